This is an optimization exercise on Yosys and OpenROAD, whose aim is small area, a short achievable clock period and few clock cycles per item, not a production implementation.
Where RTL was checked, it was by simulation tests only, not by an equivalence proof against the original.
Order is by start time. A run may have started before the one above it ended, and the first run may already hold edits.
Some runs may be left out. An edit can pass the tests and still lose a function that they never use.
Function not checked in runs 4 to 6: the RTL went through the layout flow alone.

==> design/flow/design.v <==
module filter_store (
	input  logic        clk,
	input  logic        rst_n,
	input  logic        filter_valid,
	input  logic        busy,
	input  logic [7:0]  in_data,
	output logic [71:0] weights
);
	localparam int KER_TAPS = 9;
	logic [3:0] shift_cnt;
	logic       shift_en;
	assign shift_en = filter_valid && !busy && (shift_cnt != 4'(KER_TAPS));
	always_ff @(posedge clk or negedge rst_n) begin
		if (!rst_n) begin
			shift_cnt <= '0;
		end else if (!filter_valid) begin
			shift_cnt <= '0;
		end else if (shift_en) begin
			shift_cnt <= shift_cnt + 4'd1;
		end
	end
	always_ff @(posedge clk) begin
		if (shift_en) begin
			weights <= {in_data, weights[71:8]};
		end
	end
endmodule
module image_store #(
	parameter int IMG_MAX = 8
) (
	input  logic       clk,
	input  logic       rst_n,
	input  logic       image_valid,
	input  logic       busy,
	input  logic [7:0] in_data,
	input  logic [3:0] image_size,
	input  logic       pad_mode,
	input  logic       act_mode,
	output logic [3:0] size,
	output logic       pad_sel,
	output logic       act_sel,
	output logic       load_done,
	input  logic [3:0] rd_row,
	input  logic [3:0] rd_col,
	output logic [7:0] rd_pixel
);
	localparam int AW = $clog2(IMG_MAX);
	logic [7:0] mem [IMG_MAX*IMG_MAX];
	logic       loading;
	logic [3:0] wr_row;
	logic [3:0] wr_col;
	logic [3:0] eff_size;
	logic [3:0] last_idx;
	logic       wr_en;
	logic       row_end;
	logic       img_end;
	assign wr_en = image_valid && !busy;
	assign eff_size = loading ? size : image_size;
	assign last_idx = eff_size - 4'd1;
	assign row_end  = (wr_col == last_idx);
	assign img_end  = row_end && (wr_row == last_idx);
	always_ff @(posedge clk or negedge rst_n) begin
		if (!rst_n) begin
			loading   <= 1'b0;
			wr_row    <= '0;
			wr_col    <= '0;
			load_done <= 1'b0;
			size      <= '0;
			pad_sel   <= 1'b0;
			act_sel   <= 1'b0;
		end else begin
			load_done <= 1'b0;
			if (wr_en) begin
				if (!loading) begin
					size    <= image_size;
					pad_sel <= pad_mode;
					act_sel <= act_mode;
				end
				loading   <= !img_end;
				load_done <= img_end;
				if (!row_end) begin
					wr_col <= wr_col + 4'd1;
				end else begin
					wr_col <= '0;
					wr_row <= img_end ? '0 : wr_row + 4'd1;
				end
			end
		end
	end
	always_ff @(posedge clk) begin
		if (wr_en) begin
			mem[{wr_row[AW-1:0], wr_col[AW-1:0]}] <= in_data;
		end
		rd_pixel <= mem[{rd_row[AW-1:0], rd_col[AW-1:0]}];
	end
endmodule
module conv_sequencer #(
	parameter int IMG_MAX = 8
) (
	input  logic       clk,
	input  logic       rst_n,
	input  logic       load_done,
	input  logic [3:0] size,
	input  logic       pad_sel,
	input  logic       act_sel,
	output logic       busy,
	output logic [3:0] rd_row,
	output logic [3:0] rd_col,
	output logic       tap_valid,
	output logic [3:0] tap_index,
	output logic       tap_zero,
	output logic       first_tap,
	output logic       last_tap,
	output logic       act_out
);
	localparam int KER = 3;
	localparam logic [1:0] TAP_LAST  = 2'(KER - 1);
	localparam logic [1:0] DRAIN_CYC = 2'd2;
	logic       run;
	logic [1:0] drain;
	logic [3:0] out_r;
	logic [3:0] out_c;
	logic [1:0] tap_r;
	logic [1:0] tap_c;
	logic       act_q;
	logic [3:0] sz;
	logic [3:0] sz_last;
	logic [4:0] src_r;
	logic [4:0] src_c;
	logic [4:0] map_r;
	logic [4:0] map_c;
	logic       row_end;
	logic       img_end;
	assign sz      = (size > 4'(IMG_MAX)) ? 4'(IMG_MAX) : size;
	assign sz_last = sz - 4'd1;
	assign row_end = (out_c == sz_last);
	assign img_end = row_end && (out_r == sz_last);
	assign src_r = {1'b0, out_r} + {3'b000, tap_r} - 5'd1;
	assign src_c = {1'b0, out_c} + {3'b000, tap_c} - 5'd1;
	always_comb begin
		if (src_r[4]) begin
			map_r = {1'b1, 4'd0};
		end else if (src_r[3:0] >= sz) begin
			map_r = {1'b1, sz_last};
		end else begin
			map_r = {1'b0, src_r[3:0]};
		end
		if (src_c[4]) begin
			map_c = {1'b1, 4'd0};
		end else if (src_c[3:0] >= sz) begin
			map_c = {1'b1, sz_last};
		end else begin
			map_c = {1'b0, src_c[3:0]};
		end
	end
	assign rd_row    = map_r[3:0];
	assign rd_col    = map_c[3:0];
	assign tap_zero  = run && (pad_sel == 1'b0) && (map_r[4] || map_c[4]);
	assign tap_valid = run;
	assign tap_index = {2'b00, tap_r} * 4'(KER) + {2'b00, tap_c};
	assign first_tap = run && (tap_r == 2'd0) && (tap_c == 2'd0);
	assign last_tap  = run && (tap_r == TAP_LAST) && (tap_c == TAP_LAST);
	assign act_out   = act_q;
	assign busy      = load_done || run || (drain != 2'd0);
	always_ff @(posedge clk or negedge rst_n) begin
		if (!rst_n) begin
			run   <= 1'b0;
			drain <= '0;
			out_r <= '0;
			out_c <= '0;
			tap_r <= '0;
			tap_c <= '0;
			act_q <= 1'b0;
		end else if (load_done) begin
			run   <= 1'b1;
			out_r <= '0;
			out_c <= '0;
			tap_r <= '0;
			tap_c <= '0;
			act_q <= act_sel;
		end else if (run) begin
			if (tap_c != TAP_LAST) begin
				tap_c <= tap_c + 2'd1;
			end else begin
				tap_c <= '0;
				if (tap_r != TAP_LAST) begin
					tap_r <= tap_r + 2'd1;
				end else begin
					tap_r <= '0;
					if (!row_end) begin
						out_c <= out_c + 4'd1;
					end else begin
						out_c <= '0;
						if (!img_end) begin
							out_r <= out_r + 4'd1;
						end else begin
							out_r <= '0;
							run   <= 1'b0;
							drain <= DRAIN_CYC;
						end
					end
				end
			end
		end else if (drain != 2'd0) begin
			drain <= drain - 2'd1;
		end
	end
endmodule
module mac_act #(
	parameter int ALPHA = 10
) (
	input  logic        clk,
	input  logic        rst_n,
	input  logic [71:0] weights,
	input  logic [7:0]  rd_pixel,
	input  logic        tap_valid,
	input  logic [3:0]  tap_index,
	input  logic        tap_zero,
	input  logic        first_tap,
	input  logic        last_tap,
	input  logic        act_out,
	output logic        out_valid,
	output logic [15:0] out_data
);
	localparam logic signed [19:0] RES_MAX = 20'sh07fff;
	localparam logic signed [19:0] RES_MIN = -20'sh08000;
	logic              d_valid;
	logic              d_zero;
	logic              d_first;
	logic              d_last;
	logic [3:0]        d_index;
	logic signed [7:0] px;
	logic signed [7:0] wt;
	logic signed [15:0] prod;
	logic signed [19:0] acc;
	logic signed [19:0] base;
	logic signed [19:0] sum;
	logic signed [19:0] act_v;
	logic [15:0]        act_res;
	logic signed [31:0] quot;
	always_ff @(posedge clk or negedge rst_n) begin
		if (!rst_n) begin
			d_valid <= 1'b0;
			d_zero  <= 1'b0;
			d_first <= 1'b0;
			d_last  <= 1'b0;
			d_index <= '0;
		end else begin
			d_valid <= tap_valid;
			d_zero  <= tap_zero;
			d_first <= first_tap;
			d_last  <= last_tap;
			d_index <= tap_index;
		end
	end
	assign px   = d_zero ? 8'sd0 : rd_pixel;
	assign wt   = weights[8*d_index +: 8];
	assign prod = px * wt;
	assign base = d_first ? 20'sd0 : acc;
	assign sum  = base + {{4{prod[15]}}, prod};
	assign quot = sum / ALPHA;
	always_comb begin
		if (!sum[19]) begin
			act_v = sum;
		end else if (act_out == 1'b1) begin
			act_v = quot[19:0];
		end else begin
			act_v = '0;
		end
		if (act_v > RES_MAX) begin
			act_res = 16'h7fff;
		end else if (act_v < RES_MIN) begin
			act_res = 16'h8000;
		end else begin
			act_res = act_v[15:0];
		end
	end
	always_ff @(posedge clk) begin
		if (d_valid) begin
			acc <= sum;
		end
		if (d_valid && d_last) begin
			out_data <= act_res;
		end
	end
	always_ff @(posedge clk or negedge rst_n) begin
		if (!rst_n) begin
			out_valid <= 1'b0;
		end else begin
			out_valid <= d_valid && d_last;
		end
	end
endmodule
module conv_top #(
	parameter int IMG_MAX = 8,
	parameter int ALPHA   = 10
) (
	input  logic        clk,
	input  logic        rst_n,
	input  logic        filter_valid,
	input  logic        image_valid,
	input  logic [3:0]  image_size,
	input  logic        pad_mode,
	input  logic        act_mode,
	input  logic [7:0]  in_data,
	output logic        out_valid,
	output logic [15:0] out_data
);
	logic [71:0] weights;
	logic        busy;
	logic        load_done;
	logic [3:0]  size;
	logic        pad_sel;
	logic        act_sel;
	logic        act_run;
	logic [3:0]  rd_row;
	logic [3:0]  rd_col;
	logic [7:0]  rd_pixel;
	logic        tap_valid;
	logic [3:0]  tap_index;
	logic        tap_zero;
	logic        first_tap;
	logic        last_tap;
	filter_store filter_store_i (
		.clk          (clk),
		.rst_n        (rst_n),
		.filter_valid (filter_valid),
		.busy         (busy),
		.in_data      (in_data),
		.weights      (weights)
	);
	image_store #(.IMG_MAX(IMG_MAX)) image_store_i (
		.clk         (clk),
		.rst_n       (rst_n),
		.image_valid (image_valid),
		.busy        (busy),
		.in_data     (in_data),
		.image_size  (image_size),
		.pad_mode    (pad_mode),
		.act_mode    (act_mode),
		.size        (size),
		.pad_sel     (pad_sel),
		.act_sel     (act_sel),
		.load_done   (load_done),
		.rd_row      (rd_row),
		.rd_col      (rd_col),
		.rd_pixel    (rd_pixel)
	);
	conv_sequencer #(.IMG_MAX(IMG_MAX)) conv_sequencer_i (
		.clk       (clk),
		.rst_n     (rst_n),
		.load_done (load_done),
		.size      (size),
		.pad_sel   (pad_sel),
		.act_sel   (act_sel),
		.busy      (busy),
		.rd_row    (rd_row),
		.rd_col    (rd_col),
		.tap_valid (tap_valid),
		.tap_index (tap_index),
		.tap_zero  (tap_zero),
		.first_tap (first_tap),
		.last_tap  (last_tap),
		.act_out   (act_run)
	);
	mac_act #(.ALPHA(ALPHA)) mac_act_i (
		.clk       (clk),
		.rst_n     (rst_n),
		.weights   (weights),
		.rd_pixel  (rd_pixel),
		.tap_valid (tap_valid),
		.tap_index (tap_index),
		.tap_zero  (tap_zero),
		.first_tap (first_tap),
		.last_tap  (last_tap),
		.act_out   (act_run),
		.out_valid (out_valid),
		.out_data  (out_data)
	);
endmodule
==> design/flow/run.sh <==
#!/bin/bash
# synth_recipe.tcl (not shown) runs the flow's synth.tcl, then flattens the netlist and writes it again
# the make line also repeats each setting of config.mk as NAME=value (left out here)
make -C /OpenROAD-flow-scripts/flow DESIGN_CONFIG=/design/flow/config.mk WORK_HOME=/design/flow/orfs CLKGATE_MAP_FILE= SYNTH_SCRIPT=/design/flow/synth_recipe.tcl finish
==> design/flow/config.mk <==
export PLATFORM = sky130hd
export DESIGN_NAME = conv_top
export DESIGN_NICKNAME = conv_top
export VERILOG_FILES = /design/flow/design.v
export SDC_FILE = /design/flow/constraint.sdc
export NUM_CORES = 4
export LEC_CHECK = 0
export CAP_MARGIN = 20
export CORE_MARGIN = 2
export CORE_UTILIZATION = 40
export SLEW_MARGIN = 20
==> design/flow/constraint.sdc <==
create_clock -name core_clock -period 18.0 [get_ports {clk}]
set_input_delay 3.6000 -clock core_clock [delete_from_list [all_inputs] [get_ports {clk}]]
set_output_delay 3.6000 -clock core_clock [all_outputs]
set_load 0.01 [all_outputs]
==> impl_metrics.tcl, run 1 <==
set metrics [dict create \
    final_common_cell "edfxtp_1" \
    cts.sinks 673 \
    hp-class "reg2reg" \
    finalCritPeriodShare 0.922 \
    drtIter0Drc 1719 \
    post_synth_instance_area_um2 35400 \
    synth-seq-area-share 0.562 \
    critPathMaxFanout 15 \
    syn_to_final_growth_pct 10.5 \
    max_cap_violations 0 \
    critPathCaptureType "register" \
    grt_max_degree 211 \
    ys_types 128 \
    synthCells 2999 \
    critPathSlowestCell "dfrtp_2" \
    min_path_cells 0 \
    timing.rr.end "mac_act_i.out_data[0]$_SDFFCE_PN1P_" \
    ff2ff_path_depth 56 \
    avgSynthCellArea_um2 11.8 \
    synth-warning-count 4 \
    run_status "finished clean" \
    via_per_inst 5.74 \
    async_reset_ff_frac 0.0669 \
    max_freq_mhz 60.3 \
    cts_root_buf "clkbuf_16" \
    port_buffers 34 \
    required_ns 18.32 \
    firstDrtPassIters 5 \
    track_usage 0.191 \
    drive_gt1_frac 0.0908 \
    die_w_um 301 \
    die-area_um2 90900 \
    path_class "reg2reg" \
    grt_antenna_before_repair 0 \
    min_period_ns 16.59 \
    seq_area_um2 19900 \
    multi_input_area_um2 14300 \
    gp_congestion 0.855 \
    grt-ovfl-total 0 \
    routedWlPerCell_um 20.8 \
    core_area_um2 88100 \
    r2r_start "mac_act_i.d_index[0]$_DFF_PN0_" \
    cts_tree "done" \
    worstSkewPairLatency_ns 0.62 \
    num_rows 109 \
    postRouteAntennaNets 0 \
    start_kind "register" \
    maxSlewViolCount 0 \
    nFillCells 8097 \
    clockBufferDepth 3 \
    dpl.hpwl_mm 55.2 \
    cts_buffers 72 \
    crit_arrival_ns 16.91 \
    cts_max_level 3 \
    critPathCapture "mac_act_i.out_data[0]$_SDFFCE_PN1P_" \
    start_util 0.402 \
    setup_tns_ns 0 \
    io_pins 35 \
    grt_pass1_wl_mm 136 \
    grt_pass1_vias 23700 \
    vias 24000 \
    finalHoldViolCount 0 \
    ys_ff_latch 673 \
    drt_wl_total_mm 87.1 \
    final_nets 3127 \
    synth_edf_count 620 \
    clock_skew_ns 0.0248 \
    reg2reg_slack_ns 1.41 \
    synthFlopType "edfxtp_1" \
    slew_headroom 0.294 \
    diodes 0 \
    startpoint "mac_act_i.d_index[0]$_DFF_PN0_" \
    clkSlewWorstSetupHoldPaths_ns 0.06 \
    rsz0062_at_grt "false" \
    fp.dieH_um 301 \
    critPathMaxStageDelay_ns 0.58 \
    worst_pin_slew_ns 1.06 \
    setup_viol 0 \
    drc 0 \
    layout_common_cells "edfxtp_1, nand2_1, nor2_1" \
]
how the worst min path moves through the flow:
stage | from | to
6_report | filter_store_i.weights[53]$_DFFE_PP_ | filter_store_i.weights[45]$_DFFE_PP_
5_1_grt | filter_store_i.weights[49]$_DFFE_PP_ | filter_store_i.weights[41]$_DFFE_PP_
4_1_cts | filter_store_i.weights[49]$_DFFE_PP_ | filter_store_i.weights[41]$_DFFE_PP_
3_5_place_dp | filter_store_i.weights[35]$_DFFE_PP_ | filter_store_i.weights[27]$_DFFE_PP_
3_3_place_gp | filter_store_i.weights[49]$_DFFE_PP_ | filter_store_i.weights[41]$_DFFE_PP_
2_1_floorplan | image_store_i.pad_sel$_DFFE_PN0P_ | mac_act_i.d_zero$_DFF_PN0_
cell usage after synthesis (12+ instances only):
cell type	count	area (um^2)
edfxtp_1	620	18600
nand2_1	361	1360
nor2_1	204	766
a211oi_1	194	1460
and2_1	144	901
inv_1	136	510
clkbuf_1	134	503
a21oi_1	116	581
a31oi_1	96	601
ha_1	82	1030
xnor2_1	70	613
a311oi_1	69	604
fa_1	60	1200
o21ai_0	46	230
dfrtp_1	45	1130
nor3_1	39	195
nand3_1	36	180
nand2b_1	31	194
mux2i_1	30	300
nor2b_1	30	188
nand4_1	23	144
a21o_1	22	165
buf_1	21	78.8
xor2_1	20	175
a211o_1	18	158
nor4_1	17	106
mux4_2	16	360
or3_1	16	100
o21ai_1	14	70.1
a21oi_2	12	105
and3_1	12	75.1
o211ai_1	12	90.1
through the flow:
step,instance area [um^2],util,std cells,hold slack (ns),worst slack (ns)
global route,39100,0.444,4184,0.458,0.0288
detailed placement,36800,0.417,4055,0.436,0.675
global placement,36800,0.417,4055,0.426,1.27
finish,39100,0.444,4184,0.445,1.41
CTS,39000,0.443,4181,0.449,0.627
floorplan,35400,-,2999,0.405,3.14
cell type report:
class                           count  share of cell area
Clock buffer                       88              0.0482
Tap cell                         1165              0.0373
Sequential cell                   673               0.509
Multi-Input combinational cell   2010               0.367
Timing Repair Buffer               68              0.0150
Inverter                          142              0.0136
Clock inverter                     38              0.0100
logic make-up (layout without fill, tap and decap cells):
kind of cell	count (synthesis)	in the layout	share of synthesized area
AND/OR/NAND/NOR	971	971	0.134
AO/OA/AOI/OAI	745	745	0.158
flip-flops	673	673	0.562
buffers and inverters	316	336	0.0355
adder cells (fa/ha/maj)	144	144	0.0635
XOR/XNOR	98	98	0.0264
multiplexers	52	52	0.0207
critical path: cells and delay by family, from the launching register on:
| kind | cells | cell delay, ns |
|---|---|---|
| AOI/OAI and AO/OA | 26 | 6.89 |
| xor gates and xnor gates | 1 | 0.26 |
| adders and majority gates | 7 | 3.21 |
| buffers and inverters | 6 | 0.76 |
| DFF | 1 | 0.58 |
| muxes | 3 | 1.05 |
| and+or+nand+nor | 13 | 3.53 |
repair_timing:
item	4_1_cts	5_1_grt
resized for setup	0	12
setup buffers	0	3
endpoints found under the setup margin	0	15
endpoints found under the hold margin	0	0
hold buffers	0	0
state kept, by name, indices dropped and copies added (netlist names), 2 cells and up:
signal / flops
conv_sequencer_i.tap_c: 2
image_store_i.rd_pixel: 8
image_store_i.wr_col: 4
mac_act_i.acc: 20
image_store_i.size: 4
conv_sequencer_i.out_r: 4
mac_act_i.out_data: 16
conv_sequencer_i.drain: 2
conv_sequencer_i.tap_r: 2
image_store_i.wr_row: 4
filter_store_i.weights: 72
conv_sequencer_i.out_c: 4
image_store_i.mem: 512
filter_store_i.shift_cnt: 4
mac_act_i.d_index: 4
routing by layer:
metal / track usage / wire [um] / vias up
met3: 0.0272 / 4190 / 137
li1: - / - / 11200
met2: 0.323 / 42800 / 663
met5: 0 / 0 / -
met4: 0.0490 / 2090 / 0
met1: 0.257 / 38000 / 12000
Testbench counts, summed over its fixed seeds: cycles 46,838, results 4,631.
Power of run 1 is left out: the tool's default activity adds up to more than one toggle a clock period on the data nets, which glitch-free logic cannot reach.
==> run 2, diff against run 1 <==
==> design/flow/design.v (replaced) <==
module filter_store (
	input  logic        clk,
	input  logic        rst_n,
	input  logic        fv,
	input  logic [7:0]  din,
	output logic [71:0] weights
);
	logic [3:0] cnt;
	logic       en;
	assign en = fv && (cnt != 4'd9);
	always_ff @(posedge clk or negedge rst_n) begin
		if (!rst_n) begin
			cnt <= '0;
		end else if (!fv) begin
			cnt <= '0;
		end else if (en) begin
			cnt <= cnt + 4'd1;
		end
	end
	always_ff @(posedge clk) begin
		if (en) begin
			weights <= {din, weights[71:8]};
		end
	end
endmodule
module image_store (
	input  logic        clk,
	input  logic        shift,
	input  logic [7:0]  din,
	input  logic [5:0]  lsel,     
	output logic [71:0] win       
);
	logic [7:0] b0, b1, b2, m0, m1, m2, t0, t1, t2;
	logic [7:0] d [1:5];
	logic [7:0] e [1:5];
	always_ff @(posedge clk) begin
		if (shift) begin
			b0 <= din;
			b1 <= b0;
			b2 <= b1;
			d[5] <= b2;
			for (int k = 1; k < 5; k++) d[k] <= lsel[k] ? b2 : d[k+1];
			m0 <= lsel[0] ? b2 : d[1];
			m1 <= m0;
			m2 <= m1;
			e[5] <= m2;
			for (int k = 1; k < 5; k++) e[k] <= lsel[k] ? m2 : e[k+1];
			t0 <= lsel[0] ? m2 : e[1];
			t1 <= t0;
			t2 <= t1;
		end
	end
	assign win = {t2, t1, t0, m2, m1, m0, b2, b1, b0};
endmodule
module conv_sequencer (
	input  logic       clk,
	input  logic       rst_n,
	input  logic       iv,
	input  logic [3:0] isz,
	input  logic       ipad,
	input  logic       iact,
	output logic       shift,
	output logic [5:0] lsel,
	output logic       padm,
	output logic       actm,
	output logic       wv,
	output logic       wtop,
	output logic       wbot,
	output logic       wleft,
	output logic       wright
);
	logic       active;
	logic       tail;
	logic       prod_on;
	logic [2:0] nm1;
	logic [2:0] ir, ic;
	logic [2:0] orow, ocol;
	logic       start;
	logic       prod;
	logic       o_last;
	assign start  = iv && !active;
	assign shift  = iv || tail;
	assign prod   = shift && (prod_on || (iv && !start && ir == 3'd1 && ic == 3'd1));
	assign o_last = (orow == nm1) && (ocol == nm1);
	always_ff @(posedge clk or negedge rst_n) begin
		if (!rst_n) begin
			active  <= 1'b0;
			tail    <= 1'b0;
			prod_on <= 1'b0;
			nm1     <= '0;
			ir      <= '0;
			ic      <= '0;
			orow    <= '0;
			ocol    <= '0;
			lsel    <= '0;
			padm    <= 1'b0;
			actm    <= 1'b0;
			wv      <= 1'b0;
			wtop    <= 1'b0;
			wbot    <= 1'b0;
			wleft   <= 1'b0;
			wright  <= 1'b0;
		end else begin
			wv <= prod;
			if (start) begin
				active <= 1'b1;
				nm1    <= 3'(isz - 4'd1);
				padm   <= ipad;
				actm   <= iact;
				for (int k = 0; k < 6; k++) lsel[k] <= (isz == 4'(k + 3));
				ir     <= 3'd0;
				ic     <= 3'd1;
				orow   <= 3'd0;
				ocol   <= 3'd0;
			end else if (iv) begin
				if (ic == nm1) begin
					ic <= 3'd0;
					ir <= ir + 3'd1;
					if (ir == nm1) tail <= 1'b1;
				end else begin
					ic <= ic + 3'd1;
				end
			end
			if (prod) begin
				prod_on <= 1'b1;
				wtop    <= (orow == 3'd0);
				wbot    <= (orow == nm1);
				wleft   <= (ocol == 3'd0);
				wright  <= (ocol == nm1);
				if (ocol == nm1) begin
					ocol <= 3'd0;
					orow <= orow + 3'd1;
				end else begin
					ocol <= ocol + 3'd1;
				end
				if (o_last) begin
					active  <= 1'b0;
					tail    <= 1'b0;
					prod_on <= 1'b0;
				end
			end
		end
	end
endmodule
module mac_act (
	input  logic        clk,
	input  logic        rst_n,
	input  logic [71:0] weights,
	input  logic [71:0] win,
	input  logic        padm,
	input  logic        actm,
	input  logic        wv,
	input  logic        wtop,
	input  logic        wbot,
	input  logic        wleft,
	input  logic        wright,
	output logic        out_valid,
	output logic [15:0] out_data
);
	logic [7:0] raw [3][3];
	logic [7:0] cp [3][3];
	logic signed [7:0] x [3][3];
	logic signed [7:0] wt [3][3];
	logic signed [18:0] sum;
	logic signed [18:0] acc;
	logic               av;
	logic signed [37:0] qprod;
	logic [15:0]        res;
	always_comb begin
		for (int i = 0; i < 3; i++) begin
			for (int j = 0; j < 3; j++) begin
				raw[i][j] = win[8*(3*(2-i)+(2-j)) +: 8];
			end
		end
		for (int i = 0; i < 3; i++) begin
			cp[i][1] = raw[i][1];
			cp[i][0] = wleft  ? (padm ? raw[i][1] : 8'd0) : raw[i][0];
			cp[i][2] = wright ? (padm ? raw[i][1] : 8'd0) : raw[i][2];
		end
		for (int j = 0; j < 3; j++) begin
			x[1][j] = cp[1][j];
			x[0][j] = wtop ? (padm ? cp[1][j] : 8'd0) : cp[0][j];
			x[2][j] = wbot ? (padm ? cp[1][j] : 8'd0) : cp[2][j];
		end
		sum = '0;
		for (int i = 0; i < 3; i++) begin
			for (int j = 0; j < 3; j++) begin
				wt[i][j] = weights[8*(3*i+j) +: 8];
				sum = sum + 19'(x[i][j] * wt[i][j]);
			end
		end
	end
	always_ff @(posedge clk) begin
		if (wv) acc <= sum;
	end
	always_ff @(posedge clk or negedge rst_n) begin
		if (!rst_n) av <= 1'b0;
		else        av <= wv;
	end
	assign qprod = 38'(acc) * 38'sd52429 + 38'sd524287;
	always_comb begin
		if (!acc[18]) begin
			res = (acc > 19'sd32767) ? 16'h7fff : acc[15:0];
		end else if (actm) begin
			res = qprod[34:19];
		end else begin
			res = '0;
		end
	end
	always_ff @(posedge clk) begin
		if (av) out_data <= res;
	end
	always_ff @(posedge clk or negedge rst_n) begin
		if (!rst_n) out_valid <= 1'b0;
		else        out_valid <= av;
	end
endmodule
module conv_top (
	input  logic        clk,
	input  logic        rst_n,
	input  logic        filter_valid,
	input  logic        image_valid,
	input  logic [3:0]  image_size,
	input  logic        pad_mode,
	input  logic        act_mode,
	input  logic [7:0]  in_data,
	output logic        out_valid,
	output logic [15:0] out_data
);
	logic        fv, iv;
	logic [7:0]  din;
	logic [3:0]  isz;
	logic        ipad, iact;
	logic [71:0] weights;
	logic [71:0] win;
	logic        shift;
	logic [5:0]  lsel;
	logic        padm, actm;
	logic        wv, wtop, wbot, wleft, wright;
	always_ff @(posedge clk or negedge rst_n) begin
		if (!rst_n) begin
			fv <= 1'b0;
			iv <= 1'b0;
		end else begin
			fv <= filter_valid;
			iv <= image_valid;
		end
	end
	always_ff @(posedge clk) begin
		din  <= in_data;
		isz  <= image_size;
		ipad <= pad_mode;
		iact <= act_mode;
	end
	filter_store filter_store_i (
		.clk     (clk),
		.rst_n   (rst_n),
		.fv      (fv),
		.din     (din),
		.weights (weights)
	);
	conv_sequencer conv_sequencer_i (
		.clk    (clk),
		.rst_n  (rst_n),
		.iv     (iv),
		.isz    (isz),
		.ipad   (ipad),
		.iact   (iact),
		.shift  (shift),
		.lsel   (lsel),
		.padm   (padm),
		.actm   (actm),
		.wv     (wv),
		.wtop   (wtop),
		.wbot   (wbot),
		.wleft  (wleft),
		.wright (wright)
	);
	image_store image_store_i (
		.clk   (clk),
		.shift (shift),
		.din   (din),
		.lsel  (lsel),
		.win   (win)
	);
	mac_act mac_act_i (
		.clk       (clk),
		.rst_n     (rst_n),
		.weights   (weights),
		.win       (win),
		.padm      (padm),
		.actm      (actm),
		.wv        (wv),
		.wtop      (wtop),
		.wbot      (wbot),
		.wleft     (wleft),
		.wright    (wright),
		.out_valid (out_valid),
		.out_data  (out_data)
	);
endmodule
==> impl_metrics.tcl, run 2 <==
set metrics [dict create \
    run_status "finished clean" \
    min_path_cells 0 \
    grt_util_met2 0.316 \
    grt-ovfl-total 0 \
    diodes 0 \
    synthCells 4170 \
    num_rows 121 \
    max_freq_mhz 98.1 \
    worst_pin_slew_ns 1.12 \
    via_per_inst 4.85 \
    grt_antenna_before_repair 3 \
    core_area_um2 109000 \
    synthTopCellsByCount "inv_1, fa_1, ha_1" \
    grt_pass1_vias 29000 \
    maxSlewViolCount 0 \
    ys_types 64 \
    io_pins 35 \
    post_cts_buffers 0 \
    final_common_cell "inv_1" \
    drc 0 \
    path_class "reg2reg" \
    crit_path_frequent_cell "fa_1" \
    syn_to_final_growth_pct 7.72 \
    vias 27400 \
    ys_ff_latch 311 \
    drtIter0Drc 1531 \
    cts_max_level 2 \
    die-area_um2 112000 \
    grt_max_degree 81 \
    synth.area.top_cells "fa_1, edfxtp_1, ha_1" \
    drive_gt1_frac 0.0547 \
    r2r_start "conv_sequencer_i.padm$_DFFE_PN0P_" \
    finalHoldViolCount 0 \
    dpl.hpwl_mm 86.3 \
    grtUsageMet3 0.0339 \
    critPathTopFamily "adder cells" \
    cts.sinks 311 \
    start_util 0.402 \
    postRouteAntennaNets 0 \
    rsz0062_at_grt "false" \
    avgSynthCellArea_um2 10.5 \
    clockBufferDepth 3 \
    fp.dieH_um 334 \
    critPathMaxStageDelay_ns 0.91 \
    critPathMaxFanout 57 \
    cts_buffers 39 \
    crit_arrival_ns 10.53 \
    die_w_um 334 \
    reg2reg_slack_ns 7.81 \
    min_from "din[3]$_DFF_P_" \
    required_ns 18.34 \
    critPathCaptureType "register" \
    worstSkewPairLatency_ns 0.61 \
    critPathSlowestCell "a21oi_1" \
    cp_num_buf_inv 7 \
    synth_top_area_share 0.337 \
    top_usage_layer "met2" \
    crit_cells 35 \
    use_met1 0.262 \
    final_nets 5393 \
    timing.rr.end "mac_act_i.acc[18]$_DFFE_PP_" \
    post_cts_resized 0 \
    drt_wl_total_mm 104 \
    cts_root_buf "clkbuf_16" \
    synth_top_cell_by_area "fa_1" \
    ff2ff_path_depth 35 \
    clkSlewWorstSetupHoldPaths_ns 0.06 \
    synth_edf_count 259 \
    port_buffers 34 \
    synth-warning-count 11 \
    synthFlopType "edfxtp_1" \
    routedWlPerCell_um 18.4 \
    hold_end "image_store_i.b0[3]$_DFFE_PP_" \
    setup_viol 0 \
    yosysMostFrequentCell "inv_1" \
    grt_pass1_wl_mm 166 \
    min_period_ns 10.19 \
    hp-class "reg2reg" \
    finalCritPeriodShare 0.566 \
    slew_headroom 0.252 \
    post_synth_instance_area_um2 43600 \
    setup_tns_ns 0 \
    largest_reg_flops 72 \
    start_kind "register" \
    cts_tree "done" \
    clock_skew_ns 0.0580 \
    firstDrtPassIters 5 \
    gp_congestion 0.894 \
    synth-seq-area-share 0.207 \
    async_reset_ff_frac 0.122 \
    layout_common_cells "inv_1, fa_1, ha_1" \
    track_usage 0.193 \
    max_cap_violations 0 \
    cts_hold_buf 0 \
]
## run 2: cell types whose count changed after synthesis, moves of 135 or more
cell and delta:
ha_1 +349, fa_1 +674, and2_1 +135, a211oi_1 -191, inv_1 +916, edfxtp_1 -361
## run 2: worst max path at each step
stage                                       startpoint                           to  slack [ns]
detailed placement   conv_sequencer_i.padm$_DFFE_PN0P_  mac_act_i.acc[17]$_DFFE_PP_        7.87
global placement     conv_sequencer_i.padm$_DFFE_PN0P_  mac_act_i.acc[17]$_DFFE_PP_        7.98
floorplan           conv_sequencer_i.wleft$_DFFE_PN0P_  mac_act_i.acc[16]$_DFFE_PP_        9.26
CTS                  conv_sequencer_i.padm$_DFFE_PN0P_  mac_act_i.acc[17]$_DFFE_PP_        7.83
global route         conv_sequencer_i.padm$_DFFE_PN0P_  mac_act_i.acc[18]$_DFFE_PP_        7.12
finish               conv_sequencer_i.padm$_DFFE_PN0P_  mac_act_i.acc[18]$_DFFE_PP_        7.81
## run 2: metrics by stage
| stage | setup slack (ns) | cell area (um^2) | util | hold slack [ns] | instances |
|---|---|---|---|---|---|
| floorplan | 9.26 | 43600 | - | 0.398 | 4170 |
| global placement | 7.98 | 45700 | 0.421 | 0.423 | 5583 |
| detailed placement | 7.87 | 45700 | 0.421 | 0.426 | 5583 |
| CTS | 7.83 | 47000 | 0.433 | 0.439 | 5653 |
| global route | 7.12 | 47000 | 0.433 | 0.446 | 5653 |
| finish | 7.81 | 47000 | 0.433 | 0.435 | 5653 |
## run 2: area by class of cell
type	count	area, um^2
clock buffer	42	987
clock inverter	28	303
fill	10300	61600
inverter	1054	3960
multi-input combinational	2748	30400
sequential	311	9010
tap	1414	1770
timing repair buffer	56	500
## run 2: routing by layer
layer	wire, um	share of wire
met5	11	0.00011
met3	5160	0.050
met4	3290	0.032
met1	47300	0.46
met2	48200	0.46
## run 2: kinds of logic after synthesis
family          Yosys count  share of synthesized area
buf+inv                1111                     0.0957
simple gates            880                      0.107
compound gates          362                     0.0555
mux                     120                     0.0304
xor+xnor                221                     0.0444
fa+ha+maj              1165                      0.461
flops                   311                      0.207
Testbench counts for the RTL of run 2, summed over its fixed seeds: cycles 5,996, results 4,631.
Power of run 2 is left out for the same reason.
## Run 3: large edit since run 2, in outline
design/flow/design.v: 301 -> 2830 lines; modules unchanged: 4
  mac_act: edited, 73 -> 2602 lines, shown in part
==> module mac_act, changes in run 3, first 88 of 2592 lines <==
@@ -16,11 +16,1038 @@
 	logic [7:0] raw [3][3];
 	logic [7:0] cp [3][3];
-	logic signed [7:0] x [3][3];
-	logic signed [7:0] wt [3][3];
-	logic signed [18:0] sum;
-	logic signed [18:0] acc;
-	logic               av;
-	logic signed [37:0] qprod;
-	logic [15:0]        res;
+	logic [7:0] x [3][3];
+	logic b1_0_0, b2_0_0, bn_0_0;
+	logic pp_0_0_0;
+	logic pp_0_0_1;
+	logic pp_0_0_2;
+	logic pp_0_0_3;
+	logic pp_0_0_4;
+	logic pp_0_0_5;
+	logic pp_0_0_6;
+	logic pp_0_0_7;
+	logic pp_0_0_8;
+	logic b1_0_1, b2_0_1, bn_0_1;
+	logic pp_0_1_0;
+	logic pp_0_1_1;
+	logic pp_0_1_2;
+	logic pp_0_1_3;
+	logic pp_0_1_4;
+	logic pp_0_1_5;
+	logic pp_0_1_6;
+	logic pp_0_1_7;
+	logic pp_0_1_8;
+	logic b1_0_2, b2_0_2, bn_0_2;
+	logic pp_0_2_0;
+	logic pp_0_2_1;
+	logic pp_0_2_2;
+	logic pp_0_2_3;
+	logic pp_0_2_4;
+	logic pp_0_2_5;
+	logic pp_0_2_6;
+	logic pp_0_2_7;
+	logic pp_0_2_8;
+	logic b1_0_3, b2_0_3, bn_0_3;
+	logic pp_0_3_0;
+	logic pp_0_3_1;
+	logic pp_0_3_2;
+	logic pp_0_3_3;
+	logic pp_0_3_4;
+	logic pp_0_3_5;
+	logic pp_0_3_6;
+	logic pp_0_3_7;
+	logic pp_0_3_8;
+	logic b1_1_0, b2_1_0, bn_1_0;
+	logic pp_1_0_0;
+	logic pp_1_0_1;
+	logic pp_1_0_2;
+	logic pp_1_0_3;
+	logic pp_1_0_4;
+	logic pp_1_0_5;
+	logic pp_1_0_6;
+	logic pp_1_0_7;
+	logic pp_1_0_8;
+	logic b1_1_1, b2_1_1, bn_1_1;
+	logic pp_1_1_0;
+	logic pp_1_1_1;
+	logic pp_1_1_2;
+	logic pp_1_1_3;
+	logic pp_1_1_4;
+	logic pp_1_1_5;
+	logic pp_1_1_6;
+	logic pp_1_1_7;
+	logic pp_1_1_8;
+	logic b1_1_2, b2_1_2, bn_1_2;
+	logic pp_1_2_0;
+	logic pp_1_2_1;
+	logic pp_1_2_2;
+	logic pp_1_2_3;
+	logic pp_1_2_4;
+	logic pp_1_2_5;
+	logic pp_1_2_6;
+	logic pp_1_2_7;
+	logic pp_1_2_8;
+	logic b1_1_3, b2_1_3, bn_1_3;
+	logic pp_1_3_0;
+	logic pp_1_3_1;
+	logic pp_1_3_2;
+	logic pp_1_3_3;
+	logic pp_1_3_4;
+	logic pp_1_3_5;
==> impl_metrics.tcl, run 3 <==
set metrics [dict create \
    run_status "finished clean" \
    hold_ws_ns 0.350 \
    post-place-ws_ns 10.56 \
    fin_cells 5011 \
    r2r_start "conv_sequencer_i.padm$_DFFE_PN0P_" \
    synthTopCellsByCount "inv_1, fa_1, nand2_1" \
    die_w_um 306 \
    clock_skew_ns 0.0584 \
    firstDrtPassIters 6 \
    die-area_um2 93300 \
    vias 29900 \
    critPathMaxFanout 50 \
    start_kind "register" \
    setup_tns_ns 0 \
    slew_headroom 0.190 \
    start_util 0.404 \
    num_rows 110 \
    finalCritPeriodShare 0.415 \
    port_buffers 34 \
    grt_max_degree 79 \
    required_ns 18.51 \
    post_cts_buffers 0 \
    cts_hold_buf 0 \
    fin_ws_ns 10.53 \
    track_usage 0.250 \
    grt-ovfl-total 0 \
    cts_max_level 2 \
    diodes 0 \
    drtIter0Drc 3539 \
    grt_pass1_wl_mm 178 \
    cts.sinks 328 \
    max_freq_mhz 134 \
    final_nets 4298 \
    synth_edf_count 224 \
    via_per_inst 5.97 \
    dp.cells 4924 \
    io_pins 35 \
    fp.dieH_um 306 \
    drc 0 \
    maxSlewViolCount 0 \
    ys_ff_latch 328 \
    setup_viol 0 \
    final_common_cell "inv_1" \
    layout_common_cells "inv_1, fa_1, nand2_1" \
    synth_top_cell_by_area "fa_1" \
    largest_reg_flops 72 \
    worstSkewPairLatency_ns 0.65 \
    synth.area.top_cells "fa_1, edfxtp_1, inv_1" \
    cts_tree "done" \
    hp-class "reg2reg" \
    clockBufferDepth 3 \
    synth_top_area_share 0.217 \
    synthFlopType "edfxtp_1" \
    core_area_um2 90000 \
    crit_arrival_ns 7.98 \
    grt_antenna_before_repair 2 \
    drt_wl_total_mm 118 \
    cts_root_buf "clkbuf_16" \
    post_synth_instance_area_um2 36400 \
    rsz0062_at_grt "false" \
    yosysMostFrequentCell "inv_1" \
    min_from "conv_sequencer_i.wv$_DFF_PN0_" \
    worst_pin_slew_ns 1.21 \
    finalHoldViolCount 0 \
    async_reset_ff_frac 0.116 \
    synth-warning-count 10 \
    gp_congestion 0.964 \
    post_cts_resized 0 \
    postRouteAntennaNets 0 \
    max_cap_violations 0 \
    clkSlewWorstSetupHoldPaths_ns 0.06 \
    min_period_ns 7.47 \
    avgSynthCellArea_um2 9.12 \
    cts_buffers 44 \
    routedWlPerCell_um 23.6 \
    syn_to_final_growth_pct 7.15 \
    dpl.hpwl_mm 89.6 \
    path_class "reg2reg" \
    drive_gt1_frac 0.0798 \
    synthCells 3988 \
    ys_types 89 \
    grt_pass1_vias 27200 \
    critPathCaptureType "register" \
    synth-seq-area-share 0.247 \
    startpoint "conv_sequencer_i.padm$_DFFE_PN0P_" \
]
[run 3: changes by cell type after synthesis, sizes merged, moves of 139 or more]
cell | before | now
o21ai | 57 | 215
inv | 1052 | 478
fa | 734 | 395
and2 | 279 | 17
clkbuf | 44 | 282
o22ai | 5 | 170
ha | 431 | 85
maj3 | 0 | 139
[run 3: critical path, stage by stage, from the launching register on]
cell	delay, ns
dfrtp_2	0.38
buf_4	0.30
buf_4	0.37
and2_0	0.36
mux2_2	0.43
a22o_1	0.23
a22oi_1	0.91
nor2_1	0.07
a31oi_1	0.20
o221ai_1	0.20
fa_1	0.56
fa_1	0.51
fa_1	0.46
fa_1	0.44
fa_1	0.49
inv_1	0.05
fa_1	0.42
inv_1	0.08
fa_1	0.40
inv_1	0.08
fa_1	0.39
[run 3: per-stage QoR]
step                      cell area [um^2]   util
after floorplan                      36400      -
after global placement               37400  0.415
after detailed placement             37400  0.416
after CTS                            38900  0.432
after global routing                 39000  0.433
final                                39000  0.433
[run 3: cell families (layout without fill, tap and decap cells)]
logic type / count (synthesis) / in the layout / synth area share
adders and majority gates: 619 / 619 / 0.285
AOI/OAI and AO/OA: 1156 / 1156 / 0.214
and+or+nand+nor: 799 / 799 / 0.0999
buffers and inverters: 844 / 691 / 0.0888
xor gates and xnor gates: 140 / 140 / 0.0339
muxes: 102 / 102 / 0.0312
DFF: 328 / 328 / 0.247
[run 3: final cells by class]
cell class,instances,area (um^2)
tap,1176,1470
clock buffer,57,1220
inverter,485,1820
clock inverter,24,216
fill,8828,51100
timing repair buffer,125,1070
sequential,328,9000
multi-input combinational,2816,24200
[run 3: path summary, 6_finish.rpt]
check                                                         end  slack (ns)  cells after the start
worst max-delay path                     mac_act_i.sb[11]$_DFF_P_       10.53                     20
worst min register to register             mac_act_i.av$_DFF_PN0_        0.35                      0
min in group asynchronous       filter_store_i.cnt[0]$_DFFE_PN0P_        3.06                      2
worst min-delay path                       mac_act_i.av$_DFF_PN0_        0.35                      0
max in group asynchronous       conv_sequencer_i.padm$_DFFE_PN0P_       14.50                      2
worst max register to register           mac_act_i.sb[11]$_DFF_P_       10.53                     20
[run 3: layer usage]
metal  track usage  part of all wire  vias up
met5             0           0.00010        -
met4        0.0982             0.044        2
met3        0.0327             0.078      219
met2         0.386              0.45     1398
met1         0.355              0.43    14700
li1              -                 -    13600
Testbench counts for the RTL of run 3, summed over its fixed seeds: cycles 5,996, results 4,631.
Power of run 3 is left out for the same reason.
==> run 4: too many edits to list; what changed since run 3 <==
design/flow/design.v: 2830 -> 2335 lines; modules unchanged: 0
  conv_mac: new, 1834 lines, shown in part
  conv_act: new, 318 lines
  csa_fa: new, 10 lines
  csa_ha: new, 9 lines
  conv_top: edited, 84 -> 164 lines
  removed: filter_store, image_store, conv_sequencer, mac_act
==> module conv_mac as of run 4, first 81 of 1834 lines <==
module conv_mac (
	input  logic [71:0] weights,
	input  logic [71:0] win,      
	input  logic        padm,
	input  logic        wtop,
	input  logic        wbot,
	input  logic        wleft,
	input  logic        wright,
	output logic [18:0] row_a,
	output logic [18:0] row_b
);
	logic [7:0] raw [3][3];
	logic [7:0] cp [3][3];
	logic [7:0] x [3][3];
	always_comb begin
		for (int i = 0; i < 3; i++) begin
			for (int j = 0; j < 3; j++) begin
				raw[i][j] = win[8*(3*(2-i)+(2-j)) +: 8];
			end
		end
		for (int i = 0; i < 3; i++) begin
			cp[i][1] = raw[i][1];
			cp[i][0] = wleft  ? (padm ? raw[i][1] : 8'd0) : raw[i][0];
			cp[i][2] = wright ? (padm ? raw[i][1] : 8'd0) : raw[i][2];
		end
		for (int j = 0; j < 3; j++) begin
			x[1][j] = cp[1][j];
			x[0][j] = wtop ? (padm ? cp[1][j] : 8'd0) : cp[0][j];
			x[2][j] = wbot ? (padm ? cp[1][j] : 8'd0) : cp[2][j];
		end
	end
	logic b1_0_0, b2_0_0, bn_0_0;
	logic pp_0_0_0;
	logic pp_0_0_1;
	logic pp_0_0_2;
	logic pp_0_0_3;
	logic pp_0_0_4;
	logic pp_0_0_5;
	logic pp_0_0_6;
	logic pp_0_0_7;
	logic pp_0_0_8;
	logic b1_0_1, b2_0_1, bn_0_1;
	logic pp_0_1_0;
	logic pp_0_1_1;
	logic pp_0_1_2;
	logic pp_0_1_3;
	logic pp_0_1_4;
	logic pp_0_1_5;
	logic pp_0_1_6;
	logic pp_0_1_7;
	logic pp_0_1_8;
	logic b1_0_2, b2_0_2, bn_0_2;
	logic pp_0_2_0;
	logic pp_0_2_1;
	logic pp_0_2_2;
	logic pp_0_2_3;
	logic pp_0_2_4;
	logic pp_0_2_5;
	logic pp_0_2_6;
	logic pp_0_2_7;
	logic pp_0_2_8;
	logic b1_0_3, b2_0_3, bn_0_3;
	logic pp_0_3_0;
	logic pp_0_3_1;
	logic pp_0_3_2;
	logic pp_0_3_3;
	logic pp_0_3_4;
	logic pp_0_3_5;
	logic pp_0_3_6;
	logic pp_0_3_7;
	logic pp_0_3_8;
	logic b1_1_0, b2_1_0, bn_1_0;
	logic pp_1_0_0;
	logic pp_1_0_1;
	logic pp_1_0_2;
	logic pp_1_0_3;
	logic pp_1_0_4;
	logic pp_1_0_5;
	logic pp_1_0_6;
	logic pp_1_0_7;
	logic pp_1_0_8;
==> module conv_act as of run 4 <==
module conv_act (
	input  logic [18:0] sa,
	input  logic [18:0] sb,
	input  logic        actm,
	output logic [15:0] res
);
	logic [18:0] acc;
	logic [15:0] quot;
	logic [22:0] dra, drb, dsum;
	logic dv1;
	logic dv2;
	logic dv3;
	logic dv4;
	logic dv5;
	logic dv6;
	logic dv7;
	logic dv8;
	logic dv9;
	logic dv10;
	logic dv11;
	logic dv12;
	logic dv13;
	logic dv14;
	logic dv15;
	logic dv16;
	logic dv17;
	logic dv18;
	logic dv19;
	logic dv20;
	logic dv21;
	logic dv22;
	logic dv23;
	logic dv24;
	logic dv25;
	logic dv26;
	logic dv27;
	logic dv28;
	logic dv29;
	logic dv30;
	logic dv31;
	logic dv32;
	logic dv33;
	logic dv34;
	logic dv35;
	logic dv36;
	logic dv37;
	logic dv38;
	logic dv39;
	logic dv40;
	logic dv41;
	logic dv42;
	logic dv43;
	logic dv44;
	logic dv45;
	logic dv46;
	logic dv47;
	logic dv48;
	logic dv49;
	logic dv50;
	logic dv51;
	logic dv52;
	logic dv53;
	logic dv54;
	logic dv55;
	logic dv56;
	logic dv57;
	logic dv58;
	logic dv59;
	logic dv60;
	logic dv61;
	logic dv62;
	logic dv63;
	logic dv64;
	logic dv65;
	logic dv66;
	logic dv67;
	logic dv68;
	logic dv69;
	logic dv70;
	logic dv71;
	logic dv72;
	logic dv73;
	logic dv74;
	logic dv75;
	logic dv76;
	logic dv77;
	logic dv78;
	logic dv79;
	logic dv80;
	logic dv81;
	logic dv82;
	logic dv83;
	logic dv84;
	logic dv85;
	logic dv86;
	logic dv87;
	logic dv88;
	logic dv89;
	logic dv90;
	logic dv91;
	logic dv92;
	logic dv93;
	logic dv94;
	logic dv95;
	logic dv96;
	logic dv97;
	logic dv98;
	logic dv99;
	logic dv100;
	logic dv101;
	logic dv102;
	logic dv103;
	logic dv104;
	logic dv105;
	logic dv106;
	logic dv107;
	logic dv108;
	logic dv109;
	logic dv110;
	logic dv111;
	logic dv112;
	logic dv113;
	logic dv114;
	logic dv115;
	logic dv116;
	logic dv117;
	logic dv118;
	logic dv119;
	logic dv120;
	logic dv121;
	logic dv122;
	logic dv123;
	logic dv124;
	logic dv125;
	logic dv126;
	logic dv127;
	logic dv128;
	logic dv129;
	logic dv130;
	logic dv131;
	logic dv132;
	logic dv133;
	logic dv134;
	logic dv135;
	logic dv136;
	logic dv137;
	logic dv138;
	logic dv139;
	logic dv140;
	logic dv141;
	logic dv142;
	logic dv143;
	logic dv144;
	logic dv145;
	logic dv146;
	logic dv147;
	logic dv148;
	logic dv149;
	logic dv150;
	logic dv151;
	logic dv152;
	logic dv153;
	logic dv154;
	logic dv155;
	logic dv156;
	logic dv157;
	logic dv158;
	logic dv159;
	logic dv160;
	logic dv161;
	logic dv162;
	logic dv163;
	logic dv164;
	logic dv165;
	logic dv166;
	logic dv167;
	logic dv168;
	logic dv169;
	logic dv170;
	logic dv171;
	logic dv172;
	logic dv173;
	logic dv174;
	logic dv175;
	logic dv176;
	logic dv177;
	logic dv178;
	logic dv179;
	logic dv180;
	logic dv181;
	logic dv182;
	logic dv183;
	logic dv184;
	logic dv185;
	logic dv186;
	logic dv187;
	logic dv188;
	logic dv189;
	logic dv190;
	logic dv191;
	logic dv192;
	logic dv193;
	logic dv194;
	logic dv195;
	logic dv196;
	assign acc = sa + sb;
	csa_fa u_dv1 (.a(acc[12]), .b(acc[10]), .c(acc[9]), .s(dv1), .co(dv2));
	csa_fa u_dv3 (.a(acc[6]), .b(acc[5]), .c(acc[2]), .s(dv3), .co(dv4));
	csa_ha u_dv5 (.a(acc[1]), .b(dv1), .s(dv5), .co(dv6));
	csa_fa u_dv7 (.a(acc[13]), .b(acc[11]), .c(acc[10]), .s(dv7), .co(dv8));
	csa_fa u_dv9 (.a(acc[7]), .b(acc[6]), .c(acc[3]), .s(dv9), .co(dv10));
	csa_fa u_dv11 (.a(acc[2]), .b(dv2), .c(dv4), .s(dv11), .co(dv12));
	csa_fa u_dv13 (.a(dv7), .b(dv9), .c(dv6), .s(dv13), .co(dv14));
	csa_fa u_dv15 (.a(acc[14]), .b(acc[12]), .c(acc[11]), .s(dv15), .co(dv16));
	csa_fa u_dv17 (.a(acc[8]), .b(acc[7]), .c(acc[4]), .s(dv17), .co(dv18));
	csa_fa u_dv19 (.a(acc[3]), .b(acc[0]), .c(dv8), .s(dv19), .co(dv20));
	csa_fa u_dv21 (.a(dv10), .b(dv15), .c(dv17), .s(dv21), .co(dv22));
	csa_fa u_dv23 (.a(dv12), .b(dv19), .c(dv21), .s(dv23), .co(dv24));
	csa_fa u_dv25 (.a(acc[15]), .b(acc[13]), .c(acc[12]), .s(dv25), .co(dv26));
	csa_fa u_dv27 (.a(acc[9]), .b(acc[8]), .c(acc[5]), .s(dv27), .co(dv28));
	csa_fa u_dv29 (.a(acc[4]), .b(acc[1]), .c(acc[0]), .s(dv29), .co(dv30));
	csa_fa u_dv31 (.a(dv16), .b(dv18), .c(dv25), .s(dv31), .co(dv32));
	csa_fa u_dv33 (.a(dv27), .b(dv29), .c(dv20), .s(dv33), .co(dv34));
	csa_fa u_dv35 (.a(dv22), .b(dv31), .c(dv33), .s(dv35), .co(dv36));
	csa_fa u_dv37 (.a(acc[16]), .b(acc[14]), .c(acc[13]), .s(dv37), .co(dv38));
	csa_fa u_dv39 (.a(acc[10]), .b(acc[9]), .c(acc[6]), .s(dv39), .co(dv40));
	csa_fa u_dv41 (.a(acc[5]), .b(acc[2]), .c(acc[1]), .s(dv41), .co(dv42));
	csa_fa u_dv43 (.a(dv26), .b(dv28), .c(dv30), .s(dv43), .co(dv44));
	csa_fa u_dv45 (.a(dv37), .b(dv39), .c(dv41), .s(dv45), .co(dv46));
	csa_fa u_dv47 (.a(dv32), .b(dv43), .c(dv45), .s(dv47), .co(dv48));
	csa_ha u_dv49 (.a(dv34), .b(dv47), .s(dv49), .co(dv50));
	csa_fa u_dv51 (.a(acc[17]), .b(acc[15]), .c(acc[14]), .s(dv51), .co(dv52));
	csa_fa u_dv53 (.a(acc[11]), .b(acc[10]), .c(acc[7]), .s(dv53), .co(dv54));
	csa_fa u_dv55 (.a(acc[6]), .b(acc[3]), .c(acc[2]), .s(dv55), .co(dv56));
	csa_fa u_dv57 (.a(dv38), .b(dv40), .c(dv42), .s(dv57), .co(dv58));
	csa_fa u_dv59 (.a(dv51), .b(dv53), .c(dv55), .s(dv59), .co(dv60));
	csa_fa u_dv61 (.a(dv44), .b(dv46), .c(dv57), .s(dv61), .co(dv62));
	csa_fa u_dv63 (.a(dv59), .b(dv48), .c(dv61), .s(dv63), .co(dv64));
	csa_fa u_dv65 (.a(1'b1), .b(acc[16]), .c(acc[15]), .s(dv65), .co(dv66));
	csa_fa u_dv67 (.a(acc[12]), .b(acc[11]), .c(acc[8]), .s(dv67), .co(dv68));
	csa_fa u_dv69 (.a(acc[7]), .b(acc[4]), .c(acc[3]), .s(dv69), .co(dv70));
	csa_fa u_dv71 (.a(dv52), .b(dv54), .c(dv56), .s(dv71), .co(dv72));
	csa_fa u_dv73 (.a(dv65), .b(dv67), .c(dv69), .s(dv73), .co(dv74));
	csa_fa u_dv75 (.a(dv58), .b(dv60), .c(dv71), .s(dv75), .co(dv76));
	csa_fa u_dv77 (.a(dv73), .b(dv62), .c(dv75), .s(dv77), .co(dv78));
	csa_fa u_dv79 (.a(acc[17]), .b(acc[16]), .c(acc[13]), .s(dv79), .co(dv80));
	csa_fa u_dv81 (.a(acc[12]), .b(acc[9]), .c(acc[8]), .s(dv81), .co(dv82));
	csa_fa u_dv83 (.a(acc[5]), .b(acc[4]), .c(dv66), .s(dv83), .co(dv84));
	csa_fa u_dv85 (.a(dv68), .b(dv70), .c(dv79), .s(dv85), .co(dv86));
	csa_fa u_dv87 (.a(dv81), .b(dv72), .c(dv74), .s(dv87), .co(dv88));
	csa_fa u_dv89 (.a(dv83), .b(dv85), .c(dv76), .s(dv89), .co(dv90));
	csa_ha u_dv91 (.a(dv87), .b(dv78), .s(dv91), .co(dv92));
	csa_fa u_dv93 (.a(1'b1), .b(acc[17]), .c(acc[14]), .s(dv93), .co(dv94));
	csa_fa u_dv95 (.a(acc[13]), .b(acc[10]), .c(acc[9]), .s(dv95), .co(dv96));
	csa_fa u_dv97 (.a(acc[6]), .b(acc[5]), .c(dv80), .s(dv97), .co(dv98));
	csa_fa u_dv99 (.a(dv82), .b(dv93), .c(dv95), .s(dv99), .co(dv100));
	csa_fa u_dv101 (.a(dv84), .b(dv86), .c(dv97), .s(dv101), .co(dv102));
	csa_fa u_dv103 (.a(dv99), .b(dv88), .c(dv101), .s(dv103), .co(dv104));
	csa_ha u_dv105 (.a(dv90), .b(dv103), .s(dv105), .co(dv106));
	csa_fa u_dv107 (.a(acc[15]), .b(acc[14]), .c(acc[11]), .s(dv107), .co(dv108));
	csa_fa u_dv109 (.a(acc[10]), .b(acc[7]), .c(acc[6]), .s(dv109), .co(dv110));
	csa_fa u_dv111 (.a(dv94), .b(dv96), .c(dv107), .s(dv111), .co(dv112));
	csa_fa u_dv113 (.a(dv109), .b(dv98), .c(dv100), .s(dv113), .co(dv114));
	csa_fa u_dv115 (.a(dv111), .b(dv102), .c(dv113), .s(dv115), .co(dv116));
	csa_ha u_dv117 (.a(dv104), .b(dv115), .s(dv117), .co(dv118));
	csa_fa u_dv119 (.a(1'b1), .b(acc[16]), .c(acc[15]), .s(dv119), .co(dv120));
	csa_fa u_dv121 (.a(acc[12]), .b(acc[11]), .c(acc[8]), .s(dv121), .co(dv122));
	csa_fa u_dv123 (.a(acc[7]), .b(dv108), .c(dv110), .s(dv123), .co(dv124));
	csa_fa u_dv125 (.a(dv119), .b(dv121), .c(dv112), .s(dv125), .co(dv126));
	csa_fa u_dv127 (.a(dv123), .b(dv114), .c(dv125), .s(dv127), .co(dv128));
	csa_ha u_dv129 (.a(dv116), .b(dv127), .s(dv129), .co(dv130));
	csa_fa u_dv131 (.a(1'b1), .b(acc[17]), .c(acc[16]), .s(dv131), .co(dv132));
	csa_fa u_dv133 (.a(acc[13]), .b(acc[12]), .c(acc[9]), .s(dv133), .co(dv134));
	csa_fa u_dv135 (.a(acc[8]), .b(dv120), .c(dv122), .s(dv135), .co(dv136));
	csa_fa u_dv137 (.a(dv131), .b(dv133), .c(dv124), .s(dv137), .co(dv138));
	csa_fa u_dv139 (.a(dv135), .b(dv126), .c(dv137), .s(dv139), .co(dv140));
	csa_ha u_dv141 (.a(dv128), .b(dv139), .s(dv141), .co(dv142));
	csa_fa u_dv143 (.a(acc[17]), .b(acc[14]), .c(acc[13]), .s(dv143), .co(dv144));
	csa_fa u_dv145 (.a(acc[10]), .b(acc[9]), .c(dv132), .s(dv145), .co(dv146));
	csa_fa u_dv147 (.a(dv134), .b(dv143), .c(dv136), .s(dv147), .co(dv148));
	csa_fa u_dv149 (.a(dv145), .b(dv138), .c(dv147), .s(dv149), .co(dv150));
	csa_ha u_dv151 (.a(dv140), .b(dv149), .s(dv151), .co(dv152));
	csa_fa u_dv153 (.a(acc[15]), .b(acc[14]), .c(acc[11]), .s(dv153), .co(dv154));
	csa_fa u_dv155 (.a(acc[10]), .b(dv144), .c(dv153), .s(dv155), .co(dv156));
	csa_fa u_dv157 (.a(dv146), .b(dv155), .c(dv148), .s(dv157), .co(dv158));
	csa_ha u_dv159 (.a(dv150), .b(dv157), .s(dv159), .co(dv160));
	csa_fa u_dv161 (.a(1'b1), .b(acc[16]), .c(acc[15]), .s(dv161), .co(dv162));
	csa_fa u_dv163 (.a(acc[12]), .b(acc[11]), .c(dv154), .s(dv163), .co(dv164));
	csa_fa u_dv165 (.a(dv161), .b(dv156), .c(dv163), .s(dv165), .co(dv166));
	csa_ha u_dv167 (.a(dv165), .b(dv158), .s(dv167), .co(dv168));
	csa_fa u_dv169 (.a(1'b1), .b(acc[17]), .c(acc[16]), .s(dv169), .co(dv170));
	csa_fa u_dv171 (.a(acc[13]), .b(acc[12]), .c(dv162), .s(dv171), .co(dv172));
	csa_fa u_dv173 (.a(dv169), .b(dv164), .c(dv171), .s(dv173), .co(dv174));
	csa_ha u_dv175 (.a(dv166), .b(dv173), .s(dv175), .co(dv176));
	csa_fa u_dv177 (.a(acc[17]), .b(acc[14]), .c(acc[13]), .s(dv177), .co(dv178));
	csa_fa u_dv179 (.a(dv170), .b(dv177), .c(dv172), .s(dv179), .co(dv180));
	csa_ha u_dv181 (.a(dv174), .b(dv179), .s(dv181), .co(dv182));
	csa_fa u_dv183 (.a(acc[15]), .b(acc[14]), .c(dv178), .s(dv183), .co(dv184));
	csa_ha u_dv185 (.a(dv183), .b(dv180), .s(dv185), .co(dv186));
	csa_fa u_dv187 (.a(1'b1), .b(acc[16]), .c(acc[15]), .s(dv187), .co(dv188));
	csa_ha u_dv189 (.a(dv187), .b(dv184), .s(dv189), .co(dv190));
	csa_fa u_dv191 (.a(1'b1), .b(acc[17]), .c(acc[16]), .s(dv191), .co(dv192));
	csa_ha u_dv193 (.a(dv188), .b(dv191), .s(dv193), .co(dv194));
	csa_ha u_dv195 (.a(acc[17]), .b(dv192), .s(dv195), .co(dv196));
	assign dra = {1'b1, dv196, dv194, dv190, dv186, dv182, dv176, dv168, dv160, dv152, dv142, dv130, dv118, dv106, dv92, dv89, dv64, dv50, dv36, dv24, dv14, dv11, dv3};
	assign drb = {1'b0, 1'b0, dv195, dv193, dv189, dv185, dv181, dv175, dv167, dv159, dv151, dv141, dv129, dv117, dv105, dv91, dv77, dv63, dv49, dv35, dv23, dv13, dv5};
	assign dsum = dra + drb;
	assign quot = dsum[22:7];
	always_comb begin
		if (!acc[18]) begin
			res = (acc[17:15] != 3'd0) ? 16'h7fff : acc[15:0];
		end else if (actm) begin
			res = quot;
		end else begin
			res = '0;
		end
	end
endmodule
==> module csa_fa as of run 4 <==
module csa_fa (
	input  logic a,
	input  logic b,
	input  logic c,
	output logic s,
	output logic co
);
	assign s  = a ^ b ^ c;
	assign co = (a & b) | (a & c) | (b & c);
endmodule
==> module csa_ha as of run 4 <==
module csa_ha (
	input  logic a,
	input  logic b,
	output logic s,
	output logic co
);
	assign s  = a ^ b;
	assign co = a & b;
endmodule
==> module conv_top as of run 4 <==
module conv_top (
	input  logic        clk,
	input  logic        rst_n,
	input  logic        filter_valid,
	input  logic        image_valid,
	input  logic [3:0]  image_size,
	input  logic        pad_mode,
	input  logic        act_mode,
	input  logic [7:0]  in_data,
	output logic        out_valid,
	output logic [15:0] out_data
);
	logic [3:0]  fcnt;
	logic        fen;
	logic [71:0] weights;
	assign fen = filter_valid && (fcnt != 4'd9);
	always_ff @(posedge clk or negedge rst_n) begin
		if (!rst_n) begin
			fcnt <= '0;
		end else if (!filter_valid) begin
			fcnt <= '0;
		end else if (fen) begin
			fcnt <= fcnt + 4'd1;
		end
	end
	always_ff @(posedge clk) begin
		if (fen) begin
			weights <= {in_data, weights[71:8]};
		end
	end
	logic       active;    
	logic       tail;      
	logic       prod_on;   
	logic [2:0] nm1;       
	logic [5:0] lsel;      
	logic       padm;
	logic       actm;
	logic [2:0] ir, ic;    
	logic [2:0] orow, ocol;
	logic       start;
	logic       shift;
	logic       prod;
	logic       wv, wtop, wbot, wleft, wright;
	assign start = image_valid && !active;
	assign shift = image_valid || tail;
	assign prod  = prod_on ? tail || image_valid
	                       : image_valid && !start && (ir == 3'd1) && (ic == 3'd1);
	always_ff @(posedge clk or negedge rst_n) begin
		if (!rst_n) begin
			active  <= 1'b0;
			tail    <= 1'b0;
			prod_on <= 1'b0;
			nm1     <= '0;
			lsel    <= '0;
			padm    <= 1'b0;
			actm    <= 1'b0;
			ir      <= '0;
			ic      <= '0;
			orow    <= '0;
			ocol    <= '0;
			wv      <= 1'b0;
			wtop    <= 1'b0;
			wbot    <= 1'b0;
			wleft   <= 1'b0;
			wright  <= 1'b0;
		end else begin
			wv <= prod;
			if (start) begin
				active <= 1'b1;
				nm1    <= 3'(image_size - 4'd1);
				padm   <= pad_mode;
				actm   <= act_mode;
				for (int k = 0; k < 6; k++) lsel[k] <= (image_size == 4'(k + 3));
				ir     <= 3'd0;
				ic     <= 3'd1;
				orow   <= 3'd0;
				ocol   <= 3'd0;
			end else if (image_valid) begin
				if (ic == nm1) begin
					ic <= 3'd0;
					ir <= ir + 3'd1;
					if (ir == nm1) tail <= 1'b1;
				end else begin
					ic <= ic + 3'd1;
				end
			end
			if (prod) begin
				prod_on <= 1'b1;
				wtop    <= (orow == 3'd0);
				wbot    <= (orow == nm1);
				wleft   <= (ocol == 3'd0);
				wright  <= (ocol == nm1);
				if (ocol == nm1) begin
					ocol <= 3'd0;
					orow <= orow + 3'd1;
				end else begin
					ocol <= ocol + 3'd1;
				end
				if ((orow == nm1) && (ocol == nm1)) begin
					active  <= 1'b0;
					tail    <= 1'b0;
					prod_on <= 1'b0;
				end
			end
		end
	end
	logic [7:0] b0, b1, b2, m0, m1, m2, t0, t1, t2;
	logic [7:0] d [1:5];
	logic [7:0] e [1:5];
	always_ff @(posedge clk) begin
		if (shift) begin
			b0 <= in_data;
			b1 <= b0;
			b2 <= b1;
			d[5] <= b2;
			for (int k = 1; k < 5; k++) d[k] <= lsel[k] ? b2 : d[k+1];
			m0 <= lsel[0] ? b2 : d[1];
			m1 <= m0;
			m2 <= m1;
			e[5] <= m2;
			for (int k = 1; k < 5; k++) e[k] <= lsel[k] ? m2 : e[k+1];
			t0 <= lsel[0] ? m2 : e[1];
			t1 <= t0;
			t2 <= t1;
		end
	end
	logic [18:0] row_a, row_b;
	logic [18:0] sa, sb;
	logic        av;
	logic [15:0] res;
	conv_mac conv_mac_i (
		.weights (weights),
		.win     ({t2, t1, t0, m2, m1, m0, b2, b1, b0}),
		.padm    (padm),
		.wtop    (wtop),
		.wbot    (wbot),
		.wleft   (wleft),
		.wright  (wright),
		.row_a   (row_a),
		.row_b   (row_b)
	);
	always_ff @(posedge clk) begin
		sa <= row_a;
		sb <= row_b;
	end
	conv_act conv_act_i (
		.sa   (sa),
		.sb   (sb),
		.actm (actm),
		.res  (res)
	);
	always_ff @(posedge clk) begin
		out_data <= res;
	end
	always_ff @(posedge clk or negedge rst_n) begin
		if (!rst_n) begin
			av        <= 1'b0;
			out_valid <= 1'b0;
		end else begin
			av        <= wv;
			out_valid <= av;
		end
	end
endmodule
--- a/design/flow/config.mk
+++ b/design/flow/config.mk
@@ -6,6 +6,9 @@
 export NUM_CORES = 4
 export LEC_CHECK = 0
+export ABC_AREA = 1
 export CAP_MARGIN = 20
 export CORE_MARGIN = 2
 export CORE_UTILIZATION = 40
 export SLEW_MARGIN = 20
+export SYNTH_HIERARCHICAL = 1
+export SYNTH_MINIMUM_KEEP_SIZE = 0
==> impl_metrics.tcl, run 4 <==
set metrics [dict create \
    path_cells "buf_4 -> nand2_1 -> o21ai_2 -> inv_1 -> o21ai_0 -> inv_1 -> nand2_1 -> nand2_1 -> fa_1 -> fa_1 -> fa_1 -> fa_1 -> fa_1 -> fa_1 -> fa_1 -> fa_1" \
    core_area_um2 80300 \
    critPathMaxStageDelay_ns 0.61 \
    hp-class "reg2reg" \
    avgSynthCellArea_um2 8.46 \
    synth.area.top_cells "fa_1, edfxtp_1, nand2_1" \
    seq_area_um2 8710 \
    firstDrtPassIters 6 \
    synth_top_area_share 0.253 \
    post_cts_resized 0 \
    yosysMostFrequentCell "nand2_1" \
    synthCells 3826 \
    critPathCaptureType "register" \
    clkSlewWorstSetupHoldPaths_ns 0.06 \
    crit_arrival_ns 6.97 \
    post_synth_instance_area_um2 32400 \
    via_per_inst 5.43 \
    synth_edf_count 224 \
    post_cts_buffers 0 \
    start_util 0.403 \
    max_cap_violations 0 \
    max_freq_mhz 154 \
    drt_wl_total_mm 112 \
    vias 26500 \
    required_ns 18.46 \
    slew_headroom 0.286 \
    run_status "finished clean" \
    cts.sinks 314 \
    die_w_um 289 \
    critPathMaxFanout 54 \
    dpl.hpwl_mm 90.3 \
    cts_max_level 2 \
    largest_reg_flops 72 \
    drtIter0Drc 2716 \
    final_common_cell "nand2_1" \
    grt-ovfl-total 0 \
    synthTopCellsByCount "nand2_1, nand3_1, fa_1" \
    postRouteAntennaNets 0 \
    synth-warning-count 14 \
    routedWlPerCell_um 22.9 \
    grt_max_degree 81 \
    final_nets 4293 \
    ys_ff_latch 314 \
    setup_viol 0 \
    clockBufferDepth 3 \
    drive_gt1_frac 0.0717 \
    diodes 0 \
    post-place-ws_ns 11.50 \
    critPathSlowestCell "fa_1" \
    grt_antenna_before_repair 3 \
    ys_types 55 \
    die-area_um2 83200 \
    worst_pin_slew_ns 1.07 \
    fp.dieH_um 289 \
    gp_congestion 1.03 \
    grt_pass1_wl_mm 167 \
    clock_skew_ns 0.0285 \
    crit_path_frequent_cell "fa_1" \
    worstSkewPairLatency_ns 0.60 \
    num_rows 104 \
    io_pins 35 \
    synth-seq-area-share 0.269 \
    rsz0062_at_grt "false" \
    path_class "reg2reg" \
    maxSlewViolCount 0 \
    grt_pass1_vias 25800 \
    cts_tree "done" \
    fin_ws_ns 11.49 \
    track_usage 0.273 \
    setup_tns_ns 0 \
    cts_buffers 40 \
    synthFlopType "edfxtp_1" \
    min_period_ns 6.51 \
    synth_top_cell_by_area "fa_1" \
    finalHoldViolCount 0 \
    multi_input_area_um2 21400 \
    layout_common_cells "nand2_1, nand3_1, fa_1" \
    port_buffers 34 \
    async_reset_ff_frac 0.115 \
    cts_hold_buf 0 \
    syn_to_final_growth_pct 6.89 \
    start_kind "register" \
    finalCritPeriodShare 0.362 \
    cts_root_buf "clkbuf_16" \
    drc 0 \
    nFillCells 7947 \
]
==> run 4: changes by cell type in the layout (fill, tap and decap cells not counted), moves of 91 or more <==
cell     before   now
maj3_1      136     0
nand2_1     300  1314
a21oi_1     219    45
xnor2_1     108    17
o21ai_0     206   101
nand3_1      89   444
o22ai_1     170    29
inv_1       476   319
==> run 4: modules after synthesis (local to each module, per instance) <==
module,cells,flip-flops and latches
conv_top,667,314
csa_ha,1,0
conv_mac,2184,0
csa_fa,1,0
conv_act,541,0
==> run 4: final timing paths <==
check | slack [ns] | from | end | depth (start not counted)
max | 11.49 | padm$_DFFE_PN0P_ | sb[10]$_DFF_P_ | 16
min | 0.35 | wv$_DFF_PN0_ | av$_DFF_PN0_ | 0
max reg2reg | 11.49 | padm$_DFFE_PN0P_ | sb[10]$_DFF_P_ | 16
min reg2reg | 0.35 | wv$_DFF_PN0_ | av$_DFF_PN0_ | 0
max in group asynchronous | 14.25 | rst_n | padm$_DFFE_PN0P_ | 1
min in group asynchronous | 3.12 | rst_n | fcnt[1]$_DFFE_PN0P_ | 1
==> run 4: area by class of cell <==
class | instances | share of cell area
multi-input cells | 3012 | 0.618
well taps | 1060 | 0.0383
inverters | 372 | 0.0406
clock inverters | 25 | 0.00904
flip-flops and latches | 314 | 0.252
clock buffers | 49 | 0.0299
repair buffers | 48 | 0.0127
==> run 4: through the flow <==
| stage | hold WS [ns] | util | instances | instance area [um^2] |
|---|---|---|---|---|
| final | 0.352 | 0.431 | 4880 | 34600 |
| after global routing | 0.366 | 0.431 | 4880 | 34600 |
| after CTS | 0.353 | 0.431 | 4880 | 34600 |
| after detailed placement | 0.338 | 0.414 | 4806 | 33300 |
| after global placement | 0.334 | 0.414 | 4806 | 33300 |
| after floorplan | 0.331 | - | 3836 | 32400 |
==> run 4: cell families (layout without fill, tap and decap cells) <==
family          count (synthesis)  count (layout)  synth area share
compound gates                302             302            0.0519
xor+xnor                       98              98            0.0267
fa+ha+maj                     487             487             0.283
buf+inv                       510             494            0.0720
flops                         314             314             0.269
mux                            48              48            0.0167
other cells                     3              13          0.000348
simple gates                 2064            2064             0.280
==> run 4: critical path, delay by kind of cell, from the launching register on <==
kind / cells / cell delay [ns]
adder cells (fa/ha/maj): 8 / 3.93
AO/OA/AOI/OAI: 2 / 0.75
buffers and inverters: 3 / 0.79
AND/OR/NAND/NOR: 3 / 0.50
flip-flops: 1 / 0.33
==> run 4: per-layer routing <==
layer	track usage	vias up	wire length, um
li1	-	12300	-
met1	0.358	12800	45600
met2	0.438	1155	51000
met3	0.0466	263	8510
met4	0.134	4	6530
met5	0	-	31
Power of run 4 is left out for the same reason.
==> run 5, diff against run 4 <==
--- a/design/flow/design.v
+++ b/design/flow/design.v
@@ -1,15 +1,42 @@
+module conv_psel (
+	input  logic        top,
+	input  logic        bot,
+	input  logic        left,
+	input  logic        right,
+	input  logic        pad,
+	output logic [23:0] psel
+);
+	assign psel[0] = !top & !left;   
+	assign psel[1] = !top & left & pad;   
+	assign psel[2] = top & pad & !left;   
+	assign psel[3] = top & pad & left;   
+	assign psel[4] = !top;   
+	assign psel[5] = top & pad;   
+	assign psel[6] = !top & !right;   
+	assign psel[7] = !top & right & pad;   
+	assign psel[8] = top & pad & !right;   
+	assign psel[9] = top & pad & right;   
+	assign psel[10] = !left;   
+	assign psel[11] = left & pad;   
+	assign psel[12] = !right;   
+	assign psel[13] = right & pad;   
+	assign psel[14] = !bot & !left;   
+	assign psel[15] = !bot & left & pad;   
+	assign psel[16] = bot & pad & !left;   
+	assign psel[17] = bot & pad & left;   
+	assign psel[18] = !bot;   
+	assign psel[19] = bot & pad;   
+	assign psel[20] = !bot & !right;   
+	assign psel[21] = !bot & right & pad;   
+	assign psel[22] = bot & pad & !right;   
+	assign psel[23] = bot & pad & right;   
+endmodule
 module conv_mac (
 	input  logic [71:0] weights,
 	input  logic [71:0] win,      
-	input  logic        padm,
-	input  logic        wtop,
-	input  logic        wbot,
-	input  logic        wleft,
-	input  logic        wright,
-	output logic [18:0] row_a,
-	output logic [18:0] row_b
+	input  logic [23:0] psel,
+	output logic [56:0] rows
 );
 	logic [7:0] raw [3][3];
-	logic [7:0] cp [3][3];
 	logic [7:0] x [3][3];
 	always_comb begin
@@ -19,15 +46,14 @@
 			end
 		end
-		for (int i = 0; i < 3; i++) begin
-			cp[i][1] = raw[i][1];
-			cp[i][0] = wleft  ? (padm ? raw[i][1] : 8'd0) : raw[i][0];
-			cp[i][2] = wright ? (padm ? raw[i][1] : 8'd0) : raw[i][2];
-		end
-		for (int j = 0; j < 3; j++) begin
-			x[1][j] = cp[1][j];
-			x[0][j] = wtop ? (padm ? cp[1][j] : 8'd0) : cp[0][j];
-			x[2][j] = wbot ? (padm ? cp[1][j] : 8'd0) : cp[2][j];
-		end
 	end
+	assign x[0][0] = (raw[0][0] & {8{psel[0]}}) | (raw[0][1] & {8{psel[1]}}) | (raw[1][0] & {8{psel[2]}}) | (raw[1][1] & {8{psel[3]}});
+	assign x[0][1] = (raw[0][1] & {8{psel[4]}}) | (raw[1][1] & {8{psel[5]}});
+	assign x[0][2] = (raw[0][2] & {8{psel[6]}}) | (raw[0][1] & {8{psel[7]}}) | (raw[1][2] & {8{psel[8]}}) | (raw[1][1] & {8{psel[9]}});
+	assign x[1][0] = (raw[1][0] & {8{psel[10]}}) | (raw[1][1] & {8{psel[11]}});
+	assign x[1][1] = raw[1][1];
+	assign x[1][2] = (raw[1][2] & {8{psel[12]}}) | (raw[1][1] & {8{psel[13]}});
+	assign x[2][0] = (raw[2][0] & {8{psel[14]}}) | (raw[2][1] & {8{psel[15]}}) | (raw[1][0] & {8{psel[16]}}) | (raw[1][1] & {8{psel[17]}});
+	assign x[2][1] = (raw[2][1] & {8{psel[18]}}) | (raw[1][1] & {8{psel[19]}});
+	assign x[2][2] = (raw[2][2] & {8{psel[20]}}) | (raw[2][1] & {8{psel[21]}}) | (raw[1][2] & {8{psel[22]}}) | (raw[1][1] & {8{psel[23]}});
 	logic b1_0_0, b2_0_0, bn_0_0;
 	logic pp_0_0_0;
@@ -1030,36 +1056,4 @@
 	logic t639;
 	logic t640;
-	logic t641;
-	logic t642;
-	logic t643;
-	logic t644;
-	logic t645;
-	logic t646;
-	logic t647;
-	logic t648;
-	logic t649;
-	logic t650;
-	logic t651;
-	logic t652;
-	logic t653;
-	logic t654;
-	logic t655;
-	logic t656;
-	logic t657;
-	logic t658;
-	logic t659;
-	logic t660;
-	logic t661;
-	logic t662;
-	logic t663;
-	logic t664;
-	logic t665;
-	logic t666;
-	logic t667;
-	logic t668;
-	logic t669;
-	logic t670;
-	logic t671;
-	logic t672;
 	assign b1_0_0 = weights[0] ^ 1'b0;
 	assign b2_0_0 = (weights[1] & ~weights[0] & ~1'b0) | (~weights[1] & weights[0] & 1'b0);
@@ -1497,347 +1491,390 @@
 	csa_fa u_t3 (.a(bn_3_0), .b(bn_4_0), .c(bn_5_0), .s(t3), .co(t4));
 	csa_fa u_t5 (.a(bn_6_0), .b(bn_7_0), .c(bn_8_0), .s(t5), .co(t6));
-	csa_fa u_t7 (.a(pp_0_0_0), .b(pp_1_0_0), .c(pp_2_0_0), .s(t7), .co(t8));
-	csa_fa u_t9 (.a(pp_3_0_0), .b(pp_4_0_0), .c(pp_5_0_0), .s(t9), .co(t10));
-	csa_fa u_t11 (.a(pp_6_0_0), .b(pp_7_0_0), .c(pp_8_0_0), .s(t11), .co(t12));
-	csa_fa u_t13 (.a(t1), .b(t3), .c(t5), .s(t13), .co(t14));
-	csa_fa u_t15 (.a(t7), .b(t9), .c(t11), .s(t15), .co(t16));
-	csa_fa u_t17 (.a(pp_0_0_1), .b(pp_1_0_1), .c(pp_2_0_1), .s(t17), .co(t18));
-	csa_fa u_t19 (.a(pp_3_0_1), .b(pp_4_0_1), .c(pp_5_0_1), .s(t19), .co(t20));
-	csa_fa u_t21 (.a(pp_6_0_1), .b(pp_7_0_1), .c(pp_8_0_1), .s(t21), .co(t22));
-	csa_fa u_t23 (.a(t2), .b(t4), .c(t6), .s(t23), .co(t24));
-	csa_fa u_t25 (.a(t8), .b(t10), .c(t12), .s(t25), .co(t26));
-	csa_fa u_t27 (.a(t17), .b(t19), .c(t21), .s(t27), .co(t28));
-	csa_fa u_t29 (.a(t14), .b(t23), .c(t16), .s(t29), .co(t30));
-	csa_ha u_t31 (.a(t25), .b(t27), .s(t31), .co(t32));
-	csa_fa u_t33 (.a(bn_0_1), .b(bn_1_1), .c(bn_2_1), .s(t33), .co(t34));
-	csa_fa u_t35 (.a(bn_3_1), .b(bn_4_1), .c(bn_5_1), .s(t35), .co(t36));
-	csa_fa u_t37 (.a(bn_6_1), .b(bn_7_1), .c(bn_8_1), .s(t37), .co(t38));
-	csa_fa u_t39 (.a(pp_0_0_2), .b(pp_0_1_0), .c(pp_1_0_2), .s(t39), .co(t40));
-	csa_fa u_t41 (.a(pp_1_1_0), .b(pp_2_0_2), .c(pp_2_1_0), .s(t41), .co(t42));
-	csa_fa u_t43 (.a(pp_3_0_2), .b(pp_3_1_0), .c(pp_4_0_2), .s(t43), .co(t44));
-	csa_fa u_t45 (.a(pp_4_1_0), .b(pp_5_0_2), .c(pp_5_1_0), .s(t45), .co(t46));
-	csa_fa u_t47 (.a(pp_6_0_2), .b(pp_6_1_0), .c(pp_7_0_2), .s(t47), .co(t48));
-	csa_fa u_t49 (.a(pp_7_1_0), .b(pp_8_0_2), .c(pp_8_1_0), .s(t49), .co(t50));
-	csa_fa u_t51 (.a(t33), .b(t35), .c(t37), .s(t51), .co(t52));
-	csa_fa u_t53 (.a(t18), .b(t20), .c(t22), .s(t53), .co(t54));
-	csa_fa u_t55 (.a(t39), .b(t41), .c(t43), .s(t55), .co(t56));
-	csa_fa u_t57 (.a(t45), .b(t47), .c(t49), .s(t57), .co(t58));
-	csa_fa u_t59 (.a(t24), .b(t51), .c(t26), .s(t59), .co(t60));
-	csa_fa u_t61 (.a(t28), .b(t53), .c(t55), .s(t61), .co(t62));
-	csa_fa u_t63 (.a(t57), .b(t32), .c(t30), .s(t63), .co(t64));
-	csa_ha u_t65 (.a(t59), .b(t61), .s(t65), .co(t66));
-	csa_fa u_t67 (.a(pp_0_0_3), .b(pp_0_1_1), .c(pp_1_0_3), .s(t67), .co(t68));
-	csa_fa u_t69 (.a(pp_1_1_1), .b(pp_2_0_3), .c(pp_2_1_1), .s(t69), .co(t70));
-	csa_fa u_t71 (.a(pp_3_0_3), .b(pp_3_1_1), .c(pp_4_0_3), .s(t71), .co(t72));
-	csa_fa u_t73 (.a(pp_4_1_1), .b(pp_5_0_3), .c(pp_5_1_1), .s(t73), .co(t74));
-	csa_fa u_t75 (.a(pp_6_0_3), .b(pp_6_1_1), .c(pp_7_0_3), .s(t75), .co(t76));
-	csa_fa u_t77 (.a(pp_7_1_1), .b(pp_8_0_3), .c(pp_8_1_1), .s(t77), .co(t78));
-	csa_fa u_t79 (.a(t34), .b(t36), .c(t38), .s(t79), .co(t80));
-	csa_fa u_t81 (.a(t40), .b(t42), .c(t44), .s(t81), .co(t82));
-	csa_fa u_t83 (.a(t46), .b(t48), .c(t50), .s(t83), .co(t84));
-	csa_fa u_t85 (.a(t67), .b(t69), .c(t71), .s(t85), .co(t86));
-	csa_fa u_t87 (.a(t73), .b(t75), .c(t77), .s(t87), .co(t88));
-	csa_fa u_t89 (.a(t52), .b(t79), .c(t54), .s(t89), .co(t90));
-	csa_fa u_t91 (.a(t56), .b(t58), .c(t81), .s(t91), .co(t92));
-	csa_fa u_t93 (.a(t83), .b(t85), .c(t87), .s(t93), .co(t94));
-	csa_fa u_t95 (.a(t60), .b(t89), .c(t62), .s(t95), .co(t96));
-	csa_fa u_t97 (.a(t91), .b(t93), .c(t64), .s(t97), .co(t98));
-	csa_ha u_t99 (.a(t66), .b(t95), .s(t99), .co(t100));
-	csa_fa u_t101 (.a(bn_0_2), .b(bn_1_2), .c(bn_2_2), .s(t101), .co(t102));
-	csa_fa u_t103 (.a(bn_3_2), .b(bn_4_2), .c(bn_5_2), .s(t103), .co(t104));
-	csa_fa u_t105 (.a(bn_6_2), .b(bn_7_2), .c(bn_8_2), .s(t105), .co(t106));
-	csa_fa u_t107 (.a(pp_0_0_4), .b(pp_0_1_2), .c(pp_0_2_0), .s(t107), .co(t108));
-	csa_fa u_t109 (.a(pp_1_0_4), .b(pp_1_1_2), .c(pp_1_2_0), .s(t109), .co(t110));
-	csa_fa u_t111 (.a(pp_2_0_4), .b(pp_2_1_2), .c(pp_2_2_0), .s(t111), .co(t112));
-	csa_fa u_t113 (.a(pp_3_0_4), .b(pp_3_1_2), .c(pp_3_2_0), .s(t113), .co(t114));
-	csa_fa u_t115 (.a(pp_4_0_4), .b(pp_4_1_2), .c(pp_4_2_0), .s(t115), .co(t116));
-	csa_fa u_t117 (.a(pp_5_0_4), .b(pp_5_1_2), .c(pp_5_2_0), .s(t117), .co(t118));
-	csa_fa u_t119 (.a(pp_6_0_4), .b(pp_6_1_2), .c(pp_6_2_0), .s(t119), .co(t120));
-	csa_fa u_t121 (.a(pp_7_0_4), .b(pp_7_1_2), .c(pp_7_2_0), .s(t121), .co(t122));
-	csa_fa u_t123 (.a(pp_8_0_4), .b(pp_8_1_2), .c(pp_8_2_0), .s(t123), .co(t124));
-	csa_fa u_t125 (.a(t101), .b(t103), .c(t105), .s(t125), .co(t126));
-	csa_fa u_t127 (.a(t68), .b(t70), .c(t72), .s(t127), .co(t128));
-	csa_fa u_t129 (.a(t74), .b(t76), .c(t78), .s(t129), .co(t130));
-	csa_fa u_t131 (.a(t107), .b(t109), .c(t111), .s(t131), .co(t132));
-	csa_fa u_t133 (.a(t113), .b(t115), .c(t117), .s(t133), .co(t134));
-	csa_fa u_t135 (.a(t119), .b(t121), .c(t123), .s(t135), .co(t136));
-	csa_fa u_t137 (.a(t80), .b(t125), .c(t82), .s(t137), .co(t138));
-	csa_fa u_t139 (.a(t84), .b(t86), .c(t88), .s(t139), .co(t140));
-	csa_fa u_t141 (.a(t127), .b(t129), .c(t131), .s(t141), .co(t142));
-	csa_fa u_t143 (.a(t133), .b(t135), .c(t90), .s(t143), .co(t144));
-	csa_fa u_t145 (.a(t92), .b(t137), .c(t94), .s(t145), .co(t146));
-	csa_fa u_t147 (.a(t139), .b(t141), .c(t143), .s(t147), .co(t148));
-	csa_fa u_t149 (.a(t96), .b(t145), .c(t98), .s(t149), .co(t150));
-	csa_ha u_t151 (.a(t100), .b(t147), .s(t151), .co(t152));
-	csa_fa u_t153 (.a(pp_0_0_5), .b(pp_0_1_3), .c(pp_0_2_1), .s(t153), .co(t154));
-	csa_fa u_t155 (.a(pp_1_0_5), .b(pp_1_1_3), .c(pp_1_2_1), .s(t155), .co(t156));
-	csa_fa u_t157 (.a(pp_2_0_5), .b(pp_2_1_3), .c(pp_2_2_1), .s(t157), .co(t158));
-	csa_fa u_t159 (.a(pp_3_0_5), .b(pp_3_1_3), .c(pp_3_2_1), .s(t159), .co(t160));
-	csa_fa u_t161 (.a(pp_4_0_5), .b(pp_4_1_3), .c(pp_4_2_1), .s(t161), .co(t162));
-	csa_fa u_t163 (.a(pp_5_0_5), .b(pp_5_1_3), .c(pp_5_2_1), .s(t163), .co(t164));
-	csa_fa u_t165 (.a(pp_6_0_5), .b(pp_6_1_3), .c(pp_6_2_1), .s(t165), .co(t166));
-	csa_fa u_t167 (.a(pp_7_0_5), .b(pp_7_1_3), .c(pp_7_2_1), .s(t167), .co(t168));
-	csa_fa u_t169 (.a(pp_8_0_5), .b(pp_8_1_3), .c(pp_8_2_1), .s(t169), .co(t170));
-	csa_fa u_t171 (.a(t102), .b(t104), .c(t106), .s(t171), .co(t172));
-	csa_fa u_t173 (.a(t108), .b(t110), .c(t112), .s(t173), .co(t174));
-	csa_fa u_t175 (.a(t114), .b(t116), .c(t118), .s(t175), .co(t176));
-	csa_fa u_t177 (.a(t120), .b(t122), .c(t124), .s(t177), .co(t178));
-	csa_fa u_t179 (.a(t153), .b(t155), .c(t157), .s(t179), .co(t180));
-	csa_fa u_t181 (.a(t159), .b(t161), .c(t163), .s(t181), .co(t182));
-	csa_fa u_t183 (.a(t165), .b(t167), .c(t169), .s(t183), .co(t184));
-	csa_fa u_t185 (.a(t126), .b(t171), .c(t128), .s(t185), .co(t186));
-	csa_fa u_t187 (.a(t130), .b(t132), .c(t134), .s(t187), .co(t188));
-	csa_fa u_t189 (.a(t136), .b(t173), .c(t175), .s(t189), .co(t190));
-	csa_fa u_t191 (.a(t177), .b(t179), .c(t181), .s(t191), .co(t192));
-	csa_fa u_t193 (.a(t183), .b(t138), .c(t140), .s(t193), .co(t194));
-	csa_fa u_t195 (.a(t185), .b(t142), .c(t187), .s(t195), .co(t196));
-	csa_fa u_t197 (.a(t189), .b(t191), .c(t144), .s(t197), .co(t198));
-	csa_fa u_t199 (.a(t146), .b(t193), .c(t195), .s(t199), .co(t200));
-	csa_fa u_t201 (.a(t148), .b(t197), .c(t199), .s(t201), .co(t202));
-	csa_ha u_t203 (.a(t152), .b(t150), .s(t203), .co(t204));
-	csa_fa u_t205 (.a(bn_0_3), .b(bn_1_3), .c(bn_2_3), .s(t205), .co(t206));
-	csa_fa u_t207 (.a(bn_3_3), .b(bn_4_3), .c(bn_5_3), .s(t207), .co(t208));
-	csa_fa u_t209 (.a(bn_6_3), .b(bn_7_3), .c(bn_8_3), .s(t209), .co(t210));
-	csa_fa u_t211 (.a(pp_0_0_6), .b(pp_0_1_4), .c(pp_0_2_2), .s(t211), .co(t212));
-	csa_fa u_t213 (.a(pp_0_3_0), .b(pp_1_0_6), .c(pp_1_1_4), .s(t213), .co(t214));
-	csa_fa u_t215 (.a(pp_1_2_2), .b(pp_1_3_0), .c(pp_2_0_6), .s(t215), .co(t216));
-	csa_fa u_t217 (.a(pp_2_1_4), .b(pp_2_2_2), .c(pp_2_3_0), .s(t217), .co(t218));
-	csa_fa u_t219 (.a(pp_3_0_6), .b(pp_3_1_4), .c(pp_3_2_2), .s(t219), .co(t220));
-	csa_fa u_t221 (.a(pp_3_3_0), .b(pp_4_0_6), .c(pp_4_1_4), .s(t221), .co(t222));
-	csa_fa u_t223 (.a(pp_4_2_2), .b(pp_4_3_0), .c(pp_5_0_6), .s(t223), .co(t224));
-	csa_fa u_t225 (.a(pp_5_1_4), .b(pp_5_2_2), .c(pp_5_3_0), .s(t225), .co(t226));
-	csa_fa u_t227 (.a(pp_6_0_6), .b(pp_6_1_4), .c(pp_6_2_2), .s(t227), .co(t228));
-	csa_fa u_t229 (.a(pp_6_3_0), .b(pp_7_0_6), .c(pp_7_1_4), .s(t229), .co(t230));
-	csa_fa u_t231 (.a(pp_7_2_2), .b(pp_7_3_0), .c(pp_8_0_6), .s(t231), .co(t232));
-	csa_fa u_t233 (.a(pp_8_1_4), .b(pp_8_2_2), .c(pp_8_3_0), .s(t233), .co(t234));
+	csa_fa u_t7 (.a(t1), .b(t3), .c(t5), .s(t7), .co(t8));
+	csa_fa u_t9 (.a(t7), .b(pp_0_0_0), .c(pp_1_0_0), .s(t9), .co(t10));
+	csa_fa u_t11 (.a(pp_2_0_0), .b(pp_3_0_0), .c(pp_4_0_0), .s(t11), .co(t12));
+	csa_fa u_t13 (.a(pp_5_0_0), .b(pp_6_0_0), .c(pp_7_0_0), .s(t13), .co(t14));
+	csa_ha u_t15 (.a(pp_8_0_0), .b(t9), .s(t15), .co(t16));
+	csa_fa u_t17 (.a(t2), .b(t4), .c(t6), .s(t17), .co(t18));
+	csa_fa u_t19 (.a(t17), .b(t8), .c(pp_0_0_1), .s(t19), .co(t20));
+	csa_fa u_t21 (.a(pp_1_0_1), .b(pp_2_0_1), .c(pp_3_0_1), .s(t21), .co(t22));
+	csa_fa u_t23 (.a(pp_4_0_1), .b(pp_5_0_1), .c(pp_6_0_1), .s(t23), .co(t24));
+	csa_fa u_t25 (.a(pp_7_0_1), .b(pp_8_0_1), .c(t10), .s(t25), .co(t26));
+	csa_fa u_t27 (.a(t12), .b(t14), .c(t19), .s(t27), .co(t28));
+	csa_fa u_t29 (.a(t21), .b(t23), .c(t16), .s(t29), .co(t30));
+	csa_fa u_t31 (.a(bn_0_1), .b(bn_1_1), .c(bn_2_1), .s(t31), .co(t32));
+	csa_fa u_t33 (.a(bn_3_1), .b(bn_4_1), .c(bn_5_1), .s(t33), .co(t34));
+	csa_fa u_t35 (.a(bn_6_1), .b(bn_7_1), .c(bn_8_1), .s(t35), .co(t36));
+	csa_fa u_t37 (.a(t31), .b(t33), .c(t35), .s(t37), .co(t38));
+	csa_fa u_t39 (.a(t18), .b(t37), .c(pp_0_0_2), .s(t39), .co(t40));
+	csa_fa u_t41 (.a(pp_0_1_0), .b(pp_1_0_2), .c(pp_1_1_0), .s(t41), .co(t42));
+	csa_fa u_t43 (.a(pp_2_0_2), .b(pp_2_1_0), .c(pp_3_0_2), .s(t43), .co(t44));
+	csa_fa u_t45 (.a(pp_3_1_0), .b(pp_4_0_2), .c(pp_4_1_0), .s(t45), .co(t46));
+	csa_fa u_t47 (.a(pp_5_0_2), .b(pp_5_1_0), .c(pp_6_0_2), .s(t47), .co(t48));
+	csa_fa u_t49 (.a(pp_6_1_0), .b(pp_7_0_2), .c(pp_7_1_0), .s(t49), .co(t50));
+	csa_fa u_t51 (.a(pp_8_0_2), .b(pp_8_1_0), .c(t20), .s(t51), .co(t52));
+	csa_fa u_t53 (.a(t22), .b(t24), .c(t39), .s(t53), .co(t54));
+	csa_fa u_t55 (.a(t41), .b(t43), .c(t45), .s(t55), .co(t56));
+	csa_fa u_t57 (.a(t47), .b(t49), .c(t26), .s(t57), .co(t58));
+	csa_fa u_t59 (.a(t28), .b(t51), .c(t53), .s(t59), .co(t60));
+	csa_ha u_t61 (.a(t55), .b(t30), .s(t61), .co(t62));
+	csa_fa u_t63 (.a(t32), .b(t34), .c(t36), .s(t63), .co(t64));
+	csa_fa u_t65 (.a(t63), .b(t38), .c(pp_0_0_3), .s(t65), .co(t66));
+	csa_fa u_t67 (.a(pp_0_1_1), .b(pp_1_0_3), .c(pp_1_1_1), .s(t67), .co(t68));
+	csa_fa u_t69 (.a(pp_2_0_3), .b(pp_2_1_1), .c(pp_3_0_3), .s(t69), .co(t70));
+	csa_fa u_t71 (.a(pp_3_1_1), .b(pp_4_0_3), .c(pp_4_1_1), .s(t71), .co(t72));
+	csa_fa u_t73 (.a(pp_5_0_3), .b(pp_5_1_1), .c(pp_6_0_3), .s(t73), .co(t74));
+	csa_fa u_t75 (.a(pp_6_1_1), .b(pp_7_0_3), .c(pp_7_1_1), .s(t75), .co(t76));
+	csa_fa u_t77 (.a(pp_8_0_3), .b(pp_8_1_1), .c(t40), .s(t77), .co(t78));
+	csa_fa u_t79 (.a(t42), .b(t44), .c(t46), .s(t79), .co(t80));
+	csa_fa u_t81 (.a(t48), .b(t50), .c(t65), .s(t81), .co(t82));
+	csa_fa u_t83 (.a(t67), .b(t69), .c(t71), .s(t83), .co(t84));
+	csa_fa u_t85 (.a(t73), .b(t75), .c(t52), .s(t85), .co(t86));
+	csa_fa u_t87 (.a(t54), .b(t56), .c(t77), .s(t87), .co(t88));
+	csa_fa u_t89 (.a(t79), .b(t81), .c(t83), .s(t89), .co(t90));
+	csa_fa u_t91 (.a(t58), .b(t85), .c(t60), .s(t91), .co(t92));
+	csa_ha u_t93 (.a(t62), .b(t87), .s(t93), .co(t94));
+	csa_fa u_t95 (.a(bn_0_2), .b(bn_1_2), .c(bn_2_2), .s(t95), .co(t96));
+	csa_fa u_t97 (.a(bn_3_2), .b(bn_4_2), .c(bn_5_2), .s(t97), .co(t98));
+	csa_fa u_t99 (.a(bn_6_2), .b(bn_7_2), .c(bn_8_2), .s(t99), .co(t100));
+	csa_fa u_t101 (.a(t95), .b(t97), .c(t99), .s(t101), .co(t102));
+	csa_fa u_t103 (.a(t64), .b(t101), .c(pp_0_0_4), .s(t103), .co(t104));
+	csa_fa u_t105 (.a(pp_0_1_2), .b(pp_0_2_0), .c(pp_1_0_4), .s(t105), .co(t106));
+	csa_fa u_t107 (.a(pp_1_1_2), .b(pp_1_2_0), .c(pp_2_0_4), .s(t107), .co(t108));
+	csa_fa u_t109 (.a(pp_2_1_2), .b(pp_2_2_0), .c(pp_3_0_4), .s(t109), .co(t110));
+	csa_fa u_t111 (.a(pp_3_1_2), .b(pp_3_2_0), .c(pp_4_0_4), .s(t111), .co(t112));
+	csa_fa u_t113 (.a(pp_4_1_2), .b(pp_4_2_0), .c(pp_5_0_4), .s(t113), .co(t114));
+	csa_fa u_t115 (.a(pp_5_1_2), .b(pp_5_2_0), .c(pp_6_0_4), .s(t115), .co(t116));
+	csa_fa u_t117 (.a(pp_6_1_2), .b(pp_6_2_0), .c(pp_7_0_4), .s(t117), .co(t118));
+	csa_fa u_t119 (.a(pp_7_1_2), .b(pp_7_2_0), .c(pp_8_0_4), .s(t119), .co(t120));
+	csa_fa u_t121 (.a(pp_8_1_2), .b(pp_8_2_0), .c(t66), .s(t121), .co(t122));
+	csa_fa u_t123 (.a(t68), .b(t70), .c(t72), .s(t123), .co(t124));
+	csa_fa u_t125 (.a(t74), .b(t76), .c(t103), .s(t125), .co(t126));
+	csa_fa u_t127 (.a(t105), .b(t107), .c(t109), .s(t127), .co(t128));
+	csa_fa u_t129 (.a(t111), .b(t113), .c(t115), .s(t129), .co(t130));
+	csa_fa u_t131 (.a(t117), .b(t119), .c(t78), .s(t131), .co(t132));
+	csa_fa u_t133 (.a(t80), .b(t82), .c(t84), .s(t133), .co(t134));
+	csa_fa u_t135 (.a(t121), .b(t123), .c(t125), .s(t135), .co(t136));
+	csa_fa u_t137 (.a(t127), .b(t129), .c(t86), .s(t137), .co(t138));
+	csa_fa u_t139 (.a(t88), .b(t131), .c(t90), .s(t139), .co(t140));
+	csa_fa u_t141 (.a(t133), .b(t135), .c(t94), .s(t141), .co(t142));
+	csa_ha u_t143 (.a(t137), .b(t92), .s(t143), .co(t144));
+	csa_fa u_t145 (.a(t96), .b(t98), .c(t100), .s(t145), .co(t146));
+	csa_fa u_t147 (.a(t145), .b(t102), .c(pp_0_0_5), .s(t147), .co(t148));
+	csa_fa u_t149 (.a(pp_0_1_3), .b(pp_0_2_1), .c(pp_1_0_5), .s(t149), .co(t150));
+	csa_fa u_t151 (.a(pp_1_1_3), .b(pp_1_2_1), .c(pp_2_0_5), .s(t151), .co(t152));
+	csa_fa u_t153 (.a(pp_2_1_3), .b(pp_2_2_1), .c(pp_3_0_5), .s(t153), .co(t154));
+	csa_fa u_t155 (.a(pp_3_1_3), .b(pp_3_2_1), .c(pp_4_0_5), .s(t155), .co(t156));
+	csa_fa u_t157 (.a(pp_4_1_3), .b(pp_4_2_1), .c(pp_5_0_5), .s(t157), .co(t158));
+	csa_fa u_t159 (.a(pp_5_1_3), .b(pp_5_2_1), .c(pp_6_0_5), .s(t159), .co(t160));
+	csa_fa u_t161 (.a(pp_6_1_3), .b(pp_6_2_1), .c(pp_7_0_5), .s(t161), .co(t162));
+	csa_fa u_t163 (.a(pp_7_1_3), .b(pp_7_2_1), .c(pp_8_0_5), .s(t163), .co(t164));
+	csa_fa u_t165 (.a(pp_8_1_3), .b(pp_8_2_1), .c(t104), .s(t165), .co(t166));
+	csa_fa u_t167 (.a(t106), .b(t108), .c(t110), .s(t167), .co(t168));
+	csa_fa u_t169 (.a(t112), .b(t114), .c(t116), .s(t169), .co(t170));
+	csa_fa u_t171 (.a(t118), .b(t120), .c(t147), .s(t171), .co(t172));
+	csa_fa u_t173 (.a(t149), .b(t151), .c(t153), .s(t173), .co(t174));
+	csa_fa u_t175 (.a(t155), .b(t157), .c(t159), .s(t175), .co(t176));
+	csa_fa u_t177 (.a(t161), .b(t163), .c(t122), .s(t177), .co(t178));
+	csa_fa u_t179 (.a(t124), .b(t126), .c(t128), .s(t179), .co(t180));
+	csa_fa u_t181 (.a(t130), .b(t165), .c(t167), .s(t181), .co(t182));
+	csa_fa u_t183 (.a(t169), .b(t171), .c(t173), .s(t183), .co(t184));
+	csa_fa u_t185 (.a(t175), .b(t132), .c(t134), .s(t185), .co(t186));
+	csa_fa u_t187 (.a(t177), .b(t136), .c(t179), .s(t187), .co(t188));
+	csa_fa u_t189 (.a(t181), .b(t183), .c(t138), .s(t189), .co(t190));
+	csa_fa u_t191 (.a(t140), .b(t185), .c(t187), .s(t191), .co(t192));
+	csa_ha u_t193 (.a(t142), .b(t144), .s(t193), .co(t194));
+	csa_fa u_t195 (.a(bn_0_3), .b(bn_1_3), .c(bn_2_3), .s(t195), .co(t196));
+	csa_fa u_t197 (.a(bn_3_3), .b(bn_4_3), .c(bn_5_3), .s(t197), .co(t198));
+	csa_fa u_t199 (.a(bn_6_3), .b(bn_7_3), .c(bn_8_3), .s(t199), .co(t200));
+	csa_fa u_t201 (.a(t195), .b(t197), .c(t199), .s(t201), .co(t202));
+	csa_fa u_t203 (.a(t146), .b(t201), .c(pp_0_0_6), .s(t203), .co(t204));
+	csa_fa u_t205 (.a(pp_0_1_4), .b(pp_0_2_2), .c(pp_0_3_0), .s(t205), .co(t206));
+	csa_fa u_t207 (.a(pp_1_0_6), .b(pp_1_1_4), .c(pp_1_2_2), .s(t207), .co(t208));
+	csa_fa u_t209 (.a(pp_1_3_0), .b(pp_2_0_6), .c(pp_2_1_4), .s(t209), .co(t210));
+	csa_fa u_t211 (.a(pp_2_2_2), .b(pp_2_3_0), .c(pp_3_0_6), .s(t211), .co(t212));
+	csa_fa u_t213 (.a(pp_3_1_4), .b(pp_3_2_2), .c(pp_3_3_0), .s(t213), .co(t214));
+	csa_fa u_t215 (.a(pp_4_0_6), .b(pp_4_1_4), .c(pp_4_2_2), .s(t215), .co(t216));
+	csa_fa u_t217 (.a(pp_4_3_0), .b(pp_5_0_6), .c(pp_5_1_4), .s(t217), .co(t218));
+	csa_fa u_t219 (.a(pp_5_2_2), .b(pp_5_3_0), .c(pp_6_0_6), .s(t219), .co(t220));
+	csa_fa u_t221 (.a(pp_6_1_4), .b(pp_6_2_2), .c(pp_6_3_0), .s(t221), .co(t222));
+	csa_fa u_t223 (.a(pp_7_0_6), .b(pp_7_1_4), .c(pp_7_2_2), .s(t223), .co(t224));
+	csa_fa u_t225 (.a(pp_7_3_0), .b(pp_8_0_6), .c(pp_8_1_4), .s(t225), .co(t226));
+	csa_fa u_t227 (.a(pp_8_2_2), .b(pp_8_3_0), .c(t148), .s(t227), .co(t228));
+	csa_fa u_t229 (.a(t150), .b(t152), .c(t154), .s(t229), .co(t230));
+	csa_fa u_t231 (.a(t156), .b(t158), .c(t160), .s(t231), .co(t232));
+	csa_fa u_t233 (.a(t162), .b(t164), .c(t203), .s(t233), .co(t234));
 	csa_fa u_t235 (.a(t205), .b(t207), .c(t209), .s(t235), .co(t236));
-	csa_fa u_t237 (.a(t154), .b(t156), .c(t158), .s(t237), .co(t238));
-	csa_fa u_t239 (.a(t160), .b(t162), .c(t164), .s(t239), .co(t240));
-	csa_fa u_t241 (.a(t166), .b(t168), .c(t170), .s(t241), .co(t242));
-	csa_fa u_t243 (.a(t211), .b(t213), .c(t215), .s(t243), .co(t244));
-	csa_fa u_t245 (.a(t217), .b(t219), .c(t221), .s(t245), .co(t246));
-	csa_fa u_t247 (.a(t223), .b(t225), .c(t227), .s(t247), .co(t248));
-	csa_fa u_t249 (.a(t229), .b(t231), .c(t233), .s(t249), .co(t250));
-	csa_fa u_t251 (.a(t172), .b(t235), .c(t174), .s(t251), .co(t252));
-	csa_fa u_t253 (.a(t176), .b(t178), .c(t180), .s(t253), .co(t254));
-	csa_fa u_t255 (.a(t182), .b(t184), .c(t237), .s(t255), .co(t256));
-	csa_fa u_t257 (.a(t239), .b(t241), .c(t243), .s(t257), .co(t258));
-	csa_fa u_t259 (.a(t245), .b(t247), .c(t249), .s(t259), .co(t260));
-	csa_fa u_t261 (.a(t186), .b(t188), .c(t190), .s(t261), .co(t262));
-	csa_fa u_t263 (.a(t251), .b(t192), .c(t253), .s(t263), .co(t264));
-	csa_fa u_t265 (.a(t255), .b(t257), .c(t259), .s(t265), .co(t266));
-	csa_fa u_t267 (.a(t194), .b(t196), .c(t261), .s(t267), .co(t268));
-	csa_fa u_t269 (.a(t263), .b(t198), .c(t265), .s(t269), .co(t270));
-	csa_fa u_t271 (.a(t200), .b(t267), .c(t269), .s(t271), .co(t272));
-	csa_ha u_t273 (.a(t204), .b(t202), .s(t273), .co(t274));
-	csa_fa u_t275 (.a(pp_0_0_7), .b(pp_0_1_5), .c(pp_0_2_3), .s(t275), .co(t276));
-	csa_fa u_t277 (.a(pp_0_3_1), .b(pp_1_0_7), .c(pp_1_1_5), .s(t277), .co(t278));
-	csa_fa u_t279 (.a(pp_1_2_3), .b(pp_1_3_1), .c(pp_2_0_7), .s(t279), .co(t280));
-	csa_fa u_t281 (.a(pp_2_1_5), .b(pp_2_2_3), .c(pp_2_3_1), .s(t281), .co(t282));
-	csa_fa u_t283 (.a(pp_3_0_7), .b(pp_3_1_5), .c(pp_3_2_3), .s(t283), .co(t284));
-	csa_fa u_t285 (.a(pp_3_3_1), .b(pp_4_0_7), .c(pp_4_1_5), .s(t285), .co(t286));
-	csa_fa u_t287 (.a(pp_4_2_3), .b(pp_4_3_1), .c(pp_5_0_7), .s(t287), .co(t288));
-	csa_fa u_t289 (.a(pp_5_1_5), .b(pp_5_2_3), .c(pp_5_3_1), .s(t289), .co(t290));
-	csa_fa u_t291 (.a(pp_6_0_7), .b(pp_6_1_5), .c(pp_6_2_3), .s(t291), .co(t292));
-	csa_fa u_t293 (.a(pp_6_3_1), .b(pp_7_0_7), .c(pp_7_1_5), .s(t293), .co(t294));
-	csa_fa u_t295 (.a(pp_7_2_3), .b(pp_7_3_1), .c(pp_8_0_7), .s(t295), .co(t296));
-	csa_fa u_t297 (.a(pp_8_1_5), .b(pp_8_2_3), .c(pp_8_3_1), .s(t297), .co(t298));
-	csa_fa u_t299 (.a(t206), .b(t208), .c(t210), .s(t299), .co(t300));
-	csa_fa u_t301 (.a(t212), .b(t214), .c(t216), .s(t301), .co(t302));
-	csa_fa u_t303 (.a(t218), .b(t220), .c(t222), .s(t303), .co(t304));
-	csa_fa u_t305 (.a(t224), .b(t226), .c(t228), .s(t305), .co(t306));
+	csa_fa u_t237 (.a(t211), .b(t213), .c(t215), .s(t237), .co(t238));
+	csa_fa u_t239 (.a(t217), .b(t219), .c(t221), .s(t239), .co(t240));
+	csa_fa u_t241 (.a(t223), .b(t225), .c(t166), .s(t241), .co(t242));
+	csa_fa u_t243 (.a(t168), .b(t170), .c(t172), .s(t243), .co(t244));
+	csa_fa u_t245 (.a(t174), .b(t176), .c(t227), .s(t245), .co(t246));
+	csa_fa u_t247 (.a(t229), .b(t231), .c(t233), .s(t247), .co(t248));
+	csa_fa u_t249 (.a(t235), .b(t237), .c(t239), .s(t249), .co(t250));
+	csa_fa u_t251 (.a(t178), .b(t180), .c(t182), .s(t251), .co(t252));
+	csa_fa u_t253 (.a(t241), .b(t184), .c(t243), .s(t253), .co(t254));
+	csa_fa u_t255 (.a(t245), .b(t247), .c(t249), .s(t255), .co(t256));
+	csa_fa u_t257 (.a(t186), .b(t188), .c(t251), .s(t257), .co(t258));
+	csa_fa u_t259 (.a(t253), .b(t190), .c(t255), .s(t259), .co(t260));
+	csa_ha u_t261 (.a(t192), .b(t194), .s(t261), .co(t262));
+	csa_fa u_t263 (.a(t196), .b(t198), .c(t200), .s(t263), .co(t264));
+	csa_fa u_t265 (.a(t263), .b(t202), .c(pp_0_0_7), .s(t265), .co(t266));
+	csa_fa u_t267 (.a(pp_0_1_5), .b(pp_0_2_3), .c(pp_0_3_1), .s(t267), .co(t268));
+	csa_fa u_t269 (.a(pp_1_0_7), .b(pp_1_1_5), .c(pp_1_2_3), .s(t269), .co(t270));
+	csa_fa u_t271 (.a(pp_1_3_1), .b(pp_2_0_7), .c(pp_2_1_5), .s(t271), .co(t272));
+	csa_fa u_t273 (.a(pp_2_2_3), .b(pp_2_3_1), .c(pp_3_0_7), .s(t273), .co(t274));
+	csa_fa u_t275 (.a(pp_3_1_5), .b(pp_3_2_3), .c(pp_3_3_1), .s(t275), .co(t276));
+	csa_fa u_t277 (.a(pp_4_0_7), .b(pp_4_1_5), .c(pp_4_2_3), .s(t277), .co(t278));
+	csa_fa u_t279 (.a(pp_4_3_1), .b(pp_5_0_7), .c(pp_5_1_5), .s(t279), .co(t280));
+	csa_fa u_t281 (.a(pp_5_2_3), .b(pp_5_3_1), .c(pp_6_0_7), .s(t281), .co(t282));
+	csa_fa u_t283 (.a(pp_6_1_5), .b(pp_6_2_3), .c(pp_6_3_1), .s(t283), .co(t284));
+	csa_fa u_t285 (.a(pp_7_0_7), .b(pp_7_1_5), .c(pp_7_2_3), .s(t285), .co(t286));
+	csa_fa u_t287 (.a(pp_7_3_1), .b(pp_8_0_7), .c(pp_8_1_5), .s(t287), .co(t288));
+	csa_fa u_t289 (.a(pp_8_2_3), .b(pp_8_3_1), .c(t204), .s(t289), .co(t290));
+	csa_fa u_t291 (.a(t206), .b(t208), .c(t210), .s(t291), .co(t292));
+	csa_fa u_t293 (.a(t212), .b(t214), .c(t216), .s(t293), .co(t294));
+	csa_fa u_t295 (.a(t218), .b(t220), .c(t222), .s(t295), .co(t296));
+	csa_fa u_t297 (.a(t224), .b(t226), .c(t265), .s(t297), .co(t298));
+	csa_fa u_t299 (.a(t267), .b(t269), .c(t271), .s(t299), .co(t300));
+	csa_fa u_t301 (.a(t273), .b(t275), .c(t277), .s(t301), .co(t302));
+	csa_fa u_t303 (.a(t279), .b(t281), .c(t283), .s(t303), .co(t304));
+	csa_fa u_t305 (.a(t285), .b(t287), .c(t228), .s(t305), .co(t306));
 	csa_fa u_t307 (.a(t230), .b(t232), .c(t234), .s(t307), .co(t308));
-	csa_fa u_t309 (.a(t275), .b(t277), .c(t279), .s(t309), .co(t310));
-	csa_fa u_t311 (.a(t281), .b(t283), .c(t285), .s(t311), .co(t312));
-	csa_fa u_t313 (.a(t287), .b(t289), .c(t291), .s(t313), .co(t314));
-	csa_fa u_t315 (.a(t293), .b(t295), .c(t297), .s(t315), .co(t316));
-	csa_fa u_t317 (.a(t236), .b(t299), .c(t238), .s(t317), .co(t318));
-	csa_fa u_t319 (.a(t240), .b(t242), .c(t244), .s(t319), .co(t320));
-	csa_fa u_t321 (.a(t246), .b(t248), .c(t250), .s(t321), .co(t322));
-	csa_fa u_t323 (.a(t301), .b(t303), .c(t305), .s(t323), .co(t324));
-	csa_fa u_t325 (.a(t307), .b(t309), .c(t311), .s(t325), .co(t326));
-	csa_fa u_t327 (.a(t313), .b(t315), .c(t252), .s(t327), .co(t328));
-	csa_fa u_t329 (.a(t254), .b(t256), .c(t317), .s(t329), .co(t330));
-	csa_fa u_t331 (.a(t258), .b(t260), .c(t319), .s(t331), .co(t332));
-	csa_fa u_t333 (.a(t321), .b(t323), .c(t325), .s(t333), .co(t334));
-	csa_fa u_t335 (.a(t262), .b(t327), .c(t264), .s(t335), .co(t336));
-	csa_fa u_t337 (.a(t329), .b(t266), .c(t331), .s(t337), .co(t338));
-	csa_fa u_t339 (.a(t333), .b(t268), .c(t335), .s(t339), .co(t340));
-	csa_fa u_t341 (.a(t270), .b(t337), .c(t339), .s(t341), .co(t342));
-	csa_ha u_t343 (.a(t272), .b(t274), .s(t343), .co(t344));
-	csa_fa u_t345 (.a(1'b1), .b(pp_0_0_8), .c(pp_0_1_6), .s(t345), .co(t346));
-	csa_fa u_t347 (.a(pp_0_2_4), .b(pp_0_3_2), .c(pp_1_0_8), .s(t347), .co(t348));
-	csa_fa u_t349 (.a(pp_1_1_6), .b(pp_1_2_4), .c(pp_1_3_2), .s(t349), .co(t350));
-	csa_fa u_t351 (.a(pp_2_0_8), .b(pp_2_1_6), .c(pp_2_2_4), .s(t351), .co(t352));
-	csa_fa u_t353 (.a(pp_2_3_2), .b(pp_3_0_8), .c(pp_3_1_6), .s(t353), .co(t354));
-	csa_fa u_t355 (.a(pp_3_2_4), .b(pp_3_3_2), .c(pp_4_0_8), .s(t355), .co(t356));
-	csa_fa u_t357 (.a(pp_4_1_6), .b(pp_4_2_4), .c(pp_4_3_2), .s(t357), .co(t358));
-	csa_fa u_t359 (.a(pp_5_0_8), .b(pp_5_1_6), .c(pp_5_2_4), .s(t359), .co(t360));
-	csa_fa u_t361 (.a(pp_5_3_2), .b(pp_6_0_8), .c(pp_6_1_6), .s(t361), .co(t362));
-	csa_fa u_t363 (.a(pp_6_2_4), .b(pp_6_3_2), .c(pp_7_0_8), .s(t363), .co(t364));
-	csa_fa u_t365 (.a(pp_7_1_6), .b(pp_7_2_4), .c(pp_7_3_2), .s(t365), .co(t366));
-	csa_fa u_t367 (.a(pp_8_0_8), .b(pp_8_1_6), .c(pp_8_2_4), .s(t367), .co(t368));
-	csa_fa u_t369 (.a(pp_8_3_2), .b(t276), .c(t278), .s(t369), .co(t370));
-	csa_fa u_t371 (.a(t280), .b(t282), .c(t284), .s(t371), .co(t372));
-	csa_fa u_t373 (.a(t286), .b(t288), .c(t290), .s(t373), .co(t374));
-	csa_fa u_t375 (.a(t292), .b(t294), .c(t296), .s(t375), .co(t376));
-	csa_fa u_t377 (.a(t298), .b(t345), .c(t347), .s(t377), .co(t378));
-	csa_fa u_t379 (.a(t349), .b(t351), .c(t353), .s(t379), .co(t380));
-	csa_fa u_t381 (.a(t355), .b(t357), .c(t359), .s(t381), .co(t382));
-	csa_fa u_t383 (.a(t361), .b(t363), .c(t365), .s(t383), .co(t384));
-	csa_fa u_t385 (.a(t367), .b(t300), .c(t302), .s(t385), .co(t386));
-	csa_fa u_t387 (.a(t304), .b(t306), .c(t308), .s(t387), .co(t388));
-	csa_fa u_t389 (.a(t310), .b(t312), .c(t314), .s(t389), .co(t390));
-	csa_fa u_t391 (.a(t316), .b(t369), .c(t371), .s(t391), .co(t392));
-	csa_fa u_t393 (.a(t373), .b(t375), .c(t377), .s(t393), .co(t394));
-	csa_fa u_t395 (.a(t379), .b(t381), .c(t383), .s(t395), .co(t396));
-	csa_fa u_t397 (.a(t318), .b(t320), .c(t322), .s(t397), .co(t398));
-	csa_fa u_t399 (.a(t324), .b(t385), .c(t387), .s(t399), .co(t400));
-	csa_fa u_t401 (.a(t326), .b(t389), .c(t391), .s(t401), .co(t402));
-	csa_fa u_t403 (.a(t393), .b(t395), .c(t328), .s(t403), .co(t404));
-	csa_fa u_t405 (.a(t330), .b(t332), .c(t397), .s(t405), .co(t406));
-	csa_fa u_t407 (.a(t399), .b(t334), .c(t401), .s(t407), .co(t408));
-	csa_fa u_t409 (.a(t403), .b(t336), .c(t338), .s(t409), .co(t410));
-	csa_fa u_t411 (.a(t405), .b(t407), .c(t340), .s(t411), .co(t412));
-	csa_fa u_t413 (.a(t409), .b(t342), .c(t411), .s(t413), .co(t414));
-	csa_fa u_t415 (.a(1'b1), .b(pp_0_1_7), .c(pp_0_2_5), .s(t415), .co(t416));
-	csa_fa u_t417 (.a(pp_0_3_3), .b(pp_1_1_7), .c(pp_1_2_5), .s(t417), .co(t418));
-	csa_fa u_t419 (.a(pp_1_3_3), .b(pp_2_1_7), .c(pp_2_2_5), .s(t419), .co(t420));
-	csa_fa u_t421 (.a(pp_2_3_3), .b(pp_3_1_7), .c(pp_3_2_5), .s(t421), .co(t422));
-	csa_fa u_t423 (.a(pp_3_3_3), .b(pp_4_1_7), .c(pp_4_2_5), .s(t423), .co(t424));
-	csa_fa u_t425 (.a(pp_4_3_3), .b(pp_5_1_7), .c(pp_5_2_5), .s(t425), .co(t426));
-	csa_fa u_t427 (.a(pp_5_3_3), .b(pp_6_1_7), .c(pp_6_2_5), .s(t427), .co(t428));
-	csa_fa u_t429 (.a(pp_6_3_3), .b(pp_7_1_7), .c(pp_7_2_5), .s(t429), .co(t430));
-	csa_fa u_t431 (.a(pp_7_3_3), .b(pp_8_1_7), .c(pp_8_2_5), .s(t431), .co(t432));
-	csa_fa u_t433 (.a(pp_8_3_3), .b(t346), .c(t348), .s(t433), .co(t434));
-	csa_fa u_t435 (.a(t350), .b(t352), .c(t354), .s(t435), .co(t436));
-	csa_fa u_t437 (.a(t356), .b(t358), .c(t360), .s(t437), .co(t438));
-	csa_fa u_t439 (.a(t362), .b(t364), .c(t366), .s(t439), .co(t440));
-	csa_fa u_t441 (.a(t368), .b(t415), .c(t417), .s(t441), .co(t442));
-	csa_fa u_t443 (.a(t419), .b(t421), .c(t423), .s(t443), .co(t444));
-	csa_fa u_t445 (.a(t425), .b(t427), .c(t429), .s(t445), .co(t446));
-	csa_fa u_t447 (.a(t431), .b(t370), .c(t372), .s(t447), .co(t448));
-	csa_fa u_t449 (.a(t374), .b(t376), .c(t378), .s(t449), .co(t450));
-	csa_fa u_t451 (.a(t380), .b(t382), .c(t384), .s(t451), .co(t452));
-	csa_fa u_t453 (.a(t433), .b(t435), .c(t437), .s(t453), .co(t454));
-	csa_fa u_t455 (.a(t439), .b(t441), .c(t443), .s(t455), .co(t456));
-	csa_fa u_t457 (.a(t445), .b(t386), .c(t388), .s(t457), .co(t458));
-	csa_fa u_t459 (.a(t390), .b(t392), .c(t447), .s(t459), .co(t460));
-	csa_fa u_t461 (.a(t394), .b(t396), .c(t449), .s(t461), .co(t462));
-	csa_fa u_t463 (.a(t451), .b(t453), .c(t455), .s(t463), .co(t464));
-	csa_fa u_t465 (.a(t398), .b(t400), .c(t457), .s(t465), .co(t466));
-	csa_fa u_t467 (.a(t402), .b(t459), .c(t461), .s(t467), .co(t468));
-	csa_fa u_t469 (.a(t404), .b(t463), .c(t406), .s(t469), .co(t470));
-	csa_fa u_t471 (.a(t465), .b(t408), .c(t467), .s(t471), .co(t472));
-	csa_fa u_t473 (.a(t410), .b(t469), .c(t471), .s(t473), .co(t474));
-	csa_ha u_t475 (.a(t412), .b(t473), .s(t475), .co(t476));
-	csa_fa u_t477 (.a(pp_0_1_8), .b(pp_0_2_6), .c(pp_0_3_4), .s(t477), .co(t478));
-	csa_fa u_t479 (.a(pp_1_1_8), .b(pp_1_2_6), .c(pp_1_3_4), .s(t479), .co(t480));
-	csa_fa u_t481 (.a(pp_2_1_8), .b(pp_2_2_6), .c(pp_2_3_4), .s(t481), .co(t482));
-	csa_fa u_t483 (.a(pp_3_1_8), .b(pp_3_2_6), .c(pp_3_3_4), .s(t483), .co(t484));
-	csa_fa u_t485 (.a(pp_4_1_8), .b(pp_4_2_6), .c(pp_4_3_4), .s(t485), .co(t486));
-	csa_fa u_t487 (.a(pp_5_1_8), .b(pp_5_2_6), .c(pp_5_3_4), .s(t487), .co(t488));
-	csa_fa u_t489 (.a(pp_6_1_8), .b(pp_6_2_6), .c(pp_6_3_4), .s(t489), .co(t490));
-	csa_fa u_t491 (.a(pp_7_1_8), .b(pp_7_2_6), .c(pp_7_3_4), .s(t491), .co(t492));
-	csa_fa u_t493 (.a(pp_8_1_8), .b(pp_8_2_6), .c(pp_8_3_4), .s(t493), .co(t494));
-	csa_fa u_t495 (.a(t416), .b(t418), .c(t420), .s(t495), .co(t496));
-	csa_fa u_t497 (.a(t422), .b(t424), .c(t426), .s(t497), .co(t498));
-	csa_fa u_t499 (.a(t428), .b(t430), .c(t432), .s(t499), .co(t500));
-	csa_fa u_t501 (.a(t477), .b(t479), .c(t481), .s(t501), .co(t502));
-	csa_fa u_t503 (.a(t483), .b(t485), .c(t487), .s(t503), .co(t504));
-	csa_fa u_t505 (.a(t489), .b(t491), .c(t493), .s(t505), .co(t506));
-	csa_fa u_t507 (.a(t434), .b(t436), .c(t438), .s(t507), .co(t508));
-	csa_fa u_t509 (.a(t440), .b(t442), .c(t444), .s(t509), .co(t510));
-	csa_fa u_t511 (.a(t446), .b(t495), .c(t497), .s(t511), .co(t512));
-	csa_fa u_t513 (.a(t499), .b(t501), .c(t503), .s(t513), .co(t514));
-	csa_fa u_t515 (.a(t505), .b(t448), .c(t450), .s(t515), .co(t516));
-	csa_fa u_t517 (.a(t452), .b(t454), .c(t507), .s(t517), .co(t518));
-	csa_fa u_t519 (.a(t456), .b(t509), .c(t511), .s(t519), .co(t520));
-	csa_fa u_t521 (.a(t513), .b(t458), .c(t460), .s(t521), .co(t522));
-	csa_fa u_t523 (.a(t462), .b(t515), .c(t517), .s(t523), .co(t524));
-	csa_fa u_t525 (.a(t464), .b(t519), .c(t466), .s(t525), .co(t526));
-	csa_fa u_t527 (.a(t521), .b(t468), .c(t523), .s(t527), .co(t528));
-	csa_fa u_t529 (.a(t470), .b(t525), .c(t472), .s(t529), .co(t530));
-	csa_fa u_t531 (.a(t527), .b(t474), .c(t529), .s(t531), .co(t532));
-	csa_fa u_t533 (.a(pp_0_2_7), .b(pp_0_3_5), .c(pp_1_2_7), .s(t533), .co(t534));
-	csa_fa u_t535 (.a(pp_1_3_5), .b(pp_2_2_7), .c(pp_2_3_5), .s(t535), .co(t536));
-	csa_fa u_t537 (.a(pp_3_2_7), .b(pp_3_3_5), .c(pp_4_2_7), .s(t537), .co(t538));
-	csa_fa u_t539 (.a(pp_4_3_5), .b(pp_5_2_7), .c(pp_5_3_5), .s(t539), .co(t540));
-	csa_fa u_t541 (.a(pp_6_2_7), .b(pp_6_3_5), .c(pp_7_2_7), .s(t541), .co(t542));
-	csa_fa u_t543 (.a(pp_7_3_5), .b(pp_8_2_7), .c(pp_8_3_5), .s(t543), .co(t544));
-	csa_fa u_t545 (.a(t478), .b(t480), .c(t482), .s(t545), .co(t546));
-	csa_fa u_t547 (.a(t484), .b(t486), .c(t488), .s(t547), .co(t548));
-	csa_fa u_t549 (.a(t490), .b(t492), .c(t494), .s(t549), .co(t550));
-	csa_fa u_t551 (.a(t533), .b(t535), .c(t537), .s(t551), .co(t552));
-	csa_fa u_t553 (.a(t539), .b(t541), .c(t543), .s(t553), .co(t554));
-	csa_fa u_t555 (.a(t496), .b(t498), .c(t500), .s(t555), .co(t556));
-	csa_fa u_t557 (.a(t502), .b(t504), .c(t506), .s(t557), .co(t558));
-	csa_fa u_t559 (.a(t545), .b(t547), .c(t549), .s(t559), .co(t560));
-	csa_fa u_t561 (.a(t551), .b(t553), .c(t508), .s(t561), .co(t562));
-	csa_fa u_t563 (.a(t510), .b(t512), .c(t555), .s(t563), .co(t564));
-	csa_fa u_t565 (.a(t514), .b(t557), .c(t559), .s(t565), .co(t566));
-	csa_fa u_t567 (.a(t516), .b(t518), .c(t561), .s(t567), .co(t568));
-	csa_fa u_t569 (.a(t520), .b(t563), .c(t565), .s(t569), .co(t570));
-	csa_fa u_t571 (.a(t522), .b(t524), .c(t567), .s(t571), .co(t572));
-	csa_fa u_t573 (.a(t569), .b(t526), .c(t528), .s(t573), .co(t574));
-	csa_fa u_t575 (.a(t571), .b(t530), .c(t573), .s(t575), .co(t576));
-	csa_fa u_t577 (.a(pp_0_2_8), .b(pp_0_3_6), .c(pp_1_2_8), .s(t577), .co(t578));
-	csa_fa u_t579 (.a(pp_1_3_6), .b(pp_2_2_8), .c(pp_2_3_6), .s(t579), .co(t580));
-	csa_fa u_t581 (.a(pp_3_2_8), .b(pp_3_3_6), .c(pp_4_2_8), .s(t581), .co(t582));
-	csa_fa u_t583 (.a(pp_4_3_6), .b(pp_5_2_8), .c(pp_5_3_6), .s(t583), .co(t584));
-	csa_fa u_t585 (.a(pp_6_2_8), .b(pp_6_3_6), .c(pp_7_2_8), .s(t585), .co(t586));
-	csa_fa u_t587 (.a(pp_7_3_6), .b(pp_8_2_8), .c(pp_8_3_6), .s(t587), .co(t588));
-	csa_fa u_t589 (.a(t534), .b(t536), .c(t538), .s(t589), .co(t590));
-	csa_fa u_t591 (.a(t540), .b(t542), .c(t544), .s(t591), .co(t592));
-	csa_fa u_t593 (.a(t577), .b(t579), .c(t581), .s(t593), .co(t594));
-	csa_fa u_t595 (.a(t583), .b(t585), .c(t587), .s(t595), .co(t596));
-	csa_fa u_t597 (.a(t546), .b(t548), .c(t550), .s(t597), .co(t598));
-	csa_fa u_t599 (.a(t552), .b(t554), .c(t589), .s(t599), .co(t600));
+	csa_fa u_t309 (.a(t236), .b(t238), .c(t240), .s(t309), .co(t310));
+	csa_fa u_t311 (.a(t289), .b(t291), .c(t293), .s(t311), .co(t312));
+	csa_fa u_t313 (.a(t295), .b(t297), .c(t299), .s(t313), .co(t314));
+	csa_fa u_t315 (.a(t301), .b(t303), .c(t242), .s(t315), .co(t316));
+	csa_fa u_t317 (.a(t244), .b(t246), .c(t305), .s(t317), .co(t318));
+	csa_fa u_t319 (.a(t248), .b(t250), .c(t307), .s(t319), .co(t320));
+	csa_fa u_t321 (.a(t309), .b(t311), .c(t313), .s(t321), .co(t322));
+	csa_fa u_t323 (.a(t252), .b(t315), .c(t254), .s(t323), .co(t324));
+	csa_fa u_t325 (.a(t317), .b(t256), .c(t319), .s(t325), .co(t326));
+	csa_fa u_t327 (.a(t321), .b(t258), .c(t323), .s(t327), .co(t328));
+	csa_ha u_t329 (.a(t260), .b(t325), .s(t329), .co(t330));
+	csa_fa u_t331 (.a(1'b1), .b(t264), .c(pp_0_0_8), .s(t331), .co(t332));
+	csa_fa u_t333 (.a(pp_0_1_6), .b(pp_0_2_4), .c(pp_0_3_2), .s(t333), .co(t334));
+	csa_fa u_t335 (.a(pp_1_0_8), .b(pp_1_1_6), .c(pp_1_2_4), .s(t335), .co(t336));
+	csa_fa u_t337 (.a(pp_1_3_2), .b(pp_2_0_8), .c(pp_2_1_6), .s(t337), .co(t338));
+	csa_fa u_t339 (.a(pp_2_2_4), .b(pp_2_3_2), .c(pp_3_0_8), .s(t339), .co(t340));
+	csa_fa u_t341 (.a(pp_3_1_6), .b(pp_3_2_4), .c(pp_3_3_2), .s(t341), .co(t342));
+	csa_fa u_t343 (.a(pp_4_0_8), .b(pp_4_1_6), .c(pp_4_2_4), .s(t343), .co(t344));
+	csa_fa u_t345 (.a(pp_4_3_2), .b(pp_5_0_8), .c(pp_5_1_6), .s(t345), .co(t346));
+	csa_fa u_t347 (.a(pp_5_2_4), .b(pp_5_3_2), .c(pp_6_0_8), .s(t347), .co(t348));
+	csa_fa u_t349 (.a(pp_6_1_6), .b(pp_6_2_4), .c(pp_6_3_2), .s(t349), .co(t350));
+	csa_fa u_t351 (.a(pp_7_0_8), .b(pp_7_1_6), .c(pp_7_2_4), .s(t351), .co(t352));
+	csa_fa u_t353 (.a(pp_7_3_2), .b(pp_8_0_8), .c(pp_8_1_6), .s(t353), .co(t354));
+	csa_fa u_t355 (.a(pp_8_2_4), .b(pp_8_3_2), .c(t266), .s(t355), .co(t356));
+	csa_fa u_t357 (.a(t268), .b(t270), .c(t272), .s(t357), .co(t358));
+	csa_fa u_t359 (.a(t274), .b(t276), .c(t278), .s(t359), .co(t360));
+	csa_fa u_t361 (.a(t280), .b(t282), .c(t284), .s(t361), .co(t362));
+	csa_fa u_t363 (.a(t286), .b(t288), .c(t331), .s(t363), .co(t364));
+	csa_fa u_t365 (.a(t333), .b(t335), .c(t337), .s(t365), .co(t366));
+	csa_fa u_t367 (.a(t339), .b(t341), .c(t343), .s(t367), .co(t368));
+	csa_fa u_t369 (.a(t345), .b(t347), .c(t349), .s(t369), .co(t370));
+	csa_fa u_t371 (.a(t351), .b(t353), .c(t290), .s(t371), .co(t372));
+	csa_fa u_t373 (.a(t292), .b(t294), .c(t296), .s(t373), .co(t374));
+	csa_fa u_t375 (.a(t298), .b(t300), .c(t302), .s(t375), .co(t376));
+	csa_fa u_t377 (.a(t304), .b(t355), .c(t357), .s(t377), .co(t378));
+	csa_fa u_t379 (.a(t359), .b(t361), .c(t363), .s(t379), .co(t380));
+	csa_fa u_t381 (.a(t365), .b(t367), .c(t369), .s(t381), .co(t382));
+	csa_fa u_t383 (.a(t306), .b(t308), .c(t310), .s(t383), .co(t384));
+	csa_fa u_t385 (.a(t312), .b(t371), .c(t373), .s(t385), .co(t386));
+	csa_fa u_t387 (.a(t314), .b(t375), .c(t377), .s(t387), .co(t388));
+	csa_fa u_t389 (.a(t379), .b(t381), .c(t316), .s(t389), .co(t390));
+	csa_fa u_t391 (.a(t318), .b(t320), .c(t383), .s(t391), .co(t392));
+	csa_fa u_t393 (.a(t385), .b(t322), .c(t387), .s(t393), .co(t394));
+	csa_fa u_t395 (.a(t389), .b(t324), .c(t326), .s(t395), .co(t396));
+	csa_fa u_t397 (.a(t391), .b(t393), .c(t330), .s(t397), .co(t398));
+	csa_fa u_t399 (.a(1'b1), .b(pp_0_1_7), .c(pp_0_2_5), .s(t399), .co(t400));
+	csa_fa u_t401 (.a(pp_0_3_3), .b(pp_1_1_7), .c(pp_1_2_5), .s(t401), .co(t402));
+	csa_fa u_t403 (.a(pp_1_3_3), .b(pp_2_1_7), .c(pp_2_2_5), .s(t403), .co(t404));
+	csa_fa u_t405 (.a(pp_2_3_3), .b(pp_3_1_7), .c(pp_3_2_5), .s(t405), .co(t406));
+	csa_fa u_t407 (.a(pp_3_3_3), .b(pp_4_1_7), .c(pp_4_2_5), .s(t407), .co(t408));
+	csa_fa u_t409 (.a(pp_4_3_3), .b(pp_5_1_7), .c(pp_5_2_5), .s(t409), .co(t410));
+	csa_fa u_t411 (.a(pp_5_3_3), .b(pp_6_1_7), .c(pp_6_2_5), .s(t411), .co(t412));
+	csa_fa u_t413 (.a(pp_6_3_3), .b(pp_7_1_7), .c(pp_7_2_5), .s(t413), .co(t414));
+	csa_fa u_t415 (.a(pp_7_3_3), .b(pp_8_1_7), .c(pp_8_2_5), .s(t415), .co(t416));
+	csa_fa u_t417 (.a(pp_8_3_3), .b(t332), .c(t334), .s(t417), .co(t418));
+	csa_fa u_t419 (.a(t336), .b(t338), .c(t340), .s(t419), .co(t420));
+	csa_fa u_t421 (.a(t342), .b(t344), .c(t346), .s(t421), .co(t422));
+	csa_fa u_t423 (.a(t348), .b(t350), .c(t352), .s(t423), .co(t424));
+	csa_fa u_t425 (.a(t354), .b(t399), .c(t401), .s(t425), .co(t426));
+	csa_fa u_t427 (.a(t403), .b(t405), .c(t407), .s(t427), .co(t428));
+	csa_fa u_t429 (.a(t409), .b(t411), .c(t413), .s(t429), .co(t430));
+	csa_fa u_t431 (.a(t415), .b(t356), .c(t358), .s(t431), .co(t432));
+	csa_fa u_t433 (.a(t360), .b(t362), .c(t364), .s(t433), .co(t434));
+	csa_fa u_t435 (.a(t366), .b(t368), .c(t370), .s(t435), .co(t436));
+	csa_fa u_t437 (.a(t417), .b(t419), .c(t421), .s(t437), .co(t438));
+	csa_fa u_t439 (.a(t423), .b(t425), .c(t427), .s(t439), .co(t440));
+	csa_fa u_t441 (.a(t429), .b(t372), .c(t374), .s(t441), .co(t442));
+	csa_fa u_t443 (.a(t376), .b(t378), .c(t431), .s(t443), .co(t444));
+	csa_fa u_t445 (.a(t380), .b(t382), .c(t433), .s(t445), .co(t446));
+	csa_fa u_t447 (.a(t435), .b(t437), .c(t439), .s(t447), .co(t448));
+	csa_fa u_t449 (.a(t384), .b(t386), .c(t441), .s(t449), .co(t450));
+	csa_fa u_t451 (.a(t388), .b(t443), .c(t445), .s(t451), .co(t452));
+	csa_fa u_t453 (.a(t390), .b(t447), .c(t392), .s(t453), .co(t454));
+	csa_fa u_t455 (.a(t449), .b(t394), .c(t451), .s(t455), .co(t456));
+	csa_ha u_t457 (.a(t396), .b(t453), .s(t457), .co(t458));
+	csa_fa u_t459 (.a(pp_0_1_8), .b(pp_0_2_6), .c(pp_0_3_4), .s(t459), .co(t460));
+	csa_fa u_t461 (.a(pp_1_1_8), .b(pp_1_2_6), .c(pp_1_3_4), .s(t461), .co(t462));
+	csa_fa u_t463 (.a(pp_2_1_8), .b(pp_2_2_6), .c(pp_2_3_4), .s(t463), .co(t464));
+	csa_fa u_t465 (.a(pp_3_1_8), .b(pp_3_2_6), .c(pp_3_3_4), .s(t465), .co(t466));
+	csa_fa u_t467 (.a(pp_4_1_8), .b(pp_4_2_6), .c(pp_4_3_4), .s(t467), .co(t468));
+	csa_fa u_t469 (.a(pp_5_1_8), .b(pp_5_2_6), .c(pp_5_3_4), .s(t469), .co(t470));
+	csa_fa u_t471 (.a(pp_6_1_8), .b(pp_6_2_6), .c(pp_6_3_4), .s(t471), .co(t472));
+	csa_fa u_t473 (.a(pp_7_1_8), .b(pp_7_2_6), .c(pp_7_3_4), .s(t473), .co(t474));
+	csa_fa u_t475 (.a(pp_8_1_8), .b(pp_8_2_6), .c(pp_8_3_4), .s(t475), .co(t476));
+	csa_fa u_t477 (.a(t400), .b(t402), .c(t404), .s(t477), .co(t478));
+	csa_fa u_t479 (.a(t406), .b(t408), .c(t410), .s(t479), .co(t480));
+	csa_fa u_t481 (.a(t412), .b(t414), .c(t416), .s(t481), .co(t482));
+	csa_fa u_t483 (.a(t459), .b(t461), .c(t463), .s(t483), .co(t484));
+	csa_fa u_t485 (.a(t465), .b(t467), .c(t469), .s(t485), .co(t486));
+	csa_fa u_t487 (.a(t471), .b(t473), .c(t475), .s(t487), .co(t488));
+	csa_fa u_t489 (.a(t418), .b(t420), .c(t422), .s(t489), .co(t490));
+	csa_fa u_t491 (.a(t424), .b(t426), .c(t428), .s(t491), .co(t492));
+	csa_fa u_t493 (.a(t430), .b(t477), .c(t479), .s(t493), .co(t494));
+	csa_fa u_t495 (.a(t481), .b(t483), .c(t485), .s(t495), .co(t496));
+	csa_fa u_t497 (.a(t487), .b(t432), .c(t434), .s(t497), .co(t498));
+	csa_fa u_t499 (.a(t436), .b(t438), .c(t489), .s(t499), .co(t500));
+	csa_fa u_t501 (.a(t440), .b(t491), .c(t493), .s(t501), .co(t502));
+	csa_fa u_t503 (.a(t495), .b(t442), .c(t444), .s(t503), .co(t504));
+	csa_fa u_t505 (.a(t446), .b(t497), .c(t499), .s(t505), .co(t506));
+	csa_fa u_t507 (.a(t448), .b(t501), .c(t450), .s(t507), .co(t508));
+	csa_fa u_t509 (.a(t503), .b(t452), .c(t505), .s(t509), .co(t510));
+	csa_fa u_t511 (.a(t454), .b(t507), .c(t456), .s(t511), .co(t512));
+	csa_fa u_t513 (.a(pp_0_2_7), .b(pp_0_3_5), .c(pp_1_2_7), .s(t513), .co(t514));
+	csa_fa u_t515 (.a(pp_1_3_5), .b(pp_2_2_7), .c(pp_2_3_5), .s(t515), .co(t516));
+	csa_fa u_t517 (.a(pp_3_2_7), .b(pp_3_3_5), .c(pp_4_2_7), .s(t517), .co(t518));
+	csa_fa u_t519 (.a(pp_4_3_5), .b(pp_5_2_7), .c(pp_5_3_5), .s(t519), .co(t520));
+	csa_fa u_t521 (.a(pp_6_2_7), .b(pp_6_3_5), .c(pp_7_2_7), .s(t521), .co(t522));
+	csa_fa u_t523 (.a(pp_7_3_5), .b(pp_8_2_7), .c(pp_8_3_5), .s(t523), .co(t524));
+	csa_fa u_t525 (.a(t460), .b(t462), .c(t464), .s(t525), .co(t526));
+	csa_fa u_t527 (.a(t466), .b(t468), .c(t470), .s(t527), .co(t528));
+	csa_fa u_t529 (.a(t472), .b(t474), .c(t476), .s(t529), .co(t530));
+	csa_fa u_t531 (.a(t513), .b(t515), .c(t517), .s(t531), .co(t532));
+	csa_fa u_t533 (.a(t519), .b(t521), .c(t523), .s(t533), .co(t534));
+	csa_fa u_t535 (.a(t478), .b(t480), .c(t482), .s(t535), .co(t536));
+	csa_fa u_t537 (.a(t484), .b(t486), .c(t488), .s(t537), .co(t538));
+	csa_fa u_t539 (.a(t525), .b(t527), .c(t529), .s(t539), .co(t540));
+	csa_fa u_t541 (.a(t531), .b(t533), .c(t490), .s(t541), .co(t542));
+	csa_fa u_t543 (.a(t492), .b(t494), .c(t535), .s(t543), .co(t544));
+	csa_fa u_t545 (.a(t496), .b(t537), .c(t539), .s(t545), .co(t546));
+	csa_fa u_t547 (.a(t498), .b(t500), .c(t541), .s(t547), .co(t548));
+	csa_fa u_t549 (.a(t502), .b(t543), .c(t545), .s(t549), .co(t550));
+	csa_fa u_t551 (.a(t504), .b(t506), .c(t547), .s(t551), .co(t552));
+	csa_fa u_t553 (.a(t549), .b(t508), .c(t510), .s(t553), .co(t554));
+	csa_fa u_t555 (.a(pp_0_2_8), .b(pp_0_3_6), .c(pp_1_2_8), .s(t555), .co(t556));
+	csa_fa u_t557 (.a(pp_1_3_6), .b(pp_2_2_8), .c(pp_2_3_6), .s(t557), .co(t558));
+	csa_fa u_t559 (.a(pp_3_2_8), .b(pp_3_3_6), .c(pp_4_2_8), .s(t559), .co(t560));
+	csa_fa u_t561 (.a(pp_4_3_6), .b(pp_5_2_8), .c(pp_5_3_6), .s(t561), .co(t562));
+	csa_fa u_t563 (.a(pp_6_2_8), .b(pp_6_3_6), .c(pp_7_2_8), .s(t563), .co(t564));
+	csa_fa u_t565 (.a(pp_7_3_6), .b(pp_8_2_8), .c(pp_8_3_6), .s(t565), .co(t566));
+	csa_fa u_t567 (.a(t514), .b(t516), .c(t518), .s(t567), .co(t568));
+	csa_fa u_t569 (.a(t520), .b(t522), .c(t524), .s(t569), .co(t570));
+	csa_fa u_t571 (.a(t555), .b(t557), .c(t559), .s(t571), .co(t572));
+	csa_fa u_t573 (.a(t561), .b(t563), .c(t565), .s(t573), .co(t574));
+	csa_fa u_t575 (.a(t526), .b(t528), .c(t530), .s(t575), .co(t576));
+	csa_fa u_t577 (.a(t532), .b(t534), .c(t567), .s(t577), .co(t578));
+	csa_fa u_t579 (.a(t569), .b(t571), .c(t573), .s(t579), .co(t580));
+	csa_fa u_t581 (.a(t536), .b(t538), .c(t540), .s(t581), .co(t582));
+	csa_fa u_t583 (.a(t575), .b(t577), .c(t579), .s(t583), .co(t584));
+	csa_fa u_t585 (.a(t542), .b(t544), .c(t546), .s(t585), .co(t586));
+	csa_fa u_t587 (.a(t581), .b(t583), .c(t548), .s(t587), .co(t588));
+	csa_fa u_t589 (.a(t550), .b(t585), .c(t552), .s(t589), .co(t590));
+	csa_fa u_t591 (.a(pp_0_3_7), .b(pp_1_3_7), .c(pp_2_3_7), .s(t591), .co(t592));
+	csa_fa u_t593 (.a(pp_3_3_7), .b(pp_4_3_7), .c(pp_5_3_7), .s(t593), .co(t594));
+	csa_fa u_t595 (.a(pp_6_3_7), .b(pp_7_3_7), .c(pp_8_3_7), .s(t595), .co(t596));
+	csa_fa u_t597 (.a(t556), .b(t558), .c(t560), .s(t597), .co(t598));
+	csa_fa u_t599 (.a(t562), .b(t564), .c(t566), .s(t599), .co(t600));
 	csa_fa u_t601 (.a(t591), .b(t593), .c(t595), .s(t601), .co(t602));
-	csa_fa u_t603 (.a(t556), .b(t558), .c(t560), .s(t603), .co(t604));
-	csa_fa u_t605 (.a(t597), .b(t599), .c(t601), .s(t605), .co(t606));
-	csa_fa u_t607 (.a(t562), .b(t564), .c(t566), .s(t607), .co(t608));
-	csa_fa u_t609 (.a(t603), .b(t605), .c(t568), .s(t609), .co(t610));
-	csa_fa u_t611 (.a(t570), .b(t607), .c(t572), .s(t611), .co(t612));
-	csa_fa u_t613 (.a(t609), .b(t574), .c(t611), .s(t613), .co(t614));
-	csa_fa u_t615 (.a(pp_0_3_7), .b(pp_1_3_7), .c(pp_2_3_7), .s(t615), .co(t616));
-	csa_fa u_t617 (.a(pp_3_3_7), .b(pp_4_3_7), .c(pp_5_3_7), .s(t617), .co(t618));
-	csa_fa u_t619 (.a(pp_6_3_7), .b(pp_7_3_7), .c(pp_8_3_7), .s(t619), .co(t620));
-	csa_fa u_t621 (.a(t578), .b(t580), .c(t582), .s(t621), .co(t622));
-	csa_fa u_t623 (.a(t584), .b(t586), .c(t588), .s(t623), .co(t624));
-	csa_fa u_t625 (.a(t615), .b(t617), .c(t619), .s(t625), .co(t626));
-	csa_fa u_t627 (.a(t590), .b(t592), .c(t594), .s(t627), .co(t628));
-	csa_fa u_t629 (.a(t596), .b(t621), .c(t623), .s(t629), .co(t630));
-	csa_fa u_t631 (.a(t625), .b(t598), .c(t600), .s(t631), .co(t632));
-	csa_fa u_t633 (.a(t602), .b(t627), .c(t629), .s(t633), .co(t634));
-	csa_fa u_t635 (.a(t604), .b(t631), .c(t606), .s(t635), .co(t636));
-	csa_fa u_t637 (.a(t633), .b(t608), .c(t635), .s(t637), .co(t638));
-	csa_fa u_t639 (.a(t610), .b(t637), .c(t612), .s(t639), .co(t640));
-	csa_fa u_t641 (.a(pp_0_3_8), .b(pp_1_3_8), .c(pp_2_3_8), .s(t641), .co(t642));
-	csa_fa u_t643 (.a(pp_3_3_8), .b(pp_4_3_8), .c(pp_5_3_8), .s(t643), .co(t644));
-	csa_fa u_t645 (.a(pp_6_3_8), .b(pp_7_3_8), .c(pp_8_3_8), .s(t645), .co(t646));
-	csa_fa u_t647 (.a(t616), .b(t618), .c(t620), .s(t647), .co(t648));
-	csa_fa u_t649 (.a(t641), .b(t643), .c(t645), .s(t649), .co(t650));
-	csa_fa u_t651 (.a(t622), .b(t624), .c(t626), .s(t651), .co(t652));
-	csa_fa u_t653 (.a(t647), .b(t649), .c(t628), .s(t653), .co(t654));
-	csa_fa u_t655 (.a(t630), .b(t651), .c(t632), .s(t655), .co(t656));
-	csa_fa u_t657 (.a(t634), .b(t653), .c(t655), .s(t657), .co(t658));
-	csa_fa u_t659 (.a(t636), .b(t657), .c(t638), .s(t659), .co(t660));
-	csa_fa u_t661 (.a(t642), .b(t644), .c(t646), .s(t661), .co(t662));
-	csa_fa u_t663 (.a(t648), .b(t650), .c(t661), .s(t663), .co(t664));
-	csa_fa u_t665 (.a(t652), .b(t663), .c(t654), .s(t665), .co(t666));
-	csa_fa u_t667 (.a(t656), .b(t665), .c(t658), .s(t667), .co(t668));
-	csa_fa u_t669 (.a(1'b1), .b(t662), .c(t664), .s(t669), .co(t670));
-	csa_ha u_t671 (.a(t669), .b(t666), .s(t671), .co(t672));
-	assign row_a = {1'b1, t670, t668, t660, t640, t614, t576, t532, t476, t414, t344, t341, t271, t201, t149, t97, t63, t29, t13};
-	assign row_b = {1'b0, t672, t671, t667, t659, t639, t613, t575, t531, t475, t413, t343, t273, t203, t151, t99, t65, t31, t15};
+	csa_fa u_t603 (.a(t568), .b(t570), .c(t572), .s(t603), .co(t604));
+	csa_fa u_t605 (.a(t574), .b(t597), .c(t599), .s(t605), .co(t606));
+	csa_fa u_t607 (.a(t601), .b(t576), .c(t578), .s(t607), .co(t608));
+	csa_fa u_t609 (.a(t580), .b(t603), .c(t605), .s(t609), .co(t610));
+	csa_fa u_t611 (.a(t582), .b(t607), .c(t584), .s(t611), .co(t612));
+	csa_fa u_t613 (.a(t609), .b(t586), .c(t611), .s(t613), .co(t614));
+	csa_fa u_t615 (.a(pp_0_3_8), .b(pp_1_3_8), .c(pp_2_3_8), .s(t615), .co(t616));
+	csa_fa u_t617 (.a(pp_3_3_8), .b(pp_4_3_8), .c(pp_5_3_8), .s(t617), .co(t618));
+	csa_fa u_t619 (.a(pp_6_3_8), .b(pp_7_3_8), .c(pp_8_3_8), .s(t619), .co(t620));
+	csa_fa u_t621 (.a(t592), .b(t594), .c(t596), .s(t621), .co(t622));
+	csa_fa u_t623 (.a(t615), .b(t617), .c(t619), .s(t623), .co(t624));
+	csa_fa u_t625 (.a(t598), .b(t600), .c(t602), .s(t625), .co(t626));
+	csa_fa u_t627 (.a(t621), .b(t623), .c(t604), .s(t627), .co(t628));
+	csa_fa u_t629 (.a(t606), .b(t625), .c(t608), .s(t629), .co(t630));
+	csa_fa u_t631 (.a(t610), .b(t627), .c(t629), .s(t631), .co(t632));
+	csa_fa u_t633 (.a(t616), .b(t618), .c(t620), .s(t633), .co(t634));
+	csa_fa u_t635 (.a(t622), .b(t624), .c(t633), .s(t635), .co(t636));
+	csa_fa u_t637 (.a(t626), .b(t635), .c(t628), .s(t637), .co(t638));
+	csa_ha u_t639 (.a(1'b1), .b(t634), .s(t639), .co(t640));
+	assign rows[18:0] = {1'b1, t640, t636, t630, t612, t588, t587, t551, t509, t455, t328, t262, t257, t189, t139, t89, t57, t25, t11};
+	assign rows[37:19] = {1'b0, 1'b0, t638, t632, t614, t590, t554, t512, t458, t398, t395, t327, t259, t191, t141, t91, t59, t27, t13};
+	assign rows[56:38] = {1'b0, 1'b0, t639, t637, t631, t613, t589, t553, t511, t457, t397, t329, t261, t193, t143, t93, t61, t29, t15};
+endmodule
+module conv_sum (
+	input  logic [56:0] rows,
+	output logic [18:0] acc
+);
+	logic [18:0] ra, rb;
+	logic s1;
+	logic s2;
+	logic s3;
+	logic s4;
+	logic s5;
+	logic s6;
+	logic s7;
+	logic s8;
+	logic s9;
+	logic s10;
+	logic s11;
+	logic s12;
+	logic s13;
+	logic s14;
+	logic s15;
+	logic s16;
+	logic s17;
+	logic s18;
+	logic s19;
+	logic s20;
+	logic s21;
+	logic s22;
+	logic s23;
+	logic s24;
+	logic s25;
+	logic s26;
+	logic s27;
+	logic s28;
+	logic s29;
+	logic s30;
+	logic s31;
+	logic s32;
+	logic s33;
+	logic s34;
+	csa_ha u_s1 (.a(rows[0]), .b(rows[19]), .s(s1), .co(s2));
+	csa_fa u_s3 (.a(rows[1]), .b(rows[20]), .c(rows[39]), .s(s3), .co(s4));
+	csa_fa u_s5 (.a(rows[2]), .b(rows[21]), .c(rows[40]), .s(s5), .co(s6));
+	csa_fa u_s7 (.a(rows[3]), .b(rows[22]), .c(rows[41]), .s(s7), .co(s8));
+	csa_fa u_s9 (.a(rows[4]), .b(rows[23]), .c(rows[42]), .s(s9), .co(s10));
+	csa_fa u_s11 (.a(rows[5]), .b(rows[24]), .c(rows[43]), .s(s11), .co(s12));
+	csa_fa u_s13 (.a(rows[6]), .b(rows[25]), .c(rows[44]), .s(s13), .co(s14));
+	csa_fa u_s15 (.a(rows[7]), .b(rows[26]), .c(rows[45]), .s(s15), .co(s16));
+	csa_fa u_s17 (.a(rows[8]), .b(rows[27]), .c(rows[46]), .s(s17), .co(s18));
+	csa_fa u_s19 (.a(rows[9]), .b(rows[28]), .c(rows[47]), .s(s19), .co(s20));
+	csa_fa u_s21 (.a(rows[10]), .b(rows[29]), .c(rows[48]), .s(s21), .co(s22));
+	csa_fa u_s23 (.a(rows[11]), .b(rows[30]), .c(rows[49]), .s(s23), .co(s24));
+	csa_fa u_s25 (.a(rows[12]), .b(rows[31]), .c(rows[50]), .s(s25), .co(s26));
+	csa_fa u_s27 (.a(rows[13]), .b(rows[32]), .c(rows[51]), .s(s27), .co(s28));
+	csa_fa u_s29 (.a(rows[14]), .b(rows[33]), .c(rows[52]), .s(s29), .co(s30));
+	csa_fa u_s31 (.a(rows[15]), .b(rows[34]), .c(rows[53]), .s(s31), .co(s32));
+	csa_fa u_s33 (.a(rows[16]), .b(rows[35]), .c(rows[54]), .s(s33), .co(s34));
+	assign ra = {rows[18], rows[17], s32, s30, s28, s26, s24, s22, s20, s18, s16, s14, s12, s10, s8, s6, s4, s2, rows[38]};
+	assign rb = {1'b0, s34, s33, s31, s29, s27, s25, s23, s21, s19, s17, s15, s13, s11, s9, s7, s5, s3, s1};
+	assign acc = ra + rb;
 endmodule
 module conv_act (
-	input  logic [18:0] sa,
-	input  logic [18:0] sb,
+	input  logic [18:0] acc,
 	input  logic        actm,
 	output logic [15:0] res
 );
-	logic [18:0] acc;
 	logic [15:0] quot;
 	logic [22:0] dra, drb, dsum;
@@ -2038,5 +2075,4 @@
 	logic dv195;
 	logic dv196;
-	assign acc = sa + sb;
 	csa_fa u_dv1 (.a(acc[12]), .b(acc[10]), .c(acc[9]), .s(dv1), .co(dv2));
 	csa_fa u_dv3 (.a(acc[6]), .b(acc[5]), .c(acc[2]), .s(dv3), .co(dv4));
@@ -2212,5 +2248,6 @@
 	logic       shift;
 	logic       prod;
-	logic       wv, wtop, wbot, wleft, wright;
+	logic       wv;
+	logic [23:0] psel_d, psel;
 	assign start = image_valid && !active;
 	assign shift = image_valid || tail;
@@ -2231,8 +2268,4 @@
 			ocol    <= '0;
 			wv      <= 1'b0;
-			wtop    <= 1'b0;
-			wbot    <= 1'b0;
-			wleft   <= 1'b0;
-			wright  <= 1'b0;
 		end else begin
 			wv <= prod;
@@ -2258,8 +2291,4 @@
 			if (prod) begin
 				prod_on <= 1'b1;
-				wtop    <= (orow == 3'd0);
-				wbot    <= (orow == nm1);
-				wleft   <= (ocol == 3'd0);
-				wright  <= (ocol == nm1);
 				if (ocol == nm1) begin
 					ocol <= 3'd0;
@@ -2276,4 +2305,15 @@
 		end
 	end
+	conv_psel conv_psel_i (
+		.top   (orow == 3'd0),
+		.bot   (orow == nm1),
+		.left  (ocol == 3'd0),
+		.right (ocol == nm1),
+		.pad   (padm),
+		.psel  (psel_d)
+	);
+	always_ff @(posedge clk) begin
+		psel <= psel_d;
+	end
 	logic [7:0] b0, b1, b2, m0, m1, m2, t0, t1, t2;
 	logic [7:0] d [1:5];
@@ -2296,26 +2336,26 @@
 		end
 	end
-	logic [18:0] row_a, row_b;
-	logic [18:0] sa, sb;
-	logic        av;
+	logic [56:0] rows_d, rows;
+	logic [18:0] acc_d, acc;
 	logic [15:0] res;
+	logic        v1, v2;
 	conv_mac conv_mac_i (
 		.weights (weights),
 		.win     ({t2, t1, t0, m2, m1, m0, b2, b1, b0}),
-		.padm    (padm),
-		.wtop    (wtop),
-		.wbot    (wbot),
-		.wleft   (wleft),
-		.wright  (wright),
-		.row_a   (row_a),
-		.row_b   (row_b)
+		.psel    (psel),
+		.rows    (rows_d)
+	);
+	always_ff @(posedge clk) begin
+		rows <= rows_d;
+	end
+	conv_sum conv_sum_i (
+		.rows (rows),
+		.acc  (acc_d)
 	);
 	always_ff @(posedge clk) begin
-		sa <= row_a;
-		sb <= row_b;
+		acc <= acc_d;
 	end
 	conv_act conv_act_i (
-		.sa   (sa),
-		.sb   (sb),
+		.acc  (acc),
 		.actm (actm),
 		.res  (res)
@@ -2326,9 +2366,11 @@
 	always_ff @(posedge clk or negedge rst_n) begin
 		if (!rst_n) begin
-			av        <= 1'b0;
+			v1        <= 1'b0;
+			v2        <= 1'b0;
 			out_valid <= 1'b0;
 		end else begin
-			av        <= wv;
-			out_valid <= av;
+			v1        <= wv;
+			v2        <= v1;
+			out_valid <= v2;
 		end
 	end
==> impl_metrics.tcl, run 5 <==
set metrics [dict create \
    run_status "finished clean" \
    nFillCells 8406 \
    maxSlewViolCount 0 \
    crit_arrival_ns 5.92 \
    die-area_um2 88100 \
    clockBufferDepth 3 \
    drc 0 \
    dp.cells 5052 \
    fin_cells 5136 \
    grt_max_degree 85 \
    critPathMaxFanout 70 \
    grt_pass1_wl_mm 162 \
    vias 27200 \
    io_pins 35 \
    hp-class "reg2reg" \
    track_usage 0.245 \
    post_synth_instance_area_um2 34300 \
    final_nets 4461 \
    cts_tree "done" \
    start_kind "input port" \
    worst_pin_slew_ns 0.971 \
    grt_antenna_before_repair 2 \
    worstSkewPairLatency_ns 0.61 \
    gp_congestion 1.04 \
    layout_common_cells "nand2_1, fa_1, nand3_1" \
    synth-warning-count 13 \
    post-place-ws_ns 11.51 \
    finalHoldViolCount 0 \
    syn_to_final_growth_pct 6.68 \
    firstDrtPassIters 6 \
    synthCells 4031 \
    path_class "in2reg" \
    clkSlewWorstSetupHoldPaths_ns 0.06 \
    fp.dieH_um 297 \
    clock_skew_ns 0.0204 \
    fin_ws_ns 12.31 \
    routedWlPerCell_um 21.1 \
    start_util 0.403 \
    max_cap_violations 0 \
    final_common_cell "nand2_1" \
    setup_tns_ns 0 \
    cts_max_level 2 \
    drt_wl_total_mm 108 \
    core_area_um2 85000 \
    die_w_um 297 \
    min_period_ns 5.69 \
    grt-ovfl-total 0 \
    slew_headroom 0.353 \
    post_cts_resized 0 \
    drive_gt1_frac 0.105 \
    critPathCaptureType "register" \
    avgSynthCellArea_um2 8.50 \
    finalCritPeriodShare 0.316 \
    port_buffers 34 \
    via_per_inst 5.29 \
    drtIter0Drc 2640 \
    cts_buffers 44 \
    largest_reg_flops 72 \
    num_rows 107 \
    required_ns 18.23 \
    dpl.hpwl_mm 86.3 \
    cts_hold_buf 0 \
    final_core_utilization 0.430 \
    cts.sinks 369 \
    cts_root_buf "clkbuf_16" \
    post_cts_buffers 0 \
    postRouteAntennaNets 0 \
    grt_pass1_vias 25500 \
    rsz0062_at_grt "false" \
    max_freq_mhz 176 \
    setup_viol 0 \
]
[run 5: through the flow]
step           area (um^2)  hold WS, ns
2_1_floorplan        34300        0.331
4_1_cts              36500        0.353
6_report             36600        0.350
5_1_grt              36600        0.369
3_3_place_gp         35000        0.333
3_5_place_dp         35000        0.340
[run 5: path summary, 6_finish.rpt]
kind | from | end | slack, ns | cells after the start
max | image_valid | e[2][5]$_DFFE_PN_ | 12.31 | 4
min | wv$_DFF_PN0_ | v1$_DFF_PN0_ | 0.35 | 0
max reg2reg | weights[27]$_DFFE_PP_ | rows[48]$_DFF_P_ | 12.60 | 12
min reg2reg | wv$_DFF_PN0_ | v1$_DFF_PN0_ | 0.35 | 0
max in group asynchronous | rst_n | fcnt[1]$_DFFE_PN0P_ | 14.43 | 1
min in group asynchronous | rst_n | ic[0]$_DFFE_PN0P_ | 3.07 | 1
[run 5: layout make-up]
type                    instances  area, um^2  share of cell area
repair buffers                 38         378              0.0103
inverters                     303        1180              0.0322
diodes                          1        2.50           0.0000684
well taps                    1144        1430              0.0391
clock inverters                24         328             0.00896
flip-flops and latches        369        9790               0.268
clock buffers                  58        1260              0.0344
multi-input cells            3199       22200               0.607
[run 5: worst max-delay path, stage by stage]
cell and delay, ns:
clkdlybuf4s50_1 0.63, or2_4 0.55, buf_12 0.32, buf_4 0.74
[run 5: layer usage]
layer,GRT usage,wire length [um],vias to the layer above
met3,0.0304,7870,196
met1,0.337,45700,13100
met2,0.383,48700,1125
met4,0.117,5780,0
met5,0,0,-
li1,-,-,12700
Power of run 5 is left out for the same reason.
==> run 6, diff against run 5 <==
==> design/flow/flow/run.sh (new file) <==
#!/bin/bash
# The standard layout, with the resizer's setup repair aimed at a margin below the
# clock period (the period and constraints themselves are unchanged).
set -euo pipefail
bash standard.sh SETUP_SLACK_MARGIN=13 finish > flow_make.log 2>&1
==> design/flow/standard.sh (new file) <==
#!/bin/bash
# synth_recipe.tcl (not shown) runs the flow's synth.tcl, then flattens the netlist and writes it again
# the make line also repeats each setting of config.mk as NAME=value (left out here)
make -C /OpenROAD-flow-scripts/flow DESIGN_CONFIG=/design/flow/config.mk WORK_HOME=/design/flow/orfs CLKGATE_MAP_FILE= SYNTH_SCRIPT=/design/flow/synth_recipe.tcl "${@:-finish}"
removed: design/flow/run.sh
==> impl_metrics.tcl, run 6 <==
set metrics [dict create \
    seq_area_um2 9800 \
    drive_gt1_frac 0.149 \
    final_common_cell "nand2_1" \
    ff2ff_path_depth 9 \
    cts_root_buf "clkbuf_16" \
    hold_ws_ns 0.347 \
    max_cap_violations 0 \
    dpl.hpwl_mm 86.8 \
    drtIter0Drc 2711 \
    via_per_inst 5.24 \
    grt_pass1_vias 26100 \
    min_from "wv$_DFF_PN0_" \
    final_core_utilization 0.446 \
    cts_buffers 44 \
    multi_input_area_um2 22300 \
    drt_wl_total_mm 111 \
    cts_tree "done" \
    fp.dieH_um 297 \
    avgSynthCellArea_um2 8.50 \
    start_util 0.403 \
    critPathTopFamily "buffers and inverters" \
    gp_congestion 1.01 \
    max_freq_mhz 202 \
    path_class "in2reg" \
    synth-warning-count 13 \
    final_nets 4619 \
    critPathMaxFanout 80 \
    layout_common_cells "nand2_1, nand3_1, fa_1" \
    maxSlewViolCount 0 \
    die-area_um2 88100 \
    setup_viol 0 \
    hold_end "v1$_DFF_PN0_" \
    cts.sinks 369 \
    fin_cells 5292 \
    rsz0062_at_grt "true" \
    critPathCaptureType "register" \
    die_w_um 297 \
    path_cells "clkdlybuf4s50_1 -> or2_4 -> buf_16" \
    critPathSlowestCell "clkdlybuf4s50_1" \
    grt_max_degree 81 \
    cts_max_level 2 \
    nFillCells 8327 \
    grt_pass1_wl_mm 166 \
    min_period_ns 4.96 \
    required_ns 18.27 \
    grt-ovfl-total 0 \
    r2r_start "weights[31]$_DFFE_PP_" \
    timing.rr.end "rows[48]$_DFF_P_" \
    start_kind "input port" \
    io_pins 35 \
    reg2reg_slack_ns 13.07 \
    clkSlewWorstSetupHoldPaths_ns 0.06 \
    num_rows 107 \
    hp-class "reg2reg" \
    port_buffers 34 \
    critPathMaxStageDelay_ns 0.76 \
    core_area_um2 85000 \
    clock_skew_ns 0.0456 \
    synthCells 4031 \
    finalCritPeriodShare 0.276 \
    finalHoldViolCount 0 \
    postRouteAntennaNets 0 \
    clockBufferDepth 3 \
    track_usage 0.251 \
    routedWlPerCell_um 21.0 \
    firstDrtPassIters 8 \
    crit_arrival_ns 5.23 \
    min_path_cells 0 \
    diodes 0 \
    largest_reg_flops 72 \
    cp_num_buf_inv 2 \
    vias 27800 \
    run_status "finished clean" \
    drc 0 \
    grt_antenna_before_repair 1 \
    dp.cells 5054 \
    worst_pin_slew_ns 0.900 \
    post_synth_instance_area_um2 34300 \
    worstSkewPairLatency_ns 0.63 \
    setup_tns_ns 0 \
    slew_headroom 0.400 \
    syn_to_final_growth_pct 10.6 \
]
run 6: worst max-delay path by stage:
stage,start,to,slack (ns),depth (start not counted)
5_1_grt,weights[13]$_DFFE_PP_,rows[48]$_DFF_P_,12.93,15
2_1_floorplan,image_valid,prod_on$_DFFE_PN0P_,12.64,6
3_5_place_dp,image_valid,b0[5]$_DFFE_PN_,11.54,3
3_3_place_gp,image_valid,b0[5]$_DFFE_PN_,11.54,3
4_1_cts,weights[15]$_DFFE_PP_,rows[48]$_DFF_P_,13.01,14
6_report,image_valid,d[3][3]$_DFFE_PN_,13.04,3
run 6: stage by stage:
stage          area, um^2  setup slack [ns]
6_report            37900             13.04
4_1_cts             37500             13.01
3_5_place_dp        35000             11.54
5_1_grt             37900             12.93
3_3_place_gp        35000             11.54
2_1_floorplan       34300             12.64
run 6: area by class of cell:
cell class	instances	area share
Timing Repair Buffer	193	0.0448
Timing Repair inverter	1	0.000132
Tap cell	1144	0.0377
Clock inverter	24	0.00716
Sequential cell	369	0.258
Multi-Input combinational cell	3201	0.589
Inverter	303	0.0320
Clock buffer	57	0.0311
run 6: worst reg2reg max path: stages (launching register included):
cell and delay, ns:
edfxtp_1 0.54, fa_2 0.63, fa_1 0.46, fa_1 0.42, fa_1 0.51, fa_1 0.46
fa_1 0.50, fa_1 0.47, fa_2 0.39, fa_1 0.44
run 6: repair_timing:
item / in CTS / in global routing
pin swaps: 4 / 3
hold buffers: 0 / 0
setup buffers: 114 / 40
setup endpoints to repair: 165 / 90
resized for setup: 30 / 43
gates cloned: 3 / 0
run 6: layer usage:
metal  track usage  vias up  wire length [um]
li1              -    13100                 -
met1         0.337    13300             45800
met2         0.399     1213             50800
met3        0.0364      195              8700
met4         0.120        2              6000
met5             0        -                13
Power of run 6 is left out for the same reason.
--- run 7: outline of the changes from run 6 ---
design/flow/design.v: 2377 -> 2449 lines; modules unchanged: 6
  conv_mac: edited, 1780 -> 1852 lines, shown in part
==> module conv_mac, changes in run 7, first 79 of 1047 lines <==
@@ -24,4 +24,5 @@
 	assign x[2][2] = (raw[2][2] & {8{psel[20]}}) | (raw[2][1] & {8{psel[21]}}) | (raw[1][2] & {8{psel[22]}}) | (raw[1][1] & {8{psel[23]}});
 	logic b1_0_0, b2_0_0, bn_0_0;
+	logic [7:0] xn_0_0;
 	logic pp_0_0_0;
 	logic pp_0_0_1;
@@ -34,4 +35,5 @@
 	logic pp_0_0_8;
 	logic b1_0_1, b2_0_1, bn_0_1;
+	logic [7:0] xn_0_1;
 	logic pp_0_1_0;
 	logic pp_0_1_1;
@@ -44,4 +46,5 @@
 	logic pp_0_1_8;
 	logic b1_0_2, b2_0_2, bn_0_2;
+	logic [7:0] xn_0_2;
 	logic pp_0_2_0;
 	logic pp_0_2_1;
@@ -54,4 +57,5 @@
 	logic pp_0_2_8;
 	logic b1_0_3, b2_0_3, bn_0_3;
+	logic [7:0] xn_0_3;
 	logic pp_0_3_0;
 	logic pp_0_3_1;
@@ -64,4 +68,5 @@
 	logic pp_0_3_8;
 	logic b1_1_0, b2_1_0, bn_1_0;
+	logic [7:0] xn_1_0;
 	logic pp_1_0_0;
 	logic pp_1_0_1;
@@ -74,4 +79,5 @@
 	logic pp_1_0_8;
 	logic b1_1_1, b2_1_1, bn_1_1;
+	logic [7:0] xn_1_1;
 	logic pp_1_1_0;
 	logic pp_1_1_1;
@@ -84,4 +90,5 @@
 	logic pp_1_1_8;
 	logic b1_1_2, b2_1_2, bn_1_2;
+	logic [7:0] xn_1_2;
 	logic pp_1_2_0;
 	logic pp_1_2_1;
@@ -94,4 +101,5 @@
 	logic pp_1_2_8;
 	logic b1_1_3, b2_1_3, bn_1_3;
+	logic [7:0] xn_1_3;
 	logic pp_1_3_0;
 	logic pp_1_3_1;
@@ -104,4 +112,5 @@
 	logic pp_1_3_8;
 	logic b1_2_0, b2_2_0, bn_2_0;
+	logic [7:0] xn_2_0;
 	logic pp_2_0_0;
 	logic pp_2_0_1;
@@ -114,4 +123,5 @@
 	logic pp_2_0_8;
 	logic b1_2_1, b2_2_1, bn_2_1;
+	logic [7:0] xn_2_1;
 	logic pp_2_1_0;
 	logic pp_2_1_1;
@@ -124,4 +134,5 @@
 	logic pp_2_1_8;
 	logic b1_2_2, b2_2_2, bn_2_2;
+	logic [7:0] xn_2_2;
 	logic pp_2_2_0;
 	logic pp_2_2_1;
@@ -134,4 +145,5 @@
 	logic pp_2_2_8;
 	logic b1_2_3, b2_2_3, bn_2_3;
+	logic [7:0] xn_2_3;
 	logic pp_2_3_0;
 	logic pp_2_3_1;
@@ -144,4 +156,5 @@
 	logic pp_2_3_8;
 	logic b1_3_0, b2_3_0, bn_3_0;
+	logic [7:0] xn_3_0;
 	logic pp_3_0_0;
 	logic pp_3_0_1;
@@ -154,4 +167,5 @@
--- a/design/flow/config.mk
+++ b/design/flow/config.mk
@@ -6,5 +6,4 @@
 export NUM_CORES = 4
 export LEC_CHECK = 0
-export ABC_AREA = 1
 export CAP_MARGIN = 20
 export CORE_MARGIN = 2
==> impl_metrics.tcl, run 7 <==
set metrics [dict create \
    run_status "finished clean" \
    critPathCaptureType "register" \
    cts_max_level 2 \
    cts_root_buf "clkbuf_16" \
    reg2reg_slack_ns 12.95 \
    cts_buffers 43 \
    timing.rr.end "rows[48]$_DFF_P_" \
    max_cap_violations 0 \
    post_synth_instance_area_um2 30600 \
    drive_gt1_frac 0.234 \
    drt_wl_total_mm 91.9 \
    track_usage 0.233 \
    finalInstanceArea_um2 34800 \
    routedWlPerCell_um 25.6 \
    num_rows 101 \
    critPathSlowestCell "fa_1" \
    maxSlewViolCount 0 \
    crit_arrival_ns 5.51 \
    min_path_cells 0 \
    max_freq_mhz 198 \
    dpl.hpwl_mm 71.8 \
    crit_path_frequent_cell "fa_2" \
    start_kind "register" \
    critPathMaxStageDelay_ns 0.63 \
    slew_headroom 0.270 \
    clkSlewWorstSetupHoldPaths_ns 0.06 \
    min_period_ns 5.05 \
    clock_skew_ns 0.0379 \
    worst_pin_slew_ns 1.08 \
    grt-ovfl-total 0 \
    finalHoldViolCount 0 \
    critPathTopFamily "adder cells" \
    grt_max_degree 86 \
    core_area_um2 75800 \
    cp_num_buf_inv 0 \
    diodes 0 \
    min_from "wv$_DFF_PN0_" \
    setup_viol 0 \
    start_util 0.404 \
    grt_pass1_wl_mm 134 \
    ff2ff_path_depth 11 \
    synthCells 2469 \
    fp.dieH_um 281 \
    drtIter0Drc 1823 \
    worstSkewPairLatency_ns 0.60 \
    grt_pass1_vias 20600 \
    port_buffers 34 \
    postRouteAntennaNets 0 \
    required_ns 18.45 \
    layout_common_cells "fa_1, xnor2_1, edfxtp_1" \
    cts.sinks 369 \
    grt_antenna_before_repair 0 \
    path_cells "a22oi_1 -> nand2_2 -> xnor2_1 -> a22o_1 -> fa_1 -> fa_2 -> fa_1 -> fa_2 -> fa_2 -> fa_2 -> fa_1" \
    io_pins 35 \
    firstDrtPassIters 5 \
    drc 0 \
    gp_congestion 0.997 \
    rsz0062_at_grt "true" \
    setup_tns_ns 0 \
    syn_to_final_growth_pct 13.7 \
    die_w_um 281 \
    hp-class "reg2reg" \
    r2r_start "m2[3]$_DFFE_PN_" \
    via_per_inst 5.70 \
    die-area_um2 78800 \
    avgSynthCellArea_um2 12.4 \
    synth-warning-count 13 \
    largest_reg_flops 72 \
    hold_end "v1$_DFF_PN0_" \
    finalCritPeriodShare 0.281 \
    path_class "reg2reg" \
    placed_area_um2 31500 \
    cts_tree "done" \
    cts_hold_buf 0 \
    final_common_cell "fa_1" \
    clockBufferDepth 3 \
    critPathMaxFanout 4 \
    vias 20500 \
    final_nets 3111 \
]
[run 7: final cells by class]
cell class,count,area (um^2)
fill,6814,41000
multi-input combinational,1883,20200
sequential,369,9810
timing repair buffer,231,1870
clock buffer,61,1230
tap,978,1220
clock inverter,18,259
inverter,50,195
[run 7: what timing repair did]
item / in CTS / in global routing
gates resized for setup: 105 / 53
pin swaps: 17 / 43
setup buffers: 117 / 66
cloned: 2 / 0
setup endpoints to repair: 212 / 37
[run 7: routing by layer]
layer,GRT usage,up-vias,share of wire
li1,-,9067,-
met1,0.307,10400,0.41
met2,0.388,787,0.48
met3,0.0304,161,0.063
met4,0.0994,0,0.046
met5,0,-,0
[run 7: worst max-delay path by stage]
stage / startpoint / slack [ns] / end / cells past startpoint
2_1_floorplan: image_valid / 12.73 / b0[0]$_DFFE_PN_ / 2
3_3_place_gp: image_valid / 11.43 / b1[6]$_DFFE_PN_ / 3
3_5_place_dp: image_valid / 11.33 / b1[6]$_DFFE_PN_ / 3
4_1_cts: weights[69]$_DFFE_PP_ / 12.95 / rows[48]$_DFF_P_ / 12
5_1_grt: m1[3]$_DFFE_PN_ / 12.90 / rows[48]$_DFF_P_ / 11
6_report: m2[3]$_DFFE_PN_ / 12.95 / rows[48]$_DFF_P_ / 11
[run 7: worst reg2reg max path, stage by stage, from the launching register on]
cell	delay, ns
edfxtp_1	0.54
a22oi_1	0.27
nand2_2	0.19
xnor2_1	0.20
a22o_1	0.26
fa_1	0.63
fa_2	0.52
fa_1	0.49
fa_2	0.58
fa_2	0.44
fa_2	0.37
fa_1	0.44
[run 7: per-stage QoR]
stage	setup WS (ns)	cells	hold WS (ns)	utilization
2_1_floorplan	12.73	2479	0.331	-
3_3_place_gp	11.43	3326	0.337	0.415
3_5_place_dp	11.33	3326	0.344	0.415
4_1_cts	12.95	3524	0.349	0.451
5_1_grt	12.90	3590	0.359	0.459
6_report	12.95	3590	0.347	0.459
Testbench counts for the RTL of run 7, summed over its fixed seeds: cycles 5,996, results 4,631.
Power of run 7 is left out for the same reason.
==> run 8, diff against run 7 <==
==> design/flow/run.sh (new file) <==
#!/bin/bash
# synth_recipe.tcl (not shown) runs the flow's synth.tcl, then flattens the netlist and writes it again
# the make line also repeats each setting of config.mk as NAME=value (left out here)
make -C /OpenROAD-flow-scripts/flow DESIGN_CONFIG=/design/flow/config.mk WORK_HOME=/design/flow/orfs CLKGATE_MAP_FILE= SYNTH_SCRIPT=/design/flow/synth_recipe.tcl finish
removed: design/flow/flow/run.sh
removed: design/flow/standard.sh
==> impl_metrics.tcl, run 8 <==
set metrics [dict create \
    setup_viol 0 \
    min_period_ns 5.99 \
    drive_gt1_frac 0.113 \
    fp.dieH_um 281 \
    required_ns 18.47 \
    track_usage 0.231 \
    post_cts_buffers 0 \
    critPathCaptureType "register" \
    firstDrtPassIters 5 \
    final_common_cell "fa_1" \
    avgSynthCellArea_um2 12.4 \
    grt-ovfl-total 0 \
    finalHoldViolCount 0 \
    layout_common_cells "fa_1, xnor2_1, edfxtp_1" \
    cts_buffers 43 \
    max_freq_mhz 167 \
    critPathTopFamily "adder cells" \
    clkSlewWorstSetupHoldPaths_ns 0.07 \
    setup_tns_ns 0 \
    largest_reg_flops 72 \
    start_util 0.404 \
    die_w_um 281 \
    synthCells 2469 \
    cts_root_buf "clkbuf_16" \
    cp_num_buf_inv 0 \
    critPathSlowestCell "nor2b_1" \
    grt_pass1_vias 20400 \
    cts_max_level 2 \
    nFillCells 6980 \
    gp_congestion 0.998 \
    synth-warning-count 13 \
    post_synth_instance_area_um2 30600 \
    multi_input_area_um2 19700 \
    port_buffers 34 \
    dpl.hpwl_mm 73.5 \
    finalCritPeriodShare 0.333 \
    vias 19600 \
    rsz0062_at_grt "false" \
    grt_antenna_before_repair 1 \
    syn_to_final_growth_pct 7.31 \
    crit_arrival_ns 6.46 \
    core_area_um2 75800 \
    via_per_inst 5.74 \
    drt_wl_total_mm 89.3 \
    num_rows 101 \
    max_cap_violations 0 \
    grt_max_degree 94 \
    worst_pin_slew_ns 1.33 \
    path_class "reg2reg" \
    worstSkewPairLatency_ns 0.60 \
    clock_skew_ns 0.0311 \
    die-area_um2 78800 \
    grt_pass1_wl_mm 133 \
    slew_headroom 0.106 \
    critPathMaxFanout 10 \
    crit_path_frequent_cell "fa_1" \
    hp-class "reg2reg" \
    drtIter0Drc 1433 \
    cts.sinks 369 \
    clockBufferDepth 3 \
    run_status "finished clean" \
    cts_tree "done" \
    post_cts_resized 0 \
    maxSlewViolCount 0 \
    cts_hold_buf 0 \
    path_cells "ha_1 -> nor2b_1 -> fa_1 -> fa_1 -> fa_1 -> fa_1 -> fa_1 -> fa_1 -> fa_1 -> fa_1 -> fa_1" \
    routedWlPerCell_um 26.2 \
    start_kind "register" \
    critPathMaxStageDelay_ns 0.80 \
    io_pins 35 \
    postRouteAntennaNets 0 \
    seq_area_um2 9790 \
    final_nets 2929 \
    drc 0 \
]
## run 8: layout make-up
class | count | share of cell area
Sequential cell | 369 | 0.298
Multi-Input combinational cell | 1881 | 0.600
Tap cell | 978 | 0.0372
Antenna cell | 1 | 0.0000761
Timing Repair Buffer | 51 | 0.0142
Clock buffer | 60 | 0.0385
Clock inverter | 18 | 0.00636
Inverter | 50 | 0.00571
## run 8: final timing paths
kind	startpoint	endpoint	slack (ns)	depth (start not counted)
worst max-delay path	weights[45]$_DFFE_PP_	rows[48]$_DFF_P_	12.01	11
worst min-delay path	wv$_DFF_PN0_	v1$_DFF_PN0_	0.35	0
worst max register to register	weights[45]$_DFFE_PP_	rows[48]$_DFF_P_	12.01	11
worst min register to register	wv$_DFF_PN0_	v1$_DFF_PN0_	0.35	0
max in group asynchronous	rst_n	actm$_DFFE_PN0P_	14.45	1
min in group asynchronous	rst_n	nm1[0]$_DFFE_PN0P_	3.08	1
## run 8: worst register-to-register path, cell delays in order (launching register included)
cell,delay (ns)
edfxtp_1,0.50
ha_1,0.25
nor2b_1,0.80
fa_1,0.61
fa_1,0.50
fa_1,0.43
fa_1,0.49
fa_1,0.46
fa_1,0.45
fa_1,0.50
fa_1,0.45
fa_1,0.42
## run 8: routing by layer
layer  wire, um  GRT usage  vias to the layer above
met1      37900      0.306                    10100
li1           -          -                     8684
met5          0          0                        -
met3       4740     0.0294                      153
met4       4500      0.106                        0
met2      42200      0.379                      653
## run 8: through the flow
step | instance area, um^2 | hold slack, ns | setup slack, ns | cells | util
after detailed placement | 31400 | 0.339 | 11.32 | 3329 | 0.414
final | 32900 | 0.349 | 12.01 | 3408 | 0.433
after floorplan | 30700 | 0.331 | 11.78 | 2479 | -
after global placement | 31400 | 0.335 | 11.42 | 3329 | 0.414
after global routing | 32900 | 0.373 | 11.82 | 3407 | 0.433
after CTS | 32900 | 0.355 | 11.94 | 3407 | 0.433
Power of run 8 is left out for the same reason.
==> run 9, diff against run 8 <==
--- a/design/flow/design.v
+++ b/design/flow/design.v
@@ -36,5 +36,5 @@
 	input  logic [71:0] win,      
 	input  logic [23:0] psel,
-	output logic [56:0] rows
+	output logic [94:0] rows
 );
 	logic [7:0] raw [3][3];
@@ -1030,66 +1030,4 @@
 	logic t577;
 	logic t578;
-	logic t579;
-	logic t580;
-	logic t581;
-	logic t582;
-	logic t583;
-	logic t584;
-	logic t585;
-	logic t586;
-	logic t587;
-	logic t588;
-	logic t589;
-	logic t590;
-	logic t591;
-	logic t592;
-	logic t593;
-	logic t594;
-	logic t595;
-	logic t596;
-	logic t597;
-	logic t598;
-	logic t599;
-	logic t600;
-	logic t601;
-	logic t602;
-	logic t603;
-	logic t604;
-	logic t605;
-	logic t606;
-	logic t607;
-	logic t608;
-	logic t609;
-	logic t610;
-	logic t611;
-	logic t612;
-	logic t613;
-	logic t614;
-	logic t615;
-	logic t616;
-	logic t617;
-	logic t618;
-	logic t619;
-	logic t620;
-	logic t621;
-	logic t622;
-	logic t623;
-	logic t624;
-	logic t625;
-	logic t626;
-	logic t627;
-	logic t628;
-	logic t629;
-	logic t630;
-	logic t631;
-	logic t632;
-	logic t633;
-	logic t634;
-	logic t635;
-	logic t636;
-	logic t637;
-	logic t638;
-	logic t639;
-	logic t640;
 	assign b1_0_0 = weights[0] ^ 1'b0;
 	assign b2_0_0 = (weights[1] & ~weights[0] & ~1'b0) | (~weights[1] & weights[0] & 1'b0);
@@ -1566,324 +1504,295 @@
 	csa_fa u_t9 (.a(t7), .b(pp_0_0_0), .c(pp_1_0_0), .s(t9), .co(t10));
 	csa_fa u_t11 (.a(pp_2_0_0), .b(pp_3_0_0), .c(pp_4_0_0), .s(t11), .co(t12));
-	csa_fa u_t13 (.a(pp_5_0_0), .b(pp_6_0_0), .c(pp_7_0_0), .s(t13), .co(t14));
-	csa_ha u_t15 (.a(pp_8_0_0), .b(t9), .s(t15), .co(t16));
-	csa_fa u_t17 (.a(t2), .b(t4), .c(t6), .s(t17), .co(t18));
-	csa_fa u_t19 (.a(t17), .b(t8), .c(pp_0_0_1), .s(t19), .co(t20));
-	csa_fa u_t21 (.a(pp_1_0_1), .b(pp_2_0_1), .c(pp_3_0_1), .s(t21), .co(t22));
-	csa_fa u_t23 (.a(pp_4_0_1), .b(pp_5_0_1), .c(pp_6_0_1), .s(t23), .co(t24));
-	csa_fa u_t25 (.a(pp_7_0_1), .b(pp_8_0_1), .c(t10), .s(t25), .co(t26));
-	csa_fa u_t27 (.a(t12), .b(t14), .c(t19), .s(t27), .co(t28));
-	csa_fa u_t29 (.a(t21), .b(t23), .c(t16), .s(t29), .co(t30));
-	csa_fa u_t31 (.a(bn_0_1), .b(bn_1_1), .c(bn_2_1), .s(t31), .co(t32));
-	csa_fa u_t33 (.a(bn_3_1), .b(bn_4_1), .c(bn_5_1), .s(t33), .co(t34));
-	csa_fa u_t35 (.a(bn_6_1), .b(bn_7_1), .c(bn_8_1), .s(t35), .co(t36));
-	csa_fa u_t37 (.a(t31), .b(t33), .c(t35), .s(t37), .co(t38));
-	csa_fa u_t39 (.a(t18), .b(t37), .c(pp_0_0_2), .s(t39), .co(t40));
-	csa_fa u_t41 (.a(pp_0_1_0), .b(pp_1_0_2), .c(pp_1_1_0), .s(t41), .co(t42));
-	csa_fa u_t43 (.a(pp_2_0_2), .b(pp_2_1_0), .c(pp_3_0_2), .s(t43), .co(t44));
-	csa_fa u_t45 (.a(pp_3_1_0), .b(pp_4_0_2), .c(pp_4_1_0), .s(t45), .co(t46));
-	csa_fa u_t47 (.a(pp_5_0_2), .b(pp_5_1_0), .c(pp_6_0_2), .s(t47), .co(t48));
-	csa_fa u_t49 (.a(pp_6_1_0), .b(pp_7_0_2), .c(pp_7_1_0), .s(t49), .co(t50));
-	csa_fa u_t51 (.a(pp_8_0_2), .b(pp_8_1_0), .c(t20), .s(t51), .co(t52));
-	csa_fa u_t53 (.a(t22), .b(t24), .c(t39), .s(t53), .co(t54));
-	csa_fa u_t55 (.a(t41), .b(t43), .c(t45), .s(t55), .co(t56));
-	csa_fa u_t57 (.a(t47), .b(t49), .c(t26), .s(t57), .co(t58));
-	csa_fa u_t59 (.a(t28), .b(t51), .c(t53), .s(t59), .co(t60));
-	csa_ha u_t61 (.a(t55), .b(t30), .s(t61), .co(t62));
-	csa_fa u_t63 (.a(t32), .b(t34), .c(t36), .s(t63), .co(t64));
-	csa_fa u_t65 (.a(t63), .b(t38), .c(pp_0_0_3), .s(t65), .co(t66));
-	csa_fa u_t67 (.a(pp_0_1_1), .b(pp_1_0_3), .c(pp_1_1_1), .s(t67), .co(t68));
-	csa_fa u_t69 (.a(pp_2_0_3), .b(pp_2_1_1), .c(pp_3_0_3), .s(t69), .co(t70));
-	csa_fa u_t71 (.a(pp_3_1_1), .b(pp_4_0_3), .c(pp_4_1_1), .s(t71), .co(t72));
-	csa_fa u_t73 (.a(pp_5_0_3), .b(pp_5_1_1), .c(pp_6_0_3), .s(t73), .co(t74));
-	csa_fa u_t75 (.a(pp_6_1_1), .b(pp_7_0_3), .c(pp_7_1_1), .s(t75), .co(t76));
-	csa_fa u_t77 (.a(pp_8_0_3), .b(pp_8_1_1), .c(t40), .s(t77), .co(t78));
-	csa_fa u_t79 (.a(t42), .b(t44), .c(t46), .s(t79), .co(t80));
-	csa_fa u_t81 (.a(t48), .b(t50), .c(t65), .s(t81), .co(t82));
-	csa_fa u_t83 (.a(t67), .b(t69), .c(t71), .s(t83), .co(t84));
-	csa_fa u_t85 (.a(t73), .b(t75), .c(t52), .s(t85), .co(t86));
-	csa_fa u_t87 (.a(t54), .b(t56), .c(t77), .s(t87), .co(t88));
-	csa_fa u_t89 (.a(t79), .b(t81), .c(t83), .s(t89), .co(t90));
-	csa_fa u_t91 (.a(t58), .b(t85), .c(t60), .s(t91), .co(t92));
-	csa_ha u_t93 (.a(t62), .b(t87), .s(t93), .co(t94));
-	csa_fa u_t95 (.a(bn_0_2), .b(bn_1_2), .c(bn_2_2), .s(t95), .co(t96));
-	csa_fa u_t97 (.a(bn_3_2), .b(bn_4_2), .c(bn_5_2), .s(t97), .co(t98));
-	csa_fa u_t99 (.a(bn_6_2), .b(bn_7_2), .c(bn_8_2), .s(t99), .co(t100));
-	csa_fa u_t101 (.a(t95), .b(t97), .c(t99), .s(t101), .co(t102));
-	csa_fa u_t103 (.a(t64), .b(t101), .c(pp_0_0_4), .s(t103), .co(t104));
-	csa_fa u_t105 (.a(pp_0_1_2), .b(pp_0_2_0), .c(pp_1_0_4), .s(t105), .co(t106));
-	csa_fa u_t107 (.a(pp_1_1_2), .b(pp_1_2_0), .c(pp_2_0_4), .s(t107), .co(t108));
-	csa_fa u_t109 (.a(pp_2_1_2), .b(pp_2_2_0), .c(pp_3_0_4), .s(t109), .co(t110));
-	csa_fa u_t111 (.a(pp_3_1_2), .b(pp_3_2_0), .c(pp_4_0_4), .s(t111), .co(t112));
-	csa_fa u_t113 (.a(pp_4_1_2), .b(pp_4_2_0), .c(pp_5_0_4), .s(t113), .co(t114));
-	csa_fa u_t115 (.a(pp_5_1_2), .b(pp_5_2_0), .c(pp_6_0_4), .s(t115), .co(t116));
-	csa_fa u_t117 (.a(pp_6_1_2), .b(pp_6_2_0), .c(pp_7_0_4), .s(t117), .co(t118));
-	csa_fa u_t119 (.a(pp_7_1_2), .b(pp_7_2_0), .c(pp_8_0_4), .s(t119), .co(t120));
-	csa_fa u_t121 (.a(pp_8_1_2), .b(pp_8_2_0), .c(t66), .s(t121), .co(t122));
-	csa_fa u_t123 (.a(t68), .b(t70), .c(t72), .s(t123), .co(t124));
-	csa_fa u_t125 (.a(t74), .b(t76), .c(t103), .s(t125), .co(t126));
-	csa_fa u_t127 (.a(t105), .b(t107), .c(t109), .s(t127), .co(t128));
-	csa_fa u_t129 (.a(t111), .b(t113), .c(t115), .s(t129), .co(t130));
-	csa_fa u_t131 (.a(t117), .b(t119), .c(t78), .s(t131), .co(t132));
-	csa_fa u_t133 (.a(t80), .b(t82), .c(t84), .s(t133), .co(t134));
-	csa_fa u_t135 (.a(t121), .b(t123), .c(t125), .s(t135), .co(t136));
-	csa_fa u_t137 (.a(t127), .b(t129), .c(t86), .s(t137), .co(t138));
-	csa_fa u_t139 (.a(t88), .b(t131), .c(t90), .s(t139), .co(t140));
-	csa_fa u_t141 (.a(t133), .b(t135), .c(t94), .s(t141), .co(t142));
-	csa_ha u_t143 (.a(t137), .b(t92), .s(t143), .co(t144));
-	csa_fa u_t145 (.a(t96), .b(t98), .c(t100), .s(t145), .co(t146));
-	csa_fa u_t147 (.a(t145), .b(t102), .c(pp_0_0_5), .s(t147), .co(t148));
-	csa_fa u_t149 (.a(pp_0_1_3), .b(pp_0_2_1), .c(pp_1_0_5), .s(t149), .co(t150));
-	csa_fa u_t151 (.a(pp_1_1_3), .b(pp_1_2_1), .c(pp_2_0_5), .s(t151), .co(t152));
-	csa_fa u_t153 (.a(pp_2_1_3), .b(pp_2_2_1), .c(pp_3_0_5), .s(t153), .co(t154));
-	csa_fa u_t155 (.a(pp_3_1_3), .b(pp_3_2_1), .c(pp_4_0_5), .s(t155), .co(t156));
-	csa_fa u_t157 (.a(pp_4_1_3), .b(pp_4_2_1), .c(pp_5_0_5), .s(t157), .co(t158));
-	csa_fa u_t159 (.a(pp_5_1_3), .b(pp_5_2_1), .c(pp_6_0_5), .s(t159), .co(t160));
-	csa_fa u_t161 (.a(pp_6_1_3), .b(pp_6_2_1), .c(pp_7_0_5), .s(t161), .co(t162));
-	csa_fa u_t163 (.a(pp_7_1_3), .b(pp_7_2_1), .c(pp_8_0_5), .s(t163), .co(t164));
-	csa_fa u_t165 (.a(pp_8_1_3), .b(pp_8_2_1), .c(t104), .s(t165), .co(t166));
-	csa_fa u_t167 (.a(t106), .b(t108), .c(t110), .s(t167), .co(t168));
-	csa_fa u_t169 (.a(t112), .b(t114), .c(t116), .s(t169), .co(t170));
-	csa_fa u_t171 (.a(t118), .b(t120), .c(t147), .s(t171), .co(t172));
-	csa_fa u_t173 (.a(t149), .b(t151), .c(t153), .s(t173), .co(t174));
-	csa_fa u_t175 (.a(t155), .b(t157), .c(t159), .s(t175), .co(t176));
-	csa_fa u_t177 (.a(t161), .b(t163), .c(t122), .s(t177), .co(t178));
-	csa_fa u_t179 (.a(t124), .b(t126), .c(t128), .s(t179), .co(t180));
-	csa_fa u_t181 (.a(t130), .b(t165), .c(t167), .s(t181), .co(t182));
-	csa_fa u_t183 (.a(t169), .b(t171), .c(t173), .s(t183), .co(t184));
-	csa_fa u_t185 (.a(t175), .b(t132), .c(t134), .s(t185), .co(t186));
-	csa_fa u_t187 (.a(t177), .b(t136), .c(t179), .s(t187), .co(t188));
-	csa_fa u_t189 (.a(t181), .b(t183), .c(t138), .s(t189), .co(t190));
-	csa_fa u_t191 (.a(t140), .b(t185), .c(t187), .s(t191), .co(t192));
-	csa_ha u_t193 (.a(t142), .b(t144), .s(t193), .co(t194));
-	csa_fa u_t195 (.a(bn_0_3), .b(bn_1_3), .c(bn_2_3), .s(t195), .co(t196));
-	csa_fa u_t197 (.a(bn_3_3), .b(bn_4_3), .c(bn_5_3), .s(t197), .co(t198));
-	csa_fa u_t199 (.a(bn_6_3), .b(bn_7_3), .c(bn_8_3), .s(t199), .co(t200));
-	csa_fa u_t201 (.a(t195), .b(t197), .c(t199), .s(t201), .co(t202));
-	csa_fa u_t203 (.a(t146), .b(t201), .c(pp_0_0_6), .s(t203), .co(t204));
-	csa_fa u_t205 (.a(pp_0_1_4), .b(pp_0_2_2), .c(pp_0_3_0), .s(t205), .co(t206));
-	csa_fa u_t207 (.a(pp_1_0_6), .b(pp_1_1_4), .c(pp_1_2_2), .s(t207), .co(t208));
-	csa_fa u_t209 (.a(pp_1_3_0), .b(pp_2_0_6), .c(pp_2_1_4), .s(t209), .co(t210));
-	csa_fa u_t211 (.a(pp_2_2_2), .b(pp_2_3_0), .c(pp_3_0_6), .s(t211), .co(t212));
-	csa_fa u_t213 (.a(pp_3_1_4), .b(pp_3_2_2), .c(pp_3_3_0), .s(t213), .co(t214));
-	csa_fa u_t215 (.a(pp_4_0_6), .b(pp_4_1_4), .c(pp_4_2_2), .s(t215), .co(t216));
-	csa_fa u_t217 (.a(pp_4_3_0), .b(pp_5_0_6), .c(pp_5_1_4), .s(t217), .co(t218));
-	csa_fa u_t219 (.a(pp_5_2_2), .b(pp_5_3_0), .c(pp_6_0_6), .s(t219), .co(t220));
-	csa_fa u_t221 (.a(pp_6_1_4), .b(pp_6_2_2), .c(pp_6_3_0), .s(t221), .co(t222));
-	csa_fa u_t223 (.a(pp_7_0_6), .b(pp_7_1_4), .c(pp_7_2_2), .s(t223), .co(t224));
-	csa_fa u_t225 (.a(pp_7_3_0), .b(pp_8_0_6), .c(pp_8_1_4), .s(t225), .co(t226));
-	csa_fa u_t227 (.a(pp_8_2_2), .b(pp_8_3_0), .c(t148), .s(t227), .co(t228));
-	csa_fa u_t229 (.a(t150), .b(t152), .c(t154), .s(t229), .co(t230));
-	csa_fa u_t231 (.a(t156), .b(t158), .c(t160), .s(t231), .co(t232));
-	csa_fa u_t233 (.a(t162), .b(t164), .c(t203), .s(t233), .co(t234));
-	csa_fa u_t235 (.a(t205), .b(t207), .c(t209), .s(t235), .co(t236));
-	csa_fa u_t237 (.a(t211), .b(t213), .c(t215), .s(t237), .co(t238));
-	csa_fa u_t239 (.a(t217), .b(t219), .c(t221), .s(t239), .co(t240));
-	csa_fa u_t241 (.a(t223), .b(t225), .c(t166), .s(t241), .co(t242));
-	csa_fa u_t243 (.a(t168), .b(t170), .c(t172), .s(t243), .co(t244));
-	csa_fa u_t245 (.a(t174), .b(t176), .c(t227), .s(t245), .co(t246));
-	csa_fa u_t247 (.a(t229), .b(t231), .c(t233), .s(t247), .co(t248));
-	csa_fa u_t249 (.a(t235), .b(t237), .c(t239), .s(t249), .co(t250));
-	csa_fa u_t251 (.a(t178), .b(t180), .c(t182), .s(t251), .co(t252));
-	csa_fa u_t253 (.a(t241), .b(t184), .c(t243), .s(t253), .co(t254));
-	csa_fa u_t255 (.a(t245), .b(t247), .c(t249), .s(t255), .co(t256));
-	csa_fa u_t257 (.a(t186), .b(t188), .c(t251), .s(t257), .co(t258));
-	csa_fa u_t259 (.a(t253), .b(t190), .c(t255), .s(t259), .co(t260));
-	csa_ha u_t261 (.a(t192), .b(t194), .s(t261), .co(t262));
-	csa_fa u_t263 (.a(t196), .b(t198), .c(t200), .s(t263), .co(t264));
-	csa_fa u_t265 (.a(t263), .b(t202), .c(pp_0_0_7), .s(t265), .co(t266));
-	csa_fa u_t267 (.a(pp_0_1_5), .b(pp_0_2_3), .c(pp_0_3_1), .s(t267), .co(t268));
-	csa_fa u_t269 (.a(pp_1_0_7), .b(pp_1_1_5), .c(pp_1_2_3), .s(t269), .co(t270));
-	csa_fa u_t271 (.a(pp_1_3_1), .b(pp_2_0_7), .c(pp_2_1_5), .s(t271), .co(t272));
-	csa_fa u_t273 (.a(pp_2_2_3), .b(pp_2_3_1), .c(pp_3_0_7), .s(t273), .co(t274));
-	csa_fa u_t275 (.a(pp_3_1_5), .b(pp_3_2_3), .c(pp_3_3_1), .s(t275), .co(t276));
-	csa_fa u_t277 (.a(pp_4_0_7), .b(pp_4_1_5), .c(pp_4_2_3), .s(t277), .co(t278));
-	csa_fa u_t279 (.a(pp_4_3_1), .b(pp_5_0_7), .c(pp_5_1_5), .s(t279), .co(t280));
-	csa_fa u_t281 (.a(pp_5_2_3), .b(pp_5_3_1), .c(pp_6_0_7), .s(t281), .co(t282));
-	csa_fa u_t283 (.a(pp_6_1_5), .b(pp_6_2_3), .c(pp_6_3_1), .s(t283), .co(t284));
-	csa_fa u_t285 (.a(pp_7_0_7), .b(pp_7_1_5), .c(pp_7_2_3), .s(t285), .co(t286));
-	csa_fa u_t287 (.a(pp_7_3_1), .b(pp_8_0_7), .c(pp_8_1_5), .s(t287), .co(t288));
-	csa_fa u_t289 (.a(pp_8_2_3), .b(pp_8_3_1), .c(t204), .s(t289), .co(t290));
-	csa_fa u_t291 (.a(t206), .b(t208), .c(t210), .s(t291), .co(t292));
-	csa_fa u_t293 (.a(t212), .b(t214), .c(t216), .s(t293), .co(t294));
-	csa_fa u_t295 (.a(t218), .b(t220), .c(t222), .s(t295), .co(t296));
-	csa_fa u_t297 (.a(t224), .b(t226), .c(t265), .s(t297), .co(t298));
-	csa_fa u_t299 (.a(t267), .b(t269), .c(t271), .s(t299), .co(t300));
-	csa_fa u_t301 (.a(t273), .b(t275), .c(t277), .s(t301), .co(t302));
-	csa_fa u_t303 (.a(t279), .b(t281), .c(t283), .s(t303), .co(t304));
-	csa_fa u_t305 (.a(t285), .b(t287), .c(t228), .s(t305), .co(t306));
-	csa_fa u_t307 (.a(t230), .b(t232), .c(t234), .s(t307), .co(t308));
-	csa_fa u_t309 (.a(t236), .b(t238), .c(t240), .s(t309), .co(t310));
-	csa_fa u_t311 (.a(t289), .b(t291), .c(t293), .s(t311), .co(t312));
-	csa_fa u_t313 (.a(t295), .b(t297), .c(t299), .s(t313), .co(t314));
-	csa_fa u_t315 (.a(t301), .b(t303), .c(t242), .s(t315), .co(t316));
-	csa_fa u_t317 (.a(t244), .b(t246), .c(t305), .s(t317), .co(t318));
-	csa_fa u_t319 (.a(t248), .b(t250), .c(t307), .s(t319), .co(t320));
-	csa_fa u_t321 (.a(t309), .b(t311), .c(t313), .s(t321), .co(t322));
-	csa_fa u_t323 (.a(t252), .b(t315), .c(t254), .s(t323), .co(t324));
-	csa_fa u_t325 (.a(t317), .b(t256), .c(t319), .s(t325), .co(t326));
-	csa_fa u_t327 (.a(t321), .b(t258), .c(t323), .s(t327), .co(t328));
-	csa_ha u_t329 (.a(t260), .b(t325), .s(t329), .co(t330));
-	csa_fa u_t331 (.a(1'b1), .b(t264), .c(pp_0_0_8), .s(t331), .co(t332));
-	csa_fa u_t333 (.a(pp_0_1_6), .b(pp_0_2_4), .c(pp_0_3_2), .s(t333), .co(t334));
-	csa_fa u_t335 (.a(pp_1_0_8), .b(pp_1_1_6), .c(pp_1_2_4), .s(t335), .co(t336));
-	csa_fa u_t337 (.a(pp_1_3_2), .b(pp_2_0_8), .c(pp_2_1_6), .s(t337), .co(t338));
-	csa_fa u_t339 (.a(pp_2_2_4), .b(pp_2_3_2), .c(pp_3_0_8), .s(t339), .co(t340));
-	csa_fa u_t341 (.a(pp_3_1_6), .b(pp_3_2_4), .c(pp_3_3_2), .s(t341), .co(t342));
-	csa_fa u_t343 (.a(pp_4_0_8), .b(pp_4_1_6), .c(pp_4_2_4), .s(t343), .co(t344));
-	csa_fa u_t345 (.a(pp_4_3_2), .b(pp_5_0_8), .c(pp_5_1_6), .s(t345), .co(t346));
-	csa_fa u_t347 (.a(pp_5_2_4), .b(pp_5_3_2), .c(pp_6_0_8), .s(t347), .co(t348));
-	csa_fa u_t349 (.a(pp_6_1_6), .b(pp_6_2_4), .c(pp_6_3_2), .s(t349), .co(t350));
-	csa_fa u_t351 (.a(pp_7_0_8), .b(pp_7_1_6), .c(pp_7_2_4), .s(t351), .co(t352));
-	csa_fa u_t353 (.a(pp_7_3_2), .b(pp_8_0_8), .c(pp_8_1_6), .s(t353), .co(t354));
-	csa_fa u_t355 (.a(pp_8_2_4), .b(pp_8_3_2), .c(t266), .s(t355), .co(t356));
-	csa_fa u_t357 (.a(t268), .b(t270), .c(t272), .s(t357), .co(t358));
-	csa_fa u_t359 (.a(t274), .b(t276), .c(t278), .s(t359), .co(t360));
-	csa_fa u_t361 (.a(t280), .b(t282), .c(t284), .s(t361), .co(t362));
-	csa_fa u_t363 (.a(t286), .b(t288), .c(t331), .s(t363), .co(t364));
-	csa_fa u_t365 (.a(t333), .b(t335), .c(t337), .s(t365), .co(t366));
-	csa_fa u_t367 (.a(t339), .b(t341), .c(t343), .s(t367), .co(t368));
-	csa_fa u_t369 (.a(t345), .b(t347), .c(t349), .s(t369), .co(t370));
-	csa_fa u_t371 (.a(t351), .b(t353), .c(t290), .s(t371), .co(t372));
-	csa_fa u_t373 (.a(t292), .b(t294), .c(t296), .s(t373), .co(t374));
-	csa_fa u_t375 (.a(t298), .b(t300), .c(t302), .s(t375), .co(t376));
-	csa_fa u_t377 (.a(t304), .b(t355), .c(t357), .s(t377), .co(t378));
-	csa_fa u_t379 (.a(t359), .b(t361), .c(t363), .s(t379), .co(t380));
-	csa_fa u_t381 (.a(t365), .b(t367), .c(t369), .s(t381), .co(t382));
-	csa_fa u_t383 (.a(t306), .b(t308), .c(t310), .s(t383), .co(t384));
-	csa_fa u_t385 (.a(t312), .b(t371), .c(t373), .s(t385), .co(t386));
-	csa_fa u_t387 (.a(t314), .b(t375), .c(t377), .s(t387), .co(t388));
-	csa_fa u_t389 (.a(t379), .b(t381), .c(t316), .s(t389), .co(t390));
-	csa_fa u_t391 (.a(t318), .b(t320), .c(t383), .s(t391), .co(t392));
-	csa_fa u_t393 (.a(t385), .b(t322), .c(t387), .s(t393), .co(t394));
-	csa_fa u_t395 (.a(t389), .b(t324), .c(t326), .s(t395), .co(t396));
-	csa_fa u_t397 (.a(t391), .b(t393), .c(t330), .s(t397), .co(t398));
-	csa_fa u_t399 (.a(1'b1), .b(pp_0_1_7), .c(pp_0_2_5), .s(t399), .co(t400));
-	csa_fa u_t401 (.a(pp_0_3_3), .b(pp_1_1_7), .c(pp_1_2_5), .s(t401), .co(t402));
-	csa_fa u_t403 (.a(pp_1_3_3), .b(pp_2_1_7), .c(pp_2_2_5), .s(t403), .co(t404));
-	csa_fa u_t405 (.a(pp_2_3_3), .b(pp_3_1_7), .c(pp_3_2_5), .s(t405), .co(t406));
-	csa_fa u_t407 (.a(pp_3_3_3), .b(pp_4_1_7), .c(pp_4_2_5), .s(t407), .co(t408));
-	csa_fa u_t409 (.a(pp_4_3_3), .b(pp_5_1_7), .c(pp_5_2_5), .s(t409), .co(t410));
-	csa_fa u_t411 (.a(pp_5_3_3), .b(pp_6_1_7), .c(pp_6_2_5), .s(t411), .co(t412));
-	csa_fa u_t413 (.a(pp_6_3_3), .b(pp_7_1_7), .c(pp_7_2_5), .s(t413), .co(t414));
-	csa_fa u_t415 (.a(pp_7_3_3), .b(pp_8_1_7), .c(pp_8_2_5), .s(t415), .co(t416));
-	csa_fa u_t417 (.a(pp_8_3_3), .b(t332), .c(t334), .s(t417), .co(t418));
-	csa_fa u_t419 (.a(t336), .b(t338), .c(t340), .s(t419), .co(t420));
-	csa_fa u_t421 (.a(t342), .b(t344), .c(t346), .s(t421), .co(t422));
-	csa_fa u_t423 (.a(t348), .b(t350), .c(t352), .s(t423), .co(t424));
-	csa_fa u_t425 (.a(t354), .b(t399), .c(t401), .s(t425), .co(t426));
-	csa_fa u_t427 (.a(t403), .b(t405), .c(t407), .s(t427), .co(t428));
-	csa_fa u_t429 (.a(t409), .b(t411), .c(t413), .s(t429), .co(t430));
-	csa_fa u_t431 (.a(t415), .b(t356), .c(t358), .s(t431), .co(t432));
-	csa_fa u_t433 (.a(t360), .b(t362), .c(t364), .s(t433), .co(t434));
-	csa_fa u_t435 (.a(t366), .b(t368), .c(t370), .s(t435), .co(t436));
-	csa_fa u_t437 (.a(t417), .b(t419), .c(t421), .s(t437), .co(t438));
-	csa_fa u_t439 (.a(t423), .b(t425), .c(t427), .s(t439), .co(t440));
-	csa_fa u_t441 (.a(t429), .b(t372), .c(t374), .s(t441), .co(t442));
-	csa_fa u_t443 (.a(t376), .b(t378), .c(t431), .s(t443), .co(t444));
-	csa_fa u_t445 (.a(t380), .b(t382), .c(t433), .s(t445), .co(t446));
-	csa_fa u_t447 (.a(t435), .b(t437), .c(t439), .s(t447), .co(t448));
-	csa_fa u_t449 (.a(t384), .b(t386), .c(t441), .s(t449), .co(t450));
-	csa_fa u_t451 (.a(t388), .b(t443), .c(t445), .s(t451), .co(t452));
-	csa_fa u_t453 (.a(t390), .b(t447), .c(t392), .s(t453), .co(t454));
-	csa_fa u_t455 (.a(t449), .b(t394), .c(t451), .s(t455), .co(t456));
-	csa_ha u_t457 (.a(t396), .b(t453), .s(t457), .co(t458));
-	csa_fa u_t459 (.a(pp_0_1_8), .b(pp_0_2_6), .c(pp_0_3_4), .s(t459), .co(t460));
-	csa_fa u_t461 (.a(pp_1_1_8), .b(pp_1_2_6), .c(pp_1_3_4), .s(t461), .co(t462));
-	csa_fa u_t463 (.a(pp_2_1_8), .b(pp_2_2_6), .c(pp_2_3_4), .s(t463), .co(t464));
-	csa_fa u_t465 (.a(pp_3_1_8), .b(pp_3_2_6), .c(pp_3_3_4), .s(t465), .co(t466));
-	csa_fa u_t467 (.a(pp_4_1_8), .b(pp_4_2_6), .c(pp_4_3_4), .s(t467), .co(t468));
-	csa_fa u_t469 (.a(pp_5_1_8), .b(pp_5_2_6), .c(pp_5_3_4), .s(t469), .co(t470));
-	csa_fa u_t471 (.a(pp_6_1_8), .b(pp_6_2_6), .c(pp_6_3_4), .s(t471), .co(t472));
-	csa_fa u_t473 (.a(pp_7_1_8), .b(pp_7_2_6), .c(pp_7_3_4), .s(t473), .co(t474));
-	csa_fa u_t475 (.a(pp_8_1_8), .b(pp_8_2_6), .c(pp_8_3_4), .s(t475), .co(t476));
-	csa_fa u_t477 (.a(t400), .b(t402), .c(t404), .s(t477), .co(t478));
-	csa_fa u_t479 (.a(t406), .b(t408), .c(t410), .s(t479), .co(t480));
-	csa_fa u_t481 (.a(t412), .b(t414), .c(t416), .s(t481), .co(t482));
-	csa_fa u_t483 (.a(t459), .b(t461), .c(t463), .s(t483), .co(t484));
-	csa_fa u_t485 (.a(t465), .b(t467), .c(t469), .s(t485), .co(t486));
-	csa_fa u_t487 (.a(t471), .b(t473), .c(t475), .s(t487), .co(t488));
-	csa_fa u_t489 (.a(t418), .b(t420), .c(t422), .s(t489), .co(t490));
-	csa_fa u_t491 (.a(t424), .b(t426), .c(t428), .s(t491), .co(t492));
-	csa_fa u_t493 (.a(t430), .b(t477), .c(t479), .s(t493), .co(t494));
-	csa_fa u_t495 (.a(t481), .b(t483), .c(t485), .s(t495), .co(t496));
-	csa_fa u_t497 (.a(t487), .b(t432), .c(t434), .s(t497), .co(t498));
-	csa_fa u_t499 (.a(t436), .b(t438), .c(t489), .s(t499), .co(t500));
-	csa_fa u_t501 (.a(t440), .b(t491), .c(t493), .s(t501), .co(t502));
-	csa_fa u_t503 (.a(t495), .b(t442), .c(t444), .s(t503), .co(t504));
-	csa_fa u_t505 (.a(t446), .b(t497), .c(t499), .s(t505), .co(t506));
-	csa_fa u_t507 (.a(t448), .b(t501), .c(t450), .s(t507), .co(t508));
-	csa_fa u_t509 (.a(t503), .b(t452), .c(t505), .s(t509), .co(t510));
-	csa_fa u_t511 (.a(t454), .b(t507), .c(t456), .s(t511), .co(t512));
-	csa_fa u_t513 (.a(pp_0_2_7), .b(pp_0_3_5), .c(pp_1_2_7), .s(t513), .co(t514));
-	csa_fa u_t515 (.a(pp_1_3_5), .b(pp_2_2_7), .c(pp_2_3_5), .s(t515), .co(t516));
-	csa_fa u_t517 (.a(pp_3_2_7), .b(pp_3_3_5), .c(pp_4_2_7), .s(t517), .co(t518));
-	csa_fa u_t519 (.a(pp_4_3_5), .b(pp_5_2_7), .c(pp_5_3_5), .s(t519), .co(t520));
-	csa_fa u_t521 (.a(pp_6_2_7), .b(pp_6_3_5), .c(pp_7_2_7), .s(t521), .co(t522));
-	csa_fa u_t523 (.a(pp_7_3_5), .b(pp_8_2_7), .c(pp_8_3_5), .s(t523), .co(t524));
-	csa_fa u_t525 (.a(t460), .b(t462), .c(t464), .s(t525), .co(t526));
-	csa_fa u_t527 (.a(t466), .b(t468), .c(t470), .s(t527), .co(t528));
-	csa_fa u_t529 (.a(t472), .b(t474), .c(t476), .s(t529), .co(t530));
-	csa_fa u_t531 (.a(t513), .b(t515), .c(t517), .s(t531), .co(t532));
-	csa_fa u_t533 (.a(t519), .b(t521), .c(t523), .s(t533), .co(t534));
-	csa_fa u_t535 (.a(t478), .b(t480), .c(t482), .s(t535), .co(t536));
-	csa_fa u_t537 (.a(t484), .b(t486), .c(t488), .s(t537), .co(t538));
-	csa_fa u_t539 (.a(t525), .b(t527), .c(t529), .s(t539), .co(t540));
-	csa_fa u_t541 (.a(t531), .b(t533), .c(t490), .s(t541), .co(t542));
-	csa_fa u_t543 (.a(t492), .b(t494), .c(t535), .s(t543), .co(t544));
-	csa_fa u_t545 (.a(t496), .b(t537), .c(t539), .s(t545), .co(t546));
-	csa_fa u_t547 (.a(t498), .b(t500), .c(t541), .s(t547), .co(t548));
-	csa_fa u_t549 (.a(t502), .b(t543), .c(t545), .s(t549), .co(t550));
-	csa_fa u_t551 (.a(t504), .b(t506), .c(t547), .s(t551), .co(t552));
-	csa_fa u_t553 (.a(t549), .b(t508), .c(t510), .s(t553), .co(t554));
-	csa_fa u_t555 (.a(pp_0_2_8), .b(pp_0_3_6), .c(pp_1_2_8), .s(t555), .co(t556));
-	csa_fa u_t557 (.a(pp_1_3_6), .b(pp_2_2_8), .c(pp_2_3_6), .s(t557), .co(t558));
-	csa_fa u_t559 (.a(pp_3_2_8), .b(pp_3_3_6), .c(pp_4_2_8), .s(t559), .co(t560));
-	csa_fa u_t561 (.a(pp_4_3_6), .b(pp_5_2_8), .c(pp_5_3_6), .s(t561), .co(t562));
-	csa_fa u_t563 (.a(pp_6_2_8), .b(pp_6_3_6), .c(pp_7_2_8), .s(t563), .co(t564));
-	csa_fa u_t565 (.a(pp_7_3_6), .b(pp_8_2_8), .c(pp_8_3_6), .s(t565), .co(t566));
-	csa_fa u_t567 (.a(t514), .b(t516), .c(t518), .s(t567), .co(t568));
-	csa_fa u_t569 (.a(t520), .b(t522), .c(t524), .s(t569), .co(t570));
-	csa_fa u_t571 (.a(t555), .b(t557), .c(t559), .s(t571), .co(t572));
-	csa_fa u_t573 (.a(t561), .b(t563), .c(t565), .s(t573), .co(t574));
-	csa_fa u_t575 (.a(t526), .b(t528), .c(t530), .s(t575), .co(t576));
-	csa_fa u_t577 (.a(t532), .b(t534), .c(t567), .s(t577), .co(t578));
-	csa_fa u_t579 (.a(t569), .b(t571), .c(t573), .s(t579), .co(t580));
-	csa_fa u_t581 (.a(t536), .b(t538), .c(t540), .s(t581), .co(t582));
-	csa_fa u_t583 (.a(t575), .b(t577), .c(t579), .s(t583), .co(t584));
-	csa_fa u_t585 (.a(t542), .b(t544), .c(t546), .s(t585), .co(t586));
-	csa_fa u_t587 (.a(t581), .b(t583), .c(t548), .s(t587), .co(t588));
-	csa_fa u_t589 (.a(t550), .b(t585), .c(t552), .s(t589), .co(t590));
-	csa_fa u_t591 (.a(pp_0_3_7), .b(pp_1_3_7), .c(pp_2_3_7), .s(t591), .co(t592));
-	csa_fa u_t593 (.a(pp_3_3_7), .b(pp_4_3_7), .c(pp_5_3_7), .s(t593), .co(t594));
-	csa_fa u_t595 (.a(pp_6_3_7), .b(pp_7_3_7), .c(pp_8_3_7), .s(t595), .co(t596));
-	csa_fa u_t597 (.a(t556), .b(t558), .c(t560), .s(t597), .co(t598));
-	csa_fa u_t599 (.a(t562), .b(t564), .c(t566), .s(t599), .co(t600));
-	csa_fa u_t601 (.a(t591), .b(t593), .c(t595), .s(t601), .co(t602));
-	csa_fa u_t603 (.a(t568), .b(t570), .c(t572), .s(t603), .co(t604));
-	csa_fa u_t605 (.a(t574), .b(t597), .c(t599), .s(t605), .co(t606));
-	csa_fa u_t607 (.a(t601), .b(t576), .c(t578), .s(t607), .co(t608));
-	csa_fa u_t609 (.a(t580), .b(t603), .c(t605), .s(t609), .co(t610));
-	csa_fa u_t611 (.a(t582), .b(t607), .c(t584), .s(t611), .co(t612));
-	csa_fa u_t613 (.a(t609), .b(t586), .c(t611), .s(t613), .co(t614));
-	csa_fa u_t615 (.a(pp_0_3_8), .b(pp_1_3_8), .c(pp_2_3_8), .s(t615), .co(t616));
-	csa_fa u_t617 (.a(pp_3_3_8), .b(pp_4_3_8), .c(pp_5_3_8), .s(t617), .co(t618));
-	csa_fa u_t619 (.a(pp_6_3_8), .b(pp_7_3_8), .c(pp_8_3_8), .s(t619), .co(t620));
-	csa_fa u_t621 (.a(t592), .b(t594), .c(t596), .s(t621), .co(t622));
-	csa_fa u_t623 (.a(t615), .b(t617), .c(t619), .s(t623), .co(t624));
-	csa_fa u_t625 (.a(t598), .b(t600), .c(t602), .s(t625), .co(t626));
-	csa_fa u_t627 (.a(t621), .b(t623), .c(t604), .s(t627), .co(t628));
-	csa_fa u_t629 (.a(t606), .b(t625), .c(t608), .s(t629), .co(t630));
-	csa_fa u_t631 (.a(t610), .b(t627), .c(t629), .s(t631), .co(t632));
-	csa_fa u_t633 (.a(t616), .b(t618), .c(t620), .s(t633), .co(t634));
-	csa_fa u_t635 (.a(t622), .b(t624), .c(t633), .s(t635), .co(t636));
-	csa_fa u_t637 (.a(t626), .b(t635), .c(t628), .s(t637), .co(t638));
-	csa_ha u_t639 (.a(1'b1), .b(t634), .s(t639), .co(t640));
-	assign rows[18:0] = {1'b1, t640, t636, t630, t612, t588, t587, t551, t509, t455, t328, t262, t257, t189, t139, t89, t57, t25, t11};
-	assign rows[37:19] = {1'b0, 1'b0, t638, t632, t614, t590, t554, t512, t458, t398, t395, t327, t259, t191, t141, t91, t59, t27, t13};
-	assign rows[56:38] = {1'b0, 1'b0, t639, t637, t631, t613, t589, t553, t511, t457, t397, t329, t261, t193, t143, t93, t61, t29, t15};
+	csa_ha u_t13 (.a(pp_5_0_0), .b(pp_6_0_0), .s(t13), .co(t14));
+	csa_fa u_t15 (.a(t2), .b(t4), .c(t6), .s(t15), .co(t16));
+	csa_fa u_t17 (.a(t15), .b(t8), .c(pp_0_0_1), .s(t17), .co(t18));
+	csa_fa u_t19 (.a(pp_1_0_1), .b(pp_2_0_1), .c(pp_3_0_1), .s(t19), .co(t20));
+	csa_fa u_t21 (.a(pp_4_0_1), .b(pp_5_0_1), .c(pp_6_0_1), .s(t21), .co(t22));
+	csa_fa u_t23 (.a(pp_7_0_1), .b(pp_8_0_1), .c(t14), .s(t23), .co(t24));
+	csa_ha u_t25 (.a(t10), .b(t12), .s(t25), .co(t26));
+	csa_fa u_t27 (.a(bn_0_1), .b(bn_1_1), .c(bn_2_1), .s(t27), .co(t28));
+	csa_fa u_t29 (.a(bn_3_1), .b(bn_4_1), .c(bn_5_1), .s(t29), .co(t30));
+	csa_fa u_t31 (.a(bn_6_1), .b(bn_7_1), .c(bn_8_1), .s(t31), .co(t32));
+	csa_fa u_t33 (.a(t27), .b(t29), .c(t31), .s(t33), .co(t34));
+	csa_fa u_t35 (.a(t16), .b(t33), .c(pp_0_0_2), .s(t35), .co(t36));
+	csa_fa u_t37 (.a(pp_0_1_0), .b(pp_1_0_2), .c(pp_1_1_0), .s(t37), .co(t38));
+	csa_fa u_t39 (.a(pp_2_0_2), .b(pp_2_1_0), .c(pp_3_0_2), .s(t39), .co(t40));
+	csa_fa u_t41 (.a(pp_3_1_0), .b(pp_4_0_2), .c(pp_4_1_0), .s(t41), .co(t42));
+	csa_fa u_t43 (.a(pp_5_0_2), .b(pp_5_1_0), .c(pp_6_0_2), .s(t43), .co(t44));
+	csa_fa u_t45 (.a(pp_6_1_0), .b(pp_7_0_2), .c(pp_7_1_0), .s(t45), .co(t46));
+	csa_fa u_t47 (.a(pp_8_0_2), .b(pp_8_1_0), .c(t18), .s(t47), .co(t48));
+	csa_fa u_t49 (.a(t20), .b(t22), .c(t35), .s(t49), .co(t50));
+	csa_fa u_t51 (.a(t37), .b(t39), .c(t41), .s(t51), .co(t52));
+	csa_fa u_t53 (.a(t43), .b(t45), .c(t24), .s(t53), .co(t54));
+	csa_fa u_t55 (.a(t28), .b(t30), .c(t32), .s(t55), .co(t56));
+	csa_fa u_t57 (.a(t55), .b(t34), .c(pp_0_0_3), .s(t57), .co(t58));
+	csa_fa u_t59 (.a(pp_0_1_1), .b(pp_1_0_3), .c(pp_1_1_1), .s(t59), .co(t60));
+	csa_fa u_t61 (.a(pp_2_0_3), .b(pp_2_1_1), .c(pp_3_0_3), .s(t61), .co(t62));
+	csa_fa u_t63 (.a(pp_3_1_1), .b(pp_4_0_3), .c(pp_4_1_1), .s(t63), .co(t64));
+	csa_fa u_t65 (.a(pp_5_0_3), .b(pp_5_1_1), .c(pp_6_0_3), .s(t65), .co(t66));
+	csa_fa u_t67 (.a(pp_6_1_1), .b(pp_7_0_3), .c(pp_7_1_1), .s(t67), .co(t68));
+	csa_fa u_t69 (.a(pp_8_0_3), .b(pp_8_1_1), .c(t36), .s(t69), .co(t70));
+	csa_fa u_t71 (.a(t38), .b(t40), .c(t42), .s(t71), .co(t72));
+	csa_fa u_t73 (.a(t44), .b(t46), .c(t57), .s(t73), .co(t74));
+	csa_fa u_t75 (.a(t59), .b(t61), .c(t63), .s(t75), .co(t76));
+	csa_fa u_t77 (.a(t65), .b(t67), .c(t48), .s(t77), .co(t78));
+	csa_fa u_t79 (.a(t50), .b(t52), .c(t69), .s(t79), .co(t80));
+	csa_ha u_t81 (.a(t71), .b(t73), .s(t81), .co(t82));
+	csa_fa u_t83 (.a(bn_0_2), .b(bn_1_2), .c(bn_2_2), .s(t83), .co(t84));
+	csa_fa u_t85 (.a(bn_3_2), .b(bn_4_2), .c(bn_5_2), .s(t85), .co(t86));
+	csa_fa u_t87 (.a(bn_6_2), .b(bn_7_2), .c(bn_8_2), .s(t87), .co(t88));
+	csa_fa u_t89 (.a(t83), .b(t85), .c(t87), .s(t89), .co(t90));
+	csa_fa u_t91 (.a(t56), .b(t89), .c(pp_0_0_4), .s(t91), .co(t92));
+	csa_fa u_t93 (.a(pp_0_1_2), .b(pp_0_2_0), .c(pp_1_0_4), .s(t93), .co(t94));
+	csa_fa u_t95 (.a(pp_1_1_2), .b(pp_1_2_0), .c(pp_2_0_4), .s(t95), .co(t96));
+	csa_fa u_t97 (.a(pp_2_1_2), .b(pp_2_2_0), .c(pp_3_0_4), .s(t97), .co(t98));
+	csa_fa u_t99 (.a(pp_3_1_2), .b(pp_3_2_0), .c(pp_4_0_4), .s(t99), .co(t100));
+	csa_fa u_t101 (.a(pp_4_1_2), .b(pp_4_2_0), .c(pp_5_0_4), .s(t101), .co(t102));
+	csa_fa u_t103 (.a(pp_5_1_2), .b(pp_5_2_0), .c(pp_6_0_4), .s(t103), .co(t104));
+	csa_fa u_t105 (.a(pp_6_1_2), .b(pp_6_2_0), .c(pp_7_0_4), .s(t105), .co(t106));
+	csa_fa u_t107 (.a(pp_7_1_2), .b(pp_7_2_0), .c(pp_8_0_4), .s(t107), .co(t108));
+	csa_fa u_t109 (.a(pp_8_1_2), .b(pp_8_2_0), .c(t58), .s(t109), .co(t110));
+	csa_fa u_t111 (.a(t60), .b(t62), .c(t64), .s(t111), .co(t112));
+	csa_fa u_t113 (.a(t66), .b(t68), .c(t91), .s(t113), .co(t114));
+	csa_fa u_t115 (.a(t93), .b(t95), .c(t97), .s(t115), .co(t116));
+	csa_fa u_t117 (.a(t99), .b(t101), .c(t103), .s(t117), .co(t118));
+	csa_fa u_t119 (.a(t105), .b(t107), .c(t70), .s(t119), .co(t120));
+	csa_fa u_t121 (.a(t72), .b(t74), .c(t76), .s(t121), .co(t122));
+	csa_fa u_t123 (.a(t109), .b(t111), .c(t113), .s(t123), .co(t124));
+	csa_fa u_t125 (.a(t115), .b(t117), .c(t78), .s(t125), .co(t126));
+	csa_ha u_t127 (.a(t82), .b(t80), .s(t127), .co(t128));
+	csa_fa u_t129 (.a(t84), .b(t86), .c(t88), .s(t129), .co(t130));
+	csa_fa u_t131 (.a(t129), .b(t90), .c(pp_0_0_5), .s(t131), .co(t132));
+	csa_fa u_t133 (.a(pp_0_1_3), .b(pp_0_2_1), .c(pp_1_0_5), .s(t133), .co(t134));
+	csa_fa u_t135 (.a(pp_1_1_3), .b(pp_1_2_1), .c(pp_2_0_5), .s(t135), .co(t136));
+	csa_fa u_t137 (.a(pp_2_1_3), .b(pp_2_2_1), .c(pp_3_0_5), .s(t137), .co(t138));
+	csa_fa u_t139 (.a(pp_3_1_3), .b(pp_3_2_1), .c(pp_4_0_5), .s(t139), .co(t140));
+	csa_fa u_t141 (.a(pp_4_1_3), .b(pp_4_2_1), .c(pp_5_0_5), .s(t141), .co(t142));
+	csa_fa u_t143 (.a(pp_5_1_3), .b(pp_5_2_1), .c(pp_6_0_5), .s(t143), .co(t144));
+	csa_fa u_t145 (.a(pp_6_1_3), .b(pp_6_2_1), .c(pp_7_0_5), .s(t145), .co(t146));
+	csa_fa u_t147 (.a(pp_7_1_3), .b(pp_7_2_1), .c(pp_8_0_5), .s(t147), .co(t148));
+	csa_fa u_t149 (.a(pp_8_1_3), .b(pp_8_2_1), .c(t92), .s(t149), .co(t150));
+	csa_fa u_t151 (.a(t94), .b(t96), .c(t98), .s(t151), .co(t152));
+	csa_fa u_t153 (.a(t100), .b(t102), .c(t104), .s(t153), .co(t154));
+	csa_fa u_t155 (.a(t106), .b(t108), .c(t131), .s(t155), .co(t156));
+	csa_fa u_t157 (.a(t133), .b(t135), .c(t137), .s(t157), .co(t158));
+	csa_fa u_t159 (.a(t139), .b(t141), .c(t143), .s(t159), .co(t160));
+	csa_fa u_t161 (.a(t145), .b(t147), .c(t110), .s(t161), .co(t162));
+	csa_fa u_t163 (.a(t112), .b(t114), .c(t116), .s(t163), .co(t164));
+	csa_fa u_t165 (.a(t118), .b(t149), .c(t151), .s(t165), .co(t166));
+	csa_fa u_t167 (.a(t153), .b(t155), .c(t157), .s(t167), .co(t168));
+	csa_fa u_t169 (.a(t159), .b(t120), .c(t122), .s(t169), .co(t170));
+	csa_fa u_t171 (.a(t161), .b(t124), .c(t163), .s(t171), .co(t172));
+	csa_ha u_t173 (.a(t165), .b(t167), .s(t173), .co(t174));
+	csa_fa u_t175 (.a(bn_0_3), .b(bn_1_3), .c(bn_2_3), .s(t175), .co(t176));
+	csa_fa u_t177 (.a(bn_3_3), .b(bn_4_3), .c(bn_5_3), .s(t177), .co(t178));
+	csa_fa u_t179 (.a(bn_6_3), .b(bn_7_3), .c(bn_8_3), .s(t179), .co(t180));
+	csa_fa u_t181 (.a(t175), .b(t177), .c(t179), .s(t181), .co(t182));
+	csa_fa u_t183 (.a(t130), .b(t181), .c(pp_0_0_6), .s(t183), .co(t184));
+	csa_fa u_t185 (.a(pp_0_1_4), .b(pp_0_2_2), .c(pp_0_3_0), .s(t185), .co(t186));
+	csa_fa u_t187 (.a(pp_1_0_6), .b(pp_1_1_4), .c(pp_1_2_2), .s(t187), .co(t188));
+	csa_fa u_t189 (.a(pp_1_3_0), .b(pp_2_0_6), .c(pp_2_1_4), .s(t189), .co(t190));
+	csa_fa u_t191 (.a(pp_2_2_2), .b(pp_2_3_0), .c(pp_3_0_6), .s(t191), .co(t192));
+	csa_fa u_t193 (.a(pp_3_1_4), .b(pp_3_2_2), .c(pp_3_3_0), .s(t193), .co(t194));
+	csa_fa u_t195 (.a(pp_4_0_6), .b(pp_4_1_4), .c(pp_4_2_2), .s(t195), .co(t196));
+	csa_fa u_t197 (.a(pp_4_3_0), .b(pp_5_0_6), .c(pp_5_1_4), .s(t197), .co(t198));
+	csa_fa u_t199 (.a(pp_5_2_2), .b(pp_5_3_0), .c(pp_6_0_6), .s(t199), .co(t200));
+	csa_fa u_t201 (.a(pp_6_1_4), .b(pp_6_2_2), .c(pp_6_3_0), .s(t201), .co(t202));
+	csa_fa u_t203 (.a(pp_7_0_6), .b(pp_7_1_4), .c(pp_7_2_2), .s(t203), .co(t204));
+	csa_fa u_t205 (.a(pp_7_3_0), .b(pp_8_0_6), .c(pp_8_1_4), .s(t205), .co(t206));
+	csa_fa u_t207 (.a(pp_8_2_2), .b(pp_8_3_0), .c(t132), .s(t207), .co(t208));
+	csa_fa u_t209 (.a(t134), .b(t136), .c(t138), .s(t209), .co(t210));
+	csa_fa u_t211 (.a(t140), .b(t142), .c(t144), .s(t211), .co(t212));
+	csa_fa u_t213 (.a(t146), .b(t148), .c(t183), .s(t213), .co(t214));
+	csa_fa u_t215 (.a(t185), .b(t187), .c(t189), .s(t215), .co(t216));
+	csa_fa u_t217 (.a(t191), .b(t193), .c(t195), .s(t217), .co(t218));
+	csa_fa u_t219 (.a(t197), .b(t199), .c(t201), .s(t219), .co(t220));
+	csa_fa u_t221 (.a(t203), .b(t205), .c(t150), .s(t221), .co(t222));
+	csa_fa u_t223 (.a(t152), .b(t154), .c(t156), .s(t223), .co(t224));
+	csa_fa u_t225 (.a(t158), .b(t160), .c(t207), .s(t225), .co(t226));
+	csa_fa u_t227 (.a(t209), .b(t211), .c(t213), .s(t227), .co(t228));
+	csa_fa u_t229 (.a(t215), .b(t217), .c(t219), .s(t229), .co(t230));
+	csa_fa u_t231 (.a(t162), .b(t164), .c(t166), .s(t231), .co(t232));
+	csa_fa u_t233 (.a(t221), .b(t168), .c(t223), .s(t233), .co(t234));
+	csa_fa u_t235 (.a(t225), .b(t227), .c(t229), .s(t235), .co(t236));
+	csa_ha u_t237 (.a(t170), .b(t174), .s(t237), .co(t238));
+	csa_fa u_t239 (.a(t176), .b(t178), .c(t180), .s(t239), .co(t240));
+	csa_fa u_t241 (.a(t239), .b(t182), .c(pp_0_0_7), .s(t241), .co(t242));
+	csa_fa u_t243 (.a(pp_0_1_5), .b(pp_0_2_3), .c(pp_0_3_1), .s(t243), .co(t244));
+	csa_fa u_t245 (.a(pp_1_0_7), .b(pp_1_1_5), .c(pp_1_2_3), .s(t245), .co(t246));
+	csa_fa u_t247 (.a(pp_1_3_1), .b(pp_2_0_7), .c(pp_2_1_5), .s(t247), .co(t248));
+	csa_fa u_t249 (.a(pp_2_2_3), .b(pp_2_3_1), .c(pp_3_0_7), .s(t249), .co(t250));
+	csa_fa u_t251 (.a(pp_3_1_5), .b(pp_3_2_3), .c(pp_3_3_1), .s(t251), .co(t252));
+	csa_fa u_t253 (.a(pp_4_0_7), .b(pp_4_1_5), .c(pp_4_2_3), .s(t253), .co(t254));
+	csa_fa u_t255 (.a(pp_4_3_1), .b(pp_5_0_7), .c(pp_5_1_5), .s(t255), .co(t256));
+	csa_fa u_t257 (.a(pp_5_2_3), .b(pp_5_3_1), .c(pp_6_0_7), .s(t257), .co(t258));
+	csa_fa u_t259 (.a(pp_6_1_5), .b(pp_6_2_3), .c(pp_6_3_1), .s(t259), .co(t260));
+	csa_fa u_t261 (.a(pp_7_0_7), .b(pp_7_1_5), .c(pp_7_2_3), .s(t261), .co(t262));
+	csa_fa u_t263 (.a(pp_7_3_1), .b(pp_8_0_7), .c(pp_8_1_5), .s(t263), .co(t264));
+	csa_fa u_t265 (.a(pp_8_2_3), .b(pp_8_3_1), .c(t184), .s(t265), .co(t266));
+	csa_fa u_t267 (.a(t186), .b(t188), .c(t190), .s(t267), .co(t268));
+	csa_fa u_t269 (.a(t192), .b(t194), .c(t196), .s(t269), .co(t270));
+	csa_fa u_t271 (.a(t198), .b(t200), .c(t202), .s(t271), .co(t272));
+	csa_fa u_t273 (.a(t204), .b(t206), .c(t241), .s(t273), .co(t274));
+	csa_fa u_t275 (.a(t243), .b(t245), .c(t247), .s(t275), .co(t276));
+	csa_fa u_t277 (.a(t249), .b(t251), .c(t253), .s(t277), .co(t278));
+	csa_fa u_t279 (.a(t255), .b(t257), .c(t259), .s(t279), .co(t280));
+	csa_fa u_t281 (.a(t261), .b(t263), .c(t208), .s(t281), .co(t282));
+	csa_fa u_t283 (.a(t210), .b(t212), .c(t214), .s(t283), .co(t284));
+	csa_fa u_t285 (.a(t216), .b(t218), .c(t220), .s(t285), .co(t286));
+	csa_fa u_t287 (.a(t265), .b(t267), .c(t269), .s(t287), .co(t288));
+	csa_fa u_t289 (.a(t271), .b(t273), .c(t275), .s(t289), .co(t290));
+	csa_fa u_t291 (.a(t277), .b(t279), .c(t222), .s(t291), .co(t292));
+	csa_fa u_t293 (.a(t224), .b(t226), .c(t281), .s(t293), .co(t294));
+	csa_fa u_t295 (.a(t228), .b(t230), .c(t283), .s(t295), .co(t296));
+	csa_fa u_t297 (.a(t285), .b(t287), .c(t289), .s(t297), .co(t298));
+	csa_fa u_t299 (.a(t232), .b(t291), .c(t234), .s(t299), .co(t300));
+	csa_ha u_t301 (.a(t293), .b(t236), .s(t301), .co(t302));
+	csa_fa u_t303 (.a(1'b1), .b(t240), .c(pp_0_0_8), .s(t303), .co(t304));
+	csa_fa u_t305 (.a(pp_0_1_6), .b(pp_0_2_4), .c(pp_0_3_2), .s(t305), .co(t306));
+	csa_fa u_t307 (.a(pp_1_0_8), .b(pp_1_1_6), .c(pp_1_2_4), .s(t307), .co(t308));
+	csa_fa u_t309 (.a(pp_1_3_2), .b(pp_2_0_8), .c(pp_2_1_6), .s(t309), .co(t310));
+	csa_fa u_t311 (.a(pp_2_2_4), .b(pp_2_3_2), .c(pp_3_0_8), .s(t311), .co(t312));
+	csa_fa u_t313 (.a(pp_3_1_6), .b(pp_3_2_4), .c(pp_3_3_2), .s(t313), .co(t314));
+	csa_fa u_t315 (.a(pp_4_0_8), .b(pp_4_1_6), .c(pp_4_2_4), .s(t315), .co(t316));
+	csa_fa u_t317 (.a(pp_4_3_2), .b(pp_5_0_8), .c(pp_5_1_6), .s(t317), .co(t318));
+	csa_fa u_t319 (.a(pp_5_2_4), .b(pp_5_3_2), .c(pp_6_0_8), .s(t319), .co(t320));
+	csa_fa u_t321 (.a(pp_6_1_6), .b(pp_6_2_4), .c(pp_6_3_2), .s(t321), .co(t322));
+	csa_fa u_t323 (.a(pp_7_0_8), .b(pp_7_1_6), .c(pp_7_2_4), .s(t323), .co(t324));
+	csa_fa u_t325 (.a(pp_7_3_2), .b(pp_8_0_8), .c(pp_8_1_6), .s(t325), .co(t326));
+	csa_fa u_t327 (.a(pp_8_2_4), .b(pp_8_3_2), .c(t242), .s(t327), .co(t328));
+	csa_fa u_t329 (.a(t244), .b(t246), .c(t248), .s(t329), .co(t330));
+	csa_fa u_t331 (.a(t250), .b(t252), .c(t254), .s(t331), .co(t332));
+	csa_fa u_t333 (.a(t256), .b(t258), .c(t260), .s(t333), .co(t334));
+	csa_fa u_t335 (.a(t262), .b(t264), .c(t303), .s(t335), .co(t336));
+	csa_fa u_t337 (.a(t305), .b(t307), .c(t309), .s(t337), .co(t338));
+	csa_fa u_t339 (.a(t311), .b(t313), .c(t315), .s(t339), .co(t340));
+	csa_fa u_t341 (.a(t317), .b(t319), .c(t321), .s(t341), .co(t342));
+	csa_fa u_t343 (.a(t323), .b(t325), .c(t266), .s(t343), .co(t344));
+	csa_fa u_t345 (.a(t268), .b(t270), .c(t272), .s(t345), .co(t346));
+	csa_fa u_t347 (.a(t274), .b(t276), .c(t278), .s(t347), .co(t348));
+	csa_fa u_t349 (.a(t280), .b(t327), .c(t329), .s(t349), .co(t350));
+	csa_fa u_t351 (.a(t331), .b(t333), .c(t335), .s(t351), .co(t352));
+	csa_fa u_t353 (.a(t337), .b(t339), .c(t341), .s(t353), .co(t354));
+	csa_fa u_t355 (.a(t282), .b(t284), .c(t286), .s(t355), .co(t356));
+	csa_fa u_t357 (.a(t288), .b(t343), .c(t345), .s(t357), .co(t358));
+	csa_fa u_t359 (.a(t290), .b(t347), .c(t349), .s(t359), .co(t360));
+	csa_fa u_t361 (.a(t351), .b(t353), .c(t292), .s(t361), .co(t362));
+	csa_fa u_t363 (.a(t294), .b(t296), .c(t355), .s(t363), .co(t364));
+	csa_fa u_t365 (.a(t357), .b(t298), .c(t359), .s(t365), .co(t366));
+	csa_fa u_t367 (.a(1'b1), .b(pp_0_1_7), .c(pp_0_2_5), .s(t367), .co(t368));
+	csa_fa u_t369 (.a(pp_0_3_3), .b(pp_1_1_7), .c(pp_1_2_5), .s(t369), .co(t370));
+	csa_fa u_t371 (.a(pp_1_3_3), .b(pp_2_1_7), .c(pp_2_2_5), .s(t371), .co(t372));
+	csa_fa u_t373 (.a(pp_2_3_3), .b(pp_3_1_7), .c(pp_3_2_5), .s(t373), .co(t374));
+	csa_fa u_t375 (.a(pp_3_3_3), .b(pp_4_1_7), .c(pp_4_2_5), .s(t375), .co(t376));
+	csa_fa u_t377 (.a(pp_4_3_3), .b(pp_5_1_7), .c(pp_5_2_5), .s(t377), .co(t378));
+	csa_fa u_t379 (.a(pp_5_3_3), .b(pp_6_1_7), .c(pp_6_2_5), .s(t379), .co(t380));
+	csa_fa u_t381 (.a(pp_6_3_3), .b(pp_7_1_7), .c(pp_7_2_5), .s(t381), .co(t382));
+	csa_fa u_t383 (.a(pp_7_3_3), .b(pp_8_1_7), .c(pp_8_2_5), .s(t383), .co(t384));
+	csa_fa u_t385 (.a(pp_8_3_3), .b(t304), .c(t306), .s(t385), .co(t386));
+	csa_fa u_t387 (.a(t308), .b(t310), .c(t312), .s(t387), .co(t388));
+	csa_fa u_t389 (.a(t314), .b(t316), .c(t318), .s(t389), .co(t390));
+	csa_fa u_t391 (.a(t320), .b(t322), .c(t324), .s(t391), .co(t392));
+	csa_fa u_t393 (.a(t326), .b(t367), .c(t369), .s(t393), .co(t394));
+	csa_fa u_t395 (.a(t371), .b(t373), .c(t375), .s(t395), .co(t396));
+	csa_fa u_t397 (.a(t377), .b(t379), .c(t381), .s(t397), .co(t398));
+	csa_fa u_t399 (.a(t383), .b(t328), .c(t330), .s(t399), .co(t400));
+	csa_fa u_t401 (.a(t332), .b(t334), .c(t336), .s(t401), .co(t402));
+	csa_fa u_t403 (.a(t338), .b(t340), .c(t342), .s(t403), .co(t404));
+	csa_fa u_t405 (.a(t385), .b(t387), .c(t389), .s(t405), .co(t406));
+	csa_fa u_t407 (.a(t391), .b(t393), .c(t395), .s(t407), .co(t408));
+	csa_fa u_t409 (.a(t397), .b(t344), .c(t346), .s(t409), .co(t410));
+	csa_fa u_t411 (.a(t348), .b(t350), .c(t399), .s(t411), .co(t412));
+	csa_fa u_t413 (.a(t352), .b(t354), .c(t401), .s(t413), .co(t414));
+	csa_fa u_t415 (.a(t403), .b(t405), .c(t407), .s(t415), .co(t416));
+	csa_fa u_t417 (.a(t356), .b(t358), .c(t409), .s(t417), .co(t418));
+	csa_fa u_t419 (.a(t360), .b(t411), .c(t413), .s(t419), .co(t420));
+	csa_ha u_t421 (.a(t362), .b(t415), .s(t421), .co(t422));
+	csa_fa u_t423 (.a(pp_0_1_8), .b(pp_0_2_6), .c(pp_0_3_4), .s(t423), .co(t424));
+	csa_fa u_t425 (.a(pp_1_1_8), .b(pp_1_2_6), .c(pp_1_3_4), .s(t425), .co(t426));
+	csa_fa u_t427 (.a(pp_2_1_8), .b(pp_2_2_6), .c(pp_2_3_4), .s(t427), .co(t428));
+	csa_fa u_t429 (.a(pp_3_1_8), .b(pp_3_2_6), .c(pp_3_3_4), .s(t429), .co(t430));
+	csa_fa u_t431 (.a(pp_4_1_8), .b(pp_4_2_6), .c(pp_4_3_4), .s(t431), .co(t432));
+	csa_fa u_t433 (.a(pp_5_1_8), .b(pp_5_2_6), .c(pp_5_3_4), .s(t433), .co(t434));
+	csa_fa u_t435 (.a(pp_6_1_8), .b(pp_6_2_6), .c(pp_6_3_4), .s(t435), .co(t436));
+	csa_fa u_t437 (.a(pp_7_1_8), .b(pp_7_2_6), .c(pp_7_3_4), .s(t437), .co(t438));
+	csa_fa u_t439 (.a(pp_8_1_8), .b(pp_8_2_6), .c(pp_8_3_4), .s(t439), .co(t440));
+	csa_fa u_t441 (.a(t368), .b(t370), .c(t372), .s(t441), .co(t442));
+	csa_fa u_t443 (.a(t374), .b(t376), .c(t378), .s(t443), .co(t444));
+	csa_fa u_t445 (.a(t380), .b(t382), .c(t384), .s(t445), .co(t446));
+	csa_fa u_t447 (.a(t423), .b(t425), .c(t427), .s(t447), .co(t448));
+	csa_fa u_t449 (.a(t429), .b(t431), .c(t433), .s(t449), .co(t450));
+	csa_fa u_t451 (.a(t435), .b(t437), .c(t439), .s(t451), .co(t452));
+	csa_fa u_t453 (.a(t386), .b(t388), .c(t390), .s(t453), .co(t454));
+	csa_fa u_t455 (.a(t392), .b(t394), .c(t396), .s(t455), .co(t456));
+	csa_fa u_t457 (.a(t398), .b(t441), .c(t443), .s(t457), .co(t458));
+	csa_fa u_t459 (.a(t445), .b(t447), .c(t449), .s(t459), .co(t460));
+	csa_fa u_t461 (.a(t451), .b(t400), .c(t402), .s(t461), .co(t462));
+	csa_fa u_t463 (.a(t404), .b(t406), .c(t453), .s(t463), .co(t464));
+	csa_fa u_t465 (.a(t408), .b(t455), .c(t457), .s(t465), .co(t466));
+	csa_fa u_t467 (.a(t459), .b(t410), .c(t412), .s(t467), .co(t468));
+	csa_fa u_t469 (.a(t414), .b(t461), .c(t463), .s(t469), .co(t470));
+	csa_fa u_t471 (.a(t416), .b(t465), .c(t418), .s(t471), .co(t472));
+	csa_fa u_t473 (.a(pp_0_2_7), .b(pp_0_3_5), .c(pp_1_2_7), .s(t473), .co(t474));
+	csa_fa u_t475 (.a(pp_1_3_5), .b(pp_2_2_7), .c(pp_2_3_5), .s(t475), .co(t476));
+	csa_fa u_t477 (.a(pp_3_2_7), .b(pp_3_3_5), .c(pp_4_2_7), .s(t477), .co(t478));
+	csa_fa u_t479 (.a(pp_4_3_5), .b(pp_5_2_7), .c(pp_5_3_5), .s(t479), .co(t480));
+	csa_fa u_t481 (.a(pp_6_2_7), .b(pp_6_3_5), .c(pp_7_2_7), .s(t481), .co(t482));
+	csa_fa u_t483 (.a(pp_7_3_5), .b(pp_8_2_7), .c(pp_8_3_5), .s(t483), .co(t484));
+	csa_fa u_t485 (.a(t424), .b(t426), .c(t428), .s(t485), .co(t486));
+	csa_fa u_t487 (.a(t430), .b(t432), .c(t434), .s(t487), .co(t488));
+	csa_fa u_t489 (.a(t436), .b(t438), .c(t440), .s(t489), .co(t490));
+	csa_fa u_t491 (.a(t473), .b(t475), .c(t477), .s(t491), .co(t492));
+	csa_fa u_t493 (.a(t479), .b(t481), .c(t483), .s(t493), .co(t494));
+	csa_fa u_t495 (.a(t442), .b(t444), .c(t446), .s(t495), .co(t496));
+	csa_fa u_t497 (.a(t448), .b(t450), .c(t452), .s(t497), .co(t498));
+	csa_fa u_t499 (.a(t485), .b(t487), .c(t489), .s(t499), .co(t500));
+	csa_fa u_t501 (.a(t491), .b(t493), .c(t454), .s(t501), .co(t502));
+	csa_fa u_t503 (.a(t456), .b(t458), .c(t495), .s(t503), .co(t504));
+	csa_fa u_t505 (.a(t460), .b(t497), .c(t499), .s(t505), .co(t506));
+	csa_fa u_t507 (.a(t462), .b(t464), .c(t501), .s(t507), .co(t508));
+	csa_fa u_t509 (.a(t466), .b(t503), .c(t505), .s(t509), .co(t510));
+	csa_fa u_t511 (.a(pp_0_2_8), .b(pp_0_3_6), .c(pp_1_2_8), .s(t511), .co(t512));
+	csa_fa u_t513 (.a(pp_1_3_6), .b(pp_2_2_8), .c(pp_2_3_6), .s(t513), .co(t514));
+	csa_fa u_t515 (.a(pp_3_2_8), .b(pp_3_3_6), .c(pp_4_2_8), .s(t515), .co(t516));
+	csa_fa u_t517 (.a(pp_4_3_6), .b(pp_5_2_8), .c(pp_5_3_6), .s(t517), .co(t518));
+	csa_fa u_t519 (.a(pp_6_2_8), .b(pp_6_3_6), .c(pp_7_2_8), .s(t519), .co(t520));
+	csa_fa u_t521 (.a(pp_7_3_6), .b(pp_8_2_8), .c(pp_8_3_6), .s(t521), .co(t522));
+	csa_fa u_t523 (.a(t474), .b(t476), .c(t478), .s(t523), .co(t524));
+	csa_fa u_t525 (.a(t480), .b(t482), .c(t484), .s(t525), .co(t526));
+	csa_fa u_t527 (.a(t511), .b(t513), .c(t515), .s(t527), .co(t528));
+	csa_fa u_t529 (.a(t517), .b(t519), .c(t521), .s(t529), .co(t530));
+	csa_fa u_t531 (.a(t486), .b(t488), .c(t490), .s(t531), .co(t532));
+	csa_fa u_t533 (.a(t492), .b(t494), .c(t523), .s(t533), .co(t534));
+	csa_fa u_t535 (.a(t525), .b(t527), .c(t529), .s(t535), .co(t536));
+	csa_fa u_t537 (.a(t496), .b(t498), .c(t500), .s(t537), .co(t538));
+	csa_fa u_t539 (.a(t531), .b(t533), .c(t535), .s(t539), .co(t540));
+	csa_fa u_t541 (.a(t502), .b(t504), .c(t506), .s(t541), .co(t542));
+	csa_fa u_t543 (.a(pp_0_3_7), .b(pp_1_3_7), .c(pp_2_3_7), .s(t543), .co(t544));
+	csa_fa u_t545 (.a(pp_3_3_7), .b(pp_4_3_7), .c(pp_5_3_7), .s(t545), .co(t546));
+	csa_fa u_t547 (.a(pp_6_3_7), .b(pp_7_3_7), .c(pp_8_3_7), .s(t547), .co(t548));
+	csa_fa u_t549 (.a(t512), .b(t514), .c(t516), .s(t549), .co(t550));
+	csa_fa u_t551 (.a(t518), .b(t520), .c(t522), .s(t551), .co(t552));
+	csa_fa u_t553 (.a(t543), .b(t545), .c(t547), .s(t553), .co(t554));
+	csa_fa u_t555 (.a(t524), .b(t526), .c(t528), .s(t555), .co(t556));
+	csa_fa u_t557 (.a(t530), .b(t549), .c(t551), .s(t557), .co(t558));
+	csa_fa u_t559 (.a(t553), .b(t532), .c(t534), .s(t559), .co(t560));
+	csa_fa u_t561 (.a(t536), .b(t555), .c(t557), .s(t561), .co(t562));
+	csa_fa u_t563 (.a(pp_0_3_8), .b(pp_1_3_8), .c(pp_2_3_8), .s(t563), .co(t564));
+	csa_fa u_t565 (.a(pp_3_3_8), .b(pp_4_3_8), .c(pp_5_3_8), .s(t565), .co(t566));
+	csa_fa u_t567 (.a(pp_6_3_8), .b(pp_7_3_8), .c(pp_8_3_8), .s(t567), .co(t568));
+	csa_fa u_t569 (.a(t544), .b(t546), .c(t548), .s(t569), .co(t570));
+	csa_fa u_t571 (.a(t563), .b(t565), .c(t567), .s(t571), .co(t572));
+	csa_fa u_t573 (.a(t550), .b(t552), .c(t554), .s(t573), .co(t574));
+	csa_fa u_t575 (.a(t569), .b(t571), .c(t556), .s(t575), .co(t576));
+	csa_fa u_t577 (.a(t564), .b(t566), .c(t568), .s(t577), .co(t578));
+	assign rows[18:0] = {1'b1, 1'b0, 1'b1, t570, t558, t538, t537, t468, t467, t364, t361, t295, t172, t128, t119, t75, t26, t17, pp_7_0_0};
+	assign rows[37:19] = {1'b0, 1'b0, t578, t572, t573, t559, t539, t470, t422, t417, t302, t238, t231, t126, t121, t54, t47, t19, pp_8_0_0};
+	assign rows[56:38] = {1'b0, 1'b0, 1'b0, t574, t560, t540, t508, t507, t420, t366, t300, t297, t233, t169, t123, t77, t49, t21, t9};
+	assign rows[75:57] = {1'b0, 1'b0, 1'b0, t576, t562, t542, t510, t472, t469, t419, t363, t299, t235, t171, t125, t79, t51, t23, t11};
+	assign rows[94:76] = {1'b0, 1'b0, 1'b0, t577, t575, t561, t541, t509, t471, t421, t365, t301, t237, t173, t127, t81, t53, t25, t13};
 endmodule
 module conv_sum (
-	input  logic [56:0] rows,
+	input  logic [94:0] rows,
 	output logic [18:0] acc
 );
@@ -1923,23 +1832,119 @@
 	logic s33;
 	logic s34;
-	csa_ha u_s1 (.a(rows[0]), .b(rows[19]), .s(s1), .co(s2));
-	csa_fa u_s3 (.a(rows[1]), .b(rows[20]), .c(rows[39]), .s(s3), .co(s4));
-	csa_fa u_s5 (.a(rows[2]), .b(rows[21]), .c(rows[40]), .s(s5), .co(s6));
-	csa_fa u_s7 (.a(rows[3]), .b(rows[22]), .c(rows[41]), .s(s7), .co(s8));
-	csa_fa u_s9 (.a(rows[4]), .b(rows[23]), .c(rows[42]), .s(s9), .co(s10));
-	csa_fa u_s11 (.a(rows[5]), .b(rows[24]), .c(rows[43]), .s(s11), .co(s12));
-	csa_fa u_s13 (.a(rows[6]), .b(rows[25]), .c(rows[44]), .s(s13), .co(s14));
-	csa_fa u_s15 (.a(rows[7]), .b(rows[26]), .c(rows[45]), .s(s15), .co(s16));
-	csa_fa u_s17 (.a(rows[8]), .b(rows[27]), .c(rows[46]), .s(s17), .co(s18));
-	csa_fa u_s19 (.a(rows[9]), .b(rows[28]), .c(rows[47]), .s(s19), .co(s20));
-	csa_fa u_s21 (.a(rows[10]), .b(rows[29]), .c(rows[48]), .s(s21), .co(s22));
-	csa_fa u_s23 (.a(rows[11]), .b(rows[30]), .c(rows[49]), .s(s23), .co(s24));
-	csa_fa u_s25 (.a(rows[12]), .b(rows[31]), .c(rows[50]), .s(s25), .co(s26));
-	csa_fa u_s27 (.a(rows[13]), .b(rows[32]), .c(rows[51]), .s(s27), .co(s28));
-	csa_fa u_s29 (.a(rows[14]), .b(rows[33]), .c(rows[52]), .s(s29), .co(s30));
-	csa_fa u_s31 (.a(rows[15]), .b(rows[34]), .c(rows[53]), .s(s31), .co(s32));
-	csa_fa u_s33 (.a(rows[16]), .b(rows[35]), .c(rows[54]), .s(s33), .co(s34));
-	assign ra = {rows[18], rows[17], s32, s30, s28, s26, s24, s22, s20, s18, s16, s14, s12, s10, s8, s6, s4, s2, rows[38]};
-	assign rb = {1'b0, s34, s33, s31, s29, s27, s25, s23, s21, s19, s17, s15, s13, s11, s9, s7, s5, s3, s1};
+	logic s35;
+	logic s36;
+	logic s37;
+	logic s38;
+	logic s39;
+	logic s40;
+	logic s41;
+	logic s42;
+	logic s43;
+	logic s44;
+	logic s45;
+	logic s46;
+	logic s47;
+	logic s48;
+	logic s49;
+	logic s50;
+	logic s51;
+	logic s52;
+	logic s53;
+	logic s54;
+	logic s55;
+	logic s56;
+	logic s57;
+	logic s58;
+	logic s59;
+	logic s60;
+	logic s61;
+	logic s62;
+	logic s63;
+	logic s64;
+	logic s65;
+	logic s66;
+	logic s67;
+	logic s68;
+	logic s69;
+	logic s70;
+	logic s71;
+	logic s72;
+	logic s73;
+	logic s74;
+	logic s75;
+	logic s76;
+	logic s77;
+	logic s78;
+	logic s79;
+	logic s80;
+	logic s81;
+	logic s82;
+	logic s83;
+	logic s84;
+	logic s85;
+	logic s86;
+	logic s87;
+	logic s88;
+	logic s89;
+	logic s90;
+	logic s91;
+	logic s92;
+	logic s93;
+	logic s94;
+	logic s95;
+	logic s96;
+	logic s97;
+	logic s98;
+	csa_fa u_s1 (.a(rows[0]), .b(rows[19]), .c(rows[38]), .s(s1), .co(s2));
+	csa_ha u_s3 (.a(rows[57]), .b(rows[76]), .s(s3), .co(s4));
+	csa_fa u_s5 (.a(rows[1]), .b(rows[20]), .c(rows[39]), .s(s5), .co(s6));
+	csa_fa u_s7 (.a(rows[58]), .b(rows[77]), .c(s4), .s(s7), .co(s8));
+	csa_ha u_s9 (.a(s2), .b(s5), .s(s9), .co(s10));
+	csa_fa u_s11 (.a(rows[2]), .b(rows[21]), .c(rows[40]), .s(s11), .co(s12));
+	csa_fa u_s13 (.a(rows[59]), .b(rows[78]), .c(s6), .s(s13), .co(s14));
+	csa_fa u_s15 (.a(s11), .b(s8), .c(s10), .s(s15), .co(s16));
+	csa_fa u_s17 (.a(rows[3]), .b(rows[22]), .c(rows[41]), .s(s17), .co(s18));
+	csa_fa u_s19 (.a(rows[60]), .b(rows[79]), .c(s12), .s(s19), .co(s20));
+	csa_fa u_s21 (.a(s17), .b(s14), .c(s19), .s(s21), .co(s22));
+	csa_fa u_s23 (.a(rows[4]), .b(rows[23]), .c(rows[42]), .s(s23), .co(s24));
+	csa_fa u_s25 (.a(rows[61]), .b(rows[80]), .c(s18), .s(s25), .co(s26));
+	csa_fa u_s27 (.a(s23), .b(s20), .c(s25), .s(s27), .co(s28));
+	csa_fa u_s29 (.a(rows[5]), .b(rows[24]), .c(rows[43]), .s(s29), .co(s30));
+	csa_fa u_s31 (.a(rows[62]), .b(rows[81]), .c(s24), .s(s31), .co(s32));
+	csa_fa u_s33 (.a(s29), .b(s26), .c(s31), .s(s33), .co(s34));
+	csa_fa u_s35 (.a(rows[6]), .b(rows[25]), .c(rows[44]), .s(s35), .co(s36));
+	csa_fa u_s37 (.a(rows[63]), .b(rows[82]), .c(s30), .s(s37), .co(s38));
+	csa_fa u_s39 (.a(s35), .b(s32), .c(s37), .s(s39), .co(s40));
+	csa_fa u_s41 (.a(rows[7]), .b(rows[26]), .c(rows[45]), .s(s41), .co(s42));
+	csa_fa u_s43 (.a(rows[64]), .b(rows[83]), .c(s36), .s(s43), .co(s44));
+	csa_fa u_s45 (.a(s41), .b(s38), .c(s43), .s(s45), .co(s46));
+	csa_fa u_s47 (.a(rows[8]), .b(rows[27]), .c(rows[46]), .s(s47), .co(s48));
+	csa_fa u_s49 (.a(rows[65]), .b(rows[84]), .c(s42), .s(s49), .co(s50));
+	csa_fa u_s51 (.a(s47), .b(s44), .c(s49), .s(s51), .co(s52));
+	csa_fa u_s53 (.a(rows[9]), .b(rows[28]), .c(rows[47]), .s(s53), .co(s54));
+	csa_fa u_s55 (.a(rows[66]), .b(rows[85]), .c(s48), .s(s55), .co(s56));
+	csa_fa u_s57 (.a(s53), .b(s50), .c(s55), .s(s57), .co(s58));
+	csa_fa u_s59 (.a(rows[10]), .b(rows[29]), .c(rows[48]), .s(s59), .co(s60));
+	csa_fa u_s61 (.a(rows[67]), .b(rows[86]), .c(s54), .s(s61), .co(s62));
+	csa_fa u_s63 (.a(s59), .b(s56), .c(s61), .s(s63), .co(s64));
+	csa_fa u_s65 (.a(rows[11]), .b(rows[30]), .c(rows[49]), .s(s65), .co(s66));
+	csa_fa u_s67 (.a(rows[68]), .b(rows[87]), .c(s60), .s(s67), .co(s68));
+	csa_fa u_s69 (.a(s65), .b(s62), .c(s67), .s(s69), .co(s70));
+	csa_fa u_s71 (.a(rows[12]), .b(rows[31]), .c(rows[50]), .s(s71), .co(s72));
+	csa_fa u_s73 (.a(rows[69]), .b(rows[88]), .c(s66), .s(s73), .co(s74));
+	csa_fa u_s75 (.a(s71), .b(s68), .c(s73), .s(s75), .co(s76));
+	csa_fa u_s77 (.a(rows[13]), .b(rows[32]), .c(rows[51]), .s(s77), .co(s78));
+	csa_fa u_s79 (.a(rows[70]), .b(rows[89]), .c(s72), .s(s79), .co(s80));
+	csa_fa u_s81 (.a(s77), .b(s74), .c(s79), .s(s81), .co(s82));
+	csa_fa u_s83 (.a(rows[14]), .b(rows[33]), .c(rows[52]), .s(s83), .co(s84));
+	csa_fa u_s85 (.a(rows[71]), .b(rows[90]), .c(s78), .s(s85), .co(s86));
+	csa_fa u_s87 (.a(s83), .b(s80), .c(s85), .s(s87), .co(s88));
+	csa_fa u_s89 (.a(rows[15]), .b(rows[34]), .c(rows[53]), .s(s89), .co(s90));
+	csa_fa u_s91 (.a(rows[72]), .b(rows[91]), .c(s84), .s(s91), .co(s92));
+	csa_fa u_s93 (.a(s89), .b(s86), .c(s91), .s(s93), .co(s94));
+	csa_fa u_s95 (.a(rows[16]), .b(rows[35]), .c(s90), .s(s95), .co(s96));
+	csa_ha u_s97 (.a(s92), .b(s95), .s(s97), .co(s98));
+	assign ra = {rows[18], s96, s94, s88, s82, s76, s70, s64, s58, s52, s46, s40, s34, s28, s22, s16, s13, s7, s1};
+	assign rb = {1'b0, s98, s97, s93, s87, s81, s75, s69, s63, s57, s51, s45, s39, s33, s27, s21, s15, s9, s3};
 	assign acc = ra + rb;
 endmodule
@@ -2408,5 +2413,5 @@
 		end
 	end
-	logic [56:0] rows_d, rows;
+	logic [94:0] rows_d, rows;
 	logic [18:0] acc_d, acc;
 	logic [15:0] res;
==> design/flow/flow/run.sh (new file) <==
#!/bin/bash
# The standard layout, with the resizer's setup repair aimed at a margin below the
# clock period (the period and constraints themselves are unchanged).
set -euo pipefail
bash standard.sh SETUP_SLACK_MARGIN=13.3 finish > flow_make.log 2>&1
==> design/flow/standard.sh (new file) <==
#!/bin/bash
# synth_recipe.tcl (not shown) runs the flow's synth.tcl, then flattens the netlist and writes it again
# the make line also repeats each setting of config.mk as NAME=value (left out here)
make -C /OpenROAD-flow-scripts/flow DESIGN_CONFIG=/design/flow/config.mk WORK_HOME=/design/flow/orfs CLKGATE_MAP_FILE= SYNTH_SCRIPT=/design/flow/synth_recipe.tcl "${@:-finish}"
removed: design/flow/run.sh
==> impl_metrics.tcl, run 9 <==
set metrics [dict create \
    critPathMaxFanout 1 \
    finalHoldViolCount 0 \
    run_status "finished clean" \
    drive_gt1_frac 0.190 \
    grt-ovfl-total 0 \
    dp.cells 3420 \
    grt_antenna_before_repair 1 \
    setup_tns_ns 0 \
    drt_wl_total_mm 94.5 \
    cts_root_buf "clkbuf_16" \
    postRouteAntennaNets 0 \
    die_w_um 284 \
    cts_hold_buf 0 \
    crit_arrival_ns 1.13 \
    layout_common_cells "fa_1, xnor2_1, edfxtp_1" \
    rsz0062_at_grt "true" \
    cts.sinks 399 \
    num_rows 102 \
    critPathMaxStageDelay_ns 0.37 \
    drtIter0Drc 1455 \
    critPathTopFamily "flip-flops" \
    cts_tree "done" \
    clockBufferDepth 3 \
    finalCritPeriodShare 0.263 \
    gp_congestion 0.975 \
    ff2ff_path_depth 9 \
    r2r_start "m2[5]$_DFFE_PN_" \
    worstSkewPairLatency_ns 0.63 \
    grt_pass1_vias 21000 \
    startpoint "out_valid$_DFF_PN0_" \
    track_usage 0.234 \
    dpl.hpwl_mm 75.0 \
    fin_cells 3636 \
    port_buffers 34 \
    firstDrtPassIters 5 \
    path_cells "buf_2" \
    drc 0 \
    grt_pass1_wl_mm 139 \
    max_cap_violations 0 \
    syn_to_final_growth_pct 10.7 \
    die-area_um2 80900 \
    grt_max_degree 95 \
    slew_headroom 0.376 \
    setup_viol 0 \
    synthCells 2530 \
    min_period_ns 4.73 \
    worst_pin_slew_ns 0.936 \
    fp.dieH_um 284 \
    routedWlPerCell_um 26.0 \
    cp_num_buf_inv 1 \
    avgSynthCellArea_um2 12.4 \
    final_common_cell "fa_1" \
    final_nets 3091 \
    via_per_inst 5.62 \
    timing.rr.end "rows[66]$_DFF_P_" \
    clkSlewWorstSetupHoldPaths_ns 0.06 \
    io_pins 35 \
    path_class "reg2out" \
    largest_reg_flops 83 \
    vias 20400 \
    finalInstanceArea_um2 34800 \
    clock_skew_ns 0.0453 \
    start_kind "register" \
    critPathSlowestCell "dfrtp_1" \
    reg2reg_slack_ns 13.32 \
    start_util 0.405 \
    cts_max_level 2 \
    critPathCapture "out_valid" \
    maxSlewViolCount 0 \
    synth-warning-count 13 \
    cts_buffers 47 \
    required_ns 14.40 \
    placed_area_um2 32100 \
    critPathCaptureType "primary output" \
    crit_cells 1 \
    post_synth_instance_area_um2 31500 \
    hp-class "reg2reg" \
    max_freq_mhz 211 \
    core_area_um2 77700 \
]
-- run 9: area by class of cell --
type                            instances  area [um^2]
Fill cell                            7017        42900
Multi-Input combinational cell       1885        20000
Clock buffer                           60         1250
Inverter                               50          190
Sequential cell                       399        10400
Tap cell                             1040         1300
Timing Repair Buffer                  174         1370
Antenna cell                            1         2.50
Clock inverter                         27          309
-- run 9: per-stage QoR --
stage | util | hold WS (ns) | setup slack [ns]
global route | 0.448 | 0.356 | 13.22
global placement | 0.413 | 0.334 | 11.43
CTS | 0.442 | 0.345 | 13.24
floorplan | - | 0.331 | 12.73
detailed placement | 0.413 | 0.340 | 11.38
finish | 0.448 | 0.344 | 13.27
-- run 9: what timing repair did --
action,in CTS,in global routing
gates resized for setup,148,24
cloned,3,1
setup buffers,79,45
pin swaps,1,5
setup endpoints to repair,279,95
-- run 9: worst min-delay path by stage --
stage	startpoint	cells past startpoint	end
3_5_place_dp	wv$_DFF_PN0_	0	v1$_DFF_PN0_
2_1_floorplan	v2$_DFF_PN0_	0	out_valid$_DFF_PN0_
6_report	v2$_DFF_PN0_	0	out_valid$_DFF_PN0_
3_3_place_gp	v1$_DFF_PN0_	0	v2$_DFF_PN0_
4_1_cts	v2$_DFF_PN0_	0	out_valid$_DFF_PN0_
5_1_grt	v2$_DFF_PN0_	0	out_valid$_DFF_PN0_
-- run 9: layer usage --
layer / global-route usage / wire length (um)
met5: 0 / 0
met4: 0.0934 / 4540
met3: 0.0268 / 4530
met2: 0.393 / 45200
met1: 0.309 / 40200
Testbench counts for the RTL of run 9, summed over its fixed seeds: cycles 5,996, results 4,631.
Power of run 9 is left out for the same reason.
==> run 10, diff against run 9 <==
==> design/flow/flow/run.sh (replaced) <==
#!/bin/bash
# The standard layout, with the resizer's setup repair aimed at a margin below the
# clock period (the period and constraints themselves are unchanged).
set -euo pipefail
bash standard.sh SETUP_SLACK_MARGIN=13.4 finish > flow_make.log 2>&1
--- a/design/flow/config.mk
+++ b/design/flow/config.mk
@@ -8,5 +8,7 @@
 export CAP_MARGIN = 20
 export CORE_MARGIN = 2
-export CORE_UTILIZATION = 40
+export CORE_UTILIZATION = 55
+export CTS_CLUSTER_DIAMETER = 60
+export CTS_CLUSTER_SIZE = 25
 export SLEW_MARGIN = 20
 export SYNTH_HIERARCHICAL = 1
==> impl_metrics.tcl, run 10 <==
set metrics [dict create \
    required_ns 14.40 \
    port_buffers 34 \
    drc 0 \
    hold_end "v1$_DFF_PN0_" \
    synth-warning-count 13 \
    path_class "reg2out" \
    critPathMaxFanout 1 \
    cts_max_level 2 \
    grt_pass1_vias 20900 \
    final_nets 3063 \
    rsz0062_at_grt "true" \
    critPathMaxStageDelay_ns 0.37 \
    top_usage_layer "met2" \
    grtUsageMet3 0.0540 \
    via_per_inst 6.29 \
    cts.sinks 399 \
    max_freq_mhz 214 \
    min_path_cells 0 \
    critPathSlowestCell "dfrtp_1" \
    syn_to_final_growth_pct 8.72 \
    use_met1 0.446 \
    finalCritPeriodShare 0.260 \
    io_pins 35 \
    cts_tree "done" \
    worst_pin_slew_ns 0.986 \
    drt_wl_total_mm 91.3 \
    track_usage 0.314 \
    min_from "wv$_DFF_PN0_" \
    cp_num_buf_inv 1 \
    post_synth_instance_area_um2 31500 \
    grt_util_met2 0.500 \
    run_status "finished clean" \
    setup_viol 0 \
    slew_headroom 0.339 \
    start_util 0.557 \
    dpl.hpwl_mm 71.4 \
    grt_pass1_wl_mm 136 \
    dp.cells 3138 \
    start_kind "register" \
    r2r_start "weights[4]$_DFFE_PP_" \
    avgSynthCellArea_um2 12.4 \
    drive_gt1_frac 0.187 \
    layout_common_cells "fa_1, xnor2_1, edfxtp_1" \
    firstDrtPassIters 6 \
    hold_ws_ns 0.353 \
    postRouteAntennaNets 0 \
    setup_tns_ns 0 \
    maxSlewViolCount 0 \
    grt-ovfl-total 0 \
    core_area_um2 56500 \
    post-place-ws_ns 11.34 \
    synthCells 2530 \
    die_w_um 243 \
    critPathCaptureType "primary output" \
    worstSkewPairLatency_ns 0.61 \
    nFillCells 4542 \
    path_cells "buf_2" \
    crit_arrival_ns 1.08 \
    gp_congestion 0.989 \
    die-area_um2 59100 \
    max_cap_violations 0 \
    largest_reg_flops 83 \
    final_common_cell "fa_1" \
    timing.rr.end "rows[86]$_DFF_P_" \
    startpoint "out_valid$_DFF_PN0_" \
    min_period_ns 4.68 \
    diodes 0 \
    grt_max_degree 73 \
    clkSlewWorstSetupHoldPaths_ns 0.08 \
    grt_antenna_before_repair 0 \
    clockBufferDepth 3 \
    fin_cells 3312 \
    critPathTopFamily "flip-flops" \
    drtIter0Drc 1924 \
    fp.dieH_um 243 \
    clock_skew_ns 0.0367 \
    hp-class "reg2reg" \
    reg2reg_slack_ns 13.41 \
    finalHoldViolCount 0 \
    cts_buffers 35 \
    fin_ws_ns 13.32 \
    num_rows 87 \
    ff2ff_path_depth 11 \
    cts_root_buf "clkbuf_16" \
    vias 20800 \
    routedWlPerCell_um 27.6 \
]
## run 10: per-layer routing
| metal | wire length (um) | vias to the layer above |
|---|---|---|
| met4 | 2650 | 0 |
| met3 | 7360 | 150 |
| met2 | 42700 | 857 |
| li1 | - | 9014 |
| met5 | 0 | - |
| met1 | 38600 | 10800 |
## run 10: cell type report
cell class                 instances  area (um^2)  share of cell area
clock buffer                      36          890              0.0260
sequential                       399        10400               0.305
clock inverter                    28          358              0.0105
multi-input combinational       1884        20000               0.586
inverter                          50          193             0.00563
timing repair buffer             159         1340              0.0391
tap                              756          946              0.0276
## run 10: what timing repair did
action                     CTS  global route
cloned                       3             0
setup buffers               71            36
setup endpoints to repair  311            92
resized for setup          151            46
pin swaps                    4            11
hold buffers                 0             0
## run 10: worst max-delay path by stage
stage,to,cells after the start
after floorplan,b0[0]$_DFFE_PN_,2
after detailed placement,b0[4]$_DFFE_PN_,3
after global routing,out_valid,1
after global placement,b0[1]$_DFFE_PN_,3
after CTS,out_valid,1
final,out_valid,1
## run 10: metrics by stage
step	cell area, um^2	util
2_1_floorplan	31600	-
3_3_place_gp	31800	0.562
3_5_place_dp	31800	0.562
4_1_cts	33800	0.597
5_1_grt	34200	0.606
6_report	34200	0.606
Power of run 10 is left out for the same reason.
==> run 11, diff against run 10 <==
--- a/design/flow/config.mk
+++ b/design/flow/config.mk
@@ -9,6 +9,6 @@
 export CORE_MARGIN = 2
 export CORE_UTILIZATION = 55
-export CTS_CLUSTER_DIAMETER = 60
-export CTS_CLUSTER_SIZE = 25
+export CTS_CLUSTER_DIAMETER = 80
+export CTS_CLUSTER_SIZE = 35
 export SLEW_MARGIN = 20
 export SYNTH_HIERARCHICAL = 1
==> impl_metrics.tcl, run 11 <==
set metrics [dict create \
    timing.rr.end "rows[86]$_DFF_P_" \
    via_per_inst 6.29 \
    start_util 0.557 \
    finalCritPeriodShare 0.263 \
    gp_congestion 0.989 \
    die-area_um2 59100 \
    clockBufferDepth 3 \
    grt_antenna_before_repair 0 \
    drc 0 \
    crit_arrival_ns 1.14 \
    avgSynthCellArea_um2 12.4 \
    critPathSlowestCell "dfrtp_1" \
    largest_reg_flops 83 \
    worstSkewPairLatency_ns 0.64 \
    track_usage 0.311 \
    critPathMaxFanout 1 \
    final_common_cell "fa_1" \
    path_class "reg2out" \
    dpl.hpwl_mm 71.4 \
    synth-warning-count 13 \
    grt_pass1_vias 20800 \
    reg2reg_slack_ns 13.44 \
    r2r_start "weights[62]$_DFFE_PP_" \
    finalHoldViolCount 0 \
    num_rows 87 \
    firstDrtPassIters 5 \
    max_freq_mhz 211 \
    rsz0062_at_grt "true" \
    maxSlewViolCount 0 \
    hp-class "reg2reg" \
    grt_pass1_wl_mm 136 \
    required_ns 14.40 \
    cts_max_level 1 \
    min_path_cells 0 \
    cts_root_buf "clkbuf_16" \
    slew_headroom 0.352 \
    critPathMaxStageDelay_ns 0.38 \
    diodes 0 \
    min_period_ns 4.74 \
    critPathTopFamily "flip-flops" \
    grt_max_degree 97 \
    final_nets 3061 \
    synthCells 2530 \
    die_w_um 243 \
    clock_skew_ns 0.0460 \
    worst_pin_slew_ns 0.967 \
    layout_common_cells "fa_1, xnor2_1, edfxtp_1" \
    routedWlPerCell_um 27.5 \
    clkSlewWorstSetupHoldPaths_ns 0.11 \
    core_area_um2 56500 \
    post_synth_instance_area_um2 31500 \
    min_from "v1$_DFF_PN0_" \
    hold_ws_ns 0.349 \
    setup_viol 0 \
    syn_to_final_growth_pct 8.06 \
    drive_gt1_frac 0.185 \
    ff2ff_path_depth 11 \
    setup_tns_ns 0 \
    cts.sinks 399 \
    start_kind "register" \
    cts_buffers 26 \
    port_buffers 34 \
    startpoint "out_valid$_DFF_PN0_" \
    max_cap_violations 0 \
    drtIter0Drc 1948 \
    hold_end "v2$_DFF_PN0_" \
    cts_hold_buf 0 \
    cp_num_buf_inv 1 \
    grt-ovfl-total 0 \
    crit_cells 1 \
    drt_wl_total_mm 90.7 \
    critPathCaptureType "primary output" \
    fp.dieH_um 243 \
    run_status "finished clean" \
    postRouteAntennaNets 0 \
    cts_tree "done" \
    vias 20800 \
    path_cells "buf_2" \
    io_pins 35 \
]
==> run 11: area by class of cell <==
| cell class | instances | area [um^2] |
|---|---|---|
| Multi-Input combinational cell | 1884 | 20000 |
| Fill cell | 4558 | 22500 |
| Timing Repair Buffer | 166 | 1370 |
| Clock buffer | 27 | 664 |
| Clock inverter | 21 | 359 |
| Tap cell | 756 | 946 |
| Inverter | 50 | 190 |
| Sequential cell | 399 | 10500 |
==> run 11: per-stage QoR <==
| stage | std cells | instance area (um^2) | utilization | setup WS [ns] |
|---|---|---|---|---|
| 2_1_floorplan | 2540 | 31600 | - | 12.73 |
| 3_3_place_gp | 3138 | 31800 | 0.562 | 11.43 |
| 3_5_place_dp | 3138 | 31800 | 0.562 | 11.34 |
| 4_1_cts | 3259 | 33500 | 0.593 | 13.22 |
| 5_1_grt | 3303 | 34000 | 0.602 | 13.21 |
| 6_report | 3303 | 34000 | 0.602 | 13.26 |
==> run 11: worst max-delay path by stage <==
stage,end,slack [ns]
4_1_cts,out_valid,13.22
5_1_grt,out_valid,13.21
2_1_floorplan,b0[0]$_DFFE_PN_,12.73
6_report,out_valid,13.26
3_3_place_gp,b0[1]$_DFFE_PN_,11.43
3_5_place_dp,b0[4]$_DFFE_PN_,11.34
==> run 11: repair_timing <==
action,in CTS,in global routing
setup endpoints to repair,311,138
gates resized for setup,153,42
setup buffers,71,44
cloned,2,0
pin swaps,4,12
==> run 11: routing by layer <==
metal,vias to the layer above,track usage,wire [um]
li1,8973,-,-
met1,10800,0.442,38400
met2,805,0.501,42800
met3,146,0.0505,7240
met4,0,0.0772,2310
met5,-,0,0
Power of run 11 is left out for the same reason.
==> run 12, diff against run 11 <==
--- a/design/flow/design.v
+++ b/design/flow/design.v
@@ -2336,12 +2336,4 @@
 			tail    <= 1'b0;
 			prod_on <= 1'b0;
-			nm1     <= '0;
-			lsel    <= '0;
-			padm    <= 1'b0;
-			actm    <= 1'b0;
-			ir      <= '0;
-			ic      <= '0;
-			orow    <= '0;
-			ocol    <= '0;
 			wv      <= 1'b0;
 		end else begin
@@ -2349,17 +2341,32 @@
 			if (start) begin
 				active <= 1'b1;
-				nm1    <= 3'(image_size - 4'd1);
-				padm   <= pad_mode;
-				actm   <= act_mode;
-				for (int k = 0; k < 6; k++) lsel[k] <= (image_size == 4'(k + 3));
-				ir     <= 3'd0;
-				ic     <= 3'd1;
-				orow   <= 3'd0;
-				ocol   <= 3'd0;
-			end else if (image_valid) begin
+			end else if (image_valid && (ic == nm1) && (ir == nm1)) begin
+				tail <= 1'b1;
+			end
+			if (prod) begin
+				prod_on <= 1'b1;
+				if ((orow == nm1) && (ocol == nm1)) begin
+					active  <= 1'b0;
+					tail    <= 1'b0;
+					prod_on <= 1'b0;
+				end
+			end
+		end
+	end
+	always_ff @(posedge clk) begin
+		if (start) begin
+			nm1  <= 3'(image_size - 4'd1);
+			padm <= pad_mode;
+			actm <= act_mode;
+			for (int k = 0; k < 6; k++) lsel[k] <= (image_size == 4'(k + 3));
+			ir   <= 3'd0;
+			ic   <= 3'd1;
+			orow <= 3'd0;
+			ocol <= 3'd0;
+		end else begin
+			if (image_valid) begin
 				if (ic == nm1) begin
 					ic <= 3'd0;
 					ir <= ir + 3'd1;
-					if (ir == nm1) tail <= 1'b1;
 				end else begin
 					ic <= ic + 3'd1;
@@ -2367,5 +2374,4 @@
 			end
 			if (prod) begin
-				prod_on <= 1'b1;
 				if (ocol == nm1) begin
 					ocol <= 3'd0;
@@ -2374,9 +2380,4 @@
 					ocol <= ocol + 3'd1;
 				end
-				if ((orow == nm1) && (ocol == nm1)) begin
-					active  <= 1'b0;
-					tail    <= 1'b0;
-					prod_on <= 1'b0;
-				end
 			end
 		end
--- a/design/flow/config.mk
+++ b/design/flow/config.mk
@@ -9,6 +9,6 @@
 export CORE_MARGIN = 2
 export CORE_UTILIZATION = 55
-export CTS_CLUSTER_DIAMETER = 80
-export CTS_CLUSTER_SIZE = 35
+export CTS_CLUSTER_DIAMETER = 60
+export CTS_CLUSTER_SIZE = 25
 export SLEW_MARGIN = 20
 export SYNTH_HIERARCHICAL = 1
==> impl_metrics.tcl, run 12 <==
set metrics [dict create \
    critPathMaxFanout 1 \
    drc 0 \
    routedWlPerCell_um 27.6 \
    setup_viol 0 \
    grt_max_degree 80 \
    track_usage 0.313 \
    cts.sinks 399 \
    synthCells 2516 \
    worstSkewPairLatency_ns 0.61 \
    postRouteAntennaNets 0 \
    cts_root_buf "clkbuf_16" \
    port_buffers 34 \
    start_kind "register" \
    max_freq_mhz 213 \
    required_ns 14.40 \
    worst_pin_slew_ns 0.985 \
    die_w_um 243 \
    multi_input_area_um2 19900 \
    finalHoldViolCount 0 \
    critPathMaxStageDelay_ns 0.37 \
    num_rows 87 \
    rsz0062_at_grt "true" \
    via_per_inst 6.21 \
    grt-ovfl-total 0 \
    maxSlewViolCount 0 \
    path_cells "buf_2" \
    clkSlewWorstSetupHoldPaths_ns 0.08 \
    dpl.hpwl_mm 71.0 \
    core_area_um2 56400 \
    vias 20500 \
    nFillCells 4580 \
    final_nets 3052 \
    drtIter0Drc 1837 \
    slew_headroom 0.342 \
    largest_reg_flops 83 \
    critPathTopFamily "flip-flops" \
    grt_pass1_wl_mm 135 \
    cts_tree "done" \
    cp_num_buf_inv 1 \
    min_period_ns 4.70 \
    start_util 0.556 \
    firstDrtPassIters 6 \
    final_common_cell "fa_1" \
    die-area_um2 58900 \
    drive_gt1_frac 0.182 \
    syn_to_final_growth_pct 8.59 \
    hp-class "reg2reg" \
    crit_arrival_ns 1.10 \
    gp_congestion 0.989 \
    critPathSlowestCell "dfrtp_1" \
    io_pins 35 \
    critPathCaptureType "primary output" \
    clockBufferDepth 3 \
    max_cap_violations 0 \
    finalCritPeriodShare 0.261 \
    run_status "finished clean" \
    cts_max_level 2 \
    cts_buffers 37 \
    fp.dieH_um 243 \
    post_synth_instance_area_um2 31300 \
    placed_area_um2 31600 \
    avgSynthCellArea_um2 12.5 \
    path_class "reg2out" \
    setup_tns_ns 0 \
    grt_pass1_vias 20600 \
    clock_skew_ns 0.0472 \
    finalInstanceArea_um2 34000 \
    grt_antenna_before_repair 1 \
    seq_area_um2 10400 \
    synth-warning-count 13 \
    drt_wl_total_mm 91.2 \
    layout_common_cells "fa_1, xnor2_1, edfxtp_1" \
]
run 12: area by class of cell:
class | instances | share of cell area
Multi-Input combinational cell | 1879 | 0.585
Sequential cell | 399 | 0.307
Timing Repair Buffer | 151 | 0.0366
Tap cell | 756 | 0.0278
Clock buffer | 41 | 0.0277
Clock inverter | 27 | 0.0105
Inverter | 50 | 0.00577
Antenna cell | 2 | 0.000147
run 12: metal layers:
metal  routed length, um  up-vias  part of all wire  global-route usage
met1               38900    10600              0.43               0.447
met2               42100      828              0.46               0.495
li1                    -     8945                 -                   -
met4                2810        0             0.031              0.0870
met3                7410      144             0.081              0.0563
met5                   0        -                 0                   0
run 12: path summary, 6_finish.rpt:
check	from	end	slack [ns]	depth (start not counted)
max	out_valid$_DFF_PN0_	out_valid	13.30	1
min	v2$_DFF_PN0_	out_valid$_DFF_PN0_	0.36	0
max reg2reg	m1[5]$_DFFE_PN_	rows[86]$_DFF_P_	13.34	10
min reg2reg	v2$_DFF_PN0_	out_valid$_DFF_PN0_	0.36	0
max in group asynchronous	rst_n	prod_on$_DFFE_PN0P_	14.27	1
min in group asynchronous	rst_n	v1$_DFF_PN0_	3.36	1
run 12: repair_timing:
action | CTS | global route
endpoints found under the hold margin | 0 | 0
setup endpoints to repair | 303 | 76
resized for setup | 157 | 24
setup buffers | 79 | 23
gates cloned | 5 | 0
hold buffers | 0 | 0
pin swaps | 3 | 2
run 12: through the flow:
stage / util / instances / hold WS, ns / worst slack (ns)
global placement: 0.561 / 3128 / 0.333 / 11.50
CTS: 0.599 / 3280 / 0.363 / 13.27
global route: 0.603 / 3303 / 0.371 / 13.26
floorplan: - / 2526 / 0.331 / 12.73
finish: 0.603 / 3305 / 0.361 / 13.30
detailed placement: 0.561 / 3128 / 0.345 / 11.42
Testbench counts for the RTL of run 12, summed over its fixed seeds: cycles 5,996, results 4,631.
Power of run 12 is left out for the same reason.
==> run 13, diff against run 12 <==
--- a/design/flow/design.v
+++ b/design/flow/design.v
@@ -36,5 +36,5 @@
 	input  logic [71:0] win,      
 	input  logic [23:0] psel,
-	output logic [94:0] rows
+	output logic [66:0] rows
 );
 	logic [7:0] raw [3][3];
@@ -1030,4 +1030,76 @@
 	logic t577;
 	logic t578;
+	logic t579;
+	logic t580;
+	logic t581;
+	logic t582;
+	logic t583;
+	logic t584;
+	logic t585;
+	logic t586;
+	logic t587;
+	logic t588;
+	logic t589;
+	logic t590;
+	logic t591;
+	logic t592;
+	logic t593;
+	logic t594;
+	logic t595;
+	logic t596;
+	logic t597;
+	logic t598;
+	logic t599;
+	logic t600;
+	logic t601;
+	logic t602;
+	logic t603;
+	logic t604;
+	logic t605;
+	logic t606;
+	logic t607;
+	logic t608;
+	logic t609;
+	logic t610;
+	logic t611;
+	logic t612;
+	logic t613;
+	logic t614;
+	logic t615;
+	logic t616;
+	logic t617;
+	logic t618;
+	logic t619;
+	logic t620;
+	logic t621;
+	logic t622;
+	logic t623;
+	logic t624;
+	logic t625;
+	logic t626;
+	logic t627;
+	logic t628;
+	logic t629;
+	logic t630;
+	logic t631;
+	logic t632;
+	logic t633;
+	logic t634;
+	logic t635;
+	logic t636;
+	logic t637;
+	logic t638;
+	logic t639;
+	logic t640;
+	logic t641;
+	logic t642;
+	logic t643;
+	logic t644;
+	logic t645;
+	logic t646;
+	logic t647;
+	logic t648;
+	logic t649;
+	logic t650;
 	assign b1_0_0 = weights[0] ^ 1'b0;
 	assign b2_0_0 = (weights[1] & ~weights[0] & ~1'b0) | (~weights[1] & weights[0] & 1'b0);
@@ -1503,296 +1575,328 @@
 	csa_fa u_t7 (.a(t1), .b(t3), .c(t5), .s(t7), .co(t8));
 	csa_fa u_t9 (.a(t7), .b(pp_0_0_0), .c(pp_1_0_0), .s(t9), .co(t10));
-	csa_fa u_t11 (.a(pp_2_0_0), .b(pp_3_0_0), .c(pp_4_0_0), .s(t11), .co(t12));
-	csa_ha u_t13 (.a(pp_5_0_0), .b(pp_6_0_0), .s(t13), .co(t14));
-	csa_fa u_t15 (.a(t2), .b(t4), .c(t6), .s(t15), .co(t16));
-	csa_fa u_t17 (.a(t15), .b(t8), .c(pp_0_0_1), .s(t17), .co(t18));
-	csa_fa u_t19 (.a(pp_1_0_1), .b(pp_2_0_1), .c(pp_3_0_1), .s(t19), .co(t20));
-	csa_fa u_t21 (.a(pp_4_0_1), .b(pp_5_0_1), .c(pp_6_0_1), .s(t21), .co(t22));
-	csa_fa u_t23 (.a(pp_7_0_1), .b(pp_8_0_1), .c(t14), .s(t23), .co(t24));
-	csa_ha u_t25 (.a(t10), .b(t12), .s(t25), .co(t26));
-	csa_fa u_t27 (.a(bn_0_1), .b(bn_1_1), .c(bn_2_1), .s(t27), .co(t28));
-	csa_fa u_t29 (.a(bn_3_1), .b(bn_4_1), .c(bn_5_1), .s(t29), .co(t30));
-	csa_fa u_t31 (.a(bn_6_1), .b(bn_7_1), .c(bn_8_1), .s(t31), .co(t32));
-	csa_fa u_t33 (.a(t27), .b(t29), .c(t31), .s(t33), .co(t34));
-	csa_fa u_t35 (.a(t16), .b(t33), .c(pp_0_0_2), .s(t35), .co(t36));
-	csa_fa u_t37 (.a(pp_0_1_0), .b(pp_1_0_2), .c(pp_1_1_0), .s(t37), .co(t38));
-	csa_fa u_t39 (.a(pp_2_0_2), .b(pp_2_1_0), .c(pp_3_0_2), .s(t39), .co(t40));
-	csa_fa u_t41 (.a(pp_3_1_0), .b(pp_4_0_2), .c(pp_4_1_0), .s(t41), .co(t42));
-	csa_fa u_t43 (.a(pp_5_0_2), .b(pp_5_1_0), .c(pp_6_0_2), .s(t43), .co(t44));
-	csa_fa u_t45 (.a(pp_6_1_0), .b(pp_7_0_2), .c(pp_7_1_0), .s(t45), .co(t46));
-	csa_fa u_t47 (.a(pp_8_0_2), .b(pp_8_1_0), .c(t18), .s(t47), .co(t48));
-	csa_fa u_t49 (.a(t20), .b(t22), .c(t35), .s(t49), .co(t50));
-	csa_fa u_t51 (.a(t37), .b(t39), .c(t41), .s(t51), .co(t52));
-	csa_fa u_t53 (.a(t43), .b(t45), .c(t24), .s(t53), .co(t54));
-	csa_fa u_t55 (.a(t28), .b(t30), .c(t32), .s(t55), .co(t56));
-	csa_fa u_t57 (.a(t55), .b(t34), .c(pp_0_0_3), .s(t57), .co(t58));
-	csa_fa u_t59 (.a(pp_0_1_1), .b(pp_1_0_3), .c(pp_1_1_1), .s(t59), .co(t60));
-	csa_fa u_t61 (.a(pp_2_0_3), .b(pp_2_1_1), .c(pp_3_0_3), .s(t61), .co(t62));
-	csa_fa u_t63 (.a(pp_3_1_1), .b(pp_4_0_3), .c(pp_4_1_1), .s(t63), .co(t64));
-	csa_fa u_t65 (.a(pp_5_0_3), .b(pp_5_1_1), .c(pp_6_0_3), .s(t65), .co(t66));
-	csa_fa u_t67 (.a(pp_6_1_1), .b(pp_7_0_3), .c(pp_7_1_1), .s(t67), .co(t68));
-	csa_fa u_t69 (.a(pp_8_0_3), .b(pp_8_1_1), .c(t36), .s(t69), .co(t70));
-	csa_fa u_t71 (.a(t38), .b(t40), .c(t42), .s(t71), .co(t72));
-	csa_fa u_t73 (.a(t44), .b(t46), .c(t57), .s(t73), .co(t74));
-	csa_fa u_t75 (.a(t59), .b(t61), .c(t63), .s(t75), .co(t76));
-	csa_fa u_t77 (.a(t65), .b(t67), .c(t48), .s(t77), .co(t78));
-	csa_fa u_t79 (.a(t50), .b(t52), .c(t69), .s(t79), .co(t80));
-	csa_ha u_t81 (.a(t71), .b(t73), .s(t81), .co(t82));
-	csa_fa u_t83 (.a(bn_0_2), .b(bn_1_2), .c(bn_2_2), .s(t83), .co(t84));
-	csa_fa u_t85 (.a(bn_3_2), .b(bn_4_2), .c(bn_5_2), .s(t85), .co(t86));
-	csa_fa u_t87 (.a(bn_6_2), .b(bn_7_2), .c(bn_8_2), .s(t87), .co(t88));
-	csa_fa u_t89 (.a(t83), .b(t85), .c(t87), .s(t89), .co(t90));
-	csa_fa u_t91 (.a(t56), .b(t89), .c(pp_0_0_4), .s(t91), .co(t92));
-	csa_fa u_t93 (.a(pp_0_1_2), .b(pp_0_2_0), .c(pp_1_0_4), .s(t93), .co(t94));
-	csa_fa u_t95 (.a(pp_1_1_2), .b(pp_1_2_0), .c(pp_2_0_4), .s(t95), .co(t96));
-	csa_fa u_t97 (.a(pp_2_1_2), .b(pp_2_2_0), .c(pp_3_0_4), .s(t97), .co(t98));
-	csa_fa u_t99 (.a(pp_3_1_2), .b(pp_3_2_0), .c(pp_4_0_4), .s(t99), .co(t100));
-	csa_fa u_t101 (.a(pp_4_1_2), .b(pp_4_2_0), .c(pp_5_0_4), .s(t101), .co(t102));
-	csa_fa u_t103 (.a(pp_5_1_2), .b(pp_5_2_0), .c(pp_6_0_4), .s(t103), .co(t104));
-	csa_fa u_t105 (.a(pp_6_1_2), .b(pp_6_2_0), .c(pp_7_0_4), .s(t105), .co(t106));
-	csa_fa u_t107 (.a(pp_7_1_2), .b(pp_7_2_0), .c(pp_8_0_4), .s(t107), .co(t108));
-	csa_fa u_t109 (.a(pp_8_1_2), .b(pp_8_2_0), .c(t58), .s(t109), .co(t110));
-	csa_fa u_t111 (.a(t60), .b(t62), .c(t64), .s(t111), .co(t112));
-	csa_fa u_t113 (.a(t66), .b(t68), .c(t91), .s(t113), .co(t114));
-	csa_fa u_t115 (.a(t93), .b(t95), .c(t97), .s(t115), .co(t116));
-	csa_fa u_t117 (.a(t99), .b(t101), .c(t103), .s(t117), .co(t118));
-	csa_fa u_t119 (.a(t105), .b(t107), .c(t70), .s(t119), .co(t120));
-	csa_fa u_t121 (.a(t72), .b(t74), .c(t76), .s(t121), .co(t122));
-	csa_fa u_t123 (.a(t109), .b(t111), .c(t113), .s(t123), .co(t124));
-	csa_fa u_t125 (.a(t115), .b(t117), .c(t78), .s(t125), .co(t126));
-	csa_ha u_t127 (.a(t82), .b(t80), .s(t127), .co(t128));
-	csa_fa u_t129 (.a(t84), .b(t86), .c(t88), .s(t129), .co(t130));
-	csa_fa u_t131 (.a(t129), .b(t90), .c(pp_0_0_5), .s(t131), .co(t132));
-	csa_fa u_t133 (.a(pp_0_1_3), .b(pp_0_2_1), .c(pp_1_0_5), .s(t133), .co(t134));
-	csa_fa u_t135 (.a(pp_1_1_3), .b(pp_1_2_1), .c(pp_2_0_5), .s(t135), .co(t136));
-	csa_fa u_t137 (.a(pp_2_1_3), .b(pp_2_2_1), .c(pp_3_0_5), .s(t137), .co(t138));
-	csa_fa u_t139 (.a(pp_3_1_3), .b(pp_3_2_1), .c(pp_4_0_5), .s(t139), .co(t140));
-	csa_fa u_t141 (.a(pp_4_1_3), .b(pp_4_2_1), .c(pp_5_0_5), .s(t141), .co(t142));
-	csa_fa u_t143 (.a(pp_5_1_3), .b(pp_5_2_1), .c(pp_6_0_5), .s(t143), .co(t144));
-	csa_fa u_t145 (.a(pp_6_1_3), .b(pp_6_2_1), .c(pp_7_0_5), .s(t145), .co(t146));
-	csa_fa u_t147 (.a(pp_7_1_3), .b(pp_7_2_1), .c(pp_8_0_5), .s(t147), .co(t148));
-	csa_fa u_t149 (.a(pp_8_1_3), .b(pp_8_2_1), .c(t92), .s(t149), .co(t150));
-	csa_fa u_t151 (.a(t94), .b(t96), .c(t98), .s(t151), .co(t152));
-	csa_fa u_t153 (.a(t100), .b(t102), .c(t104), .s(t153), .co(t154));
-	csa_fa u_t155 (.a(t106), .b(t108), .c(t131), .s(t155), .co(t156));
-	csa_fa u_t157 (.a(t133), .b(t135), .c(t137), .s(t157), .co(t158));
-	csa_fa u_t159 (.a(t139), .b(t141), .c(t143), .s(t159), .co(t160));
-	csa_fa u_t161 (.a(t145), .b(t147), .c(t110), .s(t161), .co(t162));
-	csa_fa u_t163 (.a(t112), .b(t114), .c(t116), .s(t163), .co(t164));
-	csa_fa u_t165 (.a(t118), .b(t149), .c(t151), .s(t165), .co(t166));
-	csa_fa u_t167 (.a(t153), .b(t155), .c(t157), .s(t167), .co(t168));
-	csa_fa u_t169 (.a(t159), .b(t120), .c(t122), .s(t169), .co(t170));
-	csa_fa u_t171 (.a(t161), .b(t124), .c(t163), .s(t171), .co(t172));
-	csa_ha u_t173 (.a(t165), .b(t167), .s(t173), .co(t174));
-	csa_fa u_t175 (.a(bn_0_3), .b(bn_1_3), .c(bn_2_3), .s(t175), .co(t176));
-	csa_fa u_t177 (.a(bn_3_3), .b(bn_4_3), .c(bn_5_3), .s(t177), .co(t178));
-	csa_fa u_t179 (.a(bn_6_3), .b(bn_7_3), .c(bn_8_3), .s(t179), .co(t180));
-	csa_fa u_t181 (.a(t175), .b(t177), .c(t179), .s(t181), .co(t182));
-	csa_fa u_t183 (.a(t130), .b(t181), .c(pp_0_0_6), .s(t183), .co(t184));
-	csa_fa u_t185 (.a(pp_0_1_4), .b(pp_0_2_2), .c(pp_0_3_0), .s(t185), .co(t186));
-	csa_fa u_t187 (.a(pp_1_0_6), .b(pp_1_1_4), .c(pp_1_2_2), .s(t187), .co(t188));
-	csa_fa u_t189 (.a(pp_1_3_0), .b(pp_2_0_6), .c(pp_2_1_4), .s(t189), .co(t190));
-	csa_fa u_t191 (.a(pp_2_2_2), .b(pp_2_3_0), .c(pp_3_0_6), .s(t191), .co(t192));
-	csa_fa u_t193 (.a(pp_3_1_4), .b(pp_3_2_2), .c(pp_3_3_0), .s(t193), .co(t194));
-	csa_fa u_t195 (.a(pp_4_0_6), .b(pp_4_1_4), .c(pp_4_2_2), .s(t195), .co(t196));
-	csa_fa u_t197 (.a(pp_4_3_0), .b(pp_5_0_6), .c(pp_5_1_4), .s(t197), .co(t198));
-	csa_fa u_t199 (.a(pp_5_2_2), .b(pp_5_3_0), .c(pp_6_0_6), .s(t199), .co(t200));
-	csa_fa u_t201 (.a(pp_6_1_4), .b(pp_6_2_2), .c(pp_6_3_0), .s(t201), .co(t202));
-	csa_fa u_t203 (.a(pp_7_0_6), .b(pp_7_1_4), .c(pp_7_2_2), .s(t203), .co(t204));
-	csa_fa u_t205 (.a(pp_7_3_0), .b(pp_8_0_6), .c(pp_8_1_4), .s(t205), .co(t206));
-	csa_fa u_t207 (.a(pp_8_2_2), .b(pp_8_3_0), .c(t132), .s(t207), .co(t208));
-	csa_fa u_t209 (.a(t134), .b(t136), .c(t138), .s(t209), .co(t210));
-	csa_fa u_t211 (.a(t140), .b(t142), .c(t144), .s(t211), .co(t212));
-	csa_fa u_t213 (.a(t146), .b(t148), .c(t183), .s(t213), .co(t214));
-	csa_fa u_t215 (.a(t185), .b(t187), .c(t189), .s(t215), .co(t216));
-	csa_fa u_t217 (.a(t191), .b(t193), .c(t195), .s(t217), .co(t218));
-	csa_fa u_t219 (.a(t197), .b(t199), .c(t201), .s(t219), .co(t220));
-	csa_fa u_t221 (.a(t203), .b(t205), .c(t150), .s(t221), .co(t222));
-	csa_fa u_t223 (.a(t152), .b(t154), .c(t156), .s(t223), .co(t224));
-	csa_fa u_t225 (.a(t158), .b(t160), .c(t207), .s(t225), .co(t226));
-	csa_fa u_t227 (.a(t209), .b(t211), .c(t213), .s(t227), .co(t228));
-	csa_fa u_t229 (.a(t215), .b(t217), .c(t219), .s(t229), .co(t230));
-	csa_fa u_t231 (.a(t162), .b(t164), .c(t166), .s(t231), .co(t232));
-	csa_fa u_t233 (.a(t221), .b(t168), .c(t223), .s(t233), .co(t234));
-	csa_fa u_t235 (.a(t225), .b(t227), .c(t229), .s(t235), .co(t236));
-	csa_ha u_t237 (.a(t170), .b(t174), .s(t237), .co(t238));
-	csa_fa u_t239 (.a(t176), .b(t178), .c(t180), .s(t239), .co(t240));
-	csa_fa u_t241 (.a(t239), .b(t182), .c(pp_0_0_7), .s(t241), .co(t242));
-	csa_fa u_t243 (.a(pp_0_1_5), .b(pp_0_2_3), .c(pp_0_3_1), .s(t243), .co(t244));
-	csa_fa u_t245 (.a(pp_1_0_7), .b(pp_1_1_5), .c(pp_1_2_3), .s(t245), .co(t246));
-	csa_fa u_t247 (.a(pp_1_3_1), .b(pp_2_0_7), .c(pp_2_1_5), .s(t247), .co(t248));
-	csa_fa u_t249 (.a(pp_2_2_3), .b(pp_2_3_1), .c(pp_3_0_7), .s(t249), .co(t250));
-	csa_fa u_t251 (.a(pp_3_1_5), .b(pp_3_2_3), .c(pp_3_3_1), .s(t251), .co(t252));
-	csa_fa u_t253 (.a(pp_4_0_7), .b(pp_4_1_5), .c(pp_4_2_3), .s(t253), .co(t254));
-	csa_fa u_t255 (.a(pp_4_3_1), .b(pp_5_0_7), .c(pp_5_1_5), .s(t255), .co(t256));
-	csa_fa u_t257 (.a(pp_5_2_3), .b(pp_5_3_1), .c(pp_6_0_7), .s(t257), .co(t258));
-	csa_fa u_t259 (.a(pp_6_1_5), .b(pp_6_2_3), .c(pp_6_3_1), .s(t259), .co(t260));
-	csa_fa u_t261 (.a(pp_7_0_7), .b(pp_7_1_5), .c(pp_7_2_3), .s(t261), .co(t262));
-	csa_fa u_t263 (.a(pp_7_3_1), .b(pp_8_0_7), .c(pp_8_1_5), .s(t263), .co(t264));
-	csa_fa u_t265 (.a(pp_8_2_3), .b(pp_8_3_1), .c(t184), .s(t265), .co(t266));
-	csa_fa u_t267 (.a(t186), .b(t188), .c(t190), .s(t267), .co(t268));
-	csa_fa u_t269 (.a(t192), .b(t194), .c(t196), .s(t269), .co(t270));
-	csa_fa u_t271 (.a(t198), .b(t200), .c(t202), .s(t271), .co(t272));
-	csa_fa u_t273 (.a(t204), .b(t206), .c(t241), .s(t273), .co(t274));
-	csa_fa u_t275 (.a(t243), .b(t245), .c(t247), .s(t275), .co(t276));
-	csa_fa u_t277 (.a(t249), .b(t251), .c(t253), .s(t277), .co(t278));
-	csa_fa u_t279 (.a(t255), .b(t257), .c(t259), .s(t279), .co(t280));
-	csa_fa u_t281 (.a(t261), .b(t263), .c(t208), .s(t281), .co(t282));
-	csa_fa u_t283 (.a(t210), .b(t212), .c(t214), .s(t283), .co(t284));
-	csa_fa u_t285 (.a(t216), .b(t218), .c(t220), .s(t285), .co(t286));
-	csa_fa u_t287 (.a(t265), .b(t267), .c(t269), .s(t287), .co(t288));
-	csa_fa u_t289 (.a(t271), .b(t273), .c(t275), .s(t289), .co(t290));
-	csa_fa u_t291 (.a(t277), .b(t279), .c(t222), .s(t291), .co(t292));
-	csa_fa u_t293 (.a(t224), .b(t226), .c(t281), .s(t293), .co(t294));
-	csa_fa u_t295 (.a(t228), .b(t230), .c(t283), .s(t295), .co(t296));
-	csa_fa u_t297 (.a(t285), .b(t287), .c(t289), .s(t297), .co(t298));
-	csa_fa u_t299 (.a(t232), .b(t291), .c(t234), .s(t299), .co(t300));
-	csa_ha u_t301 (.a(t293), .b(t236), .s(t301), .co(t302));
-	csa_fa u_t303 (.a(1'b1), .b(t240), .c(pp_0_0_8), .s(t303), .co(t304));
-	csa_fa u_t305 (.a(pp_0_1_6), .b(pp_0_2_4), .c(pp_0_3_2), .s(t305), .co(t306));
-	csa_fa u_t307 (.a(pp_1_0_8), .b(pp_1_1_6), .c(pp_1_2_4), .s(t307), .co(t308));
-	csa_fa u_t309 (.a(pp_1_3_2), .b(pp_2_0_8), .c(pp_2_1_6), .s(t309), .co(t310));
-	csa_fa u_t311 (.a(pp_2_2_4), .b(pp_2_3_2), .c(pp_3_0_8), .s(t311), .co(t312));
-	csa_fa u_t313 (.a(pp_3_1_6), .b(pp_3_2_4), .c(pp_3_3_2), .s(t313), .co(t314));
-	csa_fa u_t315 (.a(pp_4_0_8), .b(pp_4_1_6), .c(pp_4_2_4), .s(t315), .co(t316));
-	csa_fa u_t317 (.a(pp_4_3_2), .b(pp_5_0_8), .c(pp_5_1_6), .s(t317), .co(t318));
-	csa_fa u_t319 (.a(pp_5_2_4), .b(pp_5_3_2), .c(pp_6_0_8), .s(t319), .co(t320));
-	csa_fa u_t321 (.a(pp_6_1_6), .b(pp_6_2_4), .c(pp_6_3_2), .s(t321), .co(t322));
-	csa_fa u_t323 (.a(pp_7_0_8), .b(pp_7_1_6), .c(pp_7_2_4), .s(t323), .co(t324));
-	csa_fa u_t325 (.a(pp_7_3_2), .b(pp_8_0_8), .c(pp_8_1_6), .s(t325), .co(t326));
-	csa_fa u_t327 (.a(pp_8_2_4), .b(pp_8_3_2), .c(t242), .s(t327), .co(t328));
-	csa_fa u_t329 (.a(t244), .b(t246), .c(t248), .s(t329), .co(t330));
-	csa_fa u_t331 (.a(t250), .b(t252), .c(t254), .s(t331), .co(t332));
-	csa_fa u_t333 (.a(t256), .b(t258), .c(t260), .s(t333), .co(t334));
-	csa_fa u_t335 (.a(t262), .b(t264), .c(t303), .s(t335), .co(t336));
-	csa_fa u_t337 (.a(t305), .b(t307), .c(t309), .s(t337), .co(t338));
-	csa_fa u_t339 (.a(t311), .b(t313), .c(t315), .s(t339), .co(t340));
-	csa_fa u_t341 (.a(t317), .b(t319), .c(t321), .s(t341), .co(t342));
-	csa_fa u_t343 (.a(t323), .b(t325), .c(t266), .s(t343), .co(t344));
-	csa_fa u_t345 (.a(t268), .b(t270), .c(t272), .s(t345), .co(t346));
-	csa_fa u_t347 (.a(t274), .b(t276), .c(t278), .s(t347), .co(t348));
-	csa_fa u_t349 (.a(t280), .b(t327), .c(t329), .s(t349), .co(t350));
-	csa_fa u_t351 (.a(t331), .b(t333), .c(t335), .s(t351), .co(t352));
-	csa_fa u_t353 (.a(t337), .b(t339), .c(t341), .s(t353), .co(t354));
-	csa_fa u_t355 (.a(t282), .b(t284), .c(t286), .s(t355), .co(t356));
-	csa_fa u_t357 (.a(t288), .b(t343), .c(t345), .s(t357), .co(t358));
-	csa_fa u_t359 (.a(t290), .b(t347), .c(t349), .s(t359), .co(t360));
-	csa_fa u_t361 (.a(t351), .b(t353), .c(t292), .s(t361), .co(t362));
-	csa_fa u_t363 (.a(t294), .b(t296), .c(t355), .s(t363), .co(t364));
-	csa_fa u_t365 (.a(t357), .b(t298), .c(t359), .s(t365), .co(t366));
-	csa_fa u_t367 (.a(1'b1), .b(pp_0_1_7), .c(pp_0_2_5), .s(t367), .co(t368));
-	csa_fa u_t369 (.a(pp_0_3_3), .b(pp_1_1_7), .c(pp_1_2_5), .s(t369), .co(t370));
-	csa_fa u_t371 (.a(pp_1_3_3), .b(pp_2_1_7), .c(pp_2_2_5), .s(t371), .co(t372));
-	csa_fa u_t373 (.a(pp_2_3_3), .b(pp_3_1_7), .c(pp_3_2_5), .s(t373), .co(t374));
-	csa_fa u_t375 (.a(pp_3_3_3), .b(pp_4_1_7), .c(pp_4_2_5), .s(t375), .co(t376));
-	csa_fa u_t377 (.a(pp_4_3_3), .b(pp_5_1_7), .c(pp_5_2_5), .s(t377), .co(t378));
-	csa_fa u_t379 (.a(pp_5_3_3), .b(pp_6_1_7), .c(pp_6_2_5), .s(t379), .co(t380));
-	csa_fa u_t381 (.a(pp_6_3_3), .b(pp_7_1_7), .c(pp_7_2_5), .s(t381), .co(t382));
-	csa_fa u_t383 (.a(pp_7_3_3), .b(pp_8_1_7), .c(pp_8_2_5), .s(t383), .co(t384));
-	csa_fa u_t385 (.a(pp_8_3_3), .b(t304), .c(t306), .s(t385), .co(t386));
+	csa_ha u_t11 (.a(pp_2_0_0), .b(pp_3_0_0), .s(t11), .co(t12));
+	csa_fa u_t13 (.a(pp_4_0_0), .b(pp_5_0_0), .c(pp_6_0_0), .s(t13), .co(t14));
+	csa_fa u_t15 (.a(pp_7_0_0), .b(pp_8_0_0), .c(t11), .s(t15), .co(t16));
+	csa_fa u_t17 (.a(t9), .b(t13), .c(t15), .s(t17), .co(t18));
+	csa_fa u_t19 (.a(t2), .b(t4), .c(t6), .s(t19), .co(t20));
+	csa_fa u_t21 (.a(t19), .b(t8), .c(pp_0_0_1), .s(t21), .co(t22));
+	csa_fa u_t23 (.a(pp_1_0_1), .b(pp_2_0_1), .c(pp_3_0_1), .s(t23), .co(t24));
+	csa_fa u_t25 (.a(pp_4_0_1), .b(pp_5_0_1), .c(pp_6_0_1), .s(t25), .co(t26));
+	csa_fa u_t27 (.a(pp_7_0_1), .b(pp_8_0_1), .c(t12), .s(t27), .co(t28));
+	csa_ha u_t29 (.a(t10), .b(t14), .s(t29), .co(t30));
+	csa_fa u_t31 (.a(t21), .b(t23), .c(t25), .s(t31), .co(t32));
+	csa_fa u_t33 (.a(t16), .b(t29), .c(t27), .s(t33), .co(t34));
+	csa_fa u_t35 (.a(t31), .b(t18), .c(t33), .s(t35), .co(t36));
+	csa_fa u_t37 (.a(bn_0_1), .b(bn_1_1), .c(bn_2_1), .s(t37), .co(t38));
+	csa_fa u_t39 (.a(bn_3_1), .b(bn_4_1), .c(bn_5_1), .s(t39), .co(t40));
+	csa_fa u_t41 (.a(bn_6_1), .b(bn_7_1), .c(bn_8_1), .s(t41), .co(t42));
+	csa_fa u_t43 (.a(t37), .b(t39), .c(t41), .s(t43), .co(t44));
+	csa_fa u_t45 (.a(t20), .b(t43), .c(pp_0_0_2), .s(t45), .co(t46));
+	csa_fa u_t47 (.a(pp_0_1_0), .b(pp_1_0_2), .c(pp_1_1_0), .s(t47), .co(t48));
+	csa_fa u_t49 (.a(pp_2_0_2), .b(pp_2_1_0), .c(pp_3_0_2), .s(t49), .co(t50));
+	csa_fa u_t51 (.a(pp_3_1_0), .b(pp_4_0_2), .c(pp_4_1_0), .s(t51), .co(t52));
+	csa_fa u_t53 (.a(pp_5_0_2), .b(pp_5_1_0), .c(pp_6_0_2), .s(t53), .co(t54));
+	csa_fa u_t55 (.a(pp_6_1_0), .b(pp_7_0_2), .c(pp_7_1_0), .s(t55), .co(t56));
+	csa_fa u_t57 (.a(pp_8_0_2), .b(pp_8_1_0), .c(t22), .s(t57), .co(t58));
+	csa_fa u_t59 (.a(t24), .b(t26), .c(t45), .s(t59), .co(t60));
+	csa_fa u_t61 (.a(t47), .b(t49), .c(t51), .s(t61), .co(t62));
+	csa_fa u_t63 (.a(t53), .b(t55), .c(t28), .s(t63), .co(t64));
+	csa_ha u_t65 (.a(t30), .b(t32), .s(t65), .co(t66));
+	csa_fa u_t67 (.a(t57), .b(t59), .c(t61), .s(t67), .co(t68));
+	csa_fa u_t69 (.a(t34), .b(t63), .c(t65), .s(t69), .co(t70));
+	csa_fa u_t71 (.a(t67), .b(t36), .c(t69), .s(t71), .co(t72));
+	csa_fa u_t73 (.a(t38), .b(t40), .c(t42), .s(t73), .co(t74));
+	csa_fa u_t75 (.a(t73), .b(t44), .c(pp_0_0_3), .s(t75), .co(t76));
+	csa_fa u_t77 (.a(pp_0_1_1), .b(pp_1_0_3), .c(pp_1_1_1), .s(t77), .co(t78));
+	csa_fa u_t79 (.a(pp_2_0_3), .b(pp_2_1_1), .c(pp_3_0_3), .s(t79), .co(t80));
+	csa_fa u_t81 (.a(pp_3_1_1), .b(pp_4_0_3), .c(pp_4_1_1), .s(t81), .co(t82));
+	csa_fa u_t83 (.a(pp_5_0_3), .b(pp_5_1_1), .c(pp_6_0_3), .s(t83), .co(t84));
+	csa_fa u_t85 (.a(pp_6_1_1), .b(pp_7_0_3), .c(pp_7_1_1), .s(t85), .co(t86));
+	csa_fa u_t87 (.a(pp_8_0_3), .b(pp_8_1_1), .c(t46), .s(t87), .co(t88));
+	csa_fa u_t89 (.a(t48), .b(t50), .c(t52), .s(t89), .co(t90));
+	csa_fa u_t91 (.a(t54), .b(t56), .c(t75), .s(t91), .co(t92));
+	csa_fa u_t93 (.a(t77), .b(t79), .c(t81), .s(t93), .co(t94));
+	csa_fa u_t95 (.a(t83), .b(t85), .c(t58), .s(t95), .co(t96));
+	csa_fa u_t97 (.a(t60), .b(t62), .c(t87), .s(t97), .co(t98));
+	csa_fa u_t99 (.a(t89), .b(t91), .c(t93), .s(t99), .co(t100));
+	csa_ha u_t101 (.a(t64), .b(t66), .s(t101), .co(t102));
+	csa_fa u_t103 (.a(t95), .b(t68), .c(t97), .s(t103), .co(t104));
+	csa_fa u_t105 (.a(t101), .b(t99), .c(t70), .s(t105), .co(t106));
+	csa_ha u_t107 (.a(t103), .b(t72), .s(t107), .co(t108));
+	csa_fa u_t109 (.a(bn_0_2), .b(bn_1_2), .c(bn_2_2), .s(t109), .co(t110));
+	csa_fa u_t111 (.a(bn_3_2), .b(bn_4_2), .c(bn_5_2), .s(t111), .co(t112));
+	csa_fa u_t113 (.a(bn_6_2), .b(bn_7_2), .c(bn_8_2), .s(t113), .co(t114));
+	csa_fa u_t115 (.a(t109), .b(t111), .c(t113), .s(t115), .co(t116));
+	csa_fa u_t117 (.a(t74), .b(t115), .c(pp_0_0_4), .s(t117), .co(t118));
+	csa_fa u_t119 (.a(pp_0_1_2), .b(pp_0_2_0), .c(pp_1_0_4), .s(t119), .co(t120));
+	csa_fa u_t121 (.a(pp_1_1_2), .b(pp_1_2_0), .c(pp_2_0_4), .s(t121), .co(t122));
+	csa_fa u_t123 (.a(pp_2_1_2), .b(pp_2_2_0), .c(pp_3_0_4), .s(t123), .co(t124));
+	csa_fa u_t125 (.a(pp_3_1_2), .b(pp_3_2_0), .c(pp_4_0_4), .s(t125), .co(t126));
+	csa_fa u_t127 (.a(pp_4_1_2), .b(pp_4_2_0), .c(pp_5_0_4), .s(t127), .co(t128));
+	csa_fa u_t129 (.a(pp_5_1_2), .b(pp_5_2_0), .c(pp_6_0_4), .s(t129), .co(t130));
+	csa_fa u_t131 (.a(pp_6_1_2), .b(pp_6_2_0), .c(pp_7_0_4), .s(t131), .co(t132));
+	csa_fa u_t133 (.a(pp_7_1_2), .b(pp_7_2_0), .c(pp_8_0_4), .s(t133), .co(t134));
+	csa_fa u_t135 (.a(pp_8_1_2), .b(pp_8_2_0), .c(t76), .s(t135), .co(t136));
+	csa_fa u_t137 (.a(t78), .b(t80), .c(t82), .s(t137), .co(t138));
+	csa_fa u_t139 (.a(t84), .b(t86), .c(t117), .s(t139), .co(t140));
+	csa_fa u_t141 (.a(t119), .b(t121), .c(t123), .s(t141), .co(t142));
+	csa_fa u_t143 (.a(t125), .b(t127), .c(t129), .s(t143), .co(t144));
+	csa_fa u_t145 (.a(t131), .b(t133), .c(t88), .s(t145), .co(t146));
+	csa_fa u_t147 (.a(t90), .b(t92), .c(t94), .s(t147), .co(t148));
+	csa_fa u_t149 (.a(t135), .b(t137), .c(t139), .s(t149), .co(t150));
+	csa_fa u_t151 (.a(t141), .b(t143), .c(t96), .s(t151), .co(t152));
+	csa_fa u_t153 (.a(t98), .b(t145), .c(t100), .s(t153), .co(t154));
+	csa_ha u_t155 (.a(t102), .b(t147), .s(t155), .co(t156));
+	csa_fa u_t157 (.a(t149), .b(t155), .c(t151), .s(t157), .co(t158));
+	csa_ha u_t159 (.a(t104), .b(t153), .s(t159), .co(t160));
+	csa_fa u_t161 (.a(t110), .b(t112), .c(t114), .s(t161), .co(t162));
+	csa_fa u_t163 (.a(t161), .b(t116), .c(pp_0_0_5), .s(t163), .co(t164));
+	csa_fa u_t165 (.a(pp_0_1_3), .b(pp_0_2_1), .c(pp_1_0_5), .s(t165), .co(t166));
+	csa_fa u_t167 (.a(pp_1_1_3), .b(pp_1_2_1), .c(pp_2_0_5), .s(t167), .co(t168));
+	csa_fa u_t169 (.a(pp_2_1_3), .b(pp_2_2_1), .c(pp_3_0_5), .s(t169), .co(t170));
+	csa_fa u_t171 (.a(pp_3_1_3), .b(pp_3_2_1), .c(pp_4_0_5), .s(t171), .co(t172));
+	csa_fa u_t173 (.a(pp_4_1_3), .b(pp_4_2_1), .c(pp_5_0_5), .s(t173), .co(t174));
+	csa_fa u_t175 (.a(pp_5_1_3), .b(pp_5_2_1), .c(pp_6_0_5), .s(t175), .co(t176));
+	csa_fa u_t177 (.a(pp_6_1_3), .b(pp_6_2_1), .c(pp_7_0_5), .s(t177), .co(t178));
+	csa_fa u_t179 (.a(pp_7_1_3), .b(pp_7_2_1), .c(pp_8_0_5), .s(t179), .co(t180));
+	csa_fa u_t181 (.a(pp_8_1_3), .b(pp_8_2_1), .c(t118), .s(t181), .co(t182));
+	csa_fa u_t183 (.a(t120), .b(t122), .c(t124), .s(t183), .co(t184));
+	csa_fa u_t185 (.a(t126), .b(t128), .c(t130), .s(t185), .co(t186));
+	csa_fa u_t187 (.a(t132), .b(t134), .c(t163), .s(t187), .co(t188));
+	csa_fa u_t189 (.a(t165), .b(t167), .c(t169), .s(t189), .co(t190));
+	csa_fa u_t191 (.a(t171), .b(t173), .c(t175), .s(t191), .co(t192));
+	csa_fa u_t193 (.a(t177), .b(t179), .c(t136), .s(t193), .co(t194));
+	csa_fa u_t195 (.a(t138), .b(t140), .c(t142), .s(t195), .co(t196));
+	csa_fa u_t197 (.a(t144), .b(t181), .c(t183), .s(t197), .co(t198));
+	csa_fa u_t199 (.a(t185), .b(t187), .c(t189), .s(t199), .co(t200));
+	csa_fa u_t201 (.a(t191), .b(t146), .c(t148), .s(t201), .co(t202));
+	csa_fa u_t203 (.a(t193), .b(t150), .c(t195), .s(t203), .co(t204));
+	csa_fa u_t205 (.a(t197), .b(t199), .c(t152), .s(t205), .co(t206));
+	csa_fa u_t207 (.a(t156), .b(t154), .c(t201), .s(t207), .co(t208));
+	csa_ha u_t209 (.a(t203), .b(t158), .s(t209), .co(t210));
+	csa_fa u_t211 (.a(bn_0_3), .b(bn_1_3), .c(bn_2_3), .s(t211), .co(t212));
+	csa_fa u_t213 (.a(bn_3_3), .b(bn_4_3), .c(bn_5_3), .s(t213), .co(t214));
+	csa_fa u_t215 (.a(bn_6_3), .b(bn_7_3), .c(bn_8_3), .s(t215), .co(t216));
+	csa_fa u_t217 (.a(t211), .b(t213), .c(t215), .s(t217), .co(t218));
+	csa_fa u_t219 (.a(t162), .b(t217), .c(pp_0_0_6), .s(t219), .co(t220));
+	csa_fa u_t221 (.a(pp_0_1_4), .b(pp_0_2_2), .c(pp_0_3_0), .s(t221), .co(t222));
+	csa_fa u_t223 (.a(pp_1_0_6), .b(pp_1_1_4), .c(pp_1_2_2), .s(t223), .co(t224));
+	csa_fa u_t225 (.a(pp_1_3_0), .b(pp_2_0_6), .c(pp_2_1_4), .s(t225), .co(t226));
+	csa_fa u_t227 (.a(pp_2_2_2), .b(pp_2_3_0), .c(pp_3_0_6), .s(t227), .co(t228));
+	csa_fa u_t229 (.a(pp_3_1_4), .b(pp_3_2_2), .c(pp_3_3_0), .s(t229), .co(t230));
+	csa_fa u_t231 (.a(pp_4_0_6), .b(pp_4_1_4), .c(pp_4_2_2), .s(t231), .co(t232));
+	csa_fa u_t233 (.a(pp_4_3_0), .b(pp_5_0_6), .c(pp_5_1_4), .s(t233), .co(t234));
+	csa_fa u_t235 (.a(pp_5_2_2), .b(pp_5_3_0), .c(pp_6_0_6), .s(t235), .co(t236));
+	csa_fa u_t237 (.a(pp_6_1_4), .b(pp_6_2_2), .c(pp_6_3_0), .s(t237), .co(t238));
+	csa_fa u_t239 (.a(pp_7_0_6), .b(pp_7_1_4), .c(pp_7_2_2), .s(t239), .co(t240));
+	csa_fa u_t241 (.a(pp_7_3_0), .b(pp_8_0_6), .c(pp_8_1_4), .s(t241), .co(t242));
+	csa_fa u_t243 (.a(pp_8_2_2), .b(pp_8_3_0), .c(t164), .s(t243), .co(t244));
+	csa_fa u_t245 (.a(t166), .b(t168), .c(t170), .s(t245), .co(t246));
+	csa_fa u_t247 (.a(t172), .b(t174), .c(t176), .s(t247), .co(t248));
+	csa_fa u_t249 (.a(t178), .b(t180), .c(t219), .s(t249), .co(t250));
+	csa_fa u_t251 (.a(t221), .b(t223), .c(t225), .s(t251), .co(t252));
+	csa_fa u_t253 (.a(t227), .b(t229), .c(t231), .s(t253), .co(t254));
+	csa_fa u_t255 (.a(t233), .b(t235), .c(t237), .s(t255), .co(t256));
+	csa_fa u_t257 (.a(t239), .b(t241), .c(t182), .s(t257), .co(t258));
+	csa_fa u_t259 (.a(t184), .b(t186), .c(t188), .s(t259), .co(t260));
+	csa_fa u_t261 (.a(t190), .b(t192), .c(t243), .s(t261), .co(t262));
+	csa_fa u_t263 (.a(t245), .b(t247), .c(t249), .s(t263), .co(t264));
+	csa_fa u_t265 (.a(t251), .b(t253), .c(t255), .s(t265), .co(t266));
+	csa_fa u_t267 (.a(t194), .b(t196), .c(t198), .s(t267), .co(t268));
+	csa_fa u_t269 (.a(t257), .b(t200), .c(t259), .s(t269), .co(t270));
+	csa_fa u_t271 (.a(t261), .b(t263), .c(t265), .s(t271), .co(t272));
+	csa_ha u_t273 (.a(t202), .b(t204), .s(t273), .co(t274));
+	csa_ha u_t275 (.a(t267), .b(t269), .s(t275), .co(t276));
+	csa_ha u_t277 (.a(t206), .b(t271), .s(t277), .co(t278));
+	csa_fa u_t279 (.a(t212), .b(t214), .c(t216), .s(t279), .co(t280));
+	csa_fa u_t281 (.a(t279), .b(t218), .c(pp_0_0_7), .s(t281), .co(t282));
+	csa_fa u_t283 (.a(pp_0_1_5), .b(pp_0_2_3), .c(pp_0_3_1), .s(t283), .co(t284));
+	csa_fa u_t285 (.a(pp_1_0_7), .b(pp_1_1_5), .c(pp_1_2_3), .s(t285), .co(t286));
+	csa_fa u_t287 (.a(pp_1_3_1), .b(pp_2_0_7), .c(pp_2_1_5), .s(t287), .co(t288));
+	csa_fa u_t289 (.a(pp_2_2_3), .b(pp_2_3_1), .c(pp_3_0_7), .s(t289), .co(t290));
+	csa_fa u_t291 (.a(pp_3_1_5), .b(pp_3_2_3), .c(pp_3_3_1), .s(t291), .co(t292));
+	csa_fa u_t293 (.a(pp_4_0_7), .b(pp_4_1_5), .c(pp_4_2_3), .s(t293), .co(t294));
+	csa_fa u_t295 (.a(pp_4_3_1), .b(pp_5_0_7), .c(pp_5_1_5), .s(t295), .co(t296));
+	csa_fa u_t297 (.a(pp_5_2_3), .b(pp_5_3_1), .c(pp_6_0_7), .s(t297), .co(t298));
+	csa_fa u_t299 (.a(pp_6_1_5), .b(pp_6_2_3), .c(pp_6_3_1), .s(t299), .co(t300));
+	csa_fa u_t301 (.a(pp_7_0_7), .b(pp_7_1_5), .c(pp_7_2_3), .s(t301), .co(t302));
+	csa_fa u_t303 (.a(pp_7_3_1), .b(pp_8_0_7), .c(pp_8_1_5), .s(t303), .co(t304));
+	csa_fa u_t305 (.a(pp_8_2_3), .b(pp_8_3_1), .c(t220), .s(t305), .co(t306));
+	csa_fa u_t307 (.a(t222), .b(t224), .c(t226), .s(t307), .co(t308));
+	csa_fa u_t309 (.a(t228), .b(t230), .c(t232), .s(t309), .co(t310));
+	csa_fa u_t311 (.a(t234), .b(t236), .c(t238), .s(t311), .co(t312));
+	csa_fa u_t313 (.a(t240), .b(t242), .c(t281), .s(t313), .co(t314));
+	csa_fa u_t315 (.a(t283), .b(t285), .c(t287), .s(t315), .co(t316));
+	csa_fa u_t317 (.a(t289), .b(t291), .c(t293), .s(t317), .co(t318));
+	csa_fa u_t319 (.a(t295), .b(t297), .c(t299), .s(t319), .co(t320));
+	csa_fa u_t321 (.a(t301), .b(t303), .c(t244), .s(t321), .co(t322));
+	csa_fa u_t323 (.a(t246), .b(t248), .c(t250), .s(t323), .co(t324));
+	csa_fa u_t325 (.a(t252), .b(t254), .c(t256), .s(t325), .co(t326));
+	csa_fa u_t327 (.a(t305), .b(t307), .c(t309), .s(t327), .co(t328));
+	csa_fa u_t329 (.a(t311), .b(t313), .c(t315), .s(t329), .co(t330));
+	csa_fa u_t331 (.a(t317), .b(t319), .c(t258), .s(t331), .co(t332));
+	csa_fa u_t333 (.a(t260), .b(t262), .c(t321), .s(t333), .co(t334));
+	csa_fa u_t335 (.a(t264), .b(t266), .c(t323), .s(t335), .co(t336));
+	csa_fa u_t337 (.a(t325), .b(t327), .c(t329), .s(t337), .co(t338));
+	csa_fa u_t339 (.a(t268), .b(t331), .c(t270), .s(t339), .co(t340));
+	csa_ha u_t341 (.a(t333), .b(t272), .s(t341), .co(t342));
+	csa_ha u_t343 (.a(t335), .b(t337), .s(t343), .co(t344));
+	csa_fa u_t345 (.a(1'b1), .b(t280), .c(pp_0_0_8), .s(t345), .co(t346));
+	csa_fa u_t347 (.a(pp_0_1_6), .b(pp_0_2_4), .c(pp_0_3_2), .s(t347), .co(t348));
+	csa_fa u_t349 (.a(pp_1_0_8), .b(pp_1_1_6), .c(pp_1_2_4), .s(t349), .co(t350));
+	csa_fa u_t351 (.a(pp_1_3_2), .b(pp_2_0_8), .c(pp_2_1_6), .s(t351), .co(t352));
+	csa_fa u_t353 (.a(pp_2_2_4), .b(pp_2_3_2), .c(pp_3_0_8), .s(t353), .co(t354));
+	csa_fa u_t355 (.a(pp_3_1_6), .b(pp_3_2_4), .c(pp_3_3_2), .s(t355), .co(t356));
+	csa_fa u_t357 (.a(pp_4_0_8), .b(pp_4_1_6), .c(pp_4_2_4), .s(t357), .co(t358));
+	csa_fa u_t359 (.a(pp_4_3_2), .b(pp_5_0_8), .c(pp_5_1_6), .s(t359), .co(t360));
+	csa_fa u_t361 (.a(pp_5_2_4), .b(pp_5_3_2), .c(pp_6_0_8), .s(t361), .co(t362));
+	csa_fa u_t363 (.a(pp_6_1_6), .b(pp_6_2_4), .c(pp_6_3_2), .s(t363), .co(t364));
+	csa_fa u_t365 (.a(pp_7_0_8), .b(pp_7_1_6), .c(pp_7_2_4), .s(t365), .co(t366));
+	csa_fa u_t367 (.a(pp_7_3_2), .b(pp_8_0_8), .c(pp_8_1_6), .s(t367), .co(t368));
+	csa_fa u_t369 (.a(pp_8_2_4), .b(pp_8_3_2), .c(t282), .s(t369), .co(t370));
+	csa_fa u_t371 (.a(t284), .b(t286), .c(t288), .s(t371), .co(t372));
+	csa_fa u_t373 (.a(t290), .b(t292), .c(t294), .s(t373), .co(t374));
+	csa_fa u_t375 (.a(t296), .b(t298), .c(t300), .s(t375), .co(t376));
+	csa_fa u_t377 (.a(t302), .b(t304), .c(t345), .s(t377), .co(t378));
+	csa_fa u_t379 (.a(t347), .b(t349), .c(t351), .s(t379), .co(t380));
+	csa_fa u_t381 (.a(t353), .b(t355), .c(t357), .s(t381), .co(t382));
+	csa_fa u_t383 (.a(t359), .b(t361), .c(t363), .s(t383), .co(t384));
+	csa_fa u_t385 (.a(t365), .b(t367), .c(t306), .s(t385), .co(t386));
 	csa_fa u_t387 (.a(t308), .b(t310), .c(t312), .s(t387), .co(t388));
 	csa_fa u_t389 (.a(t314), .b(t316), .c(t318), .s(t389), .co(t390));
-	csa_fa u_t391 (.a(t320), .b(t322), .c(t324), .s(t391), .co(t392));
-	csa_fa u_t393 (.a(t326), .b(t367), .c(t369), .s(t393), .co(t394));
-	csa_fa u_t395 (.a(t371), .b(t373), .c(t375), .s(t395), .co(t396));
-	csa_fa u_t397 (.a(t377), .b(t379), .c(t381), .s(t397), .co(t398));
-	csa_fa u_t399 (.a(t383), .b(t328), .c(t330), .s(t399), .co(t400));
-	csa_fa u_t401 (.a(t332), .b(t334), .c(t336), .s(t401), .co(t402));
-	csa_fa u_t403 (.a(t338), .b(t340), .c(t342), .s(t403), .co(t404));
-	csa_fa u_t405 (.a(t385), .b(t387), .c(t389), .s(t405), .co(t406));
-	csa_fa u_t407 (.a(t391), .b(t393), .c(t395), .s(t407), .co(t408));
-	csa_fa u_t409 (.a(t397), .b(t344), .c(t346), .s(t409), .co(t410));
-	csa_fa u_t411 (.a(t348), .b(t350), .c(t399), .s(t411), .co(t412));
-	csa_fa u_t413 (.a(t352), .b(t354), .c(t401), .s(t413), .co(t414));
-	csa_fa u_t415 (.a(t403), .b(t405), .c(t407), .s(t415), .co(t416));
-	csa_fa u_t417 (.a(t356), .b(t358), .c(t409), .s(t417), .co(t418));
-	csa_fa u_t419 (.a(t360), .b(t411), .c(t413), .s(t419), .co(t420));
-	csa_ha u_t421 (.a(t362), .b(t415), .s(t421), .co(t422));
-	csa_fa u_t423 (.a(pp_0_1_8), .b(pp_0_2_6), .c(pp_0_3_4), .s(t423), .co(t424));
-	csa_fa u_t425 (.a(pp_1_1_8), .b(pp_1_2_6), .c(pp_1_3_4), .s(t425), .co(t426));
-	csa_fa u_t427 (.a(pp_2_1_8), .b(pp_2_2_6), .c(pp_2_3_4), .s(t427), .co(t428));
-	csa_fa u_t429 (.a(pp_3_1_8), .b(pp_3_2_6), .c(pp_3_3_4), .s(t429), .co(t430));
-	csa_fa u_t431 (.a(pp_4_1_8), .b(pp_4_2_6), .c(pp_4_3_4), .s(t431), .co(t432));
-	csa_fa u_t433 (.a(pp_5_1_8), .b(pp_5_2_6), .c(pp_5_3_4), .s(t433), .co(t434));
-	csa_fa u_t435 (.a(pp_6_1_8), .b(pp_6_2_6), .c(pp_6_3_4), .s(t435), .co(t436));
-	csa_fa u_t437 (.a(pp_7_1_8), .b(pp_7_2_6), .c(pp_7_3_4), .s(t437), .co(t438));
-	csa_fa u_t439 (.a(pp_8_1_8), .b(pp_8_2_6), .c(pp_8_3_4), .s(t439), .co(t440));
-	csa_fa u_t441 (.a(t368), .b(t370), .c(t372), .s(t441), .co(t442));
-	csa_fa u_t443 (.a(t374), .b(t376), .c(t378), .s(t443), .co(t444));
-	csa_fa u_t445 (.a(t380), .b(t382), .c(t384), .s(t445), .co(t446));
-	csa_fa u_t447 (.a(t423), .b(t425), .c(t427), .s(t447), .co(t448));
+	csa_fa u_t391 (.a(t320), .b(t369), .c(t371), .s(t391), .co(t392));
+	csa_fa u_t393 (.a(t373), .b(t375), .c(t377), .s(t393), .co(t394));
+	csa_fa u_t395 (.a(t379), .b(t381), .c(t383), .s(t395), .co(t396));
+	csa_fa u_t397 (.a(t322), .b(t324), .c(t326), .s(t397), .co(t398));
+	csa_fa u_t399 (.a(t328), .b(t385), .c(t387), .s(t399), .co(t400));
+	csa_fa u_t401 (.a(t330), .b(t389), .c(t391), .s(t401), .co(t402));
+	csa_fa u_t403 (.a(t393), .b(t395), .c(t332), .s(t403), .co(t404));
+	csa_fa u_t405 (.a(t334), .b(t336), .c(t397), .s(t405), .co(t406));
+	csa_ha u_t407 (.a(t399), .b(t338), .s(t407), .co(t408));
+	csa_ha u_t409 (.a(t401), .b(t403), .s(t409), .co(t410));
+	csa_fa u_t411 (.a(1'b1), .b(pp_0_1_7), .c(pp_0_2_5), .s(t411), .co(t412));
+	csa_fa u_t413 (.a(pp_0_3_3), .b(pp_1_1_7), .c(pp_1_2_5), .s(t413), .co(t414));
+	csa_fa u_t415 (.a(pp_1_3_3), .b(pp_2_1_7), .c(pp_2_2_5), .s(t415), .co(t416));
+	csa_fa u_t417 (.a(pp_2_3_3), .b(pp_3_1_7), .c(pp_3_2_5), .s(t417), .co(t418));
+	csa_fa u_t419 (.a(pp_3_3_3), .b(pp_4_1_7), .c(pp_4_2_5), .s(t419), .co(t420));
+	csa_fa u_t421 (.a(pp_4_3_3), .b(pp_5_1_7), .c(pp_5_2_5), .s(t421), .co(t422));
+	csa_fa u_t423 (.a(pp_5_3_3), .b(pp_6_1_7), .c(pp_6_2_5), .s(t423), .co(t424));
+	csa_fa u_t425 (.a(pp_6_3_3), .b(pp_7_1_7), .c(pp_7_2_5), .s(t425), .co(t426));
+	csa_fa u_t427 (.a(pp_7_3_3), .b(pp_8_1_7), .c(pp_8_2_5), .s(t427), .co(t428));
+	csa_fa u_t429 (.a(pp_8_3_3), .b(t346), .c(t348), .s(t429), .co(t430));
+	csa_fa u_t431 (.a(t350), .b(t352), .c(t354), .s(t431), .co(t432));
+	csa_fa u_t433 (.a(t356), .b(t358), .c(t360), .s(t433), .co(t434));
+	csa_fa u_t435 (.a(t362), .b(t364), .c(t366), .s(t435), .co(t436));
+	csa_fa u_t437 (.a(t368), .b(t411), .c(t413), .s(t437), .co(t438));
+	csa_fa u_t439 (.a(t415), .b(t417), .c(t419), .s(t439), .co(t440));
+	csa_fa u_t441 (.a(t421), .b(t423), .c(t425), .s(t441), .co(t442));
+	csa_fa u_t443 (.a(t427), .b(t370), .c(t372), .s(t443), .co(t444));
+	csa_fa u_t445 (.a(t374), .b(t376), .c(t378), .s(t445), .co(t446));
+	csa_fa u_t447 (.a(t380), .b(t382), .c(t384), .s(t447), .co(t448));
 	csa_fa u_t449 (.a(t429), .b(t431), .c(t433), .s(t449), .co(t450));
 	csa_fa u_t451 (.a(t435), .b(t437), .c(t439), .s(t451), .co(t452));
-	csa_fa u_t453 (.a(t386), .b(t388), .c(t390), .s(t453), .co(t454));
-	csa_fa u_t455 (.a(t392), .b(t394), .c(t396), .s(t455), .co(t456));
-	csa_fa u_t457 (.a(t398), .b(t441), .c(t443), .s(t457), .co(t458));
-	csa_fa u_t459 (.a(t445), .b(t447), .c(t449), .s(t459), .co(t460));
-	csa_fa u_t461 (.a(t451), .b(t400), .c(t402), .s(t461), .co(t462));
-	csa_fa u_t463 (.a(t404), .b(t406), .c(t453), .s(t463), .co(t464));
-	csa_fa u_t465 (.a(t408), .b(t455), .c(t457), .s(t465), .co(t466));
-	csa_fa u_t467 (.a(t459), .b(t410), .c(t412), .s(t467), .co(t468));
-	csa_fa u_t469 (.a(t414), .b(t461), .c(t463), .s(t469), .co(t470));
-	csa_fa u_t471 (.a(t416), .b(t465), .c(t418), .s(t471), .co(t472));
-	csa_fa u_t473 (.a(pp_0_2_7), .b(pp_0_3_5), .c(pp_1_2_7), .s(t473), .co(t474));
-	csa_fa u_t475 (.a(pp_1_3_5), .b(pp_2_2_7), .c(pp_2_3_5), .s(t475), .co(t476));
-	csa_fa u_t477 (.a(pp_3_2_7), .b(pp_3_3_5), .c(pp_4_2_7), .s(t477), .co(t478));
-	csa_fa u_t479 (.a(pp_4_3_5), .b(pp_5_2_7), .c(pp_5_3_5), .s(t479), .co(t480));
-	csa_fa u_t481 (.a(pp_6_2_7), .b(pp_6_3_5), .c(pp_7_2_7), .s(t481), .co(t482));
-	csa_fa u_t483 (.a(pp_7_3_5), .b(pp_8_2_7), .c(pp_8_3_5), .s(t483), .co(t484));
-	csa_fa u_t485 (.a(t424), .b(t426), .c(t428), .s(t485), .co(t486));
-	csa_fa u_t487 (.a(t430), .b(t432), .c(t434), .s(t487), .co(t488));
-	csa_fa u_t489 (.a(t436), .b(t438), .c(t440), .s(t489), .co(t490));
-	csa_fa u_t491 (.a(t473), .b(t475), .c(t477), .s(t491), .co(t492));
-	csa_fa u_t493 (.a(t479), .b(t481), .c(t483), .s(t493), .co(t494));
-	csa_fa u_t495 (.a(t442), .b(t444), .c(t446), .s(t495), .co(t496));
-	csa_fa u_t497 (.a(t448), .b(t450), .c(t452), .s(t497), .co(t498));
-	csa_fa u_t499 (.a(t485), .b(t487), .c(t489), .s(t499), .co(t500));
-	csa_fa u_t501 (.a(t491), .b(t493), .c(t454), .s(t501), .co(t502));
-	csa_fa u_t503 (.a(t456), .b(t458), .c(t495), .s(t503), .co(t504));
-	csa_fa u_t505 (.a(t460), .b(t497), .c(t499), .s(t505), .co(t506));
-	csa_fa u_t507 (.a(t462), .b(t464), .c(t501), .s(t507), .co(t508));
-	csa_fa u_t509 (.a(t466), .b(t503), .c(t505), .s(t509), .co(t510));
-	csa_fa u_t511 (.a(pp_0_2_8), .b(pp_0_3_6), .c(pp_1_2_8), .s(t511), .co(t512));
-	csa_fa u_t513 (.a(pp_1_3_6), .b(pp_2_2_8), .c(pp_2_3_6), .s(t513), .co(t514));
-	csa_fa u_t515 (.a(pp_3_2_8), .b(pp_3_3_6), .c(pp_4_2_8), .s(t515), .co(t516));
-	csa_fa u_t517 (.a(pp_4_3_6), .b(pp_5_2_8), .c(pp_5_3_6), .s(t517), .co(t518));
-	csa_fa u_t519 (.a(pp_6_2_8), .b(pp_6_3_6), .c(pp_7_2_8), .s(t519), .co(t520));
-	csa_fa u_t521 (.a(pp_7_3_6), .b(pp_8_2_8), .c(pp_8_3_6), .s(t521), .co(t522));
-	csa_fa u_t523 (.a(t474), .b(t476), .c(t478), .s(t523), .co(t524));
-	csa_fa u_t525 (.a(t480), .b(t482), .c(t484), .s(t525), .co(t526));
-	csa_fa u_t527 (.a(t511), .b(t513), .c(t515), .s(t527), .co(t528));
-	csa_fa u_t529 (.a(t517), .b(t519), .c(t521), .s(t529), .co(t530));
-	csa_fa u_t531 (.a(t486), .b(t488), .c(t490), .s(t531), .co(t532));
-	csa_fa u_t533 (.a(t492), .b(t494), .c(t523), .s(t533), .co(t534));
-	csa_fa u_t535 (.a(t525), .b(t527), .c(t529), .s(t535), .co(t536));
-	csa_fa u_t537 (.a(t496), .b(t498), .c(t500), .s(t537), .co(t538));
-	csa_fa u_t539 (.a(t531), .b(t533), .c(t535), .s(t539), .co(t540));
-	csa_fa u_t541 (.a(t502), .b(t504), .c(t506), .s(t541), .co(t542));
-	csa_fa u_t543 (.a(pp_0_3_7), .b(pp_1_3_7), .c(pp_2_3_7), .s(t543), .co(t544));
-	csa_fa u_t545 (.a(pp_3_3_7), .b(pp_4_3_7), .c(pp_5_3_7), .s(t545), .co(t546));
-	csa_fa u_t547 (.a(pp_6_3_7), .b(pp_7_3_7), .c(pp_8_3_7), .s(t547), .co(t548));
-	csa_fa u_t549 (.a(t512), .b(t514), .c(t516), .s(t549), .co(t550));
-	csa_fa u_t551 (.a(t518), .b(t520), .c(t522), .s(t551), .co(t552));
-	csa_fa u_t553 (.a(t543), .b(t545), .c(t547), .s(t553), .co(t554));
-	csa_fa u_t555 (.a(t524), .b(t526), .c(t528), .s(t555), .co(t556));
-	csa_fa u_t557 (.a(t530), .b(t549), .c(t551), .s(t557), .co(t558));
-	csa_fa u_t559 (.a(t553), .b(t532), .c(t534), .s(t559), .co(t560));
-	csa_fa u_t561 (.a(t536), .b(t555), .c(t557), .s(t561), .co(t562));
-	csa_fa u_t563 (.a(pp_0_3_8), .b(pp_1_3_8), .c(pp_2_3_8), .s(t563), .co(t564));
-	csa_fa u_t565 (.a(pp_3_3_8), .b(pp_4_3_8), .c(pp_5_3_8), .s(t565), .co(t566));
-	csa_fa u_t567 (.a(pp_6_3_8), .b(pp_7_3_8), .c(pp_8_3_8), .s(t567), .co(t568));
-	csa_fa u_t569 (.a(t544), .b(t546), .c(t548), .s(t569), .co(t570));
-	csa_fa u_t571 (.a(t563), .b(t565), .c(t567), .s(t571), .co(t572));
-	csa_fa u_t573 (.a(t550), .b(t552), .c(t554), .s(t573), .co(t574));
-	csa_fa u_t575 (.a(t569), .b(t571), .c(t556), .s(t575), .co(t576));
-	csa_fa u_t577 (.a(t564), .b(t566), .c(t568), .s(t577), .co(t578));
-	assign rows[18:0] = {1'b1, 1'b0, 1'b1, t570, t558, t538, t537, t468, t467, t364, t361, t295, t172, t128, t119, t75, t26, t17, pp_7_0_0};
-	assign rows[37:19] = {1'b0, 1'b0, t578, t572, t573, t559, t539, t470, t422, t417, t302, t238, t231, t126, t121, t54, t47, t19, pp_8_0_0};
-	assign rows[56:38] = {1'b0, 1'b0, 1'b0, t574, t560, t540, t508, t507, t420, t366, t300, t297, t233, t169, t123, t77, t49, t21, t9};
-	assign rows[75:57] = {1'b0, 1'b0, 1'b0, t576, t562, t542, t510, t472, t469, t419, t363, t299, t235, t171, t125, t79, t51, t23, t11};
-	assign rows[94:76] = {1'b0, 1'b0, 1'b0, t577, t575, t561, t541, t509, t471, t421, t365, t301, t237, t173, t127, t81, t53, t25, t13};
+	csa_fa u_t453 (.a(t441), .b(t386), .c(t388), .s(t453), .co(t454));
+	csa_fa u_t455 (.a(t390), .b(t392), .c(t443), .s(t455), .co(t456));
+	csa_fa u_t457 (.a(t394), .b(t396), .c(t445), .s(t457), .co(t458));
+	csa_fa u_t459 (.a(t447), .b(t449), .c(t451), .s(t459), .co(t460));
+	csa_fa u_t461 (.a(t398), .b(t400), .c(t453), .s(t461), .co(t462));
+	csa_fa u_t463 (.a(t402), .b(t455), .c(t457), .s(t463), .co(t464));
+	csa_ha u_t465 (.a(t404), .b(t459), .s(t465), .co(t466));
+	csa_fa u_t467 (.a(pp_0_1_8), .b(pp_0_2_6), .c(pp_0_3_4), .s(t467), .co(t468));
+	csa_fa u_t469 (.a(pp_1_1_8), .b(pp_1_2_6), .c(pp_1_3_4), .s(t469), .co(t470));
+	csa_fa u_t471 (.a(pp_2_1_8), .b(pp_2_2_6), .c(pp_2_3_4), .s(t471), .co(t472));
+	csa_fa u_t473 (.a(pp_3_1_8), .b(pp_3_2_6), .c(pp_3_3_4), .s(t473), .co(t474));
+	csa_fa u_t475 (.a(pp_4_1_8), .b(pp_4_2_6), .c(pp_4_3_4), .s(t475), .co(t476));
+	csa_fa u_t477 (.a(pp_5_1_8), .b(pp_5_2_6), .c(pp_5_3_4), .s(t477), .co(t478));
+	csa_fa u_t479 (.a(pp_6_1_8), .b(pp_6_2_6), .c(pp_6_3_4), .s(t479), .co(t480));
+	csa_fa u_t481 (.a(pp_7_1_8), .b(pp_7_2_6), .c(pp_7_3_4), .s(t481), .co(t482));
+	csa_fa u_t483 (.a(pp_8_1_8), .b(pp_8_2_6), .c(pp_8_3_4), .s(t483), .co(t484));
+	csa_fa u_t485 (.a(t412), .b(t414), .c(t416), .s(t485), .co(t486));
+	csa_fa u_t487 (.a(t418), .b(t420), .c(t422), .s(t487), .co(t488));
+	csa_fa u_t489 (.a(t424), .b(t426), .c(t428), .s(t489), .co(t490));
+	csa_fa u_t491 (.a(t467), .b(t469), .c(t471), .s(t491), .co(t492));
+	csa_fa u_t493 (.a(t473), .b(t475), .c(t477), .s(t493), .co(t494));
+	csa_fa u_t495 (.a(t479), .b(t481), .c(t483), .s(t495), .co(t496));
+	csa_fa u_t497 (.a(t430), .b(t432), .c(t434), .s(t497), .co(t498));
+	csa_fa u_t499 (.a(t436), .b(t438), .c(t440), .s(t499), .co(t500));
+	csa_fa u_t501 (.a(t442), .b(t485), .c(t487), .s(t501), .co(t502));
+	csa_fa u_t503 (.a(t489), .b(t491), .c(t493), .s(t503), .co(t504));
+	csa_fa u_t505 (.a(t495), .b(t444), .c(t446), .s(t505), .co(t506));
+	csa_fa u_t507 (.a(t448), .b(t450), .c(t497), .s(t507), .co(t508));
+	csa_fa u_t509 (.a(t452), .b(t499), .c(t501), .s(t509), .co(t510));
+	csa_fa u_t511 (.a(t503), .b(t454), .c(t456), .s(t511), .co(t512));
+	csa_fa u_t513 (.a(t458), .b(t505), .c(t507), .s(t513), .co(t514));
+	csa_ha u_t515 (.a(t460), .b(t509), .s(t515), .co(t516));
+	csa_fa u_t517 (.a(pp_0_2_7), .b(pp_0_3_5), .c(pp_1_2_7), .s(t517), .co(t518));
+	csa_fa u_t519 (.a(pp_1_3_5), .b(pp_2_2_7), .c(pp_2_3_5), .s(t519), .co(t520));
+	csa_fa u_t521 (.a(pp_3_2_7), .b(pp_3_3_5), .c(pp_4_2_7), .s(t521), .co(t522));
+	csa_fa u_t523 (.a(pp_4_3_5), .b(pp_5_2_7), .c(pp_5_3_5), .s(t523), .co(t524));
+	csa_fa u_t525 (.a(pp_6_2_7), .b(pp_6_3_5), .c(pp_7_2_7), .s(t525), .co(t526));
+	csa_fa u_t527 (.a(pp_7_3_5), .b(pp_8_2_7), .c(pp_8_3_5), .s(t527), .co(t528));
+	csa_fa u_t529 (.a(t468), .b(t470), .c(t472), .s(t529), .co(t530));
+	csa_fa u_t531 (.a(t474), .b(t476), .c(t478), .s(t531), .co(t532));
+	csa_fa u_t533 (.a(t480), .b(t482), .c(t484), .s(t533), .co(t534));
+	csa_fa u_t535 (.a(t517), .b(t519), .c(t521), .s(t535), .co(t536));
+	csa_fa u_t537 (.a(t523), .b(t525), .c(t527), .s(t537), .co(t538));
+	csa_fa u_t539 (.a(t486), .b(t488), .c(t490), .s(t539), .co(t540));
+	csa_fa u_t541 (.a(t492), .b(t494), .c(t496), .s(t541), .co(t542));
+	csa_fa u_t543 (.a(t529), .b(t531), .c(t533), .s(t543), .co(t544));
+	csa_fa u_t545 (.a(t535), .b(t537), .c(t498), .s(t545), .co(t546));
+	csa_fa u_t547 (.a(t500), .b(t502), .c(t539), .s(t547), .co(t548));
+	csa_fa u_t549 (.a(t504), .b(t541), .c(t543), .s(t549), .co(t550));
+	csa_fa u_t551 (.a(t506), .b(t508), .c(t545), .s(t551), .co(t552));
+	csa_fa u_t553 (.a(t510), .b(t547), .c(t549), .s(t553), .co(t554));
+	csa_fa u_t555 (.a(pp_0_2_8), .b(pp_0_3_6), .c(pp_1_2_8), .s(t555), .co(t556));
+	csa_fa u_t557 (.a(pp_1_3_6), .b(pp_2_2_8), .c(pp_2_3_6), .s(t557), .co(t558));
+	csa_fa u_t559 (.a(pp_3_2_8), .b(pp_3_3_6), .c(pp_4_2_8), .s(t559), .co(t560));
+	csa_fa u_t561 (.a(pp_4_3_6), .b(pp_5_2_8), .c(pp_5_3_6), .s(t561), .co(t562));
+	csa_fa u_t563 (.a(pp_6_2_8), .b(pp_6_3_6), .c(pp_7_2_8), .s(t563), .co(t564));
+	csa_fa u_t565 (.a(pp_7_3_6), .b(pp_8_2_8), .c(pp_8_3_6), .s(t565), .co(t566));
+	csa_fa u_t567 (.a(t518), .b(t520), .c(t522), .s(t567), .co(t568));
+	csa_fa u_t569 (.a(t524), .b(t526), .c(t528), .s(t569), .co(t570));
+	csa_fa u_t571 (.a(t555), .b(t557), .c(t559), .s(t571), .co(t572));
+	csa_fa u_t573 (.a(t561), .b(t563), .c(t565), .s(t573), .co(t574));
+	csa_fa u_t575 (.a(t530), .b(t532), .c(t534), .s(t575), .co(t576));
+	csa_fa u_t577 (.a(t536), .b(t538), .c(t567), .s(t577), .co(t578));
+	csa_fa u_t579 (.a(t569), .b(t571), .c(t573), .s(t579), .co(t580));
+	csa_fa u_t581 (.a(t540), .b(t542), .c(t544), .s(t581), .co(t582));
+	csa_fa u_t583 (.a(t575), .b(t577), .c(t579), .s(t583), .co(t584));
+	csa_fa u_t585 (.a(t546), .b(t548), .c(t550), .s(t585), .co(t586));
+	csa_ha u_t587 (.a(t581), .b(t583), .s(t587), .co(t588));
+	csa_fa u_t589 (.a(pp_0_3_7), .b(pp_1_3_7), .c(pp_2_3_7), .s(t589), .co(t590));
+	csa_fa u_t591 (.a(pp_3_3_7), .b(pp_4_3_7), .c(pp_5_3_7), .s(t591), .co(t592));
+	csa_fa u_t593 (.a(pp_6_3_7), .b(pp_7_3_7), .c(pp_8_3_7), .s(t593), .co(t594));
+	csa_fa u_t595 (.a(t556), .b(t558), .c(t560), .s(t595), .co(t596));
+	csa_fa u_t597 (.a(t562), .b(t564), .c(t566), .s(t597), .co(t598));
+	csa_fa u_t599 (.a(t589), .b(t591), .c(t593), .s(t599), .co(t600));
+	csa_fa u_t601 (.a(t568), .b(t570), .c(t572), .s(t601), .co(t602));
+	csa_fa u_t603 (.a(t574), .b(t595), .c(t597), .s(t603), .co(t604));
+	csa_fa u_t605 (.a(t599), .b(t576), .c(t578), .s(t605), .co(t606));
+	csa_ha u_t607 (.a(t580), .b(t601), .s(t607), .co(t608));
+	csa_fa u_t609 (.a(t603), .b(t607), .c(t582), .s(t609), .co(t610));
+	csa_ha u_t611 (.a(t605), .b(t584), .s(t611), .co(t612));
+	csa_fa u_t613 (.a(pp_0_3_8), .b(pp_1_3_8), .c(pp_2_3_8), .s(t613), .co(t614));
+	csa_fa u_t615 (.a(pp_3_3_8), .b(pp_4_3_8), .c(pp_5_3_8), .s(t615), .co(t616));
+	csa_fa u_t617 (.a(pp_6_3_8), .b(pp_7_3_8), .c(pp_8_3_8), .s(t617), .co(t618));
+	csa_fa u_t619 (.a(t590), .b(t592), .c(t594), .s(t619), .co(t620));
+	csa_fa u_t621 (.a(t613), .b(t615), .c(t617), .s(t621), .co(t622));
+	csa_fa u_t623 (.a(t596), .b(t598), .c(t600), .s(t623), .co(t624));
+	csa_fa u_t625 (.a(t619), .b(t621), .c(t602), .s(t625), .co(t626));
+	csa_fa u_t627 (.a(t604), .b(t623), .c(t608), .s(t627), .co(t628));
+	csa_ha u_t629 (.a(t606), .b(t625), .s(t629), .co(t630));
+	csa_ha u_t631 (.a(t610), .b(t629), .s(t631), .co(t632));
+	csa_fa u_t633 (.a(t614), .b(t616), .c(t618), .s(t633), .co(t634));
+	csa_ha u_t635 (.a(t620), .b(t622), .s(t635), .co(t636));
+	csa_fa u_t637 (.a(t633), .b(t635), .c(t624), .s(t637), .co(t638));
+	csa_ha u_t639 (.a(t626), .b(t637), .s(t639), .co(t640));
+	csa_ha u_t641 (.a(t628), .b(t630), .s(t641), .co(t642));
+	csa_fa u_t643 (.a(1'b1), .b(t634), .c(t636), .s(t643), .co(t644));
+	csa_ha u_t645 (.a(t643), .b(t638), .s(t645), .co(t646));
+	csa_ha u_t647 (.a(t645), .b(t640), .s(t647), .co(t648));
+	csa_ha u_t649 (.a(t644), .b(t646), .s(t649), .co(t650));
+	assign rows = {t650, 1'b1, t649, t648, t647, t642, t632, t641, t639, t631, t627, t612, t588, t609, t611, t586, t587, t585, t554, t552, t553, t551, t514, t516, t512, t513, t464, t466, t511, t515, t462, t463, t410, t465, t461, t406, t408, t409, t405, t344, t407, t340, t342, t343, t339, t278, t341, t276, t274, t210, t277, t208, t275, t273, t209, t207, t160, t205, t108, t157, t159, t106, t107, t105, t71, t35, t17};
 endmodule
 module conv_sum (
-	input  logic [94:0] rows,
+	input  logic [66:0] rows,
 	output logic [18:0] acc
 );
@@ -1876,75 +1980,45 @@
 	logic s77;
 	logic s78;
-	logic s79;
-	logic s80;
-	logic s81;
-	logic s82;
-	logic s83;
-	logic s84;
-	logic s85;
-	logic s86;
-	logic s87;
-	logic s88;
-	logic s89;
-	logic s90;
-	logic s91;
-	logic s92;
-	logic s93;
-	logic s94;
-	logic s95;
-	logic s96;
-	logic s97;
-	logic s98;
-	csa_fa u_s1 (.a(rows[0]), .b(rows[19]), .c(rows[38]), .s(s1), .co(s2));
-	csa_ha u_s3 (.a(rows[57]), .b(rows[76]), .s(s3), .co(s4));
-	csa_fa u_s5 (.a(rows[1]), .b(rows[20]), .c(rows[39]), .s(s5), .co(s6));
-	csa_fa u_s7 (.a(rows[58]), .b(rows[77]), .c(s4), .s(s7), .co(s8));
-	csa_ha u_s9 (.a(s2), .b(s5), .s(s9), .co(s10));
-	csa_fa u_s11 (.a(rows[2]), .b(rows[21]), .c(rows[40]), .s(s11), .co(s12));
-	csa_fa u_s13 (.a(rows[59]), .b(rows[78]), .c(s6), .s(s13), .co(s14));
-	csa_fa u_s15 (.a(s11), .b(s8), .c(s10), .s(s15), .co(s16));
-	csa_fa u_s17 (.a(rows[3]), .b(rows[22]), .c(rows[41]), .s(s17), .co(s18));
-	csa_fa u_s19 (.a(rows[60]), .b(rows[79]), .c(s12), .s(s19), .co(s20));
-	csa_fa u_s21 (.a(s17), .b(s14), .c(s19), .s(s21), .co(s22));
-	csa_fa u_s23 (.a(rows[4]), .b(rows[23]), .c(rows[42]), .s(s23), .co(s24));
-	csa_fa u_s25 (.a(rows[61]), .b(rows[80]), .c(s18), .s(s25), .co(s26));
-	csa_fa u_s27 (.a(s23), .b(s20), .c(s25), .s(s27), .co(s28));
-	csa_fa u_s29 (.a(rows[5]), .b(rows[24]), .c(rows[43]), .s(s29), .co(s30));
-	csa_fa u_s31 (.a(rows[62]), .b(rows[81]), .c(s24), .s(s31), .co(s32));
-	csa_fa u_s33 (.a(s29), .b(s26), .c(s31), .s(s33), .co(s34));
-	csa_fa u_s35 (.a(rows[6]), .b(rows[25]), .c(rows[44]), .s(s35), .co(s36));
-	csa_fa u_s37 (.a(rows[63]), .b(rows[82]), .c(s30), .s(s37), .co(s38));
-	csa_fa u_s39 (.a(s35), .b(s32), .c(s37), .s(s39), .co(s40));
-	csa_fa u_s41 (.a(rows[7]), .b(rows[26]), .c(rows[45]), .s(s41), .co(s42));
-	csa_fa u_s43 (.a(rows[64]), .b(rows[83]), .c(s36), .s(s43), .co(s44));
-	csa_fa u_s45 (.a(s41), .b(s38), .c(s43), .s(s45), .co(s46));
-	csa_fa u_s47 (.a(rows[8]), .b(rows[27]), .c(rows[46]), .s(s47), .co(s48));
-	csa_fa u_s49 (.a(rows[65]), .b(rows[84]), .c(s42), .s(s49), .co(s50));
-	csa_fa u_s51 (.a(s47), .b(s44), .c(s49), .s(s51), .co(s52));
-	csa_fa u_s53 (.a(rows[9]), .b(rows[28]), .c(rows[47]), .s(s53), .co(s54));
-	csa_fa u_s55 (.a(rows[66]), .b(rows[85]), .c(s48), .s(s55), .co(s56));
-	csa_fa u_s57 (.a(s53), .b(s50), .c(s55), .s(s57), .co(s58));
-	csa_fa u_s59 (.a(rows[10]), .b(rows[29]), .c(rows[48]), .s(s59), .co(s60));
-	csa_fa u_s61 (.a(rows[67]), .b(rows[86]), .c(s54), .s(s61), .co(s62));
-	csa_fa u_s63 (.a(s59), .b(s56), .c(s61), .s(s63), .co(s64));
-	csa_fa u_s65 (.a(rows[11]), .b(rows[30]), .c(rows[49]), .s(s65), .co(s66));
-	csa_fa u_s67 (.a(rows[68]), .b(rows[87]), .c(s60), .s(s67), .co(s68));
-	csa_fa u_s69 (.a(s65), .b(s62), .c(s67), .s(s69), .co(s70));
-	csa_fa u_s71 (.a(rows[12]), .b(rows[31]), .c(rows[50]), .s(s71), .co(s72));
-	csa_fa u_s73 (.a(rows[69]), .b(rows[88]), .c(s66), .s(s73), .co(s74));
-	csa_fa u_s75 (.a(s71), .b(s68), .c(s73), .s(s75), .co(s76));
-	csa_fa u_s77 (.a(rows[13]), .b(rows[32]), .c(rows[51]), .s(s77), .co(s78));
-	csa_fa u_s79 (.a(rows[70]), .b(rows[89]), .c(s72), .s(s79), .co(s80));
-	csa_fa u_s81 (.a(s77), .b(s74), .c(s79), .s(s81), .co(s82));
-	csa_fa u_s83 (.a(rows[14]), .b(rows[33]), .c(rows[52]), .s(s83), .co(s84));
-	csa_fa u_s85 (.a(rows[71]), .b(rows[90]), .c(s78), .s(s85), .co(s86));
-	csa_fa u_s87 (.a(s83), .b(s80), .c(s85), .s(s87), .co(s88));
-	csa_fa u_s89 (.a(rows[15]), .b(rows[34]), .c(rows[53]), .s(s89), .co(s90));
-	csa_fa u_s91 (.a(rows[72]), .b(rows[91]), .c(s84), .s(s91), .co(s92));
-	csa_fa u_s93 (.a(s89), .b(s86), .c(s91), .s(s93), .co(s94));
-	csa_fa u_s95 (.a(rows[16]), .b(rows[35]), .c(s90), .s(s95), .co(s96));
-	csa_ha u_s97 (.a(s92), .b(s95), .s(s97), .co(s98));
-	assign ra = {rows[18], s96, s94, s88, s82, s76, s70, s64, s58, s52, s46, s40, s34, s28, s22, s16, s13, s7, s1};
-	assign rb = {1'b0, s98, s97, s93, s87, s81, s75, s69, s63, s57, s51, s45, s39, s33, s27, s21, s15, s9, s3};
+	csa_fa u_s1 (.a(rows[5]), .b(rows[6]), .c(rows[7]), .s(s1), .co(s2));
+	csa_fa u_s3 (.a(rows[9]), .b(rows[10]), .c(rows[11]), .s(s3), .co(s4));
+	csa_ha u_s5 (.a(rows[12]), .b(s2), .s(s5), .co(s6));
+	csa_fa u_s7 (.a(rows[13]), .b(rows[14]), .c(rows[15]), .s(s7), .co(s8));
+	csa_fa u_s9 (.a(rows[16]), .b(rows[17]), .c(s4), .s(s9), .co(s10));
+	csa_ha u_s11 (.a(s7), .b(s6), .s(s11), .co(s12));
+	csa_fa u_s13 (.a(rows[18]), .b(rows[19]), .c(rows[20]), .s(s13), .co(s14));
+	csa_fa u_s15 (.a(rows[21]), .b(rows[22]), .c(rows[23]), .s(s15), .co(s16));
+	csa_fa u_s17 (.a(s8), .b(s13), .c(s15), .s(s17), .co(s18));
+	csa_ha u_s19 (.a(s10), .b(s12), .s(s19), .co(s20));
+	csa_fa u_s21 (.a(rows[24]), .b(rows[25]), .c(rows[26]), .s(s21), .co(s22));
+	csa_fa u_s23 (.a(rows[27]), .b(rows[28]), .c(rows[29]), .s(s23), .co(s24));
+	csa_fa u_s25 (.a(s14), .b(s16), .c(s21), .s(s25), .co(s26));
+	csa_fa u_s27 (.a(s23), .b(s18), .c(s25), .s(s27), .co(s28));
+	csa_fa u_s29 (.a(rows[30]), .b(rows[31]), .c(rows[32]), .s(s29), .co(s30));
+	csa_fa u_s31 (.a(rows[33]), .b(rows[34]), .c(rows[35]), .s(s31), .co(s32));
+	csa_fa u_s33 (.a(s22), .b(s24), .c(s29), .s(s33), .co(s34));
+	csa_fa u_s35 (.a(s31), .b(s26), .c(s33), .s(s35), .co(s36));
+	csa_fa u_s37 (.a(rows[36]), .b(rows[37]), .c(rows[38]), .s(s37), .co(s38));
+	csa_fa u_s39 (.a(rows[39]), .b(rows[40]), .c(rows[41]), .s(s39), .co(s40));
+	csa_fa u_s41 (.a(s30), .b(s32), .c(s37), .s(s41), .co(s42));
+	csa_fa u_s43 (.a(s39), .b(s34), .c(s41), .s(s43), .co(s44));
+	csa_fa u_s45 (.a(rows[42]), .b(rows[43]), .c(rows[44]), .s(s45), .co(s46));
+	csa_fa u_s47 (.a(rows[45]), .b(rows[46]), .c(s38), .s(s47), .co(s48));
+	csa_fa u_s49 (.a(s40), .b(s45), .c(s42), .s(s49), .co(s50));
+	csa_ha u_s51 (.a(s47), .b(s44), .s(s51), .co(s52));
+	csa_fa u_s53 (.a(rows[47]), .b(rows[48]), .c(rows[49]), .s(s53), .co(s54));
+	csa_fa u_s55 (.a(rows[50]), .b(s46), .c(s53), .s(s55), .co(s56));
+	csa_fa u_s57 (.a(s48), .b(s55), .c(s50), .s(s57), .co(s58));
+	csa_fa u_s59 (.a(rows[51]), .b(rows[52]), .c(rows[53]), .s(s59), .co(s60));
+	csa_fa u_s61 (.a(rows[54]), .b(s54), .c(s59), .s(s61), .co(s62));
+	csa_ha u_s63 (.a(s56), .b(s61), .s(s63), .co(s64));
+	csa_fa u_s65 (.a(rows[55]), .b(rows[56]), .c(rows[57]), .s(s65), .co(s66));
+	csa_fa u_s67 (.a(s60), .b(s65), .c(s62), .s(s67), .co(s68));
+	csa_fa u_s69 (.a(rows[58]), .b(rows[59]), .c(rows[60]), .s(s69), .co(s70));
+	csa_ha u_s71 (.a(s66), .b(s69), .s(s71), .co(s72));
+	csa_fa u_s73 (.a(rows[61]), .b(rows[62]), .c(s70), .s(s73), .co(s74));
+	csa_ha u_s75 (.a(rows[63]), .b(rows[64]), .s(s75), .co(s76));
+	csa_ha u_s77 (.a(rows[65]), .b(rows[66]), .s(s77), .co(s78));
+	assign ra = {s76, s74, s72, s68, s64, s58, s52, s49, s36, s28, s20, s17, s9, s3, rows[8], rows[3], rows[2], rows[1], rows[0]};
+	assign rb = {s77, s75, s73, s71, s67, s63, s57, s51, s43, s35, s27, s19, s11, s5, s1, rows[4], 1'b0, 1'b0, 1'b0};
 	assign acc = ra + rb;
 endmodule
@@ -2414,5 +2488,5 @@
 		end
 	end
-	logic [94:0] rows_d, rows;
+	logic [66:0] rows_d, rows;
 	logic [18:0] acc_d, acc;
 	logic [15:0] res;
==> impl_metrics.tcl, run 13 <==
set metrics [dict create \
    slew_headroom 0.349 \
    timing.rr.end "rows[4]$_DFF_P_" \
    num_rows 87 \
    maxSlewViolCount 0 \
    routedWlPerCell_um 27.3 \
    track_usage 0.311 \
    run_status "finished clean" \
    worstSkewPairLatency_ns 0.59 \
    start_util 0.553 \
    cts_hold_buf 0 \
    finalCritPeriodShare 0.260 \
    avgSynthCellArea_um2 12.5 \
    path_class "reg2out" \
    core_area_um2 56200 \
    reg2reg_slack_ns 13.49 \
    synth-seq-area-share 0.324 \
    die-area_um2 58400 \
    vias 20500 \
    drtIter0Drc 1742 \
    cts_tree "done" \
    synth_top_area_share 0.265 \
    start_kind "register" \
    setup_viol 0 \
    max_cap_violations 0 \
    critPathTopFamily "flip-flops" \
    clockBufferDepth 3 \
    critPathMaxStageDelay_ns 0.38 \
    ys_types 82 \
    postRouteAntennaNets 0 \
    critPathSlowestCell "dfrtp_1" \
    grt_max_degree 88 \
    final_nets 3080 \
    diodes 0 \
    synthTopCellsByCount "fa_1, xnor2_1, edfxtp_1" \
    synth.area.top_cells "fa_1, edfxtp_1, dfxtp_1" \
    crit_arrival_ns 1.08 \
    io_pins 35 \
    fp.dieH_um 242 \
    min_period_ns 4.68 \
    required_ns 14.40 \
    min_from "rows[1]$_DFF_P_" \
    syn_to_final_growth_pct 9.30 \
    grt_pass1_wl_mm 134 \
    synthFlopType "edfxtp_1" \
    post_synth_instance_area_um2 31100 \
    hold_end "acc[1]$_DFF_P_" \
    dpl.hpwl_mm 71.3 \
    via_per_inst 6.19 \
    port_buffers 34 \
    firstDrtPassIters 8 \
    clock_skew_ns 0.0259 \
    final_common_cell "fa_1" \
    gp_congestion 0.934 \
    cts_max_level 2 \
    drt_wl_total_mm 90.2 \
    min_path_cells 0 \
    r2r_start "weights[49]$_DFFE_PP_" \
    yosysMostFrequentCell "fa_1" \
    drive_gt1_frac 0.191 \
    grt-ovfl-total 0 \
    ys_ff_latch 383 \
    largest_reg_flops 72 \
    grt_antenna_before_repair 0 \
    setup_tns_ns 0 \
    path_cells "buf_6" \
    die_w_um 242 \
    cts.sinks 383 \
    clkSlewWorstSetupHoldPaths_ns 0.07 \
    layout_common_cells "fa_1, xnor2_1, edfxtp_1" \
    synth_top_cell_by_area "fa_1" \
    finalHoldViolCount 0 \
    async_reset_ff_frac 0.0287 \
    hp-class "reg2reg" \
    rsz0062_at_grt "true" \
    cp_num_buf_inv 1 \
    synth-warning-count 13 \
    synthCells 2488 \
    drc 0 \
    synth_edf_count 234 \
    worst_pin_slew_ns 0.974 \
    ff2ff_path_depth 10 \
    critPathCaptureType "primary output" \
    critPathMaxFanout 1 \
    max_freq_mhz 214 \
    grt_pass1_vias 20400 \
    cts_buffers 36 \
    cts_root_buf "clkbuf_16" \
]
==> run 13: area by class of cell <==
| class | instances | area, um^2 |
|---|---|---|
| repair buffers | 176 | 1460 |
| fillers | 4534 | 22200 |
| flip-flops and latches | 383 | 10100 |
| inverters | 45 | 175 |
| multi-input cells | 1881 | 20000 |
| clock inverters | 27 | 302 |
| clock buffers | 38 | 928 |
| well taps | 756 | 946 |
==> run 13: kinds of logic after synthesis <==
family                   after synthesis  share of synthesized area
AO/OA/AOI/OAI                        564                      0.140
XOR/XNOR                             262                     0.0738
adder cells (fa/ha/maj)              539                      0.316
buffers and inverters                237                     0.0399
flip-flops                           383                      0.324
multiplexers                         119                     0.0428
other                                  2                   0.000242
AND/OR/NAND/NOR                      382                     0.0629
==> run 13: per-module statistics from Yosys (local to each module, per instance) <==
| module | area [um^2] | copies in the design | flops+latches |
|---|---|---|---|
| conv_top | 11800 | 1 | 383 |
| conv_mac | 8260 | 1 | 0 |
| conv_act | 1160 | 1 | 0 |
| conv_sum | 828 | 1 | 0 |
| conv_psel | 174 | 1 | 0 |
| csa_fa | 20.0 | 410 | 0 |
| csa_ha | 12.5 | 52 | 0 |
==> run 13: per-layer routing <==
layer	wire, um	track usage	up-vias
met2	42200	0.500	815
met3	7010	0.0541	137
met1	38500	0.441	10600
met4	2470	0.0813	0
met5	0	0	-
li1	-	-	8977
==> run 13: timing repair <==
item,in CTS,in global routing
setup endpoints to repair,290,142
resized for setup,139,54
pin swaps,1,7
setup buffers,60,63
cloned,3,1
==> run 13: how the worst max path moves through the flow <==
stage	start	to	slack, ns	cells after the start
after floorplan	image_valid	b0[0]$_DFFE_PN_	12.73	2
after global placement	image_valid	b0[2]$_DFFE_PN_	11.53	3
after detailed placement	image_valid	b0[5]$_DFFE_PN_	11.47	3
after CTS	out_valid$_DFF_PN0_	out_valid	13.30	1
after global routing	out_valid$_DFF_PN0_	out_valid	13.29	1
final	out_valid$_DFF_PN0_	out_valid	13.32	1
==> run 13: per-stage QoR <==
step                 util  area [um^2]  instances  hold WS (ns)  worst slack (ns)
detailed placement  0.561        31500       3114         0.322             11.47
floorplan               -        31200       2498         0.331             12.73
global placement    0.561        31500       3114         0.312             11.53
global route        0.605        34000       3306         0.341             13.29
finish              0.605        34000       3306         0.334             13.32
CTS                 0.593        33300       3242         0.339             13.30
Testbench counts for the RTL of run 13, summed over its fixed seeds: cycles 5,996, results 4,631.
Power of run 13 is left out for the same reason.
==> run 14, diff against run 13 <==
--- a/design/flow/design.v
+++ b/design/flow/design.v
@@ -2471,4 +2471,13 @@
 	logic [7:0] d [1:5];
 	logic [7:0] e [1:5];
+	logic [7:0] d_out, e_out;
+	always_comb begin
+		d_out = lsel[0] ? b2 : 8'd0;
+		e_out = lsel[0] ? m2 : 8'd0;
+		for (int k = 1; k < 6; k++) begin
+			d_out = d_out | (lsel[k] ? d[6-k] : 8'd0);
+			e_out = e_out | (lsel[k] ? e[6-k] : 8'd0);
+		end
+	end
 	always_ff @(posedge clk) begin
 		if (shift) begin
@@ -2477,11 +2486,11 @@
 			b2 <= b1;
 			d[5] <= b2;
-			for (int k = 1; k < 5; k++) d[k] <= lsel[k] ? b2 : d[k+1];
-			m0 <= lsel[0] ? b2 : d[1];
+			for (int k = 1; k < 5; k++) d[k] <= d[k+1];
+			m0 <= d_out;
 			m1 <= m0;
 			m2 <= m1;
 			e[5] <= m2;
-			for (int k = 1; k < 5; k++) e[k] <= lsel[k] ? m2 : e[k+1];
-			t0 <= lsel[0] ? m2 : e[1];
+			for (int k = 1; k < 5; k++) e[k] <= e[k+1];
+			t0 <= e_out;
 			t1 <= t0;
 			t2 <= t1;
==> impl_metrics.tcl, run 14 <==
set metrics [dict create \
    run_status "finished clean" \
    via_per_inst 6.25 \
    die-area_um2 57700 \
    drive_gt1_frac 0.158 \
    synth-seq-area-share 0.329 \
    grt_max_degree 88 \
    cts_buffers 36 \
    largest_reg_flops 72 \
    drc 0 \
    grt_pass1_vias 20300 \
    path_class "reg2out" \
    required_ns 14.40 \
    hold_end "acc[1]$_DFF_P_" \
    r2r_start "weights[41]$_DFFE_PP_" \
    min_path_cells 0 \
    postRouteAntennaNets 0 \
    fp.dieH_um 240 \
    reg2reg_slack_ns 13.48 \
    cts.sinks 384 \
    io_pins 35 \
    critPathMaxFanout 1 \
    grt_antenna_before_repair 2 \
    min_period_ns 4.70 \
    finalCritPeriodShare 0.261 \
    start_kind "register" \
    cts_tree "done" \
    min_from "rows[1]$_DFF_P_" \
    gp_congestion 0.963 \
    ys_types 82 \
    rsz0062_at_grt "true" \
    final_nets 3054 \
    synthFlopType "edfxtp_1" \
    seq_area_um2 10200 \
    ff2ff_path_depth 12 \
    setup_tns_ns 0 \
    synth_top_cell_by_area "fa_1" \
    dpl.hpwl_mm 71.3 \
    port_buffers 34 \
    post-place-ws_ns 11.46 \
    cts_hold_buf 0 \
    critPathTopFamily "flip-flops" \
    die_w_um 240 \
    synthTopCellsByCount "fa_1, xnor2_1, edfxtp_1" \
    max_freq_mhz 213 \
    grt_pass1_wl_mm 132 \
    synth.area.top_cells "fa_1, edfxtp_1, dfxtp_1" \
    path_cells "buf_2" \
    slew_headroom 0.426 \
    finalHoldViolCount 0 \
    num_rows 86 \
    firstDrtPassIters 6 \
    critPathMaxStageDelay_ns 0.37 \
    worst_pin_slew_ns 0.861 \
    maxSlewViolCount 0 \
    avgSynthCellArea_um2 12.4 \
    synth_edf_count 235 \
    critPathCaptureType "primary output" \
    start_util 0.557 \
    vias 20500 \
    track_usage 0.319 \
    clkSlewWorstSetupHoldPaths_ns 0.08 \
    layout_common_cells "fa_1, xnor2_1, edfxtp_1" \
    final_common_cell "fa_1" \
    ys_ff_latch 384 \
    clock_skew_ns 0.0543 \
    diodes 0 \
    clockBufferDepth 3 \
    synth_top_area_share 0.268 \
    routedWlPerCell_um 27.6 \
    crit_arrival_ns 1.10 \
    synthCells 2476 \
    setup_viol 0 \
    nFillCells 4447 \
    synth-warning-count 13 \
    multi_input_area_um2 19600 \
    grt-ovfl-total 0 \
    max_cap_violations 0 \
    hp-class "reg2reg" \
    post_synth_instance_area_um2 30700 \
    core_area_um2 55100 \
    yosysMostFrequentCell "fa_1" \
    drtIter0Drc 2072 \
    cp_num_buf_inv 1 \
    worstSkewPairLatency_ns 0.62 \
    cts_max_level 2 \
    async_reset_ff_frac 0.0286 \
    timing.rr.end "rows[12]$_DFF_P_" \
    fin_ws_ns 13.30 \
    syn_to_final_growth_pct 9.57 \
    critPathSlowestCell "dfrtp_1" \
    drt_wl_total_mm 90.4 \
    cts_root_buf "clkbuf_16" \
]
-- run 14: cell types whose count changed after synthesis, sizes merged --
cell | before | now
buf | 149 | 148
nand3 | 23 | 39
edfxtp | 234 | 235
and3b | 8 | 9
a22oi | 96 | 144
clkbuf | 43 | 46
mux2 | 111 | 31
-- run 14: worst max-delay path by stage --
stage / startpoint / to / slack [ns] / depth (start not counted)
2_1_floorplan: image_valid / b0[0]$_DFFE_PN_ / 12.73 / 2
3_3_place_gp: image_valid / t2[4]$_DFFE_PN_ / 11.58 / 3
3_5_place_dp: image_valid / t2[4]$_DFFE_PN_ / 11.46 / 3
4_1_cts: out_valid$_DFF_PN0_ / out_valid / 13.26 / 1
5_1_grt: out_valid$_DFF_PN0_ / out_valid / 13.26 / 1
6_report: out_valid$_DFF_PN0_ / out_valid / 13.30 / 1
-- run 14: cell type report --
type / count / share of cell area
Clock buffer: 42 / 0.0287
Clock inverter: 24 / 0.0114
Inverter: 45 / 0.00521
Multi-Input combinational cell: 1865 / 0.584
Sequential cell: 384 / 0.302
Tap cell: 748 / 0.0278
Timing Repair Buffer: 165 / 0.0408
-- run 14: modules after synthesis (local to each module, per instance) --
| module | cells inside | flip-flops and latches | area (um^2) | copies in the design |
|---|---|---|---|---|
| csa_ha | 1 | 0 | 12.5 | 52 |
| conv_top | 577 | 384 | 11400 | 1 |
| conv_mac | 1135 | 0 | 8260 | 1 |
| conv_act | 170 | 0 | 1160 | 1 |
| csa_fa | 1 | 0 | 20.0 | 410 |
| conv_psel | 25 | 0 | 174 | 1 |
| conv_sum | 107 | 0 | 828 | 1 |
-- run 14: kinds of logic after synthesis --
logic type / after synthesis / share of synthesized area
AOI/OAI and AO/OA: 612 / 0.154
adders and majority gates: 539 / 0.320
and+or+nand+nor: 399 / 0.0666
DFF: 384 / 0.329
xor gates and xnor gates: 262 / 0.0748
buffers and inverters: 239 / 0.0407
muxes: 39 / 0.0140
other: 2 / 0.000245
-- run 14: metrics by stage --
stage                     hold WS, ns  area (um^2)   util  instances
after floorplan                 0.331        30700      -       2486
after CTS                       0.332        32900  0.598       3216
after global placement          0.314        31000  0.564       3091
after detailed placement        0.318        31000  0.564       3091
after global routing            0.334        33600  0.610       3273
final                           0.330        33600  0.610       3273
-- run 14: layer usage --
layer / wire [um] / vias to the layer above / part of all wire / GRT usage
li1: - / 8899 / - / -
met5: 27 / - / 0.00030 / 0
met3: 7830 / 137 / 0.087 / 0.0676
met2: 41600 / 860 / 0.46 / 0.503
met4: 2740 / 4 / 0.030 / 0.0843
met1: 38200 / 10600 / 0.42 / 0.449
-- run 14: what timing repair did --
item / 4_1_cts / 5_1_grt
endpoints found under the setup margin: 321 / 127
setup buffers: 57 / 56
cloned: 2 / 1
endpoints found under the hold margin: 0 / 0
resized for setup: 142 / 58
pin swaps: 2 / 4
Testbench counts for the RTL of run 14, summed over its fixed seeds: cycles 5,996, results 4,631.
Power of run 14 is left out for the same reason.
==> run 15, diff against run 14 <==
==> design/flow/flow/run.sh (replaced) <==
#!/bin/bash
# The standard layout, with the resizer's setup repair aimed at a margin below the
# clock period (the period and constraints themselves are unchanged).
set -euo pipefail
bash standard.sh SETUP_SLACK_MARGIN=13.3 finish > flow_make.log 2>&1
==> impl_metrics.tcl, run 15 <==
set metrics [dict create \
    run_status "finished clean" \
    synth.area.top_cells "fa_1, edfxtp_1, dfxtp_1" \
    max_freq_mhz 213 \
    io_pins 35 \
    finalCritPeriodShare 0.261 \
    synth_top_area_share 0.268 \
    cts_buffers 37 \
    cts_max_level 2 \
    grt_pass1_vias 19900 \
    finalHoldViolCount 0 \
    clockBufferDepth 3 \
    final_nets 3010 \
    clock_skew_ns 0.0419 \
    layout_common_cells "fa_1, xnor2_1, edfxtp_1" \
    worstSkewPairLatency_ns 0.60 \
    drt_wl_total_mm 89.0 \
    fp.dieH_um 240 \
    crit_arrival_ns 1.09 \
    track_usage 0.317 \
    hp-class "reg2reg" \
    synthTopCellsByCount "fa_1, xnor2_1, edfxtp_1" \
    cp_num_buf_inv 1 \
    num_rows 86 \
    min_from "rows[1]$_DFF_P_" \
    critPathCaptureType "primary output" \
    core_area_um2 55100 \
    syn_to_final_growth_pct 7.77 \
    max_cap_violations 0 \
    die_w_um 240 \
    gp_congestion 0.939 \
    firstDrtPassIters 6 \
    synth-warning-count 13 \
    ys_types 82 \
    min_period_ns 4.69 \
    r2r_start "m1[0]$_DFFE_PN_" \
    grt_max_degree 102 \
    via_per_inst 6.23 \
    yosysMostFrequentCell "fa_1" \
    synth-seq-area-share 0.329 \
    start_util 0.557 \
    routedWlPerCell_um 27.6 \
    startpoint "out_valid$_DFF_PN0_" \
    slew_headroom 0.366 \
    drc 0 \
    avgSynthCellArea_um2 12.4 \
    port_buffers 34 \
    synthCells 2476 \
    largest_reg_flops 72 \
    async_reset_ff_frac 0.0286 \
    setup_tns_ns 0 \
    drtIter0Drc 1894 \
    grt_pass1_wl_mm 131 \
    grt_antenna_before_repair 2 \
    maxSlewViolCount 0 \
    drive_gt1_frac 0.132 \
    critPathMaxStageDelay_ns 0.37 \
    cts_root_buf "clkbuf_16" \
    postRouteAntennaNets 0 \
    die-area_um2 57700 \
    setup_viol 0 \
    critPathSlowestCell "dfrtp_1" \
    seq_area_um2 10100 \
    grt-ovfl-total 0 \
    clkSlewWorstSetupHoldPaths_ns 0.09 \
    path_class "reg2out" \
    critPathMaxFanout 1 \
    required_ns 14.40 \
    worst_pin_slew_ns 0.951 \
    post_synth_instance_area_um2 30700 \
    dpl.hpwl_mm 71.2 \
    diodes 0 \
    final_common_cell "fa_1" \
    nFillCells 4527 \
    ys_ff_latch 384 \
    synth_top_cell_by_area "fa_1" \
    synth_edf_count 235 \
    path_cells "buf_2" \
    synthFlopType "edfxtp_1" \
    multi_input_area_um2 19500 \
    vias 20100 \
    critPathTopFamily "flip-flops" \
    cts_tree "done" \
    rsz0062_at_grt "true" \
    cts.sinks 384 \
    start_kind "register" \
]
run 15: per-layer routing:
metal,GRT usage,part of all wire,vias up
li1,-,-,8838
met1,0.461,0.44,10400
met2,0.496,0.46,770
met3,0.0493,0.075,132
met4,0.0922,0.030,0
met5,0,0,-
run 15: cells by family (layout without fill, tap and decap cells):
logic type | count (synthesis) | after routing | share of synthesized area
AOI/OAI and AO/OA | 612 | 612 | 0.154
adders and majority gates | 539 | 539 | 0.320
and+or+nand+nor | 399 | 402 | 0.0666
DFF | 384 | 384 | 0.329
xor gates and xnor gates | 262 | 262 | 0.0748
buffers and inverters | 239 | 232 | 0.0407
muxes | 39 | 39 | 0.0140
other | 2 | 12 | 0.000245
run 15: modules after synthesis (local to each module, per instance):
module / times used / area [um^2]
conv_mac: 1 / 8260
conv_psel: 1 / 174
csa_ha: 52 / 12.5
conv_act: 1 / 1160
conv_sum: 1 / 828
csa_fa: 410 / 20.0
conv_top: 1 / 11400
run 15: cell type report:
type	instances	area share
Multi-Input combinational cell	1866	0.591
Sequential cell	384	0.307
Clock buffer	42	0.0292
Timing Repair Buffer	119	0.0284
Tap cell	748	0.0283
Clock inverter	26	0.0113
Inverter	45	0.00515
run 15: per-stage QoR:
step	hold slack, ns	area [um^2]	cells	utilization	setup slack (ns)
floorplan	0.331	30700	2486	-	12.73
CTS	0.329	32700	3196	0.594	13.25
global route	0.331	33100	3230	0.600	13.28
finish	0.328	33100	3230	0.600	13.31
detailed placement	0.313	31100	3093	0.564	11.50
global placement	0.315	31100	3093	0.564	11.60
run 15: final timing paths:
kind,slack (ns),cells after the start,end
worst max-delay path,13.31,1,out_valid
worst min-delay path,0.33,0,acc[1]$_DFF_P_
worst max register to register,13.39,9,rows[41]$_DFF_P_
worst min register to register,0.33,0,acc[1]$_DFF_P_
max in group asynchronous,14.34,1,active$_DFF_PN0_
min in group asynchronous,3.33,1,fcnt[2]$_DFFE_PN0P_
run 15: what timing repair did:
| action | in CTS | in global routing |
|---|---|---|
| setup buffers | 32 | 34 |
| cloned | 3 | 0 |
| setup endpoints to repair | 286 | 26 |
| pin swaps | 1 | 1 |
| hold buffers | 0 | 0 |
| resized for setup | 124 | 26 |
Power of run 15 is left out for the same reason.

==> port drivers added, routing unchanged <==
In the flow no input, the clock included, has a driving cell. The finished layouts below were timed again as built, in two steps. Step 1, drivers: a clkbuf_16 drives clk and a buf_2 each remaining input, both assumed. Step 2 also shifts input and output timing later by t, the mid clock arrival at the registers, as if the neighbouring blocks saw the same clock. a / b / c = no drivers / after step 1 / after step 2; a / b = the first two.
run	t (ns)	slack for setup (ns)	slew at the worst register clock pin (ns)	worst slew at a driven data input, ns
run 1	0.672	1.409 / 1.409 / 1.409	0.07 / 0.07	0.06
run 2	0.651	7.809 / 7.809 / 7.809	0.07 / 0.07	0.04
run 3	0.692	10.527 / 10.527 / 10.527	0.08 / 0.08	0.05
run 4	0.659	11.488 / 11.488 / 11.488	0.07 / 0.07	0.08
run 5	0.670	12.312 / 12.360 / 11.690	0.08 / 0.08	0.04
run 6	0.677	13.039 / 13.072 / 12.405	0.07 / 0.07	0.04
run 7	0.651	12.947 / 12.947 / 12.604	0.07 / 0.07	0.05
run 8	0.650	12.005 / 12.005 / 11.590	0.07 / 0.07	0.06
run 9	0.667	13.271 / 13.211 / 12.807	0.07 / 0.07	0.05
run 10	0.651	13.318 / 13.256 / 12.864	0.10 / 0.10	0.03
run 11	0.677	13.261 / 13.199 / 12.854	0.12 / 0.12	0.03
run 12	0.645	13.303 / 13.241 / 12.795	0.10 / 0.10	0.04
run 13	0.643	13.322 / 13.259 / 12.844	0.09 / 0.09	0.04
run 14	0.653	13.302 / 13.238 / 12.848	0.10 / 0.10	0.07
run 15	0.641	13.305 / 13.243 / 12.793	0.09 / 0.09	0.08
After both steps setup and hold are still met in every run listed. The setup slack of run 6, which loses most, moves by +0.033 ns with the drivers and by -0.634 ns with both steps.
